This is an optimization exercise on Yosys and OpenROAD, whose aim is small area, a short achievable clock period and few clock cycles per item, not a production implementation. At most, simulation tests tie the RTL to the original design; equivalence was not proved. Order is by start time. A run may have started before the one above it ended, and the first run may already hold edits. The series may have gaps, and a smaller design here may also do less where the tests do not look. Function not checked in runs 7 and 8: the RTL went through the layout flow alone. Power figures rest on the tool's default switching activity, not on a simulated workload.

## flow/config.mk

```make
export PLATFORM = sky130hd
export DESIGN_NAME = tga_truecolor_rle_decoder_core
export DESIGN_NICKNAME = tga_truecolor_rle_decoder_core
export VERILOG_FILES = /design/flow/design.v
export SDC_FILE = /design/flow/constraint.sdc
export NUM_CORES = 4
export LEC_CHECK = 0
export CAP_MARGIN = 20
export CORE_MARGIN = 2
export CORE_UTILIZATION = 40
export SLEW_MARGIN = 20
```

## flow/constraint.sdc

```tcl
create_clock -name core_clock -period 7.5 [get_ports {clk}]
set_input_delay 1.5000 -clock core_clock [delete_from_list [all_inputs] [get_ports {clk}]]
set_output_delay 1.5000 -clock core_clock [all_outputs]
set_load 0.01 [all_outputs]
```

## flow/design.v

```verilog
package tgarle_pkg;
  localparam logic [1:0] KIND_HEADER      = 2'd0;
  localparam logic [1:0] KIND_RUN         = 2'd1;
  localparam logic [1:0] KIND_BAD_TYPE    = 2'd2;
  localparam logic [1:0] KIND_UNSUPPORTED = 2'd3;
  localparam logic [7:0] TYPE_TRUECOLOUR = 8'd2;
  localparam logic [7:0] TYPE_RLE        = 8'd10;
  localparam logic [7:0] DEPTH_24        = 8'd24;
  localparam logic [7:0] DEPTH_32        = 8'd32;
  localparam logic [4:0] HDR_ID_LENGTH   = 5'd0;
  localparam logic [4:0] HDR_CMAP_TYPE   = 5'd1;
  localparam logic [4:0] HDR_IMAGE_TYPE  = 5'd2;
  localparam logic [4:0] HDR_WIDTH_LO    = 5'd12;
  localparam logic [4:0] HDR_WIDTH_HI    = 5'd13;
  localparam logic [4:0] HDR_HEIGHT_LO   = 5'd14;
  localparam logic [4:0] HDR_HEIGHT_HI   = 5'd15;
  localparam logic [4:0] HDR_PIXEL_DEPTH = 5'd16;
  localparam logic [4:0] HDR_LAST        = 5'd17;
  localparam logic [7:0] PKT_COUNT_MASK = 8'h7f;
  localparam int         PKT_RUN_BIT    = 7;
  localparam logic [7:0] OPAQUE_ALPHA   = 8'hff;
  localparam logic [1:0] DIV_LAST_STEP = 2'd3;
  typedef struct packed {
    logic        start;
    logic [16:0] total;
    logic [15:0] divisor;
  } div_req_t;
  typedef struct packed {
    logic        busy;
    logic        done;
    logic [7:0]  quotient;
    logic [16:0] remainder;
  } div_resp_t;
endpackage
module tgarle_row_div (
  input  logic      clk,
  input  logic      rst,
  input  tgarle_pkg::div_req_t  req,
  output tgarle_pkg::div_resp_t resp
);
  logic        busy;
  logic [1:0]  step;
  logic [16:0] rem;
  logic [21:0] dvs;
  logic [5:0]  quot;
  logic [23:0] cand1;
  logic [23:0] cand2;
  logic [23:0] cand3;
  logic [23:0] rem_wide;
  logic [23:0] sub;
  logic [1:0]  digit;
  logic [16:0] rem_next;
  always_comb begin
    cand1    = {2'b00, dvs};
    cand2    = {1'b0, dvs, 1'b0};
    cand3    = cand1 + cand2;
    rem_wide = {7'd0, rem};
    if (rem_wide >= cand3) begin
      digit = 2'd3;
      sub   = cand3;
    end else if (rem_wide >= cand2) begin
      digit = 2'd2;
      sub   = cand2;
    end else if (rem_wide >= cand1) begin
      digit = 2'd1;
      sub   = cand1;
    end else begin
      digit = 2'd0;
      sub   = 24'd0;
    end
    rem_next = 17'(rem_wide - sub);
  end
  assign resp.busy      = busy;
  assign resp.done      = busy && (step == tgarle_pkg::DIV_LAST_STEP);
  assign resp.quotient  = {quot, digit};
  assign resp.remainder = rem_next;
  always_ff @(posedge clk) begin
    if (rst) begin
      busy <= 1'b0;
      step <= 2'd0;
    end else if (req.start) begin
      busy <= 1'b1;
      step <= 2'd0;
    end else if (busy) begin
      step <= step + 2'd1;
      if (step == tgarle_pkg::DIV_LAST_STEP) begin
        busy <= 1'b0;
      end
    end
  end
  always_ff @(posedge clk) begin
    if (req.start) begin
      rem  <= req.total;
      dvs  <= {req.divisor, 6'd0};
      quot <= 6'd0;
    end else if (busy) begin
      rem  <= rem_next;
      dvs  <= {2'b00, dvs[21:2]};
      quot <= {quot[3:0], digit};
    end
  end
endmodule
module tga_truecolor_rle_decoder_core (
  input  logic        clk,
  input  logic        rst,
  input  logic        byte_valid,
  output logic        byte_stall,
  input  logic [7:0]  data_byte,
  input  logic        start_of_file,
  output logic        result_valid,
  input  logic        result_stall,
  output logic [1:0]  result_kind,
  output logic [31:0] pixel_rgba,
  output logic [15:0] dest_row,
  output logic [15:0] dest_column,
  output logic [7:0]  run_length,
  output logic [15:0] image_width,
  output logic [15:0] image_height,
  output logic        image_done
);
  typedef enum logic [2:0] {
    PH_IDLE,
    PH_HEADER,
    PH_IDSKIP,
    PH_PKTHDR,
    PH_PIXEL,
    PH_DONE
  } phase_t;
  phase_t      phase, phase_next, phase_eff;
  logic [4:0]  hbs, hbs_next, hbs_eff;
  logic [7:0]  id_left, id_left_next;
  logic        rle_mode, rle_mode_next;
  logic        has_alpha, has_alpha_next;
  logic [15:0] width_reg, width_next, width_eff;
  logic [15:0] height_reg, height_next, height_eff;
  logic [15:0] cur_row, cur_row_next;
  logic [15:0] cur_column, cur_column_next;
  logic [7:0]  packet_left, packet_left_next;
  logic        packet_is_run, packet_is_run_next;
  logic [1:0]  comp_index, comp_index_next;
  logic [23:0] colour_bytes, colour_bytes_next;
  logic [7:0]  id_length, id_length_next;
  logic [7:0]  cmap_type, cmap_type_next;
  logic [7:0]  image_type, image_type_next;
  logic [7:0]  pixel_depth, pixel_depth_next;
  logic [31:0] pixels_left, pixels_left_next;
  logic [31:0] image_area;
  logic [1:0]  last_index;
  logic        emit_slot;
  logic        header_slot;
  logic        accept;
  logic        has_result;
  logic [1:0]  r_kind;
  logic [31:0] r_rgba;
  logic [15:0] r_row;
  logic [15:0] r_column;
  logic [7:0]  r_length;
  logic [15:0] r_width;
  logic [15:0] r_height;
  logic        r_done;
  logic [7:0]  want;
  logic [7:0]  len;
  logic        run_done;
  tgarle_pkg::div_req_t    div_req;
  tgarle_pkg::div_resp_t   div_resp;
  tgarle_row_div u_row_div (
    .clk  (clk),
    .rst  (rst),
    .req  (div_req),
    .resp (div_resp)
  );
  assign image_area  = width_reg * height_reg;
  assign last_index  = has_alpha ? 2'd3 : 2'd2;
  assign emit_slot   = (phase == PH_PIXEL) && (comp_index == last_index);
  assign header_slot = (phase == PH_HEADER) && (hbs == tgarle_pkg::HDR_LAST);
  assign byte_stall  = (result_valid && result_stall && (emit_slot || header_slot)) ||
                       (div_resp.busy && emit_slot);
  assign accept      = byte_valid && !byte_stall;
  always_comb begin
    phase_eff  = start_of_file ? PH_HEADER : phase;
    hbs_eff    = start_of_file ? 5'd0 : hbs;
    width_eff  = start_of_file ? 16'd0 : width_reg;
    height_eff = start_of_file ? 16'd0 : height_reg;
    phase_next         = phase_eff;
    hbs_next           = hbs_eff;
    id_left_next       = id_left;
    rle_mode_next      = rle_mode;
    has_alpha_next     = has_alpha;
    width_next         = width_eff;
    height_next        = height_eff;
    cur_row_next       = cur_row;
    cur_column_next    = cur_column;
    packet_left_next   = packet_left;
    packet_is_run_next = packet_is_run;
    comp_index_next    = comp_index;
    colour_bytes_next  = colour_bytes;
    id_length_next     = id_length;
    cmap_type_next     = cmap_type;
    image_type_next    = image_type;
    pixel_depth_next   = pixel_depth;
    pixels_left_next   = pixels_left;
    has_result = 1'b0;
    r_kind     = tgarle_pkg::KIND_HEADER;
    r_rgba     = 32'd0;
    r_row      = 16'd0;
    r_column   = 16'd0;
    r_length   = 8'd0;
    r_width    = 16'd0;
    r_height   = 16'd0;
    r_done     = 1'b0;
    want       = 8'd1;
    len        = 8'd0;
    run_done   = 1'b0;
    div_req.start   = 1'b0;
    div_req.total   = 17'({1'b0, cur_column});
    div_req.divisor = width_reg;
    if (div_resp.done) begin
      cur_row_next    = cur_row - {8'd0, div_resp.quotient};
      cur_column_next = div_resp.remainder[15:0];
    end
    case (phase_eff)
      PH_HEADER: begin
        case (hbs_eff)
          tgarle_pkg::HDR_ID_LENGTH:   id_length_next   = data_byte;
          tgarle_pkg::HDR_CMAP_TYPE:   cmap_type_next   = data_byte;
          tgarle_pkg::HDR_IMAGE_TYPE:  image_type_next  = data_byte;
          tgarle_pkg::HDR_WIDTH_LO:    width_next       = {width_eff[15:8], data_byte};
          tgarle_pkg::HDR_WIDTH_HI:    width_next       = {data_byte, width_eff[7:0]};
          tgarle_pkg::HDR_HEIGHT_LO:   height_next      = {height_eff[15:8], data_byte};
          tgarle_pkg::HDR_HEIGHT_HI:   height_next      = {data_byte, height_eff[7:0]};
          tgarle_pkg::HDR_PIXEL_DEPTH: pixel_depth_next = data_byte;
          default: begin
          end
        endcase
        if (hbs_eff == tgarle_pkg::HDR_LAST) begin
          hbs_next   = 5'd0;
          has_result = 1'b1;
          r_width    = width_reg;
          r_height   = height_reg;
          if ((image_type != tgarle_pkg::TYPE_TRUECOLOUR) && (image_type != tgarle_pkg::TYPE_RLE)) begin
            r_kind     = tgarle_pkg::KIND_BAD_TYPE;
            phase_next = PH_IDLE;
          end else if ((cmap_type != 8'd0) ||
                       ((pixel_depth != tgarle_pkg::DEPTH_24) && (pixel_depth != tgarle_pkg::DEPTH_32))) begin
            r_kind     = tgarle_pkg::KIND_UNSUPPORTED;
            phase_next = PH_IDLE;
          end else begin
            r_kind             = tgarle_pkg::KIND_HEADER;
            rle_mode_next      = (image_type == tgarle_pkg::TYPE_RLE);
            has_alpha_next     = (pixel_depth == tgarle_pkg::DEPTH_32);
            cur_column_next    = 16'd0;
            comp_index_next    = 2'd0;
            colour_bytes_next  = 24'd0;
            packet_left_next   = 8'd0;
            packet_is_run_next = 1'b0;
            if ((width_reg == 16'd0) || (height_reg == 16'd0)) begin
              cur_row_next = 16'd0;
              phase_next   = PH_DONE;
              r_done       = 1'b1;
            end else begin
              cur_row_next     = height_reg - 16'd1;
              pixels_left_next = image_area;
              if (id_length != 8'd0) begin
                id_left_next = id_length;
                phase_next   = PH_IDSKIP;
              end else begin
                phase_next = (image_type == tgarle_pkg::TYPE_RLE) ? PH_PKTHDR : PH_PIXEL;
              end
            end
          end
        end else begin
          hbs_next = hbs_eff + 5'd1;
        end
      end
      PH_IDSKIP: begin
        id_left_next = id_left - 8'd1;
        if (id_left == 8'd1) begin
          phase_next = rle_mode ? PH_PKTHDR : PH_PIXEL;
        end
      end
      PH_PKTHDR: begin
        packet_left_next   = (data_byte & tgarle_pkg::PKT_COUNT_MASK) + 8'd1;
        packet_is_run_next = data_byte[tgarle_pkg::PKT_RUN_BIT];
        comp_index_next    = 2'd0;
        colour_bytes_next  = 24'd0;
        phase_next         = PH_PIXEL;
      end
      PH_PIXEL: begin
        if (comp_index < last_index) begin
          case (comp_index)
            2'd0:    colour_bytes_next[7:0]   = data_byte;
            2'd1:    colour_bytes_next[15:8]  = data_byte;
            default: colour_bytes_next[23:16] = data_byte;
          endcase
          comp_index_next = comp_index + 2'd1;
        end else begin
          comp_index_next   = 2'd0;
          colour_bytes_next = 24'd0;
          if (has_alpha) begin
            r_rgba = {colour_bytes[23:16], colour_bytes[15:8], colour_bytes[7:0], data_byte};
          end else begin
            r_rgba = {data_byte, colour_bytes[15:8], colour_bytes[7:0], tgarle_pkg::OPAQUE_ALPHA};
          end
          if (rle_mode && packet_is_run) begin
            want             = packet_left;
            packet_left_next = 8'd0;
          end else begin
            want = 8'd1;
            if (rle_mode && (packet_left != 8'd0)) begin
              packet_left_next = packet_left - 8'd1;
            end
          end
          if ({24'd0, want} < pixels_left) begin
            len = want;
          end else begin
            len = pixels_left[7:0];
          end
          run_done   = ({24'd0, len} == pixels_left);
          has_result = 1'b1;
          r_kind     = tgarle_pkg::KIND_RUN;
          r_row      = cur_row;
          r_column   = cur_column;
          r_length   = len;
          r_done     = run_done;
          if (run_done) begin
            phase_next = PH_DONE;
          end else begin
            pixels_left_next = pixels_left - {24'd0, len};
            if (len == 8'd1) begin
              if ((cur_column + 16'd1) == width_reg) begin
                cur_column_next = 16'd0;
                cur_row_next    = cur_row - 16'd1;
              end else begin
                cur_column_next = cur_column + 16'd1;
              end
            end else begin
              div_req.start = 1'b1;
              div_req.total = {1'b0, cur_column} + {9'd0, len};
            end
            if (rle_mode && (packet_left_next == 8'd0)) begin
              phase_next = PH_PKTHDR;
            end
          end
        end
      end
      default: begin
      end
    endcase
    if (!accept) begin
      div_req.start = 1'b0;
      has_result    = 1'b0;
    end
  end
  always_ff @(posedge clk) begin
    if (rst) begin
      phase         <= PH_IDLE;
      hbs           <= 5'd0;
      id_left       <= 8'd0;
      rle_mode      <= 1'b0;
      has_alpha     <= 1'b0;
      width_reg     <= 16'd0;
      height_reg    <= 16'd0;
      cur_row       <= 16'd0;
      cur_column    <= 16'd0;
      packet_left   <= 8'd0;
      packet_is_run <= 1'b0;
      comp_index    <= 2'd0;
      colour_bytes  <= 24'd0;
      id_length     <= 8'd0;
      cmap_type     <= 8'd0;
      image_type    <= 8'd0;
      pixel_depth   <= 8'd0;
      pixels_left   <= 32'd0;
      result_valid  <= 1'b0;
    end else begin
      if (accept) begin
        phase         <= phase_next;
        hbs           <= hbs_next;
        id_left       <= id_left_next;
        rle_mode      <= rle_mode_next;
        has_alpha     <= has_alpha_next;
        width_reg     <= width_next;
        height_reg    <= height_next;
        cur_row       <= cur_row_next;
        cur_column    <= cur_column_next;
        packet_left   <= packet_left_next;
        packet_is_run <= packet_is_run_next;
        comp_index    <= comp_index_next;
        colour_bytes  <= colour_bytes_next;
        id_length     <= id_length_next;
        cmap_type     <= cmap_type_next;
        image_type    <= image_type_next;
        pixel_depth   <= pixel_depth_next;
        pixels_left   <= pixels_left_next;
      end else if (div_resp.done) begin
        cur_row    <= cur_row - {8'd0, div_resp.quotient};
        cur_column <= div_resp.remainder[15:0];
      end
      if (has_result) begin
        result_valid <= 1'b1;
      end else if (!result_stall) begin
        result_valid <= 1'b0;
      end
    end
  end
  always_ff @(posedge clk) begin
    if (has_result) begin
      result_kind  <= r_kind;
      pixel_rgba   <= r_rgba;
      dest_row     <= r_row;
      dest_column  <= r_column;
      run_length   <= r_length;
      image_width  <= r_width;
      image_height <= r_height;
      image_done   <= r_done;
    end
  end
endmodule
```

## flow/run.sh

```bash
#!/bin/bash
# synth_recipe.tcl (not shown) runs the flow's synth.tcl, then flattens the netlist and writes it again
# the make line also repeats each setting of config.mk as NAME=value (left out here)
make -C /OpenROAD-flow-scripts/flow DESIGN_CONFIG=/design/flow/config.mk WORK_HOME=/design/flow/orfs CLKGATE_MAP_FILE= SYNTH_SCRIPT=/design/flow/synth_recipe.tcl finish
```

==> Implementation_results.wiki, run 1 <==
{| class="wikitable"
! Metric !! Value
|-
| Design Power || between 4 and 5 mW
|-
| Cell type with the highest aggregate area in the netlist || sky130_fd_sc_hd__edfxtp_1
|-
| Worst hold path type || flip-flop to flip-flop
|-
| Clock sink count || between 300 and 400
|-
| # placed instances || around 4.4k
|-
| Total negative slack || 0 ps
|-
| Fraction of layout cells with a size suffix above 1 || 0.0551
|-
| Post-CTS Hold Buffers || 0
|-
| Static Leak || 14.3 nW
|-
| Drt pass-1 iters || 7
|-
| Clock transition at path regs || about 60 ps
|-
| Registers with the most flip-flops || pixel_rgba x32, pixels_left x32, colour_bytes x24
|-
| CTS HTree Levels || 2
|-
| Post-route DRC || 0
|-
| Worst Hold Path Cells || 2
|-
| Element type at the critical path start || flip-flop
|-
| Maximum number of pins on one net before global-route repair || slightly below 90
|-
| Outcome || timing/DRC/antenna clean
|-
| Most common library cells after synthesis || sky130_fd_sc_hd__nand2_1 (391), sky130_fd_sc_hd__nor2_1 (352), sky130_fd_sc_hd__inv_1 (323)
|-
| Final net count || roughly 4k
|-
| Final clock skew || ~44 ps
|-
| Upper clock frequency limit || between 100 and 150 MHz
|-
| Ports placed on the boundary || between 100 and 150
|-
| Wire length of the first global-routing pass || 138000 um
|-
| Gate Count Post-Synth || roughly 3.4k
|-
| Shortest period the worst path allows || slightly above 7000 ps
|-
| Dominant register cell in the synthesized netlist || sky130_fd_sc_hd__dfxtp_1
|-
| Vias in the first global route || around 24k
|-
| Number of input and output port buffers inserted || ~120
|-
| Sum of net half-perimeters after detailed placement || 64700 um
|-
| Final RePlAce weighted congestion || between 0.8 and 0.9
|-
| Crit. End Element || flip-flop
|-
| Synthesized area divided by synthesized cell count || approximately 8.5 sq um
|-
| Final Routed Wirelength || 86900 um
|-
| Worst-Margin Slew || between 1000 and 1500 ps
|-
| Yosys reg bits || around 340
|-
| TritonCTS clock tree || done
|-
| Number of nets in the synthesized netlist || ~3.9k
|-
| Signed area change from the synthesized netlist to the final layout || 12.5%
|-
| Fill cells || between 7k and 8k
|-
| Routed via count divided by cell count || between 5 and 6
|-
| Highest fanout seen on the critical path || 11
|-
| Height of the die || between 200 and 300 um
|-
| Type of the setup path with the least slack || flip-flop to flip-flop
|-
| Total vias in the final route || about 25k
|-
| Cell with the most instances after synthesis || sky130_fd_sc_hd__nand2_1
|-
| Data required, critical path || between 7000 and 8000 ps
|-
| Total core area || 71900 sq um
|-
| Worst R2R Path Depth || 23
|-
| Period Utilization, post-route || 0.946
|-
| Sequential standard cell area || 8150 sq um
|-
| Setup repair after global routing missed its margin || false
|-
| Effective utilization at floorplan || 0.406
|-
| Fraction of the yosys area taken by sequential cells || 0.280
|-
| Combined area of the multi-input logic cells || 19000 sq um
|-
| Finished Layout Cells || approximately 4.5k
|-
| Largest voltage drop on the vdd net || around 0.14 mV
|-
| Number of flops mapped to enable cells by yosys || 140
|-
| Number of antenna cells inserted || 0
|-
| Max Buffers Root-to-Sink || 3
|-
| TritonCTS buffer count || 42
|-
| Slew headroom || 0.156
|-
| Mean routed wirelength per cell || ~20 um
|-
| Count of final hold-check violations || 0
|-
| Post-Syn Area || 29100 sq um
|-
| Number of routed nets with antenna violations || 0
|-
| Root cell of the clock tree || sky130_fd_sc_hd__clkbuf_16
|-
| Grt total ovfl || 0
|-
| Count of synthesis-stage warnings from yosys || 2
|-
| Crit path DAT || roughly 7600 ps
|-
| Async S/R FF share, synth || 0
|-
| Power density over the cells || about 130 nW/um^2
|-
| Unique cell type count in the Yosys netlist || 87
|-
| Total count of max-transition violations in the final report || 0
|-
| Number of buffers inserted to repair setup after CTS || 0
|-
| Fraction of synthesized cell area taken by the top area cell type || 0.144
|-
| Clock network latency to the later pin of the worst-skew pair || around 590 ps
|-
| Die Wd || around 270 um
|-
| Number of DRC violations after detailed-routing iteration 0 || around 2.3k
|-
| Max-Cap Viols || 0
|-
| Leading cell types by total area after synthesis || sky130_fd_sc_hd__edfxtp_1 (14%), sky130_fd_sc_hd__fa_1 (14%), sky130_fd_sc_hd__dfxtp_1 (14%), sky130_fd_sc_hd__ha_1 (11%), sky130_fd_sc_hd__nand2_1 (5.0%)
|-
| Antenna violations before repair || 1
|-
| Placement Rows || between 90 and 100
|-
| # setup viols final || 0
|-
| Total routing usage reported by global routing || 0.233
|-
| Die outline area || roughly 75000 sq um
|}
metrics by stage:
step | area [sq um] | hold slack (ps) | setup WS, ps | util
final | 32800 | 452 | 407 | 0.456
after global routing | 32800 | 463 | 10.7 | 0.456
after CTS | 32800 | 453 | 200 | 0.456
after detailed placement | 31400 | 446 | 228 | 0.438
after global placement | 31400 | 439 | 343 | 0.438
after floorplan | 29100 | 432 | 745 | -
final timing paths:
path                                        from          endpoint  slack, ps
worst min-delay path            colour_bytes[21]  colour_bytes[21]        450
worst max register to register      width_reg[8]   pixels_left[31]        410
worst min register to register  colour_bytes[21]  colour_bytes[21]        450
worst max-delay path                width_reg[8]   pixels_left[31]        410
worst max-delay path, cell delays in order, from the launching register on:
cell and delay (ps):
sky130_fd_sc_hd__dfxtp_1 770, sky130_fd_sc_hd__nand2_1 160, sky130_fd_sc_hd__fa_1 510, sky130_fd_sc_hd__fa_1 520
sky130_fd_sc_hd__inv_1 50, sky130_fd_sc_hd__fa_1 480, sky130_fd_sc_hd__inv_1 60, sky130_fd_sc_hd__fa_1 540
sky130_fd_sc_hd__inv_1 60, sky130_fd_sc_hd__fa_1 530, sky130_fd_sc_hd__fa_1 510, sky130_fd_sc_hd__ha_1 380
sky130_fd_sc_hd__a21o_1 200, sky130_fd_sc_hd__a21o_1 160, sky130_fd_sc_hd__a21oi_1 160, sky130_fd_sc_hd__o31ai_1 90
sky130_fd_sc_hd__a31oi_1 160, sky130_fd_sc_hd__buf_4 160, sky130_fd_sc_hd__o21ai_0 200, sky130_fd_sc_hd__a211o_1 320
sky130_fd_sc_hd__a21o_1 210, sky130_fd_sc_hd__a2111oi_0 430, sky130_fd_sc_hd__a31oi_1 70, sky130_fd_sc_hd__o41ai_1 240
layout by cell type (no fill, tap or decap), drive strengths merged, types with 100 or more instances in the layout:
cell / count
nor2: 352
edfxtp: 140
dfxtp: 197
clkdlybuf4s50: 120
fa: 199
ha: 245
o21ai: 157
and2: 100
a21oi: 218
inv: 325
nand2: 391
repair_timing:
item | 4_1_cts | 5_1_grt
resized for setup | 0 | 10
endpoints found under the hold margin | 0 | 0
setup endpoints to repair | 0 | 21
metal layers:
metal	up-vias	wire length (um)	part of all wire	global-route usage
met4	0	2660	0.031	0.0718
met1	11923	38500	0.44	0.317
met5	-	0	0	0
met3	128	4820	0.055	0.0319
li1	11798	-	-	-
met2	689	41000	0.47	0.382
cell families (layout without fill, tap and decap cells):
kind of cell,count (synthesis),in the layout,synth area share
compound gates,690,690,0.150
xor+xnor,148,148,0.0459
fa+ha+maj,444,444,0.242
buf+inv,524,606,0.0686
flops,337,337,0.280
mux,39,39,0.0137
simple gates,1240,1240,0.201
final cells by class:
class                           instances  area share
Clock inverter                         26     0.00702
Inverter                              323      0.0370
Clock buffer                           51      0.0334
Sequential cell                       337       0.249
Multi-Input combinational cell       2561       0.581
Timing Repair Buffer                  206      0.0568
Tap cell                              950      0.0363
power by group:
group | total (mW) | internal (mW) | switching [mW] | leakage (nW)
Combinational | 0.406 | 0.128 | 0.278 | 11.0
Sequential | 1.93 | 1.91 | 0.0179 | 2.72
Clock | 1.99 | 1.12 | 0.866 | 0.644
Total | 4.32 | 3.16 | 1.16 | 14.3
Testbench counts, summed over its fixed seeds: cycles 128,958, bytes 128,035.
==> run 2, diff against run 1 <==
==> flow/design.v (replaced) <==
package tgarle_pkg;
  localparam logic [1:0] KIND_HEADER      = 2'd0;
  localparam logic [1:0] KIND_RUN         = 2'd1;
  localparam logic [1:0] KIND_BAD_TYPE    = 2'd2;
  localparam logic [1:0] KIND_UNSUPPORTED = 2'd3;
  localparam logic [7:0] TYPE_TRUECOLOUR = 8'd2;
  localparam logic [7:0] TYPE_RLE        = 8'd10;
  localparam logic [7:0] DEPTH_24        = 8'd24;
  localparam logic [7:0] DEPTH_32        = 8'd32;
  localparam logic [7:0] OPAQUE_ALPHA   = 8'hff;
endpackage
module tgarle_row_div (
  input  logic [6:0]  rem_in,      
  input  logic        bit_in,      
  input  logic [15:0] width,
  input  logic [1:0]  dcap_in,
  input  logic        row_bit,     
  input  logic        last,
  output logic [6:0]  rem_out,
  output logic        take,
  output logic [1:0]  dcap_out
);
  logic [6:0] ap;
  logic [7:0] diff;
  logic [1:0] da;
  assign ap   = {rem_in[5:0], bit_in};
  assign diff = {1'b0, ap} - {1'b0, width[6:0]};
  assign take = (width[15:7] == 9'd0) && !diff[7] && (dcap_in != 2'd0);
  assign rem_out = take ? diff[6:0] : ap;
  assign da   = dcap_in - {1'b0, take};
  assign dcap_out = last ? da : ((da != 2'd0) ? 2'd2 : {1'b0, row_bit});
endmodule
module tga_truecolor_rle_decoder_core (
  input  logic        clk,
  input  logic        rst,
  input  logic        byte_valid,
  output logic        byte_stall,
  input  logic [7:0]  data_byte,
  input  logic        start_of_file,
  output logic        result_valid,
  input  logic        result_stall,
  output logic [1:0]  result_kind,
  output logic [31:0] pixel_rgba,
  output logic [15:0] dest_row,
  output logic [15:0] dest_column,
  output logic [7:0]  run_length,
  output logic [15:0] image_width,
  output logic [15:0] image_height,
  output logic        image_done
);
  localparam logic [2:0] PH_IDLE = 3'd0;
  localparam logic [2:0] PH_HDR  = 3'd1;
  localparam logic [2:0] PH_SKIP = 3'd2;
  localparam logic [2:0] PH_PKT  = 3'd3;
  localparam logic [2:0] PH_PIX  = 3'd4;
  logic [2:0]  phase;
  logic [4:0]  hpos;         
  logic [7:0]  cnt;          
  logic [15:0] wid;
  logic [15:0] prow;         
  logic [15:0] pcol;
  logic        rle, alpha, badtype, unsup, prun;
  logic        pend;         
  logic        busy;
  logic [1:0]  step;
  logic [1:0]  dcap;
  logic [6:0]  ra;           
  logic [6:0]  rq;           
  logic        vld;
  logic [1:0]  kind;
  logic [31:0] rgba;
  logic [15:0] orow;
  logic [15:0] ocol;
  logic [7:0]  olen;
  logic        odone;
  logic        w1;
  logic        accept;
  logic        free;
  logic [2:0]  ph_eff;
  logic [4:0]  hp_eff;
  logic        complete;
  logic        hdr_emit;
  logic        fire_raw, fire_run, fire;
  assign w1       = (wid == 16'd1);
  assign free     = !vld || !result_stall;
  assign byte_stall = (vld && result_stall) || (pend && busy);
  assign accept   = byte_valid && !byte_stall;
  assign ph_eff   = start_of_file ? PH_HDR : phase;
  assign hp_eff   = start_of_file ? 5'd0 : hpos;
  assign complete = (hpos[1:0] == (alpha ? 2'd3 : 2'd2));
  assign hdr_emit = accept && (ph_eff == PH_HDR) && (hp_eff == 5'd17);
  assign fire_raw = accept && !start_of_file && (phase == PH_PIX) && complete && !(rle && prun);
  assign fire_run = pend && !busy && free;
  assign fire     = fire_raw || fire_run;
  logic [6:0] r1, r2;
  logic       t1, t2;
  logic [1:0] d0, d1, d2;
  logic       rb1, rb2, last1, last2, use2;
  always_comb begin
    if (w1) d0 = (prow[15:7] != 9'd0) ? 2'd2 : {1'b0, prow[6]};
    else    d0 = (prow[15:6] != 10'd0) ? 2'd2 : {1'b0, prow[5]};
    rb1 = 1'b0; rb2 = 1'b0; last1 = 1'b0; last2 = 1'b0; use2 = 1'b1;
    case ({w1, step})
      3'b000: begin rb1 = prow[4]; rb2 = prow[3]; end             
      3'b001: begin rb1 = prow[2]; rb2 = prow[1]; end             
      3'b010: begin rb1 = prow[0]; last2 = 1'b1;  end             
      3'b100: begin rb1 = prow[5]; rb2 = prow[4]; end             
      3'b101: begin rb1 = prow[3]; rb2 = prow[2]; end             
      3'b110: begin rb1 = prow[1]; rb2 = prow[0]; end             
      default: begin last1 = 1'b1; use2 = 1'b0; end               
    endcase
  end
  tgarle_row_div u_step1 (
    .rem_in (ra), .bit_in (rq[6]), .width (wid),
    .dcap_in ((step == 2'd0) ? d0 : dcap), .row_bit (rb1), .last (last1),
    .rem_out (r1), .take (t1), .dcap_out (d1)
  );
  tgarle_row_div u_step2 (
    .rem_in (r1), .bit_in (rq[5]), .width (wid),
    .dcap_in (d1), .row_bit (rb2), .last (last2),
    .rem_out (r2), .take (t2), .dcap_out (d2)
  );
  logic [16:0] s_sum;
  logic [17:0] t_diff;
  logic        c_wrap;
  logic        f_done;
  logic [7:0]  wm1;
  logic [7:0]  f_len;
  logic [15:0] row_sub;
  logic        row_borrow;
  logic [15:0] row_dec;
  always_comb begin
    s_sum  = {1'b0, pcol} + {10'd0, ra} + 17'd1;
    t_diff = {1'b0, s_sum} - {2'b00, wid};
    c_wrap = !t_diff[17];
    f_done = c_wrap && (prun ? (dcap == 2'd0) : (prow == 16'd0));
    wm1    = prun ? cnt : 8'd0;
    f_len  = f_done ? (wm1 + wid[7:0] - pcol[7:0] - {1'b0, ra}) : (wm1 + 8'd1);
    row_sub    = hdr_emit ? 16'd0 : {9'd0, rq};
    row_borrow = hdr_emit || c_wrap;
    row_dec    = prow - row_sub - {15'd0, row_borrow};
  end
  always_ff @(posedge clk) begin
    if (rst) begin
      phase <= PH_IDLE;
      pend  <= 1'b0;
      busy  <= 1'b0;
      vld   <= 1'b0;
    end else begin
      if (fire || hdr_emit) begin
        vld <= 1'b1;
      end else if (!result_stall) begin
        vld <= 1'b0;
      end
      if (busy) begin
        step <= step + 2'd1;
        dcap <= use2 ? d2 : d1;
        ra   <= use2 ? r2 : r1;
        rq   <= use2 ? {rq[4:0], t1, t2} : {rq[5:0], t1};
        if ((step == 2'd2 && !w1) || step == 2'd3) begin
          busy <= 1'b0;
        end
      end
      if (fire) begin
        pend <= 1'b0;
        pcol <= c_wrap ? t_diff[15:0] : s_sum[15:0];
        prow <= row_dec;
      end
      if (accept) begin
        case (ph_eff)
          PH_HDR: begin
            case (hp_eff)
              5'd0:  cnt <= data_byte;
              5'd1:  unsup <= (data_byte != 8'd0);
              5'd2: begin
                rle     <= (data_byte == tgarle_pkg::TYPE_RLE);
                badtype <= (data_byte != tgarle_pkg::TYPE_TRUECOLOUR) &&
                           (data_byte != tgarle_pkg::TYPE_RLE);
              end
              5'd12: wid[7:0]   <= data_byte;
              5'd13: wid[15:8]  <= data_byte;
              5'd14: prow[7:0]  <= data_byte;
              5'd15: prow[15:8] <= data_byte;
              5'd16: begin
                alpha <= (data_byte == tgarle_pkg::DEPTH_32);
                unsup <= unsup || ((data_byte != tgarle_pkg::DEPTH_24) &&
                                   (data_byte != tgarle_pkg::DEPTH_32));
              end
              default: begin
              end
            endcase
            if (start_of_file) begin
              busy <= 1'b0;
            end
            if (hp_eff == 5'd17) begin
              hpos <= 5'd0;
              rgba <= 32'd0;
              ra   <= 7'd0;
              rq   <= 7'd0;
              prun <= 1'b0;
              pcol <= 16'd0;
              prow <= row_dec;
              if (badtype || unsup || (wid == 16'd0) || (prow == 16'd0)) begin
                phase <= PH_IDLE;
              end else if (cnt != 8'd0) begin
                phase <= PH_SKIP;
              end else begin
                phase <= rle ? PH_PKT : PH_PIX;
              end
            end else begin
              hpos  <= hp_eff + 5'd1;
              phase <= PH_HDR;
            end
          end
          PH_SKIP: begin
            cnt <= cnt - 8'd1;
            if (cnt == 8'd1) begin
              phase <= rle ? PH_PKT : PH_PIX;
            end
          end
          PH_PKT: begin
            cnt   <= {1'b0, data_byte[6:0]};
            prun  <= data_byte[7];
            phase <= PH_PIX;
            step  <= 2'd0;
            if (data_byte[7]) begin
              busy <= 1'b1;
              if (w1) begin
                ra <= 7'd0;
                rq <= data_byte[6:0];
              end else begin
                ra <= {6'd0, data_byte[6]};
                rq <= {data_byte[5:0], 1'b0};
              end
            end else begin
              busy <= 1'b0;
              ra   <= 7'd0;
              rq   <= 7'd0;
            end
          end
          PH_PIX: begin
            case (hpos[1:0])
              2'd0: rgba[15:8]  <= data_byte;
              2'd1: rgba[23:16] <= data_byte;
              2'd2: begin
                rgba[31:24] <= data_byte;
                if (!alpha) rgba[7:0] <= tgarle_pkg::OPAQUE_ALPHA;
              end
              default: rgba[7:0] <= data_byte;
            endcase
            if (!complete) begin
              hpos <= hpos + 5'd1;
            end else begin
              hpos <= 5'd0;
              if (rle && prun) begin
                pend  <= 1'b1;
                phase <= PH_PKT;
              end else if (rle) begin
                if (cnt == 8'd0) begin
                  phase <= PH_PKT;
                end else begin
                  cnt <= cnt - 8'd1;
                end
              end
            end
          end
          default: begin
          end
        endcase
      end
      if (fire && f_done && !(accept && start_of_file)) begin
        phase <= PH_IDLE;
      end
    end
  end
  always_ff @(posedge clk) begin
    if (hdr_emit) begin
      kind  <= badtype ? tgarle_pkg::KIND_BAD_TYPE :
               unsup   ? tgarle_pkg::KIND_UNSUPPORTED : tgarle_pkg::KIND_HEADER;
      orow  <= prow;
      ocol  <= 16'd0;
      olen  <= 8'd0;
      odone <= !badtype && !unsup && ((wid == 16'd0) || (prow == 16'd0));
    end else if (fire) begin
      kind  <= tgarle_pkg::KIND_RUN;
      orow  <= prow;
      ocol  <= pcol;
      olen  <= f_len;
      odone <= f_done;
    end
  end
  logic hdr_kind;
  assign hdr_kind     = (kind != tgarle_pkg::KIND_RUN);
  assign result_valid = vld;
  assign result_kind  = kind;
  assign pixel_rgba   = rgba;
  assign dest_row     = hdr_kind ? 16'd0 : orow;
  assign dest_column  = ocol;
  assign run_length   = olen;
  assign image_width  = hdr_kind ? wid : 16'd0;
  assign image_height = hdr_kind ? orow : 16'd0;
  assign image_done   = odone;
endmodule
==> run 2 against run 1 <==
Still clean. Critical endpoint is now prow[7]. Routed wire length fell by 61%. Die area fell by 59%. Flip-flop and latch count fell by 172. First-iteration DRC count fell by 59%. Final area fell by 58%. Sequential power fell by 43%. Area after synthesis fell by 60%. Worst setup slack improved by 320 ps. Global-route usage fell by 0.97 points. Highest routed layer unchanged.
==> Implementation_results.wiki, run 2 <==
{| class="wikitable"
! Metric !! Value
|-
| Number of routed nets with antenna violations || 0 (unchanged)
|-
| CTS HTree Levels || 4 (+2)
|-
| Shortest period the worst path allows || 6770 ps (-322 ps)
|-
| Crit path DAT || 7050 ps (-500 ps)
|-
| Number of buffers inserted to repair setup after CTS || 0 (unchanged)
|-
| Clock transition at path regs || 70 ps (about the same)
|-
| Total negative slack || 0 ps (unchanged)
|-
| Wire length of the first global-routing pass || 53400 um (-61%)
|-
| Count of synthesis-stage warnings from yosys || 1 (-1)
|-
| Flip-flop count of the largest register after layout || 32
|-
| Worst R2R Path Depth || 28 (+22%)
|-
| Reg-to-reg slack, setup || 730 ps (+320 ps)
|-
| Post-synthesis mux area share || 0.0275 (+0.0138)
|-
| Worst-Margin Slew || 957 ps (-309 ps)
|-
| Root cell of the clock tree || sky130_fd_sc_hd__clkbuf_16
|-
| Total routing usage reported by global routing || 0.223 (-0.00968)
|-
| Setup repair after global routing missed its margin || false
|-
| Clock network latency to the later pin of the worst-skew pair || 440 ps (-150 ps)
|-
| Routed via count divided by cell count || 5.54 (+0.50%)
|-
| Count of buffer and inverter cells on the critical path || 2 (-2)
|-
| Final Routed Wirelength || 34300 um (-61%)
|-
| Crit. End Element || flip-flop
|-
| Top library cells by usage in the layout, fill and taps aside || sky130_fd_sc_hd__edfxtp_1 (135), sky130_fd_sc_hd__nor2_1 (125), sky130_fd_sc_hd__clkdlybuf4s50_1 (121), sky130_fd_sc_hd__nand2_1 (116), sky130_fd_sc_hd__a21oi_1 (109)
|-
| Critical path's slowest cell || sky130_fd_sc_hd__fa_1
|-
| Largest delay share family, worst path || compound AO/OA/AOI/OAI gates
|-
| Die Wd || 176 um (-36%)
|-
| Sum of net half-perimeters after detailed placement || 25000 um (-61%)
|-
| Post-route DRC || 0 (unchanged)
|-
| Number of DRC violations after detailed-routing iteration 0 || 945 (-59%)
|-
| Outcome || timing/DRC/antenna clean
|-
| Die outline area || 30800 sq um (-59%)
|-
| Clock sink count || 165 (-51%)
|-
| Count of final hold-check violations || 0 (unchanged)
|-
| Drt pass-1 iters || 5 (-2)
|-
| Height of the die || 176 um (-36%)
|-
| TritonCTS clock tree || done
|-
| Number of nets in the synthesized netlist || 1398 (-64%)
|-
| Effective utilization at floorplan || 0.408 (+0.00249)
|-
| Post-CTS Hold Buffers || 0 (unchanged)
|-
| Gate Count Post-Synth || 1283 (-63%)
|-
| Power density over the cells || 182 nW/um^2 (+38%)
|-
| Top reg by flops || rgba
|-
| Simple-Gate Fraction of Synth Area || 0.187 (-0.0141)
|-
| Most common library cell in the layout ignoring fill and taps || sky130_fd_sc_hd__edfxtp_1
|-
| Fraction of layout cells with a size suffix above 1 || 0.0539 (-0.00116)
|-
| Fraction of synthesized cell area taken by the top area cell type || 0.344 (+0.200)
|-
| Highest fanout seen on the critical path || 10 (-1)
|-
| Number of flops mapped to enable cells by yosys || 135 (-3.6%)
|-
| Final RePlAce weighted congestion || 0.881 (-1.7%)
|-
| Async S/R FF share, synth || 0 (unchanged)
|-
| Data required, critical path || 7780 ps (-180 ps)
|-
| Placement Rows || 62 (-37%)
|-
| Total count of max-transition violations in the final report || 0 (unchanged)
|-
| Leading cell types by total area after synthesis || sky130_fd_sc_hd__edfxtp_1 (34%), sky130_fd_sc_hd__ha_1 (8.7%), sky130_fd_sc_hd__dfxtp_1 (5.1%), sky130_fd_sc_hd__a21oi_1 (4.6%), sky130_fd_sc_hd__nor2_1 (4.0%)
|-
| Ports placed on the boundary || 122 (unchanged)
|-
| Type of the setup path with the least slack || flip-flop to flip-flop
|-
| Slowest cell delay on critical path || 510 ps (-260 ps)
|-
| Fraction of the yosys area taken by sequential cells || 0.395 (+0.116)
|-
| Upper clock frequency limit || 148 MHz (+4.8%)
|-
| Fraction of the mapped netlist area in compound gates || 0.170 (+0.0206)
|-
| Worst Hold Path Cells || 2 (unchanged)
|-
| Dominant register cell in the synthesized netlist || sky130_fd_sc_hd__edfxtp_1
|-
| TritonCTS buffer count || 17 (-60%)
|-
| Number of antenna cells inserted || 0 (unchanged)
|-
| Post-synthesis share of cell area spent on xor and xnor gates || 0.0490 (+0.00309)
|-
| Period Utilization, post-route || 0.903 (-0.0430)
|-
| Adder and majority gate portion of the synthesized area || 0.121 (-0.121)
|-
| Max Buffers Root-to-Sink || 2 (-1)
|-
| Maximum number of pins on one net before global-route repair || 50 (-43%)
|-
| Unique cell type count in the Yosys netlist || 83 (-4.6%)
|-
| Element type at the critical path start || flip-flop
|-
| Max-Cap Viols || 0 (unchanged)
|-
| Synthesized area divided by synthesized cell count || 9.18 sq um (+7.8%)
|-
| Post-Syn Area || 11800 sq um (-60%)
|-
| Total vias in the final route || 9828 (-60%)
|-
| Fill cells || 2738 (-61%)
|-
| Slew headroom || 0.362 (+0.206)
|-
| Cell with the most instances after synthesis || sky130_fd_sc_hd__edfxtp_1
|-
| Mean routed wirelength per cell || 19.3 um (-1.1%)
|-
| Most common library cells after synthesis || sky130_fd_sc_hd__edfxtp_1 (135), sky130_fd_sc_hd__nor2_1 (126), sky130_fd_sc_hd__nand2_1 (116)
|-
| Post-route worst hold slack || 452 ps (-0.511 ps)
|-
| Yosys reg bits || 165 (-51%)
|-
| Final net count || 1493 (-62%)
|-
| Grt total ovfl || 0 (unchanged)
|-
| Number of cells upsized or downsized after cts || 0 (unchanged)
|-
| Cell type with the highest aggregate area in the netlist || sky130_fd_sc_hd__edfxtp_1
|-
| Largest voltage drop on the vdd net || 0.122 mV (-13%)
|-
| Number of input and output port buffers inserted || 121 (unchanged)
|-
| Combinational family with the most area after synthesis || simple AND/OR/NAND/NOR gates
|-
| Static Leak || 5.37 nW (-63%)
|-
| Antenna violations before repair || 0 (-1)
|-
| Worst hold path type || flip-flop to flip-flop
|-
| Sequential standard cell area || 4650 sq um (-43%)
|-
| Total core area || 28900 sq um (-60%)
|-
| Vias in the first global route || 9377 (-61%)
|-
| Final clock skew || 16.8 ps (-26.9 ps)
|-
| Combined area of the multi-input logic cells || 6570 sq um (-66%)
|-
| # setup viols final || 0 (unchanged)
|-
| Signed area change from the synthesized netlist to the final layout || 18.1%
|-
| Total stage count of the critical path || 28 (+22%)
|}
[run 2: changes by cell type after synthesis, sizes merged, moves of 52 or more]
cell	previous run	this run
o21ai	157	63
inv	323	91
nor2	352	126
nand2	391	116
a22oi	58	6
and3	98	13
fa	199	20
a21oi	218	110
ha	245	82
dfxtp	197	30
clkbuf	180	41
[run 2: path summary, 6_finish.rpt]
check                           startpoint       end
worst min-delay path              ocol[12]  ocol[12]
worst max-delay path                 ra[0]   prow[7]
worst min register to register    ocol[12]  ocol[12]
worst max register to register       ra[0]   prow[7]
[run 2: kinds of logic (layout without fill, tap and decap cells)]
| kind of cell | count (synthesis) | after routing |
|---|---|---|
| XOR/XNOR | 65 | 65 |
| adder cells (fa/ha/maj) | 102 | 102 |
| multiplexers | 32 | 32 |
| AND/OR/NAND/NOR | 452 | 452 |
| AO/OA/AOI/OAI | 315 | 315 |
| flip-flops | 165 | 165 |
| buffers and inverters | 152 | 260 |
[run 2: stage by stage]
step / instance area [sq um] / setup WS (ps) / util / total power, mW / std cells
6_report: 13900 / 729 / 0.482 / 2.53 / 1775
5_1_grt: 13900 / 69.5 / 0.482 / 2.65 / 1775
4_1_cts: 13900 / 785 / 0.482 / 2.54 / 1775
3_5_place_dp: 13400 / 813 / 0.463 / 1.70 / 1743
3_3_place_gp: 13400 / 1010 / 0.463 / 1.70 / 1743
2_1_floorplan: 11800 / 1200 / - / 1.51 / 1283
[run 2: final cells by class]
type                       instances  area share
multi-input combinational        966       0.472
sequential                       165       0.335
timing repair buffer             135      0.0947
tap                              384      0.0346
clock buffer                      19      0.0319
inverter                          93      0.0251
clock inverter                    13     0.00702
[run 2: worst min-delay path: stages (launching register included)]
cell	delay, ps
sky130_fd_sc_hd__dfxtp_1	310
sky130_fd_sc_hd__nand2_1	50
sky130_fd_sc_hd__a21oi_1	50
[run 2: routing by layer]
metal	track usage	vias to the layer above	routed length, um
met1	0.321	4672	15900
met3	0.0442	34	2490
met2	0.344	353	15400
met4	0.0565	0	508
met5	0	-	0
li1	-	4769	-
[run 2: power breakdown]
group,total [mW],switching (mW),internal (mW),leakage (nW)
Clock,0.842,0.404,0.438,0.264
Sequential,1.10,0.0504,1.05,1.52
Combinational,0.588,0.324,0.264,3.58
Testbench counts for the RTL of run 2, summed over its fixed seeds: cycles 128,051, bytes 128,035.
==> run 3, diff against run 2 <==
--- a/flow/config.mk
+++ b/flow/config.mk
@@ -5,7 +5,9 @@
 export SDC_FILE = /design/flow/constraint.sdc
 export NUM_CORES = 4
 export LEC_CHECK = 0
+export ABC_CLOCK_PERIOD_IN_PS = 3500
 export CAP_MARGIN = 20
 export CORE_MARGIN = 2
 export CORE_UTILIZATION = 40
+export SETUP_SLACK_MARGIN = 4.0
 export SLEW_MARGIN = 20
==> run 3 against run 2 <==
Sequential share of layout area shrank 3.0 points. Area after synthesis is the same. Clock skew increased by 2.2 ps. Power is 7.5% higher. First-iteration DRC count rose by 16%. Combinational power up about 20%. Maximum frequency rose by 19%. Global-route usage rose by 2.2 points. Via count increased by 6.8%. Clock power grew 8.4%. Critical endpoint unchanged. Largest power group unchanged.
==> Implementation_results.wiki, run 3 <==
{| class="wikitable"
! Metric !! Value
|-
| Leading cell types by total area after synthesis || sky130_fd_sc_hd__edfxtp_1 (34%), sky130_fd_sc_hd__ha_1 (8.7%), sky130_fd_sc_hd__dfxtp_1 (5.1%), sky130_fd_sc_hd__a21oi_1 (4.6%), sky130_fd_sc_hd__nor2_1 (4.0%)
|-
| # placed instances || 1742 (-0.057%)
|-
| Total negative slack || 0 ps (unchanged)
|-
| Post-route DRC || 0 (unchanged)
|-
| CTS HTree Levels || 4 (unchanged)
|-
| Cell type with the highest aggregate area in the netlist || sky130_fd_sc_hd__edfxtp_1
|-
| Wire length of the first global-routing pass || 57900 um (+8.3%)
|-
| Root cell of the clock tree || sky130_fd_sc_hd__clkbuf_16
|-
| Mean routed wirelength per cell || 20.7 um (+7.4%)
|-
| Most common library cell in the layout ignoring fill and taps || sky130_fd_sc_hd__edfxtp_1
|-
| Number of flops mapped to enable cells by yosys || 135 (unchanged)
|-
| Final RePlAce weighted congestion || 0.919 (+4.3%)
|-
| Critical path's slowest cell || sky130_fd_sc_hd__fa_2
|-
| Post-CTS Hold Buffers || 0 (unchanged)
|-
| Clock sink count || 165 (unchanged)
|-
| Shortest period the worst path allows || 5670 ps (-1100 ps)
|-
| Cell with the most instances after synthesis || sky130_fd_sc_hd__edfxtp_1
|-
| Static Leak || 5.90 nW (+9.9%)
|-
| Outcome || timing/DRC/antenna clean
|-
| Antenna violations before repair || 0 (unchanged)
|-
| Synthesized area divided by synthesized cell count || 9.18 sq um (unchanged)
|-
| Largest voltage drop on the vdd net || 0.148 mV (+21%)
|-
| Gate Count Post-Synth || 1283 (unchanged)
|-
| Number of routed nets with antenna violations || 0 (unchanged)
|-
| Total count of max-transition violations in the final report || 0 (unchanged)
|-
| Vias in the first global route || 10.1k (+7.3%)
|-
| Number of antenna cells inserted || 0 (unchanged)
|-
| Die Wd || 176 um (unchanged)
|-
| Worst R2R Path Depth || 27 (-3.6%)
|-
| Type of the setup path with the least slack || flip-flop to flip-flop
|-
| Fraction of synthesized cell area taken by the top area cell type || 0.344 (unchanged)
|-
| Fill cells || 2627 (-4.1%)
|-
| Crit path DAT || 5970 ps (-1080 ps)
|-
| Worst hold path type || flip-flop to flip-flop
|-
| Worst-Margin Slew || 1030 ps (+73.2 ps)
|-
| Number of nets in the synthesized netlist || 1398 (unchanged)
|-
| Fraction of the yosys area taken by sequential cells || 0.395 (unchanged)
|-
| Clock transition at path regs || 80 ps (about the same)
|-
| Finished Layout Cells || 1850 (+4.2%)
|-
| Crit. End Element || flip-flop
|-
| Signed area change from the synthesized netlist to the final layout || 29.6%
|-
| Top library cells by usage in the layout, fill and taps aside || sky130_fd_sc_hd__edfxtp_1 (135), sky130_fd_sc_hd__nor2_1 (122), sky130_fd_sc_hd__clkdlybuf4s50_1 (117), sky130_fd_sc_hd__nand2_1 (114), sky130_fd_sc_hd__a21oi_1 (99)
|-
| Async S/R FF share, synth || 0 (unchanged)
|-
| Routed via count divided by cell count || 5.67 (+2.5%)
|-
| Total core area || 28900 sq um (unchanged)
|-
| Effective utilization at floorplan || 0.408 (unchanged)
|-
| TritonCTS buffer count || 17 (unchanged)
|-
| Clock network latency to the later pin of the worst-skew pair || 450 ps (about the same)
|-
| Count of synthesis-stage warnings from yosys || 1 (unchanged)
|-
| Fraction of layout cells with a size suffix above 1 || 0.175 (+0.121)
|-
| Yosys reg bits || 165 (unchanged)
|-
| Highest routed layer || met4
|-
| Drt pass-1 iters || 5 (unchanged)
|-
| Combined area of the multi-input logic cells || 7230 sq um (+10%)
|-
| Setup repair after global routing missed its margin || true
|-
| Total vias in the final route || 10.5k (+6.8%)
|-
| Slowest cell delay on critical path || 570 ps (+60 ps)
|-
| Final clock skew || 19.0 ps (+2.21 ps)
|-
| Ports placed on the boundary || 122 (unchanged)
|-
| Number of input and output port buffers inserted || 121 (unchanged)
|-
| Post-Syn Area || 11800 sq um (unchanged)
|-
| Grt total ovfl || 0 (unchanged)
|-
| Count of final hold-check violations || 0 (unchanged)
|-
| Max-Cap Viols || 0 (unchanged)
|-
| Max Buffers Root-to-Sink || 2 (unchanged)
|-
| Height of the die || 176 um (unchanged)
|-
| Final net count || 1568 (+5.0%)
|-
| Most common library cells after synthesis || sky130_fd_sc_hd__edfxtp_1 (135), sky130_fd_sc_hd__nor2_1 (126), sky130_fd_sc_hd__nand2_1 (116)
|-
| Top reg by flops || rgba
|-
| Die outline area || 30800 sq um (unchanged)
|-
| Flip-flop count of the largest register after layout || 32 (unchanged)
|-
| Sum of net half-perimeters after detailed placement || 25600 um (+2.8%)
|-
| Power density over the cells || 178 nW/um^2 (-2.0%)
|-
| Sequential standard cell area || 4650 sq um (unchanged)
|-
| TritonCTS clock tree || done
|-
| Upper clock frequency limit || 176 MHz (+19%)
|-
| Maximum number of pins on one net before global-route repair || 36 (-28%)
|-
| Met3 wirelength from detailed routing || 2940 um (+18%)
|-
| Worst Hold Path Cells || 2 (unchanged)
|-
| Total routing usage reported by global routing || 0.245 (+0.0222)
|-
| Unique cell type count in the Yosys netlist || 83 (unchanged)
|-
| Number of DRC violations after detailed-routing iteration 0 || 1095 (+16%)
|-
| # setup viols final || 0 (unchanged)
|-
| Period Utilization, post-route || 0.756 (-0.147)
|-
| Highest fanout seen on the critical path || 7 (-3)
|-
| Dominant register cell in the synthesized netlist || sky130_fd_sc_hd__edfxtp_1
|-
| Detailed-routing wirelength on met1 || 16400 um (+3.3%)
|-
| Element type at the critical path start || flip-flop
|-
| Routed wl met2 || 17700 um (+15%)
|-
| Placement Rows || 62 (unchanged)
|-
| Slew headroom || 0.311 (-0.0510)
|-
| Final Routed Wirelength || 38300 um (+12%)
|-
| Data required, critical path || 7800 ps (+20 ps)
|}
run 3: cell counts after synthesis:
No cell type changed its count.
run 3: what timing repair did:
| item | in CTS | in global routing |
|---|---|---|
| endpoints found under the setup margin | 207 | 133 |
| setup buffers | 52 | 21 |
| pin swaps | 34 | 33 |
| cloned | 3 | 0 |
| gates resized for setup | 95 | 51 |
run 3: critical path, delay by kind of cell, from the launching register on:
family | cells | cell delay [ps]
xor gates and xnor gates | 1 | 170
AOI/OAI and AO/OA | 14 | 2370
buffers and inverters | 2 | 120
DFF | 1 | 390
and+or+nand+nor | 5 | 960
adders and majority gates | 5 | 1520
run 3: per-stage QoR:
step / power [mW] / setup slack, ps / hold WS, ps / util / cell area [sq um]
2_1_floorplan: 1.53 / 1800 / 476 / - / 11900
3_3_place_gp: 1.71 / 1270 / 439 / 0.467 / 13500
3_5_place_dp: 1.72 / 1090 / 443 / 0.467 / 13500
4_1_cts: 2.68 / 1890 / 454 / 0.515 / 14900
5_1_grt: 2.85 / 1640 / 469 / 0.529 / 15300
6_report: 2.72 / 1830 / 450 / 0.529 / 15300
run 3: routing by layer:
metal  global-route usage  up-vias
li1                     -     4925
met1                0.331     5055
met2                0.393      433
met3               0.0476       82
met4               0.0885        0
met5                    0        -
run 3: final cells by class:
class                      count  share of cell area
multi-input combinational    968               0.474
sequential                   165               0.305
timing repair buffer         207               0.125
tap                          384              0.0315
clock buffer                  17              0.0279
inverter                      93              0.0235
clock inverter                15              0.0121
timing repair inverter         1            0.000328
run 3: path summary, 6_finish.rpt:
check                           endpoint  startpoint  slack (ps)
worst min-delay path            ocol[11]    ocol[11]         450
worst min register to register  ocol[11]    ocol[11]         450
worst max register to register   prow[7]       ra[0]        1830
worst max-delay path             prow[7]       ra[0]        1830
run 3: power breakdown:
part | leakage, nW | internal [mW] | switching [mW]
Combinational | 4.08 | 0.330 | 0.373
Clock | 0.295 | 0.452 | 0.460
Sequential | 1.52 | 1.05 | 0.0540
run 3: cells by family (layout without fill, tap and decap cells):
kind of cell / after synthesis / count (layout) / share of synthesized area
simple gates: 452 / 452 / 0.187
compound gates: 315 / 317 / 0.170
flops: 165 / 165 / 0.395
buf+inv: 152 / 333 / 0.0503
fa+ha+maj: 102 / 102 / 0.121
xor+xnor: 65 / 65 / 0.0490
mux: 32 / 32 / 0.0275
==> run 4, diff against run 3 <==
--- a/flow/design.v
+++ b/flow/design.v
@@ -10,25 +10,52 @@
   localparam logic [7:0] OPAQUE_ALPHA   = 8'hff;
 endpackage
 module tgarle_row_div (
-  input  logic [6:0]  rem_in,      
-  input  logic        bit_in,      
-  input  logic [15:0] width,
+  input  logic [4:0]  rem_in,      
+  input  logic [1:0]  bits_in,     
+  input  logic [6:0]  w_low,       
+  input  logic        w_big,       
   input  logic [1:0]  dcap_in,
-  input  logic        row_bit,     
-  input  logic        last,
+  input  logic [1:0]  row_bits,    
+  input  logic        last,        
   output logic [6:0]  rem_out,
-  output logic        take,
+  output logic [1:0]  q_out,
   output logic [1:0]  dcap_out
 );
-  logic [6:0] ap;
-  logic [7:0] diff;
-  logic [1:0] da;
-  assign ap   = {rem_in[5:0], bit_in};
-  assign diff = {1'b0, ap} - {1'b0, width[6:0]};
-  assign take = (width[15:7] == 9'd0) && !diff[7] && (dcap_in != 2'd0);
-  assign rem_out = take ? diff[6:0] : ap;
-  assign da   = dcap_in - {1'b0, take};
-  assign dcap_out = last ? da : ((da != 2'd0) ? 2'd2 : {1'b0, row_bit});
+  logic [6:0] x;
+  logic [7:0] d1;
+  logic [8:0] d2;
+  logic [9:0] d3;
+  logic       ge1, ge2, ge3;
+  logic       take1, take2;
+  logic [1:0] da1, dm, da2;
+  assign x  = {rem_in, bits_in};
+  assign d1 = {1'b0, x} - {1'b0, w_low};
+  assign d2 = {2'b00, x} - {1'b0, w_low, 1'b0};
+  logic [9:0] ca, cb, cc, cs, cy;
+  assign ca = {3'b000, x};
+  assign cb = ~{2'b00, w_low, 1'b0};
+  assign cc = ~{3'b000, w_low};
+  assign cs = ca ^ cb ^ cc;
+  assign cy = {(ca[8:0] & cb[8:0]) | (ca[8:0] & cc[8:0]) | (cb[8:0] & cc[8:0]), 1'b0};
+  assign d3 = cs + cy + 10'd2;
+  assign ge1 = !w_big && !d1[7];
+  assign ge2 = !w_big && !d2[8];
+  assign ge3 = !w_big && !d3[9];
+  assign take1 = ge2 && (dcap_in != 2'd0);
+  assign da1   = dcap_in - {1'b0, take1};
+  assign dm    = (da1 != 2'd0) ? 2'd2 : {1'b0, row_bits[1]};
+  assign take2 = (take1 ? ge3 : ge1) && (dm != 2'd0);
+  assign da2   = dm - {1'b0, take2};
+  assign dcap_out = last ? da2 : ((da2 != 2'd0) ? 2'd2 : {1'b0, row_bits[0]});
+  assign q_out = {take1, take2};
+  always_comb begin
+    case ({take1, take2})
+      2'b00:   rem_out = x;
+      2'b01:   rem_out = d1[6:0];
+      2'b10:   rem_out = d2[6:0];
+      default: rem_out = d3[6:0];
+    endcase
+  end
 endmodule
 module tga_truecolor_rle_decoder_core (
   input  logic        clk,
@@ -59,13 +86,14 @@
   logic [15:0] wid;
   logic [15:0] prow;         
   logic [15:0] pcol;
+  logic [7:0]  crem;         
   logic        rle, alpha, badtype, unsup, prun;
   logic        pend;         
   logic        busy;
   logic [1:0]  step;
   logic [1:0]  dcap;
   logic [6:0]  ra;           
-  logic [6:0]  rq;           
+  logic [7:0]  rq;           
   logic        vld;
   logic [1:0]  kind;
   logic [31:0] rgba;
@@ -73,7 +101,7 @@
   logic [15:0] ocol;
   logic [7:0]  olen;
   logic        odone;
-  logic        w1;
+  logic        w1, w_big;
   logic        accept;
   logic        free;
   logic [2:0]  ph_eff;
@@ -82,63 +110,81 @@
   logic        hdr_emit;
   logic        fire_raw, fire_run, fire;
   assign w1       = (wid == 16'd1);
+  assign w_big    = (wid[15:7] != 9'd0);
   assign free     = !vld || !result_stall;
   assign byte_stall = (vld && result_stall) || (pend && busy);
   assign accept   = byte_valid && !byte_stall;
   assign ph_eff   = start_of_file ? PH_HDR : phase;
   assign hp_eff   = start_of_file ? 5'd0 : hpos;
   assign complete = (hpos[1:0] == (alpha ? 2'd3 : 2'd2));
-  assign hdr_emit = accept && (ph_eff == PH_HDR) && (hp_eff == 5'd17);
+  assign hdr_emit = accept && !start_of_file && (phase == PH_HDR) && (hpos == 5'd17);
   assign fire_raw = accept && !start_of_file && (phase == PH_PIX) && complete && !(rle && prun);
   assign fire_run = pend && !busy && free;
   assign fire     = fire_raw || fire_run;
-  logic [6:0] r1, r2;
-  logic       t1, t2;
-  logic [1:0] d0, d1, d2;
-  logic       rb1, rb2, last1, last2, use2;
+  logic [6:0] r_next;
+  logic [1:0] q_next;
+  logic [1:0] d_init, d_in, d_next;
+  logic [1:0] rbits;
+  logic       d_last;
   always_comb begin
-    if (w1) d0 = (prow[15:7] != 9'd0) ? 2'd2 : {1'b0, prow[6]};
-    else    d0 = (prow[15:6] != 10'd0) ? 2'd2 : {1'b0, prow[5]};
-    rb1 = 1'b0; rb2 = 1'b0; last1 = 1'b0; last2 = 1'b0; use2 = 1'b1;
+    if (w1) d_init = (prow[15:8] != 8'd0) ? 2'd2 : {1'b0, prow[7]};
+    else    d_init = (prow[15:6] != 10'd0) ? 2'd2 : {1'b0, prow[5]};
+    d_in   = (step == 2'd0) ? d_init : dcap;
+    d_last = 1'b0;
     case ({w1, step})
-      3'b000: begin rb1 = prow[4]; rb2 = prow[3]; end             
-      3'b001: begin rb1 = prow[2]; rb2 = prow[1]; end             
-      3'b010: begin rb1 = prow[0]; last2 = 1'b1;  end             
-      3'b100: begin rb1 = prow[5]; rb2 = prow[4]; end             
-      3'b101: begin rb1 = prow[3]; rb2 = prow[2]; end             
-      3'b110: begin rb1 = prow[1]; rb2 = prow[0]; end             
-      default: begin last1 = 1'b1; use2 = 1'b0; end               
+      3'b000:  rbits = prow[4:3];                                  
+      3'b001:  rbits = prow[2:1];                                  
+      3'b010:  begin rbits = {prow[0], 1'b0}; d_last = 1'b1; end   
+      3'b100:  rbits = prow[6:5];                                  
+      3'b101:  rbits = prow[4:3];                                  
+      3'b110:  rbits = prow[2:1];                                  
+      default: begin rbits = {prow[0], 1'b0}; d_last = 1'b1; end   
     endcase
   end
-  tgarle_row_div u_step1 (
-    .rem_in (ra), .bit_in (rq[6]), .width (wid),
-    .dcap_in ((step == 2'd0) ? d0 : dcap), .row_bit (rb1), .last (last1),
-    .rem_out (r1), .take (t1), .dcap_out (d1)
+  tgarle_row_div u_step (
+    .rem_in (ra[4:0]), .bits_in (rq[7:6]), .w_low (wid[6:0]), .w_big (w_big),
+    .dcap_in (d_in), .row_bits (rbits), .last (d_last),
+    .rem_out (r_next), .q_out (q_next), .dcap_out (d_next)
   );
-  tgarle_row_div u_step2 (
-    .rem_in (r1), .bit_in (rq[5]), .width (wid),
-    .dcap_in (d1), .row_bit (rb2), .last (last2),
-    .rem_out (r2), .take (t2), .dcap_out (d2)
-  );
-  logic [16:0] s_sum;
-  logic [17:0] t_diff;
   logic        c_wrap;
+  logic [6:0]  t_low;
+  logic [16:0] s_add;
+  logic [15:0] s_col;
   logic        f_done;
-  logic [7:0]  wm1;
+  logic [7:0]  want;
+  logic [7:0]  len_done;
   logic [7:0]  f_len;
-  logic [15:0] row_sub;
-  logic        row_borrow;
-  logic [15:0] row_dec;
+  logic [15:0] col_next;
+  logic [7:0]  lo0, lo1;
+  logic [8:0]  up_dec;
+  logic [15:0] row_dec0, row_dec1, row_dec;
+  logic [7:0]  la, lb, lc, ls, lcy;
   always_comb begin
-    s_sum  = {1'b0, pcol} + {10'd0, ra} + 17'd1;
-    t_diff = {1'b0, s_sum} - {2'b00, wid};
-    c_wrap = !t_diff[17];
+    c_wrap = !crem[7] && (ra >= crem[6:0]);
+    t_low  = ra - crem[6:0];                      
+    s_add  = {pcol, 1'b1} + {9'd0, ra, 1'b1};     
+    s_col  = s_add[16:1];
+    col_next = c_wrap ? {9'd0, t_low} : s_col;
     f_done = c_wrap && (prun ? (dcap == 2'd0) : (prow == 16'd0));
-    wm1    = prun ? cnt : 8'd0;
-    f_len  = f_done ? (wm1 + wid[7:0] - pcol[7:0] - {1'b0, ra}) : (wm1 + 8'd1);
-    row_sub    = hdr_emit ? 16'd0 : {9'd0, rq};
-    row_borrow = hdr_emit || c_wrap;
-    row_dec    = prow - row_sub - {15'd0, row_borrow};
+    want   = prun ? cnt : 8'd1;
+    la  = want;
+    lb  = crem;
+    lc  = ~{1'b0, ra};
+    ls  = la ^ lb ^ lc;
+    lcy = {(la[6:0] & lb[6:0]) | (la[6:0] & lc[6:0]) | (lb[6:0] & lc[6:0]), 1'b0};
+    len_done = ls + lcy + 8'd1;                  
+    f_len  = f_done ? len_done : want;
+    lo0    = {1'b0, prow[6:0]} - {1'b0, rq[6:0]};
+    lo1    = {1'b0, prow[6:0]} + {1'b0, ~rq[6:0]};
+    up_dec = prow[15:7] - 9'd1;
+    row_dec0 = {lo0[7] ? up_dec : prow[15:7], lo0[6:0]};
+    row_dec1 = {lo1[7] ? prow[15:7] : up_dec, lo1[6:0]};
+    row_dec  = c_wrap ? row_dec1 : row_dec0;
+  end
+  logic [15:0] crem_full;
+  assign crem_full = wid + ~pcol;
+  always_ff @(posedge clk) begin
+    crem <= (crem_full[15:7] != 9'd0) ? 8'd128 : {1'b0, crem_full[6:0]};
   end
   always_ff @(posedge clk) begin
     if (rst) begin
@@ -154,16 +200,16 @@
       end
       if (busy) begin
         step <= step + 2'd1;
-        dcap <= use2 ? d2 : d1;
-        ra   <= use2 ? r2 : r1;
-        rq   <= use2 ? {rq[4:0], t1, t2} : {rq[5:0], t1};
-        if ((step == 2'd2 && !w1) || step == 2'd3) begin
+        dcap <= d_next;
+        ra   <= r_next;
+        rq   <= {rq[5:0], q_next};
+        if (d_last) begin
           busy <= 1'b0;
         end
       end
       if (fire) begin
         pend <= 1'b0;
-        pcol <= c_wrap ? t_diff[15:0] : s_sum[15:0];
+        pcol <= col_next;
         prow <= row_dec;
       end
       if (accept) begin
@@ -191,15 +237,16 @@
             endcase
             if (start_of_file) begin
               busy <= 1'b0;
+              rq   <= 8'd0;
             end
             if (hp_eff == 5'd17) begin
               hpos <= 5'd0;
               rgba <= 32'd0;
               ra   <= 7'd0;
-              rq   <= 7'd0;
+              rq   <= 8'd0;
               prun <= 1'b0;
               pcol <= 16'd0;
-              prow <= row_dec;
+              prow <= row_dec1;                   
               if (badtype || unsup || (wid == 16'd0) || (prow == 16'd0)) begin
                 phase <= PH_IDLE;
               end else if (cnt != 8'd0) begin
@@ -219,7 +266,7 @@
             end
           end
           PH_PKT: begin
-            cnt   <= {1'b0, data_byte[6:0]};
+            cnt   <= {1'b0, data_byte[6:0]} + 8'd1;
             prun  <= data_byte[7];
             phase <= PH_PIX;
             step  <= 2'd0;
@@ -227,15 +274,15 @@
               busy <= 1'b1;
               if (w1) begin
                 ra <= 7'd0;
-                rq <= data_byte[6:0];
+                rq <= {1'b0, data_byte[6:0]};
               end else begin
                 ra <= {6'd0, data_byte[6]};
-                rq <= {data_byte[5:0], 1'b0};
+                rq <= {data_byte[5:0], 2'b00};
               end
             end else begin
               busy <= 1'b0;
               ra   <= 7'd0;
-              rq   <= 7'd0;
+              rq   <= 8'd0;
             end
           end
           PH_PIX: begin
@@ -256,7 +303,7 @@
                 pend  <= 1'b1;
                 phase <= PH_PKT;
               end else if (rle) begin
-                if (cnt == 8'd0) begin
+                if (cnt == 8'd1) begin
                   phase <= PH_PKT;
                 end else begin
                   cnt <= cnt - 8'd1;
--- a/flow/config.mk
+++ b/flow/config.mk
@@ -5,7 +5,6 @@
 export SDC_FILE = /design/flow/constraint.sdc
 export NUM_CORES = 4
 export LEC_CHECK = 0
-export ABC_CLOCK_PERIOD_IN_PS = 3500
 export CAP_MARGIN = 20
 export CORE_MARGIN = 2
 export CORE_UTILIZATION = 40
==> run 4 against run 3 <==
Combinational power is 36% lower. Worst hold slack about the same. Synthesized cell count is 5.2% higher. Die area is 5.1% higher. Final area rose by 0.94%. Still clean on timing, DRC and antenna. Highest routed layer unchanged. Via count grew 3.8%. Largest cell class unchanged.
==> Implementation_results.wiki, run 4 <==
{| class="wikitable"
! Metric !! Value
|-
| Final net count || 1619 (+3.3%)
|-
| Clock sink count || 174 (+5.5%)
|-
| Max Buffers Root-to-Sink || 2 (unchanged)
|-
| Static Leak || 5.89 nW (-0.17%)
|-
| TritonCTS buffer count || 17 (unchanged)
|-
| Clock transition at path regs || 70 ps (about the same)
|-
| Total count of max-transition violations in the final report || 0 (unchanged)
|-
| Wire length of the first global-routing pass || 58200 um (+0.53%)
|-
| Outcome || timing/DRC/antenna clean
|-
| TritonCTS clock tree || done
|-
| Period Utilization, post-route || 0.465 (-0.291)
|-
| Worst hold path type || flip-flop to flip-flop
|-
| Post-route DRC || 0 (unchanged)
|-
| Slowest cell delay on critical path || 180 ps (-390 ps)
|-
| Maximum number of pins on one net before global-route repair || 50 (+39%)
|-
| Crit path DAT || 1990 ps (-3980 ps)
|-
| Flip-flop count of the largest register after layout || 32 (unchanged)
|-
| CTS HTree Levels || 4 (unchanged)
|-
| Upper clock frequency limit || 286 MHz (+62%)
|-
| Drt pass-1 iters || 7 (+2)
|-
| Highest fanout seen on the critical path || 3 (-4)
|-
| Height of the die || 180 um (+2.5%)
|-
| Number of flops mapped to enable cells by yosys || 136 (+0.74%)
|-
| Fraction of synthesized cell area taken by the top area cell type || 0.330 (-0.0146)
|-
| Cell with the most instances after synthesis || sky130_fd_sc_hd__edfxtp_1
|-
| Largest voltage drop on the vdd net || 0.151 mV (+1.6%)
|-
| Yosys reg bits || 174 (+5.5%)
|-
| Count of synthesis-stage warnings from yosys || 2 (+1)
|-
| Dominant register cell in the synthesized netlist || sky130_fd_sc_hd__edfxtp_1
|-
| Endpoint of the worst hold-timing path || olen[0]
|-
| Final std cell area, no fill || 15400 sq um (+0.94%)
|-
| Gate Count Post-Synth || 1350 (+5.2%)
|-
| Fraction of layout cells with a size suffix above 1 || 0.117 (-0.0579)
|-
| Worst Hold Path Cells || 2 (unchanged)
|-
| Crit. End Element || primary output
|-
| Unique cell type count in the Yosys netlist || 75 (-9.6%)
|-
| Mean routed wirelength per cell || 20.0 um (-3.5%)
|-
| Placement Rows || 64 (+3.2%)
|-
| Final clock skew || 10.5 ps (-8.49 ps)
|-
| Most common library cells after synthesis || sky130_fd_sc_hd__edfxtp_1 (136), sky130_fd_sc_hd__nor2_1 (130), sky130_fd_sc_hd__inv_1 (120)
|-
| Setup repair after global routing missed its margin || true
|-
| Start point of the worst min-delay path || olen[0]
|-
| Top library cells by usage in the layout, fill and taps aside || sky130_fd_sc_hd__edfxtp_1 (136), sky130_fd_sc_hd__nor2_1 (126), sky130_fd_sc_hd__clkdlybuf4s50_1 (116), sky130_fd_sc_hd__inv_1 (112), sky130_fd_sc_hd__nand2_1 (108)
|-
| Slew headroom || 0.237 (-0.0745)
|-
| Root cell of the clock tree || sky130_fd_sc_hd__clkbuf_16
|-
| Fraction of the yosys area taken by sequential cells || 0.391 (-0.00421)
|-
| Type of the setup path with the least slack || primary input to primary output
|-
| Total vias in the final route || 10.9k (+3.8%)
|-
| Critical path's slowest cell || sky130_fd_sc_hd__a22oi_2
|-
| Antenna violations before repair || 0 (unchanged)
|-
| Number of input and output port buffers inserted || 121 (unchanged)
|-
| Sum of net half-perimeters after detailed placement || 26000 um (+1.6%)
|-
| Die outline area || 32400 sq um (+5.1%)
|-
| Total routing usage reported by global routing || 0.229 (-0.0164)
|-
| Number of nets in the synthesized netlist || 1475 (+5.5%)
|-
| Top reg by flops || rgba
|-
| Vias in the first global route || 10.3k (+2.7%)
|-
| Number of DRC violations after detailed-routing iteration 0 || 1100 (+0.46%)
|-
| Clock network latency to the later pin of the worst-skew pair || 450 ps (about the same)
|-
| Reg-to-reg slack, setup || 4100 ps (+2270 ps)
|-
| Worst R2R Path Depth || 11 (-59%)
|-
| Routed via count divided by cell count || 5.73 (+0.96%)
|-
| Async S/R FF share, synth || 0 (unchanged)
|-
| Element type at the critical path start || primary input
|-
| Total negative slack || 0 ps (unchanged)
|-
| Number of antenna cells inserted || 0 (unchanged)
|-
| Final core utilization || 0.505 (-0.0239)
|-
| Dpl cell area || 14000 sq um (+3.9%)
|-
| Most common library cell in the layout ignoring fill and taps || sky130_fd_sc_hd__edfxtp_1
|-
| Grt total ovfl || 0 (unchanged)
|-
| Cell type with the highest aggregate area in the netlist || sky130_fd_sc_hd__edfxtp_1
|-
| Total core area || 30500 sq um (+5.7%)
|-
| Leading cell types by total area after synthesis || sky130_fd_sc_hd__edfxtp_1 (33%), sky130_fd_sc_hd__ha_1 (9.1%), sky130_fd_sc_hd__dfxtp_1 (6.1%), sky130_fd_sc_hd__a21oi_1 (4.2%), sky130_fd_sc_hd__nor2_1 (3.9%)
|-
| Ports placed on the boundary || 122 (unchanged)
|-
| Data required, critical path || 6000 ps (-1800 ps)
|-
| Final RePlAce weighted congestion || 0.921 (+0.22%)
|-
| Startpoint of the most critical register-to-register path || wid[1]
|-
| Signed area change from the synthesized netlist to the final layout || 24.3%
|-
| Effective utilization at floorplan || 0.406 (-0.00199)
|-
| Synthesized area divided by synthesized cell count || 9.18 sq um (about the same)
|-
| Post-Syn Area || 12400 sq um (+5.2%)
|-
| Shortest period the worst path allows || 3490 ps (-2180 ps)
|-
| Final Routed Wirelength || 38100 um (-0.70%)
|-
| Worst-Margin Slew || 1140 ps (+111 ps)
|-
| Power density over the cells || 160 nW/um^2 (-10%)
|-
| # setup viols final || 0 (unchanged)
|-
| Number of routed nets with antenna violations || 0 (unchanged)
|-
| Critical-path cell list || buf_6 > a22oi_2 > inv_1 > buf_2
|-
| Count of final hold-check violations || 0 (unchanged)
|-
| Max-Cap Viols || 0 (unchanged)
|-
| R2R Path End || crem[2]
|-
| Die Wd || 180 um (+2.5%)
|}
-- run 4: changes by cell type after synthesis, sizes merged, moves of 8 or more --
cell	previous run	this run
o21ai	63	75
inv	91	120
mux2i	29	21
ha	82	90
a211oi	13	27
a21o	14	24
dfxtp	30	38
nand3	28	36
a31oi	18	5
-- run 4: worst max path at each step --
stage / from / end / slack [ps] / cells past startpoint
4_1_cts: byte_valid / pcol[12] / 3940 / 9
5_1_grt: start_of_file / prow[12] / 3900 / 13
2_1_floorplan: ra[1] / dcap[0] / 3980 / 16
3_3_place_gp: start_of_file / pcol[15] / 2140 / 9
6_report: result_stall / byte_stall / 4010 / 4
3_5_place_dp: start_of_file / pcol[15] / 2070 / 9
-- run 4: report_power, final --
group          switching, mW  internal (mW)
clock network          0.447          0.453
registers             0.0386           1.07
logic                  0.260          0.191
-- run 4: worst max-delay path, delay by kind of cell --
kind | cells | cell delay (ps)
AO/OA/AOI/OAI | 1 | 180
buffers and inverters | 3 | 310
-- run 4: layout make-up --
class	count	area, sq um
well taps	396	495
inverters	120	455
clock buffers	18	439
flip-flops and latches	174	4840
clock inverters	14	146
repair buffers	182	1740
multi-input cells	999	7280
fillers	2815	15100
-- run 4: logic make-up after synthesis --
logic type               count (synthesis)  synth area share
flip-flops                             174             0.391
AND/OR/NAND/NOR                        444             0.173
buffers and inverters                  177            0.0550
AO/OA/AOI/OAI                          346             0.183
adder cells (fa/ha/maj)                112             0.126
XOR/XNOR                                74            0.0523
multiplexers                            23            0.0188
-- run 4: metrics by stage --
| step | power (mW) | hold WS, ps | worst slack (ps) | cells |
|---|---|---|---|---|
| 2_1_floorplan | 1.41 | 421 | 3980 | 1350 |
| 3_3_place_gp | 1.53 | 438 | 2140 | 1823 |
| 3_5_place_dp | 1.54 | 445 | 2070 | 1823 |
| 4_1_cts | 2.45 | 455 | 3940 | 1876 |
| 5_1_grt | 2.57 | 478 | 3900 | 1903 |
| 6_report | 2.46 | 450 | 4010 | 1903 |
-- run 4: repair_timing --
item,CTS,global route
setup endpoints to repair,220,114
hold buffers,0,0
resized for setup,58,48
cloned,1,1
setup buffers,20,26
pin swaps,9,15
-- run 4: routing by layer --
layer / vias up / global-route usage / share of wire
met1: 5299 / 0.314 / 0.45
met5: - / 0 / 0
li1: 5115 / - / -
met2: 413 / 0.359 / 0.44
met3: 72 / 0.0488 / 0.078
met4: 0 / 0.0754 / 0.027
Testbench counts for the RTL of run 4, summed over its fixed seeds: cycles 128,051, bytes 128,035.
==> run 5, diff against run 4 <==
==> flow/flow/run.sh (new file) <==
#!/bin/bash
# The standard layout, with plain buf_1 cells as the port buffers (the
# default picks a clkdlybuf4s50_1 delay cell for every port).  Repair still
# upsizes any port buffer that timing needs.
set -euo pipefail
export BUFFER_PORTS_ARGS="-buffer_cell sky130_fd_sc_hd__buf_1"
bash standard.sh > standard_flow.log 2>&1
==> flow/standard.sh (new file) <==
#!/bin/bash
# synth_recipe.tcl (not shown) runs the flow's synth.tcl, then flattens the netlist and writes it again
# the make line also repeats each setting of config.mk as NAME=value (left out here)
make -C /OpenROAD-flow-scripts/flow DESIGN_CONFIG=/design/flow/config.mk WORK_HOME=/design/flow/orfs CLKGATE_MAP_FILE= SYNTH_SCRIPT=/design/flow/synth_recipe.tcl "${@:-finish}"
removed: flow/run.sh
==> run 5 against run 4 <==
Non-clock buffer count fell by 1. Synthesized cell count did not move. Die area did not move. Critical path depth did not move. Clock skew rose by 3.8 ps. Sequential power barely moved. Cell count barely moved. Routed wire length rose by 0.22%. First-iteration DRC count rose by 12%. Combinational power fell by 1%. Critical endpoint unchanged. Highest routed layer unchanged.
==> Implementation_results.wiki, run 5 <==
{| class="wikitable"
! Metric !! Value
|-
| Outcome || timing/DRC/antenna clean
|-
| Fraction of the yosys area taken by sequential cells || 0.391 (unchanged)
|-
| Most common library cell in the layout ignoring fill and taps || sky130_fd_sc_hd__edfxtp_1
|-
| Wire length of the first global-routing pass || 58600 um (+0.71%)
|-
| Async S/R FF share, synth || 0 (unchanged)
|-
| Sequential standard cell area || 4840 sq um (unchanged)
|-
| Upper clock frequency limit || 285 MHz (-0.40%)
|-
| Start point of the worst min-delay path || olen[2]
|-
| Clock share of power || 0.379 (+0.014)
|-
| Total negative slack || 0 ps (unchanged)
|-
| Number of nets in the synthesized netlist || 1475 (unchanged)
|-
| Height of the die || 180 um (unchanged)
|-
| Startpoint of the most critical register-to-register path || wid[2]
|-
| Most common library cells after synthesis || sky130_fd_sc_hd__edfxtp_1 (136), sky130_fd_sc_hd__nor2_1 (130), sky130_fd_sc_hd__inv_1 (120)
|-
| Worst R2R Path Depth || 14 (+3)
|-
| Sum of net half-perimeters after detailed placement || 26700 um (+2.4%)
|-
| Shortest period the worst path allows || 3500 ps (+14.0 ps)
|-
| Total count of max-transition violations in the final report || 0 (unchanged)
|-
| Number of routed nets with antenna violations || 0 (unchanged)
|-
| Max Buffers Root-to-Sink || 2 (unchanged)
|-
| Switching power of the nets || 0.718 mW (-3.7%)
|-
| Crit. End Element || primary output
|-
| Post-Syn Area || 12400 sq um (unchanged)
|-
| Number of antenna cells inserted || 0 (unchanged)
|-
| Combined area of the multi-input logic cells || 7260 sq um (-0.21%)
|-
| Clock transition at path regs || 70 ps (about the same)
|-
| Crit path DAT || 2000 ps (about the same)
|-
| Max-Cap Viols || 0 (unchanged)
|-
| Total vias in the final route || 10.8k (-0.46%)
|-
| Total routing usage reported by global routing || 0.231 (+0.00245)
|-
| Number of input and output port buffers inserted || 121 (unchanged)
|-
| Gate Count Post-Synth || 1350 (unchanged)
|-
| Grt total ovfl || 0 (unchanged)
|-
| TritonCTS buffer count || 17 (unchanged)
|-
| Reg-to-reg slack, setup || 4000 ps (-100 ps)
|-
| Die outline area || 32400 sq um (unchanged)
|-
| Share of power burned in combinational logic || 0.177 (-0.006)
|-
| Setup repair after global routing missed its margin || true
|-
| Fraction of layout cells with a size suffix above 1 || 0.121 (+0.00340)
|-
| CTS HTree Levels || 4 (unchanged)
|-
| Power density over the cells || 172 nW/um^2 (+7.4%)
|-
| Yosys reg bits || 174 (unchanged)
|-
| Post-route worst hold slack || 450 ps (-0.199 ps)
|-
| R2R Path End || ra[6]
|-
| Worst Hold Path Cells || 2 (unchanged)
|-
| Period Utilization, post-route || 0.467 (+0.00186)
|-
| Type of the setup path with the least slack || primary input to primary output
|-
| Total internal power || 1.79 mW (+4.3%)
|-
| Final worst-path setup slack || 4000 ps (-14.0 ps)
|-
| Highest fanout seen on the critical path || 3 (unchanged)
|-
| Static Leak || 5.57 nW (-5.4%)
|-
| Clock sink count || 174 (unchanged)
|-
| Cell type with the highest aggregate area in the netlist || sky130_fd_sc_hd__edfxtp_1
|-
| Fill cells || 2878 (+2.2%)
|-
| Number of DRC violations after detailed-routing iteration 0 || 1237 (+12%)
|-
| Placement Rows || 64 (unchanged)
|-
| TritonCTS clock tree || done
|-
| Root cell of the clock tree || sky130_fd_sc_hd__clkbuf_16
|-
| Worst-Margin Slew || 964 ps (-177 ps)
|-
| Slew headroom || 0.357 (+0.121)
|-
| Flip-flop count of the largest register after layout || 32 (unchanged)
|-
| Ports placed on the boundary || 122 (unchanged)
|-
| Final RePlAce weighted congestion || 0.923 (+0.21%)
|-
| Top library cells by usage in the layout, fill and taps aside || sky130_fd_sc_hd__edfxtp_1 (136), sky130_fd_sc_hd__nor2_1 (126), sky130_fd_sc_hd__buf_1 (118), sky130_fd_sc_hd__inv_1 (108), sky130_fd_sc_hd__nand2_1 (106)
|-
| Dominant register cell in the synthesized netlist || sky130_fd_sc_hd__edfxtp_1
|-
| Worst hold path type || flip-flop to flip-flop
|-
| Final net count || 1618 (-0.062%)
|-
| Post-CTS Hold Buffers || 0 (unchanged)
|-
| Minimum setup slack after placement || 2610 ps (+545 ps)
|-
| Data required, critical path || 6000 ps (about the same)
|-
| Number of flops mapped to enable cells by yosys || 136 (unchanged)
|-
| Total core area || 30500 sq um (unchanged)
|-
| Element type at the critical path start || primary input
|-
| Count of final hold-check violations || 0 (unchanged)
|-
| Synthesized area divided by synthesized cell count || 9.18 sq um (unchanged)
|-
| Vias in the first global route || 10.1k (-2.2%)
|-
| Sequential group share of total power || 0.444 (-0.008)
|-
| Maximum number of pins on one net before global-route repair || 61 (+22%)
|-
| Setup crit start || result_stall
|-
| Effective utilization at floorplan || 0.406 (unchanged)
|-
| Antenna violations before repair || 0 (unchanged)
|-
| Fraction of synthesized cell area taken by the top area cell type || 0.330 (unchanged)
|-
| Drt pass-1 iters || 6 (-1)
|-
| Largest voltage drop on the vdd net || 0.119 mV (-21%)
|-
| Leading cell types by total area after synthesis || sky130_fd_sc_hd__edfxtp_1 (33%), sky130_fd_sc_hd__ha_1 (9.1%), sky130_fd_sc_hd__dfxtp_1 (6.1%), sky130_fd_sc_hd__a21oi_1 (4.2%), sky130_fd_sc_hd__nor2_1 (3.9%)
|-
| Routed via count divided by cell count || 5.70 (-0.41%)
|-
| Signed area change from the synthesized netlist to the final layout || 17.9%
|-
| Post-route DRC || 0 (unchanged)
|-
| # setup viols final || 0 (unchanged)
|-
| Endpoint of the worst hold-timing path || olen[2]
|-
| Mean routed wirelength per cell || 20.1 um (+0.27%)
|-
| Die Wd || 180 um (unchanged)
|-
| Final clock skew || 14.4 ps (+3.83 ps)
|-
| Unique cell type count in the Yosys netlist || 75 (unchanged)
|-
| Switching share of power || 0.286 (-0.0167)
|-
| Top reg by flops || rgba
|-
| Count of synthesis-stage warnings from yosys || 2 (unchanged)
|-
| Final Routed Wirelength || 38100 um (+0.22%)
|-
| Cell with the most instances after synthesis || sky130_fd_sc_hd__edfxtp_1
|-
| Clock network latency to the later pin of the worst-skew pair || 450 ps (about the same)
|}
## run 5: cell counts after synthesis
Identical to the previous run, type by type.
## run 5: what timing repair did
| action | in CTS | in global routing |
|---|---|---|
| gates resized for setup | 47 | 58 |
| setup buffers | 30 | 15 |
| pin swaps | 15 | 15 |
| gates cloned | 0 | 0 |
| endpoints found under the setup margin | 178 | 70 |
## run 5: worst max path at each step
stage	to	slack (ps)	depth (start not counted)
5_1_grt	ra[6]	3930	13
4_1_cts	ra[5]	3970	11
6_report	byte_stall	4000	4
3_5_place_dp	prow[11]	2610	10
3_3_place_gp	prow[11]	2730	10
2_1_floorplan	dcap[0]	3980	16
## run 5: stage by stage
stage | std cells | total power, mW | instance area [sq um] | utilization
6_report | 1902 | 2.51 | 14600 | 0.479
5_1_grt | 1902 | 2.61 | 14600 | 0.479
4_1_cts | 1887 | 2.49 | 14200 | 0.467
3_5_place_dp | 1825 | 1.52 | 13200 | 0.434
3_3_place_gp | 1825 | 1.52 | 13200 | 0.434
2_1_floorplan | 1350 | 1.41 | 12400 | -
## run 5: worst max-delay path: stages
cell and delay, ps:
sky130_fd_sc_hd__buf_6 100, sky130_fd_sc_hd__a22oi_2 200, sky130_fd_sc_hd__inv_1 60, sky130_fd_sc_hd__buf_2 140
## run 5: power by group through the flow
stage	Clock [mW]	Combinational, mW	Sequential [mW]
floorplan	0	0.284	1.13
global placement	0	0.381	1.14
detailed placement	0	0.384	1.14
CTS	0.966	0.417	1.11
global route	0.997	0.491	1.12
finish	0.952	0.445	1.11
## run 5: logic make-up (layout without fill, tap and decap cells)
logic type,after synthesis,after routing,share of synthesized area
AND/OR/NAND/NOR,444,444,0.173
adder cells (fa/ha/maj),112,112,0.126
buffers and inverters,177,333,0.0550
XOR/XNOR,74,74,0.0523
AO/OA/AOI/OAI,346,346,0.183
multiplexers,23,23,0.0188
flip-flops,174,174,0.391
## run 5: cell type report
class / count / share of cell area
clock buffer: 21 / 0.0308
clock inverter: 11 / 0.0106
inverter: 120 / 0.0313
multi-input combinational: 999 / 0.497
sequential: 174 / 0.332
tap: 396 / 0.0339
timing repair buffer: 181 / 0.0648
## run 5: layer usage
layer / track usage / vias up / wire (um)
met3: 0.0440 / 50 / 2700
li1: - / 5120 / -
met2: 0.370 / 459 / 17500
met4: 0.0611 / 0 / 770
met1: 0.321 / 5220 / 17200
met5: 0 / - / 0
==> run 6, diff against run 5 <==
--- a/flow/design.v
+++ b/flow/design.v
@@ -13,6 +13,7 @@
   input  logic [4:0]  rem_in,      
   input  logic [1:0]  bits_in,     
   input  logic [6:0]  w_low,       
+  input  logic [8:0]  w_three,     
   input  logic        w_big,       
   input  logic [1:0]  dcap_in,
   input  logic [1:0]  row_bits,    
@@ -31,13 +32,7 @@
   assign x  = {rem_in, bits_in};
   assign d1 = {1'b0, x} - {1'b0, w_low};
   assign d2 = {2'b00, x} - {1'b0, w_low, 1'b0};
-  logic [9:0] ca, cb, cc, cs, cy;
-  assign ca = {3'b000, x};
-  assign cb = ~{2'b00, w_low, 1'b0};
-  assign cc = ~{3'b000, w_low};
-  assign cs = ca ^ cb ^ cc;
-  assign cy = {(ca[8:0] & cb[8:0]) | (ca[8:0] & cc[8:0]) | (cb[8:0] & cc[8:0]), 1'b0};
-  assign d3 = cs + cy + 10'd2;
+  assign d3 = {3'b000, x} - {1'b0, w_three};
   assign ge1 = !w_big && !d1[7];
   assign ge2 = !w_big && !d2[8];
   assign ge3 = !w_big && !d3[9];
@@ -87,6 +82,7 @@
   logic [15:0] prow;         
   logic [15:0] pcol;
   logic [7:0]  crem;         
+  logic [8:0]  w3;           
   logic        rle, alpha, badtype, unsup, prun;
   logic        pend;         
   logic        busy;
@@ -101,6 +97,7 @@
   logic [15:0] ocol;
   logic [7:0]  olen;
   logic        odone;
+  logic        hk;           
   logic        w1, w_big;
   logic        accept;
   logic        free;
@@ -112,8 +109,8 @@
   assign w1       = (wid == 16'd1);
   assign w_big    = (wid[15:7] != 9'd0);
   assign free     = !vld || !result_stall;
-  assign byte_stall = (vld && result_stall) || (pend && busy);
-  assign accept   = byte_valid && !byte_stall;
+  assign byte_stall = result_stall;
+  assign accept   = byte_valid && !result_stall;
   assign ph_eff   = start_of_file ? PH_HDR : phase;
   assign hp_eff   = start_of_file ? 5'd0 : hpos;
   assign complete = (hpos[1:0] == (alpha ? 2'd3 : 2'd2));
@@ -126,23 +123,25 @@
   logic [1:0] d_init, d_in, d_next;
   logic [1:0] rbits;
   logic       d_last;
+  logic [6:0] dvd;
+  logic [7:0] w1_diff;
+  logic       w1_cap;
   always_comb begin
-    if (w1) d_init = (prow[15:8] != 8'd0) ? 2'd2 : {1'b0, prow[7]};
-    else    d_init = (prow[15:6] != 10'd0) ? 2'd2 : {1'b0, prow[5]};
+    d_init = (prow[15:6] != 10'd0) ? 2'd2 : {1'b0, prow[5]};
     d_in   = (step == 2'd0) ? d_init : dcap;
     d_last = 1'b0;
-    case ({w1, step})
-      3'b000:  rbits = prow[4:3];                                  
-      3'b001:  rbits = prow[2:1];                                  
-      3'b010:  begin rbits = {prow[0], 1'b0}; d_last = 1'b1; end   
-      3'b100:  rbits = prow[6:5];                                  
-      3'b101:  rbits = prow[4:3];                                  
-      3'b110:  rbits = prow[2:1];                                  
+    case (step)
+      2'd0:    rbits = prow[4:3];                                  
+      2'd1:    rbits = prow[2:1];                                  
       default: begin rbits = {prow[0], 1'b0}; d_last = 1'b1; end   
     endcase
+    dvd     = {ra[0], rq[7:2]};
+    w1_diff = {1'b0, dvd} - {1'b0, prow[6:0]};
+    w1_cap  = (prow[15:7] == 9'd0) && !w1_diff[7];      
   end
   tgarle_row_div u_step (
-    .rem_in (ra[4:0]), .bits_in (rq[7:6]), .w_low (wid[6:0]), .w_big (w_big),
+    .rem_in (ra[4:0]), .bits_in (rq[7:6]), .w_low (wid[6:0]), .w_three (w3),
+    .w_big (w_big),
     .dcap_in (d_in), .row_bits (rbits), .last (d_last),
     .rem_out (r_next), .q_out (q_next), .dcap_out (d_next)
   );
@@ -185,6 +184,7 @@
   assign crem_full = wid + ~pcol;
   always_ff @(posedge clk) begin
     crem <= (crem_full[15:7] != 9'd0) ? 8'd128 : {1'b0, crem_full[6:0]};
+    w3   <= {2'b00, wid[6:0]} + {1'b0, wid[6:0], 1'b0};
   end
   always_ff @(posedge clk) begin
     if (rst) begin
@@ -200,11 +200,18 @@
       end
       if (busy) begin
         step <= step + 2'd1;
-        dcap <= d_next;
-        ra   <= r_next;
-        rq   <= {rq[5:0], q_next};
-        if (d_last) begin
+        if (w1) begin
+          dcap <= w1_cap ? 2'd0 : 2'd1;
+          ra   <= w1_cap ? w1_diff[6:0] : 7'd0;
+          rq   <= {1'b0, w1_cap ? prow[6:0] : dvd};
           busy <= 1'b0;
+        end else begin
+          dcap <= d_next;
+          ra   <= r_next;
+          rq   <= {rq[5:0], q_next};
+          if (d_last) begin
+            busy <= 1'b0;
+          end
         end
       end
       if (fire) begin
@@ -272,13 +279,8 @@
             step  <= 2'd0;
             if (data_byte[7]) begin
               busy <= 1'b1;
-              if (w1) begin
-                ra <= 7'd0;
-                rq <= {1'b0, data_byte[6:0]};
-              end else begin
-                ra <= {6'd0, data_byte[6]};
-                rq <= {data_byte[5:0], 2'b00};
-              end
+              ra   <= {6'd0, data_byte[6]};
+              rq   <= {data_byte[5:0], 2'b00};
             end else begin
               busy <= 1'b0;
               ra   <= 7'd0;
@@ -322,6 +324,7 @@
   end
   always_ff @(posedge clk) begin
     if (hdr_emit) begin
+      hk    <= 1'b1;
       kind  <= badtype ? tgarle_pkg::KIND_BAD_TYPE :
                unsup   ? tgarle_pkg::KIND_UNSUPPORTED : tgarle_pkg::KIND_HEADER;
       orow  <= prow;
@@ -329,6 +332,7 @@
       olen  <= 8'd0;
       odone <= !badtype && !unsup && ((wid == 16'd0) || (prow == 16'd0));
     end else if (fire) begin
+      hk    <= 1'b0;
       kind  <= tgarle_pkg::KIND_RUN;
       orow  <= prow;
       ocol  <= pcol;
@@ -336,15 +340,13 @@
       odone <= f_done;
     end
   end
-  logic hdr_kind;
-  assign hdr_kind     = (kind != tgarle_pkg::KIND_RUN);
   assign result_valid = vld;
   assign result_kind  = kind;
   assign pixel_rgba   = rgba;
-  assign dest_row     = hdr_kind ? 16'd0 : orow;
+  assign dest_row     = hk ? 16'd0 : orow;
   assign dest_column  = ocol;
   assign run_length   = olen;
-  assign image_width  = hdr_kind ? wid : 16'd0;
-  assign image_height = hdr_kind ? orow : 16'd0;
+  assign image_width  = hk ? wid : 16'd0;
+  assign image_height = hk ? orow : 16'd0;
   assign image_done   = odone;
 endmodule
--- a/flow/config.mk
+++ b/flow/config.mk
@@ -8,5 +8,5 @@
 export CAP_MARGIN = 20
 export CORE_MARGIN = 2
 export CORE_UTILIZATION = 40
-export SETUP_SLACK_MARGIN = 4.0
+export SETUP_SLACK_MARGIN = 4.3
 export SLEW_MARGIN = 20
==> run 6 against run 5 <==
Core utilization up 1.2 points. Combinational power down 22%. Power down 3.7%. Synthesized cell count up 6.8%. Die area up 7.1%. Register-to-register slack better by 270 ps. Global-route usage up 0.44 points. Largest cell class unchanged. Highest routed layer unchanged.
==> Implementation_results.wiki, run 6 <==
{| class="wikitable"
! Metric !! Value
|-
| Count of final hold-check violations || 0 (unchanged)
|-
| Period Utilization, post-route || 0.431 (-0.0361)
|-
| Slew headroom || 0.240 (-0.117)
|-
| Number of input and output port buffers inserted || 121 (unchanged)
|-
| Max Buffers Root-to-Sink || 2 (unchanged)
|-
| Die outline area || 34700 sq um (+7.1%)
|-
| Worst R2R Path Depth || 13 (-1)
|-
| Grt total ovfl || 0 (unchanged)
|-
| Number of flops mapped to enable cells by yosys || 136 (unchanged)
|-
| Type of the setup path with the least slack || flip-flop to flip-flop
|-
| Worst hold path type || flip-flop to flip-flop
|-
| # setup viols final || 0 (unchanged)
|-
| Effective utilization at floorplan || 0.408 (+0.00151)
|-
| Number of antenna cells inserted || 0 (unchanged)
|-
| Data required, critical path || 7680 ps (+1680 ps)
|-
| Vias in the first global route || 11.5k (+14%)
|-
| Flip-flop count of the largest register after layout || 32 (unchanged)
|-
| Total core area || 32600 sq um (+6.9%)
|-
| Final net count || 1755 (+8.5%)
|-
| Total routing usage reported by global routing || 0.236 (+0.00436)
|-
| Number of DRC violations after detailed-routing iteration 0 || 1029 (-17%)
|-
| Start point of the worst min-delay path || ocol[15]
|-
| Signed area change from the synthesized netlist to the final layout || 20.4%
|-
| Gate Count Post-Synth || 1442 (+6.8%)
|-
| Routed via count divided by cell count || 5.67 (-0.55%)
|-
| Cell type with the highest aggregate area in the netlist || sky130_fd_sc_hd__edfxtp_1
|-
| Final worst-path setup slack || 4270 ps (+271 ps)
|-
| Reg-to-reg slack, setup || 4270 ps (+270 ps)
|-
| Sum of net half-perimeters after detailed placement || 29300 um (+9.8%)
|-
| Largest voltage drop on the vdd net || 0.173 mV (+46%)
|-
| Wire length of the first global-routing pass || 64500 um (+10%)
|-
| Count of synthesis-stage warnings from yosys || 2 (unchanged)
|-
| Unique cell type count in the Yosys netlist || 95 (+27%)
|-
| Final clock skew || 15.5 ps (+1.14 ps)
|-
| Maximum number of pins on one net before global-route repair || 43 (-30%)
|-
| Ports placed on the boundary || 122 (unchanged)
|-
| Element type at the critical path start || flip-flop
|-
| Worst-Margin Slew || 1140 ps (+176 ps)
|-
| Final RePlAce weighted congestion || 0.883 (-4.4%)
|-
| Total count of max-transition violations in the final report || 0 (unchanged)
|-
| Clock sink count || 184 (+5.7%)
|-
| Top reg by flops || rgba
|-
| Slowest cell delay on critical path || 480 ps (+280 ps)
|-
| Fraction of synthesized cell area taken by the top area cell type || 0.307 (-0.0225)
|-
| Most common library cell in the layout ignoring fill and taps || sky130_fd_sc_hd__edfxtp_1
|-
| Power density over the cells || 151 nW/um^2 (-12%)
|-
| Max-Cap Viols || 0 (unchanged)
|-
| R2R Path End || dcap[0]
|-
| Finished Layout Cells || 2079 (+9.3%)
|-
| Number of nets in the synthesized netlist || 1573 (+6.6%)
|-
| Minimum setup slack after placement || 2570 ps (-36.9 ps)
|-
| Leading cell types by total area after synthesis || sky130_fd_sc_hd__edfxtp_1 (31%), sky130_fd_sc_hd__ha_1 (9.4%), sky130_fd_sc_hd__dfxtp_1 (7.2%), sky130_fd_sc_hd__a21oi_1 (4.1%), sky130_fd_sc_hd__nor2_1 (3.8%)
|-
| Height of the die || 186 um (+3.5%)
|-
| Highest fanout seen on the critical path || 6 (+3)
|-
| Cell with the most instances after synthesis || sky130_fd_sc_hd__edfxtp_1
|-
| Dominant register cell in the synthesized netlist || sky130_fd_sc_hd__edfxtp_1
|-
| CTS HTree Levels || 4 (unchanged)
|-
| Count of buffer and inverter cells on the critical path || 2 (-1)
|-
| Post-Syn Area || 13300 sq um (+7.3%)
|-
| Fraction of the yosys area taken by sequential cells || 0.379 (-0.0116)
|-
| # placed instances || 1958 (+7.3%)
|-
| Post-route worst hold slack || 451 ps (+1.60 ps)
|-
| Setup repair after global routing missed its margin || true
|-
| Worst Hold Path Cells || 2 (unchanged)
|-
| Placement Rows || 66 (+3.1%)
|-
| Total vias in the final route || 11.8k (+8.7%)
|-
| Crit. End Element || flip-flop
|-
| TritonCTS clock tree || done
|-
| Clock network latency to the later pin of the worst-skew pair || 460 ps (about the same)
|-
| Largest delay share family, worst path || compound AO/OA/AOI/OAI gates
|-
| Startpoint of the most critical register-to-register path || wid[1]
|-
| Total negative slack || 0 ps (unchanged)
|-
| Synthesized area divided by synthesized cell count || 9.22 sq um (+0.47%)
|-
| Outcome || timing/DRC/antenna clean
|-
| Async S/R FF share, synth || 0 (unchanged)
|-
| Fraction of layout cells with a size suffix above 1 || 0.145 (+0.0239)
|-
| Number of routed nets with antenna violations || 0 (unchanged)
|-
| Drt pass-1 iters || 6 (unchanged)
|-
| Crit path DAT || 3420 ps (+1420 ps)
|-
| Mean routed wirelength per cell || 20.0 um (-0.35%)
|-
| Critical-path cell list || clkinvlp_4 > buf_4 > ha_1 > a21o_1 > a41o_1 > o41a_1 > nor2_4 > nor2_4 > ha_1 > xor2_1 > o21ai_0 > o21ai_0 > a21oi_1
|-
| Static Leak || 6.38 nW (+14%)
|-
| Design Power || 2.42 mW (-3.7%)
|-
| Upper clock frequency limit || 309 MHz (+8.4%)
|-
| Top library cells by usage in the layout, fill and taps aside || sky130_fd_sc_hd__edfxtp_1 (136), sky130_fd_sc_hd__nor2_1 (127), sky130_fd_sc_hd__nand2_1 (122), sky130_fd_sc_hd__buf_1 (118), sky130_fd_sc_hd__inv_1 (109)
|-
| Endpoint of the worst hold-timing path || ocol[15]
|-
| Yosys reg bits || 184 (+5.7%)
|-
| Critical path's slowest cell || sky130_fd_sc_hd__edfxtp_1
|-
| Most common library cells after synthesis || sky130_fd_sc_hd__edfxtp_1 (136), sky130_fd_sc_hd__nor2_1 (135), sky130_fd_sc_hd__nand2_1 (129)
|-
| Antenna violations before repair || 0 (unchanged)
|-
| TritonCTS buffer count || 17 (unchanged)
|-
| Final Routed Wirelength || 41600 um (+8.9%)
|-
| Post-route DRC || 0 (unchanged)
|-
| Shortest period the worst path allows || 3230 ps (-271 ps)
|-
| Root cell of the clock tree || sky130_fd_sc_hd__clkbuf_16
|-
| Clock transition at path regs || 80 ps (about the same)
|-
| Die Wd || 186 um (+3.5%)
|}
run 6: cell types whose count changed in the layout (fill, tap and decap cells not counted), sizes merged, moves of 9 or more:
| cell | before | now |
|---|---|---|
| nand3 | 36 | 24 |
| nand2 | 112 | 129 |
| dfxtp | 38 | 48 |
| ha | 90 | 100 |
| o21a | 9 | 18 |
| and2 | 52 | 42 |
| a211oi | 27 | 13 |
| nor2b | 12 | 34 |
| buf | 181 | 219 |
run 6: cells by family (layout without fill, tap and decap cells):
family                     after synthesis  in the layout  share of synthesized area
and+or+nand+nor                        469            469                      0.175
AOI/OAI and AO/OA                      395            395                      0.203
DFF                                    184            184                      0.379
buffers and inverters                  172            367                     0.0504
adders and majority gates              118            118                      0.121
xor gates and xnor gates                79             79                     0.0520
muxes                                   25             25                     0.0192
run 6: metal layers:
| layer | vias to the layer above | GRT usage | wire [um] |
|---|---|---|---|
| met5 | - | 0 | 0 |
| met4 | 0 | 0.0834 | 1100 |
| met3 | 68 | 0.0342 | 2650 |
| met2 | 457 | 0.401 | 20200 |
| met1 | 5728 | 0.305 | 17600 |
| li1 | 5540 | - | - |
run 6: what timing repair did:
item,in CTS,in global routing
hold endpoints to repair,0,0
pin swaps,9,19
gates resized for setup,38,46
cloned,4,0
setup buffers,42,43
setup endpoints to repair,201,127
hold buffers,0,0
run 6: cell type report:
type,instances,area (sq um)
tap,442,553
clock inverter,15,158
timing repair buffer,221,1320
multi-input combinational,1086,8060
inverter,114,437
sequential,184,5050
clock buffer,17,425
fill,3038,16600
run 6: worst max-delay path by stage:
stage	from	to	slack [ps]	depth (start not counted)
6_report	wid[1]	dcap[0]	4270	13
5_1_grt	wid[1]	dcap[0]	4170	13
4_1_cts	result_stall	byte_stall	4300	2
3_5_place_dp	start_of_file	prow[9]	2570	10
3_3_place_gp	start_of_file	prow[9]	2640	10
2_1_floorplan	start_of_file	prow[9]	3810	8
run 6: per-stage QoR:
stage,cell area [sq um],utilization
CTS,15500,0.474
detailed placement,14400,0.440
global placement,14400,0.440
floorplan,13600,-
global route,16000,0.491
finish,16000,0.491
run 6: power breakdown:
group,internal (mW),switching (mW)
logic,0.139,0.208
registers,1.11,0.0283
clock network,0.473,0.460
run 6: worst min-delay path, stage by stage, from the launching register on:
cell and delay (ps):
sky130_fd_sc_hd__dfxtp_1 310, sky130_fd_sc_hd__nand2_1 50, sky130_fd_sc_hd__a21oi_1 50
Testbench counts for the RTL of run 6, summed over its fixed seeds: cycles 128,044, bytes 128,035.
==> run 7, diff against run 6 <==
--- a/flow/design.v
+++ b/flow/design.v
@@ -80,7 +80,10 @@
   logic [7:0]  cnt;          
   logic [15:0] wid;
   logic [15:0] prow;         
-  logic [15:0] pcol;
+  logic [15:0] pcol;         
+  logic        cpend;        
+  logic        cwrap;        
+  logic [6:0]  cadd;         
   logic [7:0]  crem;         
   logic [8:0]  w3;           
   logic        rle, alpha, badtype, unsup, prun;
@@ -94,7 +97,6 @@
   logic [1:0]  kind;
   logic [31:0] rgba;
   logic [15:0] orow;
-  logic [15:0] ocol;
   logic [7:0]  olen;
   logic        odone;
   logic        hk;           
@@ -161,9 +163,9 @@
   always_comb begin
     c_wrap = !crem[7] && (ra >= crem[6:0]);
     t_low  = ra - crem[6:0];                      
-    s_add  = {pcol, 1'b1} + {9'd0, ra, 1'b1};     
+    s_add  = {pcol, 1'b1} + {9'd0, cadd, 1'b1};   
     s_col  = s_add[16:1];
-    col_next = c_wrap ? {9'd0, t_low} : s_col;
+    col_next = cwrap ? {9'd0, cadd} : s_col;
     f_done = c_wrap && (prun ? (dcap == 2'd0) : (prow == 16'd0));
     want   = prun ? cnt : 8'd1;
     la  = want;
@@ -190,6 +192,7 @@
     if (rst) begin
       phase <= PH_IDLE;
       pend  <= 1'b0;
+      cpend <= 1'b0;
       busy  <= 1'b0;
       vld   <= 1'b0;
     end else begin
@@ -214,10 +217,16 @@
           end
         end
       end
+      if (cpend && free) begin
+        cpend <= 1'b0;
+        pcol  <= col_next;
+      end
       if (fire) begin
-        pend <= 1'b0;
-        pcol <= col_next;
-        prow <= row_dec;
+        pend  <= 1'b0;
+        prow  <= row_dec;
+        cpend <= 1'b1;
+        cwrap <= c_wrap;
+        cadd  <= c_wrap ? t_low : ra;
       end
       if (accept) begin
         case (ph_eff)
@@ -328,14 +337,12 @@
       kind  <= badtype ? tgarle_pkg::KIND_BAD_TYPE :
                unsup   ? tgarle_pkg::KIND_UNSUPPORTED : tgarle_pkg::KIND_HEADER;
       orow  <= prow;
-      ocol  <= 16'd0;
       olen  <= 8'd0;
       odone <= !badtype && !unsup && ((wid == 16'd0) || (prow == 16'd0));
     end else if (fire) begin
       hk    <= 1'b0;
       kind  <= tgarle_pkg::KIND_RUN;
       orow  <= prow;
-      ocol  <= pcol;
       olen  <= f_len;
       odone <= f_done;
     end
@@ -344,7 +351,7 @@
   assign result_kind  = kind;
   assign pixel_rgba   = rgba;
   assign dest_row     = hk ? 16'd0 : orow;
-  assign dest_column  = ocol;
+  assign dest_column  = pcol;
   assign run_length   = olen;
   assign image_width  = hk ? wid : 16'd0;
   assign image_height = hk ? orow : 16'd0;
==> run 7 against run 6 <==
Sequential power is essentially flat. Die area is 1.9% lower. Sequential share of layout area increased by 0.37 points. Combinational power fell by 1%. Cell count down 1.9%. Synthesized cell count is 2.6% lower. Maximum frequency is essentially flat. Clock-buffer cell count did not move. Critical endpoint is now byte_stall. Largest cell class unchanged.
==> Implementation_results.wiki, run 7 <==
{| class="wikitable"
! Metric !! Value
|-
| Outcome || timing/DRC/antenna clean
|-
| Die Wd || 185 um (-0.97%)
|-
| Post-route DRC || 0 (unchanged)
|-
| Power density over the cells || 152 nW/um^2 (+0.46%)
|-
| Count of synthesis-stage warnings from yosys || 2 (unchanged)
|-
| Clock network latency to the later pin of the worst-skew pair || 450 ps (about the same)
|-
| Crit path DAT || 1740 ps (-1680 ps)
|-
| Fraction of the yosys area taken by sequential cells || 0.382 (+0.00301)
|-
| Cell type with the highest aggregate area in the netlist || sky130_fd_sc_hd__edfxtp_1
|-
| Vias in the first global route || 10.6k (-7.4%)
|-
| Critical-path cell list || buf_12 > buf_6
|-
| Number of antenna cells inserted || 0 (unchanged)
|-
| Total stage count of the critical path || 2 (-11)
|-
| Grt total ovfl || 0 (unchanged)
|-
| Number of DRC violations after detailed-routing iteration 0 || 868 (-16%)
|-
| Upper clock frequency limit || 309 MHz (about the same)
|-
| Number of flops mapped to enable cells by yosys || 144 (+5.9%)
|-
| Most common library cells after synthesis || sky130_fd_sc_hd__nor2_1 (157), sky130_fd_sc_hd__edfxtp_1 (144), sky130_fd_sc_hd__inv_1 (113)
|-
| Cell with the most instances after synthesis || sky130_fd_sc_hd__nor2_1
|-
| Highest fanout seen on the critical path || 5 (-1)
|-
| Number of routed nets with antenna violations || 0 (unchanged)
|-
| Root cell of the clock tree || sky130_fd_sc_hd__clkbuf_16
|-
| Total negative slack || 0 ps (unchanged)
|-
| Ports placed on the boundary || 122 (unchanged)
|-
| Effective utilization at floorplan || 0.404 (-0.00393)
|-
| Unique cell type count in the Yosys netlist || 88 (-7.4%)
|-
| Count of final hold-check violations || 0 (unchanged)
|-
| Final RePlAce weighted congestion || 0.896 (+1.5%)
|-
| Fraction of layout cells with a size suffix above 1 || 0.140 (-0.00451)
|-
| Slew headroom || 0.447 (+0.207)
|-
| Final Routed Wirelength || 40100 um (-3.5%)
|-
| Total routing usage reported by global routing || 0.236 (+0.000401)
|-
| Top library cells by usage in the layout, fill and taps aside || sky130_fd_sc_hd__nor2_1 (145), sky130_fd_sc_hd__edfxtp_1 (144), sky130_fd_sc_hd__buf_1 (118), sky130_fd_sc_hd__inv_1 (106), sky130_fd_sc_hd__nand2_1 (97)
|-
| Drt pass-1 iters || 5 (-1)
|-
| Clock sink count || 177 (-3.8%)
|-
| Fraction of synthesized cell area taken by the top area cell type || 0.332 (+0.0246)
|-
| Max Buffers Root-to-Sink || 2 (unchanged)
|-
| Height of the die || 185 um (-0.97%)
|-
| Type of the setup path with the least slack || primary input to primary output
|-
| Mean routed wirelength per cell || 19.7 um (-1.6%)
|-
| Largest voltage drop on the vdd net || 0.114 mV (-35%)
|-
| Total count of max-transition violations in the final report || 0 (unchanged)
|-
| Element type at the critical path start || primary input
|-
| Worst Hold Path Cells || 2 (unchanged)
|-
| Async S/R FF share, synth || 0 (unchanged)
|-
| Post-Syn Area || 13000 sq um (-2.0%)
|-
| Worst hold path type || flip-flop to flip-flop
|-
| Clock transition at path regs || 70 ps (about the same)
|-
| Wire length of the first global-routing pass || 60800 um (-5.7%)
|-
| Gate Count Post-Synth || 1404 (-2.6%)
|-
| Shortest period the worst path allows || 3240 ps (+1.46 ps)
|-
| Routed via count divided by cell count || 5.56 (-2.0%)
|-
| Finished Layout Cells || 2039 (-1.9%)
|-
| Antenna violations before repair || 0 (unchanged)
|-
| Signed area change from the synthesized netlist to the final layout || 19.8%
|-
| Flip-flop count of the largest register after layout || 32 (unchanged)
|-
| TritonCTS clock tree || done
|-
| Total core area || 32300 sq um (-1.0%)
|-
| Worst-Margin Slew || 828 ps (-311 ps)
|-
| Setup repair after global routing missed its margin || true
|-
| TritonCTS buffer count || 17 (unchanged)
|-
| CTS HTree Levels || 4 (unchanged)
|-
| Synthesized area divided by synthesized cell count || 9.28 sq um (+0.69%)
|-
| Max-Cap Viols || 0 (unchanged)
|-
| # placed instances || 1925 (-1.7%)
|-
| Top reg by flops || rgba
|-
| Die outline area || 34000 sq um (-1.9%)
|-
| Final net count || 1715 (-2.3%)
|-
| Maximum number of pins on one net before global-route repair || 49 (+14%)
|-
| Slowest cell delay on critical path || 120 ps (-360 ps)
|-
| Largest delay share family, worst path || buffers and inverters
|-
| Worst R2R Path Depth || 9 (-4)
|-
| Number of input and output port buffers inserted || 121 (unchanged)
|-
| Total vias in the final route || 11.3k (-3.8%)
|-
| Period Utilization, post-route || 0.431 (about the same)
|-
| Dominant register cell in the synthesized netlist || sky130_fd_sc_hd__edfxtp_1
|-
| Final clock skew || 14.5 ps (-1.06 ps)
|-
| Static Leak || 6.25 nW (-1.9%)
|-
| Number of nets in the synthesized netlist || 1535 (-2.4%)
|-
| Sum of net half-perimeters after detailed placement || 28300 um (-3.4%)
|-
| Yosys reg bits || 177 (-3.8%)
|-
| Count of buffer and inverter cells on the critical path || 2 (unchanged)
|-
| Crit. End Element || primary output
|-
| # setup viols final || 0 (unchanged)
|-
| Data required, critical path || 6000 ps (-1680 ps)
|-
| Most common library cell in the layout ignoring fill and taps || sky130_fd_sc_hd__nor2_1
|-
| Leading cell types by total area after synthesis || sky130_fd_sc_hd__edfxtp_1 (33%), sky130_fd_sc_hd__ha_1 (9.6%), sky130_fd_sc_hd__dfxtp_1 (5.1%), sky130_fd_sc_hd__nor2_1 (4.5%), sky130_fd_sc_hd__xnor2_1 (3.4%)
|-
| Design Power || 2.37 mW (-1.9%)
|-
| Critical path's slowest cell || sky130_fd_sc_hd__buf_6
|-
| Placement Rows || 66 (unchanged)
|}
## run 7: cells by family after synthesis
group / Yosys count / synth area share
buffers and inverters: 170 / 0.0518
adder cells (fa/ha/maj): 118 / 0.124
XOR/XNOR: 83 / 0.0558
AND/OR/NAND/NOR: 478 / 0.179
flip-flops: 177 / 0.382
multiplexers: 23 / 0.0189
AO/OA/AOI/OAI: 355 / 0.189
## run 7: routing by layer
metal	vias up	routed length, um	global-route usage
met4	0	1060	0.0790
li1	5416	-	-
met1	5417	17500	0.319
met3	69	3000	0.0470
met2	437	18500	0.377
met5	-	0	0
## run 7: what timing repair did
item                       in CTS  in global routing
setup buffers                  42                 39
setup endpoints to repair     153                 58
cloned                          1                  0
resized for setup              45                 28
pin swaps                      17                 18
hold buffers                    0                  0
## run 7: area by class of cell
type	instances	area (sq um)
clock inverters	15	183
clock buffers	17	425
well taps	442	553
multi-input cells	1057	7760
repair buffers	218	1280
fillers	3086	16700
flip-flops and latches	177	4980
inverters	113	430
## run 7: path summary, 6_finish.rpt
kind	start	end	slack (ps)
max	result_stall	byte_stall	4260
min	hk	hk	450
min reg2reg	hk	hk	450
max reg2reg	prow[11]	ra[5]	4330
## run 7: power breakdown
group          leakage (nW)  internal (mW)  switching [mW]
logic                  4.30          0.139           0.204
registers              1.66           1.08          0.0286
clock network         0.292          0.455           0.466
total                  6.25           1.67           0.699
## run 7: metrics by stage
step	setup slack [ps]	hold WS, ps	utilization	cell area, sq um
floorplan	3990	421	-	13200
global placement	3010	435	0.435	14000
detailed placement	2920	439	0.435	14000
CTS	4250	450	0.470	15200
global route	4230	503	0.484	15600
finish	4260	450	0.484	15600
==> run 8, diff against run 7 <==
--- a/flow/flow/run.sh
+++ b/flow/flow/run.sh
@@ -3,5 +3,6 @@
 # default picks a clkdlybuf4s50_1 delay cell for every port).  Repair still
 # upsizes any port buffer that timing needs.
 set -euo pipefail
+export SKIP_INCREMENTAL_REPAIR=1
 export BUFFER_PORTS_ARGS="-buffer_cell sky130_fd_sc_hd__buf_1"
 bash standard.sh > standard_flow.log 2>&1
==> run 8 against run 7 <==
Sequential power hardly changed. Combinational power is 5% lower. Area after synthesis stayed put. Clock-buffer cell count is the same. Critical path type is now primary input to flip-flop. Critical endpoint is now prow[10]. Largest cell class unchanged.
==> Implementation_results.wiki, run 8 <==
{| class="wikitable"
! Metric !! Value
|-
| Outcome || timing/DRC/antenna clean
|-
| Drt pass-1 iters || 6 (+1)
|-
| TritonCTS buffer count || 17 (unchanged)
|-
| Dominant register cell in the synthesized netlist || sky130_fd_sc_hd__edfxtp_1
|-
| Total core area || 32300 sq um (unchanged)
|-
| Design Power || 2.36 mW (-0.51%)
|-
| Top reg by flops || rgba
|-
| Unique cell type count in the Yosys netlist || 88 (unchanged)
|-
| Number of flops mapped to enable cells by yosys || 144 (unchanged)
|-
| CTS HTree Levels || 4 (unchanged)
|-
| Fill cells || 3129 (+1.4%)
|-
| Most common library cells after synthesis || sky130_fd_sc_hd__nor2_1 (157), sky130_fd_sc_hd__edfxtp_1 (144), sky130_fd_sc_hd__inv_1 (113)
|-
| Worst R2R Path Depth || 14 (+5)
|-
| Post-route DRC || 0 (unchanged)
|-
| Height of the die || 185 um (unchanged)
|-
| Fraction of layout cells with a size suffix above 1 || 0.109 (-0.0311)
|-
| Clock sink count || 177 (unchanged)
|-
| Number of input and output port buffers inserted || 121 (unchanged)
|-
| Number of cells upsized or downsized after cts || 45 (unchanged)
|-
| # placed instances || 1925 (unchanged)
|-
| Highest fanout seen on the critical path || 7 (+2)
|-
| Minimum setup slack after placement || 2920 ps (unchanged)
|-
| Shortest period the worst path allows || 3290 ps (+57.4 ps)
|-
| Final core utilization || 0.470 (-0.0133)
|-
| Upper clock frequency limit || 304 MHz (-1.7%)
|-
| Cell with the most instances after synthesis || sky130_fd_sc_hd__nor2_1
|-
| Finished Layout Cells || 2002 (-1.8%)
|-
| Post-Syn Area || 13000 sq um (unchanged)
|-
| Vias in the first global route || 10.6k (unchanged)
|-
| Number of nets in the synthesized netlist || 1535 (unchanged)
|-
| Dpl cell area || 14000 sq um (unchanged)
|-
| Async S/R FF share, synth || 0 (unchanged)
|-
| Fraction of the yosys area taken by sequential cells || 0.382 (unchanged)
|-
| Final net count || 1676 (-2.3%)
|-
| Root cell of the clock tree || sky130_fd_sc_hd__clkbuf_16
|-
| Flip-flop count of the largest register after layout || 32 (unchanged)
|-
| Grt total ovfl || 0 (unchanged)
|-
| Element type at the critical path start || primary input
|-
| Final Routed Wirelength || 39800 um (-0.73%)
|-
| Most common library cell in the layout ignoring fill and taps || sky130_fd_sc_hd__nor2_1
|-
| Cell type with the highest aggregate area in the netlist || sky130_fd_sc_hd__edfxtp_1
|-
| Total count of max-transition violations in the final report || 0 (unchanged)
|-
| Crit path DAT || 3490 ps (+1750 ps)
|-
| Ports placed on the boundary || 122 (unchanged)
|-
| Total routing usage reported by global routing || 0.236 (unchanged)
|-
| Final std cell area, no fill || 15200 sq um (-2.7%)
|-
| Antenna violations before repair || 1 (+1)
|-
| Sum of net half-perimeters after detailed placement || 28300 um (unchanged)
|-
| Clock network latency to the later pin of the worst-skew pair || 450 ps (about the same)
|-
| Worst-Margin Slew || 812 ps (-16.9 ps)
|-
| Yosys reg bits || 177 (unchanged)
|-
| Maximum number of pins on one net before global-route repair || 49 (unchanged)
|-
| Reg-to-reg slack, setup || 4210 ps (-120 ps)
|-
| Number of DRC violations after detailed-routing iteration 0 || 898 (+3.5%)
|-
| Data required, critical path || 7700 ps (+1700 ps)
|-
| Total negative slack || 0 ps (unchanged)
|-
| TritonCTS clock tree || done
|-
| Mean routed wirelength per cell || 19.9 um (+1.1%)
|-
| Number of buffers inserted to repair setup after CTS || 42 (unchanged)
|-
| Worst hold path type || flip-flop to flip-flop
|-
| Count of synthesis-stage warnings from yosys || 2 (unchanged)
|-
| Power density over the cells || 155 nW/um^2 (+2.3%)
|-
| Period Utilization, post-route || 0.439 (+0.00765)
|-
| Clock transition at path regs || 70 ps (about the same)
|-
| Routed via count divided by cell count || 5.62 (+0.99%)
|-
| Post-CTS Hold Buffers || 0 (unchanged)
|-
| Gate Count Post-Synth || 1404 (unchanged)
|-
| Static Leak || 6.04 nW (-3.5%)
|-
| Post-route worst hold slack || 450 ps (-0.375 ps)
|-
| Die Wd || 185 um (unchanged)
|-
| Number of routed nets with antenna violations || 0 (unchanged)
|-
| Die outline area || 34000 sq um (unchanged)
|-
| Synthesized area divided by synthesized cell count || 9.28 sq um (unchanged)
|-
| Leading cell types by total area after synthesis || sky130_fd_sc_hd__edfxtp_1 (33%), sky130_fd_sc_hd__ha_1 (9.6%), sky130_fd_sc_hd__dfxtp_1 (5.1%), sky130_fd_sc_hd__nor2_1 (4.5%), sky130_fd_sc_hd__xnor2_1 (3.4%)
|-
| Max Buffers Root-to-Sink || 2 (unchanged)
|-
| Crit. End Element || flip-flop
|-
| Wire length of the first global-routing pass || 60800 um (unchanged)
|-
| Placement Rows || 66 (unchanged)
|-
| Final RePlAce weighted congestion || 0.896 (unchanged)
|-
| # setup viols final || 0 (unchanged)
|-
| Count of final hold-check violations || 0 (unchanged)
|-
| Sequential standard cell area || 4980 sq um (unchanged)
|-
| Type of the setup path with the least slack || primary input to flip-flop
|-
| Top library cells by usage in the layout, fill and taps aside || sky130_fd_sc_hd__nor2_1 (147), sky130_fd_sc_hd__edfxtp_1 (144), sky130_fd_sc_hd__buf_1 (118), sky130_fd_sc_hd__inv_1 (109)
|-
| Largest voltage drop on the vdd net || 0.114 mV (+0.14%)
|-
| Max-Cap Viols || 0 (unchanged)
|-
| Combined area of the multi-input logic cells || 7650 sq um (-1.4%)
|-
| Final worst-path setup slack || 4210 ps (-57.4 ps)
|-
| Signed area change from the synthesized netlist to the final layout || 16.6%
|-
| Final clock skew || 17.2 ps (+2.75 ps)
|-
| Fraction of synthesized cell area taken by the top area cell type || 0.332 (unchanged)
|-
| Total vias in the final route || 11.2k (-0.84%)
|-
| Slew headroom || 0.458 (+0.0113)
|-
| Worst Hold Path Cells || 2 (unchanged)
|-
| Effective utilization at floorplan || 0.404 (unchanged)
|}
[run 8: cell counts after synthesis]
Identical to the previous run, type by type.
[run 8: power breakdown]
part	total, mW	switching [mW]	internal (mW)	leakage (nW)
combinational	0.327	0.197	0.130	4.09
clock	0.923	0.468	0.455	0.292
sequential	1.11	0.0307	1.08	1.66
total	2.36	0.696	1.66	6.04
[run 8: critical path, cell delays in order]
cell                       delay, ps
sky130_fd_sc_hd__buf_2           110
sky130_fd_sc_hd__buf_6           130
sky130_fd_sc_hd__nand2b_4        160
sky130_fd_sc_hd__nor3_4          240
sky130_fd_sc_hd__a41oi_4         160
sky130_fd_sc_hd__buf_12          170
sky130_fd_sc_hd__a211oi_4        270
sky130_fd_sc_hd__nand3_4         120
sky130_fd_sc_hd__o221a_2         280
sky130_fd_sc_hd__or3_1           340
[run 8: final cells by class]
cell class / count / share of cell area
repair buffers: 179 / 0.0636
diodes: 2 / 0.000329
inverters: 113 / 0.0279
clock inverters: 15 / 0.0120
flip-flops and latches: 177 / 0.328
well taps: 442 / 0.0364
clock buffers: 17 / 0.0280
multi-input cells: 1057 / 0.504
[run 8: cell families after synthesis]
kind of cell    share of synthesized area
buf+inv                            0.0518
simple gates                        0.179
mux                                0.0189
flops                               0.382
fa+ha+maj                           0.124
compound gates                      0.189
xor+xnor                           0.0558
[run 8: worst paths after layout]
kind              endpoint           from
setup / recovery  prow[10]  start_of_file
setup reg to reg   dcap[0]          ra[0]
hold / removal          hk             hk
hold reg to reg         hk             hk
[run 8: metal layers]
| metal | global-route usage | wire length, um |
|---|---|---|
| met2 | 0.377 | 18400 |
| met3 | 0.0470 | 3190 |
| met5 | 0 | 0 |
| met4 | 0.0790 | 956 |
| met1 | 0.319 | 17200 |
==> run 9, diff against run 8 <==
--- a/flow/design.v
+++ b/flow/design.v
@@ -103,8 +103,6 @@
   logic        w1, w_big;
   logic        accept;
   logic        free;
-  logic [2:0]  ph_eff;
-  logic [4:0]  hp_eff;
   logic        complete;
   logic        hdr_emit;
   logic        fire_raw, fire_run, fire;
@@ -113,8 +111,6 @@
   assign free     = !vld || !result_stall;
   assign byte_stall = result_stall;
   assign accept   = byte_valid && !result_stall;
-  assign ph_eff   = start_of_file ? PH_HDR : phase;
-  assign hp_eff   = start_of_file ? 5'd0 : hpos;
   assign complete = (hpos[1:0] == (alpha ? 2'd3 : 2'd2));
   assign hdr_emit = accept && !start_of_file && (phase == PH_HDR) && (hpos == 5'd17);
   assign fire_raw = accept && !start_of_file && (phase == PH_PIX) && complete && !(rle && prun);
@@ -228,11 +224,16 @@
         cwrap <= c_wrap;
         cadd  <= c_wrap ? t_low : ra;
       end
-      if (accept) begin
-        case (ph_eff)
+      if (accept && start_of_file) begin
+        cnt   <= data_byte;
+        hpos  <= 5'd1;
+        phase <= PH_HDR;
+        busy  <= 1'b0;
+        rq    <= 8'd0;
+      end else if (accept) begin
+        case (phase)
           PH_HDR: begin
-            case (hp_eff)
-              5'd0:  cnt <= data_byte;
+            case (hpos)
               5'd1:  unsup <= (data_byte != 8'd0);
               5'd2: begin
                 rle     <= (data_byte == tgarle_pkg::TYPE_RLE);
@@ -251,11 +252,7 @@
               default: begin
               end
             endcase
-            if (start_of_file) begin
-              busy <= 1'b0;
-              rq   <= 8'd0;
-            end
-            if (hp_eff == 5'd17) begin
+            if (hpos == 5'd17) begin
               hpos <= 5'd0;
               rgba <= 32'd0;
               ra   <= 7'd0;
@@ -271,8 +268,7 @@
                 phase <= rle ? PH_PKT : PH_PIX;
               end
             end else begin
-              hpos  <= hp_eff + 5'd1;
-              phase <= PH_HDR;
+              hpos <= hpos + 5'd1;
             end
           end
           PH_SKIP: begin
==> flow/flow/run.sh (replaced) <==
#!/bin/bash
# The standard layout, with plain buf_1 cells as the port buffers (the
# default picks a clkdlybuf4s50_1 delay cell for every port).  Repair still
# upsizes any port buffer that timing needs.
set -euo pipefail
export BUFFER_PORTS_ARGS="-buffer_cell sky130_fd_sc_hd__buf_1"
bash standard.sh > standard_flow.log 2>&1
==> run 9 against run 8 <==
Routed wire length grew 1.3%. Critical endpoint is now byte_stall. Cell count shrank 1.2%. Die area shrank 1.1%.
==> Implementation_results.wiki, run 9 <==
{| class="wikitable"
! Metric !! Value
|-
| Total core area || 31600 sq um (-2.0%)
|-
| Die outline area || 33700 sq um (-1.1%)
|-
| Post-synthesis share of cell area spent on xor and xnor gates || 0.0489 (-0.00683)
|-
| Number of routed nets with antenna violations || 0 (unchanged)
|-
| Final std cell area, no fill || 15100 sq um (-0.72%)
|-
| Outcome || timing/DRC/antenna clean
|-
| Drt pass-1 iters || 8 (+2)
|-
| Sequential group share of total power || 0.469 (about the same)
|-
| Root cell of the clock tree || sky130_fd_sc_hd__clkbuf_16
|-
| Most common library cell in the layout ignoring fill and taps || sky130_fd_sc_hd__edfxtp_1
|-
| Total routing usage reported by global routing || 0.239 (+0.00284)
|-
| Yosys reg bits || 177 (unchanged)
|-
| Adder and majority gate portion of the synthesized area || 0.121 (-0.00246)
|-
| Largest voltage drop on the vdd net || 0.141 mV (+24%)
|-
| Share of power burned in combinational logic || 0.128 (-0.011)
|-
| Largest delay share family, worst path || buffers and inverters
|-
| # setup viols final || 0 (unchanged)
|-
| Post-route DRC || 0 (unchanged)
|-
| TritonCTS clock tree || done
|-
| Max-Cap Viols || 0 (unchanged)
|-
| Switching power of the nets || 0.679 mW (-2.4%)
|-
| Total negative slack || 0 ps (unchanged)
|-
| Top reg by flops || rgba
|-
| Shortest period the worst path allows || 3220 ps (-72.1 ps)
|-
| TritonCTS buffer count || 17 (unchanged)
|-
| Total vias in the final route || 11.4k (+1.4%)
|-
| Final RePlAce weighted congestion || 0.947 (+5.7%)
|-
| Grt total ovfl || 0 (unchanged)
|-
| Mean routed wirelength per cell || 20.4 um (+2.6%)
|-
| Total internal power || 1.68 mW (+1.1%)
|-
| Clock sink count || 177 (unchanged)
|-
| Slowest cell delay on critical path || 110 ps (-230 ps)
|-
| Height of the die || 183 um (-0.56%)
|-
| Data required, critical path || 6000 ps (-1700 ps)
|-
| Async S/R FF share, synth || 0 (unchanged)
|-
| Post-Syn Area || 12900 sq um (-1.1%)
|-
| Sum of net half-perimeters after detailed placement || 29000 um (+2.7%)
|-
| Crit path DAT || 1720 ps (-1770 ps)
|-
| CTS HTree Levels || 4 (unchanged)
|-
| Post-CTS Hold Buffers || 0 (unchanged)
|-
| Minimum setup slack after placement || 3200 ps (+277 ps)
|-
| Post-synthesis mux area share || 0.0204 (+0.00148)
|-
| Type of the setup path with the least slack || primary input to primary output
|-
| Fraction of the mapped netlist area in compound gates || 0.188 (-0.000540)
|-
| Count of buffer and inverter cells on the critical path || 2 (-1)
|-
| Sequential standard cell area || 4980 sq um (unchanged)
|-
| Simple-Gate Fraction of Synth Area || 0.178 (-0.000459)
|-
| Cell type with the highest aggregate area in the netlist || sky130_fd_sc_hd__edfxtp_1
|-
| Highest fanout seen on the critical path || 6 (-1)
|-
| Vias in the first global route || 10.7k (+0.63%)
|-
| Combined area of the multi-input logic cells || 7420 sq um (-2.9%)
|-
| Clock share of power || 0.403 (+0.012)
|-
| Maximum number of pins on one net before global-route repair || 49 (unchanged)
|-
| Antenna violations before repair || 0 (-1)
|-
| Top library cells by usage in the layout, fill and taps aside || sky130_fd_sc_hd__edfxtp_1 (144), sky130_fd_sc_hd__nor2_1 (137), sky130_fd_sc_hd__inv_1 (119), sky130_fd_sc_hd__buf_1 (118), sky130_fd_sc_hd__nand2_1 (100)
|-
| Fill cells || 3009 (-3.8%)
|-
| Number of antenna cells inserted || 0 (-2)
|-
| Endpoint of the worst hold-timing path || olen[0]
|-
| Switching share of power || 0.288 (-0.00723)
|-
| Slew headroom || 0.330 (-0.128)
|-
| Combinational family with the most area after synthesis || compound AO/OA/AOI/OAI gates
|-
| Flip-flop count of the largest register after layout || 32 (unchanged)
|-
| Routed via count divided by cell count || 5.77 (+2.7%)
|-
| Final Routed Wirelength || 40300 um (+1.3%)
|-
| Dominant register cell in the synthesized netlist || sky130_fd_sc_hd__edfxtp_1
|-
| Fraction of the yosys area taken by sequential cells || 0.387 (+0.00442)
|-
| Fraction of layout cells with a size suffix above 1 || 0.115 (+0.00581)
|-
| Total count of max-transition violations in the final report || 0 (unchanged)
|-
| Startpoint of the most critical register-to-register path || wid[1]
|-
| Unique cell type count in the Yosys netlist || 81 (-8.0%)
|-
| Period Utilization, post-route || 0.429 (-0.00961)
|-
| Design Power || 2.36 mW (about the same)
|-
| Ports placed on the boundary || 122 (unchanged)
|-
| Final net count || 1689 (+0.78%)
|-
| Number of flops mapped to enable cells by yosys || 144 (unchanged)
|-
| Clock network latency to the later pin of the worst-skew pair || 460 ps (about the same)
|-
| Gate Count Post-Synth || 1404 (unchanged)
|-
| Dpl cell area || 13700 sq um (-2.3%)
|-
| Final clock skew || 16.5 ps (-0.702 ps)
|-
| Count of final hold-check violations || 0 (unchanged)
|-
| Wire length of the first global-routing pass || 61400 um (+1.1%)
|-
| Worst Hold Path Cells || 2 (unchanged)
|-
| Critical path's slowest cell || sky130_fd_sc_hd__buf_8
|-
| Signed area change from the synthesized netlist to the final layout || 17.1%
|-
| Max Buffers Root-to-Sink || 2 (unchanged)
|-
| Upper clock frequency limit || 310 MHz (+2.2%)
|-
| Fraction of synthesized cell area taken by the top area cell type || 0.336 (+0.00383)
|-
| Setup repair after global routing missed its margin || true
|-
| Synthesized area divided by synthesized cell count || 9.18 sq um (-1.1%)
|-
| Worst hold path type || flip-flop to flip-flop
|-
| Count of synthesis-stage warnings from yosys || 2 (unchanged)
|-
| Number of nets in the synthesized netlist || 1531 (-0.26%)
|-
| Effective utilization at floorplan || 0.407 (+0.00361)
|-
| Placement Rows || 65 (-1.5%)
|-
| Reg-to-reg slack, setup || 4350 ps (+140 ps)
|-
| Die Wd || 183 um (-0.56%)
|-
| Element type at the critical path start || primary input
|-
| Static Leak || 5.78 nW (-4.2%)
|-
| Worst-Margin Slew || 1000 ps (+193 ps)
|-
| Leading cell types by total area after synthesis || sky130_fd_sc_hd__edfxtp_1 (34%), sky130_fd_sc_hd__ha_1 (9.3%), sky130_fd_sc_hd__dfxtp_1 (5.1%), sky130_fd_sc_hd__nor2_1 (4.1%), sky130_fd_sc_hd__a21oi_1 (3.7%)
|-
| Clock transition at path regs || 80 ps (about the same)
|-
| Number of DRC violations after detailed-routing iteration 0 || 1040 (+16%)
|-
| Number of input and output port buffers inserted || 121 (unchanged)
|-
| Power density over the cells || 157 nW/um^2 (+0.78%)
|-
| Cell with the most instances after synthesis || sky130_fd_sc_hd__edfxtp_1
|-
| Worst R2R Path Depth || 12 (-2)
|-
| Critical-path cell list || buf_8 > buf_6
|-
| R2R Path End || ra[5]
|-
| Start point of the worst min-delay path || olen[0]
|-
| Crit. End Element || primary output
|-
| Final worst-path setup slack || 4280 ps (+72.1 ps)
|-
| Most common library cells after synthesis || sky130_fd_sc_hd__edfxtp_1 (144), sky130_fd_sc_hd__nor2_1 (141), sky130_fd_sc_hd__inv_1 (125)
|}
==> run 9: area by class of cell <==
cell class,instances,share of cell area
Multi-Input combinational cell,1046,0.492
Sequential cell,177,0.331
Timing Repair Buffer,194,0.0697
Tap cell,402,0.0333
Inverter,125,0.0319
Clock buffer,17,0.0282
Clock inverter,15,0.0138
Timing Repair inverter,1,0.000332
==> run 9: worst max-delay path by stage <==
| stage | start | slack (ps) | to | cells after the start |
|---|---|---|---|---|
| after global routing | wid[4] | 4200 | dcap[0] | 13 |
| final | result_stall | 4280 | byte_stall | 2 |
| after floorplan | rst | 4180 | rgba[10] | 4 |
| after global placement | result_stall | 3270 | orow[8] | 8 |
| after CTS | phase[2] | 4270 | cnt[4] | 6 |
| after detailed placement | result_stall | 3200 | orow[9] | 8 |
==> run 9: cells by family (layout without fill, tap and decap cells) <==
family	Yosys count	count (layout)
compound gates	370	370
xor+xnor	72	72
fa+ha+maj	114	114
buf+inv	181	352
flops	177	177
mux	26	26
simple gates	464	464
==> run 9: worst register-to-register path, cell delays in order, from the launching register on <==
cell	delay, ps
sky130_fd_sc_hd__edfxtp_1	400
sky130_fd_sc_hd__clkinvlp_4	180
sky130_fd_sc_hd__ha_4	240
sky130_fd_sc_hd__nor2b_1	140
sky130_fd_sc_hd__o31a_1	320
sky130_fd_sc_hd__buf_4	170
sky130_fd_sc_hd__o211ai_1	330
sky130_fd_sc_hd__a31oi_4	190
sky130_fd_sc_hd__buf_4	180
sky130_fd_sc_hd__nor2_4	190
sky130_fd_sc_hd__mux2i_1	300
sky130_fd_sc_hd__o22ai_1	110
sky130_fd_sc_hd__a21o_1	170
==> run 9: power groups by stage <==
| stage | sequential, mW | combinational [mW] | clock, mW |
|---|---|---|---|
| after floorplan | 1.12 | 0.202 | 0 |
| after global placement | 1.13 | 0.267 | 0 |
| after detailed placement | 1.13 | 0.270 | 0 |
| after CTS | 1.11 | 0.286 | 0.967 |
| after global routing | 1.11 | 0.332 | 1.00 |
| final | 1.11 | 0.303 | 0.951 |
==> run 9: repair_timing <==
action	in CTS	in global routing
setup endpoints to repair	138	108
setup buffers	23	37
pin swaps	3	7
gates cloned	1	0
resized for setup	27	37
==> run 9: per-layer routing <==
layer / GRT usage / vias to the layer above / wire length (um)
met5: 0 / - / 0
met4: 0.0685 / 0 / 995
met3: 0.0545 / 87 / 3510
met2: 0.377 / 531 / 18200
met1: 0.329 / 5412 / 17600
li1: - / 5374 / -
==> run 9: per-stage QoR <==
step | util | instances | hold slack [ps]
after floorplan | - | 1404 | 424
after global placement | 0.433 | 1884 | 433
after detailed placement | 0.433 | 1884 | 441
after CTS | 0.463 | 1940 | 464
after global routing | 0.477 | 1977 | 473
final | 0.477 | 1977 | 457
Testbench counts for the RTL of run 9, summed over its fixed seeds: cycles 128,044, bytes 128,035.
==> run 10, diff against run 9 <==
--- a/flow/config.mk
+++ b/flow/config.mk
@@ -8,5 +8,5 @@
 export CAP_MARGIN = 20
 export CORE_MARGIN = 2
 export CORE_UTILIZATION = 40
-export SETUP_SLACK_MARGIN = 4.3
+export SETUP_SLACK_MARGIN = 4.45
 export SLEW_MARGIN = 20
==> run 10 against run 9 <==
Still clean on timing, DRC and antenna. Flip-flop and latch count stayed put. Via count is 0.12% lower. Sequential power hardly changed. Synthesized cell count stayed put. Power is 0.92% lower. Non-clock buffer count is 22 higher. Final area is 2.8% higher. Register-to-register slack worse by 20 ps. Die area stayed put. Largest cell class unchanged. Highest routed layer unchanged.
==> Implementation_results.wiki, run 10 <==
{| class="wikitable"
! Metric !! Value
|-
| Total routing usage reported by global routing || 0.234 (-0.00481)
|-
| Most common library cell in the layout ignoring fill and taps || sky130_fd_sc_hd__edfxtp_1
|-
| Worst hold path type || flip-flop to flip-flop
|-
| Crit path DAT || 1710 ps (about the same)
|-
| Drt pass-1 iters || 6 (-2)
|-
| Gate Count Post-Synth || 1404 (unchanged)
|-
| Slowest cell delay on critical path || 110 ps (about the same)
|-
| Switching share of power || 0.272 (-0.0154)
|-
| Post-route worst hold slack || 498 ps (+41.0 ps)
|-
| Placement Rows || 65 (unchanged)
|-
| Effective utilization at floorplan || 0.407 (unchanged)
|-
| Total negative slack || 0 ps (unchanged)
|-
| Element type at the critical path start || primary input
|-
| Type of the setup path with the least slack || primary input to primary output
|-
| Most common library cells after synthesis || sky130_fd_sc_hd__edfxtp_1 (144), sky130_fd_sc_hd__nor2_1 (141), sky130_fd_sc_hd__inv_1 (125)
|-
| Unique cell type count in the Yosys netlist || 81 (unchanged)
|-
| Setup repair after global routing missed its margin || true
|-
| Total vias in the final route || 11.4k (-0.12%)
|-
| Total internal power || 1.70 mW (+1.2%)
|-
| Die outline area || 33700 sq um (unchanged)
|-
| TritonCTS clock tree || done
|-
| Fill cells || 2982 (-0.90%)
|-
| Clock network latency to the later pin of the worst-skew pair || 450 ps (about the same)
|-
| Power density over the cells || 151 nW/um^2 (-3.6%)
|-
| Sequential standard cell area || 4990 sq um (about the same)
|-
| Highest fanout seen on the critical path || 2 (-4)
|-
| Synthesized area divided by synthesized cell count || 9.18 sq um (unchanged)
|-
| Wire length of the first global-routing pass || 60700 um (-1.1%)
|-
| Height of the die || 183 um (unchanged)
|-
| TritonCTS buffer count || 17 (unchanged)
|-
| Cell type with the highest aggregate area in the netlist || sky130_fd_sc_hd__edfxtp_1
|-
| Total core area || 31600 sq um (unchanged)
|-
| Outcome || timing/DRC/antenna clean
|-
| Clock sink count || 177 (unchanged)
|-
| Final Routed Wirelength || 40100 um (-0.54%)
|-
| Async S/R FF share, synth || 0 (unchanged)
|-
| Number of nets in the synthesized netlist || 1531 (unchanged)
|-
| Slew headroom || 0.361 (+0.0306)
|-
| Static Leak || 5.96 nW (+3.1%)
|-
| Clock transition at path regs || 60 ps (-20 ps)
|-
| # setup viols final || 0 (unchanged)
|-
| Top library cells by usage in the layout, fill and taps aside || sky130_fd_sc_hd__edfxtp_1 (144), sky130_fd_sc_hd__nor2_1 (134), sky130_fd_sc_hd__inv_1 (118), sky130_fd_sc_hd__buf_1 (118), sky130_fd_sc_hd__nand2_1 (97)
|-
| Critical-path cell list || buf_12 > buf_6
|-
| Crit. End Element || primary output
|-
| Fraction of synthesized cell area taken by the top area cell type || 0.336 (unchanged)
|-
| Count of final hold-check violations || 0 (unchanged)
|-
| Number of input and output port buffers inserted || 121 (unchanged)
|-
| Share of power burned in combinational logic || 0.136 (+0.008)
|-
| Flip-flop count of the largest register after layout || 32 (unchanged)
|-
| CTS HTree Levels || 4 (unchanged)
|-
| Sum of net half-perimeters after detailed placement || 28000 um (-3.5%)
|-
| Fraction of layout cells with a size suffix above 1 || 0.146 (+0.0315)
|-
| Dominant register cell in the synthesized netlist || sky130_fd_sc_hd__edfxtp_1
|-
| Critical path's slowest cell || sky130_fd_sc_hd__buf_6
|-
| Max Buffers Root-to-Sink || 2 (unchanged)
|-
| Post-Syn Area || 12900 sq um (unchanged)
|-
| Yosys reg bits || 177 (unchanged)
|-
| Ports placed on the boundary || 122 (unchanged)
|-
| Sequential group share of total power || 0.473 (+0.004)
|-
| Number of routed nets with antenna violations || 0 (unchanged)
|-
| Combined area of the multi-input logic cells || 7670 sq um (+3.4%)
|-
| Final RePlAce weighted congestion || 0.921 (-2.7%)
|-
| Clock share of power || 0.391 (-0.012)
|-
| Switching power of the nets || 0.637 mW (-6.2%)
|-
| Post-route DRC || 0 (unchanged)
|-
| Root cell of the clock tree || sky130_fd_sc_hd__clkbuf_16
|-
| Die Wd || 183 um (unchanged)
|-
| Max-Cap Viols || 0 (unchanged)
|-
| Count of buffer and inverter cells on the critical path || 2 (unchanged)
|-
| Maximum number of pins on one net before global-route repair || 53 (+8.2%)
|-
| Upper clock frequency limit || 312 MHz (+0.49%)
|-
| Leading cell types by total area after synthesis || sky130_fd_sc_hd__edfxtp_1 (34%), sky130_fd_sc_hd__ha_1 (9.3%), sky130_fd_sc_hd__dfxtp_1 (5.1%), sky130_fd_sc_hd__nor2_1 (4.1%), sky130_fd_sc_hd__a21oi_1 (3.7%)
|-
| Routed via count divided by cell count || 5.69 (-1.3%)
|-
| Largest voltage drop on the vdd net || 0.164 mV (+17%)
|-
| Period Utilization, post-route || 0.427 (-0.00210)
|-
| Top reg by flops || rgba
|-
| Data required, critical path || 6000 ps (about the same)
|-
| Signed area change from the synthesized netlist to the final layout || 20.4%
|-
| Mean routed wirelength per cell || 20.0 um (-1.7%)
|-
| Worst-Margin Slew || 959 ps (-45.9 ps)
|-
| Fraction of the yosys area taken by sequential cells || 0.387 (unchanged)
|-
| Total count of max-transition violations in the final report || 0 (unchanged)
|-
| Final clock skew || 17.8 ps (+1.34 ps)
|-
| Vias in the first global route || 10.9k (+1.7%)
|-
| Number of DRC violations after detailed-routing iteration 0 || 1017 (-2.2%)
|-
| Antenna violations before repair || 3 (+3)
|-
| Number of flops mapped to enable cells by yosys || 144 (unchanged)
|-
| Shortest period the worst path allows || 3210 ps (-15.7 ps)
|-
| Cell with the most instances after synthesis || sky130_fd_sc_hd__edfxtp_1
|-
| Final net count || 1712 (+1.4%)
|-
| Count of synthesis-stage warnings from yosys || 2 (unchanged)
|-
| Final core utilization || 0.490 (+0.0134)
|-
| Grt total ovfl || 0 (unchanged)
|-
| Largest delay share family, worst path || buffers and inverters
|}
run 10: changes by cell type in the layout (fill, tap and decap cells not counted), sizes merged:
cell	delta
bufinv	+1
clkinvlp	+3
diode	+1
clkinv	-5
and2	+1
inv	-2
clkbuf	+2
buf	+21
a31oi	+1
bufbuf	+1
run 10: final timing paths:
check | start | end | slack [ps] | depth (start not counted)
hold / removal | olen[2] | olen[2] | 500 | 2
setup / recovery | result_stall | byte_stall | 4290 | 2
hold reg to reg | olen[2] | olen[2] | 500 | 2
setup reg to reg | wid[1] | dcap[0] | 4330 | 14
run 10: routing by layer:
metal | wire length, um | track usage | up-vias
li1 | - | - | 5430
met1 | 17500 | 0.316 | 5427
met2 | 18800 | 0.378 | 452
met3 | 2800 | 0.0414 | 81
met4 | 1030 | 0.0829 | 0
met5 | 0 | 0 | -
run 10: per-stage QoR:
stage	cells	setup slack (ps)	power (mW)	instance area, sq um
after global routing	2000	4240	2.42	15500
after global placement	1881	3470	1.40	13800
after floorplan	1404	4370	1.32	13000
final	2001	4290	2.34	15500
after detailed placement	1881	3420	1.41	13800
after CTS	1955	4290	2.33	14900
run 10: cell type report:
type                    count  share of cell area
diodes                      1            0.000161
multi-input cells        1048               0.495
clock buffers              19              0.0279
clock inverters            13             0.00976
repair buffers            216              0.0819
well taps                 402              0.0324
flip-flops and latches    177               0.322
inverters                 125              0.0312
run 10: power groups by stage:
stage	clock (mW)	combinational, mW	sequential [mW]
floorplan	0	0.205	1.12
global placement	0	0.270	1.13
detailed placement	0	0.275	1.13
CTS	0.923	0.297	1.11
global route	0.962	0.348	1.11
finish	0.914	0.319	1.11
run 10: what timing repair did:
| action | 4_1_cts | 5_1_grt |
|---|---|---|
| cloned | 1 | 2 |
| gates resized for setup | 45 | 64 |
| endpoints found under the setup margin | 159 | 86 |
| hold buffers | 0 | 0 |
| setup buffers | 41 | 42 |
| pin swaps | 10 | 24 |
run 10: cell families after synthesis:
kind of cell / after synthesis / share of synthesized area
adders and majority gates: 114 / 0.121
and+or+nand+nor: 464 / 0.178
DFF: 177 / 0.387
xor gates and xnor gates: 72 / 0.0489
buffers and inverters: 181 / 0.0562
AOI/OAI and AO/OA: 370 / 0.188
muxes: 26 / 0.0204
==> run 11, diff against run 10 <==
--- a/flow/design.v
+++ b/flow/design.v
@@ -10,46 +10,21 @@
   localparam logic [7:0] OPAQUE_ALPHA   = 8'hff;
 endpackage
 module tgarle_row_div (
-  input  logic [4:0]  rem_in,      
-  input  logic [1:0]  bits_in,     
-  input  logic [6:0]  w_low,       
-  input  logic [8:0]  w_three,     
-  input  logic        w_big,       
-  input  logic [1:0]  dcap_in,
-  input  logic [1:0]  row_bits,    
-  input  logic        last,        
-  output logic [6:0]  rem_out,
-  output logic [1:0]  q_out,
-  output logic [1:0]  dcap_out
+  input  logic [15:0] row_in,
+  input  logic        c,
+  output logic [15:0] dec_one,
+  output logic [15:0] dec_c
 );
-  logic [6:0] x;
-  logic [7:0] d1;
-  logic [8:0] d2;
-  logic [9:0] d3;
-  logic       ge1, ge2, ge3;
-  logic       take1, take2;
-  logic [1:0] da1, dm, da2;
-  assign x  = {rem_in, bits_in};
-  assign d1 = {1'b0, x} - {1'b0, w_low};
-  assign d2 = {2'b00, x} - {1'b0, w_low, 1'b0};
-  assign d3 = {3'b000, x} - {1'b0, w_three};
-  assign ge1 = !w_big && !d1[7];
-  assign ge2 = !w_big && !d2[8];
-  assign ge3 = !w_big && !d3[9];
-  assign take1 = ge2 && (dcap_in != 2'd0);
-  assign da1   = dcap_in - {1'b0, take1};
-  assign dm    = (da1 != 2'd0) ? 2'd2 : {1'b0, row_bits[1]};
-  assign take2 = (take1 ? ge3 : ge1) && (dm != 2'd0);
-  assign da2   = dm - {1'b0, take2};
-  assign dcap_out = last ? da2 : ((da2 != 2'd0) ? 2'd2 : {1'b0, row_bits[0]});
-  assign q_out = {take1, take2};
+  logic [15:0] low_zero;    
   always_comb begin
-    case ({take1, take2})
-      2'b00:   rem_out = x;
-      2'b01:   rem_out = d1[6:0];
-      2'b10:   rem_out = d2[6:0];
-      default: rem_out = d3[6:0];
-    endcase
+    low_zero[0] = 1'b1;
+    for (int i = 1; i < 16; i++) begin
+      low_zero[i] = ((row_in & ((16'd1 << i) - 16'd1)) == 16'd0);
+    end
+    for (int i = 0; i < 16; i++) begin
+      dec_one[i] = row_in[i] ^ low_zero[i];
+      dec_c[i]   = row_in[i] ^ (c && low_zero[i]);
+    end
   end
 endmodule
 module tga_truecolor_rle_decoder_core (
@@ -85,14 +60,12 @@
   logic        cwrap;        
   logic [6:0]  cadd;         
   logic [7:0]  crem;         
-  logic [8:0]  w3;           
   logic        rle, alpha, badtype, unsup, prun;
   logic        pend;         
-  logic        busy;
-  logic [1:0]  step;
-  logic [1:0]  dcap;
+  logic        busy;         
+  logic        wk;           
+  logic        hold;         
   logic [6:0]  ra;           
-  logic [7:0]  rq;           
   logic        vld;
   logic [1:0]  kind;
   logic [31:0] rgba;
@@ -100,49 +73,34 @@
   logic [7:0]  olen;
   logic        odone;
   logic        hk;           
-  logic        w1, w_big;
+  logic        w_big;
   logic        accept;
   logic        free;
   logic        complete;
   logic        hdr_emit;
   logic        fire_raw, fire_run, fire;
-  assign w1       = (wid == 16'd1);
   assign w_big    = (wid[15:7] != 9'd0);
   assign free     = !vld || !result_stall;
-  assign byte_stall = result_stall;
-  assign accept   = byte_valid && !result_stall;
+  assign byte_stall = result_stall || hold;
+  assign accept   = byte_valid && !byte_stall;
   assign complete = (hpos[1:0] == (alpha ? 2'd3 : 2'd2));
   assign hdr_emit = accept && !start_of_file && (phase == PH_HDR) && (hpos == 5'd17);
   assign fire_raw = accept && !start_of_file && (phase == PH_PIX) && complete && !(rle && prun);
-  assign fire_run = pend && !busy && free;
+  logic [15:0] wrow;         
+  logic        wrow_zero, wrow_one;
+  logic [7:0]  sub1;
+  logic [8:0]  sub2;
+  logic        take, take_next, iter;
+  assign wrow      = wk ? orow : prow;
+  assign wrow_zero = (wrow == 16'd0);
+  assign wrow_one  = (wrow == 16'd1);
+  assign sub1      = {1'b0, ra} - {1'b0, wid[6:0]};
+  assign sub2      = {2'b00, ra} - {1'b0, wid[6:0], 1'b0};
+  assign iter      = busy && (wk || free);
+  assign take      = iter && !w_big && !sub1[7] && !wrow_zero;
+  assign take_next = take && !sub2[8] && !wrow_one;
+  assign fire_run = pend && free && !(busy && (take || !iter));
   assign fire     = fire_raw || fire_run;
-  logic [6:0] r_next;
-  logic [1:0] q_next;
-  logic [1:0] d_init, d_in, d_next;
-  logic [1:0] rbits;
-  logic       d_last;
-  logic [6:0] dvd;
-  logic [7:0] w1_diff;
-  logic       w1_cap;
-  always_comb begin
-    d_init = (prow[15:6] != 10'd0) ? 2'd2 : {1'b0, prow[5]};
-    d_in   = (step == 2'd0) ? d_init : dcap;
-    d_last = 1'b0;
-    case (step)
-      2'd0:    rbits = prow[4:3];                                  
-      2'd1:    rbits = prow[2:1];                                  
-      default: begin rbits = {prow[0], 1'b0}; d_last = 1'b1; end   
-    endcase
-    dvd     = {ra[0], rq[7:2]};
-    w1_diff = {1'b0, dvd} - {1'b0, prow[6:0]};
-    w1_cap  = (prow[15:7] == 9'd0) && !w1_diff[7];      
-  end
-  tgarle_row_div u_step (
-    .rem_in (ra[4:0]), .bits_in (rq[7:6]), .w_low (wid[6:0]), .w_three (w3),
-    .w_big (w_big),
-    .dcap_in (d_in), .row_bits (rbits), .last (d_last),
-    .rem_out (r_next), .q_out (q_next), .dcap_out (d_next)
-  );
   logic        c_wrap;
   logic [6:0]  t_low;
   logic [16:0] s_add;
@@ -152,9 +110,8 @@
   logic [7:0]  len_done;
   logic [7:0]  f_len;
   logic [15:0] col_next;
-  logic [7:0]  lo0, lo1;
-  logic [8:0]  up_dec;
-  logic [15:0] row_dec0, row_dec1, row_dec;
+  logic [15:0] row_one;      
+  logic [15:0] row_fin;      
   logic [7:0]  la, lb, lc, ls, lcy;
   always_comb begin
     c_wrap = !crem[7] && (ra >= crem[6:0]);
@@ -162,7 +119,7 @@
     s_add  = {pcol, 1'b1} + {9'd0, cadd, 1'b1};   
     s_col  = s_add[16:1];
     col_next = cwrap ? {9'd0, cadd} : s_col;
-    f_done = c_wrap && (prun ? (dcap == 2'd0) : (prow == 16'd0));
+    f_done = c_wrap && wrow_zero;
     want   = prun ? cnt : 8'd1;
     la  = want;
     lb  = crem;
@@ -171,25 +128,22 @@
     lcy = {(la[6:0] & lb[6:0]) | (la[6:0] & lc[6:0]) | (lb[6:0] & lc[6:0]), 1'b0};
     len_done = ls + lcy + 8'd1;                  
     f_len  = f_done ? len_done : want;
-    lo0    = {1'b0, prow[6:0]} - {1'b0, rq[6:0]};
-    lo1    = {1'b0, prow[6:0]} + {1'b0, ~rq[6:0]};
-    up_dec = prow[15:7] - 9'd1;
-    row_dec0 = {lo0[7] ? up_dec : prow[15:7], lo0[6:0]};
-    row_dec1 = {lo1[7] ? prow[15:7] : up_dec, lo1[6:0]};
-    row_dec  = c_wrap ? row_dec1 : row_dec0;
   end
+  tgarle_row_div u_dec (.row_in (wrow), .c (c_wrap), .dec_one (row_one), .dec_c (row_fin));
   logic [15:0] crem_full;
   assign crem_full = wid + ~pcol;
   always_ff @(posedge clk) begin
     crem <= (crem_full[15:7] != 9'd0) ? 8'd128 : {1'b0, crem_full[6:0]};
-    w3   <= {2'b00, wid[6:0]} + {1'b0, wid[6:0], 1'b0};
   end
+  logic set_pend;
+  assign set_pend = accept && !start_of_file && (phase == PH_PIX) && complete && rle && prun;
   always_ff @(posedge clk) begin
     if (rst) begin
       phase <= PH_IDLE;
       pend  <= 1'b0;
       cpend <= 1'b0;
       busy  <= 1'b0;
+      hold  <= 1'b0;
       vld   <= 1'b0;
     end else begin
       if (fire || hdr_emit) begin
@@ -197,21 +151,12 @@
       end else if (!result_stall) begin
         vld <= 1'b0;
       end
-      if (busy) begin
-        step <= step + 2'd1;
-        if (w1) begin
-          dcap <= w1_cap ? 2'd0 : 2'd1;
-          ra   <= w1_cap ? w1_diff[6:0] : 7'd0;
-          rq   <= {1'b0, w1_cap ? prow[6:0] : dvd};
-          busy <= 1'b0;
-        end else begin
-          dcap <= d_next;
-          ra   <= r_next;
-          rq   <= {rq[5:0], q_next};
-          if (d_last) begin
-            busy <= 1'b0;
-          end
-        end
+      hold <= (set_pend || (pend && !fire)) && take_next;
+      if (take) begin
+        ra   <= sub1[6:0];
+        wk   <= 1'b1;
+      end else if (iter) begin
+        busy <= 1'b0;
       end
       if (cpend && free) begin
         cpend <= 1'b0;
@@ -219,7 +164,9 @@
       end
       if (fire) begin
         pend  <= 1'b0;
-        prow  <= row_dec;
+        busy  <= 1'b0;
+        wk    <= 1'b0;
+        prow  <= row_fin;
         cpend <= 1'b1;
         cwrap <= c_wrap;
         cadd  <= c_wrap ? t_low : ra;
@@ -229,7 +176,7 @@
         hpos  <= 5'd1;
         phase <= PH_HDR;
         busy  <= 1'b0;
-        rq    <= 8'd0;
+        wk    <= 1'b0;
       end else if (accept) begin
         case (phase)
           PH_HDR: begin
@@ -256,10 +203,9 @@
               hpos <= 5'd0;
               rgba <= 32'd0;
               ra   <= 7'd0;
-              rq   <= 8'd0;
               prun <= 1'b0;
               pcol <= 16'd0;
-              prow <= row_dec1;                   
+              prow <= row_one;                    
               if (badtype || unsup || (wid == 16'd0) || (prow == 16'd0)) begin
                 phase <= PH_IDLE;
               end else if (cnt != 8'd0) begin
@@ -281,16 +227,8 @@
             cnt   <= {1'b0, data_byte[6:0]} + 8'd1;
             prun  <= data_byte[7];
             phase <= PH_PIX;
-            step  <= 2'd0;
-            if (data_byte[7]) begin
-              busy <= 1'b1;
-              ra   <= {6'd0, data_byte[6]};
-              rq   <= {data_byte[5:0], 2'b00};
-            end else begin
-              busy <= 1'b0;
-              ra   <= 7'd0;
-              rq   <= 8'd0;
-            end
+            busy  <= data_byte[7];
+            ra    <= data_byte[7] ? data_byte[6:0] : 7'd0;
           end
           PH_PIX: begin
             case (hpos[1:0])
@@ -341,6 +279,8 @@
       orow  <= prow;
       olen  <= f_len;
       odone <= f_done;
+    end else if (take) begin
+      orow  <= row_one;
     end
   end
   assign result_valid = vld;
--- a/flow/config.mk
+++ b/flow/config.mk
@@ -8,5 +8,5 @@
 export CAP_MARGIN = 20
 export CORE_MARGIN = 2
 export CORE_UTILIZATION = 40
-export SETUP_SLACK_MARGIN = 4.45
+export SETUP_SLACK_MARGIN = 4.2
 export SLEW_MARGIN = 20
==> run 11 against run 10 <==
Still clean on timing, DRC and antenna. Synthesized cell count decreased by 11%. Largest cell class unchanged. Critical path type unchanged. Via count decreased by 13%. Flip-flop and latch count down 19.
==> Implementation_results.wiki, run 11 <==
{| class="wikitable"
! Metric !! Value
|-
| Outcome || timing/DRC/antenna clean
|-
| # setup viols final || 0 (unchanged)
|-
| Highest fanout seen on the critical path || 4 (+2)
|-
| Synthesized area divided by synthesized cell count || 9.14 sq um (-0.35%)
|-
| Shortest period the worst path allows || 3400 ps (+193 ps)
|-
| Final net count || 1456 (-15%)
|-
| Max-Cap Viols || 0 (unchanged)
|-
| Data required, critical path || 6000 ps (about the same)
|-
| Slew headroom || 0.324 (-0.0366)
|-
| Ports placed on the boundary || 122 (unchanged)
|-
| Most common library cell in the layout ignoring fill and taps || sky130_fd_sc_hd__edfxtp_1
|-
| # placed instances || 1694 (-9.9%)
|-
| Routed via count divided by cell count || 5.66 (-0.59%)
|-
| Critical-path cell list || buf_12 > nor2_4 > inv_2 > buf_6
|-
| Antenna violations before repair || 0 (-3)
|-
| Slowest cell delay on critical path || 120 ps (about the same)
|-
| Crit path DAT || 1900 ps (+190 ps)
|-
| Wire length of the first global-routing pass || 53700 um (-12%)
|-
| Mean routed wirelength per cell || 19.1 um (-4.5%)
|-
| Type of the setup path with the least slack || primary input to primary output
|-
| Sum of net half-perimeters after detailed placement || 23900 um (-15%)
|-
| Total core area || 27900 sq um (-12%)
|-
| Clock sink count || 158 (-11%)
|-
| TritonCTS clock tree || done
|-
| Fraction of synthesized cell area taken by the top area cell type || 0.351 (+0.0152)
|-
| Fraction of the yosys area taken by sequential cells || 0.395 (+0.00786)
|-
| Clock transition at path regs || 70 ps (about the same)
|-
| Signed area change from the synthesized netlist to the final layout || 16.0%
|-
| Number of antenna cells inserted || 0 (-1)
|-
| Element type at the critical path start || primary input
|-
| Setup repair after global routing missed its margin || true
|-
| Number of routed nets with antenna violations || 0 (unchanged)
|-
| Yosys reg bits || 158 (-11%)
|-
| Number of DRC violations after detailed-routing iteration 0 || 817 (-20%)
|-
| Grt total ovfl || 0 (unchanged)
|-
| Fill cells || 2696 (-9.6%)
|-
| Upper clock frequency limit || 294 MHz (-5.7%)
|-
| Setup crit start || result_stall
|-
| Number of input and output port buffers inserted || 121 (unchanged)
|-
| Clock network latency to the later pin of the worst-skew pair || 430 ps (-20 ps)
|-
| Vias in the first global route || 9723 (-11%)
|-
| CTS HTree Levels || 4 (unchanged)
|-
| Leading cell types by total area after synthesis || sky130_fd_sc_hd__edfxtp_1 (35%), sky130_fd_sc_hd__ha_1 (6.9%), sky130_fd_sc_hd__dfxtp_1 (4.4%), sky130_fd_sc_hd__nor2_1 (3.7%), sky130_fd_sc_hd__nand2_1 (3.5%)
|-
| Worst-Margin Slew || 1010 ps (+51.1 ps)
|-
| Number of nets in the synthesized netlist || 1333 (-13%)
|-
| Dominant register cell in the synthesized netlist || sky130_fd_sc_hd__edfxtp_1
|-
| Static Leak || 5.00 nW (-16%)
|-
| Largest voltage drop on the vdd net || 0.106 mV (-35%)
|-
| Start point of the worst min-delay path || olen[0]
|-
| Flip-flop count of the largest register after layout || 32 (unchanged)
|-
| Gate Count Post-Synth || 1245 (-11%)
|-
| Period Utilization, post-route || 0.453 (+0.0257)
|-
| Total negative slack || 0 ps (unchanged)
|-
| Final RePlAce weighted congestion || 0.848 (-7.9%)
|-
| Post-CTS Hold Buffers || 0 (unchanged)
|-
| Unique cell type count in the Yosys netlist || 84 (+3.7%)
|-
| Top reg by flops || rgba
|-
| Final core utilization || 0.473 (-0.0174)
|-
| Root cell of the clock tree || sky130_fd_sc_hd__clkbuf_16
|-
| Number of flops mapped to enable cells by yosys || 133 (-7.6%)
|-
| TritonCTS buffer count || 17 (unchanged)
|-
| Count of final hold-check violations || 0 (unchanged)
|-
| Most common library cells after synthesis || sky130_fd_sc_hd__edfxtp_1 (133), sky130_fd_sc_hd__nor2_1 (112), sky130_fd_sc_hd__nand2_1 (107)
|-
| Finished Layout Cells || 1759 (-12%)
|-
| Cell type with the highest aggregate area in the netlist || sky130_fd_sc_hd__edfxtp_1
|-
| Top library cells by usage in the layout, fill and taps aside || sky130_fd_sc_hd__edfxtp_1 (133), sky130_fd_sc_hd__buf_1 (119), sky130_fd_sc_hd__nor2_1 (108), sky130_fd_sc_hd__nand2_1 (105), sky130_fd_sc_hd__inv_1 (82)
|-
| Maximum number of pins on one net before global-route repair || 45 (-15%)
|-
| Post-route DRC || 0 (unchanged)
|-
| Total count of max-transition violations in the final report || 0 (unchanged)
|-
| Height of the die || 173 um (-5.9%)
|-
| Die Wd || 173 um (-5.9%)
|-
| Count of synthesis-stage warnings from yosys || 2 (unchanged)
|-
| Total routing usage reported by global routing || 0.226 (-0.00788)
|-
| Post-Syn Area || 11400 sq um (-12%)
|-
| Fraction of layout cells with a size suffix above 1 || 0.0956 (-0.0509)
|-
| Design Power || 2.08 mW (-11%)
|-
| Placement Rows || 61 (-6.2%)
|-
| Worst hold path type || flip-flop to flip-flop
|-
| Power density over the cells || 157 nW/um^2 (+4.3%)
|-
| Final Routed Wirelength || 33700 um (-16%)
|-
| Final clock skew || 10.7 ps (-7.16 ps)
|-
| Max Buffers Root-to-Sink || 2 (unchanged)
|-
| Crit. End Element || primary output
|-
| Cell with the most instances after synthesis || sky130_fd_sc_hd__edfxtp_1
|-
| Critical path's slowest cell || sky130_fd_sc_hd__buf_12
|-
| Drt pass-1 iters || 5 (-1)
|-
| Effective utilization at floorplan || 0.408 (about the same)
|-
| Startpoint of the most critical register-to-register path || wk
|-
| Async S/R FF share, synth || 0 (unchanged)
|-
| Die outline area || 29800 sq um (-11%)
|-
| Total vias in the final route || 9953 (-13%)
|}
run 11: changes by cell type in the layout (fill, tap and decap cells not counted), moves of 11 or more:
cell | previous run | this run
sky130_fd_sc_hd__a21oi_1 | 83 | 71
sky130_fd_sc_hd__buf_4 | 88 | 38
sky130_fd_sc_hd__edfxtp_1 | 144 | 133
sky130_fd_sc_hd__ha_1 | 92 | 63
sky130_fd_sc_hd__inv_1 | 118 | 82
sky130_fd_sc_hd__nor2_1 | 134 | 108
sky130_fd_sc_hd__nor2b_1 | 34 | 22
sky130_fd_sc_hd__nor3_1 | 31 | 42
sky130_fd_sc_hd__xnor2_1 | 49 | 35
run 11: through the flow:
stage / setup WS (ps) / instance area (sq um) / hold slack (ps)
4_1_cts: 4080 / 13000 / 462
6_report: 4100 / 13200 / 460
3_3_place_gp: 2560 / 12100 / 450
3_5_place_dp: 2500 / 12100 / 453
5_1_grt: 4080 / 13200 / 486
2_1_floorplan: 3860 / 11400 / 457
run 11: repair_timing:
action,CTS,global route
endpoints found under the setup margin,169,93
cloned,2,0
resized for setup,32,22
pin swaps,7,6
setup buffers,19,12
hold endpoints to repair,0,0
run 11: worst paths after layout:
check / end / slack, ps / depth (start not counted)
worst max-delay path: byte_stall / 4100 / 4
worst max register to register: prow[11] / 4360 / 11
worst min register to register: olen[0] / 460 / 2
worst min-delay path: olen[0] / 460 / 2
run 11: layout make-up:
| cell class | instances | area, sq um | share of cell area |
|---|---|---|---|
| timing repair buffer | 165 | 860 | 0.0651 |
| clock inverter | 12 | 136 | 0.0103 |
| tap | 378 | 473 | 0.0358 |
| clock buffer | 20 | 447 | 0.0338 |
| sequential | 158 | 4500 | 0.340 |
| timing repair inverter | 1 | 6.26 | 0.000474 |
| inverter | 84 | 323 | 0.0244 |
| multi-input combinational | 941 | 6470 | 0.490 |
run 11: power breakdown:
group	total, mW	internal, mW	switching (mW)
clock	0.876	0.502	0.374
combinational	0.213	0.0853	0.127
sequential	0.990	0.965	0.0252
run 11: logic make-up after synthesis:
kind of cell | count (synthesis) | synth area share
AND/OR/NAND/NOR | 457 | 0.203
AO/OA/AOI/OAI | 317 | 0.184
flip-flops | 158 | 0.395
buffers and inverters | 147 | 0.0534
adder cells (fa/ha/maj) | 75 | 0.0903
XOR/XNOR | 55 | 0.0423
multiplexers | 36 | 0.0328
run 11: worst max-delay path, delay by kind of cell:
kind | cells | cell delay [ps]
buffers and inverters | 3 | 290
AND/OR/NAND/NOR | 1 | 110
run 11: routing by layer:
| metal | track usage | share of wire | up-vias |
|---|---|---|---|
| met2 | 0.356 | 0.45 | 372 |
| li1 | - | - | 4782 |
| met3 | 0.0466 | 0.078 | 45 |
| met4 | 0.0791 | 0.022 | 0 |
| met1 | 0.310 | 0.45 | 4754 |
| met5 | 0 | 0 | - |
Testbench counts for the RTL of run 11, summed over its fixed seeds: cycles 128,553, bytes 128,035.
==> run 12, diff against run 11 <==
--- a/flow/design.v
+++ b/flow/design.v
@@ -86,14 +86,12 @@
   assign complete = (hpos[1:0] == (alpha ? 2'd3 : 2'd2));
   assign hdr_emit = accept && !start_of_file && (phase == PH_HDR) && (hpos == 5'd17);
   assign fire_raw = accept && !start_of_file && (phase == PH_PIX) && complete && !(rle && prun);
-  logic [15:0] wrow;         
   logic        wrow_zero, wrow_one;
   logic [7:0]  sub1;
   logic [8:0]  sub2;
   logic        take, take_next, iter;
-  assign wrow      = wk ? orow : prow;
-  assign wrow_zero = (wrow == 16'd0);
-  assign wrow_one  = (wrow == 16'd1);
+  assign wrow_zero = (prow == 16'd0);
+  assign wrow_one  = (prow == 16'd1);
   assign sub1      = {1'b0, ra} - {1'b0, wid[6:0]};
   assign sub2      = {2'b00, ra} - {1'b0, wid[6:0], 1'b0};
   assign iter      = busy && (wk || free);
@@ -112,7 +110,6 @@
   logic [15:0] col_next;
   logic [15:0] row_one;      
   logic [15:0] row_fin;      
-  logic [7:0]  la, lb, lc, ls, lcy;
   always_comb begin
     c_wrap = !crem[7] && (ra >= crem[6:0]);
     t_low  = ra - crem[6:0];                      
@@ -121,15 +118,10 @@
     col_next = cwrap ? {9'd0, cadd} : s_col;
     f_done = c_wrap && wrow_zero;
     want   = prun ? cnt : 8'd1;
-    la  = want;
-    lb  = crem;
-    lc  = ~{1'b0, ra};
-    ls  = la ^ lb ^ lc;
-    lcy = {(la[6:0] & lb[6:0]) | (la[6:0] & lc[6:0]) | (lb[6:0] & lc[6:0]), 1'b0};
-    len_done = ls + lcy + 8'd1;                  
+    len_done = want - {1'b0, t_low};             
     f_len  = f_done ? len_done : want;
   end
-  tgarle_row_div u_dec (.row_in (wrow), .c (c_wrap), .dec_one (row_one), .dec_c (row_fin));
+  tgarle_row_div u_dec (.row_in (prow), .c (c_wrap), .dec_one (row_one), .dec_c (row_fin));
   logic [15:0] crem_full;
   assign crem_full = wid + ~pcol;
   always_ff @(posedge clk) begin
@@ -154,6 +146,7 @@
       hold <= (set_pend || (pend && !fire)) && take_next;
       if (take) begin
         ra   <= sub1[6:0];
+        prow <= row_one;
         wk   <= 1'b1;
       end else if (iter) begin
         busy <= 1'b0;
@@ -276,11 +269,11 @@
     end else if (fire) begin
       hk    <= 1'b0;
       kind  <= tgarle_pkg::KIND_RUN;
-      orow  <= prow;
+      if (!wk) orow <= prow;
       olen  <= f_len;
       odone <= f_done;
-    end else if (take) begin
-      orow  <= row_one;
+    end else if (take && !wk) begin
+      orow  <= prow;
     end
   end
   assign result_valid = vld;
==> run 12 against run 11 <==
Flip-flop and latch count is the same. Worst hold slack lost 15 ps. Die area shrank 10%. Clock-buffer cell count shrank 3. Sequential power shrank 0.8%. Combinational power shrank 12%. Via count shrank 15%. Sequential share of layout area grew 3.7 points. Register-to-register slack is essentially flat. Core utilization grew 0.12 points. Routed wire length shrank 15%. Non-clock buffer count shrank 17. Critical endpoint unchanged. Largest power group unchanged.
==> Implementation_results.wiki, run 12 <==
{| class="wikitable"
! Metric !! Value
|-
| Outcome || timing/DRC/antenna clean
|-
| Top reg by flops || rgba
|-
| Number of input and output port buffers inserted || 121 (unchanged)
|-
| Count of final hold-check violations || 0 (unchanged)
|-
| Global-route met1 utilization || 0.288 (-0.0215)
|-
| Sequential standard cell area || 4490 sq um (about the same)
|-
| Total vias in the final route || 8457 (-15%)
|-
| Crit. End Element || primary output
|-
| Dominant register cell in the synthesized netlist || sky130_fd_sc_hd__edfxtp_1
|-
| Final worst-path setup slack || 4070 ps (-27.5 ps)
|-
| Setup crit start || result_stall
|-
| Most common library cells after synthesis || sky130_fd_sc_hd__edfxtp_1 (133), sky130_fd_sc_hd__nor2_1 (94), sky130_fd_sc_hd__a21oi_1 (78)
|-
| Number of DRC violations after detailed-routing iteration 0 || 687 (-16%)
|-
| Count of synthesis-stage warnings from yosys || 2 (unchanged)
|-
| Type of the setup path with the least slack || primary input to primary output
|-
| Element type at the critical path start || primary input
|-
| TritonCTS clock tree || done
|-
| # setup viols final || 0 (unchanged)
|-
| Height of the die || 164 um (-5.3%)
|-
| Endpoint of the most critical setup path || byte_stall
|-
| Final clock skew || 15.2 ps (+4.51 ps)
|-
| Clock transition at path regs || 70 ps (about the same)
|-
| Root cell of the clock tree || sky130_fd_sc_hd__clkbuf_16
|-
| Reg-to-reg slack, setup || 4360 ps (about the same)
|-
| Met2 track demand over resource || 0.342 (-0.0138)
|-
| Mean routed wirelength per cell || 18.7 um (-2.4%)
|-
| Sum of net half-perimeters after detailed placement || 20400 um (-14%)
|-
| Worst hold path type || flip-flop to flip-flop
|-
| Worst R2R Path Depth || 6 (-5)
|-
| Grt total ovfl || 0 (unchanged)
|-
| Highest fanout seen on the critical path || 4 (unchanged)
|-
| Routing usage on met3 || 0.0437 (-0.00294)
|-
| Clock network latency to the later pin of the worst-skew pair || 430 ps (about the same)
|-
| Max-Cap Viols || 0 (unchanged)
|-
| Final RePlAce weighted congestion || 0.912 (+7.5%)
|-
| Slowest cell delay on critical path || 130 ps (about the same)
|-
| R2R Path End || rgba[3]
|-
| Gate Count Post-Synth || 1058 (-15%)
|-
| Final net count || 1270 (-13%)
|-
| Signed area change from the synthesized netlist to the final layout || 16.9%
|-
| Slew headroom || 0.358 (+0.0337)
|-
| Worst-Margin Slew || 963 ps (-46.8 ps)
|-
| Placement Rows || 58 (-4.9%)
|-
| Fill cells || 2420 (-10%)
|-
| Crit path DAT || 1930 ps (+30 ps)
|-
| Final Routed Wirelength || 28600 um (-15%)
|-
| Critical path's slowest cell || sky130_fd_sc_hd__buf_2
|-
| Wire length of the first global-routing pass || 43800 um (-18%)
|-
| Power density over the cells || 171 nW/um^2 (+8.6%)
|-
| Number of nets in the synthesized netlist || 1140 (-14%)
|-
| Fraction of the yosys area taken by sequential cells || 0.441 (+0.0467)
|-
| Die outline area || 26700 sq um (-10%)
|-
| Total negative slack || 0 ps (unchanged)
|-
| Cell type with the highest aggregate area in the netlist || sky130_fd_sc_hd__edfxtp_1
|-
| Post-Syn Area || 10200 sq um (-11%)
|-
| Minimum setup slack after placement || 3230 ps (+730 ps)
|-
| Ports placed on the boundary || 122 (unchanged)
|-
| TritonCTS buffer count || 17 (unchanged)
|-
| CTS HTree Levels || 4 (unchanged)
|-
| Number of flops mapped to enable cells by yosys || 133 (unchanged)
|-
| Flip-flop count of the largest register after layout || 32 (unchanged)
|-
| Total stage count of the critical path || 4 (unchanged)
|-
| Effective utilization at floorplan || 0.405 (-0.00213)
|-
| Period Utilization, post-route || 0.457 (+0.00367)
|-
| Number of routed nets with antenna violations || 0 (unchanged)
|-
| Critical-path cell list || buf_12 > nor2_4 > inv_1 > buf_2
|-
| Clock sink count || 158 (unchanged)
|-
| Post-route DRC || 0 (unchanged)
|-
| Drt pass-1 iters || 6 (+1)
|-
| Most common library cell in the layout ignoring fill and taps || sky130_fd_sc_hd__edfxtp_1
|-
| Startpoint of the most critical register-to-register path || hpos[1]
|-
| Yosys reg bits || 158 (unchanged)
|-
| Setup repair after global routing missed its margin || true
|-
| Shortest period the worst path allows || 3430 ps (+27.5 ps)
|-
| Number of antenna cells inserted || 0 (unchanged)
|-
| Upper clock frequency limit || 292 MHz (-0.80%)
|-
| Synthesized area divided by synthesized cell count || 9.62 sq um (+5.2%)
|-
| Largest delay share family, worst path || buffers and inverters
|-
| Fraction of layout cells with a size suffix above 1 || 0.0983 (+0.00267)
|-
| Leading cell types by total area after synthesis || sky130_fd_sc_hd__edfxtp_1 (39%), sky130_fd_sc_hd__ha_1 (7.9%), sky130_fd_sc_hd__dfxtp_1 (4.9%), sky130_fd_sc_hd__a21oi_1 (3.8%), sky130_fd_sc_hd__nor2_1 (3.5%)
|-
| Max Buffers Root-to-Sink || 2 (unchanged)
|-
| Routed via count divided by cell count || 5.52 (-2.4%)
|-
| Largest voltage drop on the vdd net || 0.141 mV (+33%)
|-
| Cell with the most instances after synthesis || sky130_fd_sc_hd__edfxtp_1
|-
| Unique cell type count in the Yosys netlist || 87 (+3.6%)
|-
| Highest-utilization routing layer at the global route stage || met2
|-
| Total core area || 25100 sq um (-10%)
|-
| Total routing usage reported by global routing || 0.213 (-0.0136)
|-
| Post-CTS Hold Buffers || 0 (unchanged)
|-
| Antenna violations before repair || 0 (unchanged)
|-
| Top library cells by usage in the layout, fill and taps aside || sky130_fd_sc_hd__edfxtp_1 (133), sky130_fd_sc_hd__buf_1 (118), sky130_fd_sc_hd__nor2_1 (91), sky130_fd_sc_hd__a21oi_1 (75), sky130_fd_sc_hd__nand2_1 (74)
|-
| Count of buffer and inverter cells on the critical path || 3 (unchanged)
|-
| Fraction of synthesized cell area taken by the top area cell type || 0.392 (+0.0415)
|-
| Async S/R FF share, synth || 0 (unchanged)
|-
| Die Wd || 164 um (-5.3%)
|-
| Vias in the first global route || 7983 (-18%)
|-
| Static Leak || 4.41 nW (-12%)
|-
| Total count of max-transition violations in the final report || 0 (unchanged)
|-
| Combined area of the multi-input logic cells || 5440 sq um (-16%)
|-
| Data required, critical path || 6000 ps (about the same)
|-
| Maximum number of pins on one net before global-route repair || 49 (+8.9%)
|}
[run 12: final cells by class]
cell class                      instances  share of cell area
Multi-Input combinational cell        791               0.457
Sequential cell                       158               0.378
Timing Repair Buffer                  148              0.0581
Clock buffer                           17              0.0357
Tap cell                              330              0.0347
Inverter                               72              0.0227
Clock inverter                         15              0.0139
[run 12: timing repair]
| action | in CTS | in global routing |
|---|---|---|
| pin swaps | 2 | 7 |
| gates cloned | 0 | 1 |
| gates resized for setup | 14 | 28 |
| setup buffers | 2 | 16 |
| setup endpoints to repair | 128 | 86 |
[run 12: metal layers]
layer  vias up  routed length (um)  part of all wire
li1       4118                   -                 -
met3        38                1830             0.064
met1      4030               13000              0.45
met2       271               13300              0.47
met4         0                 466             0.016
met5         -                   0                 0
[run 12: worst min path at each step]
stage,start,endpoint,depth (start not counted)
after floorplan,prow[7],orow[7],0
after global placement,hk,hk,2
after detailed placement,hk,hk,2
after CTS,hk,hk,2
after global routing,hk,hk,2
final,hk,hk,2
[run 12: cell families (layout without fill, tap and decap cells)]
logic type | count (synthesis) | after routing | share of synthesized area
buffers and inverters | 110 | 252 | 0.0420
and+or+nand+nor | 391 | 391 | 0.202
adders and majority gates | 69 | 69 | 0.0885
muxes | 12 | 12 | 0.0120
xor gates and xnor gates | 50 | 50 | 0.0430
DFF | 158 | 158 | 0.441
AOI/OAI and AO/OA | 268 | 269 | 0.170
[run 12: worst reg2reg max path, stage by stage (launching register included)]
cell and delay, ps:
sky130_fd_sc_hd__edfxtp_1 550, sky130_fd_sc_hd__inv_1 140, sky130_fd_sc_hd__ha_1 270, sky130_fd_sc_hd__and3_1 540
sky130_fd_sc_hd__a21oi_1 120, sky130_fd_sc_hd__or4_1 530, sky130_fd_sc_hd__a21oi_1 640
[run 12: metrics by stage]
| step | hold slack (ps) | instance area [sq um] | cells | util | total power, mW |
|---|---|---|---|---|---|
| global route | 480 | 11900 | 1531 | 0.474 | 2.11 |
| CTS | 447 | 11600 | 1514 | 0.464 | 2.04 |
| detailed placement | 437 | 11000 | 1480 | 0.438 | 1.18 |
| global placement | 431 | 11000 | 1480 | 0.438 | 1.18 |
| floorplan | 424 | 10200 | 1058 | - | 1.13 |
| finish | 445 | 11900 | 1531 | 0.474 | 2.03 |
[run 12: power by group]
| part | total, mW | internal (mW) | leakage, nW | switching, mW |
|---|---|---|---|---|
| Combinational | 0.188 | 0.0754 | 2.71 | 0.113 |
| Clock | 0.863 | 0.447 | 0.290 | 0.416 |
| Sequential | 0.982 | 0.963 | 1.41 | 0.0195 |
| Total | 2.03 | 1.49 | 4.41 | 0.548 |
Testbench counts for the RTL of run 12, summed over its fixed seeds: cycles 128,553, bytes 128,035.
==> run 13, diff against run 12 <==
--- a/flow/config.mk
+++ b/flow/config.mk
@@ -8,5 +8,5 @@
 export CAP_MARGIN = 20
 export CORE_MARGIN = 2
 export CORE_UTILIZATION = 40
-export SETUP_SLACK_MARGIN = 4.2
+export SETUP_SLACK_MARGIN = 4.3
 export SLEW_MARGIN = 20
==> run 13 against run 12 <==
Still clean. Core utilization increased by 0.72 points. Final area increased by 1.5%. Power is 1.6% higher. Combinational power increased by 3%. Sequential share of layout area is 0.54 points lower. Cell count is 0.20% higher. Clock-buffer cell count unchanged. Worst setup slack better by 49 ps. Clock power grew 3.2%. Flip-flop and latch count unchanged. Via count up 0.71%. Worst hold slack better by 10 ps. Critical path type unchanged. Highest routed layer unchanged.
==> Implementation_results.wiki, run 13 <==
{| class="wikitable"
! Metric !! Value
|-
| Fraction of layout cells with a size suffix above 1 || 0.117 (+0.0189)
|-
| Clock transition at path regs || 60 ps (about the same)
|-
| Sequential group share of total power || 0.476 (-0.007)
|-
| Drt pass-1 iters || 5 (-1)
|-
| Final RePlAce weighted congestion || 0.905 (-0.75%)
|-
| Clock share of power || 0.431 (+0.007)
|-
| Sum of net half-perimeters after detailed placement || 20100 um (-1.5%)
|-
| Total internal power || 1.52 mW (+2.2%)
|-
| Maximum number of pins on one net before global-route repair || 41 (-16%)
|-
| Endpoint of the worst hold-timing path || olen[0]
|-
| Worst R2R Path Depth || 15 (+9)
|-
| Root cell of the clock tree || sky130_fd_sc_hd__clkbuf_16
|-
| Slowest cell delay on critical path || 110 ps (-20 ps)
|-
| Grt total ovfl || 0 (unchanged)
|-
| Most common library cells after synthesis || sky130_fd_sc_hd__edfxtp_1 (133), sky130_fd_sc_hd__nor2_1 (94), sky130_fd_sc_hd__a21oi_1 (78)
|-
| Critical-path cell list || buf_12 > nor2_4 > inv_2 > buf_6
|-
| Design Power || 2.07 mW (+1.6%)
|-
| Number of nets in the synthesized netlist || 1140 (unchanged)
|-
| Element type at the critical path start || primary input
|-
| Antenna violations before repair || 0 (unchanged)
|-
| Wire length of the first global-routing pass || 44100 um (+0.58%)
|-
| Power density over the cells || 171 nW/um^2 (+0.11%)
|-
| Number of DRC violations after detailed-routing iteration 0 || 792 (+15%)
|-
| Die outline area || 26700 sq um (unchanged)
|-
| Switching power of the nets || 0.549 mW (+0.12%)
|-
| Top reg by flops || rgba
|-
| Most common library cell in the layout ignoring fill and taps || sky130_fd_sc_hd__edfxtp_1
|-
| TritonCTS clock tree || done
|-
| Fraction of the yosys area taken by sequential cells || 0.441 (unchanged)
|-
| Crit path DAT || 1880 ps (-50 ps)
|-
| Placement Rows || 58 (unchanged)
|-
| Height of the die || 164 um (unchanged)
|-
| Setup repair after global routing missed its margin || true
|-
| Worst hold path type || flip-flop to flip-flop
|-
| Static Leak || 4.47 nW (+1.4%)
|-
| Data required, critical path || 6000 ps (about the same)
|-
| Flip-flop count of the largest register after layout || 32 (unchanged)
|-
| Top library cells by usage in the layout, fill and taps aside || sky130_fd_sc_hd__edfxtp_1 (133), sky130_fd_sc_hd__buf_1 (119), sky130_fd_sc_hd__nor2_1 (87), sky130_fd_sc_hd__nand2_1 (72), sky130_fd_sc_hd__inv_1 (70)
|-
| Share of power burned in combinational logic || 0.093 (about the same)
|-
| Synthesized area divided by synthesized cell count || 9.62 sq um (unchanged)
|-
| Routed via count divided by cell count || 5.55 (+0.51%)
|-
| Dominant register cell in the synthesized netlist || sky130_fd_sc_hd__edfxtp_1
|-
| Vias in the first global route || 7868 (-1.4%)
|-
| Final worst-path setup slack || 4120 ps (+48.8 ps)
|-
| Total routing usage reported by global routing || 0.213 (+0.000788)
|-
| Largest voltage drop on the vdd net || 0.149 mV (+5.7%)
|-
| Mean routed wirelength per cell || 18.6 um (-0.65%)
|-
| TritonCTS buffer count || 17 (unchanged)
|-
| Async S/R FF share, synth || 0 (unchanged)
|-
| Total vias in the final route || 8517 (+0.71%)
|-
| Final net count || 1273 (+0.24%)
|-
| Upper clock frequency limit || 296 MHz (+1.4%)
|-
| Clock network latency to the later pin of the worst-skew pair || 440 ps (about the same)
|-
| Gate Count Post-Synth || 1058 (unchanged)
|-
| Post-Syn Area || 10200 sq um (unchanged)
|-
| Count of final hold-check violations || 0 (unchanged)
|-
| Number of flops mapped to enable cells by yosys || 133 (unchanged)
|-
| Unique cell type count in the Yosys netlist || 87 (unchanged)
|-
| Period Utilization, post-route || 0.450 (-0.00650)
|-
| Final Routed Wirelength || 28500 um (-0.46%)
|-
| Count of buffer and inverter cells on the critical path || 3 (unchanged)
|-
| Total core area || 25100 sq um (unchanged)
|-
| Max Buffers Root-to-Sink || 2 (unchanged)
|-
| Worst Hold Path Cells || 2 (unchanged)
|-
| Total negative slack || 0 ps (unchanged)
|-
| Startpoint of the most critical register-to-register path || ra[0]
|-
| Cell with the most instances after synthesis || sky130_fd_sc_hd__edfxtp_1
|-
| Outcome || timing/DRC/antenna clean
|-
| Switching share of power || 0.266 (-0.00400)
|-
| Crit. End Element || primary output
|-
| Number of input and output port buffers inserted || 121 (unchanged)
|-
| Slew headroom || 0.349 (-0.00859)
|-
| Leading cell types by total area after synthesis || sky130_fd_sc_hd__edfxtp_1 (39%), sky130_fd_sc_hd__ha_1 (7.9%), sky130_fd_sc_hd__dfxtp_1 (4.9%), sky130_fd_sc_hd__a21oi_1 (3.8%), sky130_fd_sc_hd__nor2_1 (3.5%)
|-
| Post-route DRC || 0 (unchanged)
|-
| Fill cells || 2355 (-2.7%)
|-
| Die Wd || 164 um (unchanged)
|-
| Highest fanout seen on the critical path || 2 (-2)
|-
| Minimum setup slack after placement || 3240 ps (+2.42 ps)
|-
| Start point of the worst min-delay path || olen[0]
|-
| Ports placed on the boundary || 122 (unchanged)
|-
| Reg-to-reg slack, setup || 4360 ps (about the same)
|-
| Final clock skew || 11.1 ps (-4.07 ps)
|-
| Cell type with the highest aggregate area in the netlist || sky130_fd_sc_hd__edfxtp_1
|-
| Number of antenna cells inserted || 0 (unchanged)
|-
| Fraction of synthesized cell area taken by the top area cell type || 0.392 (unchanged)
|-
| Number of routed nets with antenna violations || 0 (unchanged)
|-
| Signed area change from the synthesized netlist to the final layout || 18.7%
|-
| CTS HTree Levels || 4 (unchanged)
|-
| R2R Path End || olen[7]
|-
| # setup viols final || 0 (unchanged)
|-
| Total count of max-transition violations in the final report || 0 (unchanged)
|-
| Post-CTS Hold Buffers || 0 (unchanged)
|-
| Critical path's slowest cell || sky130_fd_sc_hd__buf_12
|-
| Largest delay share family, worst path || buffers and inverters
|-
| Max-Cap Viols || 0 (unchanged)
|-
| Worst-Margin Slew || 976 ps (+12.9 ps)
|-
| Count of synthesis-stage warnings from yosys || 2 (unchanged)
|-
| Shortest period the worst path allows || 3380 ps (-48.8 ps)
|-
| Type of the setup path with the least slack || primary input to primary output
|-
| Effective utilization at floorplan || 0.405 (unchanged)
|-
| Clock sink count || 158 (unchanged)
|-
| Dpl cell area || 11000 sq um (+0.19%)
|-
| Final std cell area, no fill || 12100 sq um (+1.5%)
|-
| Yosys reg bits || 158 (unchanged)
|}
run 13: cell counts after synthesis:
Identical to the previous run, type by type.
run 13: tightest hold or removal path, stage by stage, from the launching register on:
cell and delay [ps]:
sky130_fd_sc_hd__dfxtp_1 310, sky130_fd_sc_hd__nand2_1 50, sky130_fd_sc_hd__a21oi_1 50
run 13: worst max path at each step:
| stage | startpoint | to | slack (ps) | depth (start not counted) |
|---|---|---|---|---|
| 2_1_floorplan | start_of_file | prow[8] | 4200 | 9 |
| 3_3_place_gp | start_of_file | prow[8] | 3290 | 9 |
| 3_5_place_dp | start_of_file | prow[8] | 3240 | 9 |
| 4_1_cts | result_stall | byte_stall | 4090 | 4 |
| 5_1_grt | result_stall | prow[9] | 4100 | 10 |
| 6_report | result_stall | byte_stall | 4120 | 4 |
run 13: cells by family (layout without fill, tap and decap cells):
family,after synthesis,after routing,synth area share
muxes,12,12,0.0120
adders and majority gates,69,69,0.0885
xor gates and xnor gates,50,50,0.0430
DFF,158,158,0.441
buffers and inverters,110,255,0.0420
and+or+nand+nor,391,391,0.202
AOI/OAI and AO/OA,268,269,0.170
run 13: per-layer routing:
metal  part of all wire  routed length (um)  global-route usage
met1               0.45               12800               0.295
met2               0.46               13200               0.348
met3              0.073                2090              0.0350
met5                  0                   0                   0
met4              0.012                 346              0.0554
run 13: what timing repair did:
action,4_1_cts,5_1_grt
setup endpoints to repair,147,74
setup buffers,8,11
pin swaps,6,17
gates cloned,1,0
gates resized for setup,33,45
run 13: power by group through the flow:
stage | Clock (mW) | Sequential (mW) | Combinational (mW)
CTS | 0.902 | 0.982 | 0.186
global placement | 0 | 1.00 | 0.177
floorplan | 0 | 0.997 | 0.129
finish | 0.891 | 0.983 | 0.193
detailed placement | 0 | 1.00 | 0.180
global route | 0.934 | 0.985 | 0.214
run 13: final cells by class:
class                      count  area [sq um]  area share
inverter                      72           270      0.0224
sequential                   158          4500       0.372
tap                          330           413      0.0342
clock inverter                15           173      0.0143
timing repair buffer         151           731      0.0605
multi-input combinational    791          5570       0.461
clock buffer                  17           425      0.0352
run 13: metrics by stage:
stage	hold slack, ps	instances	utilization
2_1_floorplan	424	1058	-
3_3_place_gp	445	1482	0.438
3_5_place_dp	447	1482	0.438
4_1_cts	456	1523	0.470
5_1_grt	475	1534	0.481
6_report	455	1534	0.481
==> run 14, diff against run 13 <==
--- a/flow/config.mk
+++ b/flow/config.mk
@@ -8,5 +8,5 @@
 export CAP_MARGIN = 20
 export CORE_MARGIN = 2
 export CORE_UTILIZATION = 40
-export SETUP_SLACK_MARGIN = 4.3
+export SETUP_SLACK_MARGIN = 4.1
 export SLEW_MARGIN = 20
==> run 14 against run 13 <==
Worst hold slack worse by 9.7 ps. First-iteration DRC count is 8.3% lower. Non-clock buffer count is 7 lower. Maximum frequency is 1.5% lower. Critical path type unchanged.
==> Implementation_results.wiki, run 14 <==
{| class="wikitable"
! Metric !! Value
|-
| Fraction of synthesized cell area taken by the top area cell type || 0.392 (unchanged)
|-
| Final core utilization || 0.471 (-0.0105)
|-
| Upper clock frequency limit || 292 MHz (-1.5%)
|-
| Fraction of layout cells with a size suffix above 1 || 0.0844 (-0.0327)
|-
| Power density over the cells || 177 nW/um^2 (+3.2%)
|-
| TritonCTS clock tree || done
|-
| Number of DRC violations after detailed-routing iteration 0 || 726 (-8.3%)
|-
| Top library cells by usage in the layout, fill and taps aside || sky130_fd_sc_hd__edfxtp_1 (133), sky130_fd_sc_hd__buf_1 (119), sky130_fd_sc_hd__nor2_1 (92), sky130_fd_sc_hd__a21oi_1 (77), sky130_fd_sc_hd__nand2_1 (74)
|-
| Maximum number of pins on one net before global-route repair || 49 (+20%)
|-
| Shortest period the worst path allows || 3430 ps (+49.8 ps)
|-
| Height of the die || 164 um (unchanged)
|-
| Dpl cell area || 11000 sq um (-0.17%)
|-
| Post-route DRC || 0 (unchanged)
|-
| Outcome || timing/DRC/antenna clean
|-
| Ports placed on the boundary || 122 (unchanged)
|-
| Routed via count divided by cell count || 5.55 (about the same)
|-
| Vias in the first global route || 7895 (+0.34%)
|-
| Yosys reg bits || 158 (unchanged)
|-
| Total count of max-transition violations in the final report || 0 (unchanged)
|-
| Dominant register cell in the synthesized netlist || sky130_fd_sc_hd__edfxtp_1
|-
| Clock transition at path regs || 70 ps (about the same)
|-
| Async S/R FF share, synth || 0 (unchanged)
|-
| Worst-Margin Slew || 1000 ps (+24.6 ps)
|-
| Clock network latency to the later pin of the worst-skew pair || 440 ps (about the same)
|-
| Fill cells || 2438 (+3.5%)
|-
| Flip-flop count of the largest register after layout || 32 (unchanged)
|-
| Root cell of the clock tree || sky130_fd_sc_hd__clkbuf_16
|-
| Setup repair after global routing missed its margin || true
|-
| Period Utilization, post-route || 0.457 (+0.00664)
|-
| Element type at the critical path start || primary input
|-
| Cell with the most instances after synthesis || sky130_fd_sc_hd__edfxtp_1
|-
| Final Routed Wirelength || 28200 um (-0.99%)
|-
| Crit. End Element || primary output
|-
| Final std cell area, no fill || 11800 sq um (-2.2%)
|-
| # placed instances || 1482 (unchanged)
|-
| Largest voltage drop on the vdd net || 0.163 mV (+9.2%)
|-
| Number of flops mapped to enable cells by yosys || 133 (unchanged)
|-
| Minimum setup slack after placement || 3190 ps (-44.9 ps)
|-
| Top reg by flops || rgba
|-
| Total core area || 25100 sq um (unchanged)
|-
| Die outline area || 26700 sq um (unchanged)
|-
| # setup viols final || 0 (unchanged)
|-
| Clock sink count || 158 (unchanged)
|-
| Final clock skew || 14.0 ps (+2.83 ps)
|-
| Die Wd || 164 um (unchanged)
|-
| Grt total ovfl || 0 (unchanged)
|-
| TritonCTS buffer count || 17 (unchanged)
|-
| Final worst-path setup slack || 4070 ps (-49.8 ps)
|-
| Signed area change from the synthesized netlist to the final layout || 16.1%
|-
| Final net count || 1266 (-0.55%)
|-
| Wire length of the first global-routing pass || 43200 um (-2.0%)
|-
| Worst hold path type || flip-flop to flip-flop
|-
| Post-Syn Area || 10200 sq um (unchanged)
|-
| Antenna violations before repair || 0 (unchanged)
|-
| Most common library cell in the layout ignoring fill and taps || sky130_fd_sc_hd__edfxtp_1
|-
| Final RePlAce weighted congestion || 0.916 (+1.2%)
|-
| Slew headroom || 0.333 (-0.0164)
|-
| Gate Count Post-Synth || 1058 (unchanged)
|-
| Total vias in the final route || 8471 (-0.54%)
|-
| Max Buffers Root-to-Sink || 2 (unchanged)
|-
| Number of nets in the synthesized netlist || 1140 (unchanged)
|-
| Synthesized area divided by synthesized cell count || 9.62 sq um (unchanged)
|-
| Highest fanout seen on the critical path || 5 (+3)
|-
| Post-CTS Hold Buffers || 0 (unchanged)
|-
| Design Power || 2.09 mW (+0.93%)
|-
| Max-Cap Viols || 0 (unchanged)
|-
| Data required, critical path || 6000 ps (about the same)
|-
| Total negative slack || 0 ps (unchanged)
|-
| Type of the setup path with the least slack || primary input to primary output
|-
| Number of routed nets with antenna violations || 0 (unchanged)
|-
| Unique cell type count in the Yosys netlist || 87 (unchanged)
|-
| Mean routed wirelength per cell || 18.5 um (-0.54%)
|-
| Most common library cells after synthesis || sky130_fd_sc_hd__edfxtp_1 (133), sky130_fd_sc_hd__nor2_1 (94), sky130_fd_sc_hd__a21oi_1 (78)
|-
| Count of synthesis-stage warnings from yosys || 2 (unchanged)
|-
| Placement Rows || 58 (unchanged)
|-
| Total routing usage reported by global routing || 0.210 (-0.00299)
|-
| Crit path DAT || 1930 ps (+50 ps)
|-
| Count of final hold-check violations || 0 (unchanged)
|-
| Post-route worst hold slack || 445 ps (-9.72 ps)
|-
| Number of input and output port buffers inserted || 121 (unchanged)
|-
| Number of antenna cells inserted || 0 (unchanged)
|-
| Sum of net half-perimeters after detailed placement || 20100 um (+0.13%)
|-
| Effective utilization at floorplan || 0.405 (unchanged)
|-
| Leading cell types by total area after synthesis || sky130_fd_sc_hd__edfxtp_1 (39%), sky130_fd_sc_hd__ha_1 (7.9%), sky130_fd_sc_hd__dfxtp_1 (4.9%), sky130_fd_sc_hd__a21oi_1 (3.8%), sky130_fd_sc_hd__nor2_1 (3.5%)
|-
| Fraction of the yosys area taken by sequential cells || 0.441 (unchanged)
|-
| Static Leak || 4.41 nW (-1.3%)
|-
| Cell type with the highest aggregate area in the netlist || sky130_fd_sc_hd__edfxtp_1
|-
| Drt pass-1 iters || 5 (unchanged)
|-
| CTS HTree Levels || 4 (unchanged)
|-
| Finished Layout Cells || 1527 (-0.46%)
|}
run 14: worst paths after layout:
kind / start / to / slack [ps] / cells after the start
max: result_stall / byte_stall / 4070 / 4
min: hk / hk / 450 / 2
max reg2reg: hpos[1] / rgba[14] / 4270 / 6
min reg2reg: hk / hk / 450 / 2
run 14: cells by family after synthesis:
kind of cell | synth area share
AOI/OAI and AO/OA | 0.170
xor gates and xnor gates | 0.0430
adders and majority gates | 0.0885
buffers and inverters | 0.0420
DFF | 0.441
muxes | 0.0120
and+or+nand+nor | 0.202
run 14: area by class of cell:
type | count | area [sq um] | share of cell area
Sequential cell | 158 | 4490 | 0.380
Inverter | 72 | 270 | 0.0229
Clock buffer | 17 | 425 | 0.0360
Multi-Input combinational cell | 791 | 5380 | 0.455
Timing Repair Buffer | 144 | 644 | 0.0545
Tap cell | 330 | 413 | 0.0349
Clock inverter | 15 | 196 | 0.0166
run 14: timing repair:
action                     CTS  global route
cloned                       0             1
setup endpoints to repair   74            79
gates resized for setup      8            20
pin swaps                    0             3
setup buffers                0            12
run 14: where the power goes:
| part | switching [mW] | total [mW] | leakage, nW | internal [mW] |
|---|---|---|---|---|
| registers | 0.0192 | 0.982 | 1.41 | 0.963 |
| clock network | 0.407 | 0.918 | 0.300 | 0.511 |
| logic | 0.112 | 0.186 | 2.70 | 0.0736 |
run 14: layer usage:
| layer | share of wire | vias to the layer above | routed length [um] | GRT usage |
|---|---|---|---|---|
| met5 | 0 | - | 0 | 0 |
| met4 | 0.015 | 0 | 431 | 0.0602 |
| met3 | 0.066 | 25 | 1870 | 0.0394 |
| met2 | 0.47 | 303 | 13100 | 0.336 |
| met1 | 0.45 | 4039 | 12800 | 0.292 |
| li1 | - | 4104 | - | - |
run 14: critical path, cell delays in order:
cell	delay (ps)
sky130_fd_sc_hd__buf_12	110
sky130_fd_sc_hd__nor2_4	130
sky130_fd_sc_hd__inv_1	50
sky130_fd_sc_hd__buf_2	130
==> run 15, diff against run 14 <==
--- a/flow/config.mk
+++ b/flow/config.mk
@@ -8,5 +8,6 @@
 export CAP_MARGIN = 20
 export CORE_MARGIN = 2
 export CORE_UTILIZATION = 40
+export CTS_BUF_LIST = sky130_fd_sc_hd__clkbuf_8
 export SETUP_SLACK_MARGIN = 4.1
 export SLEW_MARGIN = 20
==> run 15 against run 14 <==
Cell count fell by 0.20%. Clock skew rose by 9.7 ps. Largest cell class unchanged. First-iteration DRC count grew 15%. Via count decreased by 0.24%. Clock power shrank 24%. Flip-flop and latch count unchanged. Sequential share of layout area rose by 0.76 points. Sequential power barely moved.
==> Implementation_results.wiki, run 15 <==
{| class="wikitable"
! Metric !! Value
|-
| Dominant register cell in the synthesized netlist || sky130_fd_sc_hd__edfxtp_1
|-
| Endpoint of the most critical setup path || byte_stall
|-
| Fraction of synthesized cell area taken by the top area cell type || 0.392 (unchanged)
|-
| Period Utilization, post-route || 0.454 (-0.00284)
|-
| Largest voltage drop on the vdd net || 0.0955 mV (-41%)
|-
| Number of antenna cells inserted || 0 (unchanged)
|-
| Cell with the most instances after synthesis || sky130_fd_sc_hd__edfxtp_1
|-
| Gate Count Post-Synth || 1058 (unchanged)
|-
| Total core area || 25100 sq um (unchanged)
|-
| Yosys reg bits || 158 (unchanged)
|-
| Total vias in the final route || 8451 (-0.24%)
|-
| Top library cells by usage in the layout, fill and taps aside || sky130_fd_sc_hd__edfxtp_1 (133), sky130_fd_sc_hd__buf_1 (119), sky130_fd_sc_hd__nor2_1 (92), sky130_fd_sc_hd__a21oi_1 (77), sky130_fd_sc_hd__nand2_1 (74)
|-
| Crit path DAT || 1910 ps (-20 ps)
|-
| Total routing usage reported by global routing || 0.211 (+0.000315)
|-
| Slew headroom || 0.336 (+0.00266)
|-
| Clock network latency to the later pin of the worst-skew pair || 480 ps (+40 ps)
|-
| Total negative slack || 0 ps (unchanged)
|-
| Highest fanout seen on the critical path || 3 (-2)
|-
| Count of final hold-check violations || 0 (unchanged)
|-
| Fraction of the yosys area taken by sequential cells || 0.441 (unchanged)
|-
| Count of synthesis-stage warnings from yosys || 2 (unchanged)
|-
| Mean routed wirelength per cell || 18.6 um (+0.57%)
|-
| Unique cell type count in the Yosys netlist || 87 (unchanged)
|-
| Top reg by flops || rgba
|-
| Data required, critical path || 6000 ps (about the same)
|-
| Clock transition at path regs || 100 ps (+30 ps)
|-
| Critical path's slowest cell || sky130_fd_sc_hd__buf_2
|-
| Drt pass-1 iters || 5 (unchanged)
|-
| Effective utilization at floorplan || 0.405 (unchanged)
|-
| Die Wd || 164 um (unchanged)
|-
| Worst hold path type || flip-flop to flip-flop
|-
| Fill cells || 2465 (+1.1%)
|-
| Design Power || 1.87 mW (-11%)
|-
| Worst R2R Path Depth || 9 (+3)
|-
| Wire length of the first global-routing pass || 43300 um (+0.35%)
|-
| Final Routed Wirelength || 28300 um (+0.38%)
|-
| Post-CTS Hold Buffers || 0 (unchanged)
|-
| Final RePlAce weighted congestion || 0.916 (unchanged)
|-
| Most common library cell in the layout ignoring fill and taps || sky130_fd_sc_hd__edfxtp_1
|-
| Power density over the cells || 161 nW/um^2 (-8.8%)
|-
| Antenna violations before repair || 0 (unchanged)
|-
| Height of the die || 164 um (unchanged)
|-
| TritonCTS clock tree || done
|-
| Outcome || timing/DRC/antenna clean
|-
| Leading cell types by total area after synthesis || sky130_fd_sc_hd__edfxtp_1 (39%), sky130_fd_sc_hd__ha_1 (7.9%), sky130_fd_sc_hd__dfxtp_1 (4.9%), sky130_fd_sc_hd__a21oi_1 (3.8%), sky130_fd_sc_hd__nor2_1 (3.5%)
|-
| Highest routed layer || met4
|-
| Reg-to-reg slack, setup || 4280 ps (about the same)
|-
| Met3 wirelength from detailed routing || 1910 um (+2.4%)
|-
| Worst-Margin Slew || 996 ps (-4.00 ps)
|-
| Number of input and output port buffers inserted || 121 (unchanged)
|-
| Critical-path cell list || buf_12 > nor2_4 > inv_1 > buf_2
|-
| Placement Rows || 58 (unchanged)
|-
| Number of nets in the synthesized netlist || 1140 (unchanged)
|-
| Final clock skew || 23.6 ps (+9.69 ps)
|-
| Signed area change from the synthesized netlist to the final layout || 13.8%
|-
| Slowest cell delay on critical path || 130 ps (about the same)
|-
| Ports placed on the boundary || 122 (unchanged)
|-
| Async S/R FF share, synth || 0 (unchanged)
|-
| Crit. End Element || primary output
|-
| # setup viols final || 0 (unchanged)
|-
| Number of routed nets with antenna violations || 0 (unchanged)
|-
| Die outline area || 26700 sq um (unchanged)
|-
| Max-Cap Viols || 0 (unchanged)
|-
| CTS HTree Levels || 4 (unchanged)
|-
| Flip-flop count of the largest register after layout || 32 (unchanged)
|-
| Setup crit start || result_stall
|-
| Upper clock frequency limit || 294 MHz (+0.63%)
|-
| Shortest period the worst path allows || 3410 ps (-21.3 ps)
|-
| Detailed-routing wirelength on met1 || 12900 um (+1.3%)
|-
| Post-Syn Area || 10200 sq um (unchanged)
|-
| Static Leak || 4.31 nW (-2.3%)
|-
| Cell type with the highest aggregate area in the netlist || sky130_fd_sc_hd__edfxtp_1
|-
| Total count of max-transition violations in the final report || 0 (unchanged)
|-
| Number of DRC violations after detailed-routing iteration 0 || 837 (+15%)
|-
| Synthesized area divided by synthesized cell count || 9.62 sq um (unchanged)
|-
| Grt total ovfl || 0 (unchanged)
|-
| Vias in the first global route || 7910 (+0.19%)
|-
| Most common library cells after synthesis || sky130_fd_sc_hd__edfxtp_1 (133), sky130_fd_sc_hd__nor2_1 (94), sky130_fd_sc_hd__a21oi_1 (78)
|-
| R2R Path End || prow[6]
|-
| Root cell of the clock tree || sky130_fd_sc_hd__clkbuf_8
|-
| Startpoint of the most critical register-to-register path || wid[6]
|-
| Routed via count divided by cell count || 5.55 (about the same)
|-
| TritonCTS buffer count || 17 (unchanged)
|-
| Clock sink count || 158 (unchanged)
|-
| Element type at the critical path start || primary input
|-
| Number of flops mapped to enable cells by yosys || 133 (unchanged)
|-
| Setup repair after global routing missed its margin || true
|-
| Maximum number of pins on one net before global-route repair || 49 (unchanged)
|-
| Sum of net half-perimeters after detailed placement || 20100 um (unchanged)
|-
| Max Buffers Root-to-Sink || 2 (unchanged)
|-
| Post-route DRC || 0 (unchanged)
|-
| Start point of the worst min-delay path || hk
|-
| Type of the setup path with the least slack || primary input to primary output
|-
| Fraction of layout cells with a size suffix above 1 || 0.0804 (-0.00398)
|-
| Final net count || 1263 (-0.24%)
|-
| Routed wl met2 || 13000 um (-0.92%)
|}
-- run 15: cell families after synthesis --
logic type,synth area share
and+or+nand+nor,0.202
AOI/OAI and AO/OA,0.170
DFF,0.441
buffers and inverters,0.0420
adders and majority gates,0.0885
xor gates and xnor gates,0.0430
muxes,0.0120
-- run 15: final cells by class --
cell class	instances	area, sq um	share of cell area
well taps	330	413	0.0356
clock inverters	15	196	0.0170
inverters	72	270	0.0233
repair buffers	141	622	0.0537
multi-input cells	791	5360	0.462
clock buffers	17	234	0.0202
flip-flops and latches	158	4490	0.388
-- run 15: layer usage --
metal | global-route usage | up-vias
met2 | 0.337 | 298
met3 | 0.0343 | 30
li1 | - | 4091
met4 | 0.0606 | 0
met1 | 0.295 | 4032
met5 | 0 | -
-- run 15: repair_timing --
item / 4_1_cts / 5_1_grt
cloned: 0 / 1
setup buffers: 1 / 8
gates resized for setup: 13 / 9
setup endpoints to repair: 58 / 57
pin swaps: 1 / 4
-- run 15: worst min-delay path by stage --
| stage | end | slack [ps] | cells after the start |
|---|---|---|---|
| 2_1_floorplan | orow[7] | 420 | 0 |
| 3_3_place_gp | hk | 430 | 2 |
| 3_5_place_dp | hk | 440 | 2 |
| 4_1_cts | hk | 450 | 2 |
| 5_1_grt | hk | 480 | 2 |
| 6_report | hk | 450 | 2 |
-- run 15: critical path, delay by kind of cell --
kind                   cells  cell delay, ps
buffers and inverters      3             290
AND/OR/NAND/NOR            1             110
-- run 15: metrics by stage --
stage / std cells / hold slack [ps] / instance area, sq um / util / setup WS, ps
2_1_floorplan: 1058 / 424 / 10200 / - / 4100
3_3_place_gp: 1482 / 430 / 11000 / 0.438 / 3270
3_5_place_dp: 1482 / 438 / 11000 / 0.438 / 3190
4_1_cts: 1515 / 452 / 11500 / 0.457 / 4060
5_1_grt: 1524 / 484 / 11600 / 0.461 / 4000
6_report: 1524 / 453 / 11600 / 0.461 / 4090
-- run 15: where the power goes --
| group | internal (mW) | switching [mW] |
|---|---|---|
| Clock | 0.316 | 0.382 |
| Sequential | 0.962 | 0.0193 |
| Combinational | 0.0739 | 0.112 |
| Total | 1.35 | 0.513 |
==> run 16, diff against run 15 <==
--- a/flow/design.v
+++ b/flow/design.v
@@ -65,6 +65,7 @@
   logic        busy;         
   logic        wk;           
   logic        hold;         
+  logic        hdec;         
   logic [6:0]  ra;           
   logic        vld;
   logic [1:0]  kind;
@@ -134,6 +135,7 @@
       phase <= PH_IDLE;
       pend  <= 1'b0;
       cpend <= 1'b0;
+      hdec  <= 1'b0;
       busy  <= 1'b0;
       hold  <= 1'b0;
       vld   <= 1'b0;
@@ -144,6 +146,10 @@
         vld <= 1'b0;
       end
       hold <= (set_pend || (pend && !fire)) && take_next;
+      if (hdec && free) begin
+        hdec <= 1'b0;
+        prow <= row_one;
+      end
       if (take) begin
         ra   <= sub1[6:0];
         prow <= row_one;
@@ -198,7 +204,7 @@
               ra   <= 7'd0;
               prun <= 1'b0;
               pcol <= 16'd0;
-              prow <= row_one;                    
+              hdec <= 1'b1;
               if (badtype || unsup || (wid == 16'd0) || (prow == 16'd0)) begin
                 phase <= PH_IDLE;
               end else if (cnt != 8'd0) begin
@@ -263,7 +269,7 @@
       hk    <= 1'b1;
       kind  <= badtype ? tgarle_pkg::KIND_BAD_TYPE :
                unsup   ? tgarle_pkg::KIND_UNSUPPORTED : tgarle_pkg::KIND_HEADER;
-      orow  <= prow;
+      orow  <= 16'd0;
       olen  <= 8'd0;
       odone <= !badtype && !unsup && ((wid == 16'd0) || (prow == 16'd0));
     end else if (fire) begin
@@ -279,10 +285,10 @@
   assign result_valid = vld;
   assign result_kind  = kind;
   assign pixel_rgba   = rgba;
-  assign dest_row     = hk ? 16'd0 : orow;
+  assign dest_row     = orow;
   assign dest_column  = pcol;
   assign run_length   = olen;
   assign image_width  = hk ? wid : 16'd0;
-  assign image_height = hk ? orow : 16'd0;
+  assign image_height = hk ? prow : 16'd0;
   assign image_done   = odone;
 endmodule
==> run 16 against run 15 <==
Flip-flop and latch count up 1. Core utilization is 0.56 points higher. Clock skew is 6.4 ps lower. Via count decreased by 1.9%. Sequential share of layout area shrank 0.56 points. Still clean. Die area down 2.1%. Final area down 1.7%. First-iteration DRC count fell by 32%. Largest power group unchanged. Critical path depth stayed put. Cell count grew 0.39%.
==> Implementation_results.wiki, run 16 <==
{| class="wikitable"
! Metric !! Value
|-
| Outcome || timing/DRC/antenna clean
|-
| Critical path's slowest cell || sky130_fd_sc_hd__buf_2
|-
| Static Leak || 4.30 nW (-0.34%)
|-
| Async S/R FF share, synth || 0 (unchanged)
|-
| Fraction of layout cells with a size suffix above 1 || 0.0879 (+0.00749)
|-
| Die outline area || 26200 sq um (-2.1%)
|-
| Leading cell types by total area after synthesis || sky130_fd_sc_hd__edfxtp_1 (35%), sky130_fd_sc_hd__dfxtp_1 (8.4%), sky130_fd_sc_hd__ha_1 (8.0%), sky130_fd_sc_hd__nor2_1 (4.6%), sky130_fd_sc_hd__a21oi_1 (4.2%)
|-
| Upper clock frequency limit || 296 MHz (+0.89%)
|-
| Combinational family with the most area after synthesis || simple AND/OR/NAND/NOR gates
|-
| Root cell of the clock tree || sky130_fd_sc_hd__clkbuf_8
|-
| Post-CTS Hold Buffers || 0 (unchanged)
|-
| Count of synthesis-stage warnings from yosys || 2 (unchanged)
|-
| Synthesized area divided by synthesized cell count || 9.36 sq um (-2.7%)
|-
| Maximum number of pins on one net before global-route repair || 40 (-18%)
|-
| Final net count || 1275 (+0.95%)
|-
| Wire length of the first global-routing pass || 43800 um (+1.0%)
|-
| Element type at the critical path start || primary input
|-
| Data required, critical path || 6000 ps (about the same)
|-
| Vias in the first global route || 7916 (+0.076%)
|-
| Fraction of the yosys area taken by sequential cells || 0.437 (-0.00447)
|-
| Slew headroom || 0.361 (+0.0253)
|-
| Max Buffers Root-to-Sink || 2 (unchanged)
|-
| Yosys reg bits || 159 (+0.63%)
|-
| Critical-path cell list || buf_12 > nor2_4 > inv_2 > buf_2
|-
| Number of input and output port buffers inserted || 121 (unchanged)
|-
| Number of antenna cells inserted || 0 (unchanged)
|-
| Die Wd || 162 um (-1.0%)
|-
| Ports placed on the boundary || 122 (unchanged)
|-
| Final clock skew || 17.3 ps (-6.38 ps)
|-
| CTS HTree Levels || 4 (unchanged)
|-
| Number of routed nets with antenna violations || 0 (unchanged)
|-
| Total vias in the final route || 8291 (-1.9%)
|-
| Count of buffer and inverter cells on the critical path || 3 (unchanged)
|-
| Clock sink count || 159 (+0.63%)
|-
| Power density over the cells || 160 nW/um^2 (-0.61%)
|-
| Simple-Gate Fraction of Synth Area || 0.200 (-0.00213)
|-
| Combined area of the multi-input logic cells || 5260 sq um (-1.9%)
|-
| Met3 wirelength from detailed routing || 1830 um (-4.6%)
|-
| TritonCTS clock tree || done
|-
| Total core area || 24400 sq um (-2.9%)
|-
| Count of final hold-check violations || 0 (unchanged)
|-
| Total internal power || 1.31 mW (-3.2%)
|-
| TritonCTS buffer count || 17 (unchanged)
|-
| Setup repair after global routing missed its margin || true
|-
| Mean routed wirelength per cell || 18.2 um (-2.2%)
|-
| Total routing usage reported by global routing || 0.214 (+0.00386)
|-
| Number of flops mapped to enable cells by yosys || 117 (-12%)
|-
| Placement Rows || 57 (-1.7%)
|-
| Post-Syn Area || 9960 sq um (-2.1%)
|-
| Height of the die || 162 um (-1.0%)
|-
| Cell with the most instances after synthesis || sky130_fd_sc_hd__nor2_1
|-
| Sequential group share of total power || 0.539 (+0.013)
|-
| Highest fanout seen on the critical path || 4 (+1)
|-
| Shortest period the worst path allows || 3380 ps (-30.1 ps)
|-
| Period Utilization, post-route || 0.450 (-0.00401)
|-
| Top reg by flops || rgba
|-
| Sum of net half-perimeters after detailed placement || 20400 um (+1.1%)
|-
| Crit path DAT || 1880 ps (-30 ps)
|-
| Clock network latency to the later pin of the worst-skew pair || 470 ps (about the same)
|-
| Finished Layout Cells || 1530 (+0.39%)
|-
| Clock share of power || 0.362 (-0.012)
|-
| Flip-flop count of the largest register after layout || 32 (unchanged)
|-
| Largest voltage drop on the vdd net || 0.116 mV (+21%)
|-
| # placed instances || 1480 (-0.13%)
|-
| Fraction of synthesized cell area taken by the top area cell type || 0.353 (-0.0397)
|-
| Worst hold path type || flip-flop to flip-flop
|-
| Post-route DRC || 0 (unchanged)
|-
| Post-synthesis share of cell area spent on xor and xnor gates || 0.0440 (+0.000935)
|-
| Largest delay share family, worst path || buffers and inverters
|-
| Effective utilization at floorplan || 0.408 (+0.00306)
|-
| Number of DRC violations after detailed-routing iteration 0 || 566 (-32%)
|-
| Total count of max-transition violations in the final report || 0 (unchanged)
|-
| Max-Cap Viols || 0 (unchanged)
|-
| Total negative slack || 0 ps (unchanged)
|-
| Signed area change from the synthesized netlist to the final layout || 14.4%
|-
| Clock transition at path regs || 90 ps (about the same)
|-
| Fill cells || 2393 (-2.9%)
|-
| Sequential standard cell area || 4360 sq um (-3.1%)
|-
| Switching share of power || 0.282 (+0.00675)
|-
| Final RePlAce weighted congestion || 0.901 (-1.6%)
|-
| Drt pass-1 iters || 6 (+1)
|-
| Crit. End Element || primary output
|-
| Gate Count Post-Synth || 1064 (+0.57%)
|-
| Top library cells by usage in the layout, fill and taps aside || sky130_fd_sc_hd__nor2_1 (118), sky130_fd_sc_hd__buf_1 (118), sky130_fd_sc_hd__edfxtp_1 (117), sky130_fd_sc_hd__nand2_1 (102), sky130_fd_sc_hd__a21oi_1 (82)
|-
| Antenna violations before repair || 0 (unchanged)
|-
| Routed wl met2 || 12600 um (-3.5%)
|-
| Worst-Margin Slew || 958 ps (-37.9 ps)
|-
| Highest routed layer || met4
|-
| # setup viols final || 0 (unchanged)
|-
| Cell type with the highest aggregate area in the netlist || sky130_fd_sc_hd__edfxtp_1
|-
| Slowest cell delay on critical path || 130 ps (about the same)
|-
| Dominant register cell in the synthesized netlist || sky130_fd_sc_hd__edfxtp_1
|-
| Adder and majority gate portion of the synthesized area || 0.0904 (+0.00192)
|-
| Post-synthesis mux area share || 0.0133 (+0.00127)
|-
| Fraction of the mapped netlist area in compound gates || 0.170 (-0.000440)
|-
| Type of the setup path with the least slack || primary input to primary output
|-
| Routed via count divided by cell count || 5.42 (-2.3%)
|-
| Number of nets in the synthesized netlist || 1146 (+0.53%)
|-
| Unique cell type count in the Yosys netlist || 77 (-11%)
|-
| Final Routed Wirelength || 27800 um (-1.8%)
|-
| Grt total ovfl || 0 (unchanged)
|-
| Most common library cells after synthesis || sky130_fd_sc_hd__nor2_1 (121), sky130_fd_sc_hd__edfxtp_1 (117), sky130_fd_sc_hd__nand2_1 (104)
|-
| Detailed-routing wirelength on met1 || 12900 um (-0.65%)
|-
| Share of power burned in combinational logic || 0.099 (about the same)
|-
| Switching power of the nets || 0.514 mW (+0.13%)
|}
==> run 16: layout make-up <==
| class | count | area share |
|---|---|---|
| multi-input combinational | 796 | 0.461 |
| clock inverter | 15 | 0.0149 |
| timing repair buffer | 147 | 0.0615 |
| tap | 324 | 0.0356 |
| inverter | 72 | 0.0237 |
| sequential | 159 | 0.382 |
| clock buffer | 17 | 0.0205 |
==> run 16: worst register-to-register path, delay by kind of cell, from the launching register on <==
kind / cells / cell delay [ps]
AO/OA/AOI/OAI: 6 / 1160
buffers and inverters: 2 / 160
adder cells (fa/ha/maj): 3 / 930
flip-flops: 1 / 440
XOR/XNOR: 2 / 430
==> run 16: kinds of logic (layout without fill, tap and decap cells) <==
group	after synthesis	after routing
AOI/OAI and AO/OA	263	263
muxes	12	12
adders and majority gates	69	69
and+or+nand+nor	402	402
DFF	159	159
xor gates and xnor gates	50	50
buffers and inverters	109	251
==> run 16: per-layer routing <==
metal / global-route usage / vias up
li1: - / 4075
met3: 0.0375 / 30
met4: 0.0595 / 0
met2: 0.338 / 268
met5: 0 / -
met1: 0.305 / 3918
==> run 16: what timing repair did <==
action,CTS,global route
gates cloned,0,0
gates resized for setup,14,17
pin swaps,7,10
setup endpoints to repair,35,99
setup buffers,12,6
==> run 16: path summary, 6_finish.rpt <==
path           startpoint    endpoint  slack (ps)  depth (start not counted)
max reg2reg         ra[0]     olen[7]        4280                         13
max          result_stall  byte_stall        4120                          4
min              orow[11]    orow[11]         460                          2
min reg2reg      orow[11]    orow[11]         460                          2
==> run 16: through the flow <==
stage,total power [mW],instance area [sq um],hold slack (ps),setup WS (ps),util
2_1_floorplan,1.11,9970,457,3800,-
3_3_place_gp,1.17,10700,445,3270,0.439
3_5_place_dp,1.17,10700,452,3150,0.440
4_1_cts,1.83,11300,466,4080,0.462
5_1_grt,1.89,11400,483,4070,0.467
6_report,1.82,11400,460,4120,0.467
==> run 16: power by group through the flow <==
stage	clock, mW	sequential, mW	combinational [mW]
after global routing	0.703	0.985	0.202
final	0.661	0.982	0.181
after floorplan	0	0.997	0.117
after global placement	0	1.00	0.169
after CTS	0.675	0.982	0.175
after detailed placement	0	1.00	0.170
Testbench counts for the RTL of run 16, summed over its fixed seeds: cycles 128,553, bytes 128,035.
==> run 17, diff against run 16 <==
--- a/flow/design.v
+++ b/flow/design.v
@@ -123,10 +123,12 @@
     f_len  = f_done ? len_done : want;
   end
   tgarle_row_div u_dec (.row_in (prow), .c (c_wrap), .dec_one (row_one), .dec_c (row_fin));
-  logic [15:0] crem_full;
-  assign crem_full = wid + ~pcol;
+  logic [6:0] crem_lo;
+  logic       crem_big;
+  assign crem_lo  = wid[6:0] + ~pcol[6:0];
+  assign crem_big = ({1'b0, wid} > ({1'b0, pcol} + 17'd128));
   always_ff @(posedge clk) begin
-    crem <= (crem_full[15:7] != 9'd0) ? 8'd128 : {1'b0, crem_full[6:0]};
+    crem <= crem_big ? 8'd128 : {1'b0, crem_lo};
   end
   logic set_pend;
   assign set_pend = accept && !start_of_file && (phase == PH_PIX) && complete && rle && prun;
==> run 17 against run 16 <==
Global-route usage down 0.49 points. Core utilization down 0.52 points. Critical path depth unchanged. Area after synthesis down 1.8%. Critical endpoint unchanged.
==> Implementation_results.wiki, run 17 <==
{| class="wikitable"
! Metric !! Value
|-
| Total routing usage reported by global routing || 0.210 (-0.00487)
|-
| Synthesized area divided by synthesized cell count || 9.78 sq um (+4.5%)
|-
| Total count of max-transition violations in the final report || 0 (unchanged)
|-
| Worst hold path type || flip-flop to flip-flop
|-
| Static Leak || 4.31 nW (+0.28%)
|-
| Element type at the critical path start || primary input
|-
| Number of DRC violations after detailed-routing iteration 0 || 611 (+8.0%)
|-
| Final clock skew || 23.5 ps (+6.27 ps)
|-
| Period Utilization, post-route || 0.453 (+0.00270)
|-
| Routing usage on met3 || 0.0336 (-0.00396)
|-
| Fraction of layout cells with a size suffix above 1 || 0.0714 (-0.0165)
|-
| Post-route DRC || 0 (unchanged)
|-
| Final Routed Wirelength || 27000 um (-2.8%)
|-
| Max-Cap Viols || 0 (unchanged)
|-
| Count of final hold-check violations || 0 (unchanged)
|-
| Unique cell type count in the Yosys netlist || 78 (+1.3%)
|-
| Crit path DAT || 1900 ps (+20 ps)
|-
| Outcome || timing/DRC/antenna clean
|-
| Power density over the cells || 173 nW/um^2 (+8.1%)
|-
| Upper clock frequency limit || 295 MHz (-0.60%)
|-
| Number of antenna cells inserted || 0 (unchanged)
|-
| TritonCTS clock tree || done
|-
| TritonCTS buffer count || 17 (unchanged)
|-
| Global-route met1 utilization || 0.277 (-0.0282)
|-
| Die outline area || 25700 sq um (-1.8%)
|-
| Combined area of the multi-input logic cells || 5090 sq um (-3.2%)
|-
| Dominant register cell in the synthesized netlist || sky130_fd_sc_hd__edfxtp_1
|-
| Flip-flop count of the largest register after layout || 32 (unchanged)
|-
| Async S/R FF share, synth || 0 (unchanged)
|-
| Clock transition at path regs || 100 ps (about the same)
|-
| Grt total ovfl || 0 (unchanged)
|-
| Setup crit start || result_stall
|-
| Slew headroom || 0.378 (+0.0166)
|-
| Total vias in the final route || 8005 (-3.4%)
|-
| Total negative slack || 0 ps (unchanged)
|-
| CTS HTree Levels || 4 (unchanged)
|-
| Data required, critical path || 6000 ps (about the same)
|-
| Number of nets in the synthesized netlist || 1085 (-5.3%)
|-
| Clock sink count || 159 (unchanged)
|-
| Fraction of the yosys area taken by sequential cells || 0.445 (+0.00811)
|-
| Critical path's slowest cell || sky130_fd_sc_hd__buf_2
|-
| # setup viols final || 0 (unchanged)
|-
| Most common library cells after synthesis || sky130_fd_sc_hd__edfxtp_1 (117), sky130_fd_sc_hd__nor2_1 (106), sky130_fd_sc_hd__nand2_1 (77)
|-
| Final core utilization || 0.462 (-0.00518)
|-
| Maximum number of pins on one net before global-route repair || 41 (+2.5%)
|-
| Crit. End Element || primary output
|-
| Cell type with the highest aggregate area in the netlist || sky130_fd_sc_hd__edfxtp_1
|-
| Number of input and output port buffers inserted || 121 (unchanged)
|-
| Top reg by flops || rgba
|-
| Worst-Margin Slew || 926 ps (-32.7 ps)
|-
| Largest voltage drop on the vdd net || 0.0997 mV (-14%)
|-
| Met2 track demand over resource || 0.351 (+0.0132)
|-
| Most common library cell in the layout ignoring fill and taps || sky130_fd_sc_hd__buf_1
|-
| Highest fanout seen on the critical path || 3 (-1)
|-
| Yosys reg bits || 159 (unchanged)
|-
| Gate Count Post-Synth || 1000 (-6.0%)
|-
| Sum of net half-perimeters after detailed placement || 19700 um (-3.2%)
|-
| Vias in the first global route || 7559 (-4.5%)
|-
| Number of routed nets with antenna violations || 0 (unchanged)
|-
| Signed area change from the synthesized netlist to the final layout || 14.2%
|-
| Wire length of the first global-routing pass || 41800 um (-4.5%)
|-
| Final net count || 1207 (-5.3%)
|-
| Effective utilization at floorplan || 0.405 (-0.00389)
|-
| Top library cells by usage in the layout, fill and taps aside || sky130_fd_sc_hd__buf_1 (119), sky130_fd_sc_hd__edfxtp_1 (117), sky130_fd_sc_hd__nor2_1 (104), sky130_fd_sc_hd__nand2_1 (77), sky130_fd_sc_hd__a21oi_1 (70)
|-
| Drt pass-1 iters || 5 (-1)
|-
| Total core area || 24200 sq um (-0.88%)
|-
| Post-Syn Area || 9780 sq um (-1.8%)
|-
| Final worst-path setup slack || 4100 ps (-20.3 ps)
|-
| Type of the setup path with the least slack || primary input to primary output
|-
| Max Buffers Root-to-Sink || 2 (unchanged)
|-
| Sequential standard cell area || 4360 sq um (unchanged)
|-
| Post-CTS Hold Buffers || 0 (unchanged)
|-
| Clock network latency to the later pin of the worst-skew pair || 480 ps (about the same)
|-
| Setup repair after global routing missed its margin || true
|-
| Fill cells || 2343 (-2.1%)
|-
| Highest-utilization routing layer at the global route stage || met2
|-
| Minimum setup slack after placement || 3670 ps (+522 ps)
|-
| Fraction of synthesized cell area taken by the top area cell type || 0.359 (+0.00654)
|-
| Count of synthesis-stage warnings from yosys || 2 (unchanged)
|-
| Mean routed wirelength per cell || 18.5 um (+1.9%)
|-
| Height of the die || 160 um (-0.89%)
|-
| Shortest period the worst path allows || 3400 ps (+20.3 ps)
|-
| Placement Rows || 57 (unchanged)
|-
| Routed via count divided by cell count || 5.49 (+1.2%)
|-
| Antenna violations before repair || 0 (unchanged)
|-
| Start point of the worst min-delay path || cpend
|-
| Final RePlAce weighted congestion || 0.940 (+4.3%)
|-
| Die Wd || 160 um (-0.89%)
|-
| Leading cell types by total area after synthesis || sky130_fd_sc_hd__edfxtp_1 (36%), sky130_fd_sc_hd__dfxtp_1 (8.6%), sky130_fd_sc_hd__ha_1 (8.6%), sky130_fd_sc_hd__nor2_1 (4.1%), sky130_fd_sc_hd__a21oi_1 (3.6%)
|-
| Ports placed on the boundary || 122 (unchanged)
|-
| Slowest cell delay on critical path || 130 ps (about the same)
|-
| Cell with the most instances after synthesis || sky130_fd_sc_hd__edfxtp_1
|-
| Critical-path cell list || buf_12 > nor2_4 > inv_1 > buf_2
|-
| Root cell of the clock tree || sky130_fd_sc_hd__clkbuf_8
|-
| Startpoint of the most critical register-to-register path || prow[0]
|-
| Number of flops mapped to enable cells by yosys || 117 (unchanged)
|}
-- run 17: cell families after synthesis --
logic type,synth area share
adder cells (fa/ha/maj),0.0959
AO/OA/AOI/OAI,0.161
buffers and inverters,0.0390
flip-flops,0.445
AND/OR/NAND/NOR,0.187
XOR/XNOR,0.0421
multiplexers,0.0298
-- run 17: final timing paths --
| check | depth (start not counted) | end | slack (ps) |
|---|---|---|---|
| worst min-delay path | 2 | cpend | 490 |
| worst max-delay path | 4 | byte_stall | 4100 |
| worst min register to register | 2 | cpend | 490 |
| worst max register to register | 7 | cwrap | 4280 |
-- run 17: repair_timing --
item / 4_1_cts / 5_1_grt
pin swaps: 2 / 4
gates resized for setup: 12 / 1
setup buffers: 3 / 7
setup endpoints to repair: 12 / 49
-- run 17: report_power, final --
group,internal (mW),switching [mW]
Clock,0.277,0.436
Sequential,0.961,0.0237
Combinational,0.0959,0.138
-- run 17: per-layer routing --
layer | vias up | part of all wire
met3 | 43 | 0.046
met4 | 0 | 0.026
met2 | 228 | 0.48
met1 | 3859 | 0.44
li1 | 3875 | -
met5 | - | 0
-- run 17: per-stage QoR --
step	hold slack [ps]	power (mW)	cell area, sq um	instances
2_1_floorplan	445	1.16	9790	1000
3_3_place_gp	466	1.22	10500	1417
3_5_place_dp	470	1.23	10500	1417
4_1_cts	484	1.94	11100	1452
5_1_grt	511	2.01	11200	1459
6_report	488	1.93	11200	1459
-- run 17: layout make-up --
type                       count  area share
clock buffer                  17      0.0210
inverter                      57      0.0193
timing repair buffer         139      0.0566
clock inverter                15      0.0213
tap                          324      0.0363
multi-input combinational    748       0.456
sequential                   159       0.390
-- run 17: critical path, delay by kind of cell --
kind / cells / cell delay (ps)
buffers and inverters: 3 / 290
and+or+nand+nor: 1 / 100
Testbench counts for the RTL of run 17, summed over its fixed seeds: cycles 128,553, bytes 128,035.
==> run 18, diff against run 17 <==
--- a/flow/design.v
+++ b/flow/design.v
@@ -87,17 +87,13 @@
   assign complete = (hpos[1:0] == (alpha ? 2'd3 : 2'd2));
   assign hdr_emit = accept && !start_of_file && (phase == PH_HDR) && (hpos == 5'd17);
   assign fire_raw = accept && !start_of_file && (phase == PH_PIX) && complete && !(rle && prun);
-  logic        wrow_zero, wrow_one;
+  logic        wrow_zero;
   logic [7:0]  sub1;
-  logic [8:0]  sub2;
-  logic        take, take_next, iter;
+  logic        take, iter;
   assign wrow_zero = (prow == 16'd0);
-  assign wrow_one  = (prow == 16'd1);
   assign sub1      = {1'b0, ra} - {1'b0, wid[6:0]};
-  assign sub2      = {2'b00, ra} - {1'b0, wid[6:0], 1'b0};
   assign iter      = busy && (wk || free);
   assign take      = iter && !w_big && !sub1[7] && !wrow_zero;
-  assign take_next = take && !sub2[8] && !wrow_one;
   assign fire_run = pend && free && !(busy && (take || !iter));
   assign fire     = fire_raw || fire_run;
   logic        c_wrap;
@@ -147,7 +143,7 @@
       end else if (!result_stall) begin
         vld <= 1'b0;
       end
-      hold <= (set_pend || (pend && !fire)) && take_next;
+      hold <= (set_pend || (pend && !fire)) && take;
       if (hdec && free) begin
         hdec <= 1'b0;
         prow <= row_one;
==> run 18 against run 17 <==
Cell count shrank 1.6%. Area after synthesis shrank 1.6%. First-iteration DRC count down 4.1%. Critical path depth stayed put. Die area shrank 1.5%. Sequential power about the same. Routed wire length fell by 1.0%. Via count decreased by 0.97%. Maximum frequency rose by 0.76%. Sequential share of layout area rose by 0.48 points. Critical path type unchanged. Largest cell class unchanged. Largest power group unchanged.
==> Implementation_results.wiki, run 18 <==
{| class="wikitable"
! Metric !! Value
|-
| Fraction of the yosys area taken by sequential cells || 0.452 (+0.00717)
|-
| Final worst-path setup slack || 4130 ps (+25.4 ps)
|-
| Max-Cap Viols || 0 (unchanged)
|-
| Maximum number of pins on one net before global-route repair || 40 (-2.4%)
|-
| Most common library cells after synthesis || sky130_fd_sc_hd__edfxtp_1 (117), sky130_fd_sc_hd__nor2_1 (92), sky130_fd_sc_hd__nand2_1 (67)
|-
| Count of final hold-check violations || 0 (unchanged)
|-
| Routed via count divided by cell count || 5.52 (+0.61%)
|-
| Total core area || 23500 sq um (-2.6%)
|-
| Slowest cell delay on critical path || 130 ps (about the same)
|-
| Drt pass-1 iters || 5 (unchanged)
|-
| Top library cells by usage in the layout, fill and taps aside || sky130_fd_sc_hd__buf_1 (119), sky130_fd_sc_hd__edfxtp_1 (117), sky130_fd_sc_hd__nor2_1 (89), sky130_fd_sc_hd__nand2_1 (66), sky130_fd_sc_hd__inv_1 (65)
|-
| Setup repair after global routing missed its margin || false
|-
| Number of nets in the synthesized netlist || 1062 (-2.1%)
|-
| Count of synthesis-stage warnings from yosys || 2 (unchanged)
|-
| Design Power || 1.89 mW (-2.2%)
|-
| Upper clock frequency limit || 297 MHz (+0.76%)
|-
| TritonCTS buffer count || 17 (unchanged)
|-
| # placed instances || 1392 (-1.8%)
|-
| Critical-path cell list || buf_6 > nor2_4 > inv_1 > buf_2
|-
| Cell with the most instances after synthesis || sky130_fd_sc_hd__edfxtp_1
|-
| Crit path DAT || 1870 ps (-30 ps)
|-
| Clock transition at path regs || 100 ps (about the same)
|-
| Outcome || timing/DRC/antenna clean
|-
| Finished Layout Cells || 1436 (-1.6%)
|-
| Max Buffers Root-to-Sink || 2 (unchanged)
|-
| Effective utilization at floorplan || 0.409 (+0.00431)
|-
| Worst hold path type || flip-flop to flip-flop
|-
| Number of flops mapped to enable cells by yosys || 117 (unchanged)
|-
| Period Utilization, post-route || 0.449 (-0.00339)
|-
| Root cell of the clock tree || sky130_fd_sc_hd__clkbuf_8
|-
| Dominant register cell in the synthesized netlist || sky130_fd_sc_hd__edfxtp_1
|-
| Power density over the cells || 171 nW/um^2 (-1.0%)
|-
| Crit. End Element || primary output
|-
| Final RePlAce weighted congestion || 0.901 (-4.1%)
|-
| # setup viols final || 0 (unchanged)
|-
| Total negative slack || 0 ps (unchanged)
|-
| Most common library cell in the layout ignoring fill and taps || sky130_fd_sc_hd__buf_1
|-
| Total routing usage reported by global routing || 0.208 (-0.00192)
|-
| Yosys reg bits || 159 (unchanged)
|-
| Antenna violations before repair || 0 (unchanged)
|-
| Type of the setup path with the least slack || primary input to primary output
|-
| Post-route DRC || 0 (unchanged)
|-
| TritonCTS clock tree || done
|-
| Worst-Margin Slew || 1050 ps (+126 ps)
|-
| Highest-utilization routing layer at the global route stage || met2
|-
| Final net count || 1183 (-2.0%)
|-
| Cell type with the highest aggregate area in the netlist || sky130_fd_sc_hd__edfxtp_1
|-
| Leading cell types by total area after synthesis || sky130_fd_sc_hd__edfxtp_1 (36%), sky130_fd_sc_hd__dfxtp_1 (8.7%), sky130_fd_sc_hd__ha_1 (7.9%), sky130_fd_sc_hd__nor2_1 (3.6%), sky130_fd_sc_hd__a21oi_1 (3.4%)
|-
| Grt total ovfl || 0 (unchanged)
|-
| Static Leak || 4.22 nW (-2.1%)
|-
| Slew headroom || 0.299 (-0.0789)
|-
| Met2 track demand over resource || 0.329 (-0.0217)
|-
| Vias in the first global route || 7492 (-0.89%)
|-
| Unique cell type count in the Yosys netlist || 69 (-12%)
|-
| Flip-flop count of the largest register after layout || 32 (unchanged)
|-
| Total vias in the final route || 7927 (-0.97%)
|-
| Sum of net half-perimeters after detailed placement || 19400 um (-1.5%)
|-
| Number of antenna cells inserted || 0 (unchanged)
|-
| Final Routed Wirelength || 26700 um (-1.0%)
|-
| Shortest period the worst path allows || 3370 ps (-25.4 ps)
|-
| Mean routed wirelength per cell || 18.6 um (+0.58%)
|-
| Fraction of synthesized cell area taken by the top area cell type || 0.365 (+0.00579)
|-
| Number of routed nets with antenna violations || 0 (unchanged)
|-
| Placement Rows || 56 (-1.8%)
|-
| Global-route met1 utilization || 0.290 (+0.0139)
|-
| Synthesized area divided by synthesized cell count || 9.79 sq um (+0.12%)
|-
| Final clock skew || 18.6 ps (-4.98 ps)
|-
| Element type at the critical path start || primary input
|-
| Gate Count Post-Synth || 983 (-1.7%)
|-
| Routing usage on met3 || 0.0323 (-0.00127)
|-
| CTS HTree Levels || 4 (unchanged)
|-
| Signed area change from the synthesized netlist to the final layout || 14.6%
|-
| Number of input and output port buffers inserted || 121 (unchanged)
|-
| Post-Syn Area || 9630 sq um (-1.6%)
|-
| Clock network latency to the later pin of the worst-skew pair || 480 ps (about the same)
|-
| Height of the die || 159 um (-0.78%)
|-
| Die outline area || 25300 sq um (-1.5%)
|-
| Post-CTS Hold Buffers || 0 (unchanged)
|-
| Wire length of the first global-routing pass || 41500 um (-0.64%)
|-
| Data required, critical path || 6000 ps (about the same)
|-
| Total count of max-transition violations in the final report || 0 (unchanged)
|-
| Number of DRC violations after detailed-routing iteration 0 || 586 (-4.1%)
|-
| Critical path's slowest cell || sky130_fd_sc_hd__buf_2
|-
| Minimum setup slack after placement || 3220 ps (-453 ps)
|-
| Top reg by flops || rgba
|-
| Highest fanout seen on the critical path || 5 (+2)
|-
| Die Wd || 159 um (-0.78%)
|-
| Fraction of layout cells with a size suffix above 1 || 0.0725 (+0.00115)
|-
| Largest voltage drop on the vdd net || 0.104 mV (+4.8%)
|-
| Async S/R FF share, synth || 0 (unchanged)
|-
| Clock sink count || 159 (unchanged)
|-
| Ports placed on the boundary || 122 (unchanged)
|}
==> run 18: area by class of cell <==
type	instances	area (sq um)
Timing Repair Buffer	138	603
Inverter	65	244
Clock inverter	15	208
Fill cell	2311	12500
Sequential cell	159	4360
Tap cell	319	399
Multi-Input combinational cell	723	4990
Clock buffer	17	234
==> run 18: power breakdown <==
part	internal (mW)	switching, mW
Combinational	0.0920	0.144
Sequential	0.962	0.0240
Clock	0.260	0.407
Total	1.31	0.575
==> run 18: worst paths after layout <==
check / from / end / slack [ps] / cells past startpoint
max reg2reg: ra[0] / olen[7] / 4300 / 13
min reg2reg: olen[2] / olen[2] / 450 / 2
max: result_stall / byte_stall / 4130 / 4
min: olen[2] / olen[2] / 450 / 2
==> run 18: per-layer routing <==
layer / up-vias / wire length, um / share of wire
met5: - / 0 / 0
met4: 0 / 742 / 0.028
met3: 53 / 1550 / 0.058
met2: 257 / 12100 / 0.45
met1: 3794 / 12300 / 0.46
li1: 3823 / - / -
==> run 18: per-stage QoR <==
step / util / instance area (sq um) / hold WS, ps
CTS: 0.463 / 10900 / 461
finish: 0.469 / 11000 / 455
floorplan: - / 9640 / 457
global placement: 0.441 / 10400 / 443
global route: 0.469 / 11000 / 489
detailed placement: 0.441 / 10400 / 447
==> run 18: repair_timing <==
| action | CTS | global route |
|---|---|---|
| setup buffers | 2 | 9 |
| pin swaps | 2 | 3 |
| gates cloned | 0 | 1 |
| gates resized for setup | 11 | 14 |
| setup endpoints to repair | 50 | 63 |
==> run 18: logic make-up (layout without fill, tap and decap cells) <==
group | count (synthesis) | after routing | share of synthesized area
mux | 23 | 23 | 0.0239
simple gates | 341 | 341 | 0.185
buf+inv | 102 | 235 | 0.0411
flops | 159 | 159 | 0.452
compound gates | 240 | 241 | 0.161
xor+xnor | 52 | 52 | 0.0473
fa+ha+maj | 66 | 66 | 0.0897
==> run 18: critical path: cells and delay by family <==
kind          cells  cell delay (ps)
buf+inv           3              280
simple gates      1               80
Testbench counts for the RTL of run 18, summed over its fixed seeds: cycles 128,614, bytes 128,035.
==> run 19, diff against run 18 <==
--- a/flow/design.v
+++ b/flow/design.v
@@ -68,7 +68,6 @@
   logic        hdec;         
   logic [6:0]  ra;           
   logic        vld;
-  logic [1:0]  kind;
   logic [31:0] rgba;
   logic [15:0] orow;
   logic [7:0]  olen;
@@ -265,14 +264,11 @@
   always_ff @(posedge clk) begin
     if (hdr_emit) begin
       hk    <= 1'b1;
-      kind  <= badtype ? tgarle_pkg::KIND_BAD_TYPE :
-               unsup   ? tgarle_pkg::KIND_UNSUPPORTED : tgarle_pkg::KIND_HEADER;
       orow  <= 16'd0;
       olen  <= 8'd0;
       odone <= !badtype && !unsup && ((wid == 16'd0) || (prow == 16'd0));
     end else if (fire) begin
       hk    <= 1'b0;
-      kind  <= tgarle_pkg::KIND_RUN;
       if (!wk) orow <= prow;
       olen  <= f_len;
       odone <= f_done;
@@ -281,7 +277,9 @@
     end
   end
   assign result_valid = vld;
-  assign result_kind  = kind;
+  assign result_kind  = !hk     ? tgarle_pkg::KIND_RUN :
+                        badtype ? tgarle_pkg::KIND_BAD_TYPE :
+                        unsup   ? tgarle_pkg::KIND_UNSUPPORTED : tgarle_pkg::KIND_HEADER;
   assign pixel_rgba   = rgba;
   assign dest_row     = orow;
   assign dest_column  = pcol;
==> run 19 against run 18 <==
Cell count is 1.3% higher. Die area rose by 0.28%. Area after synthesis up 0.29%. Critical path type unchanged. Highest routed layer unchanged.
==> Implementation_results.wiki, run 19 <==
{| class="wikitable"
! Metric !! Value
|-
| Number of input and output port buffers inserted || 121 (unchanged)
|-
| Data required, critical path || 6000 ps (about the same)
|-
| Shortest period the worst path allows || 3470 ps (+101 ps)
|-
| Type of the setup path with the least slack || primary input to primary output
|-
| Final std cell area, no fill || 10900 sq um (-0.75%)
|-
| Sequential standard cell area || 4300 sq um (-1.4%)
|-
| Fraction of synthesized cell area taken by the top area cell type || 0.358 (-0.00726)
|-
| Drt pass-1 iters || 5 (unchanged)
|-
| Worst-Margin Slew || 974 ps (-78.3 ps)
|-
| Effective utilization at floorplan || 0.409 (about the same)
|-
| Final net count || 1201 (+1.5%)
|-
| Total count of max-transition violations in the final report || 0 (unchanged)
|-
| Gate Count Post-Synth || 1011 (+2.8%)
|-
| Combined area of the multi-input logic cells || 5030 sq um (+0.80%)
|-
| CTS HTree Levels || 4 (unchanged)
|-
| Maximum number of pins on one net before global-route repair || 40 (unchanged)
|-
| Number of DRC violations after detailed-routing iteration 0 || 548 (-6.5%)
|-
| Height of the die || 159 um (+0.14%)
|-
| TritonCTS buffer count || 17 (unchanged)
|-
| Period Utilization, post-route || 0.463 (+0.0135)
|-
| Most common library cell in the layout ignoring fill and taps || sky130_fd_sc_hd__buf_1
|-
| Worst hold path type || flip-flop to flip-flop
|-
| Dominant register cell in the synthesized netlist || sky130_fd_sc_hd__edfxtp_1
|-
| Number of nets in the synthesized netlist || 1090 (+2.6%)
|-
| Signed area change from the synthesized netlist to the final layout || 13.4%
|-
| Async S/R FF share, synth || 0 (unchanged)
|-
| Final clock skew || 18.0 ps (-0.574 ps)
|-
| Final Routed Wirelength || 26800 um (+0.16%)
|-
| Total core area || 23600 sq um (+0.30%)
|-
| Sum of net half-perimeters after detailed placement || 19700 um (+1.5%)
|-
| Outcome || timing/DRC/antenna clean
|-
| Vias in the first global route || 7543 (+0.68%)
|-
| Top library cells by usage in the layout, fill and taps aside || sky130_fd_sc_hd__buf_1 (119), sky130_fd_sc_hd__edfxtp_1 (115), sky130_fd_sc_hd__nor2_1 (106), sky130_fd_sc_hd__nand2_1 (91), sky130_fd_sc_hd__a21oi_1 (75)
|-
| Post-route DRC || 0 (unchanged)
|-
| Worst Hold Path Cells || 2 (unchanged)
|-
| Total negative slack || 0 ps (unchanged)
|-
| Unique cell type count in the Yosys netlist || 83 (+20%)
|-
| Endpoint of the worst hold-timing path || orow[7]
|-
| Largest voltage drop on the vdd net || 0.107 mV (+2.1%)
|-
| Leading cell types by total area after synthesis || sky130_fd_sc_hd__edfxtp_1 (36%), sky130_fd_sc_hd__dfxtp_1 (8.7%), sky130_fd_sc_hd__ha_1 (7.9%), sky130_fd_sc_hd__nor2_1 (4.2%), sky130_fd_sc_hd__a21oi_1 (4.0%)
|-
| Startpoint of the most critical register-to-register path || ra[0]
|-
| Count of final hold-check violations || 0 (unchanged)
|-
| Clock sink count || 157 (-1.3%)
|-
| Grt total ovfl || 0 (unchanged)
|-
| Routed via count divided by cell count || 5.42 (-1.8%)
|-
| Max Buffers Root-to-Sink || 2 (unchanged)
|-
| Setup repair after global routing missed its margin || true
|-
| R2R Path End || olen[7]
|-
| Highest fanout seen on the critical path || 5 (unchanged)
|-
| Crit path DAT || 1970 ps (+100 ps)
|-
| Most common library cells after synthesis || sky130_fd_sc_hd__edfxtp_1 (115), sky130_fd_sc_hd__nor2_1 (107), sky130_fd_sc_hd__nand2_1 (94)
|-
| Number of flops mapped to enable cells by yosys || 115 (-1.7%)
|-
| Start point of the worst min-delay path || orow[7]
|-
| Number of routed nets with antenna violations || 0 (unchanged)
|-
| Root cell of the clock tree || sky130_fd_sc_hd__clkbuf_8
|-
| Cell type with the highest aggregate area in the netlist || sky130_fd_sc_hd__edfxtp_1
|-
| Fill cells || 2332 (+0.91%)
|-
| Clock transition at path regs || 100 ps (about the same)
|-
| Number of antenna cells inserted || 0 (unchanged)
|-
| Wire length of the first global-routing pass || 42300 um (+1.9%)
|-
| Max-Cap Viols || 0 (unchanged)
|-
| Post-Syn Area || 9650 sq um (+0.29%)
|-
| Final RePlAce weighted congestion || 0.863 (-4.2%)
|-
| TritonCTS clock tree || done
|-
| Dpl cell area || 10400 sq um (about the same)
|-
| Synthesized area divided by synthesized cell count || 9.55 sq um (-2.5%)
|-
| # setup viols final || 0 (unchanged)
|-
| Crit. End Element || primary output
|-
| Die outline area || 25400 sq um (+0.28%)
|-
| Cell with the most instances after synthesis || sky130_fd_sc_hd__edfxtp_1
|-
| Power density over the cells || 172 nW/um^2 (+0.61%)
|-
| Fraction of the yosys area taken by sequential cells || 0.445 (-0.00751)
|-
| Slew headroom || 0.343 (+0.0440)
|-
| Placement Rows || 56 (unchanged)
|-
| Post-CTS Hold Buffers || 0 (unchanged)
|-
| Die Wd || 159 um (+0.14%)
|-
| Static Leak || 4.00 nW (-5.0%)
|-
| Yosys reg bits || 157 (-1.3%)
|-
| Total routing usage reported by global routing || 0.212 (+0.00455)
|-
| Worst R2R Path Depth || 14 (+1)
|-
| Upper clock frequency limit || 288 MHz (-2.9%)
|-
| Clock network latency to the later pin of the worst-skew pair || 490 ps (about the same)
|-
| Antenna violations before repair || 0 (unchanged)
|-
| Fraction of layout cells with a size suffix above 1 || 0.0855 (+0.0129)
|-
| Ports placed on the boundary || 122 (unchanged)
|-
| Flip-flop count of the largest register after layout || 32 (unchanged)
|-
| Mean routed wirelength per cell || 18.4 um (-1.1%)
|-
| Count of synthesis-stage warnings from yosys || 2 (unchanged)
|-
| Element type at the critical path start || primary input
|-
| Reg-to-reg slack, setup || 4280 ps (-20 ps)
|-
| Total vias in the final route || 7878 (-0.62%)
|-
| Top reg by flops || rgba
|}
## run 19: cell types whose count changed in the layout (fill, tap and decap cells not counted), sizes merged, moves of 6 or more
cell and delta:
mux2i -15, nor2 +20, a21oi +12, o21a -6
nand2 +26, and3 -12, or2 +6, o22ai +7
nor3 -7
## run 19: worst max-delay path by stage
stage / end / cells after the start / slack (ps) / startpoint
4_1_cts: byte_stall / 3 / 4010 / result_stall
6_report: byte_stall / 3 / 4030 / result_stall
3_5_place_dp: odone / 8 / 3340 / result_stall
2_1_floorplan: cadd[0] / 7 / 4070 / result_stall
5_1_grt: byte_stall / 3 / 4010 / result_stall
3_3_place_gp: odone / 8 / 3460 / result_stall
## run 19: timing repair
action,in CTS,in global routing
setup endpoints to repair,85,72
setup buffers,0,4
gates resized for setup,14,15
pin swaps,2,4
hold endpoints to repair,0,0
## run 19: logic make-up after synthesis
group	count (synthesis)	share of synthesized area
mux	8	0.00829
buf+inv	102	0.0435
flops	157	0.445
xor+xnor	52	0.0480
simple gates	385	0.206
compound gates	241	0.160
fa+ha+maj	66	0.0894
## run 19: layer usage
layer	wire, um	GRT usage
met1	12500	0.297
met2	12400	0.339
met3	1480	0.0417
met4	348	0.0508
met5	0	0
## run 19: power by group
part,internal [mW],total (mW),switching [mW]
clock network,0.260,0.668,0.409
registers,0.950,0.973,0.0238
logic,0.101,0.245,0.143
total,1.31,1.89,0.576
## run 19: final cells by class
type / count / area share
sequential: 157 / 0.392
multi-input combinational: 752 / 0.459
clock buffer: 17 / 0.0214
tap: 319 / 0.0365
timing repair buffer: 134 / 0.0521
clock inverter: 15 / 0.0179
inverter: 60 / 0.0206
## run 19: worst max-delay path, stage by stage
cell and delay [ps]:
sky130_fd_sc_hd__buf_8 110, sky130_fd_sc_hd__or2_4 240, sky130_fd_sc_hd__buf_6 120
## run 19: metrics by stage
step	total power [mW]	setup slack (ps)	utilization	cells	hold slack [ps]
floorplan	1.16	4070	-	1011	457
finish	1.89	4030	0.464	1454	459
global placement	1.22	3460	0.440	1418	443
CTS	1.89	4010	0.460	1450	461
global route	1.97	4010	0.464	1454	482
detailed placement	1.23	3340	0.440	1418	447
Testbench counts for the RTL of run 19, summed over its fixed seeds: cycles 128,614, bytes 128,035.
==> run 20, diff against run 19 <==
--- a/flow/config.mk
+++ b/flow/config.mk
@@ -9,5 +9,5 @@
 export CORE_MARGIN = 2
 export CORE_UTILIZATION = 40
 export CTS_BUF_LIST = sky130_fd_sc_hd__clkbuf_8
-export SETUP_SLACK_MARGIN = 4.1
+export SETUP_SLACK_MARGIN = 4.2
 export SLEW_MARGIN = 20
==> run 20 against run 19 <==
Clock-buffer cell count unchanged. Largest power group unchanged. Global-route usage down 0.53 points. Flip-flop and latch count unchanged. Clock skew up 8.1 ps. Synthesized cell count unchanged. Core utilization up 0.19 points. Power up 0.49%. Sequential share of layout area down 0.16 points. Sequential power about the same. Worst setup slack better by 4.8 ps. Register-to-register slack about the same.
==> Implementation_results.wiki, run 20 <==
{| class="wikitable"
! Metric !! Value
|-
| Leading cell types by total area after synthesis || sky130_fd_sc_hd__edfxtp_1 (36%), sky130_fd_sc_hd__dfxtp_1 (8.7%), sky130_fd_sc_hd__ha_1 (7.9%), sky130_fd_sc_hd__nor2_1 (4.2%), sky130_fd_sc_hd__a21oi_1 (4.0%)
|-
| Minimum setup slack after placement || 3520 ps (+177 ps)
|-
| Wire length of the first global-routing pass || 41500 um (-1.9%)
|-
| Worst-Margin Slew || 995 ps (+21.4 ps)
|-
| Antenna violations before repair || 0 (unchanged)
|-
| Placement Rows || 56 (unchanged)
|-
| Synthesized area divided by synthesized cell count || 9.55 sq um (unchanged)
|-
| Finished Layout Cells || 1455 (+0.069%)
|-
| Ports placed on the boundary || 122 (unchanged)
|-
| Count of buffer and inverter cells on the critical path || 2 (unchanged)
|-
| Cell type with the highest aggregate area in the netlist || sky130_fd_sc_hd__edfxtp_1
|-
| Slew headroom || 0.328 (-0.0144)
|-
| Async S/R FF share, synth || 0 (unchanged)
|-
| Number of routed nets with antenna violations || 0 (unchanged)
|-
| Maximum number of pins on one net before global-route repair || 40 (unchanged)
|-
| Total count of max-transition violations in the final report || 0 (unchanged)
|-
| Count of final hold-check violations || 0 (unchanged)
|-
| Design Power || 1.90 mW (+0.49%)
|-
| Total core area || 23600 sq um (unchanged)
|-
| Effective utilization at floorplan || 0.409 (unchanged)
|-
| Highest fanout seen on the critical path || 3 (-2)
|-
| Dominant register cell in the synthesized netlist || sky130_fd_sc_hd__edfxtp_1
|-
| Critical-path cell list || buf_8 > or2_4 > buf_6
|-
| Worst R2R Path Depth || 14 (unchanged)
|-
| Final net count || 1202 (+0.083%)
|-
| Number of nets in the synthesized netlist || 1090 (unchanged)
|-
| Top reg by flops || rgba
|-
| Grt total ovfl || 0 (unchanged)
|-
| Critical path's slowest cell || sky130_fd_sc_hd__or2_4
|-
| Die Wd || 159 um (unchanged)
|-
| Number of DRC violations after detailed-routing iteration 0 || 567 (+3.5%)
|-
| Startpoint of the most critical register-to-register path || ra[0]
|-
| Clock network latency to the later pin of the worst-skew pair || 490 ps (about the same)
|-
| Sum of net half-perimeters after detailed placement || 19500 um (-1.1%)
|-
| Slowest cell delay on critical path || 240 ps (about the same)
|-
| Clock transition at path regs || 100 ps (about the same)
|-
| Post-synthesis share of cell area spent on xor and xnor gates || 0.0480 (unchanged)
|-
| Final worst-path setup slack || 4030 ps (+4.78 ps)
|-
| Combinational family with the most area after synthesis || simple AND/OR/NAND/NOR gates
|-
| Top library cells by usage in the layout, fill and taps aside || sky130_fd_sc_hd__buf_1 (119), sky130_fd_sc_hd__edfxtp_1 (115), sky130_fd_sc_hd__nor2_1 (105), sky130_fd_sc_hd__nand2_1 (90), sky130_fd_sc_hd__a21oi_1 (74)
|-
| Start point of the worst min-delay path || olen[0]
|-
| Max-Cap Viols || 0 (unchanged)
|-
| Number of input and output port buffers inserted || 121 (unchanged)
|-
| Simple-Gate Fraction of Synth Area || 0.206 (unchanged)
|-
| Signed area change from the synthesized netlist to the final layout || 13.9%
|-
| Static Leak || 4.04 nW (+0.82%)
|-
| Total vias in the final route || 7902 (+0.30%)
|-
| Fraction of synthesized cell area taken by the top area cell type || 0.358 (unchanged)
|-
| Root cell of the clock tree || sky130_fd_sc_hd__clkbuf_8
|-
| CTS HTree Levels || 4 (unchanged)
|-
| Vias in the first global route || 7509 (-0.45%)
|-
| Largest delay share family, worst path || simple AND/OR/NAND/NOR gates
|-
| Flip-flop count of the largest register after layout || 32 (unchanged)
|-
| Post-route worst hold slack || 454 ps (-5.88 ps)
|-
| Mean routed wirelength per cell || 18.0 um (-2.2%)
|-
| Number of flops mapped to enable cells by yosys || 115 (unchanged)
|-
| Cell with the most instances after synthesis || sky130_fd_sc_hd__edfxtp_1
|-
| Max Buffers Root-to-Sink || 2 (unchanged)
|-
| Period Utilization, post-route || 0.462 (-0.000637)
|-
| Largest voltage drop on the vdd net || 0.0967 mV (-9.3%)
|-
| Fraction of the yosys area taken by sequential cells || 0.445 (unchanged)
|-
| Final core utilization || 0.466 (+0.00185)
|-
| Reg-to-reg slack, setup || 4280 ps (about the same)
|-
| Height of the die || 159 um (unchanged)
|-
| Final std cell area, no fill || 11000 sq um (+0.40%)
|-
| Shortest period the worst path allows || 3470 ps (-4.78 ps)
|-
| Yosys reg bits || 157 (unchanged)
|-
| Outcome || timing/DRC/antenna clean
|-
| Final RePlAce weighted congestion || 0.868 (+0.57%)
|-
| Element type at the critical path start || primary input
|-
| Adder and majority gate portion of the synthesized area || 0.0894 (unchanged)
|-
| Data required, critical path || 6000 ps (about the same)
|-
| Crit path DAT || 1970 ps (about the same)
|-
| Clock sink count || 157 (unchanged)
|-
| Fraction of layout cells with a size suffix above 1 || 0.0871 (+0.00169)
|-
| Worst Hold Path Cells || 2 (unchanged)
|-
| Most common library cell in the layout ignoring fill and taps || sky130_fd_sc_hd__buf_1
|-
| TritonCTS buffer count || 17 (unchanged)
|-
| # placed instances || 1418 (unchanged)
|-
| Die outline area || 25400 sq um (unchanged)
|-
| Upper clock frequency limit || 288 MHz (+0.14%)
|-
| # setup viols final || 0 (unchanged)
|-
| Worst hold path type || flip-flop to flip-flop
|-
| Gate Count Post-Synth || 1011 (unchanged)
|-
| Number of antenna cells inserted || 0 (unchanged)
|-
| Routed via count divided by cell count || 5.43 (+0.24%)
|-
| Post-route DRC || 0 (unchanged)
|-
| Power density over the cells || 172 nW/um^2 (about the same)
|-
| Post-Syn Area || 9650 sq um (unchanged)
|-
| Final clock skew || 26.0 ps (+8.05 ps)
|-
| Total routing usage reported by global routing || 0.207 (-0.00529)
|-
| TritonCTS clock tree || done
|-
| Final Routed Wirelength || 26200 um (-2.1%)
|-
| Post-synthesis mux area share || 0.00829 (unchanged)
|-
| Count of synthesis-stage warnings from yosys || 2 (unchanged)
|-
| Endpoint of the worst hold-timing path || olen[0]
|-
| R2R Path End || olen[7]
|-
| Unique cell type count in the Yosys netlist || 83 (unchanged)
|-
| Crit. End Element || primary output
|-
| Dpl cell area || 10400 sq um (+0.20%)
|-
| Setup repair after global routing missed its margin || true
|-
| Total negative slack || 0 ps (unchanged)
|-
| Most common library cells after synthesis || sky130_fd_sc_hd__edfxtp_1 (115), sky130_fd_sc_hd__nor2_1 (107), sky130_fd_sc_hd__nand2_1 (94)
|-
| Type of the setup path with the least slack || primary input to primary output
|-
| Drt pass-1 iters || 5 (unchanged)
|-
| Fraction of the mapped netlist area in compound gates || 0.160 (unchanged)
|}
run 20: cell count changes in the layout (fill, tap and decap cells not counted), sizes merged:
cell,delta
clkinvlp,-2
buf,+1
clkinv,+1
inv,+1
run 20: layout make-up:
| type | count | area, sq um |
|---|---|---|
| fill | 2310 | 12600 |
| multi-input combinational | 752 | 5060 |
| sequential | 157 | 4300 |
| timing repair buffer | 135 | 578 |
| tap | 319 | 399 |
| clock buffer | 17 | 234 |
| inverter | 60 | 225 |
| clock inverter | 15 | 201 |
run 20: routing by layer:
layer,wire (um),global-route usage
met5,0,0
met4,428,0.0595
met3,1530,0.0375
met2,12000,0.329
met1,12200,0.290
run 20: tightest hold or removal path: stages, from the launching register on:
cell	delay (ps)
sky130_fd_sc_hd__dfxtp_1	320
sky130_fd_sc_hd__nand2_1	50
sky130_fd_sc_hd__a21oi_1	50
run 20: where the power goes:
part | internal (mW) | total (mW) | switching [mW]
Sequential | 0.950 | 0.973 | 0.0235
Clock | 0.264 | 0.677 | 0.413
Combinational | 0.102 | 0.246 | 0.144
run 20: kinds of logic (layout without fill, tap and decap cells):
logic type | count (synthesis) | count (layout)
and+or+nand+nor | 385 | 385
AOI/OAI and AO/OA | 241 | 241
DFF | 157 | 157
buffers and inverters | 102 | 227
adders and majority gates | 66 | 66
xor gates and xnor gates | 52 | 52
muxes | 8 | 8
run 20: repair_timing:
item                       4_1_cts  5_1_grt
setup endpoints to repair       79       81
hold buffers                     0        0
hold endpoints to repair         0        0
resized for setup               16       14
pin swaps                        3        5
setup buffers                    2        3
run 20: worst max path at each step:
stage,start,endpoint,slack (ps),cells after the start
after detailed placement,result_stall,prow[4],3520,7
after CTS,result_stall,byte_stall,4020,3
after floorplan,result_stall,prow[14],4090,7
after global routing,ra[0],olen[7],4010,14
after global placement,result_stall,prow[4],3620,7
final,result_stall,byte_stall,4030,3
==> run 21, diff against run 20 <==
--- a/flow/design.v
+++ b/flow/design.v
@@ -68,6 +68,7 @@
   logic        hdec;         
   logic [6:0]  ra;           
   logic        vld;
+  logic [1:0]  kind;
   logic [31:0] rgba;
   logic [15:0] orow;
   logic [7:0]  olen;
@@ -264,11 +265,14 @@
   always_ff @(posedge clk) begin
     if (hdr_emit) begin
       hk    <= 1'b1;
+      kind  <= badtype ? tgarle_pkg::KIND_BAD_TYPE :
+               unsup   ? tgarle_pkg::KIND_UNSUPPORTED : tgarle_pkg::KIND_HEADER;
       orow  <= 16'd0;
       olen  <= 8'd0;
       odone <= !badtype && !unsup && ((wid == 16'd0) || (prow == 16'd0));
     end else if (fire) begin
       hk    <= 1'b0;
+      kind  <= tgarle_pkg::KIND_RUN;
       if (!wk) orow <= prow;
       olen  <= f_len;
       odone <= f_done;
@@ -277,9 +281,7 @@
     end
   end
   assign result_valid = vld;
-  assign result_kind  = !hk     ? tgarle_pkg::KIND_RUN :
-                        badtype ? tgarle_pkg::KIND_BAD_TYPE :
-                        unsup   ? tgarle_pkg::KIND_UNSUPPORTED : tgarle_pkg::KIND_HEADER;
+  assign result_kind  = kind;
   assign pixel_rgba   = rgba;
   assign dest_row     = orow;
   assign dest_column  = pcol;
--- a/flow/flow/run.sh
+++ b/flow/flow/run.sh
@@ -4,4 +4,6 @@
 # upsizes any port buffer that timing needs.
 set -euo pipefail
 export BUFFER_PORTS_ARGS="-buffer_cell sky130_fd_sc_hd__buf_1"
+# byte_stall follows result_stall through one gate: keep their pins together
+export PLACE_PINS_ARGS="-group_pins {result_stall byte_stall}"
 bash standard.sh > standard_flow.log 2>&1
--- a/flow/config.mk
+++ b/flow/config.mk
@@ -9,5 +9,5 @@
 export CORE_MARGIN = 2
 export CORE_UTILIZATION = 40
 export CTS_BUF_LIST = sky130_fd_sc_hd__clkbuf_8
-export SETUP_SLACK_MARGIN = 4.2
+export SETUP_SLACK_MARGIN = 4.1
 export SLEW_MARGIN = 20
==> run 21 against run 20 <==
Flip-flop and latch count up 2. Worst setup slack better by 95 ps. Global-route usage up 0.14 points. Routed wire length up 2.9%. Worst hold slack better by 1.1 ps. Via count up 0.84%. Core utilization up 0.26 points. First-iteration DRC count up 22%. Die area down 0.28%. Clock power down 2%. Combinational power down 3%. Synthesized cell count down 2.8%.
==> Implementation_results.wiki, run 21 <==
{| class="wikitable"
! Metric !! Value
|-
| Fill cells || 2311 (+0.043%)
|-
| Number of input and output port buffers inserted || 121 (unchanged)
|-
| Grt total ovfl || 0 (unchanged)
|-
| Clock transition at path regs || 100 ps (about the same)
|-
| Leading cell types by total area after synthesis || sky130_fd_sc_hd__edfxtp_1 (36%), sky130_fd_sc_hd__dfxtp_1 (8.7%), sky130_fd_sc_hd__ha_1 (7.9%), sky130_fd_sc_hd__nor2_1 (3.6%), sky130_fd_sc_hd__a21oi_1 (3.4%)
|-
| Total count of max-transition violations in the final report || 0 (unchanged)
|-
| Setup crit start || result_stall
|-
| Flip-flop count of the largest register after layout || 32 (unchanged)
|-
| Finished Layout Cells || 1439 (-1.1%)
|-
| Type of the setup path with the least slack || primary input to primary output
|-
| Sum of net half-perimeters after detailed placement || 19300 um (-0.84%)
|-
| Root cell of the clock tree || sky130_fd_sc_hd__clkbuf_8
|-
| # placed instances || 1393 (-1.8%)
|-
| Effective utilization at floorplan || 0.409 (about the same)
|-
| Top library cells by usage in the layout, fill and taps aside || sky130_fd_sc_hd__buf_1 (119), sky130_fd_sc_hd__edfxtp_1 (117), sky130_fd_sc_hd__nor2_1 (89), sky130_fd_sc_hd__nand2_1 (67), sky130_fd_sc_hd__inv_1 (65)
|-
| Post-synthesis share of cell area spent on xor and xnor gates || 0.0473 (-0.000643)
|-
| Combinational family with the most area after synthesis || simple AND/OR/NAND/NOR gates
|-
| Clock network latency to the later pin of the worst-skew pair || 490 ps (about the same)
|-
| Total negative slack || 0 ps (unchanged)
|-
| Period Utilization, post-route || 0.449 (-0.0127)
|-
| Final RePlAce weighted congestion || 0.887 (+2.2%)
|-
| Async S/R FF share, synth || 0 (unchanged)
|-
| Start point of the worst min-delay path || olen[2]
|-
| Crit path DAT || 1870 ps (-100 ps)
|-
| Mean routed wirelength per cell || 18.8 um (+4.1%)
|-
| Die outline area || 25300 sq um (-0.28%)
|-
| Slowest cell delay on critical path || 130 ps (-110 ps)
|-
| Synthesized area divided by synthesized cell count || 9.79 sq um (+2.6%)
|-
| Worst hold path type || flip-flop to flip-flop
|-
| Cell type with the highest aggregate area in the netlist || sky130_fd_sc_hd__edfxtp_1
|-
| Final std cell area, no fill || 11000 sq um (+0.26%)
|-
| Post-route DRC || 0 (unchanged)
|-
| Power density over the cells || 171 nW/um^2 (-0.56%)
|-
| Slew headroom || 0.301 (-0.0269)
|-
| Startpoint of the most critical register-to-register path || ra[1]
|-
| Final net count || 1186 (-1.3%)
|-
| Worst Hold Path Cells || 2 (unchanged)
|-
| Number of flops mapped to enable cells by yosys || 117 (+1.7%)
|-
| Number of routed nets with antenna violations || 0 (unchanged)
|-
| Maximum number of pins on one net before global-route repair || 41 (+2.5%)
|-
| Height of the die || 159 um (-0.14%)
|-
| Total vias in the final route || 7968 (+0.84%)
|-
| Setup repair after global routing missed its margin || false
|-
| Largest voltage drop on the vdd net || 0.0941 mV (-2.7%)
|-
| Element type at the critical path start || primary input
|-
| Max-Cap Viols || 0 (unchanged)
|-
| Top reg by flops || rgba
|-
| Unique cell type count in the Yosys netlist || 69 (-17%)
|-
| Most common library cells after synthesis || sky130_fd_sc_hd__edfxtp_1 (117), sky130_fd_sc_hd__nor2_1 (92), sky130_fd_sc_hd__nand2_1 (67)
|-
| Routed via count divided by cell count || 5.54 (+2.0%)
|-
| Post-synthesis mux area share || 0.0239 (+0.0156)
|-
| Ports placed on the boundary || 122 (unchanged)
|-
| Crit. End Element || primary output
|-
| Post-Syn Area || 9630 sq um (-0.29%)
|-
| Count of synthesis-stage warnings from yosys || 2 (unchanged)
|-
| TritonCTS clock tree || done
|-
| Adder and majority gate portion of the synthesized area || 0.0897 (+0.000256)
|-
| Total routing usage reported by global routing || 0.208 (+0.00136)
|-
| Final core utilization || 0.468 (+0.00261)
|-
| Static Leak || 4.23 nW (+4.7%)
|-
| Signed area change from the synthesized netlist to the final layout || 14.5%
|-
| Worst-Margin Slew || 1050 ps (+53.0 ps)
|-
| TritonCTS buffer count || 17 (unchanged)
|-
| Antenna violations before repair || 0 (unchanged)
|-
| Wire length of the first global-routing pass || 41400 um (-0.23%)
|-
| Final Routed Wirelength || 27000 um (+2.9%)
|-
| Fraction of synthesized cell area taken by the top area cell type || 0.365 (+0.00726)
|-
| Count of final hold-check violations || 0 (unchanged)
|-
| Final clock skew || 16.8 ps (-9.24 ps)
|-
| Shortest period the worst path allows || 3370 ps (-95.1 ps)
|-
| Design Power || 1.89 mW (-0.30%)
|-
| Dominant register cell in the synthesized netlist || sky130_fd_sc_hd__edfxtp_1
|-
| Simple-Gate Fraction of Synth Area || 0.185 (-0.0211)
|-
| Upper clock frequency limit || 297 MHz (+2.8%)
|-
| Data required, critical path || 6000 ps (about the same)
|-
| Clock sink count || 159 (+1.3%)
|-
| Critical-path cell list || buf_6 > nor2_4 > inv_1 > buf_2
|-
| Number of antenna cells inserted || 0 (unchanged)
|-
| Fraction of the yosys area taken by sequential cells || 0.452 (+0.00751)
|-
| Max Buffers Root-to-Sink || 2 (unchanged)
|-
| Dpl cell area || 10400 sq um (-0.23%)
|-
| # setup viols final || 0 (unchanged)
|-
| CTS HTree Levels || 4 (unchanged)
|-
| Total core area || 23500 sq um (-0.30%)
|-
| Vias in the first global route || 7366 (-1.9%)
|-
| Yosys reg bits || 159 (+1.3%)
|-
| Cell with the most instances after synthesis || sky130_fd_sc_hd__edfxtp_1
|-
| Placement Rows || 56 (unchanged)
|-
| Die Wd || 159 um (-0.14%)
|-
| Worst R2R Path Depth || 12 (-2)
|-
| Outcome || timing/DRC/antenna clean
|-
| Fraction of layout cells with a size suffix above 1 || 0.0723 (-0.0148)
|-
| Gate Count Post-Synth || 983 (-2.8%)
|-
| Highest fanout seen on the critical path || 5 (+2)
|-
| Number of nets in the synthesized netlist || 1062 (-2.6%)
|-
| Fraction of the mapped netlist area in compound gates || 0.161 (+0.000848)
|-
| Drt pass-1 iters || 6 (+1)
|-
| Number of DRC violations after detailed-routing iteration 0 || 694 (+22%)
|-
| Most common library cell in the layout ignoring fill and taps || sky130_fd_sc_hd__buf_1
|-
| Critical path's slowest cell || sky130_fd_sc_hd__buf_2
|}
==> run 21: cell types whose count changed in the layout (fill, tap and decap cells not counted), moves of 5 or more <==
| cell | previous run | this run |
|---|---|---|
| sky130_fd_sc_hd__a21oi_1 | 74 | 63 |
| sky130_fd_sc_hd__nor2b_1 | 17 | 12 |
| sky130_fd_sc_hd__nand2_1 | 90 | 67 |
| sky130_fd_sc_hd__nor3_1 | 17 | 23 |
| sky130_fd_sc_hd__inv_1 | 58 | 65 |
| sky130_fd_sc_hd__mux2i_1 | 8 | 23 |
| sky130_fd_sc_hd__buf_4 | 14 | 19 |
| sky130_fd_sc_hd__o22ai_1 | 11 | 5 |
| sky130_fd_sc_hd__nand4_1 | 3 | 9 |
| sky130_fd_sc_hd__and3_1 | 10 | 21 |
| sky130_fd_sc_hd__nor2_1 | 105 | 89 |
| sky130_fd_sc_hd__o21a_1 | 10 | 16 |
| sky130_fd_sc_hd__o211ai_1 | 6 | 11 |
==> run 21: cell type report <==
| type | count | area (sq um) | area share |
|---|---|---|---|
| multi-input combinational | 723 | 4980 | 0.452 |
| clock inverter | 15 | 185 | 0.0168 |
| sequential | 159 | 4360 | 0.395 |
| tap | 319 | 399 | 0.0362 |
| timing repair buffer | 141 | 626 | 0.0568 |
| inverter | 65 | 244 | 0.0221 |
| clock buffer | 17 | 234 | 0.0212 |
==> run 21: layer usage <==
metal  global-route usage  vias up  wire length [um]  part of all wire
li1                     -     3833                 -                 -
met1                0.294     3803             12500              0.46
met2                0.330      292             12300              0.46
met3               0.0367       40              1660             0.061
met4               0.0579        0               509             0.019
met5                    0        -                 0                 0
==> run 21: critical path: cells and delay by family <==
family	cells	cell delay (ps)
AND/OR/NAND/NOR	1	80
buffers and inverters	3	290
==> run 21: cells by family (layout without fill, tap and decap cells) <==
logic type	after synthesis	in the layout
AO/OA/AOI/OAI	240	241
XOR/XNOR	52	52
adder cells (fa/ha/maj)	66	66
buffers and inverters	102	238
flip-flops	159	159
multiplexers	23	23
AND/OR/NAND/NOR	341	341
==> run 21: through the flow <==
| stage | setup WS [ps] | hold WS (ps) |
|---|---|---|
| 5_1_grt | 4040 | 492 |
| 3_3_place_gp | 3280 | 446 |
| 4_1_cts | 4010 | 458 |
| 6_report | 4130 | 455 |
| 2_1_floorplan | 4110 | 457 |
| 3_5_place_dp | 3180 | 446 |
==> run 21: final timing paths <==
| path | to | slack [ps] |
|---|---|---|
| hold reg to reg | olen[2] | 450 |
| setup reg to reg | olen[7] | 4230 |
| setup / recovery | byte_stall | 4130 |
| hold / removal | olen[2] | 450 |
==> run 21: power by group <==
group / internal (mW) / switching, mW
combinational: 0.0929 / 0.145
clock: 0.258 / 0.409
sequential: 0.962 / 0.0237
==> run 21: what timing repair did <==
action,in CTS,in global routing
resized for setup,9,12
cloned,0,1
setup buffers,2,11
setup endpoints to repair,51,63
hold buffers,0,0
pin swaps,2,3
Testbench counts for the RTL of run 21, summed over its fixed seeds: cycles 128,614, bytes 128,035.
==> run 22, diff against run 21 <==
--- a/flow/design.v
+++ b/flow/design.v
@@ -68,7 +68,6 @@
   logic        hdec;         
   logic [6:0]  ra;           
   logic        vld;
-  logic [1:0]  kind;
   logic [31:0] rgba;
   logic [15:0] orow;
   logic [7:0]  olen;
@@ -265,14 +264,11 @@
   always_ff @(posedge clk) begin
     if (hdr_emit) begin
       hk    <= 1'b1;
-      kind  <= badtype ? tgarle_pkg::KIND_BAD_TYPE :
-               unsup   ? tgarle_pkg::KIND_UNSUPPORTED : tgarle_pkg::KIND_HEADER;
       orow  <= 16'd0;
       olen  <= 8'd0;
       odone <= !badtype && !unsup && ((wid == 16'd0) || (prow == 16'd0));
     end else if (fire) begin
       hk    <= 1'b0;
-      kind  <= tgarle_pkg::KIND_RUN;
       if (!wk) orow <= prow;
       olen  <= f_len;
       odone <= f_done;
@@ -281,7 +277,9 @@
     end
   end
   assign result_valid = vld;
-  assign result_kind  = kind;
+  assign result_kind  = !hk     ? tgarle_pkg::KIND_RUN :
+                        badtype ? tgarle_pkg::KIND_BAD_TYPE :
+                        unsup   ? tgarle_pkg::KIND_UNSUPPORTED : tgarle_pkg::KIND_HEADER;
   assign pixel_rgba   = rgba;
   assign dest_row     = orow;
   assign dest_column  = pcol;
==> run 22 against run 21 <==
Still clean. Global-route usage up 0.31 points. Routed wire length shrank 0.68%. Die area rose by 0.28%. Non-clock buffer count shrank 3. Via count down 0.46%. Largest cell class unchanged.
==> Implementation_results.wiki, run 22 <==
{| class="wikitable"
! Metric !! Value
|-
| Unique cell type count in the Yosys netlist || 83 (+20%)
|-
| Die outline area || 25400 sq um (+0.28%)
|-
| Total routing usage reported by global routing || 0.211 (+0.00315)
|-
| Dominant register cell in the synthesized netlist || sky130_fd_sc_hd__edfxtp_1
|-
| Startpoint of the most critical register-to-register path || hpos[1]
|-
| Vias in the first global route || 7542 (+2.4%)
|-
| Ports placed on the boundary || 122 (unchanged)
|-
| Top reg by flops || rgba
|-
| Routed via count divided by cell count || 5.44 (-1.7%)
|-
| Fraction of the yosys area taken by sequential cells || 0.445 (-0.00751)
|-
| Setup repair after global routing missed its margin || true
|-
| Number of antenna cells inserted || 0 (unchanged)
|-
| Height of the die || 159 um (+0.14%)
|-
| Flip-flop count of the largest register after layout || 32 (unchanged)
|-
| Maximum number of pins on one net before global-route repair || 40 (-2.4%)
|-
| R2R Path End || rgba[20]
|-
| Max Buffers Root-to-Sink || 2 (unchanged)
|-
| Shortest period the worst path allows || 3470 ps (+95.6 ps)
|-
| Number of nets in the synthesized netlist || 1090 (+2.6%)
|-
| Clock transition at path regs || 90 ps (about the same)
|-
| CTS HTree Levels || 4 (unchanged)
|-
| Leading cell types by total area after synthesis || sky130_fd_sc_hd__edfxtp_1 (36%), sky130_fd_sc_hd__dfxtp_1 (8.7%), sky130_fd_sc_hd__ha_1 (7.9%), sky130_fd_sc_hd__nor2_1 (4.2%), sky130_fd_sc_hd__a21oi_1 (4.0%)
|-
| Minimum setup slack after placement || 3320 ps (+135 ps)
|-
| Upper clock frequency limit || 288 MHz (-2.8%)
|-
| Cell type with the highest aggregate area in the netlist || sky130_fd_sc_hd__edfxtp_1
|-
| Final worst-path setup slack || 4030 ps (-95.6 ps)
|-
| Total vias in the final route || 7931 (-0.46%)
|-
| Drt pass-1 iters || 5 (-1)
|-
| Fraction of layout cells with a size suffix above 1 || 0.0879 (+0.0156)
|-
| Outcome || timing/DRC/antenna clean
|-
| Cell with the most instances after synthesis || sky130_fd_sc_hd__edfxtp_1
|-
| Crit path DAT || 1970 ps (+100 ps)
|-
| Total count of max-transition violations in the final report || 0 (unchanged)
|-
| Mean routed wirelength per cell || 18.4 um (-1.9%)
|-
| Number of routed nets with antenna violations || 0 (unchanged)
|-
| Async S/R FF share, synth || 0 (unchanged)
|-
| Grt total ovfl || 0 (unchanged)
|-
| Clock sink count || 157 (-1.3%)
|-
| Clock network latency to the later pin of the worst-skew pair || 480 ps (about the same)
|-
| Most common library cells after synthesis || sky130_fd_sc_hd__edfxtp_1 (115), sky130_fd_sc_hd__nor2_1 (107), sky130_fd_sc_hd__nand2_1 (94)
|-
| Final clock skew || 28.4 ps (+11.6 ps)
|-
| Number of DRC violations after detailed-routing iteration 0 || 554 (-20%)
|-
| Die Wd || 159 um (+0.14%)
|-
| Endpoint of the worst hold-timing path || olen[0]
|-
| Most common library cell in the layout ignoring fill and taps || sky130_fd_sc_hd__buf_1
|-
| Final Routed Wirelength || 26800 um (-0.68%)
|-
| Signed area change from the synthesized netlist to the final layout || 13.2%
|-
| Root cell of the clock tree || sky130_fd_sc_hd__clkbuf_8
|-
| Worst-Margin Slew || 1110 ps (+58.4 ps)
|-
| Sum of net half-perimeters after detailed placement || 19800 um (+2.7%)
|-
| Count of synthesis-stage warnings from yosys || 2 (unchanged)
|-
| Worst Hold Path Cells || 2 (unchanged)
|-
| Static Leak || 4.03 nW (-4.7%)
|-
| Total negative slack || 0 ps (unchanged)
|-
| Placement Rows || 56 (unchanged)
|-
| Highest fanout seen on the critical path || 5 (unchanged)
|-
| Number of flops mapped to enable cells by yosys || 115 (-1.7%)
|-
| Type of the setup path with the least slack || primary input to primary output
|-
| Top library cells by usage in the layout, fill and taps aside || sky130_fd_sc_hd__buf_1 (119), sky130_fd_sc_hd__edfxtp_1 (115), sky130_fd_sc_hd__nor2_1 (106), sky130_fd_sc_hd__nand2_1 (91), sky130_fd_sc_hd__a21oi_1 (75)
|-
| Post-CTS Hold Buffers || 0 (unchanged)
|-
| Synthesized area divided by synthesized cell count || 9.55 sq um (-2.5%)
|-
| Power density over the cells || 172 nW/um^2 (about the same)
|-
| Reg-to-reg slack, setup || 4240 ps (about the same)
|-
| Fraction of synthesized cell area taken by the top area cell type || 0.358 (-0.00726)
|-
| Total core area || 23600 sq um (+0.30%)
|-
| Max-Cap Viols || 0 (unchanged)
|-
| Element type at the critical path start || primary input
|-
| TritonCTS buffer count || 17 (unchanged)
|-
| Post-Syn Area || 9650 sq um (+0.29%)
|-
| Final RePlAce weighted congestion || 0.866 (-2.4%)
|-
| Yosys reg bits || 157 (-1.3%)
|-
| Crit. End Element || primary output
|-
| Wire length of the first global-routing pass || 42200 um (+1.8%)
|-
| Largest voltage drop on the vdd net || 0.104 mV (+10%)
|-
| TritonCTS clock tree || done
|-
| Final core utilization || 0.463 (-0.00542)
|-
| Worst hold path type || flip-flop to flip-flop
|-
| Number of input and output port buffers inserted || 121 (unchanged)
|-
| Data required, critical path || 6000 ps (about the same)
|-
| Period Utilization, post-route || 0.462 (+0.0127)
|-
| Effective utilization at floorplan || 0.409 (about the same)
|-
| Worst R2R Path Depth || 6 (-6)
|-
| Slew headroom || 0.252 (-0.0490)
|-
| Antenna violations before repair || 0 (unchanged)
|-
| Post-route DRC || 0 (unchanged)
|-
| Gate Count Post-Synth || 1011 (+2.8%)
|-
| Start point of the worst min-delay path || olen[0]
|-
| # setup viols final || 0 (unchanged)
|-
| Count of final hold-check violations || 0 (unchanged)
|-
| Final net count || 1205 (+1.6%)
|}
-- run 22: through the flow --
step / area [sq um] / hold WS (ps) / power (mW) / cells
3_5_place_dp: 10400 / 448 / 1.23 / 1418
3_3_place_gp: 10400 / 444 / 1.22 / 1418
4_1_cts: 10800 / 461 / 1.87 / 1449
2_1_floorplan: 9670 / 457 / 1.16 / 1011
6_report: 10900 / 460 / 1.88 / 1457
5_1_grt: 10900 / 479 / 1.95 / 1457
-- run 22: layout make-up --
class	count	area [sq um]
clock buffer	17	234
clock inverter	14	150
multi-input combinational	752	5020
timing repair buffer	138	601
tap	319	399
sequential	157	4300
fill	2329	12700
inverter	60	225
-- run 22: logic make-up after synthesis --
kind of cell             count (synthesis)  share of synthesized area
AND/OR/NAND/NOR                        385                      0.206
AO/OA/AOI/OAI                          241                      0.160
flip-flops                             157                      0.445
buffers and inverters                  102                     0.0435
adder cells (fa/ha/maj)                 66                     0.0894
XOR/XNOR                                52                     0.0480
multiplexers                             8                    0.00829
-- run 22: critical path, stage by stage --
cell                    delay (ps)
sky130_fd_sc_hd__buf_8         100
sky130_fd_sc_hd__or2_4         240
sky130_fd_sc_hd__buf_6         120
-- run 22: metal layers --
metal	routed length (um)	track usage	part of all wire
met1	12500	0.296	0.47
met2	12000	0.326	0.45
met3	1630	0.0474	0.061
met4	624	0.0661	0.023
met5	0	0	0
-- run 22: what timing repair did --
| action | in CTS | in global routing |
|---|---|---|
| endpoints found under the setup margin | 81 | 63 |
| resized for setup | 18 | 11 |
| pin swaps | 2 | 5 |
| setup buffers | 0 | 8 |
| cloned | 0 | 0 |
-- run 22: power by group --
group	internal, mW	total [mW]	switching, mW
sequential	0.950	0.973	0.0232
clock	0.275	0.651	0.377
combinational	0.104	0.251	0.147
-- run 22: worst max path at each step --
stage          slack (ps)    startpoint  cells after the start         end
2_1_floorplan        4070  result_stall                      7     cadd[0]
3_3_place_gp         3470  result_stall                      8       odone
3_5_place_dp         3320  result_stall                      8       odone
4_1_cts              4010  result_stall                      3  byte_stall
5_1_grt              4030  result_stall                      3  byte_stall
6_report             4030  result_stall                      3  byte_stall
Testbench counts for the RTL of run 22, summed over its fixed seeds: cycles 128,614, bytes 128,035.
==> run 23, diff against run 22 <==
--- a/flow/design.v
+++ b/flow/design.v
@@ -68,6 +68,7 @@
   logic        hdec;         
   logic [6:0]  ra;           
   logic        vld;
+  logic [1:0]  kind;
   logic [31:0] rgba;
   logic [15:0] orow;
   logic [7:0]  olen;
@@ -264,11 +265,14 @@
   always_ff @(posedge clk) begin
     if (hdr_emit) begin
       hk    <= 1'b1;
+      kind  <= badtype ? tgarle_pkg::KIND_BAD_TYPE :
+               unsup   ? tgarle_pkg::KIND_UNSUPPORTED : tgarle_pkg::KIND_HEADER;
       orow  <= 16'd0;
       olen  <= 8'd0;
       odone <= !badtype && !unsup && ((wid == 16'd0) || (prow == 16'd0));
     end else if (fire) begin
       hk    <= 1'b0;
+      kind  <= tgarle_pkg::KIND_RUN;
       if (!wk) orow <= prow;
       olen  <= f_len;
       odone <= f_done;
@@ -277,9 +281,7 @@
     end
   end
   assign result_valid = vld;
-  assign result_kind  = !hk     ? tgarle_pkg::KIND_RUN :
-                        badtype ? tgarle_pkg::KIND_BAD_TYPE :
-                        unsup   ? tgarle_pkg::KIND_UNSUPPORTED : tgarle_pkg::KIND_HEADER;
+  assign result_kind  = kind;
   assign pixel_rgba   = rgba;
   assign dest_row     = orow;
   assign dest_column  = pcol;
==> flow/flow/run.sh (replaced) <==
#!/bin/bash
# The standard layout, with plain buf_1 cells as the port buffers (the
# default picks a clkdlybuf4s50_1 delay cell for every port).  Repair still
# upsizes any port buffer that timing needs.
set -euo pipefail
export BUFFER_PORTS_ARGS="-buffer_cell sky130_fd_sc_hd__buf_1"
bash standard.sh > standard_flow.log 2>&1
--- a/flow/config.mk
+++ b/flow/config.mk
@@ -9,5 +9,5 @@
 export CORE_MARGIN = 2
 export CORE_UTILIZATION = 40
 export CTS_BUF_LIST = sky130_fd_sc_hd__clkbuf_8
-export SETUP_SLACK_MARGIN = 4.1
+export SETUP_SLACK_MARGIN = 4.0
 export SLEW_MARGIN = 20
==> run 23 against run 22 <==
Global-route usage decreased by 0.38 points. Via count increased by 0.15%. Worst hold slack got worse by 5.3 ps. Routed wire length decreased by 0.13%. Combinational power decreased by 7%. Clock skew decreased by 10 ps. Register-to-register slack about the same. Die area decreased by 0.28%. Maximum frequency decreased by 0.27%. Clock-buffer cell count unchanged. Cell count decreased by 1.6%. Critical endpoint unchanged. Largest power group unchanged.
==> Implementation_results.wiki, run 23 <==
{| class="wikitable"
! Metric !! Value
|-
| Effective utilization at floorplan || 0.409 (about the same)
|-
| Slew headroom || 0.308 (+0.0559)
|-
| Total vias in the final route || 7943 (+0.15%)
|-
| Maximum number of pins on one net before global-route repair || 40 (unchanged)
|-
| Clock network latency to the later pin of the worst-skew pair || 480 ps (about the same)
|-
| Top library cells by usage in the layout, fill and taps aside || sky130_fd_sc_hd__buf_1 (119), sky130_fd_sc_hd__edfxtp_1 (117), sky130_fd_sc_hd__nor2_1 (89), sky130_fd_sc_hd__nand2_1 (66), sky130_fd_sc_hd__inv_1 (65)
|-
| Worst R2R Path Depth || 11 (+5)
|-
| Top reg by flops || rgba
|-
| Final RePlAce weighted congestion || 0.901 (+4.0%)
|-
| Placement Rows || 56 (unchanged)
|-
| Most common library cell in the layout ignoring fill and taps || sky130_fd_sc_hd__buf_1
|-
| Worst-Margin Slew || 1040 ps (-68.8 ps)
|-
| Final Routed Wirelength || 26800 um (-0.13%)
|-
| Number of antenna cells inserted || 0 (unchanged)
|-
| Endpoint of the most critical setup path || byte_stall
|-
| Reg-to-reg slack, setup || 4230 ps (about the same)
|-
| Antenna violations before repair || 0 (unchanged)
|-
| Count of synthesis-stage warnings from yosys || 2 (unchanged)
|-
| Number of flops mapped to enable cells by yosys || 117 (+1.7%)
|-
| Vias in the first global route || 7487 (-0.73%)
|-
| Power density over the cells || 171 nW/um^2 (-0.11%)
|-
| Max Buffers Root-to-Sink || 2 (unchanged)
|-
| Clock sink count || 159 (+1.3%)
|-
| Count of final hold-check violations || 0 (unchanged)
|-
| Startpoint of the most critical register-to-register path || ra[2]
|-
| Setup crit start || result_stall
|-
| Total internal power || 1.31 mW (-1.2%)
|-
| Grt total ovfl || 0 (unchanged)
|-
| Post-Syn Area || 9630 sq um (-0.29%)
|-
| Slowest cell delay on critical path || 170 ps (-70 ps)
|-
| Sum of net half-perimeters after detailed placement || 19400 um (-2.2%)
|-
| Fraction of the yosys area taken by sequential cells || 0.452 (+0.00751)
|-
| R2R Path End || prow[1]
|-
| Signed area change from the synthesized netlist to the final layout || 14.2%
|-
| Cell type with the highest aggregate area in the netlist || sky130_fd_sc_hd__edfxtp_1
|-
| Switching share of power || 0.303 (+0.0118)
|-
| TritonCTS buffer count || 17 (unchanged)
|-
| Share of power burned in combinational logic || 0.124 (-0.010)
|-
| Drt pass-1 iters || 5 (unchanged)
|-
| Final net count || 1181 (-2.0%)
|-
| Unique cell type count in the Yosys netlist || 69 (-17%)
|-
| Flip-flop count of the largest register after layout || 32 (unchanged)
|-
| Switching power of the nets || 0.572 mW (+4.6%)
|-
| Static Leak || 4.20 nW (+4.2%)
|-
| Number of input and output port buffers inserted || 121 (unchanged)
|-
| Data required, critical path || 6000 ps (about the same)
|-
| Fraction of layout cells with a size suffix above 1 || 0.0673 (-0.0206)
|-
| Ports placed on the boundary || 122 (unchanged)
|-
| Dominant register cell in the synthesized netlist || sky130_fd_sc_hd__edfxtp_1
|-
| Fraction of synthesized cell area taken by the top area cell type || 0.365 (+0.00726)
|-
| Outcome || timing/DRC/antenna clean
|-
| Yosys reg bits || 159 (+1.3%)
|-
| Mean routed wirelength per cell || 18.7 um (+1.5%)
|-
| Root cell of the clock tree || sky130_fd_sc_hd__clkbuf_8
|-
| Upper clock frequency limit || 288 MHz (-0.27%)
|-
| Gate Count Post-Synth || 983 (-2.8%)
|-
| # setup viols final || 0 (unchanged)
|-
| Number of DRC violations after detailed-routing iteration 0 || 606 (+9.4%)
|-
| Worst hold path type || flip-flop to flip-flop
|-
| Total core area || 23500 sq um (-0.30%)
|-
| Total count of max-transition violations in the final report || 0 (unchanged)
|-
| Largest voltage drop on the vdd net || 0.105 mV (+1.0%)
|-
| Async S/R FF share, synth || 0 (unchanged)
|-
| Type of the setup path with the least slack || primary input to primary output
|-
| Setup repair after global routing missed its margin || false
|-
| Max-Cap Viols || 0 (unchanged)
|-
| Period Utilization, post-route || 0.464 (+0.00127)
|-
| Critical-path cell list || buf_6 > nor2_4 > inv_1 > buf_2
|-
| Final clock skew || 18.1 ps (-10.3 ps)
|-
| Critical path's slowest cell || sky130_fd_sc_hd__nor2_4
|-
| Sequential group share of total power || 0.523 (+0.004)
|-
| TritonCTS clock tree || done
|-
| Post-route DRC || 0 (unchanged)
|-
| Cell with the most instances after synthesis || sky130_fd_sc_hd__edfxtp_1
|-
| Leading cell types by total area after synthesis || sky130_fd_sc_hd__edfxtp_1 (36%), sky130_fd_sc_hd__dfxtp_1 (8.7%), sky130_fd_sc_hd__ha_1 (7.9%), sky130_fd_sc_hd__nor2_1 (3.6%), sky130_fd_sc_hd__a21oi_1 (3.4%)
|-
| Minimum setup slack after placement || 3220 ps (-93.9 ps)
|-
| Height of the die || 159 um (-0.14%)
|-
| Wire length of the first global-routing pass || 41500 um (-1.5%)
|-
| Crit. End Element || primary output
|-
| Element type at the critical path start || primary input
|-
| Total routing usage reported by global routing || 0.208 (-0.00376)
|-
| Most common library cells after synthesis || sky130_fd_sc_hd__edfxtp_1 (117), sky130_fd_sc_hd__nor2_1 (92), sky130_fd_sc_hd__nand2_1 (67)
|-
| Number of nets in the synthesized netlist || 1062 (-2.6%)
|-
| Synthesized area divided by synthesized cell count || 9.79 sq um (+2.6%)
|-
| Die Wd || 159 um (-0.14%)
|-
| Number of routed nets with antenna violations || 0 (unchanged)
|-
| Die outline area || 25300 sq um (-0.28%)
|-
| Crit path DAT || 1980 ps (about the same)
|-
| Clock share of power || 0.353 (+0.006)
|-
| Total negative slack || 0 ps (unchanged)
|-
| Start point of the worst min-delay path || olen[2]
|-
| Fill cells || 2316 (-0.56%)
|-
| Clock transition at path regs || 100 ps (about the same)
|-
| Routed via count divided by cell count || 5.54 (+1.8%)
|-
| Highest fanout seen on the critical path || 7 (+2)
|-
| Final worst-path setup slack || 4020 ps (-9.51 ps)
|-
| Shortest period the worst path allows || 3480 ps (+9.51 ps)
|-
| CTS HTree Levels || 4 (unchanged)
|}
-- run 23: cell types whose count changed after synthesis, moves of 6 or more --
cell	delta
sky130_fd_sc_hd__nand2_1	-27
sky130_fd_sc_hd__mux2i_1	+15
sky130_fd_sc_hd__nor2_1	-15
sky130_fd_sc_hd__a21oi_1	-12
sky130_fd_sc_hd__and3_1	+11
sky130_fd_sc_hd__or2_2	-7
sky130_fd_sc_hd__clkbuf_1	+6
sky130_fd_sc_hd__nand4_1	+6
sky130_fd_sc_hd__o21a_1	+6
sky130_fd_sc_hd__o22ai_1	-6
-- run 23: worst max-delay path, delay by kind of cell --
kind | cells | cell delay [ps]
buffers and inverters | 3 | 310
AND/OR/NAND/NOR | 1 | 170
-- run 23: area by class of cell --
type,count,area [sq um],share of cell area
Tap cell,319,399,0.0363
Clock inverter,15,208,0.0189
Clock buffer,17,234,0.0213
Inverter,65,244,0.0222
Timing Repair Buffer,136,588,0.0535
Sequential cell,159,4350,0.396
Multi-Input combinational cell,723,4970,0.452
-- run 23: timing repair --
| action | 4_1_cts | 5_1_grt |
|---|---|---|
| gates cloned | 0 | 1 |
| hold buffers | 0 | 0 |
| pin swaps | 1 | 1 |
| gates resized for setup | 5 | 16 |
| endpoints found under the setup margin | 28 | 20 |
| setup buffers | 1 | 8 |
-- run 23: stage by stage --
stage | cell area [sq um] | instances | hold slack (ps) | power, mW | utilization
floorplan | 9640 | 983 | 457 | 1.16 | -
global placement | 10400 | 1392 | 443 | 1.23 | 0.441
detailed placement | 10400 | 1392 | 447 | 1.23 | 0.441
CTS | 10900 | 1425 | 461 | 1.89 | 0.462
global route | 11000 | 1434 | 489 | 1.96 | 0.467
finish | 11000 | 1434 | 455 | 1.88 | 0.467
-- run 23: cell families (layout without fill, tap and decap cells) --
logic type / after synthesis / in the layout / synth area share
buffers and inverters: 102 / 233 / 0.0411
xor gates and xnor gates: 52 / 52 / 0.0473
muxes: 23 / 23 / 0.0239
AOI/OAI and AO/OA: 240 / 241 / 0.161
DFF: 159 / 159 / 0.452
adders and majority gates: 66 / 66 / 0.0897
and+or+nand+nor: 341 / 341 / 0.185
-- run 23: layer usage --
metal / global-route usage / wire (um) / up-vias
li1: - / - / 3821
met1: 0.291 / 12200 / 3806
met2: 0.329 / 12300 / 265
met3: 0.0323 / 1620 / 51
met4: 0.0711 / 708 / 0
met5: 0 / 0 / -
-- run 23: worst min-delay path by stage --
| stage | endpoint | slack (ps) | cells after the start |
|---|---|---|---|
| 2_1_floorplan | cpend | 460 | 2 |
| 4_1_cts | olen[2] | 460 | 2 |
| 5_1_grt | olen[2] | 490 | 2 |
| 6_report | olen[2] | 450 | 2 |
| 3_5_place_dp | olen[2] | 450 | 2 |
| 3_3_place_gp | olen[0] | 440 | 2 |
-- run 23: power by group through the flow --
stage / combinational, mW / sequential, mW / clock, mW
after floorplan: 0.165 / 0.998 / 0
after global placement: 0.225 / 1.01 / 0
after detailed placement: 0.227 / 1.01 / 0
after CTS: 0.229 / 0.985 / 0.680
after global routing: 0.263 / 0.989 / 0.712
final: 0.234 / 0.986 / 0.665
Testbench counts for the RTL of run 23, summed over its fixed seeds: cycles 128,614, bytes 128,035.
==> run 24, diff against run 23 <==
--- a/flow/config.mk
+++ b/flow/config.mk
@@ -9,5 +9,5 @@
 export CORE_MARGIN = 2
 export CORE_UTILIZATION = 40
 export CTS_BUF_LIST = sky130_fd_sc_hd__clkbuf_8
-export SETUP_SLACK_MARGIN = 4.0
+export SETUP_SLACK_MARGIN = 4.2
 export SLEW_MARGIN = 20
==> run 24 against run 23 <==
Worst hold slack gained 29 ps. Global-route usage rose by 0.44 points. First-iteration DRC count rose by 5.0%. Routed wire length grew 1.9%. Maximum frequency is 2.7% higher. Core utilization rose by 0.45 points. Clock-buffer cell count did not move. Non-clock buffer count rose by 3. Final area rose by 0.96%.
==> Implementation_results.wiki, run 24 <==
{| class="wikitable"
! Metric !! Value
|-
| Outcome || timing/DRC/antenna clean
|-
| Highest fanout seen on the critical path || 4 (-3)
|-
| Flip-flop count of the largest register after layout || 32 (unchanged)
|-
| Critical-path cell list || buf_12 > nor2_4 > inv_1 > buf_2
|-
| CTS HTree Levels || 4 (unchanged)
|-
| Total routing usage reported by global routing || 0.212 (+0.00441)
|-
| Unique cell type count in the Yosys netlist || 69 (unchanged)
|-
| Wire length of the first global-routing pass || 42100 um (+1.5%)
|-
| # placed instances || 1392 (unchanged)
|-
| Vias in the first global route || 7392 (-1.3%)
|-
| Cell type with the highest aggregate area in the netlist || sky130_fd_sc_hd__edfxtp_1
|-
| Count of buffer and inverter cells on the critical path || 3 (unchanged)
|-
| Post-CTS Hold Buffers || 0 (unchanged)
|-
| Max Buffers Root-to-Sink || 2 (unchanged)
|-
| Fraction of synthesized cell area taken by the top area cell type || 0.365 (unchanged)
|-
| Worst hold path type || flip-flop to flip-flop
|-
| Fill cells || 2302 (-0.60%)
|-
| Antenna violations before repair || 0 (unchanged)
|-
| Crit. End Element || primary output
|-
| Number of nets in the synthesized netlist || 1062 (unchanged)
|-
| Final net count || 1184 (+0.25%)
|-
| Total vias in the final route || 7935 (-0.10%)
|-
| Slowest cell delay on critical path || 130 ps (-40 ps)
|-
| Total negative slack || 0 ps (unchanged)
|-
| Slew headroom || 0.320 (+0.0116)
|-
| Clock network latency to the later pin of the worst-skew pair || 490 ps (about the same)
|-
| Dominant register cell in the synthesized netlist || sky130_fd_sc_hd__edfxtp_1
|-
| Synthesized area divided by synthesized cell count || 9.79 sq um (unchanged)
|-
| Top library cells by usage in the layout, fill and taps aside || sky130_fd_sc_hd__buf_1 (119), sky130_fd_sc_hd__edfxtp_1 (117), sky130_fd_sc_hd__nor2_1 (89), sky130_fd_sc_hd__nand2_1 (66), sky130_fd_sc_hd__inv_1 (65)
|-
| Die outline area || 25300 sq um (unchanged)
|-
| Number of antenna cells inserted || 0 (unchanged)
|-
| Drt pass-1 iters || 6 (+1)
|-
| Final clock skew || 24.4 ps (+6.24 ps)
|-
| Reg-to-reg slack, setup || 4350 ps (+120 ps)
|-
| Worst Hold Path Cells || 2 (unchanged)
|-
| Maximum number of pins on one net before global-route repair || 40 (unchanged)
|-
| Crit path DAT || 1890 ps (-90 ps)
|-
| Die Wd || 159 um (unchanged)
|-
| Type of the setup path with the least slack || primary input to primary output
|-
| Most common library cells after synthesis || sky130_fd_sc_hd__edfxtp_1 (117), sky130_fd_sc_hd__nor2_1 (92), sky130_fd_sc_hd__nand2_1 (67)
|-
| Grt total ovfl || 0 (unchanged)
|-
| Number of DRC violations after detailed-routing iteration 0 || 636 (+5.0%)
|-
| Root cell of the clock tree || sky130_fd_sc_hd__clkbuf_8
|-
| Element type at the critical path start || primary input
|-
| Final RePlAce weighted congestion || 0.892 (-1.1%)
|-
| Total core area || 23500 sq um (unchanged)
|-
| Count of synthesis-stage warnings from yosys || 2 (unchanged)
|-
| TritonCTS buffer count || 17 (unchanged)
|-
| Final Routed Wirelength || 27300 um (+1.9%)
|-
| Fraction of layout cells with a size suffix above 1 || 0.0751 (+0.00787)
|-
| Power density over the cells || 173 nW/um^2 (+1.0%)
|-
| Number of flops mapped to enable cells by yosys || 117 (unchanged)
|-
| Static Leak || 4.24 nW (+1.1%)
|-
| Async S/R FF share, synth || 0 (unchanged)
|-
| Endpoint of the worst hold-timing path || olen[2]
|-
| Cell with the most instances after synthesis || sky130_fd_sc_hd__edfxtp_1
|-
| Placement Rows || 56 (unchanged)
|-
| Finished Layout Cells || 1437 (+0.21%)
|-
| Sequential standard cell area || 4360 sq um (about the same)
|-
| Shortest period the worst path allows || 3390 ps (-89.8 ps)
|-
| R2R Path End || olen[7]
|-
| TritonCTS clock tree || done
|-
| Most common library cell in the layout ignoring fill and taps || sky130_fd_sc_hd__buf_1
|-
| Number of routed nets with antenna violations || 0 (unchanged)
|-
| Upper clock frequency limit || 295 MHz (+2.7%)
|-
| Top reg by flops || rgba
|-
| Worst R2R Path Depth || 13 (+2)
|-
| Leading cell types by total area after synthesis || sky130_fd_sc_hd__edfxtp_1 (36%), sky130_fd_sc_hd__dfxtp_1 (8.7%), sky130_fd_sc_hd__ha_1 (7.9%), sky130_fd_sc_hd__nor2_1 (3.6%), sky130_fd_sc_hd__a21oi_1 (3.4%)
|-
| Height of the die || 159 um (unchanged)
|-
| Routed via count divided by cell count || 5.52 (-0.31%)
|-
| Count of final hold-check violations || 0 (unchanged)
|-
| Combined area of the multi-input logic cells || 5020 sq um (+1.1%)
|-
| Startpoint of the most critical register-to-register path || ra[0]
|-
| Fraction of the yosys area taken by sequential cells || 0.452 (unchanged)
|-
| Worst-Margin Slew || 1020 ps (-17.5 ps)
|-
| Setup repair after global routing missed its margin || true
|-
| Gate Count Post-Synth || 983 (unchanged)
|-
| Sum of net half-perimeters after detailed placement || 19700 um (+1.7%)
|-
| Ports placed on the boundary || 122 (unchanged)
|-
| Total count of max-transition violations in the final report || 0 (unchanged)
|-
| Largest delay share family, worst path || buffers and inverters
|-
| Start point of the worst min-delay path || olen[2]
|-
| Setup crit start || result_stall
|-
| Post-route DRC || 0 (unchanged)
|-
| Number of input and output port buffers inserted || 121 (unchanged)
|-
| Clock transition at path regs || 110 ps (about the same)
|-
| Signed area change from the synthesized netlist to the final layout || 15.3%
|-
| # setup viols final || 0 (unchanged)
|-
| Yosys reg bits || 159 (unchanged)
|-
| Clock sink count || 159 (unchanged)
|-
| Critical path's slowest cell || sky130_fd_sc_hd__buf_2
|-
| Largest voltage drop on the vdd net || 0.104 mV (-1.2%)
|-
| Data required, critical path || 6000 ps (about the same)
|-
| Post-Syn Area || 9630 sq um (unchanged)
|-
| Mean routed wirelength per cell || 19.0 um (+1.7%)
|-
| Max-Cap Viols || 0 (unchanged)
|-
| Period Utilization, post-route || 0.452 (-0.0120)
|-
| Effective utilization at floorplan || 0.409 (unchanged)
|}
==> run 24: layer usage <==
| metal | up-vias | track usage | wire, um |
|---|---|---|---|
| met2 | 266 | 0.344 | 12800 |
| met3 | 33 | 0.0346 | 1570 |
| met5 | - | 0 | 0 |
| met4 | 0 | 0.0558 | 419 |
| li1 | 3830 | - | - |
| met1 | 3806 | 0.296 | 12500 |
==> run 24: worst max-delay path by stage <==
stage / endpoint / slack [ps] / cells past startpoint
final: byte_stall / 4110 / 4
after global routing: byte_stall / 4100 / 4
after CTS: prow[4] / 4050 / 8
after detailed placement: prow[4] / 3240 / 8
after global placement: prow[4] / 3280 / 8
after floorplan: prow[12] / 4230 / 6
==> run 24: where the power goes <==
part	switching (mW)	internal, mW	total, mW	leakage (nW)
clock	0.428	0.269	0.698	0.221
combinational	0.146	0.0927	0.238	2.49
sequential	0.0238	0.962	0.986	1.52
total	0.598	1.32	1.92	4.24
==> run 24: final cells by class <==
cell class	instances	share of cell area
repair buffers	139	0.0558
flip-flops and latches	159	0.392
multi-input cells	723	0.453
clock buffers	17	0.0211
clock inverters	15	0.0202
well taps	319	0.0360
inverters	65	0.0220
==> run 24: what timing repair did <==
action	CTS	global route
setup buffers	3	9
pin swaps	2	4
gates cloned	0	1
setup endpoints to repair	76	39
gates resized for setup	12	15
==> run 24: kinds of logic after synthesis <==
family / after synthesis / share of synthesized area
AO/OA/AOI/OAI: 240 / 0.161
XOR/XNOR: 52 / 0.0473
adder cells (fa/ha/maj): 66 / 0.0897
buffers and inverters: 102 / 0.0411
flip-flops: 159 / 0.452
multiplexers: 23 / 0.0239
AND/OR/NAND/NOR: 341 / 0.185
==> run 24: metrics by stage <==
stage | setup slack, ps | power (mW) | hold WS (ps) | area (sq um) | utilization
2_1_floorplan | 4230 | 1.16 | 457 | 9650 | -
3_3_place_gp | 3280 | 1.23 | 472 | 10400 | 0.442
3_5_place_dp | 3240 | 1.23 | 465 | 10400 | 0.442
4_1_cts | 4050 | 1.93 | 480 | 10900 | 0.464
5_1_grt | 4100 | 2.00 | 508 | 11100 | 0.471
6_report | 4110 | 1.92 | 484 | 11100 | 0.471
==> run 24: worst register-to-register path: stages (launching register included) <==
cell and delay (ps):
sky130_fd_sc_hd__edfxtp_1 430, sky130_fd_sc_hd__inv_1 110, sky130_fd_sc_hd__ha_1 170, sky130_fd_sc_hd__inv_1 70, sky130_fd_sc_hd__fa_1 400, sky130_fd_sc_hd__xnor2_1 260
sky130_fd_sc_hd__ha_1 320, sky130_fd_sc_hd__o21a_1 180, sky130_fd_sc_hd__o31a_1 130, sky130_fd_sc_hd__o211ai_1 170, sky130_fd_sc_hd__nand2_1 90, sky130_fd_sc_hd__a2111oi_2 390
sky130_fd_sc_hd__xor2_1 210, sky130_fd_sc_hd__a21oi_1 80
==> run 25, diff against run 24 <==
--- a/flow/design.v
+++ b/flow/design.v
@@ -51,7 +51,7 @@
   localparam logic [2:0] PH_PKT  = 3'd3;
   localparam logic [2:0] PH_PIX  = 3'd4;
   logic [2:0]  phase;
-  logic [4:0]  hpos;         
+  logic [1:0]  hpos;         
   logic [7:0]  cnt;          
   logic [15:0] wid;
   logic [15:0] prow;         
@@ -68,7 +68,6 @@
   logic        hdec;         
   logic [6:0]  ra;           
   logic        vld;
-  logic [1:0]  kind;
   logic [31:0] rgba;
   logic [15:0] orow;
   logic [7:0]  olen;
@@ -84,8 +83,8 @@
   assign free     = !vld || !result_stall;
   assign byte_stall = result_stall || hold;
   assign accept   = byte_valid && !byte_stall;
-  assign complete = (hpos[1:0] == (alpha ? 2'd3 : 2'd2));
-  assign hdr_emit = accept && !start_of_file && (phase == PH_HDR) && (hpos == 5'd17);
+  assign complete = (hpos == (alpha ? 2'd3 : 2'd2));
+  assign hdr_emit = accept && !start_of_file && (phase == PH_HDR) && (cnt == 8'd0);
   assign fire_raw = accept && !start_of_file && (phase == PH_PIX) && complete && !(rle && prun);
   logic        wrow_zero;
   logic [7:0]  sub1;
@@ -169,26 +168,27 @@
         cadd  <= c_wrap ? t_low : ra;
       end
       if (accept && start_of_file) begin
-        cnt   <= data_byte;
-        hpos  <= 5'd1;
+        {prun, ra} <= data_byte;
+        cnt   <= 8'd16;
         phase <= PH_HDR;
         busy  <= 1'b0;
         wk    <= 1'b0;
       end else if (accept) begin
         case (phase)
           PH_HDR: begin
-            case (hpos)
-              5'd1:  unsup <= (data_byte != 8'd0);
-              5'd2: begin
+            cnt <= cnt - 8'd1;
+            case (cnt)
+              8'd16: unsup <= (data_byte != 8'd0);
+              8'd15: begin
                 rle     <= (data_byte == tgarle_pkg::TYPE_RLE);
                 badtype <= (data_byte != tgarle_pkg::TYPE_TRUECOLOUR) &&
                            (data_byte != tgarle_pkg::TYPE_RLE);
               end
-              5'd12: wid[7:0]   <= data_byte;
-              5'd13: wid[15:8]  <= data_byte;
-              5'd14: prow[7:0]  <= data_byte;
-              5'd15: prow[15:8] <= data_byte;
-              5'd16: begin
+              8'd5:  wid[7:0]   <= data_byte;
+              8'd4:  wid[15:8]  <= data_byte;
+              8'd3:  prow[7:0]  <= data_byte;
+              8'd2:  prow[15:8] <= data_byte;
+              8'd1:  begin
                 alpha <= (data_byte == tgarle_pkg::DEPTH_32);
                 unsup <= unsup || ((data_byte != tgarle_pkg::DEPTH_24) &&
                                    (data_byte != tgarle_pkg::DEPTH_32));
@@ -196,8 +196,9 @@
               default: begin
               end
             endcase
-            if (hpos == 5'd17) begin
-              hpos <= 5'd0;
+            if (cnt == 8'd0) begin
+              cnt  <= {prun, ra};
+              hpos <= 2'd0;
               rgba <= 32'd0;
               ra   <= 7'd0;
               prun <= 1'b0;
@@ -205,13 +206,11 @@
               hdec <= 1'b1;
               if (badtype || unsup || (wid == 16'd0) || (prow == 16'd0)) begin
                 phase <= PH_IDLE;
-              end else if (cnt != 8'd0) begin
+              end else if ({prun, ra} != 8'd0) begin
                 phase <= PH_SKIP;
               end else begin
                 phase <= rle ? PH_PKT : PH_PIX;
               end
-            end else begin
-              hpos <= hpos + 5'd1;
             end
           end
           PH_SKIP: begin
@@ -228,7 +227,7 @@
             ra    <= data_byte[7] ? data_byte[6:0] : 7'd0;
           end
           PH_PIX: begin
-            case (hpos[1:0])
+            case (hpos)
               2'd0: rgba[15:8]  <= data_byte;
               2'd1: rgba[23:16] <= data_byte;
               2'd2: begin
@@ -238,9 +237,9 @@
               default: rgba[7:0] <= data_byte;
             endcase
             if (!complete) begin
-              hpos <= hpos + 5'd1;
+              hpos <= hpos + 2'd1;
             end else begin
-              hpos <= 5'd0;
+              hpos <= 2'd0;
               if (rle && prun) begin
                 pend  <= 1'b1;
                 phase <= PH_PKT;
@@ -265,14 +264,11 @@
   always_ff @(posedge clk) begin
     if (hdr_emit) begin
       hk    <= 1'b1;
-      kind  <= badtype ? tgarle_pkg::KIND_BAD_TYPE :
-               unsup   ? tgarle_pkg::KIND_UNSUPPORTED : tgarle_pkg::KIND_HEADER;
       orow  <= 16'd0;
       olen  <= 8'd0;
       odone <= !badtype && !unsup && ((wid == 16'd0) || (prow == 16'd0));
     end else if (fire) begin
       hk    <= 1'b0;
-      kind  <= tgarle_pkg::KIND_RUN;
       if (!wk) orow <= prow;
       olen  <= f_len;
       odone <= f_done;
@@ -281,7 +277,9 @@
     end
   end
   assign result_valid = vld;
-  assign result_kind  = kind;
+  assign result_kind  = !hk     ? tgarle_pkg::KIND_RUN :
+                        badtype ? tgarle_pkg::KIND_BAD_TYPE :
+                        unsup   ? tgarle_pkg::KIND_UNSUPPORTED : tgarle_pkg::KIND_HEADER;
   assign pixel_rgba   = rgba;
   assign dest_row     = orow;
   assign dest_column  = pcol;
--- a/flow/config.mk
+++ b/flow/config.mk
@@ -9,5 +9,5 @@
 export CORE_MARGIN = 2
 export CORE_UTILIZATION = 40
 export CTS_BUF_LIST = sky130_fd_sc_hd__clkbuf_8
-export SETUP_SLACK_MARGIN = 4.2
+export SETUP_SLACK_MARGIN = 4.1
 export SLEW_MARGIN = 20
==> run 25 against run 24 <==
Still clean. Die area down 1.7%. Register-to-register slack worse by 120 ps. Critical path depth unchanged. Power fell by 3.2%. Worst hold slack better by 20 ps. Sequential share of layout area about the same. Critical path type unchanged. Largest power group unchanged.
==> Implementation_results.wiki, run 25 <==
{| class="wikitable"
! Metric !! Value
|-
| Most common library cells after synthesis || sky130_fd_sc_hd__nor2_1 (117), sky130_fd_sc_hd__edfxtp_1 (112), sky130_fd_sc_hd__nand2_1 (63)
|-
| Final Routed Wirelength || 25500 um (-6.5%)
|-
| Post-route DRC || 0 (unchanged)
|-
| Wire length of the first global-routing pass || 39100 um (-7.1%)
|-
| Placement Rows || 56 (unchanged)
|-
| Unique cell type count in the Yosys netlist || 80 (+16%)
|-
| Effective utilization at floorplan || 0.405 (-0.00350)
|-
| Data required, critical path || 6000 ps (about the same)
|-
| Number of nets in the synthesized netlist || 1042 (-1.9%)
|-
| Mean routed wirelength per cell || 18.1 um (-4.4%)
|-
| Vias in the first global route || 7062 (-4.5%)
|-
| Worst-Margin Slew || 1010 ps (-9.78 ps)
|-
| Leading cell types by total area after synthesis || sky130_fd_sc_hd__edfxtp_1 (36%), sky130_fd_sc_hd__dfxtp_1 (8.9%), sky130_fd_sc_hd__ha_1 (8.2%), sky130_fd_sc_hd__nor2_1 (4.6%), sky130_fd_sc_hd__and2_1 (3.2%)
|-
| Fraction of the yosys area taken by sequential cells || 0.444 (-0.00786)
|-
| Reg-to-reg slack, setup || 4230 ps (-120 ps)
|-
| Worst hold path type || flip-flop to flip-flop
|-
| R2R Path End || cadd[6]
|-
| Critical-path cell list || buf_12 > nor2_4 > inv_2 > buf_6
|-
| Clock transition at path regs || 90 ps (-20 ps)
|-
| Total routing usage reported by global routing || 0.206 (-0.00627)
|-
| Dominant register cell in the synthesized netlist || sky130_fd_sc_hd__edfxtp_1
|-
| Startpoint of the most critical register-to-register path || prow[0]
|-
| Clock sink count || 154 (-3.1%)
|-
| Max-Cap Viols || 0 (unchanged)
|-
| Slowest cell delay on critical path || 120 ps (about the same)
|-
| Number of input and output port buffers inserted || 121 (unchanged)
|-
| Static Leak || 4.13 nW (-2.5%)
|-
| Drt pass-1 iters || 6 (unchanged)
|-
| Grt total ovfl || 0 (unchanged)
|-
| Slew headroom || 0.325 (+0.00506)
|-
| Endpoint of the most critical setup path || byte_stall
|-
| Final core utilization || 0.459 (-0.0122)
|-
| Post-Syn Area || 9460 sq um (-1.7%)
|-
| Top library cells by usage in the layout, fill and taps aside || sky130_fd_sc_hd__buf_1 (119), sky130_fd_sc_hd__nor2_1 (116), sky130_fd_sc_hd__edfxtp_1 (112), sky130_fd_sc_hd__nand2_1 (62), sky130_fd_sc_hd__ha_1 (62)
|-
| CTS HTree Levels || 4 (unchanged)
|-
| Number of routed nets with antenna violations || 0 (unchanged)
|-
| Most common library cell in the layout ignoring fill and taps || sky130_fd_sc_hd__buf_1
|-
| Critical path's slowest cell || sky130_fd_sc_hd__nor2_4
|-
| Period Utilization, post-route || 0.456 (+0.00419)
|-
| Ports placed on the boundary || 122 (unchanged)
|-
| Gate Count Post-Synth || 962 (-2.1%)
|-
| Die outline area || 24900 sq um (-1.7%)
|-
| Async S/R FF share, synth || 0 (unchanged)
|-
| Cell with the most instances after synthesis || sky130_fd_sc_hd__nor2_1
|-
| Number of antenna cells inserted || 0 (unchanged)
|-
| TritonCTS clock tree || done
|-
| Flip-flop count of the largest register after layout || 32 (unchanged)
|-
| Largest voltage drop on the vdd net || 0.110 mV (+6.6%)
|-
| Maximum number of pins on one net before global-route repair || 40 (unchanged)
|-
| Element type at the critical path start || primary input
|-
| Fraction of synthesized cell area taken by the top area cell type || 0.356 (-0.00940)
|-
| Number of flops mapped to enable cells by yosys || 112 (-4.3%)
|-
| Post-route worst hold slack || 504 ps (+20.4 ps)
|-
| Signed area change from the synthesized netlist to the final layout || 13.3%
|-
| Count of synthesis-stage warnings from yosys || 2 (unchanged)
|-
| Outcome || timing/DRC/antenna clean
|-
| Setup repair after global routing missed its margin || true
|-
| Upper clock frequency limit || 293 MHz (-0.92%)
|-
| Total count of max-transition violations in the final report || 0 (unchanged)
|-
| Routed via count divided by cell count || 5.33 (-3.4%)
|-
| Final clock skew || 20.1 ps (-4.27 ps)
|-
| TritonCTS buffer count || 17 (unchanged)
|-
| Height of the die || 158 um (-0.85%)
|-
| Shortest period the worst path allows || 3420 ps (+31.5 ps)
|-
| Clock network latency to the later pin of the worst-skew pair || 470 ps (-20 ps)
|-
| Worst R2R Path Depth || 9 (-4)
|-
| Count of final hold-check violations || 0 (unchanged)
|-
| Top reg by flops || rgba
|-
| Fraction of layout cells with a size suffix above 1 || 0.0819 (+0.00674)
|-
| Final RePlAce weighted congestion || 0.888 (-0.41%)
|-
| Yosys reg bits || 154 (-3.1%)
|-
| Antenna violations before repair || 0 (unchanged)
|-
| Power density over the cells || 174 nW/um^2 (+0.25%)
|-
| Total negative slack || 0 ps (unchanged)
|-
| Design Power || 1.86 mW (-3.2%)
|-
| Final net count || 1154 (-2.5%)
|-
| Synthesized area divided by synthesized cell count || 9.83 sq um (+0.40%)
|-
| Finished Layout Cells || 1406 (-2.2%)
|-
| Setup crit start || result_stall
|-
| Total vias in the final route || 7501 (-5.5%)
|-
| Crit. End Element || primary output
|-
| Type of the setup path with the least slack || primary input to primary output
|-
| Cell type with the highest aggregate area in the netlist || sky130_fd_sc_hd__edfxtp_1
|-
| Number of DRC violations after detailed-routing iteration 0 || 524 (-18%)
|-
| Highest fanout seen on the critical path || 5 (+1)
|-
| Max Buffers Root-to-Sink || 2 (unchanged)
|-
| Sum of net half-perimeters after detailed placement || 18300 um (-7.6%)
|-
| Crit path DAT || 1920 ps (+30 ps)
|-
| # setup viols final || 0 (unchanged)
|-
| Root cell of the clock tree || sky130_fd_sc_hd__clkbuf_8
|-
| Total core area || 23300 sq um (-0.89%)
|-
| # placed instances || 1368 (-1.7%)
|-
| Die Wd || 158 um (-0.85%)
|}
run 25: cell types whose count changed after synthesis, sizes merged, moves of 6 or more:
cell,delta
nor2,+25
and3,-18
a31oi,-12
o21ai,-12
a21oi,-9
o31ai,-8
nor2b,+7
a222oi,+6
inv,-6
nor3,-6
or4,+6
run 25: layout make-up:
cell class	instances	area, sq um
Fill cell	2259	12600
Multi-Input combinational cell	703	4860
Sequential cell	154	4210
Timing Repair Buffer	138	618
Tap cell	319	399
Clock buffer	17	234
Inverter	60	226
Clock inverter	15	171
run 25: how the worst min path moves through the flow:
stage	start	end	slack [ps]	cells past startpoint
2_1_floorplan	cpend	cpend	470	2
3_3_place_gp	orow[4]	orow[4]	480	2
3_5_place_dp	orow[15]	orow[15]	480	2
4_1_cts	orow[15]	orow[15]	510	2
5_1_grt	orow[15]	orow[15]	530	2
6_report	hdec	hdec	500	2
run 25: critical path, delay by kind of cell:
| kind | cells | cell delay (ps) |
|---|---|---|
| and+or+nand+nor | 1 | 120 |
| buffers and inverters | 3 | 290 |
run 25: kinds of logic (layout without fill, tap and decap cells):
kind of cell    after synthesis  after routing  share of synthesized area
mux                          28             28                     0.0303
fa+ha+maj                    67             67                     0.0926
simple gates                356            356                      0.199
buf+inv                     105            230                     0.0454
flops                       154            154                      0.444
compound gates              196            196                      0.137
xor+xnor                     56             56                     0.0519
run 25: what timing repair did:
action,CTS,global route
endpoints found under the hold margin,0,0
endpoints found under the setup margin,60,35
setup buffers,0,6
resized for setup,4,16
pin swaps,0,3
hold buffers,0,0
run 25: routing by layer:
layer | share of wire | global-route usage
met3 | 0.061 | 0.0419
met5 | 0 | 0
met2 | 0.45 | 0.318
met4 | 0.019 | 0.0636
met1 | 0.47 | 0.290
run 25: through the flow:
step / cell area (sq um) / setup slack, ps
after floorplan: 9460 / 4130
after global placement: 10200 / 3440
after detailed placement: 10200 / 3350
after CTS: 10600 / 3960
after global routing: 10700 / 4060
final: 10700 / 4080
run 25: power breakdown:
group / leakage, nW / switching [mW] / internal (mW)
logic: 2.50 / 0.154 / 0.108
registers: 1.43 / 0.0283 / 0.934
clock network: 0.198 / 0.382 / 0.253
Testbench counts for the RTL of run 25, summed over its fixed seeds: cycles 128,614, bytes 128,035.
==> run 26, diff against run 25 <==
--- a/flow/design.v
+++ b/flow/design.v
@@ -68,6 +68,7 @@
   logic        hdec;         
   logic [6:0]  ra;           
   logic        vld;
+  logic [1:0]  kind;
   logic [31:0] rgba;
   logic [15:0] orow;
   logic [7:0]  olen;
@@ -264,11 +265,14 @@
   always_ff @(posedge clk) begin
     if (hdr_emit) begin
       hk    <= 1'b1;
+      kind  <= badtype ? tgarle_pkg::KIND_BAD_TYPE :
+               unsup   ? tgarle_pkg::KIND_UNSUPPORTED : tgarle_pkg::KIND_HEADER;
       orow  <= 16'd0;
       olen  <= 8'd0;
       odone <= !badtype && !unsup && ((wid == 16'd0) || (prow == 16'd0));
     end else if (fire) begin
       hk    <= 1'b0;
+      kind  <= tgarle_pkg::KIND_RUN;
       if (!wk) orow <= prow;
       olen  <= f_len;
       odone <= f_done;
@@ -277,9 +281,7 @@
     end
   end
   assign result_valid = vld;
-  assign result_kind  = !hk     ? tgarle_pkg::KIND_RUN :
-                        badtype ? tgarle_pkg::KIND_BAD_TYPE :
-                        unsup   ? tgarle_pkg::KIND_UNSUPPORTED : tgarle_pkg::KIND_HEADER;
+  assign result_kind  = kind;
   assign pixel_rgba   = rgba;
   assign dest_row     = orow;
   assign dest_column  = pcol;
==> run 26 against run 25 <==
Critical endpoint unchanged. Routed wire length is 0.73% lower. Non-clock buffer count is 3 lower. Clock power is 2% higher. Clock-buffer cell count stayed put. Still clean on timing, DRC and antenna. Cell count is 0.14% lower. Power is 2.4% higher. Sequential share of layout area is 0.85 points higher. Critical path type unchanged. Final area is 0.71% lower.
==> Implementation_results.wiki, run 26 <==
{| class="wikitable"
! Metric !! Value
|-
| Post-route DRC || 0 (unchanged)
|-
| Adder and majority gate portion of the synthesized area || 0.0932 (+0.000629)
|-
| Total core area || 23300 sq um (-0.30%)
|-
| Number of nets in the synthesized netlist || 1038 (-0.38%)
|-
| Number of DRC violations after detailed-routing iteration 0 || 594 (+13%)
|-
| Clock sink count || 156 (+1.3%)
|-
| Clock transition at path regs || 90 ps (about the same)
|-
| Count of buffer and inverter cells on the critical path || 3 (unchanged)
|-
| Final net count || 1152 (-0.17%)
|-
| TritonCTS clock tree || done
|-
| Worst hold path type || flip-flop to flip-flop
|-
| Data required, critical path || 6000 ps (about the same)
|-
| Shortest period the worst path allows || 3370 ps (-47.8 ps)
|-
| Async S/R FF share, synth || 0 (unchanged)
|-
| Height of the die || 157 um (-0.33%)
|-
| Highest fanout seen on the critical path || 4 (-1)
|-
| Unique cell type count in the Yosys netlist || 71 (-11%)
|-
| Routed via count divided by cell count || 5.36 (+0.42%)
|-
| Total count of max-transition violations in the final report || 0 (unchanged)
|-
| Fraction of synthesized cell area taken by the top area cell type || 0.364 (+0.00881)
|-
| Die Wd || 157 um (-0.33%)
|-
| Largest delay share family, worst path || buffers and inverters
|-
| Effective utilization at floorplan || 0.404 (-0.00152)
|-
| Max-Cap Viols || 0 (unchanged)
|-
| Flip-flop count of the largest register after layout || 32 (unchanged)
|-
| Cell type with the highest aggregate area in the netlist || sky130_fd_sc_hd__edfxtp_1
|-
| Element type at the critical path start || primary input
|-
| Antenna violations before repair || 0 (unchanged)
|-
| Critical path's slowest cell || sky130_fd_sc_hd__buf_6
|-
| Crit path DAT || 1870 ps (-50 ps)
|-
| Synthesized area divided by synthesized cell count || 9.81 sq um (-0.26%)
|-
| Power density over the cells || 179 nW/um^2 (+3.1%)
|-
| Critical-path cell list || buf_6 > nor2_4 > inv_2 > buf_6
|-
| Total routing usage reported by global routing || 0.207 (+0.00107)
|-
| Final RePlAce weighted congestion || 0.897 (+1.0%)
|-
| Maximum number of pins on one net before global-route repair || 39 (-2.5%)
|-
| Sum of net half-perimeters after detailed placement || 18400 um (+1.1%)
|-
| Placement Rows || 56 (unchanged)
|-
| Fraction of the mapped netlist area in compound gates || 0.143 (+0.00652)
|-
| Fraction of layout cells with a size suffix above 1 || 0.0737 (-0.00814)
|-
| Period Utilization, post-route || 0.449 (-0.00637)
|-
| Simple-Gate Fraction of Synth Area || 0.183 (-0.0162)
|-
| Slew headroom || 0.408 (+0.0833)
|-
| Top library cells by usage in the layout, fill and taps aside || sky130_fd_sc_hd__nor2_1 (134), sky130_fd_sc_hd__buf_1 (119), sky130_fd_sc_hd__edfxtp_1 (114), sky130_fd_sc_hd__ha_1 (62), sky130_fd_sc_hd__inv_1 (57)
|-
| Gate Count Post-Synth || 958 (-0.42%)
|-
| Die outline area || 24700 sq um (-0.66%)
|-
| Post-synthesis share of cell area spent on xor and xnor gates || 0.0569 (+0.00501)
|-
| Total negative slack || 0 ps (unchanged)
|-
| Number of flops mapped to enable cells by yosys || 114 (+1.8%)
|-
| Fill cells || 2304 (+2.0%)
|-
| Crit. End Element || primary output
|-
| Final clock skew || 12.2 ps (-7.83 ps)
|-
| Wire length of the first global-routing pass || 39200 um (+0.11%)
|-
| Top reg by flops || rgba
|-
| Number of input and output port buffers inserted || 121 (unchanged)
|-
| Combinational family with the most area after synthesis || simple AND/OR/NAND/NOR gates
|-
| Count of final hold-check violations || 0 (unchanged)
|-
| Most common library cells after synthesis || sky130_fd_sc_hd__nor2_1 (135), sky130_fd_sc_hd__edfxtp_1 (114), sky130_fd_sc_hd__ha_1 (62)
|-
| Root cell of the clock tree || sky130_fd_sc_hd__clkbuf_8
|-
| Mean routed wirelength per cell || 18.0 um (-0.59%)
|-
| Yosys reg bits || 156 (+1.3%)
|-
| Post-Syn Area || 9400 sq um (-0.67%)
|-
| Slowest cell delay on critical path || 110 ps (about the same)
|-
| Static Leak || 4.05 nW (-2.1%)
|-
| Leading cell types by total area after synthesis || sky130_fd_sc_hd__edfxtp_1 (36%), sky130_fd_sc_hd__dfxtp_1 (8.9%), sky130_fd_sc_hd__ha_1 (8.3%), sky130_fd_sc_hd__nor2_1 (5.4%), sky130_fd_sc_hd__and2_1 (3.2%)
|-
| Clock network latency to the later pin of the worst-skew pair || 470 ps (about the same)
|-
| Vias in the first global route || 7060 (-0.028%)
|-
| Fraction of the yosys area taken by sequential cells || 0.454 (+0.00941)
|-
| # setup viols final || 0 (unchanged)
|-
| Ports placed on the boundary || 122 (unchanged)
|-
| Signed area change from the synthesized netlist to the final layout || 13.2% (about the same)
|-
| Number of antenna cells inserted || 0 (unchanged)
|-
| Grt total ovfl || 0 (unchanged)
|-
| Worst-Margin Slew || 888 ps (-123 ps)
|-
| Outcome || timing/DRC/antenna clean
|-
| TritonCTS buffer count || 17 (unchanged)
|-
| Final Routed Wirelength || 25300 um (-0.73%)
|-
| Max Buffers Root-to-Sink || 2 (unchanged)
|-
| Setup repair after global routing missed its margin || true
|-
| Upper clock frequency limit || 297 MHz (+1.4%)
|-
| CTS HTree Levels || 4 (unchanged)
|-
| Count of synthesis-stage warnings from yosys || 2 (unchanged)
|-
| Drt pass-1 iters || 7 (+1)
|-
| Library cell appearing most often on the critical path || sky130_fd_sc_hd__buf_6
|-
| Design Power || 1.90 mW (+2.4%)
|-
| Largest voltage drop on the vdd net || 0.119 mV (+7.9%)
|-
| Cell with the most instances after synthesis || sky130_fd_sc_hd__nor2_1
|-
| Dominant register cell in the synthesized netlist || sky130_fd_sc_hd__edfxtp_1
|-
| Total vias in the final route || 7522 (+0.28%)
|-
| Number of routed nets with antenna violations || 0 (unchanged)
|-
| Post-synthesis mux area share || 0.0272 (-0.00312)
|-
| Type of the setup path with the least slack || primary input to primary output
|-
| Most common library cell in the layout ignoring fill and taps || sky130_fd_sc_hd__nor2_1
|}
run 26: cell count changes after synthesis, moves of 4 or more:
cell / previous run / this run
sky130_fd_sc_hd__or4_1: 6 / 0
sky130_fd_sc_hd__o21bai_1: 9 / 5
sky130_fd_sc_hd__and4_1: 5 / 0
sky130_fd_sc_hd__nor3b_1: 6 / 0
sky130_fd_sc_hd__o21a_1: 13 / 9
sky130_fd_sc_hd__nor2_1: 117 / 135
sky130_fd_sc_hd__xor2_1: 26 / 32
sky130_fd_sc_hd__o21ai_1: 0 / 5
sky130_fd_sc_hd__nand3_1: 19 / 15
sky130_fd_sc_hd__nand2_1: 63 / 56
sky130_fd_sc_hd__nor2b_1: 19 / 14
sky130_fd_sc_hd__and3_1: 4 / 13
sky130_fd_sc_hd__o21ai_0: 38 / 45
sky130_fd_sc_hd__clkbuf_1: 34 / 28
run 26: repair_timing:
item | 4_1_cts | 5_1_grt
pin swaps | 0 | 2
setup endpoints to repair | 2 | 88
hold buffers | 0 | 0
setup buffers | 0 | 5
resized for setup | 4 | 14
run 26: area by class of cell:
type                            count  area [sq um]  share of cell area
Inverter                           60           228              0.0214
Timing Repair Buffer              135           599              0.0563
Clock buffer                       17           234              0.0220
Multi-Input combinational cell    702          4750               0.447
Clock inverter                     15           159              0.0149
Tap cell                          319           399              0.0375
Sequential cell                   156          4270               0.401
run 26: cells by family (layout without fill, tap and decap cells):
group,Yosys count,count (layout)
adders and majority gates,67,67
and+or+nand+nor,346,346
buffers and inverters,100,227
DFF,156,156
muxes,24,24
xor gates and xnor gates,61,61
AOI/OAI and AO/OA,204,204
run 26: worst register-to-register path: cells and delay by family (launching register included):
family,cells,cell delay [ps]
AOI/OAI and AO/OA,7,1170
adders and majority gates,3,910
DFF,1,440
xor gates and xnor gates,2,350
buffers and inverters,2,160
run 26: routing by layer:
| metal | vias up | global-route usage | share of wire |
|---|---|---|---|
| met5 | - | 0 | 0 |
| met4 | 0 | 0.0550 | 0.015 |
| met3 | 31 | 0.0520 | 0.073 |
| met2 | 273 | 0.328 | 0.46 |
| met1 | 3564 | 0.283 | 0.46 |
| li1 | 3654 | - | - |
run 26: where the power goes:
part	switching (mW)	internal, mW
logic	0.163	0.113
registers	0.0289	0.950
clock network	0.395	0.255
total	0.586	1.32
run 26: per-stage QoR:
step	util	cell area [sq um]	std cells	setup WS, ps	hold WS, ps
global placement	0.436	10100	1367	3630	448
global route	0.457	10600	1404	4070	494
detailed placement	0.436	10100	1367	3590	450
CTS	0.453	10500	1399	4080	468
floorplan	-	9400	958	4270	456
finish	0.457	10600	1404	4130	462
run 26: worst paths after layout:
kind | startpoint | depth (start not counted) | slack (ps) | to
setup / recovery | result_stall | 4 | 4130 | byte_stall
hold / removal | olen[2] | 2 | 460 | olen[2]
setup reg to reg | ra[0] | 14 | 4370 | olen[7]
hold reg to reg | olen[2] | 2 | 460 | olen[2]
Testbench counts for the RTL of run 26, summed over its fixed seeds: cycles 128,614, bytes 128,035.

[re-timing with driven ports]
In the flow no input, the clock included, has a driving cell. The finished layouts below were timed again as built, in two steps. Step 1 sets driving cells, clkbuf_16 on the clock port and buf_2 on the other inputs (assumed; they add their load-dependent delay and slew). Step 2 times the ports against the registers' clock, not the clock port: input delays grow and output delays shrink by t, the midpoint of the rising clock arrivals with the driver on. Slacks: ideal ports / drivers / drivers and shift; pairs: ideal ports / drivers.
run	t (ns)	setup slack, ns	worst setup path at the end	slew at the worst register clock pin (ns)	worst data-port slew with drivers (ns)
run 1	0.634	0.407 / 0.407 / 0.407	register to register	0.07 / 0.07	0.06
run 2	0.481	0.729 / 0.729 / 0.729	register to register	0.08 / 0.08	0.05
run 3	0.486	1.829 / 1.829 / 1.820	input to register	0.08 / 0.08	0.04
run 4	0.495	4.009 / 3.964 / 3.540	input to register	0.08 / 0.08	0.06
run 5	0.491	3.995 / 3.955 / 3.646	input to register	0.08 / 0.08	0.06
run 6	0.502	4.266 / 4.258 / 3.894	input to register	0.08 / 0.08	0.05
run 7	0.496	4.265 / 4.204 / 3.798	input to register	0.08 / 0.08	0.08
run 8	0.496	4.207 / 4.203 / 3.742	input to register	0.08 / 0.08	0.08
run 9	0.502	4.279 / 4.241 / 3.919	input to register	0.08 / 0.08	0.05
run 10	0.494	4.295 / 4.247 / 3.941	input to register	0.08 / 0.08	0.07
run 11	0.477	4.102 / 4.052 / 3.765	input to register	0.07 / 0.07	0.06
run 12	0.474	4.075 / 4.003 / 3.674	input to register	0.08 / 0.08	0.10
run 13	0.479	4.123 / 4.047 / 3.727	input to register	0.07 / 0.07	0.11
run 14	0.482	4.074 / 4.001 / 3.708	input to register	0.08 / 0.08	0.10
run 15	0.517	4.095 / 4.016 / 3.643	input to register	0.11 / 0.11	0.11
run 16	0.504	4.125 / 4.073 / 3.649	input to register	0.10 / 0.10	0.07
run 17	0.516	4.105 / 4.045 / 3.607	input to register	0.12 / 0.12	0.08
run 18	0.514	4.130 / 4.098 / 3.692	input to register	0.12 / 0.12	0.04
run 19	0.522	4.029 / 3.976 / 3.689	input to register	0.12 / 0.12	0.07
run 20	0.520	4.034 / 3.978 / 3.654	input to register	0.12 / 0.12	0.07
run 21	0.522	4.129 / 4.097 / 3.675	input to register	0.11 / 0.11	0.04
run 22	0.512	4.033 / 3.978 / 3.658	input to register	0.11 / 0.11	0.07
run 23	0.513	4.024 / 3.992 / 3.591	input to register	0.12 / 0.12	0.04
run 24	0.526	4.113 / 4.065 / 3.691	input to register	0.12 / 0.12	0.06
run 25	0.504	4.082 / 4.017 / 3.670	input to register	0.11 / 0.11	0.09
run 26	0.506	4.130 / 4.097 / 3.790	input to register	0.10 / 0.10	0.04
After both steps every run listed still meets setup and hold. For run 17, which loses most, drivers alone change the setup slack by -0.060 ns; drivers and shift together by -0.498 ns.
